From an optimization exercise on the open Yosys and OpenROAD flow, aimed at small area, a short achievable clock period and few clock cycles per item; shortcuts taken in it are not production practice.
Where RTL was checked, it was by simulation tests only, not by an equivalence proof against the original.
The runs stand in the order in which they began. Some may have run side by side, so a run need not build on the results above it, and the first need not be the original design.
Some runs may be left out. An edit can pass the tests and still lose a function that they never use.
The RTL of runs 8, 10, 11, 15 to 18, 23 and 24 was laid out without a check of its function.
The clock port is modelled as an ideal driver; clocking choices that lean on that would not hold on a real chip.
Power and IR drop assume default switching activity.

--- config.mk ---
export PLATFORM = sky130hd
export DESIGN_NAME = pp_accumulator
export DESIGN_NICKNAME = pp_accumulator
export VERILOG_FILES = /design/flow/design.v
export SDC_FILE = /design/flow/constraint.sdc
export NUM_CORES = 4
export LEC_CHECK = 0
export CAP_MARGIN = 20
export CORE_MARGIN = 2
export CORE_UTILIZATION = 40
export SLEW_MARGIN = 20
--- constraint.sdc ---
create_clock -name core_clock -period 5.0 [get_ports {clk}]
set_input_delay 1.0000 -clock core_clock [delete_from_list [all_inputs] [get_ports {clk}]]
set_output_delay 1.0000 -clock core_clock [all_outputs]
set_load 0.01 [all_outputs]
--- design.v ---
package pp_pkg;
   localparam int N_DEF = 16;
   localparam int K_DEF = 4;
   typedef enum logic [1:0] {
      IDLE,
      REDUCE,
      FINAL,
      DONE
   } acc_state_t;
   typedef logic [2*N_DEF-1:0] pp_row_t;
endpackage
module csa_3to2 #(
   parameter int W = 32
) (
   input  logic [W-1:0] a,
   input  logic [W-1:0] b,
   input  logic [W-1:0] c,
   output logic [W-1:0] sum,
   output logic [W-1:0] carry
);
   logic [W-1:0] maj;
   assign maj   = (a & b) | (a & c) | (b & c);
   assign sum   = a ^ b ^ c;
   assign carry = {maj[W-2:0], 1'b0};
endmodule
module pp_accumulator #(
   parameter int N = pp_pkg::N_DEF,
   parameter int K = pp_pkg::K_DEF
) (
   input  logic           clk,
   input  logic           rst,
   input  logic           in_valid,
   output logic           in_ready,
   input  logic [N*2*N-1:0] in_pp,
   output logic           out_valid,
   input  logic           out_ready,
   output logic [2*N-1:0] out_product
);
   localparam int NREG = 96;
   logic as1;
   logic ac2;
   logic as3;
   logic ac4;
   logic as5;
   logic ac6;
   logic as7;
   logic ac8;
   logic as9;
   logic ac10;
   logic as11;
   logic ac12;
   logic as13;
   logic ac14;
   logic as15;
   logic ac16;
   logic as17;
   logic ac18;
   logic as19;
   logic ac20;
   logic as21;
   logic ac22;
   logic as23;
   logic ac24;
   logic as25;
   logic ac26;
   logic as27;
   logic ac28;
   logic as29;
   logic ac30;
   logic as31;
   logic ac32;
   logic as33;
   logic ac34;
   logic as35;
   logic ac36;
   logic as37;
   logic ac38;
   logic as39;
   logic ac40;
   logic as41;
   logic ac42;
   logic as43;
   logic ac44;
   logic as45;
   logic ac46;
   logic as47;
   logic ac48;
   logic as49;
   logic ac50;
   logic as51;
   logic ac52;
   logic as53;
   logic ac54;
   logic as55;
   logic ac56;
   logic as57;
   logic ac58;
   logic as59;
   logic ac60;
   logic as61;
   logic ac62;
   logic as63;
   logic ac64;
   logic as65;
   logic ac66;
   logic as67;
   logic ac68;
   logic as69;
   logic ac70;
   logic as71;
   logic ac72;
   logic as73;
   logic ac74;
   logic as75;
   logic ac76;
   logic as77;
   logic ac78;
   logic as79;
   logic ac80;
   logic as81;
   logic ac82;
   logic as83;
   logic ac84;
   logic as85;
   logic ac86;
   logic as87;
   logic ac88;
   logic as89;
   logic ac90;
   logic as91;
   logic ac92;
   logic as93;
   logic ac94;
   logic as95;
   logic ac96;
   logic as97;
   logic ac98;
   logic as99;
   logic ac100;
   logic as101;
   logic ac102;
   logic as103;
   logic ac104;
   logic as105;
   logic ac106;
   logic as107;
   logic ac108;
   logic as109;
   logic ac110;
   logic as111;
   logic ac112;
   logic as113;
   logic ac114;
   logic as115;
   logic ac116;
   logic as117;
   logic ac118;
   logic as119;
   logic ac120;
   logic as121;
   logic ac122;
   logic as123;
   logic ac124;
   logic as125;
   logic ac126;
   logic as127;
   logic ac128;
   logic as129;
   logic ac130;
   logic as131;
   logic ac132;
   logic as133;
   logic ac134;
   logic as135;
   logic ac136;
   logic as137;
   logic ac138;
   logic as139;
   logic ac140;
   logic as141;
   logic ac142;
   logic as143;
   logic ac144;
   logic as145;
   logic ac146;
   logic as147;
   logic ac148;
   logic as149;
   logic ac150;
   logic as151;
   logic ac152;
   logic as153;
   logic ac154;
   logic as155;
   logic ac156;
   logic as157;
   logic ac158;
   logic as159;
   logic ac160;
   logic as161;
   logic ac162;
   logic as163;
   logic ac164;
   logic as165;
   logic ac166;
   logic as167;
   logic ac168;
   logic as169;
   logic ac170;
   logic as171;
   logic ac172;
   logic as173;
   logic ac174;
   logic as175;
   logic ac176;
   logic as177;
   logic ac178;
   logic as179;
   logic ac180;
   logic as181;
   logic ac182;
   logic as183;
   logic ac184;
   logic as185;
   logic as186;
   logic as187;
   logic as188;
   logic ac189;
   logic as190;
   logic ac191;
   logic as192;
   logic ac193;
   logic as194;
   logic ac195;
   logic as196;
   logic ac197;
   logic as198;
   logic ac199;
   logic as200;
   logic ac201;
   logic as202;
   logic ac203;
   logic as204;
   logic ac205;
   logic as206;
   logic ac207;
   logic as208;
   logic ac209;
   logic as210;
   logic ac211;
   logic as212;
   logic ac213;
   logic as214;
   logic ac215;
   logic as216;
   logic ac217;
   logic as218;
   logic ac219;
   logic as220;
   logic ac221;
   logic as222;
   logic ac223;
   logic as224;
   logic ac225;
   logic as226;
   logic ac227;
   logic as228;
   logic ac229;
   logic as230;
   logic ac231;
   logic as232;
   logic ac233;
   logic as234;
   logic ac235;
   logic as236;
   logic ac237;
   logic as238;
   logic ac239;
   logic as240;
   logic ac241;
   logic as242;
   logic ac243;
   logic as244;
   logic ac245;
   logic as246;
   logic ac247;
   logic as248;
   logic ac249;
   logic as250;
   logic ac251;
   logic as252;
   logic ac253;
   logic as254;
   logic ac255;
   logic as256;
   logic ac257;
   logic as258;
   logic ac259;
   logic as260;
   logic ac261;
   logic as262;
   logic ac263;
   logic as264;
   logic ac265;
   logic as266;
   logic ac267;
   logic as268;
   logic ac269;
   logic as270;
   logic ac271;
   logic as272;
   logic ac273;
   logic as274;
   logic ac275;
   logic as276;
   logic ac277;
   logic as278;
   logic ac279;
   logic as280;
   logic ac281;
   logic as282;
   logic ac283;
   logic as284;
   logic ac285;
   logic as286;
   logic ac287;
   logic as288;
   logic ac289;
   logic as290;
   logic ac291;
   logic as292;
   logic ac293;
   logic as294;
   logic ac295;
   logic as296;
   logic ac297;
   logic as298;
   logic ac299;
   logic as300;
   logic ac301;
   logic as302;
   logic ac303;
   logic as304;
   logic ac305;
   logic as306;
   logic ac307;
   logic as308;
   logic ac309;
   logic as310;
   logic ac311;
   logic as312;
   logic ac313;
   logic as314;
   logic ac315;
   logic as316;
   logic ac317;
   logic as318;
   logic ac319;
   logic as320;
   logic ac321;
   logic as322;
   logic ac323;
   logic as324;
   logic ac325;
   logic as326;
   logic ac327;
   logic as328;
   logic ac329;
   logic as330;
   logic ac331;
   logic as332;
   logic ac333;
   logic as334;
   logic ac335;
   logic as336;
   logic ac337;
   logic as338;
   logic ac339;
   logic as340;
   logic ac341;
   logic as342;
   logic ac343;
   logic as344;
   logic ac345;
   logic as346;
   logic ac347;
   logic as348;
   logic ac349;
   logic as350;
   logic ac351;
   logic as352;
   logic ac353;
   logic as354;
   logic ac355;
   logic as356;
   logic ac357;
   logic as358;
   logic ac359;
   logic as360;
   logic ac361;
   logic as362;
   logic ac363;
   logic as364;
   logic ac365;
   logic as366;
   logic ac367;
   logic as368;
   logic ac369;
   logic as370;
   logic ac371;
   logic as372;
   logic ac373;
   logic as374;
   logic ac375;
   logic as376;
   logic ac377;
   logic as378;
   logic ac379;
   logic as380;
   logic ac381;
   logic as382;
   logic ac383;
   logic as384;
   logic ac385;
   logic as386;
   logic ac387;
   logic as388;
   logic ac389;
   logic as390;
   logic ac391;
   logic as392;
   logic ac393;
   logic as394;
   logic ac395;
   logic as396;
   logic ac397;
   logic as398;
   logic ac399;
   logic as400;
   logic ac401;
   logic as402;
   logic ac403;
   logic as404;
   logic ac405;
   logic as406;
   logic ac407;
   logic as408;
   logic ac409;
   logic as410;
   logic ac411;
   logic as412;
   logic ac413;
   logic as414;
   logic ac415;
   logic as416;
   logic ac417;
   logic as418;
   logic ac419;
   logic as420;
   logic ac421;
   logic as422;
   logic ac423;
   logic as424;
   logic ac425;
   logic as426;
   logic ac427;
   logic as428;
   logic ac429;
   logic as430;
   logic as431;
   logic as432;
   logic as433;
   logic as434;
   logic ac435;
   logic as436;
   logic ac437;
   logic as438;
   logic ac439;
   logic as440;
   logic ac441;
   logic as442;
   logic ac443;
   logic as444;
   logic ac445;
   logic as446;
   logic ac447;
   logic as448;
   logic ac449;
   logic as450;
   logic ac451;
   logic as452;
   logic ac453;
   logic as454;
   logic ac455;
   logic as456;
   logic ac457;
   logic as458;
   logic ac459;
   logic as460;
   logic ac461;
   logic as462;
   logic ac463;
   logic as464;
   logic ac465;
   logic as466;
   logic ac467;
   logic as468;
   logic ac469;
   logic as470;
   logic ac471;
   logic as472;
   logic ac473;
   logic as474;
   logic ac475;
   logic as476;
   logic ac477;
   logic as478;
   logic ac479;
   logic as480;
   logic ac481;
   logic as482;
   logic ac483;
   logic as484;
   logic ac485;
   logic as486;
   logic ac487;
   logic as488;
   logic ac489;
   logic as490;
   logic ac491;
   logic as492;
   logic ac493;
   logic as494;
   logic ac495;
   logic as496;
   logic ac497;
   logic as498;
   logic ac499;
   logic as500;
   logic ac501;
   logic as502;
   logic ac503;
   logic as504;
   logic ac505;
   logic as506;
   logic ac507;
   logic as508;
   logic ac509;
   logic as510;
   logic ac511;
   logic as512;
   logic ac513;
   logic as514;
   logic ac515;
   logic as516;
   logic ac517;
   logic as518;
   logic ac519;
   logic as520;
   logic ac521;
   logic as522;
   logic ac523;
   logic as524;
   logic ac525;
   logic as526;
   logic ac527;
   logic as528;
   logic ac529;
   logic as530;
   logic ac531;
   logic as532;
   logic ac533;
   logic as534;
   logic ac535;
   logic as536;
   logic ac537;
   logic as538;
   logic ac539;
   logic as540;
   logic ac541;
   logic as542;
   logic ac543;
   logic as544;
   logic ac545;
   logic as546;
   logic ac547;
   logic as548;
   logic ac549;
   logic as550;
   logic ac551;
   logic as552;
   logic ac553;
   logic as554;
   logic ac555;
   logic as556;
   logic ac557;
   logic as558;
   logic ac559;
   logic as560;
   logic ac561;
   logic as562;
   logic ac563;
   logic as564;
   logic ac565;
   logic as566;
   logic ac567;
   logic as568;
   logic ac569;
   logic as570;
   logic ac571;
   logic as572;
   logic ac573;
   logic as574;
   logic ac575;
   logic as576;
   logic ac577;
   logic as578;
   logic ac579;
   logic as580;
   logic ac581;
   logic as582;
   logic ac583;
   logic as584;
   logic ac585;
   logic as586;
   logic ac587;
   logic as588;
   logic ac589;
   logic as590;
   logic ac591;
   logic as592;
   logic ac593;
   logic as594;
   logic ac595;
   logic as596;
   logic ac597;
   logic as598;
   logic ac599;
   logic as600;
   logic ac601;
   logic as602;
   logic ac603;
   logic as604;
   logic ac605;
   logic as606;
   logic ac607;
   logic as608;
   logic ac609;
   logic as610;
   logic ac611;
   logic as612;
   logic ac613;
   logic as614;
   logic ac615;
   logic as616;
   logic ac617;
   logic as618;
   logic as619;
   logic as620;
   logic as621;
   logic ac622;
   logic as623;
   logic ac624;
   logic as625;
   logic ac626;
   logic as627;
   logic ac628;
   logic as629;
   logic ac630;
   logic as631;
   logic ac632;
   logic as633;
   logic ac634;
   logic as635;
   logic ac636;
   logic as637;
   logic ac638;
   logic as639;
   logic ac640;
   logic as641;
   logic ac642;
   logic as643;
   logic ac644;
   logic as645;
   logic ac646;
   logic as647;
   logic ac648;
   logic as649;
   logic ac650;
   logic as651;
   logic ac652;
   logic as653;
   logic ac654;
   logic as655;
   logic ac656;
   logic as657;
   logic ac658;
   logic as659;
   logic ac660;
   logic as661;
   logic ac662;
   logic as663;
   logic ac664;
   logic as665;
   logic ac666;
   logic as667;
   logic ac668;
   logic as669;
   logic ac670;
   logic as671;
   logic ac672;
   logic as673;
   logic ac674;
   logic as675;
   logic ac676;
   logic as677;
   logic ac678;
   logic as679;
   logic ac680;
   logic as681;
   logic ac682;
   logic as683;
   logic ac684;
   logic as685;
   logic ac686;
   logic as687;
   logic ac688;
   logic as689;
   logic ac690;
   logic as691;
   logic ac692;
   logic as693;
   logic ac694;
   logic as695;
   logic ac696;
   logic as697;
   logic ac698;
   logic as699;
   logic ac700;
   logic as701;
   logic ac702;
   logic as703;
   logic ac704;
   logic as705;
   logic ac706;
   logic as707;
   logic ac708;
   logic as709;
   logic ac710;
   logic as711;
   logic ac712;
   logic as713;
   logic ac714;
   logic as715;
   logic ac716;
   logic as717;
   logic ac718;
   logic as719;
   logic ac720;
   logic as721;
   logic ac722;
   logic as723;
   logic ac724;
   logic as725;
   logic ac726;
   logic as727;
   logic ac728;
   logic as729;
   logic ac730;
   logic as731;
   logic ac732;
   logic as733;
   logic ac734;
   logic as735;
   logic ac736;
   logic as737;
   logic ac738;
   logic as739;
   logic ac740;
   logic as741;
   logic ac742;
   logic as743;
   logic as744;
   logic as745;
   logic ac746;
   logic as747;
   logic ac748;
   logic as749;
   logic ac750;
   logic as751;
   logic ac752;
   logic as753;
   logic ac754;
   logic as755;
   logic ac756;
   logic as757;
   logic ac758;
   logic as759;
   logic ac760;
   logic as761;
   logic ac762;
   logic as763;
   logic ac764;
   logic as765;
   logic ac766;
   logic as767;
   logic ac768;
   logic as769;
   logic ac770;
   logic as771;
   logic ac772;
   logic as773;
   logic ac774;
   logic as775;
   logic ac776;
   logic as777;
   logic ac778;
   logic as779;
   logic ac780;
   logic as781;
   logic ac782;
   logic as783;
   logic ac784;
   logic as785;
   logic ac786;
   logic as787;
   logic ac788;
   logic as789;
   logic ac790;
   logic as791;
   logic ac792;
   logic as793;
   logic ac794;
   logic as795;
   logic ac796;
   logic as797;
   logic ac798;
   logic as799;
   logic ac800;
   logic as801;
   logic ac802;
   logic as803;
   logic ac804;
   logic as805;
   logic ac806;
   logic as807;
   logic bs808;
   logic bc809;
   logic bs810;
   logic bc811;
   logic bs812;
   logic bc813;
   logic bs814;
   logic bc815;
   logic bs816;
   logic bc817;
   logic bs818;
   logic bc819;
   logic bs820;
   logic bc821;
   logic bs822;
   logic bc823;
   logic bs824;
   logic bc825;
   logic bs826;
   logic bc827;
   logic bs828;
   logic bc829;
   logic bs830;
   logic bc831;
   logic bs832;
   logic bc833;
   logic bs834;
   logic bc835;
   logic bs836;
   logic bc837;
   logic bs838;
   logic bc839;
   logic bs840;
   logic bc841;
   logic bs842;
   logic bc843;
   logic bs844;
   logic bc845;
   logic bs846;
   logic bc847;
   logic bs848;
   logic bc849;
   logic bs850;
   logic bc851;
   logic bs852;
   logic bc853;
   logic bs854;
   logic bc855;
   logic bs856;
   logic bc857;
   logic bs858;
   logic bc859;
   logic bs860;
   logic bc861;
   logic bs862;
   logic bc863;
   logic bs864;
   logic bc865;
   logic bs866;
   logic bc867;
   logic bs868;
   logic bc869;
   logic bs870;
   logic [NREG-1:0] s1_d, s1_q;
   logic            v1;
   logic [31:0]     row_a, row_b;
   logic            adv, en1;
   assign adv = !out_valid || out_ready;
   assign en1 = adv || !v1;
   assign in_ready = en1 && !rst;
   assign as1 = in_pp[0] ^ in_pp[32] ^ in_pp[64];
   assign ac2 = (in_pp[0] & in_pp[32]) | (in_pp[0] & in_pp[64]) | (in_pp[32] & in_pp[64]);
   assign as3 = in_pp[96] ^ in_pp[128];
   assign ac4 = in_pp[96] & in_pp[128];
   assign as5 = in_pp[1] ^ in_pp[33] ^ in_pp[65];
   assign ac6 = (in_pp[1] & in_pp[33]) | (in_pp[1] & in_pp[65]) | (in_pp[33] & in_pp[65]);
   assign as7 = in_pp[97] ^ in_pp[129] ^ in_pp[161];
   assign ac8 = (in_pp[97] & in_pp[129]) | (in_pp[97] & in_pp[161]) | (in_pp[129] & in_pp[161]);
   assign as9 = in_pp[193] ^ in_pp[225];
   assign ac10 = in_pp[193] & in_pp[225];
   assign as11 = in_pp[2] ^ in_pp[34] ^ in_pp[66];
   assign ac12 = (in_pp[2] & in_pp[34]) | (in_pp[2] & in_pp[66]) | (in_pp[34] & in_pp[66]);
   assign as13 = in_pp[98] ^ in_pp[130] ^ in_pp[162];
   assign ac14 = (in_pp[98] & in_pp[130]) | (in_pp[98] & in_pp[162]) | (in_pp[130] & in_pp[162]);
   assign as15 = in_pp[194] ^ in_pp[226] ^ in_pp[258];
   assign ac16 = (in_pp[194] & in_pp[226]) | (in_pp[194] & in_pp[258]) | (in_pp[226] & in_pp[258]);
   assign as17 = in_pp[3] ^ in_pp[35] ^ in_pp[67];
   assign ac18 = (in_pp[3] & in_pp[35]) | (in_pp[3] & in_pp[67]) | (in_pp[35] & in_pp[67]);
   assign as19 = in_pp[99] ^ in_pp[131] ^ in_pp[163];
   assign ac20 = (in_pp[99] & in_pp[131]) | (in_pp[99] & in_pp[163]) | (in_pp[131] & in_pp[163]);
   assign as21 = in_pp[195] ^ in_pp[227] ^ in_pp[259];
   assign ac22 = (in_pp[195] & in_pp[227]) | (in_pp[195] & in_pp[259]) | (in_pp[227] & in_pp[259]);
   assign as23 = in_pp[4] ^ in_pp[36] ^ in_pp[68];
   assign ac24 = (in_pp[4] & in_pp[36]) | (in_pp[4] & in_pp[68]) | (in_pp[36] & in_pp[68]);
   assign as25 = in_pp[100] ^ in_pp[132] ^ in_pp[164];
   assign ac26 = (in_pp[100] & in_pp[132]) | (in_pp[100] & in_pp[164]) | (in_pp[132] & in_pp[164]);
   assign as27 = in_pp[196] ^ in_pp[228] ^ in_pp[260];
   assign ac28 = (in_pp[196] & in_pp[228]) | (in_pp[196] & in_pp[260]) | (in_pp[228] & in_pp[260]);
   assign as29 = in_pp[5] ^ in_pp[37] ^ in_pp[69];
   assign ac30 = (in_pp[5] & in_pp[37]) | (in_pp[5] & in_pp[69]) | (in_pp[37] & in_pp[69]);
   assign as31 = in_pp[101] ^ in_pp[133] ^ in_pp[165];
   assign ac32 = (in_pp[101] & in_pp[133]) | (in_pp[101] & in_pp[165]) | (in_pp[133] & in_pp[165]);
   assign as33 = in_pp[197] ^ in_pp[229] ^ in_pp[261];
   assign ac34 = (in_pp[197] & in_pp[229]) | (in_pp[197] & in_pp[261]) | (in_pp[229] & in_pp[261]);
   assign as35 = in_pp[6] ^ in_pp[38] ^ in_pp[70];
   assign ac36 = (in_pp[6] & in_pp[38]) | (in_pp[6] & in_pp[70]) | (in_pp[38] & in_pp[70]);
   assign as37 = in_pp[102] ^ in_pp[134] ^ in_pp[166];
   assign ac38 = (in_pp[102] & in_pp[134]) | (in_pp[102] & in_pp[166]) | (in_pp[134] & in_pp[166]);
   assign as39 = in_pp[198] ^ in_pp[230] ^ in_pp[262];
   assign ac40 = (in_pp[198] & in_pp[230]) | (in_pp[198] & in_pp[262]) | (in_pp[230] & in_pp[262]);
   assign as41 = in_pp[7] ^ in_pp[39] ^ in_pp[71];
   assign ac42 = (in_pp[7] & in_pp[39]) | (in_pp[7] & in_pp[71]) | (in_pp[39] & in_pp[71]);
   assign as43 = in_pp[103] ^ in_pp[135] ^ in_pp[167];
   assign ac44 = (in_pp[103] & in_pp[135]) | (in_pp[103] & in_pp[167]) | (in_pp[135] & in_pp[167]);
   assign as45 = in_pp[199] ^ in_pp[231] ^ in_pp[263];
   assign ac46 = (in_pp[199] & in_pp[231]) | (in_pp[199] & in_pp[263]) | (in_pp[231] & in_pp[263]);
   assign as47 = in_pp[8] ^ in_pp[40] ^ in_pp[72];
   assign ac48 = (in_pp[8] & in_pp[40]) | (in_pp[8] & in_pp[72]) | (in_pp[40] & in_pp[72]);
   assign as49 = in_pp[104] ^ in_pp[136] ^ in_pp[168];
   assign ac50 = (in_pp[104] & in_pp[136]) | (in_pp[104] & in_pp[168]) | (in_pp[136] & in_pp[168]);
   assign as51 = in_pp[200] ^ in_pp[232] ^ in_pp[264];
   assign ac52 = (in_pp[200] & in_pp[232]) | (in_pp[200] & in_pp[264]) | (in_pp[232] & in_pp[264]);
   assign as53 = in_pp[9] ^ in_pp[41] ^ in_pp[73];
   assign ac54 = (in_pp[9] & in_pp[41]) | (in_pp[9] & in_pp[73]) | (in_pp[41] & in_pp[73]);
   assign as55 = in_pp[105] ^ in_pp[137] ^ in_pp[169];
   assign ac56 = (in_pp[105] & in_pp[137]) | (in_pp[105] & in_pp[169]) | (in_pp[137] & in_pp[169]);
   assign as57 = in_pp[201] ^ in_pp[233] ^ in_pp[265];
   assign ac58 = (in_pp[201] & in_pp[233]) | (in_pp[201] & in_pp[265]) | (in_pp[233] & in_pp[265]);
   assign as59 = in_pp[10] ^ in_pp[42] ^ in_pp[74];
   assign ac60 = (in_pp[10] & in_pp[42]) | (in_pp[10] & in_pp[74]) | (in_pp[42] & in_pp[74]);
   assign as61 = in_pp[106] ^ in_pp[138] ^ in_pp[170];
   assign ac62 = (in_pp[106] & in_pp[138]) | (in_pp[106] & in_pp[170]) | (in_pp[138] & in_pp[170]);
   assign as63 = in_pp[202] ^ in_pp[234] ^ in_pp[266];
   assign ac64 = (in_pp[202] & in_pp[234]) | (in_pp[202] & in_pp[266]) | (in_pp[234] & in_pp[266]);
   assign as65 = in_pp[11] ^ in_pp[43] ^ in_pp[75];
   assign ac66 = (in_pp[11] & in_pp[43]) | (in_pp[11] & in_pp[75]) | (in_pp[43] & in_pp[75]);
   assign as67 = in_pp[107] ^ in_pp[139] ^ in_pp[171];
   assign ac68 = (in_pp[107] & in_pp[139]) | (in_pp[107] & in_pp[171]) | (in_pp[139] & in_pp[171]);
   assign as69 = in_pp[203] ^ in_pp[235] ^ in_pp[267];
   assign ac70 = (in_pp[203] & in_pp[235]) | (in_pp[203] & in_pp[267]) | (in_pp[235] & in_pp[267]);
   assign as71 = in_pp[12] ^ in_pp[44] ^ in_pp[76];
   assign ac72 = (in_pp[12] & in_pp[44]) | (in_pp[12] & in_pp[76]) | (in_pp[44] & in_pp[76]);
   assign as73 = in_pp[108] ^ in_pp[140] ^ in_pp[172];
   assign ac74 = (in_pp[108] & in_pp[140]) | (in_pp[108] & in_pp[172]) | (in_pp[140] & in_pp[172]);
   assign as75 = in_pp[204] ^ in_pp[236] ^ in_pp[268];
   assign ac76 = (in_pp[204] & in_pp[236]) | (in_pp[204] & in_pp[268]) | (in_pp[236] & in_pp[268]);
   assign as77 = in_pp[13] ^ in_pp[45] ^ in_pp[77];
   assign ac78 = (in_pp[13] & in_pp[45]) | (in_pp[13] & in_pp[77]) | (in_pp[45] & in_pp[77]);
   assign as79 = in_pp[109] ^ in_pp[141] ^ in_pp[173];
   assign ac80 = (in_pp[109] & in_pp[141]) | (in_pp[109] & in_pp[173]) | (in_pp[141] & in_pp[173]);
   assign as81 = in_pp[205] ^ in_pp[237] ^ in_pp[269];
   assign ac82 = (in_pp[205] & in_pp[237]) | (in_pp[205] & in_pp[269]) | (in_pp[237] & in_pp[269]);
   assign as83 = in_pp[14] ^ in_pp[46] ^ in_pp[78];
   assign ac84 = (in_pp[14] & in_pp[46]) | (in_pp[14] & in_pp[78]) | (in_pp[46] & in_pp[78]);
   assign as85 = in_pp[110] ^ in_pp[142] ^ in_pp[174];
   assign ac86 = (in_pp[110] & in_pp[142]) | (in_pp[110] & in_pp[174]) | (in_pp[142] & in_pp[174]);
   assign as87 = in_pp[206] ^ in_pp[238] ^ in_pp[270];
   assign ac88 = (in_pp[206] & in_pp[238]) | (in_pp[206] & in_pp[270]) | (in_pp[238] & in_pp[270]);
   assign as89 = in_pp[15] ^ in_pp[47] ^ in_pp[79];
   assign ac90 = (in_pp[15] & in_pp[47]) | (in_pp[15] & in_pp[79]) | (in_pp[47] & in_pp[79]);
   assign as91 = in_pp[111] ^ in_pp[143] ^ in_pp[175];
   assign ac92 = (in_pp[111] & in_pp[143]) | (in_pp[111] & in_pp[175]) | (in_pp[143] & in_pp[175]);
   assign as93 = in_pp[207] ^ in_pp[239] ^ in_pp[271];
   assign ac94 = (in_pp[207] & in_pp[239]) | (in_pp[207] & in_pp[271]) | (in_pp[239] & in_pp[271]);
   assign as95 = in_pp[16] ^ in_pp[48] ^ in_pp[80];
   assign ac96 = (in_pp[16] & in_pp[48]) | (in_pp[16] & in_pp[80]) | (in_pp[48] & in_pp[80]);
   assign as97 = in_pp[112] ^ in_pp[144] ^ in_pp[176];
   assign ac98 = (in_pp[112] & in_pp[144]) | (in_pp[112] & in_pp[176]) | (in_pp[144] & in_pp[176]);
   assign as99 = in_pp[208] ^ in_pp[240] ^ in_pp[272];
   assign ac100 = (in_pp[208] & in_pp[240]) | (in_pp[208] & in_pp[272]) | (in_pp[240] & in_pp[272]);
   assign as101 = in_pp[17] ^ in_pp[49] ^ in_pp[81];
   assign ac102 = (in_pp[17] & in_pp[49]) | (in_pp[17] & in_pp[81]) | (in_pp[49] & in_pp[81]);
   assign as103 = in_pp[113] ^ in_pp[145] ^ in_pp[177];
   assign ac104 = (in_pp[113] & in_pp[145]) | (in_pp[113] & in_pp[177]) | (in_pp[145] & in_pp[177]);
   assign as105 = in_pp[209] ^ in_pp[241] ^ in_pp[273];
   assign ac106 = (in_pp[209] & in_pp[241]) | (in_pp[209] & in_pp[273]) | (in_pp[241] & in_pp[273]);
   assign as107 = in_pp[18] ^ in_pp[50] ^ in_pp[82];
   assign ac108 = (in_pp[18] & in_pp[50]) | (in_pp[18] & in_pp[82]) | (in_pp[50] & in_pp[82]);
   assign as109 = in_pp[114] ^ in_pp[146] ^ in_pp[178];
   assign ac110 = (in_pp[114] & in_pp[146]) | (in_pp[114] & in_pp[178]) | (in_pp[146] & in_pp[178]);
   assign as111 = in_pp[210] ^ in_pp[242] ^ in_pp[274];
   assign ac112 = (in_pp[210] & in_pp[242]) | (in_pp[210] & in_pp[274]) | (in_pp[242] & in_pp[274]);
   assign as113 = in_pp[19] ^ in_pp[51] ^ in_pp[83];
   assign ac114 = (in_pp[19] & in_pp[51]) | (in_pp[19] & in_pp[83]) | (in_pp[51] & in_pp[83]);
   assign as115 = in_pp[115] ^ in_pp[147] ^ in_pp[179];
   assign ac116 = (in_pp[115] & in_pp[147]) | (in_pp[115] & in_pp[179]) | (in_pp[147] & in_pp[179]);
   assign as117 = in_pp[211] ^ in_pp[243] ^ in_pp[275];
   assign ac118 = (in_pp[211] & in_pp[243]) | (in_pp[211] & in_pp[275]) | (in_pp[243] & in_pp[275]);
   assign as119 = in_pp[20] ^ in_pp[52] ^ in_pp[84];
   assign ac120 = (in_pp[20] & in_pp[52]) | (in_pp[20] & in_pp[84]) | (in_pp[52] & in_pp[84]);
   assign as121 = in_pp[116] ^ in_pp[148] ^ in_pp[180];
   assign ac122 = (in_pp[116] & in_pp[148]) | (in_pp[116] & in_pp[180]) | (in_pp[148] & in_pp[180]);
   assign as123 = in_pp[212] ^ in_pp[244] ^ in_pp[276];
   assign ac124 = (in_pp[212] & in_pp[244]) | (in_pp[212] & in_pp[276]) | (in_pp[244] & in_pp[276]);
   assign as125 = in_pp[21] ^ in_pp[53] ^ in_pp[85];
   assign ac126 = (in_pp[21] & in_pp[53]) | (in_pp[21] & in_pp[85]) | (in_pp[53] & in_pp[85]);
   assign as127 = in_pp[117] ^ in_pp[149] ^ in_pp[181];
   assign ac128 = (in_pp[117] & in_pp[149]) | (in_pp[117] & in_pp[181]) | (in_pp[149] & in_pp[181]);
   assign as129 = in_pp[213] ^ in_pp[245] ^ in_pp[277];
   assign ac130 = (in_pp[213] & in_pp[245]) | (in_pp[213] & in_pp[277]) | (in_pp[245] & in_pp[277]);
   assign as131 = in_pp[22] ^ in_pp[54] ^ in_pp[86];
   assign ac132 = (in_pp[22] & in_pp[54]) | (in_pp[22] & in_pp[86]) | (in_pp[54] & in_pp[86]);
   assign as133 = in_pp[118] ^ in_pp[150] ^ in_pp[182];
   assign ac134 = (in_pp[118] & in_pp[150]) | (in_pp[118] & in_pp[182]) | (in_pp[150] & in_pp[182]);
   assign as135 = in_pp[214] ^ in_pp[246] ^ in_pp[278];
   assign ac136 = (in_pp[214] & in_pp[246]) | (in_pp[214] & in_pp[278]) | (in_pp[246] & in_pp[278]);
   assign as137 = in_pp[23] ^ in_pp[55] ^ in_pp[87];
   assign ac138 = (in_pp[23] & in_pp[55]) | (in_pp[23] & in_pp[87]) | (in_pp[55] & in_pp[87]);
   assign as139 = in_pp[119] ^ in_pp[151] ^ in_pp[183];
   assign ac140 = (in_pp[119] & in_pp[151]) | (in_pp[119] & in_pp[183]) | (in_pp[151] & in_pp[183]);
   assign as141 = in_pp[215] ^ in_pp[247] ^ in_pp[279];
   assign ac142 = (in_pp[215] & in_pp[247]) | (in_pp[215] & in_pp[279]) | (in_pp[247] & in_pp[279]);
   assign as143 = in_pp[24] ^ in_pp[56] ^ in_pp[88];
   assign ac144 = (in_pp[24] & in_pp[56]) | (in_pp[24] & in_pp[88]) | (in_pp[56] & in_pp[88]);
   assign as145 = in_pp[120] ^ in_pp[152] ^ in_pp[184];
   assign ac146 = (in_pp[120] & in_pp[152]) | (in_pp[120] & in_pp[184]) | (in_pp[152] & in_pp[184]);
   assign as147 = in_pp[216] ^ in_pp[248] ^ in_pp[280];
   assign ac148 = (in_pp[216] & in_pp[248]) | (in_pp[216] & in_pp[280]) | (in_pp[248] & in_pp[280]);
   assign as149 = in_pp[25] ^ in_pp[57] ^ in_pp[89];
   assign ac150 = (in_pp[25] & in_pp[57]) | (in_pp[25] & in_pp[89]) | (in_pp[57] & in_pp[89]);
   assign as151 = in_pp[121] ^ in_pp[153] ^ in_pp[185];
   assign ac152 = (in_pp[121] & in_pp[153]) | (in_pp[121] & in_pp[185]) | (in_pp[153] & in_pp[185]);
   assign as153 = in_pp[217] ^ in_pp[249] ^ in_pp[281];
   assign ac154 = (in_pp[217] & in_pp[249]) | (in_pp[217] & in_pp[281]) | (in_pp[249] & in_pp[281]);
   assign as155 = in_pp[26] ^ in_pp[58] ^ in_pp[90];
   assign ac156 = (in_pp[26] & in_pp[58]) | (in_pp[26] & in_pp[90]) | (in_pp[58] & in_pp[90]);
   assign as157 = in_pp[122] ^ in_pp[154] ^ in_pp[186];
   assign ac158 = (in_pp[122] & in_pp[154]) | (in_pp[122] & in_pp[186]) | (in_pp[154] & in_pp[186]);
   assign as159 = in_pp[218] ^ in_pp[250] ^ in_pp[282];
   assign ac160 = (in_pp[218] & in_pp[250]) | (in_pp[218] & in_pp[282]) | (in_pp[250] & in_pp[282]);
   assign as161 = in_pp[27] ^ in_pp[59] ^ in_pp[91];
   assign ac162 = (in_pp[27] & in_pp[59]) | (in_pp[27] & in_pp[91]) | (in_pp[59] & in_pp[91]);
   assign as163 = in_pp[123] ^ in_pp[155] ^ in_pp[187];
   assign ac164 = (in_pp[123] & in_pp[155]) | (in_pp[123] & in_pp[187]) | (in_pp[155] & in_pp[187]);
   assign as165 = in_pp[219] ^ in_pp[251] ^ in_pp[283];
   assign ac166 = (in_pp[219] & in_pp[251]) | (in_pp[219] & in_pp[283]) | (in_pp[251] & in_pp[283]);
   assign as167 = in_pp[28] ^ in_pp[60] ^ in_pp[92];
   assign ac168 = (in_pp[28] & in_pp[60]) | (in_pp[28] & in_pp[92]) | (in_pp[60] & in_pp[92]);
   assign as169 = in_pp[124] ^ in_pp[156] ^ in_pp[188];
   assign ac170 = (in_pp[124] & in_pp[156]) | (in_pp[124] & in_pp[188]) | (in_pp[156] & in_pp[188]);
   assign as171 = in_pp[220] ^ in_pp[252] ^ in_pp[284];
   assign ac172 = (in_pp[220] & in_pp[252]) | (in_pp[220] & in_pp[284]) | (in_pp[252] & in_pp[284]);
   assign as173 = in_pp[29] ^ in_pp[61] ^ in_pp[93];
   assign ac174 = (in_pp[29] & in_pp[61]) | (in_pp[29] & in_pp[93]) | (in_pp[61] & in_pp[93]);
   assign as175 = in_pp[125] ^ in_pp[157] ^ in_pp[189];
   assign ac176 = (in_pp[125] & in_pp[157]) | (in_pp[125] & in_pp[189]) | (in_pp[157] & in_pp[189]);
   assign as177 = in_pp[221] ^ in_pp[253] ^ in_pp[285];
   assign ac178 = (in_pp[221] & in_pp[253]) | (in_pp[221] & in_pp[285]) | (in_pp[253] & in_pp[285]);
   assign as179 = in_pp[30] ^ in_pp[62] ^ in_pp[94];
   assign ac180 = (in_pp[30] & in_pp[62]) | (in_pp[30] & in_pp[94]) | (in_pp[62] & in_pp[94]);
   assign as181 = in_pp[126] ^ in_pp[158] ^ in_pp[190];
   assign ac182 = (in_pp[126] & in_pp[158]) | (in_pp[126] & in_pp[190]) | (in_pp[158] & in_pp[190]);
   assign as183 = in_pp[222] ^ in_pp[254] ^ in_pp[286];
   assign ac184 = (in_pp[222] & in_pp[254]) | (in_pp[222] & in_pp[286]) | (in_pp[254] & in_pp[286]);
   assign as185 = in_pp[31] ^ in_pp[63] ^ in_pp[95];
   assign as186 = in_pp[127] ^ in_pp[159] ^ in_pp[191];
   assign as187 = in_pp[223] ^ in_pp[255] ^ in_pp[287];
   assign as188 = in_pp[160] ^ in_pp[192] ^ in_pp[224];
   assign ac189 = (in_pp[160] & in_pp[192]) | (in_pp[160] & in_pp[224]) | (in_pp[192] & in_pp[224]);
   assign as190 = in_pp[256] ^ in_pp[288] ^ in_pp[320];
   assign ac191 = (in_pp[256] & in_pp[288]) | (in_pp[256] & in_pp[320]) | (in_pp[288] & in_pp[320]);
   assign as192 = in_pp[257] ^ in_pp[289] ^ in_pp[321];
   assign ac193 = (in_pp[257] & in_pp[289]) | (in_pp[257] & in_pp[321]) | (in_pp[289] & in_pp[321]);
   assign as194 = in_pp[353] ^ in_pp[385] ^ in_pp[417];
   assign ac195 = (in_pp[353] & in_pp[385]) | (in_pp[353] & in_pp[417]) | (in_pp[385] & in_pp[417]);
   assign as196 = in_pp[449] ^ in_pp[481] ^ as5;
   assign ac197 = (in_pp[449] & in_pp[481]) | (in_pp[449] & as5) | (in_pp[481] & as5);
   assign as198 = in_pp[290] ^ in_pp[322] ^ in_pp[354];
   assign ac199 = (in_pp[290] & in_pp[322]) | (in_pp[290] & in_pp[354]) | (in_pp[322] & in_pp[354]);
   assign as200 = in_pp[386] ^ in_pp[418] ^ in_pp[450];
   assign ac201 = (in_pp[386] & in_pp[418]) | (in_pp[386] & in_pp[450]) | (in_pp[418] & in_pp[450]);
   assign as202 = in_pp[482] ^ as11 ^ as13;
   assign ac203 = (in_pp[482] & as11) | (in_pp[482] & as13) | (as11 & as13);
   assign as204 = as15 ^ ac6;
   assign ac205 = as15 & ac6;
   assign as206 = in_pp[291] ^ in_pp[323] ^ in_pp[355];
   assign ac207 = (in_pp[291] & in_pp[323]) | (in_pp[291] & in_pp[355]) | (in_pp[323] & in_pp[355]);
   assign as208 = in_pp[387] ^ in_pp[419] ^ in_pp[451];
   assign ac209 = (in_pp[387] & in_pp[419]) | (in_pp[387] & in_pp[451]) | (in_pp[419] & in_pp[451]);
   assign as210 = in_pp[483] ^ as17 ^ as19;
   assign ac211 = (in_pp[483] & as17) | (in_pp[483] & as19) | (as17 & as19);
   assign as212 = as21 ^ ac12 ^ ac14;
   assign ac213 = (as21 & ac12) | (as21 & ac14) | (ac12 & ac14);
   assign as214 = in_pp[292] ^ in_pp[324] ^ in_pp[356];
   assign ac215 = (in_pp[292] & in_pp[324]) | (in_pp[292] & in_pp[356]) | (in_pp[324] & in_pp[356]);
   assign as216 = in_pp[388] ^ in_pp[420] ^ in_pp[452];
   assign ac217 = (in_pp[388] & in_pp[420]) | (in_pp[388] & in_pp[452]) | (in_pp[420] & in_pp[452]);
   assign as218 = in_pp[484] ^ as23 ^ as25;
   assign ac219 = (in_pp[484] & as23) | (in_pp[484] & as25) | (as23 & as25);
   assign as220 = as27 ^ ac18 ^ ac20;
   assign ac221 = (as27 & ac18) | (as27 & ac20) | (ac18 & ac20);
   assign as222 = in_pp[293] ^ in_pp[325] ^ in_pp[357];
   assign ac223 = (in_pp[293] & in_pp[325]) | (in_pp[293] & in_pp[357]) | (in_pp[325] & in_pp[357]);
   assign as224 = in_pp[389] ^ in_pp[421] ^ in_pp[453];
   assign ac225 = (in_pp[389] & in_pp[421]) | (in_pp[389] & in_pp[453]) | (in_pp[421] & in_pp[453]);
   assign as226 = in_pp[485] ^ as29 ^ as31;
   assign ac227 = (in_pp[485] & as29) | (in_pp[485] & as31) | (as29 & as31);
   assign as228 = as33 ^ ac24 ^ ac26;
   assign ac229 = (as33 & ac24) | (as33 & ac26) | (ac24 & ac26);
   assign as230 = in_pp[294] ^ in_pp[326] ^ in_pp[358];
   assign ac231 = (in_pp[294] & in_pp[326]) | (in_pp[294] & in_pp[358]) | (in_pp[326] & in_pp[358]);
   assign as232 = in_pp[390] ^ in_pp[422] ^ in_pp[454];
   assign ac233 = (in_pp[390] & in_pp[422]) | (in_pp[390] & in_pp[454]) | (in_pp[422] & in_pp[454]);
   assign as234 = in_pp[486] ^ as35 ^ as37;
   assign ac235 = (in_pp[486] & as35) | (in_pp[486] & as37) | (as35 & as37);
   assign as236 = as39 ^ ac30 ^ ac32;
   assign ac237 = (as39 & ac30) | (as39 & ac32) | (ac30 & ac32);
   assign as238 = in_pp[295] ^ in_pp[327] ^ in_pp[359];
   assign ac239 = (in_pp[295] & in_pp[327]) | (in_pp[295] & in_pp[359]) | (in_pp[327] & in_pp[359]);
   assign as240 = in_pp[391] ^ in_pp[423] ^ in_pp[455];
   assign ac241 = (in_pp[391] & in_pp[423]) | (in_pp[391] & in_pp[455]) | (in_pp[423] & in_pp[455]);
   assign as242 = in_pp[487] ^ as41 ^ as43;
   assign ac243 = (in_pp[487] & as41) | (in_pp[487] & as43) | (as41 & as43);
   assign as244 = as45 ^ ac36 ^ ac38;
   assign ac245 = (as45 & ac36) | (as45 & ac38) | (ac36 & ac38);
   assign as246 = in_pp[296] ^ in_pp[328] ^ in_pp[360];
   assign ac247 = (in_pp[296] & in_pp[328]) | (in_pp[296] & in_pp[360]) | (in_pp[328] & in_pp[360]);
   assign as248 = in_pp[392] ^ in_pp[424] ^ in_pp[456];
   assign ac249 = (in_pp[392] & in_pp[424]) | (in_pp[392] & in_pp[456]) | (in_pp[424] & in_pp[456]);
   assign as250 = in_pp[488] ^ as47 ^ as49;
   assign ac251 = (in_pp[488] & as47) | (in_pp[488] & as49) | (as47 & as49);
   assign as252 = as51 ^ ac42 ^ ac44;
   assign ac253 = (as51 & ac42) | (as51 & ac44) | (ac42 & ac44);
   assign as254 = in_pp[297] ^ in_pp[329] ^ in_pp[361];
   assign ac255 = (in_pp[297] & in_pp[329]) | (in_pp[297] & in_pp[361]) | (in_pp[329] & in_pp[361]);
   assign as256 = in_pp[393] ^ in_pp[425] ^ in_pp[457];
   assign ac257 = (in_pp[393] & in_pp[425]) | (in_pp[393] & in_pp[457]) | (in_pp[425] & in_pp[457]);
   assign as258 = in_pp[489] ^ as53 ^ as55;
   assign ac259 = (in_pp[489] & as53) | (in_pp[489] & as55) | (as53 & as55);
   assign as260 = as57 ^ ac48 ^ ac50;
   assign ac261 = (as57 & ac48) | (as57 & ac50) | (ac48 & ac50);
   assign as262 = in_pp[298] ^ in_pp[330] ^ in_pp[362];
   assign ac263 = (in_pp[298] & in_pp[330]) | (in_pp[298] & in_pp[362]) | (in_pp[330] & in_pp[362]);
   assign as264 = in_pp[394] ^ in_pp[426] ^ in_pp[458];
   assign ac265 = (in_pp[394] & in_pp[426]) | (in_pp[394] & in_pp[458]) | (in_pp[426] & in_pp[458]);
   assign as266 = in_pp[490] ^ as59 ^ as61;
   assign ac267 = (in_pp[490] & as59) | (in_pp[490] & as61) | (as59 & as61);
   assign as268 = as63 ^ ac54 ^ ac56;
   assign ac269 = (as63 & ac54) | (as63 & ac56) | (ac54 & ac56);
   assign as270 = in_pp[299] ^ in_pp[331] ^ in_pp[363];
   assign ac271 = (in_pp[299] & in_pp[331]) | (in_pp[299] & in_pp[363]) | (in_pp[331] & in_pp[363]);
   assign as272 = in_pp[395] ^ in_pp[427] ^ in_pp[459];
   assign ac273 = (in_pp[395] & in_pp[427]) | (in_pp[395] & in_pp[459]) | (in_pp[427] & in_pp[459]);
   assign as274 = in_pp[491] ^ as65 ^ as67;
   assign ac275 = (in_pp[491] & as65) | (in_pp[491] & as67) | (as65 & as67);
   assign as276 = as69 ^ ac60 ^ ac62;
   assign ac277 = (as69 & ac60) | (as69 & ac62) | (ac60 & ac62);
   assign as278 = in_pp[300] ^ in_pp[332] ^ in_pp[364];
   assign ac279 = (in_pp[300] & in_pp[332]) | (in_pp[300] & in_pp[364]) | (in_pp[332] & in_pp[364]);
   assign as280 = in_pp[396] ^ in_pp[428] ^ in_pp[460];
   assign ac281 = (in_pp[396] & in_pp[428]) | (in_pp[396] & in_pp[460]) | (in_pp[428] & in_pp[460]);
   assign as282 = in_pp[492] ^ as71 ^ as73;
   assign ac283 = (in_pp[492] & as71) | (in_pp[492] & as73) | (as71 & as73);
   assign as284 = as75 ^ ac66 ^ ac68;
   assign ac285 = (as75 & ac66) | (as75 & ac68) | (ac66 & ac68);
   assign as286 = in_pp[301] ^ in_pp[333] ^ in_pp[365];
   assign ac287 = (in_pp[301] & in_pp[333]) | (in_pp[301] & in_pp[365]) | (in_pp[333] & in_pp[365]);
   assign as288 = in_pp[397] ^ in_pp[429] ^ in_pp[461];
   assign ac289 = (in_pp[397] & in_pp[429]) | (in_pp[397] & in_pp[461]) | (in_pp[429] & in_pp[461]);
   assign as290 = in_pp[493] ^ as77 ^ as79;
   assign ac291 = (in_pp[493] & as77) | (in_pp[493] & as79) | (as77 & as79);
   assign as292 = as81 ^ ac72 ^ ac74;
   assign ac293 = (as81 & ac72) | (as81 & ac74) | (ac72 & ac74);
   assign as294 = in_pp[302] ^ in_pp[334] ^ in_pp[366];
   assign ac295 = (in_pp[302] & in_pp[334]) | (in_pp[302] & in_pp[366]) | (in_pp[334] & in_pp[366]);
   assign as296 = in_pp[398] ^ in_pp[430] ^ in_pp[462];
   assign ac297 = (in_pp[398] & in_pp[430]) | (in_pp[398] & in_pp[462]) | (in_pp[430] & in_pp[462]);
   assign as298 = in_pp[494] ^ as83 ^ as85;
   assign ac299 = (in_pp[494] & as83) | (in_pp[494] & as85) | (as83 & as85);
   assign as300 = as87 ^ ac78 ^ ac80;
   assign ac301 = (as87 & ac78) | (as87 & ac80) | (ac78 & ac80);
   assign as302 = in_pp[303] ^ in_pp[335] ^ in_pp[367];
   assign ac303 = (in_pp[303] & in_pp[335]) | (in_pp[303] & in_pp[367]) | (in_pp[335] & in_pp[367]);
   assign as304 = in_pp[399] ^ in_pp[431] ^ in_pp[463];
   assign ac305 = (in_pp[399] & in_pp[431]) | (in_pp[399] & in_pp[463]) | (in_pp[431] & in_pp[463]);
   assign as306 = in_pp[495] ^ as89 ^ as91;
   assign ac307 = (in_pp[495] & as89) | (in_pp[495] & as91) | (as89 & as91);
   assign as308 = as93 ^ ac84 ^ ac86;
   assign ac309 = (as93 & ac84) | (as93 & ac86) | (ac84 & ac86);
   assign as310 = in_pp[304] ^ in_pp[336] ^ in_pp[368];
   assign ac311 = (in_pp[304] & in_pp[336]) | (in_pp[304] & in_pp[368]) | (in_pp[336] & in_pp[368]);
   assign as312 = in_pp[400] ^ in_pp[432] ^ in_pp[464];
   assign ac313 = (in_pp[400] & in_pp[432]) | (in_pp[400] & in_pp[464]) | (in_pp[432] & in_pp[464]);
   assign as314 = in_pp[496] ^ as95 ^ as97;
   assign ac315 = (in_pp[496] & as95) | (in_pp[496] & as97) | (as95 & as97);
   assign as316 = as99 ^ ac90 ^ ac92;
   assign ac317 = (as99 & ac90) | (as99 & ac92) | (ac90 & ac92);
   assign as318 = in_pp[305] ^ in_pp[337] ^ in_pp[369];
   assign ac319 = (in_pp[305] & in_pp[337]) | (in_pp[305] & in_pp[369]) | (in_pp[337] & in_pp[369]);
   assign as320 = in_pp[401] ^ in_pp[433] ^ in_pp[465];
   assign ac321 = (in_pp[401] & in_pp[433]) | (in_pp[401] & in_pp[465]) | (in_pp[433] & in_pp[465]);
   assign as322 = in_pp[497] ^ as101 ^ as103;
   assign ac323 = (in_pp[497] & as101) | (in_pp[497] & as103) | (as101 & as103);
   assign as324 = as105 ^ ac96 ^ ac98;
   assign ac325 = (as105 & ac96) | (as105 & ac98) | (ac96 & ac98);
   assign as326 = in_pp[306] ^ in_pp[338] ^ in_pp[370];
   assign ac327 = (in_pp[306] & in_pp[338]) | (in_pp[306] & in_pp[370]) | (in_pp[338] & in_pp[370]);
   assign as328 = in_pp[402] ^ in_pp[434] ^ in_pp[466];
   assign ac329 = (in_pp[402] & in_pp[434]) | (in_pp[402] & in_pp[466]) | (in_pp[434] & in_pp[466]);
   assign as330 = in_pp[498] ^ as107 ^ as109;
   assign ac331 = (in_pp[498] & as107) | (in_pp[498] & as109) | (as107 & as109);
   assign as332 = as111 ^ ac102 ^ ac104;
   assign ac333 = (as111 & ac102) | (as111 & ac104) | (ac102 & ac104);
   assign as334 = in_pp[307] ^ in_pp[339] ^ in_pp[371];
   assign ac335 = (in_pp[307] & in_pp[339]) | (in_pp[307] & in_pp[371]) | (in_pp[339] & in_pp[371]);
   assign as336 = in_pp[403] ^ in_pp[435] ^ in_pp[467];
   assign ac337 = (in_pp[403] & in_pp[435]) | (in_pp[403] & in_pp[467]) | (in_pp[435] & in_pp[467]);
   assign as338 = in_pp[499] ^ as113 ^ as115;
   assign ac339 = (in_pp[499] & as113) | (in_pp[499] & as115) | (as113 & as115);
   assign as340 = as117 ^ ac108 ^ ac110;
   assign ac341 = (as117 & ac108) | (as117 & ac110) | (ac108 & ac110);
   assign as342 = in_pp[308] ^ in_pp[340] ^ in_pp[372];
   assign ac343 = (in_pp[308] & in_pp[340]) | (in_pp[308] & in_pp[372]) | (in_pp[340] & in_pp[372]);
   assign as344 = in_pp[404] ^ in_pp[436] ^ in_pp[468];
   assign ac345 = (in_pp[404] & in_pp[436]) | (in_pp[404] & in_pp[468]) | (in_pp[436] & in_pp[468]);
   assign as346 = in_pp[500] ^ as119 ^ as121;
   assign ac347 = (in_pp[500] & as119) | (in_pp[500] & as121) | (as119 & as121);
   assign as348 = as123 ^ ac114 ^ ac116;
   assign ac349 = (as123 & ac114) | (as123 & ac116) | (ac114 & ac116);
   assign as350 = in_pp[309] ^ in_pp[341] ^ in_pp[373];
   assign ac351 = (in_pp[309] & in_pp[341]) | (in_pp[309] & in_pp[373]) | (in_pp[341] & in_pp[373]);
   assign as352 = in_pp[405] ^ in_pp[437] ^ in_pp[469];
   assign ac353 = (in_pp[405] & in_pp[437]) | (in_pp[405] & in_pp[469]) | (in_pp[437] & in_pp[469]);
   assign as354 = in_pp[501] ^ as125 ^ as127;
   assign ac355 = (in_pp[501] & as125) | (in_pp[501] & as127) | (as125 & as127);
   assign as356 = as129 ^ ac120 ^ ac122;
   assign ac357 = (as129 & ac120) | (as129 & ac122) | (ac120 & ac122);
   assign as358 = in_pp[310] ^ in_pp[342] ^ in_pp[374];
   assign ac359 = (in_pp[310] & in_pp[342]) | (in_pp[310] & in_pp[374]) | (in_pp[342] & in_pp[374]);
   assign as360 = in_pp[406] ^ in_pp[438] ^ in_pp[470];
   assign ac361 = (in_pp[406] & in_pp[438]) | (in_pp[406] & in_pp[470]) | (in_pp[438] & in_pp[470]);
   assign as362 = in_pp[502] ^ as131 ^ as133;
   assign ac363 = (in_pp[502] & as131) | (in_pp[502] & as133) | (as131 & as133);
   assign as364 = as135 ^ ac126 ^ ac128;
   assign ac365 = (as135 & ac126) | (as135 & ac128) | (ac126 & ac128);
   assign as366 = in_pp[311] ^ in_pp[343] ^ in_pp[375];
   assign ac367 = (in_pp[311] & in_pp[343]) | (in_pp[311] & in_pp[375]) | (in_pp[343] & in_pp[375]);
   assign as368 = in_pp[407] ^ in_pp[439] ^ in_pp[471];
   assign ac369 = (in_pp[407] & in_pp[439]) | (in_pp[407] & in_pp[471]) | (in_pp[439] & in_pp[471]);
   assign as370 = in_pp[503] ^ as137 ^ as139;
   assign ac371 = (in_pp[503] & as137) | (in_pp[503] & as139) | (as137 & as139);
   assign as372 = as141 ^ ac132 ^ ac134;
   assign ac373 = (as141 & ac132) | (as141 & ac134) | (ac132 & ac134);
   assign as374 = in_pp[312] ^ in_pp[344] ^ in_pp[376];
   assign ac375 = (in_pp[312] & in_pp[344]) | (in_pp[312] & in_pp[376]) | (in_pp[344] & in_pp[376]);
   assign as376 = in_pp[408] ^ in_pp[440] ^ in_pp[472];
   assign ac377 = (in_pp[408] & in_pp[440]) | (in_pp[408] & in_pp[472]) | (in_pp[440] & in_pp[472]);
   assign as378 = in_pp[504] ^ as143 ^ as145;
   assign ac379 = (in_pp[504] & as143) | (in_pp[504] & as145) | (as143 & as145);
   assign as380 = as147 ^ ac138 ^ ac140;
   assign ac381 = (as147 & ac138) | (as147 & ac140) | (ac138 & ac140);
   assign as382 = in_pp[313] ^ in_pp[345] ^ in_pp[377];
   assign ac383 = (in_pp[313] & in_pp[345]) | (in_pp[313] & in_pp[377]) | (in_pp[345] & in_pp[377]);
   assign as384 = in_pp[409] ^ in_pp[441] ^ in_pp[473];
   assign ac385 = (in_pp[409] & in_pp[441]) | (in_pp[409] & in_pp[473]) | (in_pp[441] & in_pp[473]);
   assign as386 = in_pp[505] ^ as149 ^ as151;
   assign ac387 = (in_pp[505] & as149) | (in_pp[505] & as151) | (as149 & as151);
   assign as388 = as153 ^ ac144 ^ ac146;
   assign ac389 = (as153 & ac144) | (as153 & ac146) | (ac144 & ac146);
   assign as390 = in_pp[314] ^ in_pp[346] ^ in_pp[378];
   assign ac391 = (in_pp[314] & in_pp[346]) | (in_pp[314] & in_pp[378]) | (in_pp[346] & in_pp[378]);
   assign as392 = in_pp[410] ^ in_pp[442] ^ in_pp[474];
   assign ac393 = (in_pp[410] & in_pp[442]) | (in_pp[410] & in_pp[474]) | (in_pp[442] & in_pp[474]);
   assign as394 = in_pp[506] ^ as155 ^ as157;
   assign ac395 = (in_pp[506] & as155) | (in_pp[506] & as157) | (as155 & as157);
   assign as396 = as159 ^ ac150 ^ ac152;
   assign ac397 = (as159 & ac150) | (as159 & ac152) | (ac150 & ac152);
   assign as398 = in_pp[315] ^ in_pp[347] ^ in_pp[379];
   assign ac399 = (in_pp[315] & in_pp[347]) | (in_pp[315] & in_pp[379]) | (in_pp[347] & in_pp[379]);
   assign as400 = in_pp[411] ^ in_pp[443] ^ in_pp[475];
   assign ac401 = (in_pp[411] & in_pp[443]) | (in_pp[411] & in_pp[475]) | (in_pp[443] & in_pp[475]);
   assign as402 = in_pp[507] ^ as161 ^ as163;
   assign ac403 = (in_pp[507] & as161) | (in_pp[507] & as163) | (as161 & as163);
   assign as404 = as165 ^ ac156 ^ ac158;
   assign ac405 = (as165 & ac156) | (as165 & ac158) | (ac156 & ac158);
   assign as406 = in_pp[316] ^ in_pp[348] ^ in_pp[380];
   assign ac407 = (in_pp[316] & in_pp[348]) | (in_pp[316] & in_pp[380]) | (in_pp[348] & in_pp[380]);
   assign as408 = in_pp[412] ^ in_pp[444] ^ in_pp[476];
   assign ac409 = (in_pp[412] & in_pp[444]) | (in_pp[412] & in_pp[476]) | (in_pp[444] & in_pp[476]);
   assign as410 = in_pp[508] ^ as167 ^ as169;
   assign ac411 = (in_pp[508] & as167) | (in_pp[508] & as169) | (as167 & as169);
   assign as412 = as171 ^ ac162 ^ ac164;
   assign ac413 = (as171 & ac162) | (as171 & ac164) | (ac162 & ac164);
   assign as414 = in_pp[317] ^ in_pp[349] ^ in_pp[381];
   assign ac415 = (in_pp[317] & in_pp[349]) | (in_pp[317] & in_pp[381]) | (in_pp[349] & in_pp[381]);
   assign as416 = in_pp[413] ^ in_pp[445] ^ in_pp[477];
   assign ac417 = (in_pp[413] & in_pp[445]) | (in_pp[413] & in_pp[477]) | (in_pp[445] & in_pp[477]);
   assign as418 = in_pp[509] ^ as173 ^ as175;
   assign ac419 = (in_pp[509] & as173) | (in_pp[509] & as175) | (as173 & as175);
   assign as420 = as177 ^ ac168 ^ ac170;
   assign ac421 = (as177 & ac168) | (as177 & ac170) | (ac168 & ac170);
   assign as422 = in_pp[318] ^ in_pp[350] ^ in_pp[382];
   assign ac423 = (in_pp[318] & in_pp[350]) | (in_pp[318] & in_pp[382]) | (in_pp[350] & in_pp[382]);
   assign as424 = in_pp[414] ^ in_pp[446] ^ in_pp[478];
   assign ac425 = (in_pp[414] & in_pp[446]) | (in_pp[414] & in_pp[478]) | (in_pp[446] & in_pp[478]);
   assign as426 = in_pp[510] ^ as179 ^ as181;
   assign ac427 = (in_pp[510] & as179) | (in_pp[510] & as181) | (as179 & as181);
   assign as428 = as183 ^ ac174 ^ ac176;
   assign ac429 = (as183 & ac174) | (as183 & ac176) | (ac174 & ac176);
   assign as430 = in_pp[319] ^ in_pp[351] ^ in_pp[383];
   assign as431 = in_pp[415] ^ in_pp[447] ^ in_pp[479];
   assign as432 = in_pp[511] ^ as185 ^ as186;
   assign as433 = as187 ^ ac180 ^ ac182;
   assign as434 = in_pp[352] ^ in_pp[384] ^ in_pp[416];
   assign ac435 = (in_pp[352] & in_pp[384]) | (in_pp[352] & in_pp[416]) | (in_pp[384] & in_pp[416]);
   assign as436 = in_pp[448] ^ in_pp[480];
   assign ac437 = in_pp[448] & in_pp[480];
   assign as438 = as7 ^ as9 ^ ac2;
   assign ac439 = (as7 & as9) | (as7 & ac2) | (as9 & ac2);
   assign as440 = ac4 ^ as192 ^ as194;
   assign ac441 = (ac4 & as192) | (ac4 & as194) | (as192 & as194);
   assign as442 = as196 ^ ac189;
   assign ac443 = as196 & ac189;
   assign as444 = ac8 ^ ac10 ^ as198;
   assign ac445 = (ac8 & ac10) | (ac8 & as198) | (ac10 & as198);
   assign as446 = as200 ^ as202 ^ as204;
   assign ac447 = (as200 & as202) | (as200 & as204) | (as202 & as204);
   assign as448 = ac193 ^ ac195 ^ ac197;
   assign ac449 = (ac193 & ac195) | (ac193 & ac197) | (ac195 & ac197);
   assign as450 = ac16 ^ as206 ^ as208;
   assign ac451 = (ac16 & as206) | (ac16 & as208) | (as206 & as208);
   assign as452 = as210 ^ as212 ^ ac199;
   assign ac453 = (as210 & as212) | (as210 & ac199) | (as212 & ac199);
   assign as454 = ac201 ^ ac203 ^ ac205;
   assign ac455 = (ac201 & ac203) | (ac201 & ac205) | (ac203 & ac205);
   assign as456 = ac22 ^ as214 ^ as216;
   assign ac457 = (ac22 & as214) | (ac22 & as216) | (as214 & as216);
   assign as458 = as218 ^ as220 ^ ac207;
   assign ac459 = (as218 & as220) | (as218 & ac207) | (as220 & ac207);
   assign as460 = ac209 ^ ac211 ^ ac213;
   assign ac461 = (ac209 & ac211) | (ac209 & ac213) | (ac211 & ac213);
   assign as462 = ac28 ^ as222 ^ as224;
   assign ac463 = (ac28 & as222) | (ac28 & as224) | (as222 & as224);
   assign as464 = as226 ^ as228 ^ ac215;
   assign ac465 = (as226 & as228) | (as226 & ac215) | (as228 & ac215);
   assign as466 = ac217 ^ ac219 ^ ac221;
   assign ac467 = (ac217 & ac219) | (ac217 & ac221) | (ac219 & ac221);
   assign as468 = ac34 ^ as230 ^ as232;
   assign ac469 = (ac34 & as230) | (ac34 & as232) | (as230 & as232);
   assign as470 = as234 ^ as236 ^ ac223;
   assign ac471 = (as234 & as236) | (as234 & ac223) | (as236 & ac223);
   assign as472 = ac225 ^ ac227 ^ ac229;
   assign ac473 = (ac225 & ac227) | (ac225 & ac229) | (ac227 & ac229);
   assign as474 = ac40 ^ as238 ^ as240;
   assign ac475 = (ac40 & as238) | (ac40 & as240) | (as238 & as240);
   assign as476 = as242 ^ as244 ^ ac231;
   assign ac477 = (as242 & as244) | (as242 & ac231) | (as244 & ac231);
   assign as478 = ac233 ^ ac235 ^ ac237;
   assign ac479 = (ac233 & ac235) | (ac233 & ac237) | (ac235 & ac237);
   assign as480 = ac46 ^ as246 ^ as248;
   assign ac481 = (ac46 & as246) | (ac46 & as248) | (as246 & as248);
   assign as482 = as250 ^ as252 ^ ac239;
   assign ac483 = (as250 & as252) | (as250 & ac239) | (as252 & ac239);
   assign as484 = ac241 ^ ac243 ^ ac245;
   assign ac485 = (ac241 & ac243) | (ac241 & ac245) | (ac243 & ac245);
   assign as486 = ac52 ^ as254 ^ as256;
   assign ac487 = (ac52 & as254) | (ac52 & as256) | (as254 & as256);
   assign as488 = as258 ^ as260 ^ ac247;
   assign ac489 = (as258 & as260) | (as258 & ac247) | (as260 & ac247);
   assign as490 = ac249 ^ ac251 ^ ac253;
   assign ac491 = (ac249 & ac251) | (ac249 & ac253) | (ac251 & ac253);
   assign as492 = ac58 ^ as262 ^ as264;
   assign ac493 = (ac58 & as262) | (ac58 & as264) | (as262 & as264);
   assign as494 = as266 ^ as268 ^ ac255;
   assign ac495 = (as266 & as268) | (as266 & ac255) | (as268 & ac255);
   assign as496 = ac257 ^ ac259 ^ ac261;
   assign ac497 = (ac257 & ac259) | (ac257 & ac261) | (ac259 & ac261);
   assign as498 = ac64 ^ as270 ^ as272;
   assign ac499 = (ac64 & as270) | (ac64 & as272) | (as270 & as272);
   assign as500 = as274 ^ as276 ^ ac263;
   assign ac501 = (as274 & as276) | (as274 & ac263) | (as276 & ac263);
   assign as502 = ac265 ^ ac267 ^ ac269;
   assign ac503 = (ac265 & ac267) | (ac265 & ac269) | (ac267 & ac269);
   assign as504 = ac70 ^ as278 ^ as280;
   assign ac505 = (ac70 & as278) | (ac70 & as280) | (as278 & as280);
   assign as506 = as282 ^ as284 ^ ac271;
   assign ac507 = (as282 & as284) | (as282 & ac271) | (as284 & ac271);
   assign as508 = ac273 ^ ac275 ^ ac277;
   assign ac509 = (ac273 & ac275) | (ac273 & ac277) | (ac275 & ac277);
   assign as510 = ac76 ^ as286 ^ as288;
   assign ac511 = (ac76 & as286) | (ac76 & as288) | (as286 & as288);
   assign as512 = as290 ^ as292 ^ ac279;
   assign ac513 = (as290 & as292) | (as290 & ac279) | (as292 & ac279);
   assign as514 = ac281 ^ ac283 ^ ac285;
   assign ac515 = (ac281 & ac283) | (ac281 & ac285) | (ac283 & ac285);
   assign as516 = ac82 ^ as294 ^ as296;
   assign ac517 = (ac82 & as294) | (ac82 & as296) | (as294 & as296);
   assign as518 = as298 ^ as300 ^ ac287;
   assign ac519 = (as298 & as300) | (as298 & ac287) | (as300 & ac287);
   assign as520 = ac289 ^ ac291 ^ ac293;
   assign ac521 = (ac289 & ac291) | (ac289 & ac293) | (ac291 & ac293);
   assign as522 = ac88 ^ as302 ^ as304;
   assign ac523 = (ac88 & as302) | (ac88 & as304) | (as302 & as304);
   assign as524 = as306 ^ as308 ^ ac295;
   assign ac525 = (as306 & as308) | (as306 & ac295) | (as308 & ac295);
   assign as526 = ac297 ^ ac299 ^ ac301;
   assign ac527 = (ac297 & ac299) | (ac297 & ac301) | (ac299 & ac301);
   assign as528 = ac94 ^ as310 ^ as312;
   assign ac529 = (ac94 & as310) | (ac94 & as312) | (as310 & as312);
   assign as530 = as314 ^ as316 ^ ac303;
   assign ac531 = (as314 & as316) | (as314 & ac303) | (as316 & ac303);
   assign as532 = ac305 ^ ac307 ^ ac309;
   assign ac533 = (ac305 & ac307) | (ac305 & ac309) | (ac307 & ac309);
   assign as534 = ac100 ^ as318 ^ as320;
   assign ac535 = (ac100 & as318) | (ac100 & as320) | (as318 & as320);
   assign as536 = as322 ^ as324 ^ ac311;
   assign ac537 = (as322 & as324) | (as322 & ac311) | (as324 & ac311);
   assign as538 = ac313 ^ ac315 ^ ac317;
   assign ac539 = (ac313 & ac315) | (ac313 & ac317) | (ac315 & ac317);
   assign as540 = ac106 ^ as326 ^ as328;
   assign ac541 = (ac106 & as326) | (ac106 & as328) | (as326 & as328);
   assign as542 = as330 ^ as332 ^ ac319;
   assign ac543 = (as330 & as332) | (as330 & ac319) | (as332 & ac319);
   assign as544 = ac321 ^ ac323 ^ ac325;
   assign ac545 = (ac321 & ac323) | (ac321 & ac325) | (ac323 & ac325);
   assign as546 = ac112 ^ as334 ^ as336;
   assign ac547 = (ac112 & as334) | (ac112 & as336) | (as334 & as336);
   assign as548 = as338 ^ as340 ^ ac327;
   assign ac549 = (as338 & as340) | (as338 & ac327) | (as340 & ac327);
   assign as550 = ac329 ^ ac331 ^ ac333;
   assign ac551 = (ac329 & ac331) | (ac329 & ac333) | (ac331 & ac333);
   assign as552 = ac118 ^ as342 ^ as344;
   assign ac553 = (ac118 & as342) | (ac118 & as344) | (as342 & as344);
   assign as554 = as346 ^ as348 ^ ac335;
   assign ac555 = (as346 & as348) | (as346 & ac335) | (as348 & ac335);
   assign as556 = ac337 ^ ac339 ^ ac341;
   assign ac557 = (ac337 & ac339) | (ac337 & ac341) | (ac339 & ac341);
   assign as558 = ac124 ^ as350 ^ as352;
   assign ac559 = (ac124 & as350) | (ac124 & as352) | (as350 & as352);
   assign as560 = as354 ^ as356 ^ ac343;
   assign ac561 = (as354 & as356) | (as354 & ac343) | (as356 & ac343);
   assign as562 = ac345 ^ ac347 ^ ac349;
   assign ac563 = (ac345 & ac347) | (ac345 & ac349) | (ac347 & ac349);
   assign as564 = ac130 ^ as358 ^ as360;
   assign ac565 = (ac130 & as358) | (ac130 & as360) | (as358 & as360);
   assign as566 = as362 ^ as364 ^ ac351;
   assign ac567 = (as362 & as364) | (as362 & ac351) | (as364 & ac351);
   assign as568 = ac353 ^ ac355 ^ ac357;
   assign ac569 = (ac353 & ac355) | (ac353 & ac357) | (ac355 & ac357);
   assign as570 = ac136 ^ as366 ^ as368;
   assign ac571 = (ac136 & as366) | (ac136 & as368) | (as366 & as368);
   assign as572 = as370 ^ as372 ^ ac359;
   assign ac573 = (as370 & as372) | (as370 & ac359) | (as372 & ac359);
   assign as574 = ac361 ^ ac363 ^ ac365;
   assign ac575 = (ac361 & ac363) | (ac361 & ac365) | (ac363 & ac365);
   assign as576 = ac142 ^ as374 ^ as376;
   assign ac577 = (ac142 & as374) | (ac142 & as376) | (as374 & as376);
   assign as578 = as378 ^ as380 ^ ac367;
   assign ac579 = (as378 & as380) | (as378 & ac367) | (as380 & ac367);
   assign as580 = ac369 ^ ac371 ^ ac373;
   assign ac581 = (ac369 & ac371) | (ac369 & ac373) | (ac371 & ac373);
   assign as582 = ac148 ^ as382 ^ as384;
   assign ac583 = (ac148 & as382) | (ac148 & as384) | (as382 & as384);
   assign as584 = as386 ^ as388 ^ ac375;
   assign ac585 = (as386 & as388) | (as386 & ac375) | (as388 & ac375);
   assign as586 = ac377 ^ ac379 ^ ac381;
   assign ac587 = (ac377 & ac379) | (ac377 & ac381) | (ac379 & ac381);
   assign as588 = ac154 ^ as390 ^ as392;
   assign ac589 = (ac154 & as390) | (ac154 & as392) | (as390 & as392);
   assign as590 = as394 ^ as396 ^ ac383;
   assign ac591 = (as394 & as396) | (as394 & ac383) | (as396 & ac383);
   assign as592 = ac385 ^ ac387 ^ ac389;
   assign ac593 = (ac385 & ac387) | (ac385 & ac389) | (ac387 & ac389);
   assign as594 = ac160 ^ as398 ^ as400;
   assign ac595 = (ac160 & as398) | (ac160 & as400) | (as398 & as400);
   assign as596 = as402 ^ as404 ^ ac391;
   assign ac597 = (as402 & as404) | (as402 & ac391) | (as404 & ac391);
   assign as598 = ac393 ^ ac395 ^ ac397;
   assign ac599 = (ac393 & ac395) | (ac393 & ac397) | (ac395 & ac397);
   assign as600 = ac166 ^ as406 ^ as408;
   assign ac601 = (ac166 & as406) | (ac166 & as408) | (as406 & as408);
   assign as602 = as410 ^ as412 ^ ac399;
   assign ac603 = (as410 & as412) | (as410 & ac399) | (as412 & ac399);
   assign as604 = ac401 ^ ac403 ^ ac405;
   assign ac605 = (ac401 & ac403) | (ac401 & ac405) | (ac403 & ac405);
   assign as606 = ac172 ^ as414 ^ as416;
   assign ac607 = (ac172 & as414) | (ac172 & as416) | (as414 & as416);
   assign as608 = as418 ^ as420 ^ ac407;
   assign ac609 = (as418 & as420) | (as418 & ac407) | (as420 & ac407);
   assign as610 = ac409 ^ ac411 ^ ac413;
   assign ac611 = (ac409 & ac411) | (ac409 & ac413) | (ac411 & ac413);
   assign as612 = ac178 ^ as422 ^ as424;
   assign ac613 = (ac178 & as422) | (ac178 & as424) | (as422 & as424);
   assign as614 = as426 ^ as428 ^ ac415;
   assign ac615 = (as426 & as428) | (as426 & ac415) | (as428 & ac415);
   assign as616 = ac417 ^ ac419 ^ ac421;
   assign ac617 = (ac417 & ac419) | (ac417 & ac421) | (ac419 & ac421);
   assign as618 = ac184 ^ as430 ^ as431;
   assign as619 = as432 ^ as433 ^ ac423;
   assign as620 = ac425 ^ ac427 ^ ac429;
   assign as621 = as1 ^ as3 ^ as188;
   assign ac622 = (as1 & as3) | (as1 & as188) | (as3 & as188);
   assign as623 = ac191 ^ as438 ^ as440;
   assign ac624 = (ac191 & as438) | (ac191 & as440) | (as438 & as440);
   assign as625 = as442 ^ ac435;
   assign ac626 = as442 & ac435;
   assign as627 = as444 ^ as446 ^ as448;
   assign ac628 = (as444 & as446) | (as444 & as448) | (as446 & as448);
   assign as629 = ac439 ^ ac441 ^ ac443;
   assign ac630 = (ac439 & ac441) | (ac439 & ac443) | (ac441 & ac443);
   assign as631 = as450 ^ as452 ^ as454;
   assign ac632 = (as450 & as452) | (as450 & as454) | (as452 & as454);
   assign as633 = ac445 ^ ac447 ^ ac449;
   assign ac634 = (ac445 & ac447) | (ac445 & ac449) | (ac447 & ac449);
   assign as635 = as456 ^ as458 ^ as460;
   assign ac636 = (as456 & as458) | (as456 & as460) | (as458 & as460);
   assign as637 = ac451 ^ ac453 ^ ac455;
   assign ac638 = (ac451 & ac453) | (ac451 & ac455) | (ac453 & ac455);
   assign as639 = as462 ^ as464 ^ as466;
   assign ac640 = (as462 & as464) | (as462 & as466) | (as464 & as466);
   assign as641 = ac457 ^ ac459 ^ ac461;
   assign ac642 = (ac457 & ac459) | (ac457 & ac461) | (ac459 & ac461);
   assign as643 = as468 ^ as470 ^ as472;
   assign ac644 = (as468 & as470) | (as468 & as472) | (as470 & as472);
   assign as645 = ac463 ^ ac465 ^ ac467;
   assign ac646 = (ac463 & ac465) | (ac463 & ac467) | (ac465 & ac467);
   assign as647 = as474 ^ as476 ^ as478;
   assign ac648 = (as474 & as476) | (as474 & as478) | (as476 & as478);
   assign as649 = ac469 ^ ac471 ^ ac473;
   assign ac650 = (ac469 & ac471) | (ac469 & ac473) | (ac471 & ac473);
   assign as651 = as480 ^ as482 ^ as484;
   assign ac652 = (as480 & as482) | (as480 & as484) | (as482 & as484);
   assign as653 = ac475 ^ ac477 ^ ac479;
   assign ac654 = (ac475 & ac477) | (ac475 & ac479) | (ac477 & ac479);
   assign as655 = as486 ^ as488 ^ as490;
   assign ac656 = (as486 & as488) | (as486 & as490) | (as488 & as490);
   assign as657 = ac481 ^ ac483 ^ ac485;
   assign ac658 = (ac481 & ac483) | (ac481 & ac485) | (ac483 & ac485);
   assign as659 = as492 ^ as494 ^ as496;
   assign ac660 = (as492 & as494) | (as492 & as496) | (as494 & as496);
   assign as661 = ac487 ^ ac489 ^ ac491;
   assign ac662 = (ac487 & ac489) | (ac487 & ac491) | (ac489 & ac491);
   assign as663 = as498 ^ as500 ^ as502;
   assign ac664 = (as498 & as500) | (as498 & as502) | (as500 & as502);
   assign as665 = ac493 ^ ac495 ^ ac497;
   assign ac666 = (ac493 & ac495) | (ac493 & ac497) | (ac495 & ac497);
   assign as667 = as504 ^ as506 ^ as508;
   assign ac668 = (as504 & as506) | (as504 & as508) | (as506 & as508);
   assign as669 = ac499 ^ ac501 ^ ac503;
   assign ac670 = (ac499 & ac501) | (ac499 & ac503) | (ac501 & ac503);
   assign as671 = as510 ^ as512 ^ as514;
   assign ac672 = (as510 & as512) | (as510 & as514) | (as512 & as514);
   assign as673 = ac505 ^ ac507 ^ ac509;
   assign ac674 = (ac505 & ac507) | (ac505 & ac509) | (ac507 & ac509);
   assign as675 = as516 ^ as518 ^ as520;
   assign ac676 = (as516 & as518) | (as516 & as520) | (as518 & as520);
   assign as677 = ac511 ^ ac513 ^ ac515;
   assign ac678 = (ac511 & ac513) | (ac511 & ac515) | (ac513 & ac515);
   assign as679 = as522 ^ as524 ^ as526;
   assign ac680 = (as522 & as524) | (as522 & as526) | (as524 & as526);
   assign as681 = ac517 ^ ac519 ^ ac521;
   assign ac682 = (ac517 & ac519) | (ac517 & ac521) | (ac519 & ac521);
   assign as683 = as528 ^ as530 ^ as532;
   assign ac684 = (as528 & as530) | (as528 & as532) | (as530 & as532);
   assign as685 = ac523 ^ ac525 ^ ac527;
   assign ac686 = (ac523 & ac525) | (ac523 & ac527) | (ac525 & ac527);
   assign as687 = as534 ^ as536 ^ as538;
   assign ac688 = (as534 & as536) | (as534 & as538) | (as536 & as538);
   assign as689 = ac529 ^ ac531 ^ ac533;
   assign ac690 = (ac529 & ac531) | (ac529 & ac533) | (ac531 & ac533);
   assign as691 = as540 ^ as542 ^ as544;
   assign ac692 = (as540 & as542) | (as540 & as544) | (as542 & as544);
   assign as693 = ac535 ^ ac537 ^ ac539;
   assign ac694 = (ac535 & ac537) | (ac535 & ac539) | (ac537 & ac539);
   assign as695 = as546 ^ as548 ^ as550;
   assign ac696 = (as546 & as548) | (as546 & as550) | (as548 & as550);
   assign as697 = ac541 ^ ac543 ^ ac545;
   assign ac698 = (ac541 & ac543) | (ac541 & ac545) | (ac543 & ac545);
   assign as699 = as552 ^ as554 ^ as556;
   assign ac700 = (as552 & as554) | (as552 & as556) | (as554 & as556);
   assign as701 = ac547 ^ ac549 ^ ac551;
   assign ac702 = (ac547 & ac549) | (ac547 & ac551) | (ac549 & ac551);
   assign as703 = as558 ^ as560 ^ as562;
   assign ac704 = (as558 & as560) | (as558 & as562) | (as560 & as562);
   assign as705 = ac553 ^ ac555 ^ ac557;
   assign ac706 = (ac553 & ac555) | (ac553 & ac557) | (ac555 & ac557);
   assign as707 = as564 ^ as566 ^ as568;
   assign ac708 = (as564 & as566) | (as564 & as568) | (as566 & as568);
   assign as709 = ac559 ^ ac561 ^ ac563;
   assign ac710 = (ac559 & ac561) | (ac559 & ac563) | (ac561 & ac563);
   assign as711 = as570 ^ as572 ^ as574;
   assign ac712 = (as570 & as572) | (as570 & as574) | (as572 & as574);
   assign as713 = ac565 ^ ac567 ^ ac569;
   assign ac714 = (ac565 & ac567) | (ac565 & ac569) | (ac567 & ac569);
   assign as715 = as576 ^ as578 ^ as580;
   assign ac716 = (as576 & as578) | (as576 & as580) | (as578 & as580);
   assign as717 = ac571 ^ ac573 ^ ac575;
   assign ac718 = (ac571 & ac573) | (ac571 & ac575) | (ac573 & ac575);
   assign as719 = as582 ^ as584 ^ as586;
   assign ac720 = (as582 & as584) | (as582 & as586) | (as584 & as586);
   assign as721 = ac577 ^ ac579 ^ ac581;
   assign ac722 = (ac577 & ac579) | (ac577 & ac581) | (ac579 & ac581);
   assign as723 = as588 ^ as590 ^ as592;
   assign ac724 = (as588 & as590) | (as588 & as592) | (as590 & as592);
   assign as725 = ac583 ^ ac585 ^ ac587;
   assign ac726 = (ac583 & ac585) | (ac583 & ac587) | (ac585 & ac587);
   assign as727 = as594 ^ as596 ^ as598;
   assign ac728 = (as594 & as596) | (as594 & as598) | (as596 & as598);
   assign as729 = ac589 ^ ac591 ^ ac593;
   assign ac730 = (ac589 & ac591) | (ac589 & ac593) | (ac591 & ac593);
   assign as731 = as600 ^ as602 ^ as604;
   assign ac732 = (as600 & as602) | (as600 & as604) | (as602 & as604);
   assign as733 = ac595 ^ ac597 ^ ac599;
   assign ac734 = (ac595 & ac597) | (ac595 & ac599) | (ac597 & ac599);
   assign as735 = as606 ^ as608 ^ as610;
   assign ac736 = (as606 & as608) | (as606 & as610) | (as608 & as610);
   assign as737 = ac601 ^ ac603 ^ ac605;
   assign ac738 = (ac601 & ac603) | (ac601 & ac605) | (ac603 & ac605);
   assign as739 = as612 ^ as614 ^ as616;
   assign ac740 = (as612 & as614) | (as612 & as616) | (as614 & as616);
   assign as741 = ac607 ^ ac609 ^ ac611;
   assign ac742 = (ac607 & ac609) | (ac607 & ac611) | (ac609 & ac611);
   assign as743 = as618 ^ as619 ^ as620;
   assign as744 = ac613 ^ ac615 ^ ac617;
   assign as745 = as190 ^ as434;
   assign ac746 = as190 & as434;
   assign as747 = ac437 ^ as623 ^ as625;
   assign ac748 = (ac437 & as623) | (ac437 & as625) | (as623 & as625);
   assign as749 = as627 ^ as629 ^ ac624;
   assign ac750 = (as627 & as629) | (as627 & ac624) | (as629 & ac624);
   assign as751 = as631 ^ as633 ^ ac628;
   assign ac752 = (as631 & as633) | (as631 & ac628) | (as633 & ac628);
   assign as753 = as635 ^ as637 ^ ac632;
   assign ac754 = (as635 & as637) | (as635 & ac632) | (as637 & ac632);
   assign as755 = as639 ^ as641 ^ ac636;
   assign ac756 = (as639 & as641) | (as639 & ac636) | (as641 & ac636);
   assign as757 = as643 ^ as645 ^ ac640;
   assign ac758 = (as643 & as645) | (as643 & ac640) | (as645 & ac640);
   assign as759 = as647 ^ as649 ^ ac644;
   assign ac760 = (as647 & as649) | (as647 & ac644) | (as649 & ac644);
   assign as761 = as651 ^ as653 ^ ac648;
   assign ac762 = (as651 & as653) | (as651 & ac648) | (as653 & ac648);
   assign as763 = as655 ^ as657 ^ ac652;
   assign ac764 = (as655 & as657) | (as655 & ac652) | (as657 & ac652);
   assign as765 = as659 ^ as661 ^ ac656;
   assign ac766 = (as659 & as661) | (as659 & ac656) | (as661 & ac656);
   assign as767 = as663 ^ as665 ^ ac660;
   assign ac768 = (as663 & as665) | (as663 & ac660) | (as665 & ac660);
   assign as769 = as667 ^ as669 ^ ac664;
   assign ac770 = (as667 & as669) | (as667 & ac664) | (as669 & ac664);
   assign as771 = as671 ^ as673 ^ ac668;
   assign ac772 = (as671 & as673) | (as671 & ac668) | (as673 & ac668);
   assign as773 = as675 ^ as677 ^ ac672;
   assign ac774 = (as675 & as677) | (as675 & ac672) | (as677 & ac672);
   assign as775 = as679 ^ as681 ^ ac676;
   assign ac776 = (as679 & as681) | (as679 & ac676) | (as681 & ac676);
   assign as777 = as683 ^ as685 ^ ac680;
   assign ac778 = (as683 & as685) | (as683 & ac680) | (as685 & ac680);
   assign as779 = as687 ^ as689 ^ ac684;
   assign ac780 = (as687 & as689) | (as687 & ac684) | (as689 & ac684);
   assign as781 = as691 ^ as693 ^ ac688;
   assign ac782 = (as691 & as693) | (as691 & ac688) | (as693 & ac688);
   assign as783 = as695 ^ as697 ^ ac692;
   assign ac784 = (as695 & as697) | (as695 & ac692) | (as697 & ac692);
   assign as785 = as699 ^ as701 ^ ac696;
   assign ac786 = (as699 & as701) | (as699 & ac696) | (as701 & ac696);
   assign as787 = as703 ^ as705 ^ ac700;
   assign ac788 = (as703 & as705) | (as703 & ac700) | (as705 & ac700);
   assign as789 = as707 ^ as709 ^ ac704;
   assign ac790 = (as707 & as709) | (as707 & ac704) | (as709 & ac704);
   assign as791 = as711 ^ as713 ^ ac708;
   assign ac792 = (as711 & as713) | (as711 & ac708) | (as713 & ac708);
   assign as793 = as715 ^ as717 ^ ac712;
   assign ac794 = (as715 & as717) | (as715 & ac712) | (as717 & ac712);
   assign as795 = as719 ^ as721 ^ ac716;
   assign ac796 = (as719 & as721) | (as719 & ac716) | (as721 & ac716);
   assign as797 = as723 ^ as725 ^ ac720;
   assign ac798 = (as723 & as725) | (as723 & ac720) | (as725 & ac720);
   assign as799 = as727 ^ as729 ^ ac724;
   assign ac800 = (as727 & as729) | (as727 & ac724) | (as729 & ac724);
   assign as801 = as731 ^ as733 ^ ac728;
   assign ac802 = (as731 & as733) | (as731 & ac728) | (as733 & ac728);
   assign as803 = as735 ^ as737 ^ ac732;
   assign ac804 = (as735 & as737) | (as735 & ac732) | (as737 & ac732);
   assign as805 = as739 ^ as741 ^ ac736;
   assign ac806 = (as739 & as741) | (as739 & ac736) | (as741 & ac736);
   assign as807 = as743 ^ as744 ^ ac740;
   assign bs808 = s1_q[0] ^ s1_q[1];
   assign bc809 = s1_q[0] & s1_q[1];
   assign bs810 = s1_q[3] ^ s1_q[4] ^ s1_q[5];
   assign bc811 = (s1_q[3] & s1_q[4]) | (s1_q[3] & s1_q[5]) | (s1_q[4] & s1_q[5]);
   assign bs812 = s1_q[6] ^ s1_q[7] ^ s1_q[8];
   assign bc813 = (s1_q[6] & s1_q[7]) | (s1_q[6] & s1_q[8]) | (s1_q[7] & s1_q[8]);
   assign bs814 = s1_q[9] ^ s1_q[10] ^ s1_q[11];
   assign bc815 = (s1_q[9] & s1_q[10]) | (s1_q[9] & s1_q[11]) | (s1_q[10] & s1_q[11]);
   assign bs816 = s1_q[12] ^ s1_q[13] ^ s1_q[14];
   assign bc817 = (s1_q[12] & s1_q[13]) | (s1_q[12] & s1_q[14]) | (s1_q[13] & s1_q[14]);
   assign bs818 = s1_q[15] ^ s1_q[16] ^ s1_q[17];
   assign bc819 = (s1_q[15] & s1_q[16]) | (s1_q[15] & s1_q[17]) | (s1_q[16] & s1_q[17]);
   assign bs820 = s1_q[18] ^ s1_q[19] ^ s1_q[20];
   assign bc821 = (s1_q[18] & s1_q[19]) | (s1_q[18] & s1_q[20]) | (s1_q[19] & s1_q[20]);
   assign bs822 = s1_q[21] ^ s1_q[22] ^ s1_q[23];
   assign bc823 = (s1_q[21] & s1_q[22]) | (s1_q[21] & s1_q[23]) | (s1_q[22] & s1_q[23]);
   assign bs824 = s1_q[24] ^ s1_q[25] ^ s1_q[26];
   assign bc825 = (s1_q[24] & s1_q[25]) | (s1_q[24] & s1_q[26]) | (s1_q[25] & s1_q[26]);
   assign bs826 = s1_q[27] ^ s1_q[28] ^ s1_q[29];
   assign bc827 = (s1_q[27] & s1_q[28]) | (s1_q[27] & s1_q[29]) | (s1_q[28] & s1_q[29]);
   assign bs828 = s1_q[30] ^ s1_q[31] ^ s1_q[32];
   assign bc829 = (s1_q[30] & s1_q[31]) | (s1_q[30] & s1_q[32]) | (s1_q[31] & s1_q[32]);
   assign bs830 = s1_q[33] ^ s1_q[34] ^ s1_q[35];
   assign bc831 = (s1_q[33] & s1_q[34]) | (s1_q[33] & s1_q[35]) | (s1_q[34] & s1_q[35]);
   assign bs832 = s1_q[36] ^ s1_q[37] ^ s1_q[38];
   assign bc833 = (s1_q[36] & s1_q[37]) | (s1_q[36] & s1_q[38]) | (s1_q[37] & s1_q[38]);
   assign bs834 = s1_q[39] ^ s1_q[40] ^ s1_q[41];
   assign bc835 = (s1_q[39] & s1_q[40]) | (s1_q[39] & s1_q[41]) | (s1_q[40] & s1_q[41]);
   assign bs836 = s1_q[42] ^ s1_q[43] ^ s1_q[44];
   assign bc837 = (s1_q[42] & s1_q[43]) | (s1_q[42] & s1_q[44]) | (s1_q[43] & s1_q[44]);
   assign bs838 = s1_q[45] ^ s1_q[46] ^ s1_q[47];
   assign bc839 = (s1_q[45] & s1_q[46]) | (s1_q[45] & s1_q[47]) | (s1_q[46] & s1_q[47]);
   assign bs840 = s1_q[48] ^ s1_q[49] ^ s1_q[50];
   assign bc841 = (s1_q[48] & s1_q[49]) | (s1_q[48] & s1_q[50]) | (s1_q[49] & s1_q[50]);
   assign bs842 = s1_q[51] ^ s1_q[52] ^ s1_q[53];
   assign bc843 = (s1_q[51] & s1_q[52]) | (s1_q[51] & s1_q[53]) | (s1_q[52] & s1_q[53]);
   assign bs844 = s1_q[54] ^ s1_q[55] ^ s1_q[56];
   assign bc845 = (s1_q[54] & s1_q[55]) | (s1_q[54] & s1_q[56]) | (s1_q[55] & s1_q[56]);
   assign bs846 = s1_q[57] ^ s1_q[58] ^ s1_q[59];
   assign bc847 = (s1_q[57] & s1_q[58]) | (s1_q[57] & s1_q[59]) | (s1_q[58] & s1_q[59]);
   assign bs848 = s1_q[60] ^ s1_q[61] ^ s1_q[62];
   assign bc849 = (s1_q[60] & s1_q[61]) | (s1_q[60] & s1_q[62]) | (s1_q[61] & s1_q[62]);
   assign bs850 = s1_q[63] ^ s1_q[64] ^ s1_q[65];
   assign bc851 = (s1_q[63] & s1_q[64]) | (s1_q[63] & s1_q[65]) | (s1_q[64] & s1_q[65]);
   assign bs852 = s1_q[66] ^ s1_q[67] ^ s1_q[68];
   assign bc853 = (s1_q[66] & s1_q[67]) | (s1_q[66] & s1_q[68]) | (s1_q[67] & s1_q[68]);
   assign bs854 = s1_q[69] ^ s1_q[70] ^ s1_q[71];
   assign bc855 = (s1_q[69] & s1_q[70]) | (s1_q[69] & s1_q[71]) | (s1_q[70] & s1_q[71]);
   assign bs856 = s1_q[72] ^ s1_q[73] ^ s1_q[74];
   assign bc857 = (s1_q[72] & s1_q[73]) | (s1_q[72] & s1_q[74]) | (s1_q[73] & s1_q[74]);
   assign bs858 = s1_q[75] ^ s1_q[76] ^ s1_q[77];
   assign bc859 = (s1_q[75] & s1_q[76]) | (s1_q[75] & s1_q[77]) | (s1_q[76] & s1_q[77]);
   assign bs860 = s1_q[78] ^ s1_q[79] ^ s1_q[80];
   assign bc861 = (s1_q[78] & s1_q[79]) | (s1_q[78] & s1_q[80]) | (s1_q[79] & s1_q[80]);
   assign bs862 = s1_q[81] ^ s1_q[82] ^ s1_q[83];
   assign bc863 = (s1_q[81] & s1_q[82]) | (s1_q[81] & s1_q[83]) | (s1_q[82] & s1_q[83]);
   assign bs864 = s1_q[84] ^ s1_q[85] ^ s1_q[86];
   assign bc865 = (s1_q[84] & s1_q[85]) | (s1_q[84] & s1_q[86]) | (s1_q[85] & s1_q[86]);
   assign bs866 = s1_q[87] ^ s1_q[88] ^ s1_q[89];
   assign bc867 = (s1_q[87] & s1_q[88]) | (s1_q[87] & s1_q[89]) | (s1_q[88] & s1_q[89]);
   assign bs868 = s1_q[90] ^ s1_q[91] ^ s1_q[92];
   assign bc869 = (s1_q[90] & s1_q[91]) | (s1_q[90] & s1_q[92]) | (s1_q[91] & s1_q[92]);
   assign bs870 = s1_q[93] ^ s1_q[94] ^ s1_q[95];
   assign s1_d = {ac806, as807, ac742, ac804, as805, ac738, ac802, as803, ac734, ac800, as801, ac730, ac798, as799, ac726, ac796, as797, ac722, ac794, as795, ac718, ac792, as793, ac714, ac790, as791, ac710, ac788, as789, ac706, ac786, as787, ac702, ac784, as785, ac698, ac782, as783, ac694, ac780, as781, ac690, ac778, as779, ac686, ac776, as777, ac682, ac774, as775, ac678, ac772, as773, ac674, ac770, as771, ac670, ac768, as769, ac666, ac766, as767, ac662, ac764, as765, ac658, ac762, as763, ac654, ac760, as761, ac650, ac758, as759, ac646, ac756, as757, ac642, ac754, as755, ac638, ac752, as753, ac634, ac750, as751, ac630, ac748, as749, ac626, ac746, as747, ac622, as745, as621, as436};
   assign row_a = {bs870, bs868, bs866, bs864, bs862, bs860, bs858, bs856, bs854, bs852, bs850, bs848, bs846, bs844, bs842, bs840, bs838, bs836, bs834, bs832, bs830, bs828, bs826, bs824, bs822, bs820, bs818, bs816, bs814, bs812, bs810, s1_q[2]};
   assign row_b = {bc869, bc867, bc865, bc863, bc861, bc859, bc857, bc855, bc853, bc851, bc849, bc847, bc845, bc843, bc841, bc839, bc837, bc835, bc833, bc831, bc829, bc827, bc825, bc823, bc821, bc819, bc817, bc815, bc813, bc811, bc809, bs808};
   always_ff @(posedge clk or posedge rst) begin
      if (rst) begin
         v1        <= 1'b0;
         out_valid <= 1'b0;
      end else begin
         if (en1) v1 <= in_valid;
         if (adv) out_valid <= v1;
      end
   end
   always_ff @(posedge clk) begin
      if (en1) s1_q <= s1_d;
      if (adv) out_product <= row_a + row_b;
   end
endmodule
--- run.sh ---
#!/bin/bash
# synth_recipe.tcl (not shown) runs the flow's synth.tcl, then flattens the netlist and writes it again
# the make line also repeats each setting of config.mk as NAME=value (left out here)
make -C /OpenROAD-flow-scripts/flow DESIGN_CONFIG=/design/flow/config.mk WORK_HOME=/design/flow/orfs CLKGATE_MAP_FILE= SYNTH_SCRIPT=/design/flow/synth_recipe.tcl finish
==> results of run 1 <==
-- registers in the layout, summed over array words and instances (netlist names) --
name	flops
out_valid	1
out_product	32
s1_q	96
v1	1
-- final timing paths --
check,slack [ns],cells after the start,end,from
setup / recovery,1.0,8,s1_q[37]$_DFFE_PN_,in_pp[108]
setup reg to reg,1.53,10,out_product[30]$_DFFE_PP_,s1_q[21]$_DFFE_PN_
hold reg to reg,0.55,1,out_valid$_DFFE_PP0P_,v1$_DFFE_PP0N_
max in group asynchronous,4.13,2,v1$_DFFE_PP0N_,rst
min in group asynchronous,0.76,2,out_valid$_DFFE_PP0P_,rst
hold / removal,0.55,1,out_valid$_DFFE_PP0P_,v1$_DFFE_PP0N_
-- report_power, final --
part           switching (mW)  internal [mW]
registers               0.230           2.46
clock network           0.487          0.883
logic                    4.68           4.08
-- cells by family (layout without fill, tap and decap cells) --
group | after synthesis | in the layout | share of synthesized area (%)
buffers and inverters | 611 | 1192 | 14.0
other | 0 | 5 | 0
AND/OR/NAND/NOR | 61 | 61 | 1.84
XOR/XNOR | 55 | 55 | 2.92
AO/OA/AOI/OAI | 82 | 82 | 3.60
flip-flops | 130 | 130 | 23.6
adder cells (fa/ha/maj) | 460 | 460 | 54.1
-- placed cells by master (no fill, tap or decap), drive strengths merged, types with 5 or more instances in the layout --
cell type and n:
diode 5, clkbuf 18, nor2 14, fa 421
nor2b 5, bufinv 5, a21oi 31, a21o 7
nand3 5, xor2 12, o211ai 7, inv 612
ha 39, clkdlybuf4s50 549, clkinv 6, o21ai 14
nand2 18, xnor2 43, edfxtp 128
-- per-layer routing --
layer | wire [um] | vias to the layer above | part of all wire (%)
met2 | 23100 | 311 | 55
met5 | 13 | - | 0.031
met3 | 2180 | 29 | 5.2
li1 | - | 5063 | -
met1 | 16200 | 5371 | 39
met4 | 594 | 2 | 1.4
-- area by class of cell --
type / count / area (um2) / area share (%)
multi-input cells: 658 / 10300 / 44.2
repair buffers: 550 / 5500 / 23.6
flip-flops and latches: 130 / 3890 / 16.7
inverters: 610 / 2290 / 9.82
well taps: 532 / 666 / 2.86
clock buffers: 18 / 429 / 1.84
clock inverters: 14 / 210 / 0.902
diodes: 5 / 12.5 / 0.0537
-- worst reg2reg max path, delay by kind of cell, from the launching register on --
kind,cells,cell delay [ns]
adders and majority gates,2,0.90
and+or+nand+nor,3,0.46
DFF,1,0.40
AOI/OAI and AO/OA,5,1.49
-- per-stage QoR --
step	util (%)	area, um2	instances	hold WS, ns
global placement	55.6	22700	2480	0.521
CTS	57.2	23300	2512	0.554
detailed placement	55.6	22700	2480	0.542
finish	57.2	23300	2517	0.546
global route	57.2	23300	2516	0.566
floorplan	-	16500	1399	0.457
==> reports/metrics.yaml, run 1 <==
fill_cells: 3559
status: "finished clean"
arrival_ns: 4.16
synth_most_common_cell: "inv_1"
async_reset_ff_share_pct: 1.54
cts.clk_slew.worst_paths_ns: 0.06
setup_violations: 0
rsz0062_at_grt: "no"
wl_per_cell_um: 16.7
fp-row-count: 74
drtIter0Drc: 271
relSlewSlack_pct: 37.0
synth_edf_count: 128
ir_worst_vdd_v: 0.000364
numCtsBuffers: 17
holdCritPathClass: "reg -> reg"
worst-path-buf-inv: 3
grt_max_degree: 70
route.vias.total: 10776
fin_worst_skew_ns: 0.0107
powerDensity_nw_per_um2: 550
fmax_mhz: 250
clk_path_buf_depth: 2
synthCells: 1399
yosysTopAreaCell: "fa_1"
timing.final.ws_setup_ns: 0.999
numPortBuffers: 549
grt_usage_pct: 20.4
dieArea_um2: 42900
fin_nets: 2943
firstDrtPassIters: 4
io_pins: 550
core_um2: 40700
ys_ff_latch: 130
cts_tree: "built"
synth_area_um2: 16500
cpMostUsedCell: "fa_1"
cp.required_ns: 5.16
layout_min_cycle_time_ns: 4.00
crit_chain: "clkdlybuf4s50_1, fa_1, inv_1, fa_1, inv_1, fa_1, fa_1, fa_1"
p_leak_nw: 10.9
drv_slew: 0
power.total_mw: 12.8
initial_core_util_pct: 40.5
end_kind: "register"
hold_viol_final: 0
top_usage_layer: "met2"
synth_top_area_share_pct: 51.1
cp_top_family: "adder cells"
cts_resized: 0
drt_wl_total_um: 42100
ctsHoldBuffers: 0
cp-start-kind: "primary input"
dp_hpwl_um: 39100
first_global_vias: 12897
critPathMaxFanout: 1
yosysSeqAreaShare_pct: 23.6
finalCritPeriodShare_pct: 80.0
drcViolationCount: 0
post_cts_buffers: 0
die_h_um: 207
die_w_um: 207
tightestPinTransition_ns: 0.944
synth.area.top_cells: "fa_1 (51%), edfxtp_1 (23%), inv_1 (14%), ha_1 (3.0%), xnor2_1 (2.3%)"
antenna_left: 0
pre_cts_ws_ns: 0.530
synth.distinct_cells: 48
ys.flop_type: "edfxtp_1"
cts.sinks: 130
drv_cap: 0
htree_levels: 4
met3_usage_pct: 4.21
layout-drive-gt1-share_pct: 2.22
crit_type: "in -> reg"
postSynthAreaPerCell_um2: 11.8
grt_use_met2_pct: 38.1
yosys-top-cells-count: "inv_1 (610), fa_1 (421), edfxtp_1 (128)"
synthToLayoutAreaGrowth_pct: 41.3
grt_use_met1_pct: 24.1
overflow: 0
synth_nets: 2375
clk_latency_ns: 0.43
routed_via_density: 4.28
fin_setup_tns_ns: 0
max_stage_delay_ns: 0.63
antenna_found_initial: 5
gp_congestion: 0.852
cpMaxStageDelayCell: "fa_1"
grt_pass1_wl_um: 66900
cts-root-buf: "clkbuf_16"
yosysWarnings: 1
Testbench counts, summed over its fixed seeds: cycles 1,616, items 1,600.
==> run 2: changes to the inputs <==
--- a/design.v
+++ b/design.v
@@ -37,5 +37,5 @@
    output logic [2*N-1:0] out_product
 );
-   localparam int NREG = 96;
+   localparam int NREG = 128;
    logic as1;
    logic ac2;
@@ -782,67 +782,67 @@
    logic as743;
    logic as744;
-   logic as745;
-   logic ac746;
-   logic as747;
-   logic ac748;
-   logic as749;
-   logic ac750;
-   logic as751;
-   logic ac752;
-   logic as753;
-   logic ac754;
-   logic as755;
-   logic ac756;
-   logic as757;
-   logic ac758;
-   logic as759;
-   logic ac760;
-   logic as761;
-   logic ac762;
-   logic as763;
-   logic ac764;
-   logic as765;
-   logic ac766;
-   logic as767;
-   logic ac768;
-   logic as769;
-   logic ac770;
-   logic as771;
-   logic ac772;
-   logic as773;
-   logic ac774;
-   logic as775;
-   logic ac776;
-   logic as777;
-   logic ac778;
-   logic as779;
-   logic ac780;
-   logic as781;
-   logic ac782;
-   logic as783;
-   logic ac784;
-   logic as785;
-   logic ac786;
-   logic as787;
-   logic ac788;
-   logic as789;
-   logic ac790;
-   logic as791;
-   logic ac792;
-   logic as793;
-   logic ac794;
-   logic as795;
-   logic ac796;
-   logic as797;
-   logic ac798;
-   logic as799;
-   logic ac800;
-   logic as801;
-   logic ac802;
-   logic as803;
-   logic ac804;
-   logic as805;
-   logic ac806;
-   logic as807;
+   logic bs745;
+   logic bc746;
+   logic bs747;
+   logic bc748;
+   logic bs749;
+   logic bc750;
+   logic bs751;
+   logic bc752;
+   logic bs753;
+   logic bc754;
+   logic bs755;
+   logic bc756;
+   logic bs757;
+   logic bc758;
+   logic bs759;
+   logic bc760;
+   logic bs761;
+   logic bc762;
+   logic bs763;
+   logic bc764;
+   logic bs765;
+   logic bc766;
+   logic bs767;
+   logic bc768;
+   logic bs769;
+   logic bc770;
+   logic bs771;
+   logic bc772;
+   logic bs773;
+   logic bc774;
+   logic bs775;
+   logic bc776;
+   logic bs777;
+   logic bc778;
+   logic bs779;
+   logic bc780;
+   logic bs781;
+   logic bc782;
+   logic bs783;
+   logic bc784;
+   logic bs785;
+   logic bc786;
+   logic bs787;
+   logic bc788;
+   logic bs789;
+   logic bc790;
+   logic bs791;
+   logic bc792;
+   logic bs793;
+   logic bc794;
+   logic bs795;
+   logic bc796;
+   logic bs797;
+   logic bc798;
+   logic bs799;
+   logic bc800;
+   logic bs801;
+   logic bc802;
+   logic bs803;
+   logic bc804;
+   logic bs805;
+   logic bc806;
+   logic bs807;
    logic bs808;
    logic bc809;
@@ -1659,132 +1659,132 @@
    assign as743 = as618 ^ as619 ^ as620;
    assign as744 = ac613 ^ ac615 ^ ac617;
-   assign as745 = as190 ^ as434;
-   assign ac746 = as190 & as434;
-   assign as747 = ac437 ^ as623 ^ as625;
-   assign ac748 = (ac437 & as623) | (ac437 & as625) | (as623 & as625);
-   assign as749 = as627 ^ as629 ^ ac624;
-   assign ac750 = (as627 & as629) | (as627 & ac624) | (as629 & ac624);
-   assign as751 = as631 ^ as633 ^ ac628;
-   assign ac752 = (as631 & as633) | (as631 & ac628) | (as633 & ac628);
-   assign as753 = as635 ^ as637 ^ ac632;
-   assign ac754 = (as635 & as637) | (as635 & ac632) | (as637 & ac632);
-   assign as755 = as639 ^ as641 ^ ac636;
-   assign ac756 = (as639 & as641) | (as639 & ac636) | (as641 & ac636);
-   assign as757 = as643 ^ as645 ^ ac640;
-   assign ac758 = (as643 & as645) | (as643 & ac640) | (as645 & ac640);
-   assign as759 = as647 ^ as649 ^ ac644;
-   assign ac760 = (as647 & as649) | (as647 & ac644) | (as649 & ac644);
-   assign as761 = as651 ^ as653 ^ ac648;
-   assign ac762 = (as651 & as653) | (as651 & ac648) | (as653 & ac648);
-   assign as763 = as655 ^ as657 ^ ac652;
-   assign ac764 = (as655 & as657) | (as655 & ac652) | (as657 & ac652);
-   assign as765 = as659 ^ as661 ^ ac656;
-   assign ac766 = (as659 & as661) | (as659 & ac656) | (as661 & ac656);
-   assign as767 = as663 ^ as665 ^ ac660;
-   assign ac768 = (as663 & as665) | (as663 & ac660) | (as665 & ac660);
-   assign as769 = as667 ^ as669 ^ ac664;
-   assign ac770 = (as667 & as669) | (as667 & ac664) | (as669 & ac664);
-   assign as771 = as671 ^ as673 ^ ac668;
-   assign ac772 = (as671 & as673) | (as671 & ac668) | (as673 & ac668);
-   assign as773 = as675 ^ as677 ^ ac672;
-   assign ac774 = (as675 & as677) | (as675 & ac672) | (as677 & ac672);
-   assign as775 = as679 ^ as681 ^ ac676;
-   assign ac776 = (as679 & as681) | (as679 & ac676) | (as681 & ac676);
-   assign as777 = as683 ^ as685 ^ ac680;
-   assign ac778 = (as683 & as685) | (as683 & ac680) | (as685 & ac680);
-   assign as779 = as687 ^ as689 ^ ac684;
-   assign ac780 = (as687 & as689) | (as687 & ac684) | (as689 & ac684);
-   assign as781 = as691 ^ as693 ^ ac688;
-   assign ac782 = (as691 & as693) | (as691 & ac688) | (as693 & ac688);
-   assign as783 = as695 ^ as697 ^ ac692;
-   assign ac784 = (as695 & as697) | (as695 & ac692) | (as697 & ac692);
-   assign as785 = as699 ^ as701 ^ ac696;
-   assign ac786 = (as699 & as701) | (as699 & ac696) | (as701 & ac696);
-   assign as787 = as703 ^ as705 ^ ac700;
-   assign ac788 = (as703 & as705) | (as703 & ac700) | (as705 & ac700);
-   assign as789 = as707 ^ as709 ^ ac704;
-   assign ac790 = (as707 & as709) | (as707 & ac704) | (as709 & ac704);
-   assign as791 = as711 ^ as713 ^ ac708;
-   assign ac792 = (as711 & as713) | (as711 & ac708) | (as713 & ac708);
-   assign as793 = as715 ^ as717 ^ ac712;
-   assign ac794 = (as715 & as717) | (as715 & ac712) | (as717 & ac712);
-   assign as795 = as719 ^ as721 ^ ac716;
-   assign ac796 = (as719 & as721) | (as719 & ac716) | (as721 & ac716);
-   assign as797 = as723 ^ as725 ^ ac720;
-   assign ac798 = (as723 & as725) | (as723 & ac720) | (as725 & ac720);
-   assign as799 = as727 ^ as729 ^ ac724;
-   assign ac800 = (as727 & as729) | (as727 & ac724) | (as729 & ac724);
-   assign as801 = as731 ^ as733 ^ ac728;
-   assign ac802 = (as731 & as733) | (as731 & ac728) | (as733 & ac728);
-   assign as803 = as735 ^ as737 ^ ac732;
-   assign ac804 = (as735 & as737) | (as735 & ac732) | (as737 & ac732);
-   assign as805 = as739 ^ as741 ^ ac736;
-   assign ac806 = (as739 & as741) | (as739 & ac736) | (as741 & ac736);
-   assign as807 = as743 ^ as744 ^ ac740;
-   assign bs808 = s1_q[0] ^ s1_q[1];
-   assign bc809 = s1_q[0] & s1_q[1];
-   assign bs810 = s1_q[3] ^ s1_q[4] ^ s1_q[5];
-   assign bc811 = (s1_q[3] & s1_q[4]) | (s1_q[3] & s1_q[5]) | (s1_q[4] & s1_q[5]);
-   assign bs812 = s1_q[6] ^ s1_q[7] ^ s1_q[8];
-   assign bc813 = (s1_q[6] & s1_q[7]) | (s1_q[6] & s1_q[8]) | (s1_q[7] & s1_q[8]);
-   assign bs814 = s1_q[9] ^ s1_q[10] ^ s1_q[11];
-   assign bc815 = (s1_q[9] & s1_q[10]) | (s1_q[9] & s1_q[11]) | (s1_q[10] & s1_q[11]);
-   assign bs816 = s1_q[12] ^ s1_q[13] ^ s1_q[14];
-   assign bc817 = (s1_q[12] & s1_q[13]) | (s1_q[12] & s1_q[14]) | (s1_q[13] & s1_q[14]);
-   assign bs818 = s1_q[15] ^ s1_q[16] ^ s1_q[17];
-   assign bc819 = (s1_q[15] & s1_q[16]) | (s1_q[15] & s1_q[17]) | (s1_q[16] & s1_q[17]);
-   assign bs820 = s1_q[18] ^ s1_q[19] ^ s1_q[20];
-   assign bc821 = (s1_q[18] & s1_q[19]) | (s1_q[18] & s1_q[20]) | (s1_q[19] & s1_q[20]);
-   assign bs822 = s1_q[21] ^ s1_q[22] ^ s1_q[23];
-   assign bc823 = (s1_q[21] & s1_q[22]) | (s1_q[21] & s1_q[23]) | (s1_q[22] & s1_q[23]);
-   assign bs824 = s1_q[24] ^ s1_q[25] ^ s1_q[26];
-   assign bc825 = (s1_q[24] & s1_q[25]) | (s1_q[24] & s1_q[26]) | (s1_q[25] & s1_q[26]);
-   assign bs826 = s1_q[27] ^ s1_q[28] ^ s1_q[29];
-   assign bc827 = (s1_q[27] & s1_q[28]) | (s1_q[27] & s1_q[29]) | (s1_q[28] & s1_q[29]);
-   assign bs828 = s1_q[30] ^ s1_q[31] ^ s1_q[32];
-   assign bc829 = (s1_q[30] & s1_q[31]) | (s1_q[30] & s1_q[32]) | (s1_q[31] & s1_q[32]);
-   assign bs830 = s1_q[33] ^ s1_q[34] ^ s1_q[35];
-   assign bc831 = (s1_q[33] & s1_q[34]) | (s1_q[33] & s1_q[35]) | (s1_q[34] & s1_q[35]);
-   assign bs832 = s1_q[36] ^ s1_q[37] ^ s1_q[38];
-   assign bc833 = (s1_q[36] & s1_q[37]) | (s1_q[36] & s1_q[38]) | (s1_q[37] & s1_q[38]);
-   assign bs834 = s1_q[39] ^ s1_q[40] ^ s1_q[41];
-   assign bc835 = (s1_q[39] & s1_q[40]) | (s1_q[39] & s1_q[41]) | (s1_q[40] & s1_q[41]);
-   assign bs836 = s1_q[42] ^ s1_q[43] ^ s1_q[44];
-   assign bc837 = (s1_q[42] & s1_q[43]) | (s1_q[42] & s1_q[44]) | (s1_q[43] & s1_q[44]);
-   assign bs838 = s1_q[45] ^ s1_q[46] ^ s1_q[47];
-   assign bc839 = (s1_q[45] & s1_q[46]) | (s1_q[45] & s1_q[47]) | (s1_q[46] & s1_q[47]);
-   assign bs840 = s1_q[48] ^ s1_q[49] ^ s1_q[50];
-   assign bc841 = (s1_q[48] & s1_q[49]) | (s1_q[48] & s1_q[50]) | (s1_q[49] & s1_q[50]);
-   assign bs842 = s1_q[51] ^ s1_q[52] ^ s1_q[53];
-   assign bc843 = (s1_q[51] & s1_q[52]) | (s1_q[51] & s1_q[53]) | (s1_q[52] & s1_q[53]);
-   assign bs844 = s1_q[54] ^ s1_q[55] ^ s1_q[56];
-   assign bc845 = (s1_q[54] & s1_q[55]) | (s1_q[54] & s1_q[56]) | (s1_q[55] & s1_q[56]);
-   assign bs846 = s1_q[57] ^ s1_q[58] ^ s1_q[59];
-   assign bc847 = (s1_q[57] & s1_q[58]) | (s1_q[57] & s1_q[59]) | (s1_q[58] & s1_q[59]);
-   assign bs848 = s1_q[60] ^ s1_q[61] ^ s1_q[62];
-   assign bc849 = (s1_q[60] & s1_q[61]) | (s1_q[60] & s1_q[62]) | (s1_q[61] & s1_q[62]);
-   assign bs850 = s1_q[63] ^ s1_q[64] ^ s1_q[65];
-   assign bc851 = (s1_q[63] & s1_q[64]) | (s1_q[63] & s1_q[65]) | (s1_q[64] & s1_q[65]);
-   assign bs852 = s1_q[66] ^ s1_q[67] ^ s1_q[68];
-   assign bc853 = (s1_q[66] & s1_q[67]) | (s1_q[66] & s1_q[68]) | (s1_q[67] & s1_q[68]);
-   assign bs854 = s1_q[69] ^ s1_q[70] ^ s1_q[71];
-   assign bc855 = (s1_q[69] & s1_q[70]) | (s1_q[69] & s1_q[71]) | (s1_q[70] & s1_q[71]);
-   assign bs856 = s1_q[72] ^ s1_q[73] ^ s1_q[74];
-   assign bc857 = (s1_q[72] & s1_q[73]) | (s1_q[72] & s1_q[74]) | (s1_q[73] & s1_q[74]);
-   assign bs858 = s1_q[75] ^ s1_q[76] ^ s1_q[77];
-   assign bc859 = (s1_q[75] & s1_q[76]) | (s1_q[75] & s1_q[77]) | (s1_q[76] & s1_q[77]);
-   assign bs860 = s1_q[78] ^ s1_q[79] ^ s1_q[80];
-   assign bc861 = (s1_q[78] & s1_q[79]) | (s1_q[78] & s1_q[80]) | (s1_q[79] & s1_q[80]);
-   assign bs862 = s1_q[81] ^ s1_q[82] ^ s1_q[83];
-   assign bc863 = (s1_q[81] & s1_q[82]) | (s1_q[81] & s1_q[83]) | (s1_q[82] & s1_q[83]);
-   assign bs864 = s1_q[84] ^ s1_q[85] ^ s1_q[86];
-   assign bc865 = (s1_q[84] & s1_q[85]) | (s1_q[84] & s1_q[86]) | (s1_q[85] & s1_q[86]);
-   assign bs866 = s1_q[87] ^ s1_q[88] ^ s1_q[89];
-   assign bc867 = (s1_q[87] & s1_q[88]) | (s1_q[87] & s1_q[89]) | (s1_q[88] & s1_q[89]);
-   assign bs868 = s1_q[90] ^ s1_q[91] ^ s1_q[92];
-   assign bc869 = (s1_q[90] & s1_q[91]) | (s1_q[90] & s1_q[92]) | (s1_q[91] & s1_q[92]);
-   assign bs870 = s1_q[93] ^ s1_q[94] ^ s1_q[95];
-   assign s1_d = {ac806, as807, ac742, ac804, as805, ac738, ac802, as803, ac734, ac800, as801, ac730, ac798, as799, ac726, ac796, as797, ac722, ac794, as795, ac718, ac792, as793, ac714, ac790, as791, ac710, ac788, as789, ac706, ac786, as787, ac702, ac784, as785, ac698, ac782, as783, ac694, ac780, as781, ac690, ac778, as779, ac686, ac776, as777, ac682, ac774, as775, ac678, ac772, as773, ac674, ac770, as771, ac670, ac768, as769, ac666, ac766, as767, ac662, ac764, as765, ac658, ac762, as763, ac654, ac760, as761, ac650, ac758, as759, ac646, ac756, as757, ac642, ac754, as755, ac638, ac752, as753, ac634, ac750, as751, ac630, ac748, as749, ac626, ac746, as747, ac622, as745, as621, as436};
-   assign row_a = {bs870, bs868, bs866, bs864, bs862, bs860, bs858, bs856, bs854, bs852, bs850, bs848, bs846, bs844, bs842, bs840, bs838, bs836, bs834, bs832, bs830, bs828, bs826, bs824, bs822, bs820, bs818, bs816, bs814, bs812, bs810, s1_q[2]};
+   assign bs745 = s1_q[0] ^ s1_q[1];
+   assign bc746 = s1_q[0] & s1_q[1];
+   assign bs747 = s1_q[4] ^ s1_q[5] ^ s1_q[6];
+   assign bc748 = (s1_q[4] & s1_q[5]) | (s1_q[4] & s1_q[6]) | (s1_q[5] & s1_q[6]);
+   assign bs749 = s1_q[8] ^ s1_q[9] ^ s1_q[10];
+   assign bc750 = (s1_q[8] & s1_q[9]) | (s1_q[8] & s1_q[10]) | (s1_q[9] & s1_q[10]);
+   assign bs751 = s1_q[12] ^ s1_q[13] ^ s1_q[14];
+   assign bc752 = (s1_q[12] & s1_q[13]) | (s1_q[12] & s1_q[14]) | (s1_q[13] & s1_q[14]);
+   assign bs753 = s1_q[16] ^ s1_q[17] ^ s1_q[18];
+   assign bc754 = (s1_q[16] & s1_q[17]) | (s1_q[16] & s1_q[18]) | (s1_q[17] & s1_q[18]);
+   assign bs755 = s1_q[20] ^ s1_q[21] ^ s1_q[22];
+   assign bc756 = (s1_q[20] & s1_q[21]) | (s1_q[20] & s1_q[22]) | (s1_q[21] & s1_q[22]);
+   assign bs757 = s1_q[24] ^ s1_q[25] ^ s1_q[26];
+   assign bc758 = (s1_q[24] & s1_q[25]) | (s1_q[24] & s1_q[26]) | (s1_q[25] & s1_q[26]);
+   assign bs759 = s1_q[28] ^ s1_q[29] ^ s1_q[30];
+   assign bc760 = (s1_q[28] & s1_q[29]) | (s1_q[28] & s1_q[30]) | (s1_q[29] & s1_q[30]);
+   assign bs761 = s1_q[32] ^ s1_q[33] ^ s1_q[34];
+   assign bc762 = (s1_q[32] & s1_q[33]) | (s1_q[32] & s1_q[34]) | (s1_q[33] & s1_q[34]);
+   assign bs763 = s1_q[36] ^ s1_q[37] ^ s1_q[38];
+   assign bc764 = (s1_q[36] & s1_q[37]) | (s1_q[36] & s1_q[38]) | (s1_q[37] & s1_q[38]);
+   assign bs765 = s1_q[40] ^ s1_q[41] ^ s1_q[42];
+   assign bc766 = (s1_q[40] & s1_q[41]) | (s1_q[40] & s1_q[42]) | (s1_q[41] & s1_q[42]);
+   assign bs767 = s1_q[44] ^ s1_q[45] ^ s1_q[46];
+   assign bc768 = (s1_q[44] & s1_q[45]) | (s1_q[44] & s1_q[46]) | (s1_q[45] & s1_q[46]);
+   assign bs769 = s1_q[48] ^ s1_q[49] ^ s1_q[50];
+   assign bc770 = (s1_q[48] & s1_q[49]) | (s1_q[48] & s1_q[50]) | (s1_q[49] & s1_q[50]);
+   assign bs771 = s1_q[52] ^ s1_q[53] ^ s1_q[54];
+   assign bc772 = (s1_q[52] & s1_q[53]) | (s1_q[52] & s1_q[54]) | (s1_q[53] & s1_q[54]);
+   assign bs773 = s1_q[56] ^ s1_q[57] ^ s1_q[58];
+   assign bc774 = (s1_q[56] & s1_q[57]) | (s1_q[56] & s1_q[58]) | (s1_q[57] & s1_q[58]);
+   assign bs775 = s1_q[60] ^ s1_q[61] ^ s1_q[62];
+   assign bc776 = (s1_q[60] & s1_q[61]) | (s1_q[60] & s1_q[62]) | (s1_q[61] & s1_q[62]);
+   assign bs777 = s1_q[64] ^ s1_q[65] ^ s1_q[66];
+   assign bc778 = (s1_q[64] & s1_q[65]) | (s1_q[64] & s1_q[66]) | (s1_q[65] & s1_q[66]);
+   assign bs779 = s1_q[68] ^ s1_q[69] ^ s1_q[70];
+   assign bc780 = (s1_q[68] & s1_q[69]) | (s1_q[68] & s1_q[70]) | (s1_q[69] & s1_q[70]);
+   assign bs781 = s1_q[72] ^ s1_q[73] ^ s1_q[74];
+   assign bc782 = (s1_q[72] & s1_q[73]) | (s1_q[72] & s1_q[74]) | (s1_q[73] & s1_q[74]);
+   assign bs783 = s1_q[76] ^ s1_q[77] ^ s1_q[78];
+   assign bc784 = (s1_q[76] & s1_q[77]) | (s1_q[76] & s1_q[78]) | (s1_q[77] & s1_q[78]);
+   assign bs785 = s1_q[80] ^ s1_q[81] ^ s1_q[82];
+   assign bc786 = (s1_q[80] & s1_q[81]) | (s1_q[80] & s1_q[82]) | (s1_q[81] & s1_q[82]);
+   assign bs787 = s1_q[84] ^ s1_q[85] ^ s1_q[86];
+   assign bc788 = (s1_q[84] & s1_q[85]) | (s1_q[84] & s1_q[86]) | (s1_q[85] & s1_q[86]);
+   assign bs789 = s1_q[88] ^ s1_q[89] ^ s1_q[90];
+   assign bc790 = (s1_q[88] & s1_q[89]) | (s1_q[88] & s1_q[90]) | (s1_q[89] & s1_q[90]);
+   assign bs791 = s1_q[92] ^ s1_q[93] ^ s1_q[94];
+   assign bc792 = (s1_q[92] & s1_q[93]) | (s1_q[92] & s1_q[94]) | (s1_q[93] & s1_q[94]);
+   assign bs793 = s1_q[96] ^ s1_q[97] ^ s1_q[98];
+   assign bc794 = (s1_q[96] & s1_q[97]) | (s1_q[96] & s1_q[98]) | (s1_q[97] & s1_q[98]);
+   assign bs795 = s1_q[100] ^ s1_q[101] ^ s1_q[102];
+   assign bc796 = (s1_q[100] & s1_q[101]) | (s1_q[100] & s1_q[102]) | (s1_q[101] & s1_q[102]);
+   assign bs797 = s1_q[104] ^ s1_q[105] ^ s1_q[106];
+   assign bc798 = (s1_q[104] & s1_q[105]) | (s1_q[104] & s1_q[106]) | (s1_q[105] & s1_q[106]);
+   assign bs799 = s1_q[108] ^ s1_q[109] ^ s1_q[110];
+   assign bc800 = (s1_q[108] & s1_q[109]) | (s1_q[108] & s1_q[110]) | (s1_q[109] & s1_q[110]);
+   assign bs801 = s1_q[112] ^ s1_q[113] ^ s1_q[114];
+   assign bc802 = (s1_q[112] & s1_q[113]) | (s1_q[112] & s1_q[114]) | (s1_q[113] & s1_q[114]);
+   assign bs803 = s1_q[116] ^ s1_q[117] ^ s1_q[118];
+   assign bc804 = (s1_q[116] & s1_q[117]) | (s1_q[116] & s1_q[118]) | (s1_q[117] & s1_q[118]);
+   assign bs805 = s1_q[120] ^ s1_q[121] ^ s1_q[122];
+   assign bc806 = (s1_q[120] & s1_q[121]) | (s1_q[120] & s1_q[122]) | (s1_q[121] & s1_q[122]);
+   assign bs807 = s1_q[124] ^ s1_q[125] ^ s1_q[126];
+   assign bs808 = s1_q[2] ^ s1_q[3];
+   assign bc809 = s1_q[2] & s1_q[3];
+   assign bs810 = s1_q[7] ^ bs747 ^ bc746;
+   assign bc811 = (s1_q[7] & bs747) | (s1_q[7] & bc746) | (bs747 & bc746);
+   assign bs812 = s1_q[11] ^ bs749 ^ bc748;
+   assign bc813 = (s1_q[11] & bs749) | (s1_q[11] & bc748) | (bs749 & bc748);
+   assign bs814 = s1_q[15] ^ bs751 ^ bc750;
+   assign bc815 = (s1_q[15] & bs751) | (s1_q[15] & bc750) | (bs751 & bc750);
+   assign bs816 = s1_q[19] ^ bs753 ^ bc752;
+   assign bc817 = (s1_q[19] & bs753) | (s1_q[19] & bc752) | (bs753 & bc752);
+   assign bs818 = s1_q[23] ^ bs755 ^ bc754;
+   assign bc819 = (s1_q[23] & bs755) | (s1_q[23] & bc754) | (bs755 & bc754);
+   assign bs820 = s1_q[27] ^ bs757 ^ bc756;
+   assign bc821 = (s1_q[27] & bs757) | (s1_q[27] & bc756) | (bs757 & bc756);
+   assign bs822 = s1_q[31] ^ bs759 ^ bc758;
+   assign bc823 = (s1_q[31] & bs759) | (s1_q[31] & bc758) | (bs759 & bc758);
+   assign bs824 = s1_q[35] ^ bs761 ^ bc760;
+   assign bc825 = (s1_q[35] & bs761) | (s1_q[35] & bc760) | (bs761 & bc760);
+   assign bs826 = s1_q[39] ^ bs763 ^ bc762;
+   assign bc827 = (s1_q[39] & bs763) | (s1_q[39] & bc762) | (bs763 & bc762);
+   assign bs828 = s1_q[43] ^ bs765 ^ bc764;
+   assign bc829 = (s1_q[43] & bs765) | (s1_q[43] & bc764) | (bs765 & bc764);
+   assign bs830 = s1_q[47] ^ bs767 ^ bc766;
+   assign bc831 = (s1_q[47] & bs767) | (s1_q[47] & bc766) | (bs767 & bc766);
+   assign bs832 = s1_q[51] ^ bs769 ^ bc768;
+   assign bc833 = (s1_q[51] & bs769) | (s1_q[51] & bc768) | (bs769 & bc768);
+   assign bs834 = s1_q[55] ^ bs771 ^ bc770;
+   assign bc835 = (s1_q[55] & bs771) | (s1_q[55] & bc770) | (bs771 & bc770);
+   assign bs836 = s1_q[59] ^ bs773 ^ bc772;
+   assign bc837 = (s1_q[59] & bs773) | (s1_q[59] & bc772) | (bs773 & bc772);
+   assign bs838 = s1_q[63] ^ bs775 ^ bc774;
+   assign bc839 = (s1_q[63] & bs775) | (s1_q[63] & bc774) | (bs775 & bc774);
+   assign bs840 = s1_q[67] ^ bs777 ^ bc776;
+   assign bc841 = (s1_q[67] & bs777) | (s1_q[67] & bc776) | (bs777 & bc776);
+   assign bs842 = s1_q[71] ^ bs779 ^ bc778;
+   assign bc843 = (s1_q[71] & bs779) | (s1_q[71] & bc778) | (bs779 & bc778);
+   assign bs844 = s1_q[75] ^ bs781 ^ bc780;
+   assign bc845 = (s1_q[75] & bs781) | (s1_q[75] & bc780) | (bs781 & bc780);
+   assign bs846 = s1_q[79] ^ bs783 ^ bc782;
+   assign bc847 = (s1_q[79] & bs783) | (s1_q[79] & bc782) | (bs783 & bc782);
+   assign bs848 = s1_q[83] ^ bs785 ^ bc784;
+   assign bc849 = (s1_q[83] & bs785) | (s1_q[83] & bc784) | (bs785 & bc784);
+   assign bs850 = s1_q[87] ^ bs787 ^ bc786;
+   assign bc851 = (s1_q[87] & bs787) | (s1_q[87] & bc786) | (bs787 & bc786);
+   assign bs852 = s1_q[91] ^ bs789 ^ bc788;
+   assign bc853 = (s1_q[91] & bs789) | (s1_q[91] & bc788) | (bs789 & bc788);
+   assign bs854 = s1_q[95] ^ bs791 ^ bc790;
+   assign bc855 = (s1_q[95] & bs791) | (s1_q[95] & bc790) | (bs791 & bc790);
+   assign bs856 = s1_q[99] ^ bs793 ^ bc792;
+   assign bc857 = (s1_q[99] & bs793) | (s1_q[99] & bc792) | (bs793 & bc792);
+   assign bs858 = s1_q[103] ^ bs795 ^ bc794;
+   assign bc859 = (s1_q[103] & bs795) | (s1_q[103] & bc794) | (bs795 & bc794);
+   assign bs860 = s1_q[107] ^ bs797 ^ bc796;
+   assign bc861 = (s1_q[107] & bs797) | (s1_q[107] & bc796) | (bs797 & bc796);
+   assign bs862 = s1_q[111] ^ bs799 ^ bc798;
+   assign bc863 = (s1_q[111] & bs799) | (s1_q[111] & bc798) | (bs799 & bc798);
+   assign bs864 = s1_q[115] ^ bs801 ^ bc800;
+   assign bc865 = (s1_q[115] & bs801) | (s1_q[115] & bc800) | (bs801 & bc800);
+   assign bs866 = s1_q[119] ^ bs803 ^ bc802;
+   assign bc867 = (s1_q[119] & bs803) | (s1_q[119] & bc802) | (bs803 & bc802);
+   assign bs868 = s1_q[123] ^ bs805 ^ bc804;
+   assign bc869 = (s1_q[123] & bs805) | (s1_q[123] & bc804) | (bs805 & bc804);
+   assign bs870 = s1_q[127] ^ bs807 ^ bc806;
+   assign s1_d = {ac742, ac740, as744, as743, ac738, ac736, as741, as739, ac734, ac732, as737, as735, ac730, ac728, as733, as731, ac726, ac724, as729, as727, ac722, ac720, as725, as723, ac718, ac716, as721, as719, ac714, ac712, as717, as715, ac710, ac708, as713, as711, ac706, ac704, as709, as707, ac702, ac700, as705, as703, ac698, ac696, as701, as699, ac694, ac692, as697, as695, ac690, ac688, as693, as691, ac686, ac684, as689, as687, ac682, ac680, as685, as683, ac678, ac676, as681, as679, ac674, ac672, as677, as675, ac670, ac668, as673, as671, ac666, ac664, as669, as667, ac662, ac660, as665, as663, ac658, ac656, as661, as659, ac654, ac652, as657, as655, ac650, ac648, as653, as651, ac646, ac644, as649, as647, ac642, ac640, as645, as643, ac638, ac636, as641, as639, ac634, ac632, as637, as635, ac630, ac628, as633, as631, ac626, ac624, as629, as627, ac622, as625, as623, ac437, as621, as436, as434, as190};
+   assign row_a = {bs870, bs868, bs866, bs864, bs862, bs860, bs858, bs856, bs854, bs852, bs850, bs848, bs846, bs844, bs842, bs840, bs838, bs836, bs834, bs832, bs830, bs828, bs826, bs824, bs822, bs820, bs818, bs816, bs814, bs812, bs810, bs745};
    assign row_b = {bc869, bc867, bc865, bc863, bc861, bc859, bc857, bc855, bc853, bc851, bc849, bc847, bc845, bc843, bc841, bc839, bc837, bc835, bc833, bc831, bc829, bc827, bc825, bc823, bc821, bc819, bc817, bc815, bc813, bc811, bc809, bs808};
    always_ff @(posedge clk or posedge rst) begin
==> run 2 against run 1 <==
Register-to-register slack got worse by 0.23 ns. Utilization is 0.78 points lower. Global-route usage is 1.4 points lower. Critical path type is now reg -> reg. Via count is 4.3% higher. Critical endpoint is now out_product[31]$_DFFE_PP_. Critical path depth is 4 higher. Sequential share of layout area rose by 3.3 points.
==> reports/metrics.yaml, run 2 <==
drv_slew: 0  # unchanged
cts_resized: 0  # unchanged
route.vias.total: 11238  # +4.3%
ys_ff_latch: 162  # +25%
reg_top3: "s1_q: 128 flops, out_product: 32 flops"
worst-path-buf-inv: 2  # -1
cp_top_family: "adder cells"
drt_wl_total_um: 41300  # -2.0%
cpMaxStageDelayCell: "fa_1"
drv_cap: 0  # unchanged
synth_edf_count: 160  # +25%
holdCritStartpoint: "v1$_DFFE_PP0N_"
cts.clk_slew.worst_paths_ns: 0.07  # about the same
synth_area_um2: 17400  # +5.8%
grt_max_degree: 65  # -7.1%
diodes: 0  # -5
crit_type: "reg -> reg"
r2r_slack_ns: 1.30  # -0.23 ns
grt_usage_pct: 19.0  # -1.4 points
yosys-top-cells-count: "inv_1 (578), fa_1 (421), edfxtp_1 (160)"
ctsHoldBuffers: 0  # unchanged
gp_congestion: 0.814  # -4.5%
synth.distinct_cells: 49  # +2.1%
yosysTopAreaCell: "fa_1"
synth_top_area_share_pct: 48.3  # -2.8 points
final_cell_mix: "inv_1 (578), clkdlybuf4s50_1 (549), fa_1 (421)"
whs_ns: 0.554  # +0.00788 ns
finalCritPeriodShare_pct: 74.1  # -5.9 points
post_cts_buffers: 0  # unchanged
synth_nets: 2395  # +0.84%
async_reset_ff_share_pct: 1.23  # -0.30 points
fmax_mhz: 270  # +8.0%
first_global_vias: 13246  # +2.7%
dp_cells: 2553  # +2.9%
die_h_um: 213  # +2.8%
synthToLayoutAreaGrowth_pct: 39.3
synth_most_common_cell: "inv_1"
drtIter0Drc: 354  # +31%
fin_util_pct: 56.4  # -0.78 points
rsz0062_at_grt: "no"
antenna_left: 0  # unchanged
firstDrtPassIters: 4  # unchanged
cp.required_ns: 5.31  # +0.15 ns
layout-drive-gt1-share_pct: 2.35  # +0.13 points
numPortBuffers: 549  # unchanged
postSynthAreaPerCell_um2: 12.3  # +4.3%
critPathMaxFanout: 3  # +2
hold_end: "out_valid$_DFFE_PP0P_"
layout_min_cycle_time_ns: 3.70  # -0.297 ns
worstRegToRegCells: 12  # +2
io_pins: 550  # unchanged
yosysSeqAreaShare_pct: 27.8  # +4.2 points
core_um2: 43100  # +5.7%
grt_pass1_wl_um: 65300  # -2.4%
regMostFlops: "s1_q"
holdCritPathClass: "reg -> reg"
r2r_start: "s1_q[4]$_DFFE_PN_"
yosysWarnings: 1  # unchanged
cts-root-buf: "clkbuf_16"
fin_setup_tns_ns: 0  # unchanged
finalNonFillerCells: 2585  # +2.7%
cp-start-kind: "register"
layout_commonest_cell: "inv_1"
clk_path_buf_depth: 2  # unchanged
die_w_um: 213  # +2.8%
r2r_end: "out_product[31]$_DFFE_PP_"
wl_per_cell_um: 16.0  # -4.6%
synthCells: 1419  # +1.4%
status: "finished clean"
min_path_cells: 1  # unchanged
hold_viol_final: 0  # unchanged
routed_via_density: 4.35  # +1.5%
dp_hpwl_um: 37700  # -3.5%
overflow: 0  # unchanged
crit_chain: "inv_1, fa_1, inv_1, fa_1, ha_1, a211oi_2, o211ai_2, a211oi_2, o21ai_2, o311a_1, or4_1, nand3_1"
relSlewSlack_pct: 65.0  # +28 points
fin_worst_skew_ns: 0.0111  # +0.000482 ns
largest_reg_flops: 128  # +33%
initial_core_util_pct: 40.5  # about the same
antenna_found_initial: 0  # -5
fin_nets: 2963  # +0.68%
max_stage_delay_ns: 0.53  # -0.10 ns
tightestPinTransition_ns: 0.524  # -0.420 ns
dieArea_um2: 45300  # +5.7%
ys.flop_type: "edfxtp_1"
drcViolationCount: 0  # unchanged
cts_tree: "built"
synth.area.top_cells: "fa_1 (48%), edfxtp_1 (28%), inv_1 (12%), ha_1 (2.8%), xnor2_1 (2.3%)"
arrival_ns: 4.01  # -0.15 ns
htree_levels: 4  # unchanged
numCtsBuffers: 17  # unchanged
setup_violations: 0  # unchanged
fp-row-count: 76  # +2.7%
clk_latency_ns: 0.44  # about the same
end_kind: "register"
cts.sinks: 162  # +25%
==> run 2: cell count changes in the layout (fill, tap and decap cells not counted), sizes merged, moves of 3 or more <==
cell and change:
o21a +3, a211oi +3, a31oi +6, edfxtp +32, buf +3, nand2 -5
o311ai -3, a21oi -9, a21o +12, diode -5, o211ai -3, and3 +4
inv -33, nand3 +3
==> run 2: worst max path at each step <==
stage / startpoint / endpoint / slack, ns / cells after the start
floorplan: out_ready / s1_q[0]$_DFFE_PN_ / 0.59 / 2
finish: s1_q[4]$_DFFE_PN_ / out_product[31]$_DFFE_PP_ / 1.30 / 12
detailed placement: in_pp[119] / s1_q[92]$_DFFE_PN_ / 1.09 / 7
global route: s1_q[16]$_DFFE_PN_ / out_product[26]$_DFFE_PP_ / 1.04 / 12
CTS: s1_q[4]$_DFFE_PN_ / out_product[31]$_DFFE_PP_ / 1.28 / 12
global placement: in_pp[220] / s1_q[112]$_DFFE_PN_ / 1.13 / 7
==> run 2: logic make-up (layout without fill, tap and decap cells) <==
| logic type | after synthesis | after routing | synth area share, % |
|---|---|---|---|
| buf+inv | 582 | 1163 | 12.5 |
| xor+xnor | 58 | 58 | 2.91 |
| compound gates | 93 | 93 | 3.74 |
| simple gates | 64 | 64 | 1.90 |
| fa+ha+maj | 460 | 460 | 51.1 |
| flops | 162 | 162 | 27.8 |
==> run 2: metrics by stage <==
step | area [um2] | setup slack (ns)
floorplan | 17400 | 0.587
global placement | 23700 | 1.13
detailed placement | 23700 | 1.09
CTS | 24300 | 1.28
global route | 24300 | 1.04
finish | 24300 | 1.30
==> run 2: worst register-to-register path: stages (launching register included) <==
cell	delay (ns)
edfxtp_1	0.32
inv_1	0.05
fa_1	0.53
inv_1	0.05
fa_1	0.49
ha_1	0.32
a211oi_2	0.31
o211ai_2	0.16
a211oi_2	0.26
o21ai_2	0.12
o311a_1	0.37
or4_1	0.52
nand3_1	0.08
==> run 2: final cells by class <==
class / instances / area [um2]
multi-input combinational: 675 / 10400
clock buffer: 17 / 425
timing repair buffer: 553 / 5550
clock inverter: 15 / 165
fill: 3749 / 18800
inverter: 578 / 2170
sequential: 162 / 4850
tap: 585 / 732
==> run 2: routing by layer <==
layer | vias up | track usage, % | part of all wire (%)
met1 | 5653 | 22.0 | 37
met4 | 0 | 4.49 | 1.8
met2 | 350 | 35.6 | 55
li1 | 5194 | - | -
met3 | 41 | 4.25 | 6.5
met5 | - | 0 | 0
Testbench counts for the RTL of run 2, summed over its fixed seeds: cycles 1,616, items 1,600.
Power of run 2 is not shown: the default activity estimate is doubtful for this run.
==> run 3: changes to the inputs <==
==> flow/run.sh (new file) <==
#!/bin/bash
# Own layout flow: the standard ORFS flow with two changes.
#  - Yosys's generic synth skips its early "abc -fast" pass (SYNTH_ARGS=-noabc) so the
#    3:2 counters of the adder tree reach extract_fa as written and map to full-adder
#    cells without polarity inverters between them. Registers are unchanged.
#  - Ports are buffered with sky130_fd_sc_hd__buf_1 instead of the default delay buffer.
set -euo pipefail
bash standard.sh SYNTH_ARGS=-noabc "BUFFER_PORTS_ARGS=-buffer_cell sky130_fd_sc_hd__buf_1" finish > flow_make.log 2>&1
==> standard.sh (new file) <==
#!/bin/bash
# synth_recipe.tcl (not shown) runs the flow's synth.tcl, then flattens the netlist and writes it again
# the make line also repeats each setting of config.mk as NAME=value (left out here)
make -C /OpenROAD-flow-scripts/flow DESIGN_CONFIG=/design/flow/config.mk WORK_HOME=/design/flow/orfs CLKGATE_MAP_FILE= SYNTH_SCRIPT=/design/flow/synth_recipe.tcl "${@:-finish}"
removed: run.sh
==> run 3 against run 2 <==
First-iteration DRC count down 18%. Wire length decreased by 17%. Clock-buffer cell count unchanged. Clock skew hardly changed. Critical endpoint unchanged.
==> reports/metrics.yaml, run 3 <==
synth_edf_count: 160  # unchanged
antenna_found_initial: 0  # unchanged
synth_nets: 1835  # -23%
core_um2: 37700  # -13%
arrival_ns: 3.75  # -0.26 ns
final_cell_mix: "buf_1 (549), fa_1 (421), edfxtp_1 (160)"
fmax_mhz: 280  # +3.6%
clk_path_buf_depth: 2  # unchanged
io_pins: 550  # unchanged
htree_levels: 4  # unchanged
yosysSeqAreaShare_pct: 31.7  # +3.9 points
cts.clk_slew.worst_paths_ns: 0.07  # about the same
diodes: 0  # unchanged
critPathMaxFanout: 6  # +3
rsz0062_at_grt: "no"
max_stage_delay_ns: 0.58  # +0.05 ns
firstDrtPassIters: 4  # unchanged
grt_usage_pct: 17.8  # -1.2 points
fin_nets: 2400  # -19%
initial_core_util_pct: 40.7  # +0.18 points
tightestPinTransition_ns: 0.857  # +0.333 ns
grt_pass1_wl_um: 52900  # -19%
overflow: 0  # unchanged
crit_chain: "fa_1, fa_1, ha_1, a21o_1, a211oi_1, a211o_1, a31oi_2, a211oi_1, o21bai_1, xnor2_1"
grt_max_degree: 70  # +7.7%
async_reset_ff_share_pct: 1.23  # unchanged
drcViolationCount: 0  # unchanged
crit_type: "reg -> reg"
synth.distinct_cells: 50  # +2.0%
largest_reg_flops: 128  # unchanged
gp_congestion: 0.847  # +4.1%
status: "finished clean"
cts_tree: "built"
seq_area_um2: 4850  # unchanged
antenna_left: 0  # unchanged
clk_latency_ns: 0.43  # about the same
end_kind: "register"
relSlewSlack_pct: 42.8  # -22 points
regMostFlops: "s1_q"
setup_violations: 0  # unchanged
die_w_um: 200  # -6.2%
fill_cells: 3323  # -11%
hold_viol_final: 0  # unchanged
yosysWarnings: 1  # unchanged
fin_worst_skew_ns: 0.0112  # +0.0000506 ns
synth_most_common_cell: "fa_1"
drtIter0Drc: 289  # -18%
cp.required_ns: 5.17  # -0.14 ns
fin_setup_tns_ns: 0  # unchanged
synthCells: 859  # -39%
layout-drive-gt1-share_pct: 3.20  # +0.85 points
cts-root-buf: "clkbuf_16"
fin_util_pct: 49.5  # -7.0 points
synth_top_area_share_pct: 55.0  # +6.7 points
fp-row-count: 71  # -6.6%
drv_cap: 0  # unchanged
reg_top3: "s1_q: 128 flops, out_product: 32 flops"
drt_wl_total_um: 34100  # -17%
cts.sinks: 162  # unchanged
postSynthAreaPerCell_um2: 17.8  # +45%
cp-start-kind: "register"
ys_ff_latch: 162  # unchanged
dp_hpwl_um: 31300  # -17%
ys.flop_type: "edfxtp_1"
holdCritPathClass: "in -> async"
multi_input_area_um2: 10400  # +0.12%
finalCritPeriodShare_pct: 71.5  # -2.6 points
yosysTopAreaCell: "fa_1"
post_cts_buffers: 0  # unchanged
synthToLayoutAreaGrowth_pct: 21.6
cpMaxStageDelayCell: "fa_1"
yosys-top-cells-count: "fa_1 (421), edfxtp_1 (160), ha_1 (39)"
layout_min_cycle_time_ns: 3.58  # -0.128 ns
drv_slew: 0  # unchanged
numPortBuffers: 549  # unchanged
synth.area.top_cells: "fa_1 (55%), edfxtp_1 (31%), ha_1 (3.2%), xnor2_1 (2.2%), xor2_1 (1.1%)"
dieArea_um2: 39900  # -12%
routed_via_density: 4.71  # +8.2%
die_h_um: 200  # -6.2%
first_global_vias: 10668  # -19%
route.vias.total: 9166  # -18%
numCtsBuffers: 17  # unchanged
cts_resized: 0  # unchanged
synth_area_um2: 15300  # -12%
ctsHoldBuffers: 0  # unchanged
layout_commonest_cell: "buf_1"
wl_per_cell_um: 17.5  # +9.6%
-- run 3: final timing paths --
check,cells past startpoint,slack (ns),to,start
setup reg to reg,10,1.42,out_product[31]$_DFFE_PP_,s1_q[24]$_DFFE_PP_
setup / recovery,10,1.42,out_product[31]$_DFFE_PP_,s1_q[24]$_DFFE_PP_
max in group asynchronous,2,4.49,v1$_DFFE_PP0P_,rst
min in group core_clock,1,0.56,out_valid$_DFFE_PP0P_,v1$_DFFE_PP0P_
hold reg to reg,1,0.56,out_valid$_DFFE_PP0P_,v1$_DFFE_PP0P_
hold / removal,2,0.40,out_valid$_DFFE_PP0P_,rst
-- run 3: metrics by stage --
step / hold WS [ns] / worst slack, ns / cell area [um2] / instances
4_1_cts: 0.380 / 1.42 / 18600 / 1948
5_1_grt: 0.389 / 1.21 / 18600 / 1948
2_1_floorplan: 0.457 / 0.587 / 15300 / 859
3_5_place_dp: 0.544 / 1.45 / 18000 / 1916
6_report: 0.400 / 1.42 / 18600 / 1948
3_3_place_gp: 0.532 / 1.44 / 18000 / 1916
-- run 3: cell families (layout without fill, tap and decap cells) --
family | Yosys count | in the layout | synth area share [%]
AO/OA/AOI/OAI | 95 | 95 | 4.09
XOR/XNOR | 58 | 58 | 3.32
adder cells (fa/ha/maj) | 460 | 460 | 58.2
buffers and inverters | 10 | 588 | 0.310
flip-flops | 162 | 162 | 31.7
multiplexers | 1 | 1 | 0.0653
AND/OR/NAND/NOR | 73 | 73 | 2.34
-- run 3: final cells by class --
| cell class | instances | share of cell area [%] |
|---|---|---|
| Clock buffer | 17 | 2.28 |
| Clock inverter | 15 | 0.934 |
| Inverter | 5 | 0.101 |
| Multi-Input combinational cell | 687 | 56.0 |
| Sequential cell | 162 | 26.1 |
| Tap cell | 511 | 3.43 |
| Timing Repair Buffer | 551 | 11.2 |
-- run 3: per-layer routing --
layer | global-route usage, % | part of all wire [%] | up-vias
met1 | 21.6 | 38 | 4741
met3 | 3.04 | 5.5 | 24
met4 | 4.44 | 1.6 | 0
li1 | - | - | 4076
met5 | 0 | 0 | -
met2 | 32.8 | 55 | 325
-- run 3: critical path, delay by kind of cell, from the launching register on --
kind            cells  cell delay [ns]
fa+ha+maj           3             1.38
flops               1             0.41
compound gates      6             1.38
xor+xnor            1             0.12
Power of run 3 is not shown: the default activity estimate is doubtful for this run.
==> run 4: changes to the inputs <==
--- a/config.mk
+++ b/config.mk
@@ -6,6 +6,8 @@
 export NUM_CORES = 4
 export LEC_CHECK = 0
+export ABC_CLOCK_PERIOD_IN_PS = 2500
 export CAP_MARGIN = 20
 export CORE_MARGIN = 2
 export CORE_UTILIZATION = 40
+export SETUP_SLACK_MARGIN = 2.5
 export SLEW_MARGIN = 20
==> run 4 against run 3 <==
Utilization rose by 4.3 points. Sequential share of layout area fell by 2.1 points. Clock-buffer cell count rose by 1. Largest cell class unchanged. Critical path type unchanged. Still clean on timing, DRC and antenna. First-iteration DRC count fell by 29%. Sequential cell count did not move.
==> reports/metrics.yaml, run 4 <==
dp_cells: 1915  # -0.052%
initial_core_util_pct: 40.7  # unchanged
gp_congestion: 0.799  # -5.7%
synth_area_um2: 15300  # unchanged
drt_wl_total_um: 35400  # +3.7%
synth_comb_area_leader: "adder cells"
synth_fa_ha_area_share_pct: 58.2  # unchanged
synth_top_area_share_pct: 55.0  # unchanged
cts-root-buf: "clkbuf_16"
htree_levels: 4  # unchanged
holdCritPathClass: "in -> async"
cp-start-kind: "register"
overflow: 0  # unchanged
yosysWarnings: 1  # unchanged
fin_worst_skew_ns: 0.0124  # +0.00115 ns
clk_path_buf_depth: 2  # unchanged
dieArea_um2: 39900  # unchanged
tightestPinTransition_ns: 0.984  # +0.126 ns
synth_most_common_cell: "fa_1"
cpMaxStageDelayCell: "fa_1"
final_cell_mix: "buf_1 (468), fa_1 (273), edfxtp_1 (160)"
numCtsBuffers: 17  # unchanged
yosys-top-cells-count: "fa_1 (421), edfxtp_1 (160), ha_1 (39)"
route.vias.total: 9182  # +0.17%
setup_violations: 0  # unchanged
cts_tree: "built"
reg_top3: "s1_q: 128 flops, out_product: 32 flops"
synth_edf_count: 160  # unchanged
finalCritPeriodShare_pct: 68.4  # -3.1 points
drtIter0Drc: 206  # -29%
finalNonFillerCells: 1971  # +1.2%
arrival_ns: 3.60  # -0.15 ns
dp_hpwl_um: 31200  # -0.25%
layout-drive-gt1-share_pct: 25.0  # +22 points
synthMuxAreaShare_pct: 0.0653  # unchanged
synth_compound_area_share_pct: 4.09  # unchanged
crit_chain: "fa_1, fa_1, ha_4, a21o_1, a211oi_4, buf_4, a21oi_4, o211ai_4, o21ai_4, buf_6, xor2_2"
numPortBuffers: 549  # unchanged
max_stage_delay_ns: 0.60  # +0.02 ns
status: "finished clean"
grt_max_degree: 130  # +86%
io_pins: 550  # unchanged
fin_setup_tns_ns: 0  # unchanged
synth.area.top_cells: "fa_1 (55%), edfxtp_1 (31%), ha_1 (3.2%), xnor2_1 (2.2%), xor2_1 (1.1%)"
first_global_vias: 10800  # +1.2%
wl_per_cell_um: 17.9  # +2.5%
yosys.area_share.simple_pct: 2.34  # unchanged
synthCells: 859  # unchanged
fill_cells: 3111  # -6.4%
largest_reg_flops: 128  # unchanged
cts.sinks: 162  # unchanged
grt_usage_pct: 18.2  # +0.40 points
ys_ff_latch: 162  # unchanged
ys.flop_type: "edfxtp_1"
firstDrtPassIters: 4  # unchanged
cp_top_family: "adder cells"
cpMostUsedCell: "fa_1"
synthToLayoutAreaGrowth_pct: 32.2
layout_min_cycle_time_ns: 3.42  # -0.154 ns
synth_nets: 1835  # unchanged
clk_latency_ns: 0.43  # about the same
r2r_slack_ns: 1.58  # +0.15 ns
fp-row-count: 71  # unchanged
antenna_found_initial: 0  # unchanged
crit_type: "reg -> reg"
async_reset_ff_share_pct: 1.23  # unchanged
fin_nets: 2423  # +0.96%
regMostFlops: "s1_q"
postSynthAreaPerCell_um2: 17.8  # unchanged
die_h_um: 200  # unchanged
relSlewSlack_pct: 34.4  # -8.4 points
cp.depth: 11  # +1
layout_commonest_cell: "buf_1"
worst-path-buf-inv: 2  # +2
yosysSeqAreaShare_pct: 31.7  # unchanged
cts.clk_slew.worst_paths_ns: 0.07  # about the same
drv_slew: 0  # unchanged
antenna_left: 0  # unchanged
rsz0062_at_grt: "yes"
cp.required_ns: 5.18  # about the same
die_w_um: 200  # unchanged
grt_pass1_wl_um: 54200  # +2.4%
drcViolationCount: 0  # unchanged
yosysTopAreaCell: "fa_1"
hold_viol_final: 0  # unchanged
synthXorXnorAreaFrac_pct: 3.32  # unchanged
ctsHoldBuffers: 0  # unchanged
routed_via_density: 4.66  # -0.99%
drv_cap: 0  # unchanged
critPathMaxFanout: 4  # -2
diodes: 0  # unchanged
core_um2: 37700  # unchanged
fmax_mhz: 292  # +4.5%
synth.distinct_cells: 50  # unchanged
end_kind: "register"
worstRegToRegCells: 11  # +1
run 4: cell counts after synthesis:
Identical to the previous run, type by type.
run 4: final cells by class:
cell class / instances / area [um2] / area share (%)
Clock inverter: 14 / 130 / 0.642
Clock buffer: 18 / 429 / 2.12
Sequential cell: 162 / 4850 / 24.0
Inverter: 5 / 18.8 / 0.0926
Tap cell: 511 / 639 / 3.16
Multi-Input combinational cell: 687 / 11400 / 56.1
Timing Repair Buffer: 574 / 2830 / 14.0
run 4: metrics by stage:
stage | hold slack [ns] | worst slack, ns | util (%) | cell area (um2)
final | 0.416 | 1.58 | 53.8 | 20300
after global routing | 0.407 | 1.50 | 53.8 | 20300
after CTS | 0.383 | 1.60 | 52.0 | 19600
after detailed placement | 0.617 | 1.37 | 48.6 | 18300
after global placement | 0.601 | 1.37 | 48.6 | 18300
after floorplan | 0.514 | 1.83 | - | 15600
run 4: metal layers:
metal | up-vias | track usage, % | routed length [um]
li1 | 4116 | - | -
met1 | 4726 | 22.0 | 13200
met2 | 319 | 34.0 | 19900
met3 | 21 | 3.00 | 1870
met4 | 0 | 3.90 | 379
met5 | - | 0 | 0
run 4: kinds of logic after synthesis:
| logic type | Yosys count |
|---|---|
| xor gates and xnor gates | 58 |
| AOI/OAI and AO/OA | 95 |
| muxes | 1 |
| DFF | 162 |
| buffers and inverters | 10 |
| and+or+nand+nor | 73 |
| adders and majority gates | 460 |
run 4: worst paths after layout:
path,endpoint,start
min reg2reg,out_valid$_DFFE_PP0P_,v1$_DFFE_PP0P_
max in group asynchronous,v1$_DFFE_PP0P_,rst
min,out_valid$_DFFE_PP0P_,rst
max reg2reg,out_product[21]$_DFFE_PP_,s1_q[26]$_DFFE_PP_
min in group core_clock,out_valid$_DFFE_PP0P_,v1$_DFFE_PP0P_
max,out_product[21]$_DFFE_PP_,s1_q[26]$_DFFE_PP_
run 4: timing repair:
action	4_1_cts	5_1_grt
endpoints found under the setup margin	146	146
setup buffers	10	14
pin swaps	118	87
resized for setup	207	163
run 4: worst reg2reg max path, cell delays in order, from the launching register on:
cell	delay, ns
edfxtp_1	0.40
fa_1	0.60
fa_1	0.47
ha_4	0.29
a21o_1	0.25
a211oi_4	0.28
buf_4	0.18
a21oi_4	0.07
o211ai_4	0.24
o21ai_4	0.12
buf_6	0.14
xor2_2	0.13
Power of run 4 is not shown: the default activity estimate is doubtful for this run.
## Run 5: large edit since run 4, in outline
design.v: 1803 -> 2277 lines; modules unchanged: 1
  pp_accumulator: edited, 1778 -> 2252 lines, shown in part
==> module pp_accumulator as of run 5, first 114 of 2252 lines <==
module pp_accumulator #(
   parameter int N = pp_pkg::N_DEF,
   parameter int K = pp_pkg::K_DEF
) (
   input  logic           clk,
   input  logic           rst,
   input  logic           in_valid,
   output logic           in_ready,
   input  logic [N*2*N-1:0] in_pp,
   output logic           out_valid,
   input  logic           out_ready,
   output logic [2*N-1:0] out_product
);
   logic s1;
   logic c2;
   logic s3;
   logic c4;
   logic s5;
   logic c6;
   logic s7;
   logic c8;
   logic s9;
   logic c10;
   logic s11;
   logic c12;
   logic s13;
   logic c14;
   logic s15;
   logic c16;
   logic s17;
   logic c18;
   logic s19;
   logic c20;
   logic s21;
   logic c22;
   logic s23;
   logic c24;
   logic s25;
   logic c26;
   logic s27;
   logic c28;
   logic s29;
   logic c30;
   logic s31;
   logic c32;
   logic s33;
   logic c34;
   logic s35;
   logic c36;
   logic s37;
   logic c38;
   logic s39;
   logic c40;
   logic s41;
   logic c42;
   logic s43;
   logic c44;
   logic s45;
   logic c46;
   logic s47;
   logic c48;
   logic s49;
   logic c50;
   logic s51;
   logic c52;
   logic s53;
   logic c54;
   logic s55;
   logic c56;
   logic s57;
   logic c58;
   logic s59;
   logic c60;
   logic s61;
   logic c62;
   logic s63;
   logic c64;
   logic s65;
   logic c66;
   logic s67;
   logic c68;
   logic s69;
   logic c70;
   logic s71;
   logic c72;
   logic s73;
   logic c74;
   logic s75;
   logic c76;
   logic s77;
   logic c78;
   logic s79;
   logic c80;
   logic s81;
   logic c82;
   logic s83;
   logic c84;
   logic s85;
   logic c86;
   logic s87;
   logic c88;
   logic s89;
   logic c90;
   logic s91;
   logic c92;
   logic s93;
   logic c94;
   logic s95;
   logic c96;
   logic s97;
   logic c98;
   logic s99;
   logic c100;
   logic s101;
--- a/config.mk
+++ b/config.mk
@@ -6,8 +6,6 @@
 export NUM_CORES = 4
 export LEC_CHECK = 0
-export ABC_CLOCK_PERIOD_IN_PS = 2500
 export CAP_MARGIN = 20
 export CORE_MARGIN = 2
 export CORE_UTILIZATION = 40
-export SETUP_SLACK_MARGIN = 2.5
 export SLEW_MARGIN = 20
==> run 5 against run 4 <==
Largest cell class unchanged. Highest routed layer is now met5. Synthesized cell count grew 7.8%. Design area grew 2.8%. Sequential share of layout area grew 8.7 points. Clock-buffer cell count grew 15. Final cell count grew 6.5%. Hold slack lost 0.071 ns. Global-route usage shrank 1.1 points. Synthesized area grew 13%.
==> reports/metrics.yaml, run 5 <==
yosysWarnings: 1  # unchanged
end_kind: "register"
synth_nets: 1902  # +3.7%
power.total_mw: 12.0
cts.clk_slew.worst_paths_ns: 0.06  # about the same
powerDensity_nw_per_um2: 575
pwr-share-seq_pct: 35.3
antenna_found_initial: 2  # +2
crit_type: "reg -> reg"
synthCells: 926  # +7.8%
initial_core_util_pct: 40.3  # -0.41 points
layout_min_cycle_time_ns: 3.27  # -0.156 ns
synth.distinct_cells: 46  # -8.0%
synth_area_um2: 17300  # +13%
cts.sinks: 227  # +40%
yosysSeqAreaShare_pct: 39.4  # +7.7 points
yosysTopAreaCell: "fa_1"
die_h_um: 212  # +6.0%
p_leak_nw: 7.29
status: "finished clean"
ys.flop_type: "edfxtp_1"
ys_ff_latch: 227  # +40%
layout-drive-gt1-share_pct: 2.97  # -22 points
synth_edf_count: 224  # +40%
wl_per_cell_um: 17.5  # -2.2%
cpMaxStageDelayCell: "a211oi_1"
synth_most_common_cell: "fa_1"
io_pins: 550  # unchanged
p_sw_share_pct: 37.4
cts_tree: "built"
grt_max_degree: 67  # -48%
cts_resized: 0  # -100%
numPortBuffers: 549  # unchanged
p_comb_share_pct: 50.6
first_global_vias: 11465  # +6.2%
async_reset_ff_share_pct: 1.32  # +0.087 points
fin_worst_skew_ns: 0.00781  # -0.00454 ns
setup_violations: 0  # unchanged
p_int_mw: 7.49
antenna_left: 0  # unchanged
ir_worst_vdd_v: 0.000221
dp_hpwl_um: 32300  # +3.7%
regMostFlops: "s1_q"
clk_latency_ns: 0.52  # +0.09 ns
postSynthAreaPerCell_um2: 18.6  # +4.5%
critPathMaxFanout: 3  # -1
clkPwrFrac_pct: 14.1
die_w_um: 212  # +6.0%
p_switching_mw: 4.48
fp-row-count: 76  # +7.0%
yosys-top-cells-count: "fa_1 (421), edfxtp_1 (224), xnor2_1 (44)"
max_stage_delay_ns: 0.67  # +0.07 ns
post_cts_buffers: 0  # -10
final_cell_mix: "buf_1 (549), fa_1 (421), edfxtp_1 (224)"
relSlewSlack_pct: 35.0  # +0.60 points
dieArea_um2: 44800  # +12%
finalCritPeriodShare_pct: 65.3  # -3.1 points
reg_top3: "s1_q: 128 flops, s2_q: 64 flops, out_product: 32 flops"
holdCritPathClass: "in -> async"
drv_cap: 0  # unchanged
htree_levels: 1  # -3
largest_reg_flops: 128  # unchanged
synthToLayoutAreaGrowth_pct: 20.6
crit_chain: "ha_1, a211oi_1, o211ai_1, a31oi_1, o21ai_1, a211oi_1, o211ai_1, xor2_1"
drcViolationCount: 0  # unchanged
drt_wl_total_um: 36800  # +4.1%
layout_commonest_cell: "buf_1"
route.vias.total: 9854  # +7.3%
grt_usage_pct: 17.1  # -1.1 points
cts-root-buf: "clkbuf_16"
hold_viol_final: 0  # unchanged
grt_pass1_wl_um: 58600  # +8.0%
routed_via_density: 4.69  # +0.77%
cp-start-kind: "register"
synth.area.top_cells: "fa_1 (49%), edfxtp_1 (39%), ha_1 (2.8%), xnor2_1 (2.2%), a21oi_1 (0.81%)"
firstDrtPassIters: 4  # unchanged
fin_nets: 2474  # +2.1%
synth_top_area_share_pct: 48.8  # -6.2 points
fmax_mhz: 306  # +4.8%
clk_path_buf_depth: 3  # +1
ctsHoldBuffers: 0  # unchanged
numCtsBuffers: 26  # +9
overflow: 0  # unchanged
drtIter0Drc: 374  # +82%
tightestPinTransition_ns: 0.975  # -0.00901 ns
arrival_ns: 3.52  # -0.08 ns
rsz0062_at_grt: "no"
core_um2: 42900  # +14%
drv_slew: 0  # unchanged
gp_congestion: 0.875  # +9.5%
cp.required_ns: 5.26  # +0.08 ns
fin_setup_tns_ns: 0  # unchanged
[run 5: cell count changes after synthesis, moves of 5 or more]
cell      change
edfxtp_1     +64
o21ai_0      -13
o21ai_1       +8
xor2_1        -7
nand4_1       +6
xnor2_1       +6
inv_1         +5
nor2b_1       -5
[run 5: per-stage QoR]
| step | cells | instance area (um2) | setup slack (ns) | utilization [%] | hold WS [ns] |
|---|---|---|---|---|---|
| 2_1_floorplan | 926 | 17300 | 1.07 | - | 0.479 |
| 3_3_place_gp | 2055 | 20100 | 1.49 | 46.8 | 0.522 |
| 3_5_place_dp | 2055 | 20100 | 1.48 | 46.8 | 0.537 |
| 4_1_cts | 2098 | 20800 | 1.70 | 48.6 | 0.315 |
| 5_1_grt | 2099 | 20800 | 1.40 | 48.6 | 0.333 |
| 6_report | 2099 | 20800 | 1.73 | 48.6 | 0.344 |
[run 5: final timing paths]
kind | startpoint | to | slack, ns | depth (start not counted)
setup / recovery | s2_q[2]$_DFFE_PP_ | out_product[29]$_DFFE_PP_ | 1.73 | 8
hold / removal | rst | v[2]$_DFFE_PP0P_ | 0.34 | 2
setup reg to reg | s2_q[2]$_DFFE_PP_ | out_product[29]$_DFFE_PP_ | 1.73 | 8
hold reg to reg | s1_q[3]$_DFFE_PP_ | s2_q[1]$_DFFE_PP_ | 0.54 | 1
max in group asynchronous | rst | v[1]$_DFFE_PP0P_ | 4.53 | 2
min in group core_clock | s1_q[3]$_DFFE_PP_ | s2_q[1]$_DFFE_PP_ | 0.54 | 1
[run 5: logic make-up after synthesis]
kind of cell	Yosys count	share of synthesized area (%)
compound gates	92	3.60
xor+xnor	57	2.89
fa+ha+maj	460	51.6
buf+inv	17	0.420
flops	227	39.4
simple gates	73	2.07
[run 5: critical path, delay by kind of cell, from the launching register on]
kind	cells	cell delay [ns]
fa+ha+maj	1	0.33
xor+xnor	1	0.18
flops	1	0.42
compound gates	6	2.06
[run 5: area by class of cell]
cell class / instances / area (um2)
Antenna cell: 1 / 2.50
Clock buffer: 33 / 698
Clock inverter: 10 / 51.3
Fill cell: 3734 / 22100
Inverter: 10 / 37.5
Multi-Input combinational cell: 682 / 10400
Sequential cell: 227 / 6800
Tap cell: 585 / 732
Timing Repair Buffer: 551 / 2090
[run 5: routing by layer]
layer	global-route usage [%]	wire, um
met1	22.2	14700
met2	30.5	19400
met3	2.91	2110
met4	2.89	514
met5	0	12
[run 5: power by group through the flow]
stage	sequential, mW	clock (mW)	combinational [mW]
5_1_grt	4.35	1.82	7.09
2_1_floorplan	4.23	0	4.22
3_5_place_dp	4.28	0	6.20
3_3_place_gp	4.26	0	6.10
4_1_cts	4.26	1.75	6.24
6_report	4.23	1.69	6.05
Testbench counts for the RTL of run 5, summed over its fixed seeds: cycles 1,624, items 1,600.
==> run 6: changes to the inputs <==
--- a/config.mk
+++ b/config.mk
@@ -9,3 +9,4 @@
 export CORE_MARGIN = 2
 export CORE_UTILIZATION = 40
+export SETUP_SLACK_MARGIN = 2.0
 export SLEW_MARGIN = 20
==> run 6 against run 5 <==
Synthesized cell count stayed put. Critical endpoint is now s1_q[76]$_DFFE_PP_. Critical path depth is 3 lower. Wire length hardly changed. Die area stayed put. Clock skew is 0.017 ns higher. Final cell count is 0.48% higher. Largest cell class unchanged. Hold slack worse by 0.034 ns. Still clean on timing, DRC and antenna. Synthesized area stayed put. Combinational power hardly changed. Critical path type is now in -> reg.
==> reports/metrics.yaml, run 6 <==
reg_top3: "s1_q: 128 flops, s2_q: 64 flops, out_product: 32 flops"
ctsHoldBuffers: 0  # unchanged
grt_max_degree: 71  # +6.0%
rsz0062_at_grt: "no"
holdCritPathClass: "in -> async"
synthToLayoutAreaGrowth_pct: 21.5
fin_setup_tns_ns: 0  # unchanged
numPortBuffers: 549  # unchanged
arrival_ns: 3.26  # -0.26 ns
antenna_found_initial: 5  # +3
layout-drive-gt1-share_pct: 3.36  # +0.38 points
grt_pass1_wl_um: 58100  # -0.84%
drt_wl_total_um: 36800  # about the same
synth_edf_count: 224  # unchanged
cts.sinks: 227  # unchanged
synth.distinct_cells: 46  # unchanged
cts-root-buf: "clkbuf_16"
post_cts_buffers: 0  # unchanged
hold_viol_final: 0  # unchanged
status: "finished clean"
cts_tree: "built"
clk_latency_ns: 0.55  # +0.03 ns
setup_violations: 0  # unchanged
drv_slew: 0  # unchanged
gp_congestion: 0.996  # +14%
finalCritPeriodShare_pct: 59.4  # -5.9 points
r2r_slack_ns: 2.18  # +0.45 ns
dpl_cell_area_um2: 20100  # unchanged
htree_levels: 1  # unchanged
routed_via_density: 4.63  # -1.3%
final_cell_mix: "buf_1 (549), fa_1 (421), edfxtp_1 (224)"
worstRegToRegCells: 9  # +1
largest_reg_flops: 128  # unchanged
firstDrtPassIters: 4  # unchanged
top_usage_layer: "met2"
overflow: 0  # unchanged
synth_nets: 1902  # unchanged
timing.final.ws_setup_ns: 2.03  # +0.295 ns
ir_worst_vdd_v: 0.000236  # +6.4%
postSynthAreaPerCell_um2: 18.6  # unchanged
cp.depth: 5  # -3
dieArea_um2: 44800  # unchanged
fin_nets: 2475  # +0.040%
r2r_end: "out_product[24]$_DFFE_PP_"
drtIter0Drc: 316  # -16%
dp_hpwl_um: 32000  # -0.87%
synth.area.top_cells: "fa_1 (49%), edfxtp_1 (39%), ha_1 (2.8%), xnor2_1 (2.2%), a21oi_1 (0.81%)"
cpMaxStageDelayCell: "fa_1"
route.vias.total: 9772  # -0.83%
regMostFlops: "s1_q"
met3_usage_pct: 2.57  # -0.34 points
crit_type: "in -> reg"
fmax_mhz: 337  # +9.9%
drv_cap: 0  # unchanged
ys_ff_latch: 227  # unchanged
ys.flop_type: "edfxtp_1"
numCtsBuffers: 27  # +3.8%
end_kind: "register"
initial_core_util_pct: 40.3  # unchanged
crit_chain: "buf_1, fa_1, fa_1, fa_1, fa_1"
fin_worst_skew_ns: 0.0248  # +0.0170 ns
r2r_start: "s2_q[0]$_DFFE_PP_"
antenna_left: 0  # unchanged
fill_cells: 3703  # -0.83%
final_area_um2: 21000  # +0.73%
core_um2: 42900  # unchanged
grt_use_met2_pct: 29.8  # -0.64 points
synthCells: 926  # unchanged
wl_per_cell_um: 17.4  # -0.53%
critPathMaxFanout: 1  # -2
synth_top_area_share_pct: 48.8  # unchanged
synth_most_common_cell: "fa_1"
cp.required_ns: 5.29  # +0.03 ns
cts.clk_slew.worst_paths_ns: 0.06  # about the same
worst-path-buf-inv: 1  # +1
fp-row-count: 76  # unchanged
max_stage_delay_ns: 0.71  # +0.04 ns
dp_cells: 2055  # unchanged
yosysTopAreaCell: "fa_1"
yosys-top-cells-count: "fa_1 (421), edfxtp_1 (224), xnor2_1 (44)"
first_global_vias: 11477  # +0.10%
p_leak_nw: 7.33  # +0.63%
cp_top_family: "adder cells"
tightestPinTransition_ns: 0.948  # -0.0267 ns
relSlewSlack_pct: 36.8  # +1.8 points
layout_commonest_cell: "buf_1"
synth_area_um2: 17300  # unchanged
drcViolationCount: 0  # unchanged
whs_ns: 0.311  # -0.0338 ns
cpMostUsedCell: "fa_1"
io_pins: 550  # unchanged
grt_use_met1_pct: 22.0  # -0.25 points
powerDensity_nw_per_um2: 581  # +1.2%
yosysSeqAreaShare_pct: 39.4  # unchanged
clk_path_buf_depth: 3  # unchanged
layout_min_cycle_time_ns: 2.97  # -0.295 ns
grt_usage_pct: 17.0  # -0.11 points
pre_cts_ws_ns: 1.51  # +0.0374 ns
cp-start-kind: "primary input"
yosysWarnings: 1  # unchanged
async_reset_ff_share_pct: 1.32  # unchanged
die_h_um: 212  # unchanged
finalNonFillerCells: 2109  # +0.48%
die_w_um: 212  # unchanged
==> run 6: report_power, final <==
part           internal, mW  switching [mW]
registers              3.81           0.399
logic                  2.72            3.35
clock network          1.14           0.777
==> run 6: worst max-delay path by stage <==
stage | startpoint | endpoint | slack [ns]
final | in_pp[19] | s1_q[76]$_DFFE_PP_ | 2.03
after global routing | s2_q[0]$_DFFE_PP_ | out_product[24]$_DFFE_PP_ | 1.98
after CTS | s2_q[2]$_DFFE_PP_ | out_product[29]$_DFFE_PP_ | 2.07
after detailed placement | in_pp[19] | s1_q[76]$_DFFE_PP_ | 1.51
after global placement | in_pp[19] | s1_q[76]$_DFFE_PP_ | 1.55
after floorplan | in_pp[281] | s1_q[100]$_DFFE_PP_ | 1.83
==> run 6: kinds of logic (layout without fill, tap and decap cells) <==
group / Yosys count / in the layout / share of synthesized area (%)
AOI/OAI and AO/OA: 92 / 92 / 3.60
xor gates and xnor gates: 57 / 57 / 2.89
DFF: 227 / 227 / 39.4
buffers and inverters: 17 / 610 / 0.420
adders and majority gates: 460 / 460 / 51.6
and+or+nand+nor: 73 / 73 / 2.07
other: 0 / 5 / 0
==> run 6: through the flow <==
step	total power, mW	util [%]
detailed placement	10.4	46.8
global placement	10.3	46.8
global route	13.5	48.9
floorplan	8.43	-
finish	12.2	48.9
CTS	12.5	48.8
==> run 6: repair_timing <==
item                                    CTS  global route
endpoints found under the setup margin    3             3
resized for setup                         2             3
hold endpoints to repair                  0             0
gates cloned                              0             0
==> run 6: cell type report <==
class / count / area (um2) / share of cell area, %
well taps: 585 / 732 / 3.49
inverters: 10 / 37.5 / 0.179
multi-input cells: 682 / 10400 / 49.8
clock inverters: 18 / 173 / 0.823
flip-flops and latches: 227 / 6800 / 32.4
clock buffers: 31 / 691 / 3.29
diodes: 5 / 12.5 / 0.0596
repair buffers: 551 / 2090 / 9.95
==> run 6: worst reg2reg max path: stages, from the launching register on <==
cell and delay (ns):
edfxtp_1 0.33, ha_1 0.22, fa_1 0.24, a21oi_1 0.12, nor3_1 0.41, nor3_4 0.11, o31ai_4 0.44, a21oi_4 0.14
o21a_4 0.26, o311a_1 0.33
==> run 6: per-layer routing <==
metal	part of all wire (%)	routed length, um
met5	0	0
met1	40	14700
met3	5.6	2050
met2	52	19000
met4	2.8	1040
==> run 7: changes to the inputs <==
--- a/config.mk
+++ b/config.mk
@@ -9,4 +9,4 @@
 export CORE_MARGIN = 2
 export CORE_UTILIZATION = 40
-export SETUP_SLACK_MARGIN = 2.0
+export SETUP_SLACK_MARGIN = 2.4
 export SLEW_MARGIN = 20
==> run 7 against run 6 <==
Die area did not move. Via count grew 1.8%. Still clean on timing, DRC and antenna. Clock-buffer cell count is 1 higher. Maximum frequency up 3.4%. Critical endpoint unchanged.
==> reports/metrics.yaml, run 7 <==
status: "finished clean"
io_pins: 550  # unchanged
grt_max_degree: 66  # -7.0%
die_w_um: 212  # unchanged
synth.distinct_cells: 46  # unchanged
gp_congestion: 0.857  # -14%
cts.clk_slew.worst_paths_ns: 0.06  # about the same
drt_wl_total_um: 37500  # +2.0%
ys_ff_latch: 227  # unchanged
worst-path-buf-inv: 1  # unchanged
regMostFlops: "s1_q"
rsz0062_at_grt: "yes"
numCtsBuffers: 28  # +3.7%
dp_hpwl_um: 32100  # about the same
cts_tree: "built"
ys.flop_type: "edfxtp_1"
layout_min_cycle_time_ns: 2.87  # -0.0987 ns
route.vias.total: 9944  # +1.8%
fin_setup_tns_ns: 0  # unchanged
fp-row-count: 76  # unchanged
powerDensity_nw_per_um2: 593  # +1.9%
tightestPinTransition_ns: 0.941  # -0.00672 ns
antenna_found_initial: 1  # -4
hold_viol_final: 0  # unchanged
drv_cap: 0  # unchanged
ctsHoldBuffers: 0  # unchanged
synth_top_area_share_pct: 48.8  # unchanged
drcViolationCount: 0  # unchanged
fin_worst_skew_ns: 0.0137  # -0.0111 ns
layout-drive-gt1-share_pct: 18.0  # +15 points
ir_worst_vdd_v: 0.000234  # -0.90%
die_h_um: 212  # unchanged
grt_pass1_wl_um: 58700  # +1.1%
antenna_left: 0  # unchanged
arrival_ns: 3.15  # -0.11 ns
cpMaxStageDelayCell: "fa_1"
clk_latency_ns: 0.54  # about the same
initial_core_util_pct: 40.3  # unchanged
yosysWarnings: 1  # unchanged
yosysTopAreaCell: "fa_1"
numPortBuffers: 549  # unchanged
cts-root-buf: "clkbuf_16"
first_global_vias: 11614  # +1.2%
overflow: 0  # unchanged
fin_nets: 2495  # +0.81%
drv_slew: 0  # unchanged
synthCells: 926  # unchanged
postSynthAreaPerCell_um2: 18.6  # unchanged
crit_chain: "buf_6, fa_1, fa_2, fa_2, fa_2"
power.total_mw: 13.1  # +7.7%
async_reset_ff_share_pct: 1.32  # unchanged
cp_top_family: "adder cells"
dieArea_um2: 44800  # unchanged
firstDrtPassIters: 4  # unchanged
critPathMaxFanout: 1  # unchanged
end_kind: "register"
synth_edf_count: 224  # unchanged
synth_area_um2: 17300  # unchanged
htree_levels: 1  # unchanged
synth.area.top_cells: "fa_1 (49%), edfxtp_1 (39%), ha_1 (2.8%), xnor2_1 (2.2%), a21oi_1 (0.81%)"
crit_type: "in -> reg"
yosys-top-cells-count: "fa_1 (421), edfxtp_1 (224), xnor2_1 (44)"
synthToLayoutAreaGrowth_pct: 28.3
whs_ns: 0.321  # +0.00995 ns
drtIter0Drc: 393  # +24%
core_um2: 42900  # unchanged
cts.sinks: 227  # unchanged
fill_cells: 3628  # -2.0%
largest_reg_flops: 128  # unchanged
synth_nets: 1902  # unchanged
relSlewSlack_pct: 37.2  # +0.45 points
fmax_mhz: 348  # +3.4%
wl_per_cell_um: 17.6  # +1.2%
holdCritPathClass: "in -> async"
routed_via_density: 4.68  # +0.90%
cp.required_ns: 5.28  # about the same
cp-start-kind: "primary input"
max_stage_delay_ns: 0.58  # -0.13 ns
layout_commonest_cell: "buf_1"
p_leak_nw: 7.71  # +5.1%
clk_path_buf_depth: 3  # unchanged
setup_violations: 0  # unchanged
synth_most_common_cell: "fa_1"
finalCritPeriodShare_pct: 57.4  # -2.0 points
final_cell_mix: "buf_1 (488), fa_1 (312), edfxtp_1 (224)"
cpMostUsedCell: "fa_2"
yosysSeqAreaShare_pct: 39.4  # unchanged
grt_usage_pct: 17.1  # +0.13 points
reg_top3: "s1_q: 128 flops, s2_q: 64 flops, out_product: 32 flops"
-- run 7: cell counts after synthesis --
Identical to the previous run, type by type.
-- run 7: path summary, 6_finish.rpt --
| check | end | startpoint | depth (start not counted) | slack, ns |
|---|---|---|---|---|
| worst max-delay path | s1_q[76]$_DFFE_PP_ | in_pp[211] | 5 | 2.13 |
| max in group asynchronous | v[2]$_DFFE_PP0P_ | rst | 2 | 4.55 |
| worst max register to register | out_product[24]$_DFFE_PP_ | s2_q[10]$_DFFE_PP_ | 8 | 2.43 |
| min in group core_clock | s2_q[1]$_DFFE_PP_ | s1_q[3]$_DFFE_PP_ | 1 | 0.54 |
| worst min-delay path | v[1]$_DFFE_PP0P_ | rst | 2 | 0.32 |
| worst min register to register | s2_q[1]$_DFFE_PP_ | s1_q[3]$_DFFE_PP_ | 1 | 0.54 |
-- run 7: logic make-up after synthesis --
group	after synthesis	share of synthesized area, %
AO/OA/AOI/OAI	92	3.60
XOR/XNOR	57	2.89
adder cells (fa/ha/maj)	460	51.6
buffers and inverters	17	0.420
flip-flops	227	39.4
AND/OR/NAND/NOR	73	2.07
-- run 7: power by group --
| group | switching (mW) | internal (mW) |
|---|---|---|
| Clock | 0.786 | 1.31 |
| Combinational | 3.59 | 3.19 |
| Sequential | 0.437 | 3.81 |
| Total | 4.82 | 8.32 |
-- run 7: through the flow --
step / cell area, um2 / std cells / utilization (%) / setup WS, ns
2_1_floorplan: 17300 / 926 / - / 1.83
3_3_place_gp: 20100 / 2057 / 46.9 / 1.60
3_5_place_dp: 20100 / 2057 / 46.9 / 1.57
4_1_cts: 21500 / 2113 / 50.0 / 2.20
5_1_grt: 22200 / 2127 / 51.7 / 2.13
6_report: 22200 / 2127 / 51.7 / 2.13
-- run 7: timing repair --
action,4_1_cts,5_1_grt
setup buffers,4,13
pin swaps,111,112
setup endpoints to repair,131,122
gates resized for setup,106,174
-- run 7: cell type report --
class	count	area, um2	area share (%)
multi-input combinational	682	11000	49.5
sequential	227	6800	30.7
timing repair buffer	570	2640	11.9
clock buffer	32	737	3.33
tap	585	732	3.30
clock inverter	20	230	1.04
inverter	10	37.5	0.169
antenna	1	2.50	0.0113
-- run 7: per-layer routing --
layer | global-route usage, % | vias up | part of all wire, %
li1 | - | 4421 | -
met1 | 21.6 | 5152 | 39
met2 | 30.8 | 320 | 54
met3 | 2.83 | 51 | 5.3
met4 | 3.96 | 0 | 2.2
met5 | 0 | - | 0
==> run 8: changes to the inputs <==
--- a/design.v
+++ b/design.v
@@ -908,11 +908,9 @@
    logic s870;
    logic [127:0] s1_q;
-   logic [63:0] s2_q;
-   logic [2:1] v, en;
+   logic [1:1] v, en;
    logic [31:0] row_a, row_b;
    logic        adv;
    assign adv = !out_valid || out_ready;
-   assign en[2] = !v[2] || adv;
-   assign en[1] = !v[1] || en[2];
+   assign en[1] = !v[1] || adv;
    assign in_ready = en[1] && !rst;
    assign s1 = in_pp[0] ^ in_pp[32] ^ in_pp[64];
@@ -2258,6 +2256,6 @@
    assign cpa_sum[30] = pg_p0[30] ^ pfx_g5_29;
    assign cpa_sum[31] = pg_p0[31] ^ pfx_g5_30;
-   assign row_a = {s2_q[62], s2_q[60], s2_q[58], s2_q[56], s2_q[54], s2_q[52], s2_q[50], s2_q[48], s2_q[46], s2_q[44], s2_q[42], s2_q[40], s2_q[38], s2_q[36], s2_q[34], s2_q[32], s2_q[30], s2_q[28], s2_q[26], s2_q[24], s2_q[22], s2_q[20], s2_q[18], s2_q[16], s2_q[14], s2_q[12], s2_q[10], s2_q[8], s2_q[6], s2_q[4], s2_q[2], s2_q[0]};
-   assign row_b = {s2_q[63], s2_q[61], s2_q[59], s2_q[57], s2_q[55], s2_q[53], s2_q[51], s2_q[49], s2_q[47], s2_q[45], s2_q[43], s2_q[41], s2_q[39], s2_q[37], s2_q[35], s2_q[33], s2_q[31], s2_q[29], s2_q[27], s2_q[25], s2_q[23], s2_q[21], s2_q[19], s2_q[17], s2_q[15], s2_q[13], s2_q[11], s2_q[9], s2_q[7], s2_q[5], s2_q[3], s2_q[1]};
+   assign row_a = {s870, s868, s866, s864, s862, s860, s858, s856, s854, s852, s850, s848, s846, s844, s842, s840, s838, s836, s834, s832, s830, s828, s826, s824, s822, s820, s818, s816, s814, s812, s810, s745};
+   assign row_b = {c869, c867, c865, c863, c861, c859, c857, c855, c853, c851, c849, c847, c845, c843, c841, c839, c837, c835, c833, c831, c829, c827, c825, c823, c821, c819, c817, c815, c813, c811, c809, s808};
    always_ff @(posedge clk or posedge rst) begin
       if (rst) begin
@@ -2266,11 +2264,9 @@
       end else begin
          if (en[1]) v[1] <= in_valid;
-         if (en[2]) v[2] <= v[1];
-         if (adv) out_valid <= v[2];
+         if (adv) out_valid <= v[1];
       end
    end
    always_ff @(posedge clk) begin
       if (en[1]) s1_q <= {c742, c740, s744, s743, c738, c736, s741, s739, c734, c732, s737, s735, c730, c728, s733, s731, c726, c724, s729, s727, c722, c720, s725, s723, c718, c716, s721, s719, c714, c712, s717, s715, c710, c708, s713, s711, c706, c704, s709, s707, c702, c700, s705, s703, c698, c696, s701, s699, c694, c692, s697, s695, c690, c688, s693, s691, c686, c684, s689, s687, c682, c680, s685, s683, c678, c676, s681, s679, c674, c672, s677, s675, c670, c668, s673, s671, c666, c664, s669, s667, c662, c660, s665, s663, c658, c656, s661, s659, c654, c652, s657, s655, c650, c648, s653, s651, c646, c644, s649, s647, c642, c640, s645, s643, c638, c636, s641, s639, c634, c632, s637, s635, c630, c628, s633, s631, c626, c624, s629, s627, c622, s625, s623, c437, s621, s436, s434, s190};
-      if (en[2]) s2_q <= {c869, s870, c867, s868, c865, s866, c863, s864, c861, s862, c859, s860, c857, s858, c855, s856, c853, s854, c851, s852, c849, s850, c847, s848, c845, s846, c843, s844, c841, s842, c839, s840, c837, s838, c835, s836, c833, s834, c831, s832, c829, s830, c827, s828, c825, s826, c823, s824, c821, s822, c819, s820, c817, s818, c815, s816, c813, s814, c811, s812, c809, s810, s808, s745};
       if (adv) out_product <= cpa_sum;
    end
==> flow/run.sh (replaced) <==
#!/bin/bash
# Own layout flow: the standard ORFS flow with these changes.
#  - Yosys's generic synth skips its early "abc -fast" pass (SYNTH_ARGS=-noabc) so the
#    3:2 counters of the adder tree reach extract_fa as written and map to full-adder
#    cells without polarity inverters between them. Registers are unchanged.
#  - Ports are buffered with sky130_fd_sc_hd__buf_1 instead of the default delay buffer.
#  - After clock tree synthesis, flow/skew.tcl delays the output register's clock
#    (useful skew for the register-to-register paths into it).
set -euo pipefail
here=$(pwd)
bash standard.sh SYNTH_ARGS=-noabc "BUFFER_PORTS_ARGS=-buffer_cell sky130_fd_sc_hd__buf_1" \
  "POST_CTS_TCL=$here/flow/skew.tcl" "SKEW_BUFS=sky130_fd_sc_hd__clkbuf_2 sky130_fd_sc_hd__clkbuf_8" \
  finish > flow_make.log 2>&1
==> flow/skew.tcl (new file) <==
# Sourced by ORFS's cts.tcl after clock tree synthesis (POST_CTS_TCL).
# Gives the output register (out_product) a later clock than the rest of the
# design, by SKEW_BUFS clock buffers in series in front of its clock pins on
# each clock-tree leaf net that reaches it. This only helps the paths between
# the pipeline register and the output register; the output register's paths
# to the outputs get correspondingly less slack.
set skew_cells [expr {[info exists ::env(SKEW_BUFS)] ? $::env(SKEW_BUFS) : "sky130_fd_sc_hd__clkbuf_2"}]
set groups [dict create]
foreach c [get_cells out_product*] {
  set pin [get_pins -of_objects $c -filter "lib_pin_name==CLK"]
  set net [get_nets -of_objects $pin]
  dict lappend groups [get_full_name $net] $pin
}
set k 0
dict for {n pins} $groups {
  set net [get_nets $n]
  foreach cell $skew_cells {
    set newnet "skew_net_$k"
    insert_buffer -buffer_cell $cell -net $net -load_pins $pins -buffer_name "skew_buf_$k" -net_name $newnet
    set net [get_nets $newnet]
    incr k
  }
}
puts "skew: inserted $k clock buffers on [dict size $groups] leaf nets"
detailed_placement
check_placement -verbose
estimate_parasitics -placement
report_clock_skew
report_checks -path_delay max -group_path_count 1
--- a/config.mk
+++ b/config.mk
@@ -9,4 +9,4 @@
 export CORE_MARGIN = 2
 export CORE_UTILIZATION = 40
-export SETUP_SLACK_MARGIN = 2.4
+export SETUP_SLACK_MARGIN = 2.0
 export SLEW_MARGIN = 20
==> run 8 against run 7 <==
Critical path depth increased by 5. Sequential cell count down 65. Maximum frequency down 9.2%. Die area shrank 11%. Hold slack improved by 0.095 ns. Clock skew increased by 0.23 ns. Sequential share of layout area is 5.5 points lower. Via count down 6.7%. Synthesized area is 11% lower. Final cell count decreased by 6.5%. Synthesized cell count decreased by 6.8%. Register-to-register slack got worse by 0.59 ns. Critical path type is now reg -> reg.
==> reports/metrics.yaml, run 8 <==
status: "finished clean"
synthCells: 863  # -6.8%
dieArea_um2: 39900  # -11%
cp-start-kind: "register"
yosys-top-cells-count: "fa_1 (421), edfxtp_1 (160), xnor2_1 (46)"
end_kind: "register"
tightestPinTransition_ns: 0.994  # +0.0527 ns
crit_type: "reg -> reg"
routed_via_density: 4.67  # -0.17%
synth_nets: 1839  # -3.3%
final_cell_mix: "buf_1 (549), fa_1 (417), edfxtp_1 (160)"
finalCritPeriodShare_pct: 63.3  # +5.8 points
initial_core_util_pct: 40.7  # +0.43 points
grt_max_degree: 130  # +97%
cts.sinks: 162  # -29%
cts_tree: "built"
layout_commonest_cell: "buf_1"
dp_hpwl_um: 31900  # -0.58%
setup_violations: 0  # unchanged
fin_nets: 2439  # -2.2%
fill_cells: 3322  # -8.4%
synth.distinct_cells: 41  # -11%
synth_edf_count: 160  # -29%
yosysTopAreaCell: "fa_1"
synth.area.top_cells: "fa_1 (55%), edfxtp_1 (31%), ha_1 (3.2%), xnor2_1 (2.6%), a21oi_1 (0.88%)"
drtIter0Drc: 276  # -30%
hold_viol_final: 0  # unchanged
multi_input_area_um2: 10800  # -1.7%
rsz0062_at_grt: "yes"
cp.required_ns: 5.39  # +0.11 ns
ys_ff_latch: 162  # -29%
drcViolationCount: 0  # unchanged
synthToLayoutAreaGrowth_pct: 25.9
critPathMaxFanout: 5  # +4
first_global_vias: 10886  # -6.3%
yosysSeqAreaShare_pct: 31.7  # -7.7 points
fin_setup_tns_ns: 0  # unchanged
async_reset_ff_share_pct: 1.23  # -0.087 points
layout_min_cycle_time_ns: 3.16  # +0.291 ns
crit_chain: "fa_1, fa_1, ha_4, a21o_1, a21oi_2, a31oi_2, o31a_1, o21ai_4, o221ai_2, xor2_1"
regMostFlops: "s1_q"
wl_per_cell_um: 18.1  # +2.4%
largest_reg_flops: 128  # unchanged
synth_top_area_share_pct: 55.0  # +6.2 points
reg_top3: "s1_q: 128 flops, out_product: 32 flops"
grt_usage_pct: 18.4  # +1.4 points
cpMaxStageDelayCell: "fa_1"
fmax_mhz: 316  # -9.2%
seq_area_um2: 4850  # -29%
arrival_ns: 3.56  # +0.41 ns
overflow: 0  # unchanged
io_pins: 550  # unchanged
yosysWarnings: 1  # unchanged
holdCritPathClass: "in -> async"
die_w_um: 200  # -5.7%
route.vias.total: 9278  # -6.7%
gp_congestion: 0.859  # +0.21%
synth_area_um2: 15300  # -11%
clk_latency_ns: 0.65  # +0.11 ns
core_um2: 37700  # -12%
cts.clk_slew.worst_paths_ns: 0.06  # about the same
synth_most_common_cell: "fa_1"
drv_cap: 0  # unchanged
drv_slew: 0  # unchanged
firstDrtPassIters: 6  # +2
relSlewSlack_pct: 33.7  # -3.5 points
grt_pass1_wl_um: 54500  # -7.1%
ys.flop_type: "edfxtp_1"
die_h_um: 200  # -5.7%
fp-row-count: 71  # -6.6%
antenna_left: 0  # unchanged
cpMostUsedCell: "fa_1"
postSynthAreaPerCell_um2: 17.8  # -4.8%
drt_wl_total_um: 35900  # -4.3%
layout-drive-gt1-share_pct: 8.74  # -9.2 points
numPortBuffers: 549  # unchanged
max_stage_delay_ns: 0.61  # +0.03 ns
fin_worst_skew_ns: 0.246  # +0.233 ns
antenna_found_initial: 1  # unchanged
run 8: cell count changes after synthesis, sizes merged, moves of 4 or more:
cell and delta:
a21o +7, o21ai +4, nand2b -4, nor2 +6, edfxtp -64
run 8: worst max-delay path: cells and delay by family, from the launching register on:
| kind | cells | cell delay (ns) |
|---|---|---|
| fa+ha+maj | 3 | 1.38 |
| compound gates | 6 | 1.22 |
| flops | 1 | 0.40 |
| xor+xnor | 1 | 0.16 |
run 8: logic make-up (layout without fill, tap and decap cells):
kind of cell,count (synthesis),after routing,share of synthesized area [%]
xor gates and xnor gates,58,58,3.31
other,0,1,0
buffers and inverters,19,632,0.645
and+or+nand+nor,68,68,1.98
DFF,162,162,31.7
AOI/OAI and AO/OA,96,96,4.23
adders and majority gates,460,460,58.2
run 8: cell type report, without the clock buffers:
cell class	count	share of cell area, %
inverters	12	0.233
clock inverters	13	0.713
well taps	511	3.31
repair buffers	566	11.4
diodes	1	0.0130
multi-input cells	682	55.9
flip-flops and latches	162	25.2
run 8: path summary, 6_finish.rpt:
kind	from	endpoint	slack, ns	cells past startpoint
hold reg to reg	s1_q[3]$_DFFE_PP_	out_product[0]$_DFFE_PP_	0.45	2
max in group asynchronous	rst	out_valid$_DFFE_PP0P_	4.48	2
min in group core_clock	s1_q[3]$_DFFE_PP_	out_product[0]$_DFFE_PP_	0.45	2
hold / removal	rst	v$_DFFE_PP0P_	0.42	2
setup / recovery	s1_q[14]$_DFFE_PP_	out_product[27]$_DFFE_PP_	1.84	10
setup reg to reg	s1_q[14]$_DFFE_PP_	out_product[27]$_DFFE_PP_	1.84	10
run 8: stage by stage:
step / utilization (%) / cell area (um2) / hold slack, ns / setup slack, ns / std cells
after floorplan: - / 15500 / 0.514 / 1.83 / 863
after global placement: 48.3 / 18200 / 0.605 / 1.52 / 1917
after detailed placement: 48.3 / 18200 / 0.606 / 1.52 / 1917
after global routing: 51.2 / 19300 / 0.402 / 1.75 / 1988
final: 51.2 / 19300 / 0.416 / 1.84 / 1988
run 8: routing by layer:
layer  vias up  global-route usage (%)  wire length (um)
met5         -                       0                 0
met4         0                    5.87               811
met3        45                    3.48              2120
met2       341                    33.5             19600
met1      4753                    22.2             13400
li1       4139                       -                 -
Power of run 8 is not shown: the default activity estimate is doubtful for this run.
==> run 9: changes to the inputs <==
==> design.v: back to that of run 5 <==
==> flow/run.sh (replaced) <==
#!/bin/bash
# Own layout flow: the standard ORFS flow with two changes.
#  - Yosys's generic synth skips its early "abc -fast" pass (SYNTH_ARGS=-noabc) so the
#    3:2 counters of the adder tree reach extract_fa as written and map to full-adder
#    cells without polarity inverters between them. Registers are unchanged.
#  - Ports are buffered with sky130_fd_sc_hd__buf_1 instead of the default delay buffer.
set -euo pipefail
bash standard.sh SYNTH_ARGS=-noabc "BUFFER_PORTS_ARGS=-buffer_cell sky130_fd_sc_hd__buf_1" finish > flow_make.log 2>&1
--- a/config.mk
+++ b/config.mk
@@ -8,5 +8,6 @@
 export CAP_MARGIN = 20
 export CORE_MARGIN = 2
-export CORE_UTILIZATION = 40
+export CORE_UTILIZATION = 60
+export PLACE_DENSITY = 0.75
 export SETUP_SLACK_MARGIN = 2.0
 export SLEW_MARGIN = 20
removed: flow/skew.tcl
==> run 9 against run 8 <==
Via count is 8.5% higher. Sequential cell count is 65 higher. Synthesized area is 13% higher. Die area is 24% lower. Highest routed layer unchanged. Still clean on timing, DRC and antenna. Utilization is 21 points higher. Largest cell class unchanged. Register-to-register slack better by 0.32 ns. Clock skew is 0.24 ns lower.
==> reports/metrics.yaml, run 9 <==
status: "finished clean"
cp-start-kind: "primary input"
drv_slew: 0  # unchanged
critPathMaxFanout: 1  # -4
synth_nets: 1902  # +3.4%
final_area_um2: 20700  # +7.1%
whs_ns: 0.340  # -0.0762 ns
wl_per_cell_um: 19.3  # +6.6%
p_comb_share_pct: 50.6
regMostFlops: "s1_q"
p_int_mw: 7.65
grt_max_degree: 76  # -42%
gp_congestion: 0.904  # +5.2%
yosysTopAreaCell: "fa_1"
postSynthAreaPerCell_um2: 18.6  # +5.0%
dr.max_layer_used: "met4"
initial_core_util_pct: 60.5  # +20 points
yosysSeqAreaShare_pct: 39.4  # +7.7 points
power.total_mw: 12.2
p_leak_nw: 7.32
fp-row-count: 62  # -13%
end_kind: "register"
fin_worst_skew_ns: 0.00683  # -0.240 ns
synth.distinct_cells: 46  # +12%
pre_cts_ws_ns: 1.56  # +0.0410 ns
p_sw_share_pct: 37.2
synth.area.top_cells: "fa_1 (49%), edfxtp_1 (39%), ha_1 (2.8%), xnor2_1 (2.2%), a21oi_1 (0.81%)"
drt_wl_total_um: 36700  # +2.3%
synth_top_area_share_pct: 48.8  # -6.2 points
timing.final.ws_setup_ns: 2.07  # +0.238 ns
io_pins: 550  # unchanged
setup_violations: 0  # unchanged
wl_met2_um: 19400  # -1.0%
cts.clk_slew.worst_paths_ns: 0.06  # about the same
dp_hpwl_um: 31600  # -0.72%
finalCritPeriodShare_pct: 58.5  # -4.8 points
drtIter0Drc: 562  # +100%
numPortBuffers: 549  # unchanged
htree_levels: 1
synth_most_common_cell: "fa_1"
fin_setup_tns_ns: 0  # unchanged
layout-drive-gt1-share_pct: 3.30  # -5.4 points
relSlewSlack_pct: 39.8  # +6.1 points
cts-root-buf: "clkbuf_16"
drt-met1-wl_um: 13700  # +2.1%
yosysWarnings: 1  # unchanged
layout_commonest_cell: "buf_1"
antenna_left: 0  # unchanged
ys.flop_type: "edfxtp_1"
crit_type: "in -> reg"
die_h_um: 174  # -13%
layout_min_cycle_time_ns: 2.93  # -0.238 ns
antenna_found_initial: 7  # +6
yosys-top-cells-count: "fa_1 (421), edfxtp_1 (224), xnor2_1 (44)"
final_cell_mix: "buf_1 (549), fa_1 (421), edfxtp_1 (224)"
hold_viol_final: 0  # unchanged
powerDensity_nw_per_um2: 589
reg_top3: "s1_q: 128 flops, s2_q: 64 flops, out_product: 32 flops"
grt_usage_pct: 25.7  # +7.3 points
first_global_vias: 11911  # +9.4%
dieArea_um2: 30200  # -24%
cts_tree: "built"
holdCritPathClass: "in -> async"
clkPwrFrac_pct: 14.7
numCtsBuffers: 25
synthToLayoutAreaGrowth_pct: 19.7
wl_met3_um: 2110  # -0.52%
overflow: 0  # unchanged
route.vias.total: 10063  # +8.5%
cp.required_ns: 5.24  # -0.15 ns
synthCells: 926  # +7.3%
fmax_mhz: 342  # +8.1%
ctsHoldBuffers: 0
firstDrtPassIters: 7  # +1
tightestPinTransition_ns: 0.902  # -0.0916 ns
drv_cap: 0  # unchanged
async_reset_ff_share_pct: 1.32  # +0.087 points
clk_path_buf_depth: 3
fin_nets: 2475  # +1.5%
p_switching_mw: 4.53
synth_edf_count: 224  # +40%
pwr-share-seq_pct: 34.7
clk_latency_ns: 0.51  # -0.14 ns
fill_cells: 1864  # -44%
cts.sinks: 227  # +40%
core_um2: 28500  # -24%
grt_pass1_wl_um: 59100  # +8.4%
rsz0062_at_grt: "no"
die_w_um: 174  # -13%
largest_reg_flops: 128  # unchanged
drcViolationCount: 0  # unchanged
dpl_cell_area_um2: 19800  # +9.0%
synth_area_um2: 17300  # +13%
ir_worst_vdd_v: 0.000292
routed_via_density: 5.27  # +13%
arrival_ns: 3.17  # -0.39 ns
ys_ff_latch: 227  # +40%
run 9: worst paths after layout:
check / startpoint / endpoint / slack (ns) / depth (start not counted)
worst max-delay path: in_pp[17] / s1_q[68]$_DFFE_PP_ / 2.07 / 5
worst min-delay path: rst / out_valid$_DFFE_PP0P_ / 0.34 / 2
worst max register to register: s2_q[22]$_DFFE_PP_ / out_product[28]$_DFFE_PP_ / 2.16 / 8
worst min register to register: s2_q[1]$_DFFE_PP_ / out_product[0]$_DFFE_PP_ / 0.54 / 1
max in group asynchronous: rst / v[2]$_DFFE_PP0P_ / 4.54 / 2
min in group core_clock: s2_q[1]$_DFFE_PP_ / out_product[0]$_DFFE_PP_ / 0.54 / 1
run 9: critical path, stage by stage:
cell and delay, ns:
buf_1 0.10, fa_1 0.51, fa_1 0.63, fa_1 0.47
fa_1 0.46
run 9: final cells by class:
| cell class | instances | area [um2] | area share [%] |
|---|---|---|---|
| diodes | 8 | 20.0 | 0.0969 |
| clock buffers | 30 | 654 | 3.17 |
| clock inverters | 14 | 141 | 0.684 |
| inverters | 10 | 37.5 | 0.182 |
| multi-input cells | 682 | 10400 | 50.5 |
| flip-flops and latches | 227 | 6800 | 32.9 |
| well taps | 384 | 480 | 2.33 |
| repair buffers | 553 | 2100 | 10.2 |
run 9: stage by stage:
stage	utilization [%]	instances
floorplan	-	926
global placement	69.4	1854
detailed placement	69.4	1854
CTS	72.2	1898
global route	72.4	1908
finish	72.4	1908
run 9: cell families (layout without fill, tap and decap cells):
| kind of cell | after synthesis | count (layout) | share of synthesized area (%) |
|---|---|---|---|
| AND/OR/NAND/NOR | 73 | 73 | 2.07 |
| AO/OA/AOI/OAI | 92 | 92 | 3.60 |
| XOR/XNOR | 57 | 57 | 2.89 |
| adder cells (fa/ha/maj) | 460 | 460 | 51.6 |
| flip-flops | 227 | 227 | 39.4 |
| buffers and inverters | 17 | 607 | 0.420 |
| other | 0 | 8 | 0 |
run 9: power groups by stage:
stage	combinational [mW]	clock (mW)	sequential, mW
after floorplan	4.21	0	4.22
after global placement	5.94	0	4.23
after detailed placement	6.14	0	4.28
after CTS	6.22	1.83	4.25
after global routing	7.07	1.90	4.34
final	6.16	1.79	4.23
run 9: routing by layer:
layer,global-route usage (%),up-vias
met5,0,-
met4,10.0,0
met3,3.88,91
met2,44.2,395
met1,33.7,5193
li1,-,4384
run 9: repair_timing:
item | in CTS | in global routing
setup endpoints to repair | 2 | 2
pin swaps | 0 | 1
setup buffers | 0 | 2
resized for setup | 1 | 1
Testbench counts for the RTL of run 9, summed over its fixed seeds: cycles 1,624, items 1,600.
==> run 10: changes to the inputs <==
==> design.v: back to that of run 8 <==
==> flow/run.sh (replaced) <==
#!/bin/bash
# Own layout flow: the standard ORFS flow with these changes.
#  - Yosys's generic synth skips its early "abc -fast" pass (SYNTH_ARGS=-noabc) so the
#    3:2 counters of the adder tree reach extract_fa as written and map to full-adder
#    cells without polarity inverters between them. Registers are unchanged.
#  - Ports are buffered with sky130_fd_sc_hd__buf_1 instead of the default delay buffer.
#  - After clock tree synthesis, flow/skew.tcl delays the output register's clock
#    (useful skew for the register-to-register paths into it).
set -euo pipefail
here=$(pwd)
bash standard.sh SYNTH_ARGS=-noabc "BUFFER_PORTS_ARGS=-buffer_cell sky130_fd_sc_hd__buf_1" \
  "POST_CTS_TCL=$here/flow/skew.tcl" "SKEW_BUFS=sky130_fd_sc_hd__clkbuf_2 sky130_fd_sc_hd__clkbuf_2 sky130_fd_sc_hd__clkbuf_8" \
  finish > flow_make.log 2>&1
==> flow/skew.tcl (new file) <==
# Sourced by ORFS's cts.tcl after clock tree synthesis (POST_CTS_TCL).
# Gives the output register (out_product) a later clock than the rest of the
# design, by SKEW_BUFS clock buffers in series in front of its clock pins on
# each clock-tree leaf net that reaches it. This only helps the paths between
# the pipeline register and the output register; the output register's paths
# to the outputs get correspondingly less slack.
set skew_cells [expr {[info exists ::env(SKEW_BUFS)] ? $::env(SKEW_BUFS) : "sky130_fd_sc_hd__clkbuf_2"}]
set groups [dict create]
foreach c [get_cells out_product*] {
  set pin [get_pins -of_objects $c -filter "lib_pin_name==CLK"]
  set net [get_nets -of_objects $pin]
  dict lappend groups [get_full_name $net] $pin
}
set k 0
dict for {n pins} $groups {
  set net [get_nets $n]
  foreach cell $skew_cells {
    set newnet "skew_net_$k"
    insert_buffer -buffer_cell $cell -net $net -load_pins $pins -buffer_name "skew_buf_$k" -net_name $newnet
    set net [get_nets $newnet]
    incr k
  }
}
puts "skew: inserted $k clock buffers on [dict size $groups] leaf nets"
detailed_placement
check_placement -verbose
estimate_parasitics -placement
report_clock_skew
report_checks -path_delay max -group_path_count 1
==> run 10 against run 9 <==
Clock skew rose by 0.36 ns. Critical path type is now reg -> reg. Worst setup slack lost 0.24 ns. Global-route usage grew 2.7 points. Highest routed layer unchanged. Design area shrank 7.6%. Wire length is 0.28% higher. First-iteration DRC count is 29% lower. Die area shrank 11%.
==> reports/metrics.yaml, run 10 <==
layout-drive-gt1-share_pct: 9.48  # +6.2 points
fmax_mhz: 315  # -7.7%
synthMuxAreaShare_pct: 0  # unchanged
cts.sinks: 162  # -29%
synth_most_common_cell: "fa_1"
layout_min_cycle_time_ns: 3.17  # +0.245 ns
grt_usage_pct: 28.4  # +2.7 points
hold_viol_final: 0  # unchanged
layout_commonest_cell: "buf_1"
final_area_um2: 19100  # -7.6%
relSlewSlack_pct: 33.9  # -6.0 points
tightestPinTransition_ns: 0.992  # +0.0897 ns
routed_via_density: 5.27  # -0.11%
fin_worst_skew_ns: 0.367  # +0.360 ns
final_cell_mix: "buf_1 (549), fa_1 (416), edfxtp_1 (160)"
end_kind: "register"
rsz0062_at_grt: "yes"
synth_area_um2: 15300  # -11%
yosysSeqAreaShare_pct: 31.7  # -7.7 points
drt_wl_total_um: 36800  # +0.28%
status: "finished clean"
cts.clk_slew.worst_paths_ns: 0.06  # about the same
holdCritPathClass: "reg -> reg"
synth_edf_count: 160  # -29%
drv_cap: 0  # unchanged
firstDrtPassIters: 4  # -3
yosys-top-cells-count: "fa_1 (421), edfxtp_1 (160), xnor2_1 (46)"
crit_type: "reg -> reg"
core_um2: 25100  # -12%
gp_congestion: 0.886  # -2.0%
synthXorXnorAreaFrac_pct: 3.31  # +0.42 points
io_pins: 550  # unchanged
async_reset_ff_share_pct: 1.23  # -0.087 points
fp-row-count: 58  # -6.5%
synthCells: 863  # -6.8%
die_h_um: 164  # -5.6%
arrival_ns: 3.63  # +0.46 ns
cp-start-kind: "register"
regMostFlops: "s1_q"
synth_compound_area_share_pct: 4.23  # +0.63 points
drcViolationCount: 0  # unchanged
yosysWarnings: 1  # unchanged
synth.distinct_cells: 41  # -11%
overflow: 0  # unchanged
grt_max_degree: 130  # +71%
postSynthAreaPerCell_um2: 17.8  # -4.8%
synthToLayoutAreaGrowth_pct: 24.5
synth_nets: 1839  # -3.3%
setup_violations: 0  # unchanged
critPathMaxFanout: 3  # +2
reg_top3: "s1_q: 128 flops, out_product: 32 flops"
drv_slew: 0  # unchanged
wl_per_cell_um: 20.1  # +4.4%
die_w_um: 164  # -5.6%
synth_comb_area_leader: "adder cells"
cp.required_ns: 5.46  # +0.22 ns
synth_top_area_share_pct: 55.0  # +6.2 points
numPortBuffers: 549  # unchanged
antenna_found_initial: 12  # +5
yosys.area_share.simple_pct: 1.98  # -0.090 points
clk_latency_ns: 0.77  # +0.26 ns
ys_ff_latch: 162  # -29%
fin_setup_tns_ns: 0  # unchanged
dieArea_um2: 26800  # -11%
cts_tree: "built"
synth_fa_ha_area_share_pct: 58.2  # +6.5 points
grt_pass1_wl_um: 55900  # -5.5%
synth.area.top_cells: "fa_1 (55%), edfxtp_1 (31%), ha_1 (3.2%), xnor2_1 (2.6%), a21oi_1 (0.88%)"
dpl_cell_area_um2: 18000  # -9.4%
fin_nets: 2451  # -0.97%
initial_core_util_pct: 61.0  # +0.56 points
yosysTopAreaCell: "fa_1"
finalCritPeriodShare_pct: 63.4  # +4.9 points
first_global_vias: 11304  # -5.1%
largest_reg_flops: 128  # unchanged
route.vias.total: 9652  # -4.1%
antenna_left: 0  # unchanged
dp_hpwl_um: 31700  # about the same
drtIter0Drc: 398  # -29%
ys.flop_type: "edfxtp_1"
run 10: cell families (layout without fill, tap and decap cells):
| logic type | Yosys count | in the layout |
|---|---|---|
| buffers and inverters | 19 | 644 |
| adder cells (fa/ha/maj) | 460 | 460 |
| other | 0 | 14 |
| flip-flops | 162 | 162 |
| XOR/XNOR | 58 | 58 |
| AND/OR/NAND/NOR | 68 | 68 |
| AO/OA/AOI/OAI | 96 | 96 |
run 10: per-layer routing:
layer	track usage (%)	part of all wire, %
met1	33.6	34
met2	51.1	57
met3	4.72	5.7
met4	13.3	3.9
met5	0	0
run 10: path summary, 6_finish.rpt:
| kind | startpoint | to | slack, ns | cells after the start |
|---|---|---|---|---|
| setup / recovery | s1_q[6]$_DFFE_PP_ | out_product[30]$_DFFE_PP_ | 1.83 | 10 |
| hold / removal | s1_q[2]$_DFFE_PP_ | out_product[0]$_DFFE_PP_ | 0.36 | 2 |
| setup reg to reg | s1_q[6]$_DFFE_PP_ | out_product[30]$_DFFE_PP_ | 1.83 | 10 |
| hold reg to reg | s1_q[2]$_DFFE_PP_ | out_product[0]$_DFFE_PP_ | 0.36 | 2 |
| max in group asynchronous | rst | v$_DFFE_PP0P_ | 4.45 | 2 |
| min in group asynchronous | rst | out_valid$_DFFE_PP0P_ | 0.43 | 2 |
run 10: worst max-delay path, cell delays in order (launching register included):
cell      delay (ns)
edfxtp_1        0.39
fa_1            0.59
fa_2            0.49
fa_2            0.42
a211oi_4        0.26
o21ai_2         0.11
a211oi_2        0.31
o41ai_2         0.13
a21oi_2         0.24
o211ai_2        0.11
xor2_1          0.15
run 10: cell type report, without the clock buffers:
cell class,count,area [um2]
Fill cell,1576,6020
Inverter,12,45.0
Tap cell,330,413
Clock inverter,14,108
Timing Repair Buffer,567,2200
Antenna cell,14,35.0
Multi-Input combinational cell,682,10700
Sequential cell,162,4850
run 10: through the flow:
stage	cells	hold slack, ns	setup WS (ns)	utilization, %
2_1_floorplan	863	0.514	1.83	-
3_3_place_gp	1736	0.600	1.58	71.5
3_5_place_dp	1736	0.618	1.44	71.5
5_1_grt	1830	0.353	1.77	76.0
6_report	1832	0.360	1.83	76.0
Power of run 10 is not shown: the default activity estimate is doubtful for this run.
==> run 11: changes to the inputs <==
--- a/flow/run.sh
+++ b/flow/run.sh
@@ -10,4 +10,4 @@
 here=$(pwd)
 bash standard.sh SYNTH_ARGS=-noabc "BUFFER_PORTS_ARGS=-buffer_cell sky130_fd_sc_hd__buf_1" \
-  "POST_CTS_TCL=$here/flow/skew.tcl" "SKEW_BUFS=sky130_fd_sc_hd__clkbuf_2 sky130_fd_sc_hd__clkbuf_2 sky130_fd_sc_hd__clkbuf_8" \
+  "POST_CTS_TCL=$here/flow/skew.tcl" "SKEW_BUFS=sky130_fd_sc_hd__clkdlybuf4s25_1 sky130_fd_sc_hd__clkbuf_8" \
   finish > flow_make.log 2>&1
==> run 11 against run 10 <==
Critical endpoint unchanged. Still clean on timing, DRC and antenna. Synthesized cell count unchanged. Wire length is 0.18% higher. Via count is 0.31% lower. Final cell count shrank 0.76%. First-iteration DRC count fell by 11%. Utilization about the same. Synthesized area did not move. Maximum frequency is 0.42% higher. Worst setup slack gained 0.013 ns. Highest routed layer unchanged. Sequential cell count stayed put.
==> reports/metrics.yaml, run 11 <==
status: "finished clean"
layout-drive-gt1-share_pct: 7.73  # -1.7 points
cp.required_ns: 5.53  # +0.07 ns
fp-row-count: 58  # unchanged
synth_edf_count: 160  # unchanged
cp_top_family: "adder cells"
tightestPinTransition_ns: 1.04  # +0.0502 ns
worst-path-buf-inv: 0  # unchanged
ys_ff_latch: 162  # unchanged
grt_max_degree: 130  # unchanged
fin_nets: 2437  # -0.57%
drtIter0Drc: 355  # -11%
die_h_um: 164  # unchanged
antenna_left: 0  # unchanged
yosys-top-cells-count: "fa_1 (421), edfxtp_1 (160), xnor2_1 (46)"
synth_nets: 1839  # unchanged
yosysSeqAreaShare_pct: 31.7  # unchanged
arrival_ns: 3.69  # +0.06 ns
numPortBuffers: 549  # unchanged
gp_congestion: 0.886  # unchanged
largest_reg_flops: 128  # unchanged
route.vias.total: 9622  # -0.31%
synth_area_um2: 15300  # unchanged
worstRegToRegCells: 10  # unchanged
layout_min_cycle_time_ns: 3.16  # -0.0133 ns
synthCells: 863  # unchanged
yosysTopAreaCell: "fa_1"
async_reset_ff_share_pct: 1.23  # unchanged
drv_cap: 0  # unchanged
grt_pass1_wl_um: 55600  # -0.43%
clk_latency_ns: 0.85  # +0.08 ns
crit_type: "reg -> reg"
first_global_vias: 11250  # -0.48%
fin_setup_tns_ns: 0  # unchanged
cp-start-kind: "register"
finalNonFillerCells: 1818  # -0.76%
final_cell_mix: "buf_1 (549), fa_1 (416), edfxtp_1 (160)"
holdCritPathClass: "reg -> reg"
rsz0062_at_grt: "yes"
wl_per_cell_um: 20.3  # +0.95%
synth.area.top_cells: "fa_1 (55%), edfxtp_1 (31%), ha_1 (3.2%), xnor2_1 (2.6%), a21oi_1 (0.88%)"
synth_top_area_share_pct: 55.0  # unchanged
firstDrtPassIters: 4  # unchanged
reg_top3: "s1_q: 128 flops, out_product: 32 flops"
synth.distinct_cells: 41  # unchanged
io_pins: 550  # unchanged
cts.sinks: 162  # unchanged
relSlewSlack_pct: 30.5  # -3.3 points
synth_most_common_cell: "fa_1"
drv_slew: 0  # unchanged
cts.clk_slew.worst_paths_ns: 0.06  # about the same
cp.depth: 10  # unchanged
dp_cells: 1736  # unchanged
max_stage_delay_ns: 0.59  # about the same
grt_usage_pct: 28.3  # -0.13 points
setup_violations: 0  # unchanged
cts_tree: "built"
fin_worst_skew_ns: 0.435  # +0.0685 ns
routed_via_density: 5.29  # +0.46%
layout_commonest_cell: "buf_1"
die_w_um: 164  # unchanged
critPathMaxFanout: 3  # unchanged
initial_core_util_pct: 61.0  # unchanged
end_kind: "register"
dp_hpwl_um: 31700  # unchanged
hold_viol_final: 0  # unchanged
min_path_cells: 2  # unchanged
dieArea_um2: 26800  # unchanged
overflow: 0  # unchanged
postSynthAreaPerCell_um2: 17.8  # unchanged
crit_chain: "fa_1, fa_2, fa_2, a211oi_4, o21ai_2, a211oi_2, o41ai_2, a21oi_2, o211ai_2, xor2_1"
synthToLayoutAreaGrowth_pct: 24.5  # about the same
cpMostUsedCell: "fa_2"
finalCritPeriodShare_pct: 63.1  # -0.27 points
yosysWarnings: 1  # unchanged
antenna_found_initial: 12  # unchanged
ys.flop_type: "edfxtp_1"
core_um2: 25100  # unchanged
fmax_mhz: 317  # +0.42%
cpMaxStageDelayCell: "fa_1"
drcViolationCount: 0  # unchanged
regMostFlops: "s1_q"
drt_wl_total_um: 36900  # +0.18%
==> run 11: cell counts after synthesis <==
No cell type changed its count.
==> run 11: worst reg2reg max path, cell delays in order, from the launching register on <==
cell and delay (ns):
edfxtp_1 0.39, fa_1 0.59, fa_2 0.48, fa_2 0.42, a211oi_4 0.27, o21ai_2 0.12
a211oi_2 0.34, o41ai_2 0.15, a21oi_2 0.25, o211ai_2 0.11, xor2_1 0.15
==> run 11: final cells by class, without the clock buffers <==
cell class / count / area, um2
Multi-Input combinational cell: 682 / 10800
Fill cell: 1572 / 6030
Sequential cell: 162 / 4850
Timing Repair Buffer: 564 / 2180
Tap cell: 330 / 413
Clock inverter: 14 / 108
Inverter: 12 / 45.0
Antenna cell: 14 / 35.0
==> run 11: per-stage QoR <==
step | hold WS, ns | utilization (%) | cell area, um2 | worst slack [ns]
2_1_floorplan | 0.514 | - | 15500 | 1.83
3_3_place_gp | 0.600 | 71.5 | 18000 | 1.58
3_5_place_dp | 0.618 | 71.5 | 18000 | 1.44
5_1_grt | 0.245 | 76.0 | 19100 | 1.78
6_report | 0.241 | 76.0 | 19100 | 1.84
==> run 11: path summary, 6_finish.rpt <==
check	from	end	slack [ns]
worst max-delay path	s1_q[6]$_DFFE_PP_	out_product[30]$_DFFE_PP_	1.84
worst min-delay path	s1_q[1]$_DFFE_PP_	out_product[0]$_DFFE_PP_	0.24
worst max register to register	s1_q[6]$_DFFE_PP_	out_product[30]$_DFFE_PP_	1.84
worst min register to register	s1_q[1]$_DFFE_PP_	out_product[0]$_DFFE_PP_	0.24
max in group asynchronous	rst	v$_DFFE_PP0P_	4.45
min in group asynchronous	rst	out_valid$_DFFE_PP0P_	0.43
==> run 11: kinds of logic after synthesis <==
| family | after synthesis | synth area share [%] |
|---|---|---|
| AO/OA/AOI/OAI | 96 | 4.23 |
| adder cells (fa/ha/maj) | 460 | 58.2 |
| flip-flops | 162 | 31.7 |
| buffers and inverters | 19 | 0.645 |
| XOR/XNOR | 58 | 3.31 |
| AND/OR/NAND/NOR | 68 | 1.98 |
==> run 11: per-layer routing <==
metal	routed length, um	vias to the layer above	track usage, %	part of all wire, %
met2	21000	384	51.0	57
met5	0	-	0	0
li1	-	4166	-	-
met4	1440	0	13.2	3.9
met3	2090	81	4.97	5.7
met1	12400	4991	33.1	34
Power of run 11 is not shown: the default activity estimate is doubtful for this run.
==> run 12: changes to the inputs <==
--- a/design.v
+++ b/design.v
@@ -1784,476 +1784,4 @@
    assign c869 = (s1_q[123] & s805) | (s1_q[123] & c804) | (s805 & c804);
    assign s870 = s1_q[127] ^ s807 ^ c806;
-   logic [31:0] cpa_sum;
-   logic [31:0] pg_p0, pg_g0;
-   assign pg_p0 = row_a ^ row_b;
-   assign pg_g0 = row_a & row_b;
-   logic pfx_g1_1;
-   assign pfx_g1_1 = pg_g0[1] | (pg_p0[1] & pg_g0[0]);
-   logic pfx_g1_2;
-   assign pfx_g1_2 = pg_g0[2] | (pg_p0[2] & pg_g0[1]);
-   logic pfx_p1_2;
-   assign pfx_p1_2 = pg_p0[2] & pg_p0[1];
-   logic pfx_g1_3;
-   assign pfx_g1_3 = pg_g0[3] | (pg_p0[3] & pg_g0[2]);
-   logic pfx_p1_3;
-   assign pfx_p1_3 = pg_p0[3] & pg_p0[2];
-   logic pfx_g1_4;
-   assign pfx_g1_4 = pg_g0[4] | (pg_p0[4] & pg_g0[3]);
-   logic pfx_p1_4;
-   assign pfx_p1_4 = pg_p0[4] & pg_p0[3];
-   logic pfx_g1_5;
-   assign pfx_g1_5 = pg_g0[5] | (pg_p0[5] & pg_g0[4]);
-   logic pfx_p1_5;
-   assign pfx_p1_5 = pg_p0[5] & pg_p0[4];
-   logic pfx_g1_6;
-   assign pfx_g1_6 = pg_g0[6] | (pg_p0[6] & pg_g0[5]);
-   logic pfx_p1_6;
-   assign pfx_p1_6 = pg_p0[6] & pg_p0[5];
-   logic pfx_g1_7;
-   assign pfx_g1_7 = pg_g0[7] | (pg_p0[7] & pg_g0[6]);
-   logic pfx_p1_7;
-   assign pfx_p1_7 = pg_p0[7] & pg_p0[6];
-   logic pfx_g1_8;
-   assign pfx_g1_8 = pg_g0[8] | (pg_p0[8] & pg_g0[7]);
-   logic pfx_p1_8;
-   assign pfx_p1_8 = pg_p0[8] & pg_p0[7];
-   logic pfx_g1_9;
-   assign pfx_g1_9 = pg_g0[9] | (pg_p0[9] & pg_g0[8]);
-   logic pfx_p1_9;
-   assign pfx_p1_9 = pg_p0[9] & pg_p0[8];
-   logic pfx_g1_10;
-   assign pfx_g1_10 = pg_g0[10] | (pg_p0[10] & pg_g0[9]);
-   logic pfx_p1_10;
-   assign pfx_p1_10 = pg_p0[10] & pg_p0[9];
-   logic pfx_g1_11;
-   assign pfx_g1_11 = pg_g0[11] | (pg_p0[11] & pg_g0[10]);
-   logic pfx_p1_11;
-   assign pfx_p1_11 = pg_p0[11] & pg_p0[10];
-   logic pfx_g1_12;
-   assign pfx_g1_12 = pg_g0[12] | (pg_p0[12] & pg_g0[11]);
-   logic pfx_p1_12;
-   assign pfx_p1_12 = pg_p0[12] & pg_p0[11];
-   logic pfx_g1_13;
-   assign pfx_g1_13 = pg_g0[13] | (pg_p0[13] & pg_g0[12]);
-   logic pfx_p1_13;
-   assign pfx_p1_13 = pg_p0[13] & pg_p0[12];
-   logic pfx_g1_14;
-   assign pfx_g1_14 = pg_g0[14] | (pg_p0[14] & pg_g0[13]);
-   logic pfx_p1_14;
-   assign pfx_p1_14 = pg_p0[14] & pg_p0[13];
-   logic pfx_g1_15;
-   assign pfx_g1_15 = pg_g0[15] | (pg_p0[15] & pg_g0[14]);
-   logic pfx_p1_15;
-   assign pfx_p1_15 = pg_p0[15] & pg_p0[14];
-   logic pfx_g1_16;
-   assign pfx_g1_16 = pg_g0[16] | (pg_p0[16] & pg_g0[15]);
-   logic pfx_p1_16;
-   assign pfx_p1_16 = pg_p0[16] & pg_p0[15];
-   logic pfx_g1_17;
-   assign pfx_g1_17 = pg_g0[17] | (pg_p0[17] & pg_g0[16]);
-   logic pfx_p1_17;
-   assign pfx_p1_17 = pg_p0[17] & pg_p0[16];
-   logic pfx_g1_18;
-   assign pfx_g1_18 = pg_g0[18] | (pg_p0[18] & pg_g0[17]);
-   logic pfx_p1_18;
-   assign pfx_p1_18 = pg_p0[18] & pg_p0[17];
-   logic pfx_g1_19;
-   assign pfx_g1_19 = pg_g0[19] | (pg_p0[19] & pg_g0[18]);
-   logic pfx_p1_19;
-   assign pfx_p1_19 = pg_p0[19] & pg_p0[18];
-   logic pfx_g1_20;
-   assign pfx_g1_20 = pg_g0[20] | (pg_p0[20] & pg_g0[19]);
-   logic pfx_p1_20;
-   assign pfx_p1_20 = pg_p0[20] & pg_p0[19];
-   logic pfx_g1_21;
-   assign pfx_g1_21 = pg_g0[21] | (pg_p0[21] & pg_g0[20]);
-   logic pfx_p1_21;
-   assign pfx_p1_21 = pg_p0[21] & pg_p0[20];
-   logic pfx_g1_22;
-   assign pfx_g1_22 = pg_g0[22] | (pg_p0[22] & pg_g0[21]);
-   logic pfx_p1_22;
-   assign pfx_p1_22 = pg_p0[22] & pg_p0[21];
-   logic pfx_g1_23;
-   assign pfx_g1_23 = pg_g0[23] | (pg_p0[23] & pg_g0[22]);
-   logic pfx_p1_23;
-   assign pfx_p1_23 = pg_p0[23] & pg_p0[22];
-   logic pfx_g1_24;
-   assign pfx_g1_24 = pg_g0[24] | (pg_p0[24] & pg_g0[23]);
-   logic pfx_p1_24;
-   assign pfx_p1_24 = pg_p0[24] & pg_p0[23];
-   logic pfx_g1_25;
-   assign pfx_g1_25 = pg_g0[25] | (pg_p0[25] & pg_g0[24]);
-   logic pfx_p1_25;
-   assign pfx_p1_25 = pg_p0[25] & pg_p0[24];
-   logic pfx_g1_26;
-   assign pfx_g1_26 = pg_g0[26] | (pg_p0[26] & pg_g0[25]);
-   logic pfx_p1_26;
-   assign pfx_p1_26 = pg_p0[26] & pg_p0[25];
-   logic pfx_g1_27;
-   assign pfx_g1_27 = pg_g0[27] | (pg_p0[27] & pg_g0[26]);
-   logic pfx_p1_27;
-   assign pfx_p1_27 = pg_p0[27] & pg_p0[26];
-   logic pfx_g1_28;
-   assign pfx_g1_28 = pg_g0[28] | (pg_p0[28] & pg_g0[27]);
-   logic pfx_p1_28;
-   assign pfx_p1_28 = pg_p0[28] & pg_p0[27];
-   logic pfx_g1_29;
-   assign pfx_g1_29 = pg_g0[29] | (pg_p0[29] & pg_g0[28]);
-   logic pfx_p1_29;
-   assign pfx_p1_29 = pg_p0[29] & pg_p0[28];
-   logic pfx_g1_30;
-   assign pfx_g1_30 = pg_g0[30] | (pg_p0[30] & pg_g0[29]);
-   logic pfx_p1_30;
-   assign pfx_p1_30 = pg_p0[30] & pg_p0[29];
-   logic pfx_g2_2;
-   assign pfx_g2_2 = pfx_g1_2 | (pfx_p1_2 & pg_g0[0]);
-   logic pfx_g2_3;
-   assign pfx_g2_3 = pfx_g1_3 | (pfx_p1_3 & pfx_g1_1);
-   logic pfx_g2_4;
-   assign pfx_g2_4 = pfx_g1_4 | (pfx_p1_4 & pfx_g1_2);
-   logic pfx_p2_4;
-   assign pfx_p2_4 = pfx_p1_4 & pfx_p1_2;
-   logic pfx_g2_5;
-   assign pfx_g2_5 = pfx_g1_5 | (pfx_p1_5 & pfx_g1_3);
-   logic pfx_p2_5;
-   assign pfx_p2_5 = pfx_p1_5 & pfx_p1_3;
-   logic pfx_g2_6;
-   assign pfx_g2_6 = pfx_g1_6 | (pfx_p1_6 & pfx_g1_4);
-   logic pfx_p2_6;
-   assign pfx_p2_6 = pfx_p1_6 & pfx_p1_4;
-   logic pfx_g2_7;
-   assign pfx_g2_7 = pfx_g1_7 | (pfx_p1_7 & pfx_g1_5);
-   logic pfx_p2_7;
-   assign pfx_p2_7 = pfx_p1_7 & pfx_p1_5;
-   logic pfx_g2_8;
-   assign pfx_g2_8 = pfx_g1_8 | (pfx_p1_8 & pfx_g1_6);
-   logic pfx_p2_8;
-   assign pfx_p2_8 = pfx_p1_8 & pfx_p1_6;
-   logic pfx_g2_9;
-   assign pfx_g2_9 = pfx_g1_9 | (pfx_p1_9 & pfx_g1_7);
-   logic pfx_p2_9;
-   assign pfx_p2_9 = pfx_p1_9 & pfx_p1_7;
-   logic pfx_g2_10;
-   assign pfx_g2_10 = pfx_g1_10 | (pfx_p1_10 & pfx_g1_8);
-   logic pfx_p2_10;
-   assign pfx_p2_10 = pfx_p1_10 & pfx_p1_8;
-   logic pfx_g2_11;
-   assign pfx_g2_11 = pfx_g1_11 | (pfx_p1_11 & pfx_g1_9);
-   logic pfx_p2_11;
-   assign pfx_p2_11 = pfx_p1_11 & pfx_p1_9;
-   logic pfx_g2_12;
-   assign pfx_g2_12 = pfx_g1_12 | (pfx_p1_12 & pfx_g1_10);
-   logic pfx_p2_12;
-   assign pfx_p2_12 = pfx_p1_12 & pfx_p1_10;
-   logic pfx_g2_13;
-   assign pfx_g2_13 = pfx_g1_13 | (pfx_p1_13 & pfx_g1_11);
-   logic pfx_p2_13;
-   assign pfx_p2_13 = pfx_p1_13 & pfx_p1_11;
-   logic pfx_g2_14;
-   assign pfx_g2_14 = pfx_g1_14 | (pfx_p1_14 & pfx_g1_12);
-   logic pfx_p2_14;
-   assign pfx_p2_14 = pfx_p1_14 & pfx_p1_12;
-   logic pfx_g2_15;
-   assign pfx_g2_15 = pfx_g1_15 | (pfx_p1_15 & pfx_g1_13);
-   logic pfx_p2_15;
-   assign pfx_p2_15 = pfx_p1_15 & pfx_p1_13;
-   logic pfx_g2_16;
-   assign pfx_g2_16 = pfx_g1_16 | (pfx_p1_16 & pfx_g1_14);
-   logic pfx_p2_16;
-   assign pfx_p2_16 = pfx_p1_16 & pfx_p1_14;
-   logic pfx_g2_17;
-   assign pfx_g2_17 = pfx_g1_17 | (pfx_p1_17 & pfx_g1_15);
-   logic pfx_p2_17;
-   assign pfx_p2_17 = pfx_p1_17 & pfx_p1_15;
-   logic pfx_g2_18;
-   assign pfx_g2_18 = pfx_g1_18 | (pfx_p1_18 & pfx_g1_16);
-   logic pfx_p2_18;
-   assign pfx_p2_18 = pfx_p1_18 & pfx_p1_16;
-   logic pfx_g2_19;
-   assign pfx_g2_19 = pfx_g1_19 | (pfx_p1_19 & pfx_g1_17);
-   logic pfx_p2_19;
-   assign pfx_p2_19 = pfx_p1_19 & pfx_p1_17;
-   logic pfx_g2_20;
-   assign pfx_g2_20 = pfx_g1_20 | (pfx_p1_20 & pfx_g1_18);
-   logic pfx_p2_20;
-   assign pfx_p2_20 = pfx_p1_20 & pfx_p1_18;
-   logic pfx_g2_21;
-   assign pfx_g2_21 = pfx_g1_21 | (pfx_p1_21 & pfx_g1_19);
-   logic pfx_p2_21;
-   assign pfx_p2_21 = pfx_p1_21 & pfx_p1_19;
-   logic pfx_g2_22;
-   assign pfx_g2_22 = pfx_g1_22 | (pfx_p1_22 & pfx_g1_20);
-   logic pfx_p2_22;
-   assign pfx_p2_22 = pfx_p1_22 & pfx_p1_20;
-   logic pfx_g2_23;
-   assign pfx_g2_23 = pfx_g1_23 | (pfx_p1_23 & pfx_g1_21);
-   logic pfx_p2_23;
-   assign pfx_p2_23 = pfx_p1_23 & pfx_p1_21;
-   logic pfx_g2_24;
-   assign pfx_g2_24 = pfx_g1_24 | (pfx_p1_24 & pfx_g1_22);
-   logic pfx_p2_24;
-   assign pfx_p2_24 = pfx_p1_24 & pfx_p1_22;
-   logic pfx_g2_25;
-   assign pfx_g2_25 = pfx_g1_25 | (pfx_p1_25 & pfx_g1_23);
-   logic pfx_p2_25;
-   assign pfx_p2_25 = pfx_p1_25 & pfx_p1_23;
-   logic pfx_g2_26;
-   assign pfx_g2_26 = pfx_g1_26 | (pfx_p1_26 & pfx_g1_24);
-   logic pfx_p2_26;
-   assign pfx_p2_26 = pfx_p1_26 & pfx_p1_24;
-   logic pfx_g2_27;
-   assign pfx_g2_27 = pfx_g1_27 | (pfx_p1_27 & pfx_g1_25);
-   logic pfx_p2_27;
-   assign pfx_p2_27 = pfx_p1_27 & pfx_p1_25;
-   logic pfx_g2_28;
-   assign pfx_g2_28 = pfx_g1_28 | (pfx_p1_28 & pfx_g1_26);
-   logic pfx_p2_28;
-   assign pfx_p2_28 = pfx_p1_28 & pfx_p1_26;
-   logic pfx_g2_29;
-   assign pfx_g2_29 = pfx_g1_29 | (pfx_p1_29 & pfx_g1_27);
-   logic pfx_p2_29;
-   assign pfx_p2_29 = pfx_p1_29 & pfx_p1_27;
-   logic pfx_g2_30;
-   assign pfx_g2_30 = pfx_g1_30 | (pfx_p1_30 & pfx_g1_28);
-   logic pfx_p2_30;
-   assign pfx_p2_30 = pfx_p1_30 & pfx_p1_28;
-   logic pfx_g3_4;
-   assign pfx_g3_4 = pfx_g2_4 | (pfx_p2_4 & pg_g0[0]);
-   logic pfx_g3_5;
-   assign pfx_g3_5 = pfx_g2_5 | (pfx_p2_5 & pfx_g1_1);
-   logic pfx_g3_6;
-   assign pfx_g3_6 = pfx_g2_6 | (pfx_p2_6 & pfx_g2_2);
-   logic pfx_g3_7;
-   assign pfx_g3_7 = pfx_g2_7 | (pfx_p2_7 & pfx_g2_3);
-   logic pfx_g3_8;
-   assign pfx_g3_8 = pfx_g2_8 | (pfx_p2_8 & pfx_g2_4);
-   logic pfx_p3_8;
-   assign pfx_p3_8 = pfx_p2_8 & pfx_p2_4;
-   logic pfx_g3_9;
-   assign pfx_g3_9 = pfx_g2_9 | (pfx_p2_9 & pfx_g2_5);
-   logic pfx_p3_9;
-   assign pfx_p3_9 = pfx_p2_9 & pfx_p2_5;
-   logic pfx_g3_10;
-   assign pfx_g3_10 = pfx_g2_10 | (pfx_p2_10 & pfx_g2_6);
-   logic pfx_p3_10;
-   assign pfx_p3_10 = pfx_p2_10 & pfx_p2_6;
-   logic pfx_g3_11;
-   assign pfx_g3_11 = pfx_g2_11 | (pfx_p2_11 & pfx_g2_7);
-   logic pfx_p3_11;
-   assign pfx_p3_11 = pfx_p2_11 & pfx_p2_7;
-   logic pfx_g3_12;
-   assign pfx_g3_12 = pfx_g2_12 | (pfx_p2_12 & pfx_g2_8);
-   logic pfx_p3_12;
-   assign pfx_p3_12 = pfx_p2_12 & pfx_p2_8;
-   logic pfx_g3_13;
-   assign pfx_g3_13 = pfx_g2_13 | (pfx_p2_13 & pfx_g2_9);
-   logic pfx_p3_13;
-   assign pfx_p3_13 = pfx_p2_13 & pfx_p2_9;
-   logic pfx_g3_14;
-   assign pfx_g3_14 = pfx_g2_14 | (pfx_p2_14 & pfx_g2_10);
-   logic pfx_p3_14;
-   assign pfx_p3_14 = pfx_p2_14 & pfx_p2_10;
-   logic pfx_g3_15;
-   assign pfx_g3_15 = pfx_g2_15 | (pfx_p2_15 & pfx_g2_11);
-   logic pfx_p3_15;
-   assign pfx_p3_15 = pfx_p2_15 & pfx_p2_11;
-   logic pfx_g3_16;
-   assign pfx_g3_16 = pfx_g2_16 | (pfx_p2_16 & pfx_g2_12);
-   logic pfx_p3_16;
-   assign pfx_p3_16 = pfx_p2_16 & pfx_p2_12;
-   logic pfx_g3_17;
-   assign pfx_g3_17 = pfx_g2_17 | (pfx_p2_17 & pfx_g2_13);
-   logic pfx_p3_17;
-   assign pfx_p3_17 = pfx_p2_17 & pfx_p2_13;
-   logic pfx_g3_18;
-   assign pfx_g3_18 = pfx_g2_18 | (pfx_p2_18 & pfx_g2_14);
-   logic pfx_p3_18;
-   assign pfx_p3_18 = pfx_p2_18 & pfx_p2_14;
-   logic pfx_g3_19;
-   assign pfx_g3_19 = pfx_g2_19 | (pfx_p2_19 & pfx_g2_15);
-   logic pfx_p3_19;
-   assign pfx_p3_19 = pfx_p2_19 & pfx_p2_15;
-   logic pfx_g3_20;
-   assign pfx_g3_20 = pfx_g2_20 | (pfx_p2_20 & pfx_g2_16);
-   logic pfx_p3_20;
-   assign pfx_p3_20 = pfx_p2_20 & pfx_p2_16;
-   logic pfx_g3_21;
-   assign pfx_g3_21 = pfx_g2_21 | (pfx_p2_21 & pfx_g2_17);
-   logic pfx_p3_21;
-   assign pfx_p3_21 = pfx_p2_21 & pfx_p2_17;
-   logic pfx_g3_22;
-   assign pfx_g3_22 = pfx_g2_22 | (pfx_p2_22 & pfx_g2_18);
-   logic pfx_p3_22;
-   assign pfx_p3_22 = pfx_p2_22 & pfx_p2_18;
-   logic pfx_g3_23;
-   assign pfx_g3_23 = pfx_g2_23 | (pfx_p2_23 & pfx_g2_19);
-   logic pfx_p3_23;
-   assign pfx_p3_23 = pfx_p2_23 & pfx_p2_19;
-   logic pfx_g3_24;
-   assign pfx_g3_24 = pfx_g2_24 | (pfx_p2_24 & pfx_g2_20);
-   logic pfx_p3_24;
-   assign pfx_p3_24 = pfx_p2_24 & pfx_p2_20;
-   logic pfx_g3_25;
-   assign pfx_g3_25 = pfx_g2_25 | (pfx_p2_25 & pfx_g2_21);
-   logic pfx_p3_25;
-   assign pfx_p3_25 = pfx_p2_25 & pfx_p2_21;
-   logic pfx_g3_26;
-   assign pfx_g3_26 = pfx_g2_26 | (pfx_p2_26 & pfx_g2_22);
-   logic pfx_p3_26;
-   assign pfx_p3_26 = pfx_p2_26 & pfx_p2_22;
-   logic pfx_g3_27;
-   assign pfx_g3_27 = pfx_g2_27 | (pfx_p2_27 & pfx_g2_23);
-   logic pfx_p3_27;
-   assign pfx_p3_27 = pfx_p2_27 & pfx_p2_23;
-   logic pfx_g3_28;
-   assign pfx_g3_28 = pfx_g2_28 | (pfx_p2_28 & pfx_g2_24);
-   logic pfx_p3_28;
-   assign pfx_p3_28 = pfx_p2_28 & pfx_p2_24;
-   logic pfx_g3_29;
-   assign pfx_g3_29 = pfx_g2_29 | (pfx_p2_29 & pfx_g2_25);
-   logic pfx_p3_29;
-   assign pfx_p3_29 = pfx_p2_29 & pfx_p2_25;
-   logic pfx_g3_30;
-   assign pfx_g3_30 = pfx_g2_30 | (pfx_p2_30 & pfx_g2_26);
-   logic pfx_p3_30;
-   assign pfx_p3_30 = pfx_p2_30 & pfx_p2_26;
-   logic pfx_g4_8;
-   assign pfx_g4_8 = pfx_g3_8 | (pfx_p3_8 & pg_g0[0]);
-   logic pfx_g4_9;
-   assign pfx_g4_9 = pfx_g3_9 | (pfx_p3_9 & pfx_g1_1);
-   logic pfx_g4_10;
-   assign pfx_g4_10 = pfx_g3_10 | (pfx_p3_10 & pfx_g2_2);
-   logic pfx_g4_11;
-   assign pfx_g4_11 = pfx_g3_11 | (pfx_p3_11 & pfx_g2_3);
-   logic pfx_g4_12;
-   assign pfx_g4_12 = pfx_g3_12 | (pfx_p3_12 & pfx_g3_4);
-   logic pfx_g4_13;
-   assign pfx_g4_13 = pfx_g3_13 | (pfx_p3_13 & pfx_g3_5);
-   logic pfx_g4_14;
-   assign pfx_g4_14 = pfx_g3_14 | (pfx_p3_14 & pfx_g3_6);
-   logic pfx_g4_15;
-   assign pfx_g4_15 = pfx_g3_15 | (pfx_p3_15 & pfx_g3_7);
-   logic pfx_g4_16;
-   assign pfx_g4_16 = pfx_g3_16 | (pfx_p3_16 & pfx_g3_8);
-   logic pfx_p4_16;
-   assign pfx_p4_16 = pfx_p3_16 & pfx_p3_8;
-   logic pfx_g4_17;
-   assign pfx_g4_17 = pfx_g3_17 | (pfx_p3_17 & pfx_g3_9);
-   logic pfx_p4_17;
-   assign pfx_p4_17 = pfx_p3_17 & pfx_p3_9;
-   logic pfx_g4_18;
-   assign pfx_g4_18 = pfx_g3_18 | (pfx_p3_18 & pfx_g3_10);
-   logic pfx_p4_18;
-   assign pfx_p4_18 = pfx_p3_18 & pfx_p3_10;
-   logic pfx_g4_19;
-   assign pfx_g4_19 = pfx_g3_19 | (pfx_p3_19 & pfx_g3_11);
-   logic pfx_p4_19;
-   assign pfx_p4_19 = pfx_p3_19 & pfx_p3_11;
-   logic pfx_g4_20;
-   assign pfx_g4_20 = pfx_g3_20 | (pfx_p3_20 & pfx_g3_12);
-   logic pfx_p4_20;
-   assign pfx_p4_20 = pfx_p3_20 & pfx_p3_12;
-   logic pfx_g4_21;
-   assign pfx_g4_21 = pfx_g3_21 | (pfx_p3_21 & pfx_g3_13);
-   logic pfx_p4_21;
-   assign pfx_p4_21 = pfx_p3_21 & pfx_p3_13;
-   logic pfx_g4_22;
-   assign pfx_g4_22 = pfx_g3_22 | (pfx_p3_22 & pfx_g3_14);
-   logic pfx_p4_22;
-   assign pfx_p4_22 = pfx_p3_22 & pfx_p3_14;
-   logic pfx_g4_23;
-   assign pfx_g4_23 = pfx_g3_23 | (pfx_p3_23 & pfx_g3_15);
-   logic pfx_p4_23;
-   assign pfx_p4_23 = pfx_p3_23 & pfx_p3_15;
-   logic pfx_g4_24;
-   assign pfx_g4_24 = pfx_g3_24 | (pfx_p3_24 & pfx_g3_16);
-   logic pfx_p4_24;
-   assign pfx_p4_24 = pfx_p3_24 & pfx_p3_16;
-   logic pfx_g4_25;
-   assign pfx_g4_25 = pfx_g3_25 | (pfx_p3_25 & pfx_g3_17);
-   logic pfx_p4_25;
-   assign pfx_p4_25 = pfx_p3_25 & pfx_p3_17;
-   logic pfx_g4_26;
-   assign pfx_g4_26 = pfx_g3_26 | (pfx_p3_26 & pfx_g3_18);
-   logic pfx_p4_26;
-   assign pfx_p4_26 = pfx_p3_26 & pfx_p3_18;
-   logic pfx_g4_27;
-   assign pfx_g4_27 = pfx_g3_27 | (pfx_p3_27 & pfx_g3_19);
-   logic pfx_p4_27;
-   assign pfx_p4_27 = pfx_p3_27 & pfx_p3_19;
-   logic pfx_g4_28;
-   assign pfx_g4_28 = pfx_g3_28 | (pfx_p3_28 & pfx_g3_20);
-   logic pfx_p4_28;
-   assign pfx_p4_28 = pfx_p3_28 & pfx_p3_20;
-   logic pfx_g4_29;
-   assign pfx_g4_29 = pfx_g3_29 | (pfx_p3_29 & pfx_g3_21);
-   logic pfx_p4_29;
-   assign pfx_p4_29 = pfx_p3_29 & pfx_p3_21;
-   logic pfx_g4_30;
-   assign pfx_g4_30 = pfx_g3_30 | (pfx_p3_30 & pfx_g3_22);
-   logic pfx_p4_30;
-   assign pfx_p4_30 = pfx_p3_30 & pfx_p3_22;
-   logic pfx_g5_16;
-   assign pfx_g5_16 = pfx_g4_16 | (pfx_p4_16 & pg_g0[0]);
-   logic pfx_g5_17;
-   assign pfx_g5_17 = pfx_g4_17 | (pfx_p4_17 & pfx_g1_1);
-   logic pfx_g5_18;
-   assign pfx_g5_18 = pfx_g4_18 | (pfx_p4_18 & pfx_g2_2);
-   logic pfx_g5_19;
-   assign pfx_g5_19 = pfx_g4_19 | (pfx_p4_19 & pfx_g2_3);
-   logic pfx_g5_20;
-   assign pfx_g5_20 = pfx_g4_20 | (pfx_p4_20 & pfx_g3_4);
-   logic pfx_g5_21;
-   assign pfx_g5_21 = pfx_g4_21 | (pfx_p4_21 & pfx_g3_5);
-   logic pfx_g5_22;
-   assign pfx_g5_22 = pfx_g4_22 | (pfx_p4_22 & pfx_g3_6);
-   logic pfx_g5_23;
-   assign pfx_g5_23 = pfx_g4_23 | (pfx_p4_23 & pfx_g3_7);
-   logic pfx_g5_24;
-   assign pfx_g5_24 = pfx_g4_24 | (pfx_p4_24 & pfx_g4_8);
-   logic pfx_g5_25;
-   assign pfx_g5_25 = pfx_g4_25 | (pfx_p4_25 & pfx_g4_9);
-   logic pfx_g5_26;
-   assign pfx_g5_26 = pfx_g4_26 | (pfx_p4_26 & pfx_g4_10);
-   logic pfx_g5_27;
-   assign pfx_g5_27 = pfx_g4_27 | (pfx_p4_27 & pfx_g4_11);
-   logic pfx_g5_28;
-   assign pfx_g5_28 = pfx_g4_28 | (pfx_p4_28 & pfx_g4_12);
-   logic pfx_g5_29;
-   assign pfx_g5_29 = pfx_g4_29 | (pfx_p4_29 & pfx_g4_13);
-   logic pfx_g5_30;
-   assign pfx_g5_30 = pfx_g4_30 | (pfx_p4_30 & pfx_g4_14);
-   assign cpa_sum[0] = pg_p0[0];
-   assign cpa_sum[1] = pg_p0[1] ^ pg_g0[0];
-   assign cpa_sum[2] = pg_p0[2] ^ pfx_g1_1;
-   assign cpa_sum[3] = pg_p0[3] ^ pfx_g2_2;
-   assign cpa_sum[4] = pg_p0[4] ^ pfx_g2_3;
-   assign cpa_sum[5] = pg_p0[5] ^ pfx_g3_4;
-   assign cpa_sum[6] = pg_p0[6] ^ pfx_g3_5;
-   assign cpa_sum[7] = pg_p0[7] ^ pfx_g3_6;
-   assign cpa_sum[8] = pg_p0[8] ^ pfx_g3_7;
-   assign cpa_sum[9] = pg_p0[9] ^ pfx_g4_8;
-   assign cpa_sum[10] = pg_p0[10] ^ pfx_g4_9;
-   assign cpa_sum[11] = pg_p0[11] ^ pfx_g4_10;
-   assign cpa_sum[12] = pg_p0[12] ^ pfx_g4_11;
-   assign cpa_sum[13] = pg_p0[13] ^ pfx_g4_12;
-   assign cpa_sum[14] = pg_p0[14] ^ pfx_g4_13;
-   assign cpa_sum[15] = pg_p0[15] ^ pfx_g4_14;
-   assign cpa_sum[16] = pg_p0[16] ^ pfx_g4_15;
-   assign cpa_sum[17] = pg_p0[17] ^ pfx_g5_16;
-   assign cpa_sum[18] = pg_p0[18] ^ pfx_g5_17;
-   assign cpa_sum[19] = pg_p0[19] ^ pfx_g5_18;
-   assign cpa_sum[20] = pg_p0[20] ^ pfx_g5_19;
-   assign cpa_sum[21] = pg_p0[21] ^ pfx_g5_20;
-   assign cpa_sum[22] = pg_p0[22] ^ pfx_g5_21;
-   assign cpa_sum[23] = pg_p0[23] ^ pfx_g5_22;
-   assign cpa_sum[24] = pg_p0[24] ^ pfx_g5_23;
-   assign cpa_sum[25] = pg_p0[25] ^ pfx_g5_24;
-   assign cpa_sum[26] = pg_p0[26] ^ pfx_g5_25;
-   assign cpa_sum[27] = pg_p0[27] ^ pfx_g5_26;
-   assign cpa_sum[28] = pg_p0[28] ^ pfx_g5_27;
-   assign cpa_sum[29] = pg_p0[29] ^ pfx_g5_28;
-   assign cpa_sum[30] = pg_p0[30] ^ pfx_g5_29;
-   assign cpa_sum[31] = pg_p0[31] ^ pfx_g5_30;
    assign row_a = {s870, s868, s866, s864, s862, s860, s858, s856, s854, s852, s850, s848, s846, s844, s842, s840, s838, s836, s834, s832, s830, s828, s826, s824, s822, s820, s818, s816, s814, s812, s810, s745};
    assign row_b = {c869, c867, c865, c863, c861, c859, c857, c855, c853, c851, c849, c847, c845, c843, c841, c839, c837, c835, c833, c831, c829, c827, c825, c823, c821, c819, c817, c815, c813, c811, c809, s808};
@@ -2269,5 +1797,5 @@
    always_ff @(posedge clk) begin
       if (en[1]) s1_q <= {c742, c740, s744, s743, c738, c736, s741, s739, c734, c732, s737, s735, c730, c728, s733, s731, c726, c724, s729, s727, c722, c720, s725, s723, c718, c716, s721, s719, c714, c712, s717, s715, c710, c708, s713, s711, c706, c704, s709, s707, c702, c700, s705, s703, c698, c696, s701, s699, c694, c692, s697, s695, c690, c688, s693, s691, c686, c684, s689, s687, c682, c680, s685, s683, c678, c676, s681, s679, c674, c672, s677, s675, c670, c668, s673, s671, c666, c664, s669, s667, c662, c660, s665, s663, c658, c656, s661, s659, c654, c652, s657, s655, c650, c648, s653, s651, c646, c644, s649, s647, c642, c640, s645, s643, c638, c636, s641, s639, c634, c632, s637, s635, c630, c628, s633, s631, c626, c624, s629, s627, c622, s625, s623, c437, s621, s436, s434, s190};
-      if (adv) out_product <= cpa_sum;
+      if (adv) out_product <= row_a + row_b;
    end
 endmodule
--- a/flow/run.sh
+++ b/flow/run.sh
@@ -10,4 +10,4 @@
 here=$(pwd)
 bash standard.sh SYNTH_ARGS=-noabc "BUFFER_PORTS_ARGS=-buffer_cell sky130_fd_sc_hd__buf_1" \
-  "POST_CTS_TCL=$here/flow/skew.tcl" "SKEW_BUFS=sky130_fd_sc_hd__clkdlybuf4s25_1 sky130_fd_sc_hd__clkbuf_8" \
+  "POST_CTS_TCL=$here/flow/skew.tcl" "SKEW_BUFS=sky130_fd_sc_hd__clkbuf_2 sky130_fd_sc_hd__clkbuf_2 sky130_fd_sc_hd__clkbuf_2 sky130_fd_sc_hd__clkbuf_8" \
   finish > flow_make.log 2>&1
--- a/config.mk
+++ b/config.mk
@@ -10,4 +10,3 @@
 export CORE_UTILIZATION = 60
 export PLACE_DENSITY = 0.75
-export SETUP_SLACK_MARGIN = 2.0
 export SLEW_MARGIN = 20
==> run 12 against run 11 <==
Final cell count rose by 0.11%. First-iteration DRC count rose by 8.7%. Via count rose by 0.36%. Design area fell by 1.6%. Sequential cell count did not move. Global-route usage rose by 0.21 points. Register-to-register slack got worse by 0.20 ns. Clock skew rose by 0.027 ns. Wire length fell by 1.1%. Critical endpoint is now out_product[24]$_DFFE_PP_. Synthesized area rose by 0.75%.
==> reports/metrics.yaml, run 12 <==
fin_nets: 2450  # +0.53%
arrival_ns: 3.92  # +0.23 ns
yosysWarnings: 1  # unchanged
synth_edf_count: 160  # unchanged
largest_reg_flops: 128  # unchanged
drcViolationCount: 0  # unchanged
synthCells: 872  # +1.0%
layout_min_cycle_time_ns: 3.36  # +0.205 ns
reg_top3: "s1_q: 128 flops, out_product: 32 flops"
yosysSeqAreaShare_pct: 31.4  # -0.24 points
setup.worst_path.start: "s1_q[4]$_DFFE_PP_"
cp.required_ns: 5.55  # +0.02 ns
finalCritPeriodShare_pct: 67.2  # +4.1 points
end_kind: "register"
ys.flop_type: "edfxtp_1"
route.vias.total: 9657  # +0.36%
cts_tree: "built"
status: "finished clean"
synth_area_um2: 15400  # +0.75%
initial_core_util_pct: 61.2  # +0.10 points
hold_viol_final: 0  # unchanged
postSynthAreaPerCell_um2: 17.7  # -0.29%
fmax_mhz: 297  # -6.1%
critPathMaxFanout: 3  # unchanged
drv_slew: 0  # unchanged
yosys-top-cells-count: "fa_1 (421), edfxtp_1 (160), ha_1 (39)"
dp_hpwl_um: 32200  # +1.8%
r2r_slack_ns: 1.64  # -0.20 ns
drtIter0Drc: 386  # +8.7%
numPortBuffers: 549  # unchanged
grt_pass1_wl_um: 55800  # +0.26%
drv_cap: 0  # unchanged
layout-drive-gt1-share_pct: 5.31  # -2.4 points
synth.distinct_cells: 55  # +34%
synth_most_common_cell: "fa_1"
antenna_found_initial: 3  # -9
grt_max_degree: 73  # -44%
final_cell_mix: "buf_1 (549), fa_1 (421), edfxtp_1 (160)"
fp-row-count: 58  # unchanged
io_pins: 550  # unchanged
synth.area.top_cells: "fa_1 (55%), edfxtp_1 (31%), ha_1 (3.2%), xnor2_1 (2.2%), xor2_1 (1.1%)"
holdCritPathClass: "in -> async"
fin_worst_skew_ns: 0.462  # +0.0267 ns
drt_wl_total_um: 36500  # -1.1%
yosysTopAreaCell: "fa_1"
tightestPinTransition_ns: 0.958  # -0.0844 ns
first_global_vias: 11349  # +0.88%
r2r_end: "out_product[24]$_DFFE_PP_"
r2r_start: "s1_q[4]$_DFFE_PP_"
cts.clk_slew.worst_paths_ns: 0.06  # about the same
regMostFlops: "s1_q"
antenna_left: 0  # unchanged
relSlewSlack_pct: 36.1  # +5.6 points
layout_commonest_cell: "buf_1"
synth_nets: 1848  # +0.49%
setup_violations: 0  # unchanged
worstRegToRegCells: 10  # unchanged
overflow: 0  # unchanged
dieArea_um2: 27000  # +0.73%
die_w_um: 164  # +0.37%
die_h_um: 164  # +0.37%
cp-start-kind: "register"
fin_setup_tns_ns: 0  # unchanged
clk_latency_ns: 0.87  # +0.02 ns
cts.sinks: 162  # unchanged
async_reset_ff_share_pct: 1.23  # unchanged
core_um2: 25300  # +0.58%
ys_ff_latch: 162  # unchanged
grt_usage_pct: 28.5  # +0.21 points
synthToLayoutAreaGrowth_pct: 21.6
crit_type: "reg -> reg"
routed_via_density: 5.31  # +0.25%
wl_per_cell_um: 20.1  # -1.2%
firstDrtPassIters: 5  # +1
rsz0062_at_grt: "no"
gp_congestion: 0.893  # +0.80%
synth_top_area_share_pct: 54.6  # -0.41 points
[run 12: changes by cell type after synthesis, moves of 6 or more]
| cell | change |
|---|---|
| and2_1 | +6 |
| inv_1 | -7 |
| nand3_1 | +7 |
| o21ai_0 | +7 |
| o21ai_1 | -10 |
| xnor2_1 | -8 |
| xor2_1 | +7 |
[run 12: final cells by class, without the clock buffers]
type / instances / area [um2]
Tap cell: 330 / 413
Fill cell: 1655 / 6470
Inverter: 5 / 18.8
Antenna cell: 3 / 7.51
Sequential cell: 162 / 4850
Clock inverter: 13 / 158
Multi-Input combinational cell: 697 / 10500
Timing Repair Buffer: 551 / 2080
[run 12: how the worst max path moves through the flow]
| stage | slack (ns) | cells past startpoint | to |
|---|---|---|---|
| final | 1.64 | 10 | out_product[24]$_DFFE_PP_ |
| after detailed placement | 1.28 | 10 | out_product[24]$_DFFE_PP_ |
| after floorplan | 0.59 | 2 | s1_q[0]$_DFFE_PP_ |
| after global placement | 1.39 | 10 | out_product[24]$_DFFE_PP_ |
| after global routing | 1.47 | 10 | out_product[24]$_DFFE_PP_ |
[run 12: kinds of logic after synthesis]
kind of cell / Yosys count / share of synthesized area (%)
fa+ha+maj: 460 / 57.7
flops: 162 / 31.4
compound gates: 97 / 4.53
simple gates: 82 / 2.59
xor+xnor: 57 / 3.23
buf+inv: 13 / 0.413
mux: 1 / 0.0648
[run 12: critical path: stages, from the launching register on]
cell	delay [ns]
edfxtp_1	0.40
fa_1	0.57
fa_1	0.47
fa_1	0.46
a211oi_1	0.26
o21bai_1	0.17
a21oi_1	0.33
o21bai_1	0.17
a311o_1	0.33
a41oi_1	0.25
xnor2_1	0.08
[run 12: layer usage]
metal  GRT usage, %  part of all wire, %
met4           13.4                  4.7
met5              0                    0
met1           32.4                   33
met2           51.1                   55
met3           6.60                  7.1
[run 12: stage by stage]
step	hold WS, ns	worst slack [ns]	cells	util, %	area, um2
2_1_floorplan	0.457	0.587	872	-	15400
3_3_place_gp	0.528	1.39	1745	70.9	17900
3_5_place_dp	0.548	1.28	1745	70.9	17900
5_1_grt	0.394	1.47	1819	74.4	18800
6_report	0.410	1.64	1820	74.4	18800
Testbench counts for the RTL of run 12, summed over its fixed seeds: cycles 1,616, items 1,600.
Power of run 12 is not shown: the default activity estimate is doubtful for this run.
==> run 13: changes to the inputs <==
--- a/flow/run.sh
+++ b/flow/run.sh
@@ -10,4 +10,4 @@
 here=$(pwd)
 bash standard.sh SYNTH_ARGS=-noabc "BUFFER_PORTS_ARGS=-buffer_cell sky130_fd_sc_hd__buf_1" \
-  "POST_CTS_TCL=$here/flow/skew.tcl" "SKEW_BUFS=sky130_fd_sc_hd__clkbuf_2 sky130_fd_sc_hd__clkbuf_2 sky130_fd_sc_hd__clkbuf_2 sky130_fd_sc_hd__clkbuf_8" \
+  "POST_CTS_TCL=$here/flow/skew.tcl" "SKEW_BUFS=sky130_fd_sc_hd__clkdlybuf4s50_1 sky130_fd_sc_hd__clkbuf_2 sky130_fd_sc_hd__clkbuf_8" \
   finish > flow_make.log 2>&1
--- a/config.mk
+++ b/config.mk
@@ -10,3 +10,4 @@
 export CORE_UTILIZATION = 60
 export PLACE_DENSITY = 0.75
+export SETUP_SLACK_MARGIN = 1.9
 export SLEW_MARGIN = 20
==> run 13 against run 12 <==
Final cell count up 1.6%. Synthesized cell count unchanged. Hold slack worse by 0.27 ns. Via count up 2.0%. Clock skew up 0.29 ns. Utilization up 2.9 points. Wire length up 2.2%. Sequential share of layout area down 0.98 points. Die area unchanged. Synthesized area unchanged. Sequential cell count unchanged.
==> reports/metrics.yaml, run 13 <==
io_pins: 550  # unchanged
cts.clk_slew.worst_paths_ns: 0.07  # about the same
synth_area_um2: 15400  # unchanged
status: "finished clean"
route.vias.total: 9850  # +2.0%
grt_max_degree: 130  # +78%
wl_met2_um: 21100  # +4.4%
grt_usage_pct: 29.3  # +0.78 points
end_kind: "register"
fmax_mhz: 334  # +12%
ys_ff_latch: 162  # unchanged
wl_met3_um: 2100  # -19%
async_reset_ff_share_pct: 1.23  # unchanged
fin_nets: 2472  # +0.90%
wl_per_cell_um: 20.2  # +0.63%
critPathMaxFanout: 1  # -2
cp.required_ns: 5.17  # -0.38 ns
antenna_left: 0  # unchanged
yosysSeqAreaShare_pct: 31.4  # unchanged
routed_via_density: 5.33  # +0.40%
synth_edf_count: 160  # unchanged
yosysTopAreaCell: "fa_1"
overflow: 0  # unchanged
gp_congestion: 0.889  # -0.40%
cts.sinks: 162  # unchanged
synth_compound_area_share_pct: 4.53  # unchanged
die_h_um: 164  # unchanged
synthXorXnorAreaFrac_pct: 3.23  # unchanged
hold_viol_final: 0  # unchanged
firstDrtPassIters: 4  # -1
reg_top3: "s1_q: 128 flops, out_product: 32 flops"
postSynthAreaPerCell_um2: 17.7  # unchanged
ys.flop_type: "edfxtp_1"
synth.area.top_cells: "fa_1 (55%), edfxtp_1 (31%), ha_1 (3.2%), xnor2_1 (2.2%), xor2_1 (1.1%)"
final_cell_mix: "buf_1 (549), fa_1 (390), edfxtp_1 (160)"
synth_fa_ha_area_share_pct: 57.7  # unchanged
fin_setup_tns_ns: 0  # unchanged
core_um2: 25300  # unchanged
fin_worst_skew_ns: 0.749  # +0.287 ns
yosys.area_share.simple_pct: 2.59  # unchanged
finalCritPeriodShare_pct: 59.9  # -7.3 points
drt_wl_total_um: 37300  # +2.2%
synthMuxAreaShare_pct: 0.0648  # unchanged
rsz0062_at_grt: "no"
antenna_found_initial: 8  # +5
tightestPinTransition_ns: 0.985  # +0.0270 ns
drv_slew: 0  # unchanged
drv_cap: 0  # unchanged
crit_type: "in -> reg"
regMostFlops: "s1_q"
yosysWarnings: 1  # unchanged
synthCells: 872  # unchanged
yosys-top-cells-count: "fa_1 (421), edfxtp_1 (160), ha_1 (39)"
grt_pass1_wl_um: 57700  # +3.5%
drtIter0Drc: 387  # +0.26%
initial_core_util_pct: 61.2  # unchanged
layout_min_cycle_time_ns: 3.00  # -0.366 ns
setup_violations: 0  # unchanged
numPortBuffers: 549  # unchanged
synth_nets: 1848  # unchanged
first_global_vias: 11699  # +3.1%
layout-drive-gt1-share_pct: 11.4  # +6.1 points
dr.max_layer_used: "met4"
fp-row-count: 58  # unchanged
cts_tree: "built"
synth_most_common_cell: "fa_1"
synth_comb_area_leader: "adder cells"
clk_latency_ns: 1.15  # +0.28 ns
dp_hpwl_um: 31600  # -1.8%
drt-met1-wl_um: 12600  # +5.4%
drcViolationCount: 0  # unchanged
relSlewSlack_pct: 34.3  # -1.8 points
timing.final.ws_setup_ns: 2.00  # +0.366 ns
dieArea_um2: 27000  # unchanged
synthToLayoutAreaGrowth_pct: 26.4
cp-start-kind: "primary input"
r2r_slack_ns: 2.28  # +0.64 ns
arrival_ns: 3.16  # -0.76 ns
holdCritPathClass: "reg -> reg"
die_w_um: 164  # unchanged
synth.distinct_cells: 55  # unchanged
pre_cts_ws_ns: 1.44  # +0.165 ns
layout_commonest_cell: "buf_1"
synth_top_area_share_pct: 54.6  # unchanged
largest_reg_flops: 128  # unchanged
-- run 13: cell counts after synthesis --
No cell type changed its count.
-- run 13: area by class of cell, without the clock buffers --
cell class | count | area, um2
flip-flops and latches | 162 | 4850
diodes | 10 | 25.0
multi-input cells | 697 | 11100
repair buffers | 583 | 2330
inverters | 5 | 18.8
well taps | 330 | 413
clock inverters | 15 | 109
fillers | 1522 | 5740
-- run 13: critical path: stages --
cell,delay (ns)
buf_1,0.10
fa_1,0.60
fa_1,0.46
fa_2,0.58
fa_1,0.43
-- run 13: cells by family (layout without fill, tap and decap cells) --
family / count (synthesis) / in the layout
and+or+nand+nor: 82 / 82
buffers and inverters: 13 / 650
xor gates and xnor gates: 57 / 57
adders and majority gates: 460 / 460
other: 0 / 10
muxes: 1 / 1
AOI/OAI and AO/OA: 97 / 97
DFF: 162 / 162
-- run 13: stage by stage --
stage	instance area, um2	instances	utilization (%)	hold slack [ns]
floorplan	15600	872	-	0.514
global placement	18000	1744	71.4	0.606
detailed placement	18000	1744	71.4	0.620
global route	19500	1847	77.3	0.180
finish	19500	1849	77.3	0.144
-- run 13: layer usage --
layer  vias to the layer above  track usage (%)
met4                         0             14.9
met2                       400             53.4
met1                      5089             33.5
met3                        95             4.60
li1                       4266                -
met5                         -                0
-- run 13: path summary, 6_finish.rpt --
path | from | end | depth (start not counted)
max in group asynchronous | rst | v$_DFFE_PP0P_ | 2
min in group asynchronous | rst | out_valid$_DFFE_PP0P_ | 2
hold reg to reg | s1_q[7]$_DFFE_PP_ | out_product[1]$_DFFE_PP_ | 2
setup reg to reg | s1_q[2]$_DFFE_PP_ | out_product[24]$_DFFE_PP_ | 11
setup / recovery | in_pp[262] | s1_q[24]$_DFFE_PP_ | 5
hold / removal | s1_q[7]$_DFFE_PP_ | out_product[1]$_DFFE_PP_ | 2
Power of run 13 is not shown: default switching activity piles up to over one toggle a cycle in this logic, so the estimate is an artifact.
==> run 14: changes to the inputs <==
--- a/config.mk
+++ b/config.mk
@@ -10,4 +10,3 @@
 export CORE_UTILIZATION = 60
 export PLACE_DENSITY = 0.75
-export SETUP_SLACK_MARGIN = 1.9
 export SLEW_MARGIN = 20
==> run 14 against run 13 <==
Largest cell class unchanged. Maximum frequency decreased by 3.5%. Global-route usage decreased by 0.84 points. Synthesized cell count unchanged. Critical path depth unchanged. Sequential share of layout area increased by 0.98 points. Hold slack got worse by 0.058 ns. Via count decreased by 2.2%. Die area unchanged. Clock skew increased by 0.049 ns. Register-to-register slack got worse by 0.32 ns. Wire length decreased by 2.4%. Utilization decreased by 2.9 points.
==> reports/metrics.yaml, run 14 <==
status: "finished clean"
worst-path-buf-inv: 1  # unchanged
clk_latency_ns: 1.20  # +0.05 ns
relSlewSlack_pct: 35.8  # +1.4 points
dieArea_um2: 27000  # unchanged
tightestPinTransition_ns: 0.964  # -0.0214 ns
numPortBuffers: 549  # unchanged
layout_min_cycle_time_ns: 3.11  # +0.110 ns
grt_usage_pct: 28.4  # -0.84 points
antenna_left: 0  # unchanged
cts.clk_slew.worst_paths_ns: 0.06  # about the same
grt_pass1_wl_um: 55700  # -3.6%
yosys-top-cells-count: "fa_1 (421), edfxtp_1 (160), ha_1 (39)"
reg_top3: "s1_q: 128 flops, out_product: 32 flops"
cp.depth: 5  # unchanged
critPathMaxFanout: 1  # unchanged
yosysTopAreaCell: "fa_1"
synth_area_um2: 15400  # unchanged
antenna_found_initial: 2  # -6
cpMaxStageDelayCell: "fa_1"
layout-drive-gt1-share_pct: 3.99  # -7.4 points
ys_ff_latch: 162  # unchanged
ys.flop_type: "edfxtp_1"
yosysSeqAreaShare_pct: 31.4  # unchanged
async_reset_ff_share_pct: 1.23  # unchanged
overflow: 0  # unchanged
arrival_ns: 3.27  # +0.11 ns
fin_nets: 2440  # -1.3%
synth_top_area_share_pct: 54.6  # unchanged
synth_nets: 1848  # unchanged
multi_input_area_um2: 10500  # -4.7%
crit_chain: "buf_1, fa_1, fa_1, fa_1, fa_1"
core_um2: 25300  # unchanged
wl_per_cell_um: 20.1  # -0.27%
synthToLayoutAreaGrowth_pct: 21.6
finalCritPeriodShare_pct: 62.1  # +2.2 points
grt_max_degree: 73  # -44%
synth_edf_count: 160  # unchanged
min_path_cells: 2  # unchanged
drv_slew: 0  # unchanged
cts_tree: "built"
layout_commonest_cell: "buf_1"
drcViolationCount: 0  # unchanged
rsz0062_at_grt: "no"
io_pins: 550  # unchanged
regMostFlops: "s1_q"
drtIter0Drc: 413  # +6.7%
r2r_slack_ns: 1.96  # -0.32 ns
first_global_vias: 11250  # -3.8%
synth.distinct_cells: 55  # unchanged
die_w_um: 164  # unchanged
initial_core_util_pct: 61.2  # unchanged
drt_wl_total_um: 36400  # -2.4%
largest_reg_flops: 128  # unchanged
yosysWarnings: 1  # unchanged
cts.sinks: 162  # unchanged
synth.area.top_cells: "fa_1 (55%), edfxtp_1 (31%), ha_1 (3.2%), xnor2_1 (2.2%), xor2_1 (1.1%)"
cp_top_family: "adder cells"
postSynthAreaPerCell_um2: 17.7  # unchanged
setup_violations: 0  # unchanged
cpMostUsedCell: "fa_1"
firstDrtPassIters: 5  # +1
routed_via_density: 5.33  # about the same
end_kind: "register"
hold_viol_final: 0  # unchanged
route.vias.total: 9636  # -2.2%
die_h_um: 164  # unchanged
fill_cells: 1651  # +8.5%
fin_setup_tns_ns: 0  # unchanged
cp-start-kind: "primary input"
final_cell_mix: "buf_1 (549), fa_1 (421), edfxtp_1 (160)"
fin_worst_skew_ns: 0.798  # +0.0488 ns
synth_most_common_cell: "fa_1"
dp_hpwl_um: 32200  # +1.8%
synthCells: 872  # unchanged
fmax_mhz: 322  # -3.5%
max_stage_delay_ns: 0.60  # about the same
holdCritPathClass: "reg -> reg"
worstRegToRegCells: 10  # -1
cp.required_ns: 5.16  # about the same
fp-row-count: 58  # unchanged
gp_congestion: 0.893  # +0.40%
crit_type: "in -> reg"
seq_area_um2: 4850  # unchanged
drv_cap: 0  # unchanged
## run 14: worst min-delay path, cell delays in order (launching register included)
cell and delay (ns):
edfxtp_1 0.35, ha_1 0.14, ha_1 0.17
## run 14: layout make-up, without the clock buffers
class                      instances  share of cell area, %
antenna                            2                 0.0267
clock inverter                    13                  0.840
inverter                           5                 0.0999
multi-input combinational        697                   56.1
sequential                       162                   25.9
tap                              330                   2.20
timing repair buffer             551                   11.1
## run 14: cell families after synthesis
kind of cell	after synthesis	synth area share (%)
muxes	1	0.0648
xor gates and xnor gates	57	3.23
and+or+nand+nor	82	2.59
buffers and inverters	13	0.413
adders and majority gates	460	57.7
AOI/OAI and AO/OA	97	4.53
DFF	162	31.4
## run 14: worst paths after layout
path | to | start
min in group asynchronous | out_valid$_DFFE_PP0P_ | rst
min | out_product[0]$_DFFE_PP_ | s1_q[3]$_DFFE_PP_
max | s1_q[68]$_DFFE_PP_ | in_pp[16]
min reg2reg | out_product[0]$_DFFE_PP_ | s1_q[3]$_DFFE_PP_
max reg2reg | out_product[24]$_DFFE_PP_ | s1_q[4]$_DFFE_PP_
max in group asynchronous | v$_DFFE_PP0P_ | rst
## run 14: stage by stage
step           setup slack [ns]  hold slack, ns  utilization, %  cells  area [um2]
2_1_floorplan             0.587           0.457               -    872       15400
3_3_place_gp               1.39           0.528            70.9   1745       17900
3_5_place_dp               1.28           0.548            70.9   1745       17900
5_1_grt                    1.78           0.107            74.3   1808       18800
6_report                   1.89          0.0867            74.4   1809       18800
## run 14: layer usage
layer | up-vias | track usage [%] | routed length, um
met2 | 420 | 50.8 | 20100
met3 | 85 | 7.03 | 2630
met1 | 4938 | 32.3 | 12000
met5 | - | 0 | 0
met4 | 0 | 13.2 | 1760
li1 | 4193 | - | -
Power of run 14 is not shown: the default activity estimate is doubtful for this run.
==> run 15: changes to the inputs <==
--- a/design.v
+++ b/design.v
@@ -908,10 +908,10 @@
    logic s870;
    logic [127:0] s1_q;
-   logic [1:1] v, en;
-   logic [31:0] row_a, row_b;
-   logic        adv;
-   assign adv = !out_valid || out_ready;
-   assign en[1] = !v[1] || adv;
-   assign in_ready = en[1] && !rst;
+   logic        v1, vs;
+   logic [31:0] row_a, row_b, sum, skid;
+   logic        take, out_load;
+   assign take     = out_valid && out_ready;
+   assign out_load = !out_valid || out_ready;
+   assign in_ready = !rst && ({1'b0, out_valid} + {1'b0, vs} + {1'b0, v1} <= 2'd1 + {1'b0, take});
    assign s1 = in_pp[0] ^ in_pp[32] ^ in_pp[64];
    assign c2 = (in_pp[0] & in_pp[32]) | (in_pp[0] & in_pp[64]) | (in_pp[32] & in_pp[64]);
@@ -1786,16 +1786,24 @@
    assign row_a = {s870, s868, s866, s864, s862, s860, s858, s856, s854, s852, s850, s848, s846, s844, s842, s840, s838, s836, s834, s832, s830, s828, s826, s824, s822, s820, s818, s816, s814, s812, s810, s745};
    assign row_b = {c869, c867, c865, c863, c861, c859, c857, c855, c853, c851, c849, c847, c845, c843, c841, c839, c837, c835, c833, c831, c829, c827, c825, c823, c821, c819, c817, c815, c813, c811, c809, s808};
+   assign sum = row_a + row_b;
    always_ff @(posedge clk or posedge rst) begin
       if (rst) begin
-         v         <= '0;
+         v1        <= 1'b0;
+         vs        <= 1'b0;
          out_valid <= 1'b0;
       end else begin
-         if (en[1]) v[1] <= in_valid;
-         if (adv) out_valid <= v[1];
+         v1 <= in_valid && in_ready;
+         if (out_load) begin
+            out_valid <= vs || v1;
+            vs        <= vs && v1;
+         end else begin
+            vs        <= vs || v1;
+         end
       end
    end
    always_ff @(posedge clk) begin
-      if (en[1]) s1_q <= {c742, c740, s744, s743, c738, c736, s741, s739, c734, c732, s737, s735, c730, c728, s733, s731, c726, c724, s729, s727, c722, c720, s725, s723, c718, c716, s721, s719, c714, c712, s717, s715, c710, c708, s713, s711, c706, c704, s709, s707, c702, c700, s705, s703, c698, c696, s701, s699, c694, c692, s697, s695, c690, c688, s693, s691, c686, c684, s689, s687, c682, c680, s685, s683, c678, c676, s681, s679, c674, c672, s677, s675, c670, c668, s673, s671, c666, c664, s669, s667, c662, c660, s665, s663, c658, c656, s661, s659, c654, c652, s657, s655, c650, c648, s653, s651, c646, c644, s649, s647, c642, c640, s645, s643, c638, c636, s641, s639, c634, c632, s637, s635, c630, c628, s633, s631, c626, c624, s629, s627, c622, s625, s623, c437, s621, s436, s434, s190};
-      if (adv) out_product <= row_a + row_b;
+      s1_q <= {c742, c740, s744, s743, c738, c736, s741, s739, c734, c732, s737, s735, c730, c728, s733, s731, c726, c724, s729, s727, c722, c720, s725, s723, c718, c716, s721, s719, c714, c712, s717, s715, c710, c708, s713, s711, c706, c704, s709, s707, c702, c700, s705, s703, c698, c696, s701, s699, c694, c692, s697, s695, c690, c688, s693, s691, c686, c684, s689, s687, c682, c680, s685, s683, c678, c676, s681, s679, c674, c672, s677, s675, c670, c668, s673, s671, c666, c664, s669, s667, c662, c660, s665, s663, c658, c656, s661, s659, c654, c652, s657, s655, c650, c648, s653, s651, c646, c644, s649, s647, c642, c640, s645, s643, c638, c636, s641, s639, c634, c632, s637, s635, c630, c628, s633, s631, c626, c624, s629, s627, c622, s625, s623, c437, s621, s436, s434, s190};
+      if (out_load) out_product <= vs ? skid : sum;
+      if (out_load || !vs) skid <= sum;
    end
 endmodule
--- a/flow/skew.tcl
+++ b/flow/skew.tcl
@@ -1,4 +1,4 @@
 # Sourced by ORFS's cts.tcl after clock tree synthesis (POST_CTS_TCL).
-# Gives the output register (out_product) a later clock than the rest of the
+# Gives the output register (out_product, and the skid register behind it) a later clock than the rest of the
 # design, by SKEW_BUFS clock buffers in series in front of its clock pins on
 # each clock-tree leaf net that reaches it. This only helps the paths between
@@ -7,5 +7,5 @@
 set skew_cells [expr {[info exists ::env(SKEW_BUFS)] ? $::env(SKEW_BUFS) : "sky130_fd_sc_hd__clkbuf_2"}]
 set groups [dict create]
-foreach c [get_cells out_product*] {
+foreach c [concat [get_cells out_product*] [get_cells -quiet skid*]] {
   set pin [get_pins -of_objects $c -filter "lib_pin_name==CLK"]
   set net [get_nets -of_objects $pin]
==> run 15 against run 14 <==
Still clean on timing, DRC and antenna. First-iteration DRC count grew 3.9%. Maximum frequency shrank 13%. Critical path depth grew 7.
==> reports/metrics.yaml, run 15 <==
status: "finished clean"
largest_reg_flops: 128  # unchanged
cp_top_family: "compound AO/OA/AOI/OAI gates"
antenna_left: 0  # unchanged
initial_core_util_pct: 60.5  # -0.64 points
cp.required_ns: 5.86  # +0.70 ns
arrival_ns: 4.42  # +1.15 ns
grt_max_degree: 34  # -53%
fin_worst_skew_ns: 0.777  # -0.0212 ns
critPathMaxFanout: 3  # +2
yosysSeqAreaShare_pct: 29.2  # -2.3 points
hold_viol_final: 0  # unchanged
clk_latency_ns: 1.18  # -0.02 ns
cts.clk_slew.worst_paths_ns: 0.06  # about the same
final_area_um2: 19100  # +1.5%
finalCritPeriodShare_pct: 71.2  # +9.1 points
crit_chain: "dlygate4sd3_1, ha_1, dlygate4sd3_1, ha_1, fa_1, a21o_2, a221o_1, o2111ai_2, a31oi_1, o31ai_1, xnor2_1, mux2_2"
die_w_um: 165  # +0.60%
layout-drive-gt1-share_pct: 5.81  # +1.8 points
crit_type: "reg -> reg"
cts.sinks: 195  # +20%
tightestPinTransition_ns: 0.792  # -0.171 ns
layout_commonest_cell: "buf_1"
drv_slew: 0  # unchanged
dp_hpwl_um: 31300  # -2.8%
synth_area_um2: 15600  # +1.2%
drcViolationCount: 0  # unchanged
synth_edf_count: 64  # -60%
synth.area.top_cells: "fa_1 (54%), dfxtp_1 (16%), edfxtp_1 (12%), ha_1 (3.3%), xnor2_1 (2.4%)"
fmax_mhz: 281  # -13%
layout_min_cycle_time_ns: 3.56  # +0.453 ns
die_h_um: 165  # +0.60%
first_global_vias: 11443  # +1.7%
synthCells: 972  # +11%
routed_via_density: 5.20  # -2.4%
fp-row-count: 59  # +1.7%
yosysWarnings: 1  # unchanged
end_kind: "register"
rsz0062_at_grt: "no"
ys.flop_type: "dfxtp_1"
synth_top_area_share_pct: 54.0  # -0.54 points
holdCritPathClass: "reg -> reg"
reg_top3: "s1_q: 128 flops, out_product: 32 flops, skid: 32 flops"
async_reset_ff_share_pct: 1.54  # +0.30 points
route.vias.total: 9996  # +3.7%
antenna_found_initial: 6  # +4
dieArea_um2: 27400  # +1.2%
fin_util_pct: 73.7  # -0.62 points
fin_nets: 2549  # +4.5%
grt_usage_pct: 27.3  # -1.2 points
max_stage_delay_ns: 0.55  # -0.05 ns
overflow: 0  # unchanged
ys_ff_latch: 195  # +20%
setup_violations: 0  # unchanged
drt_wl_total_um: 35500  # -2.4%
fin_setup_tns_ns: 0  # unchanged
core_um2: 25800  # +2.3%
firstDrtPassIters: 4  # -1
yosysTopAreaCell: "fa_1"
regMostFlops: "s1_q"
numPortBuffers: 549  # unchanged
drtIter0Drc: 429  # +3.9%
dpl_cell_area_um2: 18100  # +0.90%
synth_nets: 1951  # +5.6%
synth.distinct_cells: 63  # +15%
cpMaxStageDelayCell: "dlygate4sd3_1"
gp_congestion: 0.902  # +0.97%
relSlewSlack_pct: 47.0  # +11 points
synthToLayoutAreaGrowth_pct: 21.8
cts_tree: "built"
synth_most_common_cell: "fa_1"
wl_per_cell_um: 18.5  # -8.2%
postSynthAreaPerCell_um2: 16.1  # -9.2%
final_cell_mix: "buf_1 (549), fa_1 (422), dfxtp_1 (128)"
grt_pass1_wl_um: 55100  # -0.98%
drv_cap: 0  # unchanged
worst-path-buf-inv: 2  # +1
yosys-top-cells-count: "fa_1 (422), dfxtp_1 (128), edfxtp_1 (64)"
io_pins: 550  # unchanged
cp-start-kind: "register"
==> run 15: path summary, 6_finish.rpt <==
path,from,slack (ns),end,depth (start not counted)
max in group asynchronous,rst,4.42,out_valid$_DFFE_PP0P_,2
min,s1_q[1]$_DFF_P_,0.1,out_product[0]$_DFFE_PP_,3
max,s1_q[3]$_DFF_P_,1.44,out_product[30]$_DFFE_PP_,12
min reg2reg,s1_q[1]$_DFF_P_,0.1,out_product[0]$_DFFE_PP_,3
max reg2reg,s1_q[3]$_DFF_P_,1.44,out_product[30]$_DFFE_PP_,12
min in group asynchronous,rst,0.44,v1$_DFF_PP0_,2
==> run 15: final cells by class, without the clock buffers <==
cell class | instances | area, um2
inverters | 13 | 62.6
multi-input cells | 753 | 10900
fillers | 1713 | 6790
well taps | 335 | 419
diodes | 5 | 12.5
clock inverters | 14 | 168
flip-flops and latches | 195 | 4560
repair buffers | 554 | 2110
==> run 15: metrics by stage <==
stage / setup slack [ns] / hold slack, ns / std cells
finish: 1.44 / 0.0956 / 1923
global route: 1.31 / 0.115 / 1922
detailed placement: 1.22 / 0.507 / 1847
global placement: 1.28 / 0.502 / 1847
floorplan: 1.47 / 0.487 / 972
==> run 15: logic make-up (layout without fill, tap and decap cells) <==
group                      count (synthesis)  count (layout)  share of synthesized area [%]
adders and majority gates                464             464                           57.4
DFF                                      195             195                           29.2
AOI/OAI and AO/OA                        105             105                           4.56
and+or+nand+nor                          104             104                           3.17
xor gates and xnor gates                  58              58                           3.25
buffers and inverters                     24             635                          0.872
muxes                                     22              22                           1.61
other                                      0               5                              0
==> run 15: per-layer routing <==
| layer | global-route usage (%) | wire length (um) | vias up |
|---|---|---|---|
| met5 | 0 | 27 | - |
| met4 | 11.6 | 1280 | 4 |
| met3 | 5.39 | 2230 | 74 |
| met2 | 49.1 | 19600 | 409 |
| met1 | 32.0 | 12400 | 5074 |
| li1 | - | - | 4435 |
==> run 15: worst min-delay path, cell delays in order (launching register included) <==
cell	delay (ns)
dfxtp_1	0.31
ha_1	0.12
ha_1	0.16
mux2_2	0.14
Power of run 15 is left out: the tool's default activity adds up to more than one toggle a clock period on the data nets, which glitch-free logic cannot reach.
==> run 16: changes to the inputs <==
--- a/config.mk
+++ b/config.mk
@@ -10,3 +10,4 @@
 export CORE_UTILIZATION = 60
 export PLACE_DENSITY = 0.75
+export SETUP_SLACK_MARGIN = 2.0
 export SLEW_MARGIN = 20
==> run 16 against run 15 <==
Global-route usage is 0.70 points higher. Highest routed layer unchanged. Sequential share of layout area decreased by 0.79 points. Design area grew 3.5%. Clock skew decreased by 0.024 ns. Register-to-register slack improved by 0.62 ns.
==> reports/metrics.yaml, run 16 <==
r2r_slack_ns: 2.06  # +0.62 ns
core_um2: 25800  # unchanged
fp-row-count: 59  # unchanged
yosysTopAreaCell: "fa_1"
overflow: 0  # unchanged
largest_reg_flops: 128  # unchanged
wl_per_cell_um: 18.5  # +0.14%
critPathMaxFanout: 2  # -1
grt_max_degree: 34  # unchanged
synth_comb_area_leader: "adder cells"
regMostFlops: "s1_q"
yosys-top-cells-count: "fa_1 (422), dfxtp_1 (128), edfxtp_1 (64)"
status: "finished clean"
fin_worst_skew_ns: 0.752  # -0.0244 ns
dieArea_um2: 27400  # unchanged
synth.area.top_cells: "fa_1 (54%), dfxtp_1 (16%), edfxtp_1 (12%), ha_1 (3.3%), xnor2_1 (2.4%)"
synth_nets: 1951  # unchanged
synthToLayoutAreaGrowth_pct: 26.2
synth_compound_area_share_pct: 4.56  # unchanged
synth_fa_ha_area_share_pct: 57.4  # unchanged
fin_setup_tns_ns: 0  # unchanged
drv_slew: 0  # unchanged
cts.sinks: 195  # unchanged
worstRegToRegCells: 10  # -2
drv_cap: 0  # unchanged
die_w_um: 165  # unchanged
antenna_left: 0  # unchanged
initial_core_util_pct: 60.5  # unchanged
arrival_ns: 2.08  # -2.34 ns
die_h_um: 165  # unchanged
routed_via_density: 5.20  # about the same
cp.required_ns: 4.00  # -1.86 ns
dp_hpwl_um: 31200  # -0.57%
final_cell_mix: "buf_1 (548), fa_1 (418), dfxtp_1 (126)"
reg_top3: "s1_q: 128 flops, out_product: 32 flops, skid: 32 flops"
tightestPinTransition_ns: 0.469  # -0.323 ns
clk_latency_ns: 1.16  # -0.02 ns
synth_edf_count: 64  # unchanged
synthCells: 972  # unchanged
synth_area_um2: 15600  # unchanged
cp-start-kind: "register"
relSlewSlack_pct: 68.4  # +21 points
gp_congestion: 0.912  # +1.2%
cts.clk_slew.worst_paths_ns: 0.06  # about the same
synth_most_common_cell: "fa_1"
io_pins: 550  # unchanged
yosysSeqAreaShare_pct: 29.2  # unchanged
ys.flop_type: "dfxtp_1"
numPortBuffers: 549  # unchanged
r2r_end: "out_product[25]$_DFFE_PP_"
yosys.area_share.simple_pct: 3.17  # unchanged
cpMaxStageDelayCell: "fa_2"
setup_violations: 0  # unchanged
antenna_found_initial: 10  # +4
drt_wl_total_um: 36100  # +1.6%
drcViolationCount: 0  # unchanged
end_kind: "output port"
grt_pass1_wl_um: 56400  # +2.4%
synthMuxAreaShare_pct: 1.61  # unchanged
grt_usage_pct: 27.9  # +0.70 points
r2r_start: "s1_q[4]$_DFF_P_"
ys_ff_latch: 195  # unchanged
setup.worst_path.start: "vs$_DFF_PP0_"
crit_type: "reg -> out"
layout_min_cycle_time_ns: 3.08  # -0.476 ns
drtIter0Drc: 275  # -36%
crit_end: "in_ready"
fin_nets: 2572  # +0.90%
layout_commonest_cell: "buf_1"
finalCritPeriodShare_pct: 61.6  # -9.5 points
synthXorXnorAreaFrac_pct: 3.25  # unchanged
postSynthAreaPerCell_um2: 16.1  # unchanged
firstDrtPassIters: 7  # +3
fmax_mhz: 324  # +15%
synth.distinct_cells: 63  # unchanged
hold_viol_final: 0  # unchanged
layout-drive-gt1-share_pct: 11.8  # +6.0 points
rsz0062_at_grt: "yes"
holdCritPathClass: "reg -> reg"
max_stage_delay_ns: 0.58  # +0.03 ns
first_global_vias: 11944  # +4.4%
route.vias.total: 10137  # +1.4%
cts_tree: "built"
crit_chain: "fa_2, inv_2, ha_4, a21oi_2, nor2_2, buf_2"
synth_top_area_share_pct: 54.0  # unchanged
async_reset_ff_share_pct: 1.54  # unchanged
yosysWarnings: 1  # unchanged
holdCritStartpoint: "s1_q[3]$_DFF_P_"
## run 16: cell counts after synthesis
Identical to the previous run, type by type.
## run 16: metal layers
layer | vias to the layer above | track usage, % | share of wire [%]
met4 | 4 | 14.9 | 4.9
met1 | 5142 | 30.6 | 34
li1 | 4491 | - | -
met3 | 104 | 5.47 | 5.6
met2 | 396 | 51.2 | 56
met5 | - | 0 | 0.066
## run 16: per-stage QoR
step,area [um2],hold WS [ns],setup WS (ns),utilization (%),instances
after floorplan,15900,0.487,1.64,-,972
after global placement,18300,0.499,1.43,70.9,1847
after detailed placement,18300,0.513,1.39,70.9,1847
after global routing,19700,0.160,1.84,76.3,1948
final,19700,0.130,1.92,76.3,1950
## run 16: final cells by class, without the clock buffers
| type | instances | area [um2] |
|---|---|---|
| antenna | 9 | 22.5 |
| clock inverter | 15 | 170 |
| fill | 1620 | 6110 |
| inverter | 13 | 62.6 |
| multi-input combinational | 753 | 11400 |
| sequential | 195 | 4570 |
| tap | 335 | 419 |
| timing repair buffer | 577 | 2290 |
## run 16: worst max-delay path: cells and delay by family (launching register included)
kind                       cells  cell delay (ns)
DFF                            1             0.48
AOI/OAI and AO/OA              1             0.04
and+or+nand+nor                1             0.12
adders and majority gates      2             0.83
buffers and inverters          2             0.19
## run 16: cells by family after synthesis
logic type | after synthesis
flops | 195
xor+xnor | 58
simple gates | 104
fa+ha+maj | 464
compound gates | 105
buf+inv | 24
mux | 22
## run 16: how the worst min path moves through the flow
stage	depth (start not counted)	slack (ns)	end
finish	3	0.13	out_product[0]$_DFFE_PP_
detailed placement	2	0.51	out_product[16]$_DFFE_PP_
floorplan	2	0.49	out_product[12]$_DFFE_PP_
global route	3	0.16	out_product[0]$_DFFE_PP_
global placement	2	0.50	out_product[12]$_DFFE_PP_
Power of run 16 is left out for the same reason.
==> run 17: changes to the inputs <==
--- a/flow/run.sh
+++ b/flow/run.sh
@@ -10,4 +10,4 @@
 here=$(pwd)
 bash standard.sh SYNTH_ARGS=-noabc "BUFFER_PORTS_ARGS=-buffer_cell sky130_fd_sc_hd__buf_1" \
-  "POST_CTS_TCL=$here/flow/skew.tcl" "SKEW_BUFS=sky130_fd_sc_hd__clkdlybuf4s50_1 sky130_fd_sc_hd__clkbuf_2 sky130_fd_sc_hd__clkbuf_8" \
+  "POST_CTS_TCL=$here/flow/skew.tcl" "SKEW_BUFS=sky130_fd_sc_hd__clkdlybuf4s25_1 sky130_fd_sc_hd__clkbuf_8" \
   finish > flow_make.log 2>&1
==> run 17 against run 16 <==
Wire length up 0.93%. Maximum frequency fell by 4.9%. Critical path type is now reg -> reg. Register-to-register slack got worse by 0.30 ns. Via count rose by 0.12%. Worst setup slack worse by 0.16 ns. Highest routed layer unchanged. Final cell count down 0.21%. Die area is the same. Still clean on timing, DRC and antenna. Sequential share of layout area decreased by 0.099 points. Utilization grew 0.33 points. Synthesized area unchanged.
==> reports/metrics.yaml, run 17 <==
status: "finished clean"
layout-drive-gt1-share_pct: 12.2  # +0.40 points
drtIter0Drc: 276  # +0.36%
drt_wl_total_um: 36400  # +0.93%
synth_most_common_cell: "fa_1"
timing.final.ws_setup_ns: 1.76  # -0.158 ns
crit_type: "reg -> reg"
initial_core_util_pct: 60.5  # unchanged
die_h_um: 165  # unchanged
synth.area.top_cells: "fa_1 (54%), dfxtp_1 (16%), edfxtp_1 (12%), ha_1 (3.3%), xnor2_1 (2.4%)"
clk_latency_ns: 0.88  # -0.28 ns
drcViolationCount: 0  # unchanged
antenna_left: 0  # unchanged
largest_reg_flops: 128  # unchanged
yosys-top-cells-count: "fa_1 (422), dfxtp_1 (128), edfxtp_1 (64)"
reg_top3: "s1_q: 128 flops, out_product: 32 flops, skid: 32 flops"
numPortBuffers: 549  # unchanged
grt_use_met1_pct: 30.6  # about the same
yosysTopAreaCell: "fa_1"
ys_ff_latch: 195  # unchanged
first_global_vias: 11807  # -1.1%
final_area_um2: 19800  # +0.43%
wl_per_cell_um: 18.7  # +1.1%
cts_tree: "built"
layout_commonest_cell: "buf_1"
cp.required_ns: 5.60  # +1.60 ns
fin_setup_tns_ns: 0  # unchanged
layout_min_cycle_time_ns: 3.24  # +0.158 ns
regMostFlops: "s1_q"
drv_slew: 0  # unchanged
hold_viol_final: 0  # unchanged
relSlewSlack_pct: 68.5  # +0.076 points
dp_hpwl_um: 31200  # unchanged
critPathMaxFanout: 3  # +1
synth_nets: 1951  # unchanged
cp-start-kind: "register"
drv_cap: 0  # unchanged
arrival_ns: 3.84  # +1.76 ns
end_kind: "register"
synth_area_um2: 15600  # unchanged
setup_violations: 0  # unchanged
antenna_found_initial: 10  # unchanged
firstDrtPassIters: 4  # -3
core_um2: 25800  # unchanged
fp-row-count: 59  # unchanged
yosysSeqAreaShare_pct: 29.2  # unchanged
cts.sinks: 195  # unchanged
synth_edf_count: 64  # unchanged
io_pins: 550  # unchanged
fin_nets: 2568  # -0.16%
overflow: 0  # unchanged
dieArea_um2: 27400  # unchanged
fin_worst_skew_ns: 0.477  # -0.275 ns
tightestPinTransition_ns: 0.468  # -0.00112 ns
synthCells: 972  # unchanged
dpl_cell_area_um2: 18300  # unchanged
met3_usage_pct: 5.37  # -0.10 points
async_reset_ff_share_pct: 1.54  # unchanged
grt_pass1_wl_um: 56200  # -0.37%
top_usage_layer: "met2"
routed_via_density: 5.22  # +0.32%
gp_congestion: 0.912  # unchanged
finalCritPeriodShare_pct: 64.8  # +3.2 points
grt_use_met2_pct: 51.2  # -0.076 points
cts.clk_slew.worst_paths_ns: 0.06  # about the same
holdCritPathClass: "reg -> reg"
route.vias.total: 10149  # +0.12%
die_w_um: 165  # unchanged
fmax_mhz: 309  # -4.9%
grt_max_degree: 34  # unchanged
ys.flop_type: "dfxtp_1"
yosysWarnings: 1  # unchanged
synth_top_area_share_pct: 54.0  # unchanged
synthToLayoutAreaGrowth_pct: 26.7
final_cell_mix: "buf_1 (548), fa_1 (417), dfxtp_1 (126)"
rsz0062_at_grt: "yes"
synth.distinct_cells: 63  # unchanged
pre_cts_ws_ns: 1.39  # unchanged
postSynthAreaPerCell_um2: 16.1  # unchanged
grt_usage_pct: 27.8  # -0.11 points
## run 17: worst paths after layout
| path | slack, ns | start | endpoint | cells past startpoint |
|---|---|---|---|---|
| min in group asynchronous | 0.44 | rst | vs$_DFF_PP0_ | 2 |
| min reg2reg | 0.30 | s1_q[3]$_DFF_P_ | skid[0]$_DFFE_PP_ | 2 |
| max reg2reg | 1.76 | s1_q[4]$_DFF_P_ | out_product[25]$_DFFE_PP_ | 11 |
| max | 1.76 | s1_q[4]$_DFF_P_ | out_product[25]$_DFFE_PP_ | 11 |
| max in group asynchronous | 4.42 | rst | vs$_DFF_PP0_ | 2 |
| min | 0.30 | s1_q[3]$_DFF_P_ | skid[0]$_DFFE_PP_ | 2 |
## run 17: critical path: stages (launching register included)
cell and delay [ns]:
dfxtp_2 0.32, fa_1 0.56, fa_2 0.48, buf_12 0.15, ha_4 0.22, a21oi_4 0.18
nor2_4 0.07, o311ai_4 0.30, nand4b_1 0.21, and4b_2 0.29, or3_4 0.40, o221a_1 0.21
## run 17: cell type report, without the clock buffers
cell class / instances / area, um2
flip-flops and latches: 195 / 4570
multi-input cells: 753 / 11500
fillers: 1612 / 6030
inverters: 13 / 62.6
well taps: 335 / 419
clock inverters: 15 / 170
repair buffers: 585 / 2360
diodes: 9 / 22.5
## run 17: kinds of logic (layout without fill, tap and decap cells)
family / Yosys count / after routing / share of synthesized area, %
AO/OA/AOI/OAI: 105 / 105 / 4.56
XOR/XNOR: 58 / 58 / 3.25
adder cells (fa/ha/maj): 464 / 464 / 57.4
buffers and inverters: 24 / 654 / 0.872
flip-flops: 195 / 195 / 29.2
multiplexers: 22 / 22 / 1.61
other: 0 / 9 / 0
AND/OR/NAND/NOR: 104 / 104 / 3.17
## run 17: layer usage
metal | up-vias | part of all wire [%]
li1 | 4487 | -
met1 | 5133 | 33
met2 | 417 | 56
met3 | 108 | 5.8
met4 | 4 | 5.0
met5 | - | 0.066
## run 17: stage by stage
stage                     cells  hold WS [ns]  utilization, %
after global routing       1944         0.295            76.7
after detailed placement   1847         0.513            70.9
final                      1946         0.295            76.7
after floorplan             972         0.487               -
after global placement     1847         0.499            70.9
Power of run 17 is left out for the same reason.
==> run 18: changes to the inputs <==
--- a/config.mk
+++ b/config.mk
@@ -10,4 +10,3 @@
 export CORE_UTILIZATION = 60
 export PLACE_DENSITY = 0.75
-export SETUP_SLACK_MARGIN = 2.0
 export SLEW_MARGIN = 20
==> run 18 against run 17 <==
Die area is the same. Worst setup slack got worse by 0.19 ns. Wire length decreased by 2.8%. Register-to-register slack worse by 0.18 ns. Maximum frequency shrank 5.5%. Synthesized area is the same. Via count down 2.1%. Largest cell class unchanged. Highest routed layer unchanged.
==> reports/metrics.yaml, run 18 <==
cp-start-kind: "register"
antenna_found_initial: 6  # -4
dieArea_um2: 27400  # unchanged
rsz0062_at_grt: "no"
yosysSeqAreaShare_pct: 29.2  # unchanged
initial_core_util_pct: 60.5  # unchanged
reg_top3: "s1_q: 128 flops, out_product: 32 flops, skid: 32 flops"
drcViolationCount: 0  # unchanged
layout_min_cycle_time_ns: 3.43  # +0.189 ns
yosysTopAreaCell: "fa_1"
fin_worst_skew_ns: 0.445  # -0.0330 ns
critPathMaxFanout: 18  # +15
drtIter0Drc: 391  # +42%
synthToLayoutAreaGrowth_pct: 21.3
die_h_um: 165  # unchanged
synth_edf_count: 64  # unchanged
end_kind: "output port"
status: "finished clean"
fin_nets: 2534  # -1.3%
synth_top_area_share_pct: 54.0  # unchanged
synth_area_um2: 15600  # unchanged
wl_per_cell_um: 18.6  # -0.84%
r2r_end: "out_product[25]$_DFFE_PP_"
synth.area.top_cells: "fa_1 (54%), dfxtp_1 (16%), edfxtp_1 (12%), ha_1 (3.3%), xnor2_1 (2.4%)"
grt_max_degree: 34  # unchanged
cp.required_ns: 4.00  # -1.60 ns
routed_via_density: 5.20  # -0.20%
dp_hpwl_um: 31300  # +0.58%
numPortBuffers: 549  # unchanged
postSynthAreaPerCell_um2: 16.1  # unchanged
regMostFlops: "s1_q"
fmax_mhz: 292  # -5.5%
largest_reg_flops: 128  # unchanged
route.vias.total: 9931  # -2.1%
relSlewSlack_pct: 46.8  # -22 points
worstRegToRegCells: 10  # -1
synth_most_common_cell: "fa_1"
tightestPinTransition_ns: 0.796  # +0.328 ns
layout-drive-gt1-share_pct: 5.10  # -7.1 points
yosys-top-cells-count: "fa_1 (422), dfxtp_1 (128), edfxtp_1 (64)"
drv_cap: 0  # unchanged
async_reset_ff_share_pct: 1.54  # unchanged
synthCells: 972  # unchanged
ys.flop_type: "dfxtp_1"
min_path_cells: 2  # unchanged
io_pins: 550  # unchanged
overflow: 0  # unchanged
drt_wl_total_um: 35400  # -2.8%
arrival_ns: 2.43  # -1.41 ns
core_um2: 25800  # unchanged
fin_setup_tns_ns: 0  # unchanged
crit_type: "reg -> out"
grt_usage_pct: 27.1  # -0.70 points
yosysWarnings: 1  # unchanged
layout_commonest_cell: "buf_1"
final_cell_mix: "buf_1 (549), fa_1 (422), dfxtp_1 (128)"
drv_slew: 0  # unchanged
grt_pass1_wl_um: 54800  # -2.5%
hold_viol_final: 0  # unchanged
cts.sinks: 195  # unchanged
r2r_slack_ns: 1.58  # -0.18 ns
synth.distinct_cells: 63  # unchanged
gp_congestion: 0.902  # -1.1%
r2r_start: "s1_q[44]$_DFF_P_"
holdCritStartpoint: "s1_q[3]$_DFF_P_"
synth_nets: 1951  # unchanged
ys_ff_latch: 195  # unchanged
first_global_vias: 11300  # -4.3%
hold_end: "skid[0]$_DFFE_PP_"
clk_latency_ns: 0.85  # -0.03 ns
cts.clk_slew.worst_paths_ns: 0.06  # about the same
cts_tree: "built"
finalCritPeriodShare_pct: 68.6  # +3.8 points
die_w_um: 165  # unchanged
firstDrtPassIters: 5  # +1
fill_cells: 1721  # +6.8%
holdCritPathClass: "reg -> reg"
antenna_left: 0  # unchanged
fp-row-count: 59  # unchanged
setup_violations: 0  # unchanged
## run 18: cell type report, without the clock buffers
cell class              count  area, um2  area share (%)
clock inverters            14        168           0.884
multi-input cells         753      10900            57.7
diodes                      5       12.5          0.0660
repair buffers            551       2080            10.9
flip-flops and latches    195       4560            24.0
inverters                  13       62.6           0.330
well taps                 335        419            2.21
## run 18: kinds of logic (layout without fill, tap and decap cells)
family / after synthesis / in the layout / synth area share [%]
adders and majority gates: 464 / 464 / 57.4
muxes: 22 / 22 / 1.61
AOI/OAI and AO/OA: 105 / 105 / 4.56
DFF: 195 / 195 / 29.2
xor gates and xnor gates: 58 / 58 / 3.25
and+or+nand+nor: 104 / 104 / 3.17
other: 0 / 5 / 0
buffers and inverters: 24 / 620 / 0.872
## run 18: worst max path at each step
stage	start	slack, ns	cells after the start	endpoint
floorplan	s1_q[4]$_DFF_P_	1.47	10	out_product[28]$_DFFE_PP_
global placement	s1_q[12]$_DFF_P_	1.28	10	out_product[25]$_DFFE_PP_
detailed placement	s1_q[12]$_DFF_P_	1.22	10	out_product[25]$_DFFE_PP_
global route	s1_q[68]$_DFF_P_	1.37	10	out_product[31]$_DFFE_PP_
finish	vs$_DFF_PP0_	1.57	8	in_ready
## run 18: metal layers
layer  vias up  track usage [%]  wire [um]  part of all wire, %
li1       4403                -          -                    -
met1      5043             32.0      12500                   35
met2       413             49.2      19500                   55
met3        68             5.24       2180                  6.1
met4         4             10.7       1200                  3.4
met5         -                0         27                0.076
## run 18: metrics by stage
stage	setup slack, ns	area [um2]	std cells	hold slack (ns)	utilization [%]
after global routing	1.37	19000	1907	0.236	73.4
after detailed placement	1.22	18100	1847	0.507	69.9
final	1.57	19000	1908	0.235	73.4
after floorplan	1.47	15600	972	0.487	-
after global placement	1.28	18100	1847	0.502	69.9
## run 18: worst max-delay path, stage by stage (launching register included)
cell	delay, ns
dfrtp_1	0.79
fa_1	0.53
inv_1	0.06
ha_1	0.13
inv_1	0.03
a21oi_1	0.13
a21oi_1	0.06
nor2_1	0.11
buf_1	0.17
Power of run 18 is left out for the same reason.
==> run 19: changes to the inputs <==
==> design.v: back to that of run 12 <==
--- a/flow/run.sh
+++ b/flow/run.sh
@@ -10,4 +10,4 @@
 here=$(pwd)
 bash standard.sh SYNTH_ARGS=-noabc "BUFFER_PORTS_ARGS=-buffer_cell sky130_fd_sc_hd__buf_1" \
-  "POST_CTS_TCL=$here/flow/skew.tcl" "SKEW_BUFS=sky130_fd_sc_hd__clkdlybuf4s25_1 sky130_fd_sc_hd__clkbuf_8" \
+  "POST_CTS_TCL=$here/flow/skew.tcl" "SKEW_BUFS=sky130_fd_sc_hd__clkdlybuf4s50_1 sky130_fd_sc_hd__clkbuf_8" \
   finish > flow_make.log 2>&1
--- a/config.mk
+++ b/config.mk
@@ -9,4 +9,5 @@
 export CORE_MARGIN = 2
 export CORE_UTILIZATION = 60
+export CTS_BUF_LIST = sky130_fd_sc_hd__clkbuf_8
 export PLACE_DENSITY = 0.75
 export SLEW_MARGIN = 20
==> run 19 against run 18 <==
Utilization about the same. Still clean on timing, DRC and antenna. Clock skew increased by 0.23 ns. Final cell count decreased by 5.7%. Synthesized cell count decreased by 10%. Global-route usage increased by 0.91 points. Hold slack got worse by 0.13 ns. Register-to-register slack improved by 0.29 ns. Wire length increased by 1.3%.
==> reports/metrics.yaml, run 19 <==
antenna_left: 0  # unchanged
cp_top_family: "adder cells"
final_cell_mix: "buf_1 (549), fa_1 (421), edfxtp_1 (160)"
gp_congestion: 0.893  # -0.96%
firstDrtPassIters: 5  # unchanged
postSynthAreaPerCell_um2: 17.7  # +10%
layout_commonest_cell: "buf_1"
hold_viol_final: 0  # unchanged
relSlewSlack_pct: 35.6  # -11 points
synth_top_area_share_pct: 54.6  # +0.54 points
drv_cap: 0  # unchanged
tightestPinTransition_ns: 0.966  # +0.170 ns
fin_worst_skew_ns: 0.672  # +0.228 ns
finalNonFillerCells: 1799  # -5.7%
fin_setup_tns_ns: 0  # unchanged
critPathMaxFanout: 3  # -15
die_w_um: 164  # -0.60%
wl_per_cell_um: 19.9  # +7.4%
crit_chain: "fa_1, fa_1, fa_1, a211oi_1, o21bai_1, a21oi_1, a2bb2oi_1, o211a_1, o21ai_2, xor2_1"
layout_min_cycle_time_ns: 3.13  # -0.298 ns
drt-met1-wl_um: 12000  # -4.4%
cpMaxStageDelayCell: "fa_1"
drtIter0Drc: 370  # -5.4%
clk_latency_ns: 1.10  # +0.25 ns
dieArea_um2: 27000  # -1.2%
wl_met2_um: 20000  # +2.7%
fin_nets: 2430  # -4.1%
drcViolationCount: 0  # unchanged
synthToLayoutAreaGrowth_pct: 20.0
finalCritPeriodShare_pct: 62.6  # -6.0 points
setup_violations: 0  # unchanged
synth_edf_count: 160  # +150%
cp-start-kind: "register"
yosysWarnings: 1  # unchanged
yosys-top-cells-count: "fa_1 (421), edfxtp_1 (160), ha_1 (39)"
fp-row-count: 58  # -1.7%
reg_top3: "s1_q: 128 flops, out_product: 32 flops"
wl_met3_um: 2430  # +12%
async_reset_ff_share_pct: 1.23  # -0.30 points
antenna_found_initial: 2  # -4
synth_nets: 1848  # -5.3%
cp.required_ns: 5.82  # +1.82 ns
cts.sinks: 162  # -17%
grt_max_degree: 73  # +110%
cts.clk_slew.worst_paths_ns: 0.08  # +0.02 ns
fmax_mhz: 319  # +9.5%
regMostFlops: "s1_q"
final_area_um2: 18500  # -2.2%
layout-drive-gt1-share_pct: 3.34  # -1.8 points
drt_wl_total_um: 35900  # +1.3%
yosysTopAreaCell: "fa_1"
initial_core_util_pct: 61.2  # +0.64 points
whs_ns: 0.105  # -0.130 ns
grt_pass1_wl_um: 54900  # +0.15%
synth.area.top_cells: "fa_1 (55%), edfxtp_1 (31%), ha_1 (3.2%), xnor2_1 (2.2%), xor2_1 (1.1%)"
synth_area_um2: 15400  # -1.2%
synth_most_common_cell: "fa_1"
drv_slew: 0  # unchanged
arrival_ns: 3.95  # +1.52 ns
largest_reg_flops: 128  # unchanged
dp_cells: 1745  # -5.5%
synth.distinct_cells: 55  # -13%
rsz0062_at_grt: "no"
route.vias.total: 9547  # -3.9%
ys.flop_type: "edfxtp_1"
ys_ff_latch: 162  # -17%
dp_hpwl_um: 32200  # +2.9%
routed_via_density: 5.31  # +2.0%
end_kind: "register"
cpMostUsedCell: "fa_1"
synthCells: 872  # -10%
worst-path-buf-inv: 0  # -3
numPortBuffers: 549  # unchanged
grt_usage_pct: 28.1  # +0.91 points
crit_type: "reg -> reg"
die_h_um: 164  # -0.60%
dpl_cell_area_um2: 17900  # -0.89%
dr.max_layer_used: "met4"
first_global_vias: 11087  # -1.9%
cts_tree: "built"
yosysSeqAreaShare_pct: 31.4  # +2.3 points
holdCritPathClass: "reg -> reg"
io_pins: 550  # unchanged
overflow: 0  # unchanged
core_um2: 25300  # -2.3%
max_stage_delay_ns: 0.57  # -0.22 ns
status: "finished clean"
## run 19: per-stage QoR
| step | setup slack, ns | utilization (%) |
|---|---|---|
| 6_report | 1.87 | 73.4 |
| 5_1_grt | 1.69 | 73.4 |
| 3_5_place_dp | 1.28 | 70.9 |
| 3_3_place_gp | 1.39 | 70.9 |
| 2_1_floorplan | 0.587 | - |
## run 19: per-layer routing
layer  global-route usage, %  vias up
li1                        -     4169
met5                       0        -
met1                    32.2     4917
met2                    51.0      389
met4                    11.4        0
met3                    6.30       72
## run 19: logic make-up after synthesis
kind of cell	share of synthesized area, %
adder cells (fa/ha/maj)	57.7
flip-flops	31.4
AO/OA/AOI/OAI	4.53
AND/OR/NAND/NOR	2.59
XOR/XNOR	3.23
buffers and inverters	0.413
multiplexers	0.0648
## run 19: worst paths after layout
path	startpoint	to	depth (start not counted)	slack (ns)
worst max-delay path	s1_q[4]$_DFFE_PP_	out_product[30]$_DFFE_PP_	10	1.87
worst min-delay path	s1_q[1]$_DFFE_PP_	out_product[0]$_DFFE_PP_	2	0.10
min in group asynchronous	rst	out_valid$_DFFE_PP0P_	2	0.37
worst max register to register	s1_q[4]$_DFFE_PP_	out_product[30]$_DFFE_PP_	10	1.87
worst min register to register	s1_q[1]$_DFFE_PP_	out_product[0]$_DFFE_PP_	2	0.10
max in group asynchronous	rst	v$_DFFE_PP0P_	2	4.51
## run 19: worst register-to-register path, delay by kind of cell, from the launching register on
family | cells | cell delay [ns]
DFF | 1 | 0.41
adders and majority gates | 3 | 1.50
AOI/OAI and AO/OA | 6 | 1.45
xor gates and xnor gates | 1 | 0.14
## run 19: cell type report, without the clock buffers
| type | count | area, um2 |
|---|---|---|
| timing repair buffer | 551 | 2080 |
| clock inverter | 15 | 165 |
| fill | 1684 | 6720 |
| sequential | 162 | 4850 |
| multi-input combinational | 697 | 10500 |
| tap | 330 | 413 |
| antenna | 2 | 5.00 |
| inverter | 5 | 18.8 |
Testbench counts for the RTL of run 19, summed over its fixed seeds: cycles 1,616, items 1,600.
Power of run 19 is not shown: the default activity estimate is doubtful for this run.
==> run 20: changes to the inputs <==
--- a/config.mk
+++ b/config.mk
@@ -8,6 +8,5 @@
 export CAP_MARGIN = 20
 export CORE_MARGIN = 2
-export CORE_UTILIZATION = 60
-export CTS_BUF_LIST = sky130_fd_sc_hd__clkbuf_8
-export PLACE_DENSITY = 0.75
+export CORE_UTILIZATION = 70
+export PLACE_DENSITY = 0.85
 export SLEW_MARGIN = 20
==> run 20 against run 19 <==
The flow now stops in I/O pin placement (3_2_place_iop). Synthesized area is the same. Synthesized cell count is the same.
==> reports/metrics.yaml, run 20 <==
synth.area.top_cells: "fa_1 (55%), edfxtp_1 (31%), ha_1 (3.2%), xnor2_1 (2.2%), xor2_1 (1.1%)"
yosysTopAreaCell: "fa_1"
synth_edf_count: 160  # unchanged
initial_core_util_pct: 71.0  # +9.8 points
yosysSeqAreaShare_pct: 31.4  # unchanged
yosysWarnings: 1  # unchanged
die_w_um: 153  # -7.2%
synth_area_um2: 15400  # unchanged
synth_nets: 1848  # unchanged
die_h_um: 153  # -7.2%
synth.distinct_cells: 55  # unchanged
tool.error: "[ERROR PPL-0024] Number of IO pins (550) exceeds maximum number of available positions (544). Increase the die perimeter from 610.14um to 748.00um."
async_reset_ff_share_pct: 1.23  # unchanged
synth_most_common_cell: "fa_1"
synthCells: 872  # unchanged
postSynthAreaPerCell_um2: 17.7  # unchanged
ys.flop_type: "edfxtp_1"
yosys-top-cells-count: "fa_1 (421), edfxtp_1 (160), ha_1 (39)"
status: "did not finish"
ys_ff_latch: 162  # unchanged
synth_top_area_share_pct: 54.6  # unchanged
fp-row-count: 54  # -6.9%
stop_stage: "I/O pin placement (3_2_place_iop)"
-- run 20: logic make-up after synthesis --
logic type,synth area share [%]
AO/OA/AOI/OAI,4.53
XOR/XNOR,3.23
adder cells (fa/ha/maj),57.7
buffers and inverters,0.413
flip-flops,31.4
multiplexers,0.0648
AND/OR/NAND/NOR,2.59
==> run 21: changes to the inputs <==
--- a/flow/run.sh
+++ b/flow/run.sh
@@ -10,4 +10,4 @@
 here=$(pwd)
 bash standard.sh SYNTH_ARGS=-noabc "BUFFER_PORTS_ARGS=-buffer_cell sky130_fd_sc_hd__buf_1" \
-  "POST_CTS_TCL=$here/flow/skew.tcl" "SKEW_BUFS=sky130_fd_sc_hd__clkdlybuf4s50_1 sky130_fd_sc_hd__clkbuf_8" \
+  "POST_CTS_TCL=$here/flow/skew.tcl" "SKEW_BUFS=sky130_fd_sc_hd__clkdlybuf4s50_1 sky130_fd_sc_hd__clkbuf_2 sky130_fd_sc_hd__clkbuf_8" \
   finish > flow_make.log 2>&1
--- a/flow/skew.tcl
+++ b/flow/skew.tcl
@@ -1,4 +1,4 @@
 # Sourced by ORFS's cts.tcl after clock tree synthesis (POST_CTS_TCL).
-# Gives the output register (out_product, and the skid register behind it) a later clock than the rest of the
+# Gives the output register (out_product) a later clock than the rest of the
 # design, by SKEW_BUFS clock buffers in series in front of its clock pins on
 # each clock-tree leaf net that reaches it. This only helps the paths between
@@ -7,5 +7,5 @@
 set skew_cells [expr {[info exists ::env(SKEW_BUFS)] ? $::env(SKEW_BUFS) : "sky130_fd_sc_hd__clkbuf_2"}]
 set groups [dict create]
-foreach c [concat [get_cells out_product*] [get_cells -quiet skid*]] {
+foreach c [get_cells out_product*] {
   set pin [get_pins -of_objects $c -filter "lib_pin_name==CLK"]
   set net [get_nets -of_objects $pin]
--- a/config.mk
+++ b/config.mk
@@ -8,5 +8,6 @@
 export CAP_MARGIN = 20
 export CORE_MARGIN = 2
-export CORE_UTILIZATION = 70
-export PLACE_DENSITY = 0.85
+export CORE_UTILIZATION = 60
+export CTS_BUF_LIST = sky130_fd_sc_hd__clkbuf_8
+export PLACE_DENSITY = 0.75
 export SLEW_MARGIN = 20
==> run 21 against run 20 <==
The run now finishes clean. Synthesized cell count is the same. Synthesized area is the same.
==> reports/metrics.yaml, run 21 <==
status: "finished clean"
overflow: 0
die_w_um: 164  # +7.8%
yosysTopAreaCell: "fa_1"
ys.flop_type: "edfxtp_1"
finalCritPeriodShare_pct: 61.6
regMostFlops: "s1_q"
routed_via_density: 5.29
drt_wl_total_um: 36000
layout_commonest_cell: "buf_1"
tightestPinTransition_ns: 0.960
grt_max_degree: 73
async_reset_ff_share_pct: 1.23  # unchanged
end_kind: "register"
fill_cells: 1678
final_cell_mix: "buf_1 (549), fa_1 (421), edfxtp_1 (160)"
synth_nets: 1848  # unchanged
cts_tree: "built"
numPortBuffers: 549
pre_cts_ws_ns: 1.28
grt_pass1_wl_um: 55100
initial_core_util_pct: 61.2  # -9.8 points
fin_setup_tns_ns: 0
gp_congestion: 0.893
cp.required_ns: 5.89
multi_input_area_um2: 10500
wl_per_cell_um: 19.9
ys_ff_latch: 162  # unchanged
reg_top3: "s1_q: 128 flops, out_product: 32 flops"
synth_most_common_cell: "fa_1"
hold_viol_final: 0
firstDrtPassIters: 5
cts.sinks: 162
cts.clk_slew.worst_paths_ns: 0.08
synthCells: 872  # unchanged
fin_worst_skew_ns: 0.744
die_h_um: 164  # +7.8%
dp_hpwl_um: 32200
drv_slew: 0
crit_type: "reg -> reg"
critPathMaxFanout: 3
synthToLayoutAreaGrowth_pct: 20.4
synth_top_area_share_pct: 54.6  # unchanged
core_um2: 25300
largest_reg_flops: 128
synth.distinct_cells: 55  # unchanged
rsz0062_at_grt: "no"
postSynthAreaPerCell_um2: 17.7  # unchanged
layout-drive-gt1-share_pct: 3.99
antenna_found_initial: 2
grt_usage_pct: 28.1
cp-start-kind: "register"
relSlewSlack_pct: 36.0
synth_area_um2: 15400  # unchanged
synth.area.top_cells: "fa_1 (55%), edfxtp_1 (31%), ha_1 (3.2%), xnor2_1 (2.2%), xor2_1 (1.1%)"
holdCritPathClass: "reg -> reg"
setup_violations: 0
fin_util_pct: 73.6
timing.final.ws_setup_ns: 1.92
synth_edf_count: 160  # unchanged
drv_cap: 0
antenna_left: 0
yosys-top-cells-count: "fa_1 (421), edfxtp_1 (160), ha_1 (39)"
yosysSeqAreaShare_pct: 31.4  # unchanged
seq_area_um2: 4850
layout_min_cycle_time_ns: 3.08
yosysWarnings: 1  # unchanged
arrival_ns: 3.98
fmax_mhz: 324
drcViolationCount: 0
drtIter0Drc: 331
io_pins: 550
dieArea_um2: 27000
clk_latency_ns: 1.18
route.vias.total: 9569
first_global_vias: 11203
fin_nets: 2440
fp-row-count: 58  # +7.4%
run 21: cell counts after synthesis:
Identical to the previous run, type by type.
run 21: cell type report, without the clock buffers:
cell class                 instances  share of cell area [%]
sequential                       162                    26.1
antenna                            2                  0.0269
inverter                           5                   0.101
timing repair buffer             551                    11.2
multi-input combinational        697                    56.7
tap                              330                    2.22
clock inverter                    15                   0.889
run 21: worst max-delay path: stages, from the launching register on:
cell and delay [ns]:
edfxtp_1 0.41, fa_1 0.57, fa_1 0.47, fa_1 0.46
a211oi_1 0.27, o21bai_1 0.18, a21oi_1 0.33, a2bb2oi_1 0.38
o211a_1 0.26, o21ai_2 0.07, xor2_1 0.14
run 21: cells by family after synthesis:
family,count (synthesis),synth area share (%)
compound gates,97,4.53
xor+xnor,57,3.23
fa+ha+maj,460,57.7
buf+inv,13,0.413
flops,162,31.4
mux,1,0.0648
simple gates,82,2.59
run 21: routing by layer:
layer  vias to the layer above  wire (um)  track usage [%]
met5                         -          0                0
met4                         0       1490             12.0
met3                        75       2450             6.53
met2                       386      20100             51.1
met1                      4917      12000             32.0
li1                       4191          -                -
run 21: through the flow:
stage | cells | hold slack [ns] | area (um2)
3_3_place_gp | 1745 | 0.528 | 17900
2_1_floorplan | 872 | 0.457 | 15400
3_5_place_dp | 1745 | 0.548 | 17900
6_report | 1809 | 0.0181 | 18600
5_1_grt | 1808 | 0.0242 | 18600
run 21: final timing paths:
kind | startpoint | endpoint | slack [ns] | cells after the start
worst max-delay path | s1_q[4]$_DFFE_PP_ | out_product[30]$_DFFE_PP_ | 1.92 | 10
worst min-delay path | s1_q[1]$_DFFE_PP_ | out_product[0]$_DFFE_PP_ | 0.02 | 2
worst max register to register | s1_q[4]$_DFFE_PP_ | out_product[30]$_DFFE_PP_ | 1.92 | 10
worst min register to register | s1_q[1]$_DFFE_PP_ | out_product[0]$_DFFE_PP_ | 0.02 | 2
max in group asynchronous | rst | v$_DFFE_PP0P_ | 4.52 | 2
min in group asynchronous | rst | out_valid$_DFFE_PP0P_ | 0.37 | 2
Power of run 21 is not shown: the default activity estimate is doubtful for this run.
==> run 22: changes to the inputs <==
--- a/config.mk
+++ b/config.mk
@@ -8,6 +8,5 @@
 export CAP_MARGIN = 20
 export CORE_MARGIN = 2
-export CORE_UTILIZATION = 60
-export CTS_BUF_LIST = sky130_fd_sc_hd__clkbuf_8
-export PLACE_DENSITY = 0.75
+export CORE_UTILIZATION = 65
+export PLACE_DENSITY = 0.8
 export SLEW_MARGIN = 20
==> run 22 against run 21 <==
Critical path depth fell by 5. Register-to-register slack improved by 0.08 ns. Critical path type is now in -> reg. Die area fell by 7.5%. Wire length rose by 8.5%. Synthesized cell count did not move. Global-route usage rose by 4.4 points. Synthesized area did not move. Via count rose by 3.9%. Clock skew rose by 0.025 ns. Design area rose by 1.0%. Worst setup slack got worse by 0.068 ns. Hold slack improved by 0.015 ns.
==> reports/metrics.yaml, run 22 <==
yosysWarnings: 1  # unchanged
synth_fa_ha_area_share_pct: 57.7  # unchanged
yosysSeqAreaShare_pct: 31.4  # unchanged
fill_cells: 1299  # -23%
fmax_mhz: 317  # -2.2%
ys_ff_latch: 162  # unchanged
synth_edf_count: 160  # unchanged
numPortBuffers: 549  # unchanged
layout_min_cycle_time_ns: 3.15  # +0.0681 ns
synthToLayoutAreaGrowth_pct: 21.6
seq_area_um2: 4850  # unchanged
io_pins: 550  # unchanged
cpMaxStageDelayCell: "fa_1"
final_cell_mix: "buf_1 (549), fa_1 (421), edfxtp_1 (160)"
grt_usage_pct: 32.6  # +4.4 points
drtIter0Drc: 616  # +86%
crit_chain: "buf_1, fa_1, fa_1, fa_1, fa_1"
crit_type: "in -> reg"
arrival_ns: 3.32  # -0.66 ns
cp_top_family: "adder cells"
die_w_um: 158  # -3.8%
yosys.area_share.simple_pct: 2.59  # unchanged
cts_tree: "built"
synth_compound_area_share_pct: 4.53  # unchanged
synth_nets: 1848  # unchanged
cp-start-kind: "primary input"
tightestPinTransition_ns: 0.932  # -0.0272 ns
ys.flop_type: "edfxtp_1"
synth_most_common_cell: "fa_1"
r2r_slack_ns: 2.00  # +0.08 ns
route.vias.total: 9945  # +3.9%
drt_wl_total_um: 39100  # +8.5%
firstDrtPassIters: 5  # unchanged
multi_input_area_um2: 10500  # unchanged
synthXorXnorAreaFrac_pct: 3.23  # unchanged
max_stage_delay_ns: 0.68  # +0.11 ns
layout_commonest_cell: "buf_1"
cp.required_ns: 5.17  # -0.72 ns
cts.clk_slew.worst_paths_ns: 0.07  # about the same
critPathMaxFanout: 1  # -2
synth_comb_area_leader: "adder cells"
synthCells: 872  # unchanged
antenna_found_initial: 6  # +4
dp_hpwl_um: 33400  # +3.8%
largest_reg_flops: 128  # unchanged
status: "finished clean"
fin_setup_tns_ns: 0  # unchanged
reg_top3: "s1_q: 128 flops, out_product: 32 flops"
fin_worst_skew_ns: 0.769  # +0.0248 ns
drcViolationCount: 0  # unchanged
first_global_vias: 11245  # +0.37%
clk_latency_ns: 1.18  # about the same
die_h_um: 158  # -3.8%
grt_max_degree: 68  # -6.8%
end_kind: "register"
relSlewSlack_pct: 37.8  # +1.8 points
drv_cap: 0  # unchanged
cpMostUsedCell: "fa_1"
fin_nets: 2437  # -0.12%
wl_per_cell_um: 21.7  # +8.9%
synth.distinct_cells: 55  # unchanged
dieArea_um2: 25000  # -7.5%
rsz0062_at_grt: "no"
synth_top_area_share_pct: 54.6  # unchanged
overflow: 0  # unchanged
core_um2: 23400  # -7.3%
routed_via_density: 5.52  # +4.4%
antenna_left: 0  # unchanged
finalCritPeriodShare_pct: 63.0  # +1.4 points
yosysTopAreaCell: "fa_1"
layout-drive-gt1-share_pct: 4.14  # +0.14 points
drv_slew: 0  # unchanged
setup_violations: 0  # unchanged
initial_core_util_pct: 66.0  # +4.8 points
fp-row-count: 56  # -3.4%
synth.area.top_cells: "fa_1 (55%), edfxtp_1 (31%), ha_1 (3.2%), xnor2_1 (2.2%), xor2_1 (1.1%)"
synthMuxAreaShare_pct: 0.0648  # unchanged
async_reset_ff_share_pct: 1.23  # unchanged
postSynthAreaPerCell_um2: 17.7  # unchanged
synth_area_um2: 15400  # unchanged
worst-path-buf-inv: 1  # +1
hold_viol_final: 0  # unchanged
regMostFlops: "s1_q"
holdCritPathClass: "reg -> reg"
gp_congestion: 0.934  # +4.6%
yosys-top-cells-count: "fa_1 (421), edfxtp_1 (160), ha_1 (39)"
grt_pass1_wl_um: 58500  # +6.2%
cts.sinks: 162  # unchanged
-- run 22: changes by cell type in the layout (fill, tap and decap cells not counted), sizes merged --
| cell | delta |
|---|---|
| diode | +6 |
| inv | -4 |
| clkbuf | +2 |
| bufinv | -1 |
| clkdlybuf4s50 | -1 |
| clkinv | +1 |
-- run 22: final timing paths --
check,depth (start not counted),start,endpoint
max,5,in_pp[112],s1_q[64]$_DFFE_PP_
min,2,s1_q[3]$_DFFE_PP_,out_product[0]$_DFFE_PP_
max reg2reg,10,s1_q[4]$_DFFE_PP_,out_product[24]$_DFFE_PP_
min reg2reg,2,s1_q[3]$_DFFE_PP_,out_product[0]$_DFFE_PP_
max in group asynchronous,2,rst,out_valid$_DFFE_PP0P_
min in group asynchronous,2,rst,v$_DFFE_PP0P_
-- run 22: metal layers --
metal	GRT usage (%)	wire, um	vias to the layer above	part of all wire (%)
li1	-	-	4193	-
met1	39.2	13000	5136	33
met2	56.2	21400	500	55
met3	6.87	2830	114	7.2
met4	16.6	1800	2	4.6
met5	0	10	-	0.026
-- run 22: layout make-up, without the clock buffers --
cell class              count  share of cell area, %
inverters                   5                  0.100
diodes                      8                  0.107
repair buffers            551                   11.1
multi-input cells         697                   56.1
well taps                 319                   2.13
flip-flops and latches    162                   25.9
clock inverters            11                  0.687
-- run 22: stage by stage --
stage	util [%]	setup slack [ns]	instance area (um2)	hold WS [ns]	instances
final	80.2	1.85	18800	0.0335	1801
after global routing	80.2	1.79	18800	0.0535	1798
after detailed placement	76.5	1.34	17900	0.546	1734
after global placement	76.5	1.35	17900	0.530	1734
after floorplan	-	0.587	15400	0.457	872
-- run 22: worst register-to-register path: cells and delay by family, from the launching register on --
| kind | cells | cell delay (ns) |
|---|---|---|
| xor gates and xnor gates | 1 | 0.09 |
| AOI/OAI and AO/OA | 6 | 1.44 |
| adders and majority gates | 3 | 1.52 |
| DFF | 1 | 0.39 |
-- run 22: cells by family after synthesis --
kind of cell | count (synthesis)
compound gates | 97
xor+xnor | 57
fa+ha+maj | 460
buf+inv | 13
flops | 162
mux | 1
simple gates | 82
Power of run 22 is not shown: the default activity estimate is doubtful for this run.
==> run 23: changes to the inputs <==
==> design.v: back to that of run 15 <==
==> flow/run.sh (replaced) <==
#!/bin/bash
# Own layout flow: the standard ORFS flow with these changes.
#  - Yosys's generic synth skips its early "abc -fast" pass (SYNTH_ARGS=-noabc) so the
#    3:2 counters of the adder tree reach extract_fa as written and map to full-adder
#    cells without polarity inverters between them. Registers are unchanged.
#  - Ports are buffered with sky130_fd_sc_hd__buf_1 instead of the default delay buffer.
#  - After clock tree synthesis, flow/skew.tcl delays the clock of the last stage's
#    registers (useful skew for the register-to-register paths into them).
# Each tool's full output is in flow_make.log and in ORFS's logs under orfs/logs/.
set -euo pipefail
here=$(pwd)
bash standard.sh SYNTH_ARGS=-noabc "BUFFER_PORTS_ARGS=-buffer_cell sky130_fd_sc_hd__buf_1" \
  "POST_CTS_TCL=$here/flow/skew.tcl" "SKEW_BUFS=sky130_fd_sc_hd__clkdlybuf4s50_1 sky130_fd_sc_hd__clkbuf_2 sky130_fd_sc_hd__clkbuf_8" "SKEW_MIN_BIT=6" \
  finish > flow_make.log 2>&1
==> flow/skew.tcl (replaced) <==
# Sourced by ORFS's cts.tcl after clock tree synthesis (POST_CTS_TCL).
# Useful skew for the register-to-register paths of the last pipeline stage:
# the output register (out_product) and the skid register behind it get their
# clock later than the rest of the design, through SKEW_BUFS clock buffers in
# series in front of their clock pins on each clock-tree leaf net that reaches
# them. Bits below SKEW_MIN_BIT are left alone: their adder paths are short
# and would only need hold buffers. The output register's paths to the
# outputs get correspondingly less slack.
set skew_cells $::env(SKEW_BUFS)
set min_bit $::env(SKEW_MIN_BIT)
set groups [dict create]
foreach c [concat [get_cells out_product*] [get_cells -quiet skid*]] {
  if {![regexp {\[([0-9]+)\]} [get_full_name $c] -> bit] || $bit < $min_bit} { continue }
  set pin [get_pins -of_objects $c -filter "lib_pin_name==CLK"]
  set net [get_nets -of_objects $pin]
  dict lappend groups [get_full_name $net] $pin
}
set k 0
dict for {n pins} $groups {
  set net [get_nets $n]
  foreach cell $skew_cells {
    set newnet "skew_net_$k"
    insert_buffer -buffer_cell $cell -net $net -load_pins $pins -buffer_name "skew_buf_$k" -net_name $newnet
    set net [get_nets $newnet]
    incr k
  }
}
puts "skew: inserted $k clock buffers on [dict size $groups] leaf nets"
detailed_placement
check_placement -verbose
estimate_parasitics -placement
report_clock_skew
report_checks -path_delay max -group_path_count 1
--- a/config.mk
+++ b/config.mk
@@ -8,5 +8,5 @@
 export CAP_MARGIN = 20
 export CORE_MARGIN = 2
-export CORE_UTILIZATION = 65
-export PLACE_DENSITY = 0.8
+export CORE_UTILIZATION = 60
+export PLACE_DENSITY = 0.75
 export SLEW_MARGIN = 20
==> run 23 against run 22 <==
Final cell count grew 6.6%. Utilization shrank 6.6 points. Synthesized cell count grew 11%. Sequential share of layout area shrank 1.9 points. Hold slack gained 0.14 ns. Largest cell class unchanged. Highest routed layer unchanged.
==> reports/metrics.yaml, run 23 <==
fin_setup_tns_ns: 0  # unchanged
fp-row-count: 59  # +5.4%
grt_usage_pct: 27.2  # -5.4 points
postSynthAreaPerCell_um2: 16.1  # -9.2%
synth_edf_count: 64  # -60%
synth_top_area_share_pct: 54.0  # -0.54 points
fmax_mhz: 290  # -8.8%
drv_cap: 0  # unchanged
setup.worst_path.start: "vs$_DFF_PP0_"
synth_most_common_cell: "fa_1"
drcViolationCount: 0  # unchanged
crit_end: "in_ready"
reg_top3: "s1_q: 128 flops, out_product: 32 flops, skid: 32 flops"
relSlewSlack_pct: 48.8  # +11 points
wl_per_cell_um: 18.5  # -15%
end_kind: "output port"
die_w_um: 165  # +4.6%
hold_viol_final: 0  # unchanged
crit_type: "reg -> out"
grt_pass1_wl_um: 55000  # -6.0%
worstRegToRegCells: 10  # unchanged
r2r_start: "s1_q[32]$_DFF_P_"
r2r_end: "out_product[25]$_DFFE_PP_"
holdCritPathClass: "reg -> reg"
final_cell_mix: "buf_1 (549), fa_1 (422), dfxtp_1 (128)"
setup_violations: 0  # unchanged
regMostFlops: "s1_q"
synth.distinct_cells: 63  # +15%
largest_reg_flops: 128  # unchanged
fin_nets: 2546  # +4.5%
synth_nets: 1951  # +5.6%
grt_max_degree: 34  # -50%
dpl_cell_area_um2: 18100  # +0.91%
numPortBuffers: 549  # unchanged
critPathMaxFanout: 18  # +17
cts.clk_slew.worst_paths_ns: 0.07  # about the same
final_area_um2: 19000  # +1.3%
antenna_found_initial: 6  # unchanged
firstDrtPassIters: 5  # unchanged
yosysTopAreaCell: "fa_1"
tightestPinTransition_ns: 0.767  # -0.166 ns
rsz0062_at_grt: "no"
drtIter0Drc: 381  # -38%
yosysWarnings: 1  # unchanged
core_um2: 25800  # +10%
cp-start-kind: "register"
overflow: 0  # unchanged
route.vias.total: 9981  # +0.36%
status: "finished clean"
whs_ns: 0.177  # +0.144 ns
layout_commonest_cell: "buf_1"
async_reset_ff_share_pct: 1.54  # +0.30 points
dp_hpwl_um: 31300  # -6.3%
synth.area.top_cells: "fa_1 (54%), dfxtp_1 (16%), edfxtp_1 (12%), ha_1 (3.3%), xnor2_1 (2.4%)"
synthToLayoutAreaGrowth_pct: 21.7  # about the same
drv_slew: 0  # unchanged
die_h_um: 165  # +4.6%
yosys-top-cells-count: "fa_1 (422), dfxtp_1 (128), edfxtp_1 (64)"
initial_core_util_pct: 60.5  # -5.5 points
io_pins: 550  # unchanged
ys_ff_latch: 195  # +20%
yosysSeqAreaShare_pct: 29.2  # -2.3 points
routed_via_density: 5.20  # -5.9%
cp.required_ns: 4.00  # -1.17 ns
arrival_ns: 2.45  # -0.87 ns
dieArea_um2: 27400  # +9.4%
fin_util_pct: 73.6  # -6.6 points
layout-drive-gt1-share_pct: 5.82  # +1.7 points
layout_min_cycle_time_ns: 3.45  # +0.303 ns
first_global_vias: 11427  # +1.6%
fin_worst_skew_ns: 0.774  # +0.00504 ns
cts.sinks: 195  # +20%
ys.flop_type: "dfxtp_1"
synthCells: 972  # +11%
synth_area_um2: 15600  # +1.2%
r2r_slack_ns: 1.87  # -0.13 ns
cts_tree: "built"
gp_congestion: 0.902  # -3.5%
drt_wl_total_um: 35500  # -9.1%
clk_latency_ns: 1.18  # about the same
antenna_left: 0  # unchanged
finalCritPeriodShare_pct: 69.1  # +6.1 points
-- run 23: changes by cell type in the layout (fill, tap and decap cells not counted), sizes merged, moves of 4 or more --
cell,delta
and3,+4
dfxtp,+128
inv,+13
edfxtp,-96
clkinv,-4
nand3,-8
mux2,+22
xor2,-4
xnor2,+5
a21o,+6
o21a,-7
a21oi,+7
nand2,+20
-- run 23: worst min-delay path by stage --
stage,start,to,depth (start not counted),slack (ns)
2_1_floorplan,skid[12]$_DFFE_PP_,out_product[12]$_DFFE_PP_,2,0.49
3_3_place_gp,skid[5]$_DFFE_PP_,out_product[5]$_DFFE_PP_,2,0.50
3_5_place_dp,skid[4]$_DFFE_PP_,out_product[4]$_DFFE_PP_,2,0.51
5_1_grt,s1_q[125]$_DFF_P_,skid[31]$_DFFE_PP_,3,0.21
6_report,s1_q[125]$_DFF_P_,skid[31]$_DFFE_PP_,3,0.18
-- run 23: layout make-up, without the clock buffers --
type / count / area, um2
fillers: 1712 / 6820
diodes: 5 / 12.5
inverters: 13 / 62.6
multi-input cells: 753 / 10900
well taps: 335 / 419
clock inverters: 14 / 168
repair buffers: 551 / 2080
flip-flops and latches: 195 / 4560
-- run 23: stage by stage --
stage / setup slack, ns / cells
5_1_grt: 1.38 / 1919
2_1_floorplan: 1.47 / 972
3_5_place_dp: 1.22 / 1847
6_report: 1.55 / 1920
3_3_place_gp: 1.28 / 1847
-- run 23: metal layers --
metal / routed length, um / global-route usage (%)
met1: 12300 / 31.9
met3: 2320 / 5.34
met2: 19600 / 49.1
met5: 27 / 0
met4: 1290 / 11.5
-- run 23: kinds of logic (layout without fill, tap and decap cells) --
| group | Yosys count | count (layout) | share of synthesized area (%) |
|---|---|---|---|
| DFF | 195 | 195 | 29.2 |
| buffers and inverters | 24 | 632 | 0.872 |
| and+or+nand+nor | 104 | 104 | 3.17 |
| adders and majority gates | 464 | 464 | 57.4 |
| muxes | 22 | 22 | 1.61 |
| xor gates and xnor gates | 58 | 58 | 3.25 |
| AOI/OAI and AO/OA | 105 | 105 | 4.56 |
| other | 0 | 5 | 0 |
-- run 23: worst max-delay path, cell delays in order, from the launching register on --
cell and delay, ns:
dfrtp_1 0.80, fa_1 0.53, inv_1 0.06, ha_1 0.13, inv_1 0.03, a21oi_1 0.13
a21oi_1 0.06, nor2_1 0.11, buf_1 0.17
Power of run 23 is not shown: default switching activity piles up to over one toggle a cycle in this logic, so the estimate is an artifact.
==> run 24: changes to the inputs <==
--- a/design.v
+++ b/design.v
@@ -913,5 +913,6 @@
    assign take     = out_valid && out_ready;
    assign out_load = !out_valid || out_ready;
-   assign in_ready = !rst && ({1'b0, out_valid} + {1'b0, vs} + {1'b0, v1} <= 2'd1 + {1'b0, take});
+   assign in_ready = !rst && (({1'b0, out_valid} + {1'b0, vs} + {1'b0, v1} <= 2'd1)
+                              || (take && (vs ^ v1)));
    assign s1 = in_pp[0] ^ in_pp[32] ^ in_pp[64];
    assign c2 = (in_pp[0] & in_pp[32]) | (in_pp[0] & in_pp[64]) | (in_pp[32] & in_pp[64]);
--- a/flow/run.sh
+++ b/flow/run.sh
@@ -11,4 +11,4 @@
 here=$(pwd)
 bash standard.sh SYNTH_ARGS=-noabc "BUFFER_PORTS_ARGS=-buffer_cell sky130_fd_sc_hd__buf_1" \
-  "POST_CTS_TCL=$here/flow/skew.tcl" "SKEW_BUFS=sky130_fd_sc_hd__clkdlybuf4s50_1 sky130_fd_sc_hd__clkbuf_2 sky130_fd_sc_hd__clkbuf_8" "SKEW_MIN_BIT=6" \
+  "POST_CTS_TCL=$here/flow/skew.tcl" "SKEW_BUFS=sky130_fd_sc_hd__clkdlybuf4s50_1 sky130_fd_sc_hd__clkdlybuf4s25_1 sky130_fd_sc_hd__clkbuf_8" "SKEW_MIN_BIT=4" \
   finish > flow_make.log 2>&1
==> run 24 against run 23 <==
Still clean. Maximum frequency up 1.4%. Critical path depth down 3. Die area about the same. Highest routed layer unchanged.
==> reports/metrics.yaml, run 24 <==
status: "finished clean"
die_w_um: 165  # about the same
drt_wl_total_um: 36500  # +2.8%
layout_commonest_cell: "buf_1"
reg_top3: "s1_q: 128 flops, out_product: 32 flops, skid: 32 flops"
min_path_cells: 4  # +1
regMostFlops: "s1_q"
setup_violations: 0  # unchanged
synth.area.top_cells: "fa_1 (54%), dfxtp_1 (16%), edfxtp_1 (12%), ha_1 (3.3%), xnor2_1 (2.4%)"
yosys-top-cells-count: "fa_1 (422), dfxtp_1 (128), nand2_1 (73)"
grt_max_degree: 37  # +8.8%
synth_nets: 1974  # +1.2%
final_cell_mix: "buf_1 (549), fa_1 (422), dfxtp_1 (128)"
yosysWarnings: 1  # unchanged
wl_per_cell_um: 18.9  # +2.1%
end_kind: "output port"
cts.clk_slew.worst_paths_ns: 0.07  # about the same
largest_reg_flops: 128  # unchanged
crit_type: "reg -> out"
hold_end: "skid[31]$_DFFE_PP_"
holdCritStartpoint: "s1_q[124]$_DFF_P_"
clk_latency_ns: 1.35  # +0.17 ns
r2r_start: "s1_q[4]$_DFF_P_"
antenna_left: 0  # unchanged
synthCells: 995  # +2.4%
first_global_vias: 11557  # +1.1%
drtIter0Drc: 361  # -5.2%
die_h_um: 165  # about the same
cp-start-kind: "register"
cp.required_ns: 4.00  # about the same
grt_pass1_wl_um: 57200  # +4.1%
async_reset_ff_share_pct: 1.54  # unchanged
overflow: 0  # unchanged
top_usage_layer: "met2"
ys_ff_latch: 195  # unchanged
drv_slew: 0  # unchanged
synth.distinct_cells: 57  # -9.5%
io_pins: 550  # unchanged
synth_top_area_share_pct: 54.0  # about the same
layout_min_cycle_time_ns: 3.40  # -0.0481 ns
critPathMaxFanout: 21  # +3
fin_setup_tns_ns: 0  # unchanged
fmax_mhz: 294  # +1.4%
yosysSeqAreaShare_pct: 29.2  # about the same
fill_cells: 1776  # +3.7%
synth_area_um2: 15600  # about the same
drcViolationCount: 0  # unchanged
firstDrtPassIters: 5  # unchanged
synth_most_common_cell: "fa_1"
finalCritPeriodShare_pct: 68.1  # -0.96 points
route.vias.total: 10136  # +1.6%
arrival_ns: 2.40  # -0.05 ns
r2r_end: "out_product[30]$_DFFE_PP_"
whs_ns: 0.0479  # -0.129 ns
hold_viol_final: 0  # unchanged
fin_nets: 2561  # +0.59%
relSlewSlack_pct: 31.9  # -17 points
tightestPinTransition_ns: 1.02  # +0.254 ns
postSynthAreaPerCell_um2: 15.7  # -2.3%
layout-drive-gt1-share_pct: 5.02  # -0.81 points
routed_via_density: 5.24  # +0.82%
synth_edf_count: 64  # unchanged
gp_congestion: 0.880  # -2.4%
drv_cap: 0  # unchanged
grt_usage_pct: 28.3  # +1.1 points
worstRegToRegCells: 10  # unchanged
fp-row-count: 59  # unchanged
holdCritPathClass: "reg -> reg"
grt_use_met2_pct: 49.2  # +0.098 points
antenna_found_initial: 7  # +1
dieArea_um2: 27400  # about the same
r2r_slack_ns: 2.13  # +0.26 ns
grt_use_met1_pct: 35.3  # +3.4 points
yosysTopAreaCell: "fa_1"
dp_hpwl_um: 32000  # +2.1%
cts_tree: "built"
synthToLayoutAreaGrowth_pct: 21.8
core_um2: 25800  # unchanged
met3_usage_pct: 5.44  # +0.10 points
fin_worst_skew_ns: 0.944  # +0.170 ns
ys.flop_type: "dfxtp_1"
rsz0062_at_grt: "no"
initial_core_util_pct: 60.5  # about the same
numPortBuffers: 549  # unchanged
cts.sinks: 195  # unchanged
run 24: changes by cell type in the layout (fill, tap and decap cells not counted), sizes merged, moves of 5 or more:
cell,delta
nand2,+27
a41oi,-5
clkdlybuf4s25,+11
clkbuf,-14
a21o,-11
run 24: how the worst max path moves through the flow:
stage                                from                         to  slack (ns)  depth (start not counted)
final                        vs$_DFF_PP0_                   in_ready        1.60                          5
after global routing         vs$_DFF_PP0_                   in_ready        1.48                          5
after detailed placement  s1_q[4]$_DFF_P_  out_product[18]$_DFFE_PP_        1.25                         10
after global placement    s1_q[4]$_DFF_P_  out_product[18]$_DFFE_PP_        1.32                         10
after floorplan           s1_q[4]$_DFF_P_  out_product[18]$_DFFE_PP_        1.57                         10
run 24: metal layers:
metal / wire length, um / share of wire, %
met1: 13200 / 36
met2: 19300 / 53
met3: 2730 / 7.5
met4: 1230 / 3.4
met5: 22 / 0.060
run 24: area by class of cell, without the clock buffers:
| type | count | area, um2 | area share, % |
|---|---|---|---|
| Antenna cell | 4 | 10.0 | 0.0525 |
| Clock inverter | 15 | 191 | 1.00 |
| Multi-Input combinational cell | 774 | 11000 | 57.6 |
| Timing Repair Buffer | 550 | 2070 | 10.9 |
| Inverter | 11 | 41.3 | 0.217 |
| Tap cell | 335 | 419 | 2.20 |
| Sequential cell | 195 | 4560 | 23.9 |
run 24: worst max-delay path, stage by stage, from the launching register on:
cell     delay [ns]
dfrtp_1        0.95
inv_1          0.22
fa_1           0.43
a31oi_1        0.17
nor2_1         0.08
buf_1          0.14
run 24: cells by family after synthesis:
| kind of cell | Yosys count | synth area share [%] |
|---|---|---|
| AO/OA/AOI/OAI | 108 | 4.72 |
| AND/OR/NAND/NOR | 130 | 3.71 |
| XOR/XNOR | 55 | 3.08 |
| multiplexers | 18 | 1.30 |
| adder cells (fa/ha/maj) | 463 | 57.3 |
| flip-flops | 195 | 29.2 |
| buffers and inverters | 26 | 0.736 |
run 24: metrics by stage:
| step | utilization (%) | worst slack, ns | area (um2) | std cells |
|---|---|---|---|---|
| finish | 73.7 | 1.60 | 19100 | 1934 |
| global route | 73.7 | 1.48 | 19000 | 1932 |
| detailed placement | 69.9 | 1.25 | 18100 | 1865 |
| global placement | 69.9 | 1.32 | 18100 | 1865 |
| floorplan | - | 1.57 | 15600 | 995 |
Power of run 24 is left out for the same reason.
==> run 25: changes to the inputs <==
--- a/design.v
+++ b/design.v
@@ -910,9 +910,11 @@
    logic        v1, vs;
    logic [31:0] row_a, row_b, sum, skid;
-   logic        take, out_load;
-   assign take     = out_valid && out_ready;
+   logic        out_load;
+   logic        v1_n, vs_n, ov_n, room1, room2;
    assign out_load = !out_valid || out_ready;
-   assign in_ready = !rst && (({1'b0, out_valid} + {1'b0, vs} + {1'b0, v1} <= 2'd1)
-                              || (take && (vs ^ v1)));
+   assign in_ready = !rst && (room1 || (room2 && out_ready));
+   assign v1_n = in_valid && in_ready;
+   assign ov_n = out_load ? (vs || v1) : out_valid;
+   assign vs_n = out_load ? (vs && v1) : (vs || v1);
    assign s1 = in_pp[0] ^ in_pp[32] ^ in_pp[64];
    assign c2 = (in_pp[0] & in_pp[32]) | (in_pp[0] & in_pp[64]) | (in_pp[32] & in_pp[64]);
@@ -1793,12 +1795,12 @@
          vs        <= 1'b0;
          out_valid <= 1'b0;
+         room1     <= 1'b1;
+         room2     <= 1'b0;
       end else begin
-         v1 <= in_valid && in_ready;
-         if (out_load) begin
-            out_valid <= vs || v1;
-            vs        <= vs && v1;
-         end else begin
-            vs        <= vs || v1;
-         end
+         v1        <= v1_n;
+         vs        <= vs_n;
+         out_valid <= ov_n;
+         room1     <= ({1'b0, ov_n} + {1'b0, vs_n} + {1'b0, v1_n}) <= 2'd1;
+         room2     <= ov_n && (vs_n ^ v1_n);
       end
    end
--- a/flow/run.sh
+++ b/flow/run.sh
@@ -11,4 +11,4 @@
 here=$(pwd)
 bash standard.sh SYNTH_ARGS=-noabc "BUFFER_PORTS_ARGS=-buffer_cell sky130_fd_sc_hd__buf_1" \
-  "POST_CTS_TCL=$here/flow/skew.tcl" "SKEW_BUFS=sky130_fd_sc_hd__clkdlybuf4s50_1 sky130_fd_sc_hd__clkdlybuf4s25_1 sky130_fd_sc_hd__clkbuf_8" "SKEW_MIN_BIT=4" \
+  "POST_CTS_TCL=$here/flow/skew.tcl" "SKEW_BUFS=sky130_fd_sc_hd__clkdlybuf4s50_1 sky130_fd_sc_hd__clkbuf_2 sky130_fd_sc_hd__clkbuf_8" "SKEW_MIN_BIT=4" \
   finish > flow_make.log 2>&1
==> run 25 against run 24 <==
Register-to-register slack lost 0.26 ns. Largest cell class unchanged. Hold slack gained 0.15 ns. First-iteration DRC count grew 5.5%. Synthesized cell count shrank 3.7%. Still clean on timing, DRC and antenna. Clock skew shrank 0.18 ns. Worst setup slack gained 0.27 ns. Synthesized area shrank 0.32%. Wire length shrank 4.2%. Sequential cell count grew 2.
==> reports/metrics.yaml, run 25 <==
status: "finished clean"
yosysSeqAreaShare_pct: 29.6  # +0.42 points
yosys-top-cells-count: "fa_1 (422), dfxtp_1 (128), edfxtp_1 (64)"
die_w_um: 165  # -0.16%
layout-drive-gt1-share_pct: 5.76  # +0.74 points
synth_nets: 1935  # -2.0%
fin_util_pct: 74.6  # +0.86 points
grt_max_degree: 41  # +11%
routed_via_density: 5.17  # -1.3%
drv_slew: 0  # unchanged
wl_per_cell_um: 18.4  # -2.4%
relSlewSlack_pct: 39.3  # +7.4 points
reg_top3: "s1_q: 128 flops, out_product: 32 flops, skid: 32 flops"
cpMaxStageDelayCell: "fa_1"
holdCritPathClass: "reg -> reg"
io_pins: 550  # unchanged
layout_min_cycle_time_ns: 3.13  # -0.272 ns
crit_chain: "fa_1, fa_1, fa_1, a21oi_1, o22ai_2, o2111ai_2, o211a_1, o221ai_2, a211o_1, xor2_1, mux2_2"
end_kind: "register"
fp-row-count: 58  # -1.7%
crit_type: "reg -> reg"
antenna_found_initial: 4  # -3
cp.required_ns: 5.86  # +1.86 ns
antenna_left: 0  # unchanged
synth_edf_count: 64  # unchanged
initial_core_util_pct: 61.6  # +1.0 points
fill_cells: 1656  # -6.8%
whs_ns: 0.198  # +0.150 ns
drcViolationCount: 0  # unchanged
cts.clk_slew.worst_paths_ns: 0.07  # about the same
route.vias.total: 9817  # -3.1%
dpl_cell_area_um2: 18000  # -0.24%
cp-start-kind: "register"
yosysTopAreaCell: "fa_1"
seq_area_um2: 4610  # +1.2%
final_cell_mix: "buf_1 (549), fa_1 (422), dfxtp_1 (128)"
max_stage_delay_ns: 0.56  # -0.39 ns
arrival_ns: 4.00  # +1.60 ns
setup_violations: 0  # unchanged
core_um2: 25300  # -2.0%
synthToLayoutAreaGrowth_pct: 21.2
final_area_um2: 18900  # -0.83%
dp_hpwl_um: 31300  # -2.1%
critPathMaxFanout: 5  # -76%
first_global_vias: 11465  # -0.80%
synth_most_common_cell: "fa_1"
rsz0062_at_grt: "no"
gp_congestion: 0.884  # +0.42%
synth.distinct_cells: 53  # -7.0%
cpMostUsedCell: "fa_1"
numPortBuffers: 549  # unchanged
drt_wl_total_um: 35000  # -4.2%
tightestPinTransition_ns: 0.910  # -0.111 ns
cts.sinks: 197  # +1.0%
drtIter0Drc: 381  # +5.5%
fmax_mhz: 319  # +8.7%
synth_top_area_share_pct: 54.2  # +0.17 points
multi_input_area_um2: 10900  # -1.0%
finalCritPeriodShare_pct: 62.7  # -5.4 points
async_reset_ff_share_pct: 2.54  # +1.0 points
hold_viol_final: 0  # unchanged
drv_cap: 0  # unchanged
dieArea_um2: 27300  # -0.31%
yosysWarnings: 1  # unchanged
firstDrtPassIters: 5  # unchanged
fin_nets: 2527  # -1.3%
clk_latency_ns: 1.17  # -0.18 ns
synthCells: 958  # -3.7%
regMostFlops: "s1_q"
grt_usage_pct: 26.9  # -1.4 points
largest_reg_flops: 128  # unchanged
synth.area.top_cells: "fa_1 (54%), dfxtp_1 (16%), edfxtp_1 (12%), ha_1 (3.1%), xnor2_1 (2.3%)"
fin_setup_tns_ns: 0  # unchanged
overflow: 0  # unchanged
synth_area_um2: 15600  # -0.32%
ys_ff_latch: 197  # +1.0%
layout_commonest_cell: "buf_1"
fin_worst_skew_ns: 0.763  # -0.181 ns
grt_pass1_wl_um: 54200  # -5.3%
cts_tree: "built"
ys.flop_type: "dfxtp_1"
postSynthAreaPerCell_um2: 16.3  # +3.5%
die_h_um: 165  # -0.16%
==> run 25: per-layer routing <==
layer	part of all wire, %	up-vias	GRT usage [%]
met5	0	-	0
met4	3.0	0	11.6
met3	5.6	64	4.75
met2	56	399	48.3
met1	35	4975	31.9
li1	-	4379	-
==> run 25: kinds of logic after synthesis <==
family,Yosys count,share of synthesized area [%]
xor gates and xnor gates,56,3.15
adders and majority gates,462,57.4
AOI/OAI and AO/OA,106,4.66
and+or+nand+nor,79,2.41
muxes,28,2.02
buffers and inverters,30,0.803
DFF,197,29.6
==> run 25: through the flow <==
step | setup WS (ns) | cells
global placement | 1.21 | 1825
finish | 1.87 | 1898
global route | 1.74 | 1897
floorplan | 1.42 | 958
detailed placement | 1.17 | 1825
==> run 25: cell type report, without the clock buffers <==
class	instances	area share (%)
Antenna cell	5	0.0662
Clock inverter	13	0.430
Inverter	17	0.338
Multi-Input combinational cell	731	57.5
Sequential cell	197	24.4
Tap cell	330	2.19
Timing Repair Buffer	550	10.9
==> run 25: final timing paths <==
| kind | cells past startpoint | endpoint | slack [ns] | startpoint |
|---|---|---|---|---|
| setup / recovery | 11 | out_product[26]$_DFFE_PP_ | 1.87 | s1_q[4]$_DFF_P_ |
| hold / removal | 3 | skid[31]$_DFFE_PP_ | 0.20 | s1_q[124]$_DFF_P_ |
| setup reg to reg | 11 | out_product[26]$_DFFE_PP_ | 1.87 | s1_q[4]$_DFF_P_ |
| hold reg to reg | 3 | skid[31]$_DFFE_PP_ | 0.20 | s1_q[124]$_DFF_P_ |
| max in group asynchronous | 2 | room1$_DFF_PP1_ | 4.31 | rst |
| min in group asynchronous | 2 | room2$_DFF_PP0_ | 0.45 | rst |
==> run 25: worst max-delay path: cells and delay by family, from the launching register on <==
family,cells,cell delay (ns)
multiplexers,1,0.27
flip-flops,1,0.32
adder cells (fa/ha/maj),3,1.47
XOR/XNOR,1,0.16
AO/OA/AOI/OAI,6,1.36
Testbench counts for the RTL of run 25, summed over its fixed seeds: cycles 1,616, items 1,600.
Power of run 25 is not shown: the default activity estimate is doubtful for this run.
==> run 26: changes to the inputs <==
--- a/flow/run.sh
+++ b/flow/run.sh
@@ -11,4 +11,4 @@
 here=$(pwd)
 bash standard.sh SYNTH_ARGS=-noabc "BUFFER_PORTS_ARGS=-buffer_cell sky130_fd_sc_hd__buf_1" \
-  "POST_CTS_TCL=$here/flow/skew.tcl" "SKEW_BUFS=sky130_fd_sc_hd__clkdlybuf4s50_1 sky130_fd_sc_hd__clkbuf_2 sky130_fd_sc_hd__clkbuf_8" "SKEW_MIN_BIT=4" \
+  "POST_CTS_TCL=$here/flow/skew.tcl" "SKEW_BUFS=sky130_fd_sc_hd__clkdlybuf4s50_1 sky130_fd_sc_hd__clkdlybuf4s25_1 sky130_fd_sc_hd__clkbuf_8" "SKEW_MIN_BIT=4" \
   finish > flow_make.log 2>&1
==> run 26 against run 25 <==
Hold slack lost 0.19 ns. Die area did not move. Design area is 0.32% higher. Utilization grew 0.24 points. Clock skew up 0.18 ns. Via count is 0.18% higher. Synthesized cell count did not move. Worst setup slack improved by 0.21 ns. Still clean on timing, DRC and antenna. First-iteration DRC count grew 3.1%. Sequential cell count unchanged.
==> reports/metrics.yaml, run 26 <==
finalNonFillerCells: 1898  # unchanged
tightestPinTransition_ns: 0.899  # -0.0113 ns
initial_core_util_pct: 61.6  # unchanged
fin_worst_skew_ns: 0.946  # +0.183 ns
fp-row-count: 58  # unchanged
drtIter0Drc: 393  # +3.1%
route.vias.total: 9835  # +0.18%
grt_max_degree: 41  # unchanged
yosysTopAreaCell: "fa_1"
postSynthAreaPerCell_um2: 16.3  # unchanged
synth_most_common_cell: "fa_1"
dp_hpwl_um: 31300  # unchanged
drv_slew: 0  # unchanged
relSlewSlack_pct: 40.1  # +0.75 points
crit_end: "out_product[26]$_DFFE_PP_"
hold_viol_final: 0  # unchanged
critPathMaxFanout: 5  # unchanged
synth.area.top_cells: "fa_1 (54%), dfxtp_1 (16%), edfxtp_1 (12%), ha_1 (3.1%), xnor2_1 (2.3%)"
setup_violations: 0  # unchanged
synth.distinct_cells: 53  # unchanged
gp_congestion: 0.884  # unchanged
largest_reg_flops: 128  # unchanged
final_cell_mix: "buf_1 (549), fa_1 (422), dfxtp_1 (128)"
routed_via_density: 5.18  # +0.18%
drt_wl_total_um: 35200  # +0.53%
cts.sinks: 197  # unchanged
end_kind: "register"
cpMostUsedCell: "fa_1"
overflow: 0  # unchanged
drv_cap: 0  # unchanged
synth_nets: 1935  # unchanged
rsz0062_at_grt: "no"
numPortBuffers: 549  # unchanged
reg_top3: "s1_q: 128 flops, out_product: 32 flops, skid: 32 flops"
ys_ff_latch: 197  # unchanged
status: "finished clean"
synth_edf_count: 64  # unchanged
async_reset_ff_share_pct: 2.54  # unchanged
regMostFlops: "s1_q"
r2r_start: "s1_q[4]$_DFF_P_"
crit_type: "reg -> reg"
grt_usage_pct: 26.9  # +0.029 points
die_w_um: 165  # unchanged
whs_ns: 0.0109  # -0.187 ns
holdCritPathClass: "reg -> reg"
clk_latency_ns: 1.35  # +0.18 ns
ys.flop_type: "dfxtp_1"
drcViolationCount: 0  # unchanged
fin_util_pct: 74.8  # +0.24 points
io_pins: 550  # unchanged
layout-drive-gt1-share_pct: 4.99  # -0.77 points
fin_setup_tns_ns: 0  # unchanged
yosysWarnings: 1  # unchanged
arrival_ns: 3.98  # -0.02 ns
setup.worst_path.start: "s1_q[4]$_DFF_P_"
first_global_vias: 11494  # +0.25%
synth_top_area_share_pct: 54.2  # unchanged
die_h_um: 165  # unchanged
r2r_slack_ns: 2.08  # +0.21 ns
cts_tree: "built"
worstRegToRegCells: 11  # unchanged
fmax_mhz: 342  # +7.2%
dieArea_um2: 27300  # unchanged
synthToLayoutAreaGrowth_pct: 21.6
max_stage_delay_ns: 0.56  # about the same
yosys-top-cells-count: "fa_1 (422), dfxtp_1 (128), edfxtp_1 (64)"
fill_cells: 1644  # -0.72%
finalCritPeriodShare_pct: 58.4  # -4.2 points
fin_nets: 2527  # unchanged
cpMaxStageDelayCell: "fa_1"
yosysSeqAreaShare_pct: 29.6  # unchanged
r2r_end: "out_product[26]$_DFFE_PP_"
crit_chain: "fa_1, fa_1, fa_1, a21oi_1, o22ai_2, o2111ai_2, o211a_1, o221ai_2, a211o_1, xor2_1, mux2_2"
cp.required_ns: 6.06  # +0.20 ns
layout_min_cycle_time_ns: 2.92  # -0.212 ns
dp_cells: 1825  # unchanged
antenna_left: 0  # unchanged
cts.clk_slew.worst_paths_ns: 0.07  # about the same
firstDrtPassIters: 5  # unchanged
synth_area_um2: 15600  # unchanged
core_um2: 25300  # unchanged
antenna_found_initial: 4  # unchanged
cp-start-kind: "register"
wl_per_cell_um: 18.5  # +0.53%
layout_commonest_cell: "buf_1"
synthCells: 958  # unchanged
grt_pass1_wl_um: 54300  # about the same
==> run 26: cell counts after synthesis <==
Identical to the previous run, type by type.
==> run 26: cells by family (layout without fill, tap and decap cells) <==
family / after synthesis / after routing / share of synthesized area [%]
adders and majority gates: 462 / 462 / 57.4
DFF: 197 / 197 / 29.6
AOI/OAI and AO/OA: 106 / 106 / 4.66
and+or+nand+nor: 79 / 79 / 2.41
xor gates and xnor gates: 56 / 56 / 3.15
buffers and inverters: 30 / 635 / 0.803
muxes: 28 / 28 / 2.02
other: 0 / 5 / 0
==> run 26: final cells by class, without the clock buffers <==
cell class	instances	area [um2]	area share (%)
flip-flops and latches	197	4610	24.3
repair buffers	550	2070	10.9
multi-input cells	731	10900	57.3
diodes	5	12.5	0.0660
inverters	17	63.8	0.337
well taps	330	413	2.18
clock inverters	13	81.3	0.429
==> run 26: per-stage QoR <==
step	setup slack, ns	instance area [um2]
after global routing	1.94	19000
after global placement	1.21	18000
final	2.08	19000
after floorplan	1.42	15600
after detailed placement	1.17	18000
==> run 26: critical path, delay by kind of cell (launching register included) <==
kind | cells | cell delay [ns]
XOR/XNOR | 1 | 0.16
flip-flops | 1 | 0.31
multiplexers | 1 | 0.27
AO/OA/AOI/OAI | 6 | 1.36
adder cells (fa/ha/maj) | 3 | 1.47
==> run 26: worst min path at each step <==
stage | startpoint | endpoint | cells after the start
2_1_floorplan | v1$_DFF_PP0_ | out_valid$_DFF_PP0_ | 2
3_5_place_dp | v1$_DFF_PP0_ | out_valid$_DFF_PP0_ | 2
3_3_place_gp | v1$_DFF_PP0_ | out_valid$_DFF_PP0_ | 2
6_report | out_valid$_DFF_PP0_ | out_product[5]$_DFFE_PP_ | 2
5_1_grt | s1_q[124]$_DFF_P_ | skid[31]$_DFFE_PP_ | 3
==> run 26: per-layer routing <==
metal,GRT usage [%],part of all wire (%)
met5,0,0
met4,11.4,3.0
met3,4.80,5.6
met2,48.3,56
met1,32.1,35
Power of run 26 is left out: the tool's default activity adds up to more than one toggle a clock period on the data nets, which glitch-free logic cannot reach.
==> run 27: changes to the inputs <==
--- a/config.mk
+++ b/config.mk
@@ -9,4 +9,5 @@
 export CORE_MARGIN = 2
 export CORE_UTILIZATION = 60
+export CTS_BUF_LIST = sky130_fd_sc_hd__clkbuf_8
 export PLACE_DENSITY = 0.75
 export SLEW_MARGIN = 20
==> run 27 against run 26 <==
Largest cell class unchanged. Sequential share of layout area up 0.24 points. Wire length down 0.61%. First-iteration DRC count down 9.9%. Register-to-register slack worse by 0.04 ns. Die area unchanged. Critical path depth unchanged. Maximum frequency down 1.5%. Still clean. Sequential cell count unchanged. Final cell count about the same. Utilization down 0.75 points.
==> reports/metrics.yaml, run 27 <==
dp_hpwl_um: 31300  # unchanged
synth_most_common_cell: "fa_1"
fin_util_pct: 74.1  # -0.75 points
async_reset_ff_share_pct: 2.54  # unchanged
fin_setup_tns_ns: 0  # unchanged
dieArea_um2: 27300  # unchanged
route.vias.total: 9854  # +0.19%
routed_via_density: 5.19  # +0.14%
synth_edf_count: 64  # unchanged
largest_reg_flops: 128  # unchanged
layout_min_cycle_time_ns: 2.97  # +0.0440 ns
arrival_ns: 4.04  # +0.06 ns
overflow: 0  # unchanged
worst-path-buf-inv: 0  # unchanged
core_um2: 25300  # unchanged
dpl_cell_area_um2: 18000  # unchanged
layout-drive-gt1-share_pct: 4.99  # unchanged
synth_nets: 1935  # unchanged
relSlewSlack_pct: 39.2  # -0.90 points
cp.required_ns: 6.08  # +0.02 ns
fmax_mhz: 337  # -1.5%
end_kind: "register"
numPortBuffers: 549  # unchanged
holdCritPathClass: "reg -> reg"
clk_latency_ns: 1.36  # about the same
cp-start-kind: "register"
r2r_end: "out_product[26]$_DFFE_PP_"
synth_top_area_share_pct: 54.2  # unchanged
ys_ff_latch: 197  # unchanged
r2r_start: "s1_q[5]$_DFF_P_"
drcViolationCount: 0  # unchanged
fill_cells: 1666  # +1.3%
cpMostUsedCell: "fa_1"
crit_end: "out_product[26]$_DFFE_PP_"
tightestPinTransition_ns: 0.913  # +0.0135 ns
min_path_cells: 3  # +1
antenna_left: 0  # unchanged
firstDrtPassIters: 5  # unchanged
reg_top3: "s1_q: 128 flops, out_product: 32 flops, skid: 32 flops"
layout_commonest_cell: "buf_1"
synth_area_um2: 15600  # unchanged
die_h_um: 165  # unchanged
worstRegToRegCells: 11  # unchanged
yosysTopAreaCell: "fa_1"
antenna_found_initial: 4  # unchanged
regMostFlops: "s1_q"
r2r_slack_ns: 2.03  # -0.04 ns
drv_cap: 0  # unchanged
drtIter0Drc: 354  # -9.9%
yosysSeqAreaShare_pct: 29.6  # unchanged
critPathMaxFanout: 5  # unchanged
final_area_um2: 18800  # -1.0%
finalCritPeriodShare_pct: 59.3  # +0.88 points
die_w_um: 165  # unchanged
grt_usage_pct: 26.8  # -0.14 points
postSynthAreaPerCell_um2: 16.3  # unchanged
yosys-top-cells-count: "fa_1 (422), dfxtp_1 (128), edfxtp_1 (64)"
cp.depth: 11  # unchanged
drv_slew: 0  # unchanged
yosysWarnings: 1  # unchanged
whs_ns: 0.0178  # +0.00693 ns
grt_pass1_wl_um: 54300  # about the same
fin_nets: 2527  # unchanged
io_pins: 550  # unchanged
hold_viol_final: 0  # unchanged
cts_tree: "built"
status: "finished clean"
drt_wl_total_um: 34900  # -0.61%
rsz0062_at_grt: "no"
cp_top_family: "adder cells"
setup.worst_path.start: "s1_q[5]$_DFF_P_"
final_cell_mix: "buf_1 (549), fa_1 (422), dfxtp_1 (128)"
synth.area.top_cells: "fa_1 (54%), dfxtp_1 (16%), edfxtp_1 (12%), ha_1 (3.1%), xnor2_1 (2.3%)"
setup_violations: 0  # unchanged
grt_max_degree: 41  # unchanged
cpMaxStageDelayCell: "fa_1"
synthToLayoutAreaGrowth_pct: 20.4
cts.clk_slew.worst_paths_ns: 0.10  # +0.03 ns
initial_core_util_pct: 61.6  # unchanged
first_global_vias: 11412  # -0.71%
crit_chain: "fa_1, fa_1, fa_1, a21oi_1, o22ai_2, o2111ai_2, o211a_1, o221ai_2, a211o_1, xor2_1, mux2_2"
fin_worst_skew_ns: 0.936  # -0.00979 ns
crit_type: "reg -> reg"
max_stage_delay_ns: 0.52  # -0.04 ns
cts.sinks: 197  # unchanged
synthCells: 958  # unchanged
gp_congestion: 0.884  # unchanged
ys.flop_type: "dfxtp_1"
wl_per_cell_um: 18.4  # -0.66%
fp-row-count: 58  # unchanged
synth.distinct_cells: 53  # unchanged
-- run 27: cell counts after synthesis --
Identical to the previous run, type by type.
-- run 27: metal layers --
metal | track usage (%) | vias up | share of wire, %
met5 | 0 | - | 0
met4 | 10.5 | 0 | 2.8
met3 | 5.04 | 68 | 5.4
met2 | 48.4 | 383 | 56
met1 | 31.7 | 5027 | 36
li1 | - | 4376 | -
-- run 27: final cells by class, without the clock buffers --
cell class	instances	area [um2]	share of cell area, %
Antenna cell	6	15.0	0.0800
Timing Repair Buffer	550	2070	11.0
Inverter	17	63.8	0.340
Multi-Input combinational cell	731	10900	57.8
Tap cell	330	413	2.20
Clock inverter	14	85.1	0.453
Sequential cell	197	4610	24.6
-- run 27: metrics by stage --
step | std cells | worst slack, ns
after global placement | 1825 | 1.21
after global routing | 1897 | 1.89
after detailed placement | 1825 | 1.17
final | 1899 | 2.03
after floorplan | 958 | 1.42
-- run 27: kinds of logic after synthesis --
group | Yosys count | synth area share, %
AO/OA/AOI/OAI | 106 | 4.66
adder cells (fa/ha/maj) | 462 | 57.4
XOR/XNOR | 56 | 3.15
buffers and inverters | 30 | 0.803
flip-flops | 197 | 29.6
multiplexers | 28 | 2.02
AND/OR/NAND/NOR | 79 | 2.41
-- run 27: how the worst min path moves through the flow --
stage	slack (ns)	from	endpoint
final	0.02	s1_q[124]$_DFF_P_	skid[31]$_DFFE_PP_
after global routing	0.07	out_valid$_DFF_PP0_	out_product[6]$_DFFE_PP_
after floorplan	0.48	v1$_DFF_PP0_	out_valid$_DFF_PP0_
after global placement	0.50	v1$_DFF_PP0_	out_valid$_DFF_PP0_
after detailed placement	0.51	v1$_DFF_PP0_	out_valid$_DFF_PP0_
-- run 27: worst min-delay path, stage by stage, from the launching register on --
cell and delay [ns]:
dfxtp_1 0.33, xnor2_1 0.13, xnor2_1 0.09, xnor2_1 0.16
Power of run 27 is not shown: the default activity estimate is doubtful for this run.
==> run 28: changes to the inputs <==
--- a/config.mk
+++ b/config.mk
@@ -8,6 +8,6 @@
 export CAP_MARGIN = 20
 export CORE_MARGIN = 2
-export CORE_UTILIZATION = 60
+export CORE_UTILIZATION = 65
 export CTS_BUF_LIST = sky130_fd_sc_hd__clkbuf_8
-export PLACE_DENSITY = 0.75
+export PLACE_DENSITY = 0.8
 export SLEW_MARGIN = 20
==> run 28 against run 27 <==
Via count up 2.4%. Critical endpoint unchanged. Still clean on timing, DRC and antenna. Clock skew down 0.014 ns. Sequential cell count unchanged. Utilization up 6.0 points. Synthesized cell count unchanged.
==> reports/metrics.yaml, run 28 <==
antenna_found_initial: 12  # +8
cp.depth: 11  # unchanged
crit_type: "reg -> reg"
min_path_cells: 3  # unchanged
finalNonFillerCells: 1892  # -0.37%
fin_setup_tns_ns: 0  # unchanged
fin_util_pct: 80.1  # +6.0 points
met3_usage_pct: 5.85  # +0.81 points
synth_top_area_share_pct: 54.2  # unchanged
grt_max_degree: 41  # unchanged
holdCritPathClass: "reg -> reg"
rsz0062_at_grt: "no"
dieArea_um2: 25200  # -7.5%
ys.flop_type: "dfxtp_1"
yosysWarnings: 1  # unchanged
worstRegToRegCells: 11  # unchanged
hold_viol_final: 0  # unchanged
layout_min_cycle_time_ns: 3.13  # +0.163 ns
wl_per_cell_um: 19.7  # +6.9%
cts.clk_slew.worst_paths_ns: 0.10  # about the same
max_stage_delay_ns: 0.56  # +0.04 ns
critPathMaxFanout: 5  # unchanged
synth_area_um2: 15600  # unchanged
dp_hpwl_um: 32400  # +3.4%
clk_latency_ns: 1.37  # about the same
worst-path-buf-inv: 0  # unchanged
synthCells: 958  # unchanged
whs_ns: 0.0204  # +0.00262 ns
synthToLayoutAreaGrowth_pct: 21.0
cp-start-kind: "register"
async_reset_ff_share_pct: 2.54  # unchanged
antenna_left: 0  # unchanged
first_global_vias: 12266  # +7.5%
cpMaxStageDelayCell: "fa_1"
cts.sinks: 197  # unchanged
drv_slew: 0  # unchanged
multi_input_area_um2: 10900  # about the same
yosysTopAreaCell: "fa_1"
gp_congestion: 0.944  # +6.8%
core_um2: 23500  # -7.0%
grt_use_met2_pct: 57.4  # +9.0 points
grt_usage_pct: 32.1  # +5.3 points
fp-row-count: 56  # -3.4%
cp.required_ns: 6.11  # +0.03 ns
r2r_slack_ns: 1.87  # -0.16 ns
grt_use_met1_pct: 37.5  # +5.8 points
die_h_um: 159  # -3.8%
end_kind: "register"
routed_via_density: 5.33  # +2.8%
drcViolationCount: 0  # unchanged
fin_nets: 2528  # +0.040%
synth_most_common_cell: "fa_1"
seq_area_um2: 4610  # unchanged
synth_nets: 1935  # unchanged
final_cell_mix: "buf_1 (549), fa_1 (422), dfxtp_1 (128)"
route.vias.total: 10088  # +2.4%
drv_cap: 0  # unchanged
drt_wl_total_um: 37200  # +6.5%
regMostFlops: "s1_q"
synth.area.top_cells: "fa_1 (54%), dfxtp_1 (16%), edfxtp_1 (12%), ha_1 (3.1%), xnor2_1 (2.3%)"
drtIter0Drc: 646  # +82%
status: "finished clean"
yosys-top-cells-count: "fa_1 (422), dfxtp_1 (128), edfxtp_1 (64)"
relSlewSlack_pct: 39.1  # -0.098 points
top_usage_layer: "met2"
die_w_um: 159  # -3.8%
postSynthAreaPerCell_um2: 16.3  # unchanged
overflow: 0  # unchanged
synth.distinct_cells: 53  # unchanged
synth_edf_count: 64  # unchanged
firstDrtPassIters: 5  # unchanged
initial_core_util_pct: 66.2  # +4.7 points
grt_pass1_wl_um: 61300  # +13%
cp_top_family: "compound AO/OA/AOI/OAI gates"
ys_ff_latch: 197  # unchanged
largest_reg_flops: 128  # unchanged
yosysSeqAreaShare_pct: 29.6  # unchanged
crit_chain: "fa_1, fa_1, fa_1, a21oi_1, o22ai_2, o2111ai_2, o211a_1, o221ai_2, a211o_1, xor2_1, mux2_2"
fin_worst_skew_ns: 0.922  # -0.0142 ns
io_pins: 550  # unchanged
arrival_ns: 4.24  # +0.20 ns
reg_top3: "s1_q: 128 flops, out_product: 32 flops, skid: 32 flops"
tightestPinTransition_ns: 0.914  # +0.00147 ns
finalCritPeriodShare_pct: 62.6  # +3.3 points
layout_commonest_cell: "buf_1"
dp_cells: 1815  # -0.55%
numPortBuffers: 549  # unchanged
setup_violations: 0  # unchanged
fmax_mhz: 320  # -5.2%
fill_cells: 1362  # -18%
cts_tree: "built"
layout-drive-gt1-share_pct: 5.24  # +0.25 points
cpMostUsedCell: "fa_1"
-- run 28: cell type report, without the clock buffers --
class | instances | share of cell area (%)
Multi-Input combinational cell | 731 | 57.6
Sequential cell | 197 | 24.5
Timing Repair Buffer | 551 | 11.0
Tap cell | 319 | 2.12
Clock inverter | 15 | 1.01
Inverter | 17 | 0.338
Antenna cell | 9 | 0.119
-- run 28: per-layer routing --
layer | up-vias | share of wire, %
met4 | 2 | 4.7
li1 | 4380 | -
met3 | 111 | 5.9
met5 | - | 0.046
met1 | 5137 | 34
met2 | 458 | 55
-- run 28: path summary, 6_finish.rpt --
check	start	end
worst max-delay path	s1_q[4]$_DFF_P_	out_product[26]$_DFFE_PP_
worst min-delay path	s1_q[124]$_DFF_P_	skid[31]$_DFFE_PP_
worst max register to register	s1_q[4]$_DFF_P_	out_product[26]$_DFFE_PP_
worst min register to register	s1_q[124]$_DFF_P_	skid[31]$_DFFE_PP_
max in group asynchronous	rst	room1$_DFF_PP1_
min in group asynchronous	rst	room2$_DFF_PP0_
-- run 28: stage by stage --
step | cell area (um2) | setup WS (ns)
global placement | 18000 | 1.22
global route | 18900 | 1.78
finish | 18900 | 1.87
floorplan | 15600 | 1.42
detailed placement | 18000 | 1.12
-- run 28: logic make-up (layout without fill, tap and decap cells) --
family | count (synthesis) | in the layout | synth area share [%]
AO/OA/AOI/OAI | 106 | 106 | 4.66
XOR/XNOR | 56 | 56 | 3.15
flip-flops | 197 | 197 | 29.6
other | 0 | 9 | 0
buffers and inverters | 30 | 636 | 0.803
multiplexers | 28 | 28 | 2.02
AND/OR/NAND/NOR | 79 | 79 | 2.41
adder cells (fa/ha/maj) | 462 | 462 | 57.4
-- run 28: tightest hold or removal path, stage by stage (launching register included) --
cell and delay, ns:
dfxtp_1 0.33, xnor2_1 0.13, xnor2_1 0.10, xnor2_1 0.16
Power of run 28 is left out: the tool's default activity adds up to more than one toggle a clock period on the data nets, which glitch-free logic cannot reach.
==> run 29: changes to the inputs <==
--- a/config.mk
+++ b/config.mk
@@ -8,6 +8,6 @@
 export CAP_MARGIN = 20
 export CORE_MARGIN = 2
-export CORE_UTILIZATION = 65
-export CTS_BUF_LIST = sky130_fd_sc_hd__clkbuf_8
-export PLACE_DENSITY = 0.8
+export CORE_UTILIZATION = 60
+export PLACE_DENSITY = 0.75
+export SETUP_SLACK_MARGIN = 2.2
 export SLEW_MARGIN = 20
==> run 29 against run 28 <==
Register-to-register slack better by 0.42 ns. Utilization is 1.7 points lower. Hold slack better by 0.046 ns. Sequential share of layout area down 1.2 points. Critical path depth is 10 lower. First-iteration DRC count fell by 43%. Via count shrank 0.37%. Final cell count rose by 1.4%.
==> reports/metrics.yaml, run 29 <==
grt_max_degree: 41  # unchanged
drv_cap: 0  # unchanged
drv_slew: 0  # unchanged
die_w_um: 165  # +4.0%
synth_nets: 1935  # unchanged
regMostFlops: "s1_q"
final_area_um2: 19900  # +5.3%
cts.sinks: 197  # unchanged
first_global_vias: 11893  # -3.0%
largest_reg_flops: 128  # unchanged
grt_pass1_wl_um: 56400  # -8.0%
yosysTopAreaCell: "fa_1"
fill_cells: 1522  # +12%
drtIter0Drc: 371  # -43%
end_kind: "output port"
fmax_mhz: 340  # +6.5%
yosysWarnings: 1  # unchanged
pre_cts_ws_ns: 1.25  # +0.138 ns
numPortBuffers: 549  # unchanged
rsz0062_at_grt: "yes"
drcViolationCount: 0  # unchanged
drt_wl_total_um: 36200  # -2.8%
core_um2: 25300  # +7.6%
seq_area_um2: 4610  # about the same
relSlewSlack_pct: 40.4  # +1.3 points
firstDrtPassIters: 4  # -1
cp-start-kind: "register"
crit_end: "out_product[21]"
die_h_um: 165  # +4.0%
initial_core_util_pct: 61.6  # -4.7 points
timing.final.ws_setup_ns: 2.06  # +0.191 ns
overflow: 0  # unchanged
synth_area_um2: 15600  # unchanged
io_pins: 550  # unchanged
arrival_ns: 1.94  # -2.30 ns
fin_setup_tns_ns: 0  # unchanged
dpl_cell_area_um2: 18400  # +2.1%
setup_violations: 0  # unchanged
fin_nets: 2544  # +0.63%
hold_viol_final: 0  # unchanged
synth_edf_count: 64  # unchanged
cp.required_ns: 4.00  # -2.11 ns
wl_per_cell_um: 18.9  # -4.2%
holdCritPathClass: "reg -> reg"
cpMaxStageDelayCell: "edfxtp_1"
fp-row-count: 58  # +3.6%
fin_worst_skew_ns: 0.973  # +0.0506 ns
tightestPinTransition_ns: 0.894  # -0.0199 ns
synthToLayoutAreaGrowth_pct: 27.4
dp_hpwl_um: 31000  # -4.2%
dieArea_um2: 27300  # +8.1%
layout_min_cycle_time_ns: 2.94  # -0.191 ns
status: "finished clean"
synthCells: 958  # unchanged
critPathMaxFanout: 1  # -4
worstRegToRegCells: 11  # unchanged
cp.depth: 1  # -10
synth.distinct_cells: 53  # unchanged
crit_type: "reg -> out"
synth_most_common_cell: "fa_1"
antenna_left: 0  # unchanged
clk_latency_ns: 1.40  # +0.03 ns
yosysSeqAreaShare_pct: 29.6  # unchanged
max_stage_delay_ns: 0.42  # -0.14 ns
crit_chain: "clkbuf_2"
routed_via_density: 5.24  # -1.8%
synth.area.top_cells: "fa_1 (54%), dfxtp_1 (16%), edfxtp_1 (12%), ha_1 (3.1%), xnor2_1 (2.3%)"
synth_top_area_share_pct: 54.2  # unchanged
r2r_end: "out_product[30]$_DFFE_PP_"
layout_commonest_cell: "buf_1"
ys_ff_latch: 197  # unchanged
final_cell_mix: "buf_1 (521), fa_1 (306), dfxtp_1 (127)"
antenna_found_initial: 8  # -4
cp_top_family: "flip-flops"
cts_tree: "built"
layout-drive-gt1-share_pct: 18.5  # +13 points
grt_usage_pct: 27.8  # -4.3 points
yosys-top-cells-count: "fa_1 (422), dfxtp_1 (128), edfxtp_1 (64)"
cts.clk_slew.worst_paths_ns: 0.06  # -0.04 ns
route.vias.total: 10051  # -0.37%
worst-path-buf-inv: 1  # +1
finalCritPeriodShare_pct: 58.7  # -3.8 points
r2r_start: "s1_q[28]$_DFF_P_"
setup.worst_path.start: "out_product[21]$_DFFE_PP_"
reg_top3: "s1_q: 128 flops, out_product: 32 flops, skid: 32 flops"
postSynthAreaPerCell_um2: 16.3  # unchanged
gp_congestion: 0.888  # -5.9%
r2r_slack_ns: 2.29  # +0.42 ns
async_reset_ff_share_pct: 2.54  # unchanged
multi_input_area_um2: 11500  # +6.4%
ys.flop_type: "dfxtp_1"
run 29: kinds of logic (layout without fill, tap and decap cells):
family | count (synthesis) | after routing | share of synthesized area [%]
XOR/XNOR | 56 | 56 | 3.15
multiplexers | 28 | 28 | 2.02
other | 0 | 9 | 0
AO/OA/AOI/OAI | 106 | 106 | 4.66
flip-flops | 197 | 197 | 29.6
AND/OR/NAND/NOR | 79 | 79 | 2.41
adder cells (fa/ha/maj) | 462 | 462 | 57.4
buffers and inverters | 30 | 652 | 0.803
run 29: layout make-up, without the clock buffers:
cell class / count / area share, %
Multi-Input combinational cell: 731 / 58.1
Sequential cell: 197 / 23.2
Timing Repair Buffer: 567 / 11.3
Tap cell: 330 / 2.08
Clock inverter: 14 / 0.630
Inverter: 17 / 0.321
Antenna cell: 9 / 0.113
run 29: metrics by stage:
stage / std cells / util [%] / hold WS, ns
floorplan: 958 / - / 0.478
global placement: 1825 / 72.6 / 0.499
detailed placement: 1825 / 72.6 / 0.512
global route: 1917 / 78.4 / 0.0977
finish: 1919 / 78.4 / 0.0661
run 29: worst min-delay path by stage:
stage                                 from                   to  slack (ns)  depth (start not counted)
final                     s1_q[43]$_DFF_P_   skid[10]$_DFFE_PP_        0.07                          3
after global placement        v1$_DFF_PP0_  out_valid$_DFF_PP0_        0.50                          2
after detailed placement      v1$_DFF_PP0_  out_valid$_DFF_PP0_        0.51                          2
after floorplan               v1$_DFF_PP0_  out_valid$_DFF_PP0_        0.48                          2
after global routing      s1_q[43]$_DFF_P_   skid[10]$_DFFE_PP_         0.1                          3
run 29: layer usage:
metal | vias up | wire [um] | GRT usage [%]
li1 | 4426 | - | -
met1 | 5091 | 12800 | 32.3
met2 | 423 | 20000 | 50.4
met3 | 109 | 1980 | 4.35
met4 | 2 | 1420 | 13.1
met5 | - | 12 | 0
Power of run 29 is left out for the same reason.
==> run 30: changes to the inputs <==
--- a/config.mk
+++ b/config.mk
@@ -10,4 +10,4 @@
 export CORE_UTILIZATION = 60
 export PLACE_DENSITY = 0.75
-export SETUP_SLACK_MARGIN = 2.2
+export SETUP_SLACK_MARGIN = 2.4
 export SLEW_MARGIN = 20
==> run 30 against run 29 <==
The layout now fails its checks (negative hold slack). Final cell count rose by 0.52%. Largest cell class unchanged. Wire length up 6.2%. Register-to-register slack worse by 0.12 ns. Clock skew shrank 0.021 ns. Die area unchanged. Utilization increased by 2.6 points. Critical path type unchanged.
==> reports/metrics.yaml, run 30 <==
status: "finished with violations"
so.violations: "negative hold slack"
grt_max_degree: 41  # unchanged
die_w_um: 165  # unchanged
fin_worst_skew_ns: 0.951  # -0.0214 ns
crit_chain: "buf_1"
ys_ff_latch: 197  # unchanged
synth_nets: 1935  # unchanged
arrival_ns: 2.01  # +0.07 ns
worst-path-buf-inv: 1  # unchanged
drv_slew: 0  # unchanged
grt_usage_pct: 28.5  # +0.75 points
r2r_slack_ns: 2.17  # -0.12 ns
cts.clk_slew.worst_paths_ns: 0.07  # about the same
synthToLayoutAreaGrowth_pct: 31.7
drtIter0Drc: 469  # +26%
final_cell_mix: "buf_1 (470), fa_1 (295), fa_2 (127)"
cp.required_ns: 4.00  # about the same
max_stage_delay_ns: 0.48  # +0.06 ns
io_pins: 550  # unchanged
r2r_start: "s1_q[4]$_DFF_P_"
fin_setup_tns_ns: 0  # unchanged
r2r_end: "out_product[26]$_DFFE_PP_"
critPathMaxFanout: 1  # unchanged
antenna_left: 0  # unchanged
drcViolationCount: 0  # unchanged
largest_reg_flops: 128  # unchanged
finalCritPeriodShare_pct: 60.1  # +1.4 points
whs_ns: -0.0500  # -0.116 ns
worstRegToRegCells: 11  # unchanged
dp_hpwl_um: 31200  # +0.67%
core_um2: 25300  # unchanged
synth_edf_count: 64  # unchanged
relSlewSlack_pct: 33.5  # -6.9 points
fin_nets: 2559  # +0.59%
clk_latency_ns: 1.36  # -0.04 ns
cpMaxStageDelayCell: "edfxtp_1"
dieArea_um2: 27300  # unchanged
holdCritStartpoint: "s1_q[124]$_DFF_P_"
die_h_um: 165  # unchanged
crit_type: "reg -> out"
antenna_found_initial: 4  # -4
hold_viol_final: 1  # +1
drv_cap: 0  # unchanged
async_reset_ff_share_pct: 2.54  # unchanged
regMostFlops: "s1_q"
synth_area_um2: 15600  # unchanged
yosysWarnings: 1  # unchanged
numPortBuffers: 549  # unchanged
postSynthAreaPerCell_um2: 16.3  # unchanged
tightestPinTransition_ns: 0.998  # +0.104 ns
drt_wl_total_um: 38400  # +6.2%
route.vias.total: 10311  # +2.6%
layout_min_cycle_time_ns: 3.01  # +0.0680 ns
setup_violations: 0  # unchanged
synth_most_common_cell: "fa_1"
synth_top_area_share_pct: 54.2  # unchanged
gp_congestion: 0.890  # +0.18%
layout_commonest_cell: "buf_1"
cp-start-kind: "register"
synth.distinct_cells: 53  # unchanged
synth.area.top_cells: "fa_1 (54%), dfxtp_1 (16%), edfxtp_1 (12%), ha_1 (3.1%), xnor2_1 (2.3%)"
yosysTopAreaCell: "fa_1"
grt_pass1_wl_um: 57700  # +2.4%
firstDrtPassIters: 5  # +1
first_global_vias: 11968  # +0.63%
layout-drive-gt1-share_pct: 24.3  # +5.7 points
cts.sinks: 197  # unchanged
cts_tree: "built"
hold_end: "skid[31]$_DFFE_PP_"
reg_top3: "s1_q: 128 flops, out_product: 32 flops, skid: 32 flops"
end_kind: "output port"
synthCells: 958  # unchanged
fmax_mhz: 333  # -2.3%
fp-row-count: 58  # unchanged
rsz0062_at_grt: "yes"
cp_top_family: "flip-flops"
holdCritPathClass: "reg -> reg"
routed_via_density: 5.35  # +2.1%
ys.flop_type: "dfxtp_1"
initial_core_util_pct: 61.6  # unchanged
yosysSeqAreaShare_pct: 29.6  # unchanged
wl_per_cell_um: 19.9  # +5.7%
yosys-top-cells-count: "fa_1 (422), dfxtp_1 (128), edfxtp_1 (64)"
min_path_cells: 3  # unchanged
overflow: 0  # unchanged
## run 30: cell types whose count changed in the layout (fill, tap and decap cells not counted), sizes merged
cell | previous run | this run
clkbuf | 48 | 59
buf | 549 | 552
clkinv | 4 | 7
diode | 9 | 4
clkinvlp | 3 | 0
bufinv | 1 | 3
inv | 23 | 22
## run 30: final cells by class, without the clock buffers
type	instances	area [um2]
Tap cell	330	413
Timing Repair Buffer	582	2700
Clock inverter	15	194
Multi-Input combinational cell	731	11700
Antenna cell	4	10.0
Inverter	17	63.8
Sequential cell	197	4620
Fill cell	1391	4790
## run 30: per-layer routing
| layer | global-route usage (%) | vias to the layer above | part of all wire [%] |
|---|---|---|---|
| li1 | - | 4446 | - |
| met1 | 33.7 | 5251 | 34 |
| met5 | 0 | - | 0 |
| met3 | 4.22 | 114 | 5.8 |
| met4 | 13.2 | 0 | 4.1 |
| met2 | 51.6 | 500 | 56 |
## run 30: worst max-delay path by stage
stage,from,end,slack [ns],cells after the start
6_report,out_product[22]$_DFFE_PP_,out_product[22],1.99,1
3_5_place_dp,s1_q[34]$_DFF_P_,out_product[30]$_DFFE_PP_,1.29,11
2_1_floorplan,s1_q[34]$_DFF_P_,out_product[26]$_DFFE_PP_,1.60,12
5_1_grt,out_product[22]$_DFFE_PP_,out_product[22],1.97,1
3_3_place_gp,s1_q[34]$_DFF_P_,out_product[30]$_DFFE_PP_,1.34,11
## run 30: kinds of logic (layout without fill, tap and decap cells)
group / Yosys count / after routing / share of synthesized area, %
AND/OR/NAND/NOR: 79 / 79 / 2.41
multiplexers: 28 / 28 / 2.02
AO/OA/AOI/OAI: 106 / 106 / 4.66
XOR/XNOR: 56 / 56 / 3.15
flip-flops: 197 / 197 / 29.6
buffers and inverters: 30 / 667 / 0.803
other: 0 / 4 / 0
adder cells (fa/ha/maj): 462 / 462 / 57.4
## run 30: through the flow
stage	cell area (um2)	util [%]	setup slack [ns]	cells
2_1_floorplan	16000	-	1.60	958
5_1_grt	20500	81.1	1.97	1928
3_3_place_gp	18400	72.7	1.34	1825
3_5_place_dp	18400	72.7	1.29	1825
6_report	20500	81.1	1.99	1929
Power of run 30 is left out for the same reason.
==> run 31: changes to the inputs <==
--- a/config.mk
+++ b/config.mk
@@ -9,5 +9,5 @@
 export CORE_MARGIN = 2
 export CORE_UTILIZATION = 60
+export HOLD_SLACK_MARGIN = 0.1
 export PLACE_DENSITY = 0.75
-export SETUP_SLACK_MARGIN = 2.4
 export SLEW_MARGIN = 20
==> run 31 against run 30 <==
Now clean on timing, DRC and antenna. Largest cell class unchanged. First-iteration DRC count fell by 14%. Hold slack improved by 0.17 ns. Maximum frequency rose by 2.7%. Utilization fell by 6.1 points.
==> reports/metrics.yaml, run 31 <==
largest_reg_flops: 128  # unchanged
crit_chain: "fa_1, fa_1, fa_1, a21oi_1, o22ai_2, o2111ai_2, o211a_1, o221ai_2, a211o_1, xor2_1, mux2_2"
yosysSeqAreaShare_pct: 29.6  # unchanged
async_reset_ff_share_pct: 2.54  # unchanged
fmax_mhz: 342  # +2.7%
drcViolationCount: 0  # unchanged
setup_violations: 0  # unchanged
cpMaxStageDelayCell: "fa_1"
antenna_found_initial: 4  # unchanged
gp_congestion: 0.884  # -0.69%
io_pins: 550  # unchanged
cp_top_family: "adder cells"
ys.flop_type: "dfxtp_1"
dp_hpwl_um: 31300  # +0.21%
die_h_um: 165  # unchanged
cp.required_ns: 6.06  # +2.06 ns
ys_ff_latch: 197  # unchanged
drv_slew: 0  # unchanged
die_w_um: 165  # unchanged
critPathMaxFanout: 5  # +4
drv_cap: 0  # unchanged
synth_top_area_share_pct: 54.2  # unchanged
arrival_ns: 3.98  # +1.97 ns
postSynthAreaPerCell_um2: 16.3  # unchanged
rsz0062_at_grt: "no"
relSlewSlack_pct: 39.8  # +6.4 points
antenna_left: 0  # unchanged
crit_type: "reg -> reg"
yosysTopAreaCell: "fa_1"
fin_nets: 2531  # -1.1%
setup.worst_path.start: "s1_q[4]$_DFF_P_"
synth.distinct_cells: 53  # unchanged
synth_area_um2: 15600  # unchanged
tightestPinTransition_ns: 0.902  # -0.0959 ns
synth_nets: 1935  # unchanged
numPortBuffers: 549  # unchanged
end_kind: "register"
initial_core_util_pct: 61.6  # unchanged
first_global_vias: 11494  # -4.0%
r2r_slack_ns: 2.07  # -0.10 ns
layout_min_cycle_time_ns: 2.93  # -0.0783 ns
regMostFlops: "s1_q"
cts_tree: "built"
fin_worst_skew_ns: 0.946  # -0.00568 ns
layout_commonest_cell: "buf_1"
core_um2: 25300  # unchanged
cp-start-kind: "register"
routed_via_density: 5.17  # -3.3%
drt_wl_total_um: 35200  # -8.3%
status: "finished clean"
synth_most_common_cell: "fa_1"
synth.area.top_cells: "fa_1 (54%), dfxtp_1 (16%), edfxtp_1 (12%), ha_1 (3.1%), xnor2_1 (2.3%)"
reg_top3: "s1_q: 128 flops, out_product: 32 flops, skid: 32 flops"
cpMostUsedCell: "fa_1"
cts.clk_slew.worst_paths_ns: 0.07  # about the same
final_cell_mix: "buf_1 (549), fa_1 (422), dfxtp_1 (128)"
fin_setup_tns_ns: 0  # unchanged
route.vias.total: 9830  # -4.7%
overflow: 0  # unchanged
cts.sinks: 197  # unchanged
holdCritStartpoint: "s1_q[87]$_DFF_P_"
synth_edf_count: 64  # unchanged
yosys-top-cells-count: "fa_1 (422), dfxtp_1 (128), edfxtp_1 (64)"
dieArea_um2: 27300  # unchanged
layout-drive-gt1-share_pct: 4.98  # -19 points
worst-path-buf-inv: 0  # -1
r2r_start: "s1_q[4]$_DFF_P_"
fp-row-count: 58  # unchanged
wl_per_cell_um: 18.5  # -7.0%
yosysWarnings: 1  # unchanged
hold_viol_final: 0  # -1
max_stage_delay_ns: 0.56  # +0.08 ns
synthCells: 958  # unchanged
holdCritPathClass: "reg -> reg"
clk_latency_ns: 1.35  # about the same
grt_usage_pct: 26.9  # -1.6 points
synthToLayoutAreaGrowth_pct: 21.8
finalCritPeriodShare_pct: 58.5  # -1.6 points
drtIter0Drc: 405  # -14%
grt_max_degree: 41  # unchanged
whs_ns: 0.116  # +0.166 ns
grt_pass1_wl_um: 54300  # -6.0%
firstDrtPassIters: 5  # unchanged
==> run 31: cell counts after synthesis <==
No cell type changed its count.
==> run 31: area by class of cell, without the clock buffers <==
class | count | area (um2)
timing repair buffer | 554 | 2110
fill | 1639 | 6330
sequential | 197 | 4610
tap | 330 | 413
clock inverter | 13 | 81.3
inverter | 17 | 63.8
antenna | 5 | 12.5
multi-input combinational | 731 | 10900
==> run 31: through the flow <==
step	worst slack, ns	util, %	cell area [um2]	std cells
2_1_floorplan	1.42	-	15600	958
3_3_place_gp	1.21	71.1	18000	1825
3_5_place_dp	1.17	71.1	18000	1825
5_1_grt	1.94	75.0	19000	1901
6_report	2.07	75.0	19000	1902
==> run 31: worst paths after layout <==
kind	cells after the start	to
max	11	out_product[26]$_DFFE_PP_
min	3	skid[21]$_DFFE_PP_
max reg2reg	11	out_product[26]$_DFFE_PP_
min reg2reg	3	skid[21]$_DFFE_PP_
max in group asynchronous	2	room1$_DFF_PP1_
min in group asynchronous	2	room2$_DFF_PP0_
==> run 31: kinds of logic (layout without fill, tap and decap cells) <==
| logic type | after synthesis | after routing | share of synthesized area [%] |
|---|---|---|---|
| compound gates | 106 | 106 | 4.66 |
| xor+xnor | 56 | 56 | 3.15 |
| fa+ha+maj | 462 | 462 | 57.4 |
| buf+inv | 30 | 639 | 0.803 |
| flops | 197 | 197 | 29.6 |
| mux | 28 | 28 | 2.02 |
| other cells | 0 | 5 | 0 |
| simple gates | 79 | 79 | 2.41 |
==> run 31: worst reg2reg max path, cell delays in order, from the launching register on <==
cell	delay [ns]
dfxtp_1	0.31
fa_1	0.56
fa_1	0.46
fa_1	0.46
a21oi_1	0.22
o22ai_2	0.15
o2111ai_2	0.34
o211a_1	0.24
o221ai_2	0.11
a211o_1	0.30
xor2_1	0.16
mux2_2	0.27
==> run 31: routing by layer <==
layer / share of wire, % / global-route usage (%)
met5: 0 / 0
met1: 35 / 32.1
met2: 56 / 48.3
met4: 3.0 / 11.4
met3: 5.6 / 4.80
Power of run 31 is left out for the same reason.
==> run 32: changes to the inputs <==
--- a/config.mk
+++ b/config.mk
@@ -8,6 +8,6 @@
 export CAP_MARGIN = 20
 export CORE_MARGIN = 2
-export CORE_UTILIZATION = 60
+export CORE_UTILIZATION = 50
 export HOLD_SLACK_MARGIN = 0.1
-export PLACE_DENSITY = 0.75
+export PLACE_DENSITY = 0.7
 export SLEW_MARGIN = 20
==> run 32 against run 31 <==
Global-route usage down 3.7 points. Critical path type unchanged. Sequential share of layout area fell by 0.12 points. Synthesized cell count unchanged. Largest cell class unchanged. Maximum frequency shrank 3.5%. Die area rose by 19%. Via count fell by 0.49%.
==> reports/metrics.yaml, run 32 <==
arrival_ns: 4.08  # +0.10 ns
layout-drive-gt1-share_pct: 5.18  # +0.20 points
synth_top_area_share_pct: 54.2  # unchanged
yosysWarnings: 1  # unchanged
io_pins: 550  # unchanged
clk_latency_ns: 1.32  # -0.03 ns
die_w_um: 181  # +9.3%
timing.final.ws_setup_ns: 1.97  # -0.105 ns
wl_per_cell_um: 17.8  # -3.7%
finalCritPeriodShare_pct: 60.6  # +2.1 points
layout_commonest_cell: "buf_1"
postSynthAreaPerCell_um2: 16.3  # unchanged
critPathMaxFanout: 5  # unchanged
grt_usage_pct: 23.2  # -3.7 points
overflow: 0  # unchanged
yosysTopAreaCell: "fa_1"
drt_wl_total_um: 35000  # -0.55%
drcViolationCount: 0  # unchanged
ys_ff_latch: 197  # unchanged
min_path_cells: 2  # -1
cp-start-kind: "register"
dieArea_um2: 32600  # +19%
end_kind: "register"
cts_tree: "built"
tightestPinTransition_ns: 0.949  # +0.0467 ns
final_cell_mix: "buf_1 (549), fa_1 (422), dfxtp_1 (128)"
core_um2: 30700  # +21%
synth.distinct_cells: 53  # unchanged
layout_min_cycle_time_ns: 3.03  # +0.105 ns
die_h_um: 181  # +9.3%
crit_type: "reg -> reg"
antenna_left: 0  # unchanged
first_global_vias: 11908  # +3.6%
synth_edf_count: 64  # unchanged
drtIter0Drc: 263  # -35%
cts.sinks: 197  # unchanged
numPortBuffers: 549  # unchanged
yosys-top-cells-count: "fa_1 (422), dfxtp_1 (128), edfxtp_1 (64)"
setup_violations: 0  # unchanged
fp-row-count: 64  # +10%
r2r_end: "out_product[26]$_DFFE_PP_"
dp_hpwl_um: 31400  # +0.18%
largest_reg_flops: 128  # unchanged
regMostFlops: "s1_q"
hold_end: "out_product[4]$_DFFE_PP_"
antenna_found_initial: 3  # -1
synth_area_um2: 15600  # unchanged
holdCritPathClass: "reg -> reg"
whs_ns: 0.0900  # -0.0261 ns
initial_core_util_pct: 50.8  # -11 points
fin_util_pct: 62.2  # -13 points
status: "finished clean"
synthToLayoutAreaGrowth_pct: 22.5
r2r_start: "s1_q[4]$_DFF_P_"
cts.clk_slew.worst_paths_ns: 0.07  # about the same
firstDrtPassIters: 4  # -1
relSlewSlack_pct: 36.7  # -3.1 points
synth.area.top_cells: "fa_1 (54%), dfxtp_1 (16%), edfxtp_1 (12%), ha_1 (3.1%), xnor2_1 (2.3%)"
grt_pass1_wl_um: 58500  # +7.8%
fmax_mhz: 330  # -3.5%
drv_cap: 0  # unchanged
ys.flop_type: "dfxtp_1"
holdCritStartpoint: "out_valid$_DFF_PP0_"
yosysSeqAreaShare_pct: 29.6  # unchanged
pre_cts_ws_ns: 1.12  # -0.0459 ns
async_reset_ff_share_pct: 2.54  # unchanged
worstRegToRegCells: 11  # unchanged
gp_congestion: 0.874  # -1.1%
routed_via_density: 4.98  # -3.6%
grt_max_degree: 41  # unchanged
drv_slew: 0  # unchanged
reg_top3: "s1_q: 128 flops, out_product: 32 flops, skid: 32 flops"
rsz0062_at_grt: "no"
synth_nets: 1935  # unchanged
hold_viol_final: 0  # unchanged
synthCells: 958  # unchanged
fin_worst_skew_ns: 0.897  # -0.0490 ns
fin_nets: 2528  # -0.12%
fin_setup_tns_ns: 0  # unchanged
cp.required_ns: 6.05  # about the same
r2r_slack_ns: 1.97  # -0.11 ns
route.vias.total: 9782  # -0.49%
synth_most_common_cell: "fa_1"
run 32: cell types whose count changed in the layout (fill, tap and decap cells not counted):
| cell | before | now |
|---|---|---|
| clkinv_2 | 4 | 1 |
| dlygate4sd3_1 | 4 | 1 |
| inv_8 | 0 | 3 |
| clkinv_1 | 3 | 1 |
| clkinv_4 | 2 | 4 |
| clkinv_8 | 0 | 2 |
| clkbuf_1 | 1 | 0 |
| clkbuf_8 | 13 | 12 |
| clkinvlp_4 | 2 | 1 |
| diode_2 | 5 | 4 |
| inv_6 | 2 | 3 |
run 32: per-layer routing:
metal,vias up,track usage (%),routed length (um)
li1,4385,-,-
met3,59,3.94,1760
met4,0,8.03,895
met1,4949,27.7,12800
met2,389,42.4,19600
met5,-,0,0
run 32: area by class of cell, without the clock buffers:
class	count	area [um2]
fill	2404	11600
multi-input combinational	731	10900
sequential	197	4610
timing repair buffer	551	2080
tap	396	495
clock inverter	15	144
inverter	17	63.8
antenna	4	10.0
run 32: worst max path at each step:
stage,to,cells past startpoint,slack (ns),startpoint
final,out_product[26]$_DFFE_PP_,11,1.97,s1_q[4]$_DFF_P_
after global routing,out_product[26]$_DFFE_PP_,11,1.82,s1_q[4]$_DFF_P_
after detailed placement,out_product[26]$_DFFE_PP_,11,1.12,s1_q[4]$_DFF_P_
after global placement,out_product[26]$_DFFE_PP_,11,1.18,s1_q[4]$_DFF_P_
after floorplan,out_product[26]$_DFFE_PP_,11,1.42,s1_q[4]$_DFF_P_
run 32: worst max-delay path, stage by stage (launching register included):
cell and delay [ns]:
dfxtp_1 0.32, fa_1 0.57, fa_1 0.47, fa_1 0.44
a21oi_1 0.22, o22ai_2 0.17, o2111ai_2 0.38, o211a_1 0.25
o221ai_2 0.12, a211o_1 0.29, xor2_1 0.15, mux2_2 0.26
run 32: kinds of logic (layout without fill, tap and decap cells):
logic type | count (synthesis) | in the layout | synth area share, %
adder cells (fa/ha/maj) | 462 | 462 | 57.4
flip-flops | 197 | 197 | 29.6
AO/OA/AOI/OAI | 106 | 106 | 4.66
AND/OR/NAND/NOR | 79 | 79 | 2.41
XOR/XNOR | 56 | 56 | 3.15
buffers and inverters | 30 | 636 | 0.803
multiplexers | 28 | 28 | 2.02
other | 0 | 4 | 0
run 32: stage by stage:
step,instance area (um2),std cells
5_1_grt,19100,1963
2_1_floorplan,15600,958
3_3_place_gp,18100,1891
3_5_place_dp,18100,1891
6_report,19100,1964
Power of run 32 is not shown: the default activity estimate is doubtful for this run.

==> separate check: timing with driven ports <==
In the flow no input, the clock included, has a driving cell. The finished layouts below were timed again as built, in two steps.
Step 1: set_driving_cell puts a clkbuf_16 on clk and a buf_2 on each other input, an assumption about the parent block.
Step 2, shift: input delay + t, output delay - t, t = (earliest + latest rising clock arrival at the registers) / 2. This alone moves slack from input paths to output paths.
a / b / c = ideal ports / drivers / drivers and shift; a / b = the first two.
run | t (ns) | setup slack, ns | hold WS [ns] | latest minus earliest clock arrival (ns) | pins driven straight from the clock port
run 1 | 0.481 | 0.999 / 1.031 / 0.550 | 0.546 / 0.546 / 0.546 | 0.012 / 0.012 | 1
run 2 | 0.482 | 1.296 / 1.296 / 1.128 | 0.554 / 0.554 / 0.554 | 0.012 / 0.011 | 1
run 3 | 0.475 | 1.424 / 1.424 / 1.424 | 0.400 / 0.379 / 0.557 | 0.012 / 0.011 | 1
run 4 | 0.473 | 1.578 / 1.578 / 1.578 | 0.416 / 0.388 / 0.634 | 0.017 / 0.017 | 1
run 5 | 0.561 | 1.734 / 1.734 / 1.462 | 0.344 / 0.316 / 0.543 | 0.009 / 0.009 | 1
run 6 | 0.586 | 2.029 / 2.056 / 1.470 | 0.311 / 0.284 / 0.544 | 0.025 / 0.026 | 1
run 7 | 0.584 | 2.128 / 2.145 / 1.561 | 0.321 / 0.293 / 0.539 | 0.014 / 0.014 | 1
run 8 | 0.576 | 1.837 / 1.837 / 1.481 | 0.416 / 0.388 / 0.446 | 0.247 / 0.246 | 1
run 9 | 0.555 | 2.074 / 2.098 / 1.543 | 0.340 / 0.314 / 0.542 | 0.006 / 0.006 | 1
run 10 | 0.633 | 1.830 / 1.830 / 1.379 | 0.360 / 0.360 / 0.360 | 0.367 / 0.367 | 1
run 11 | 0.670 | 1.843 / 1.843 / 1.353 | 0.241 / 0.241 / 0.241 | 0.444 / 0.444 | 1
run 12 | 0.690 | 1.638 / 1.638 / 1.234 | 0.410 / 0.378 / 0.417 | 0.462 / 0.463 | 1
run 13 | 0.831 | 2.005 / 2.029 / 1.198 | 0.144 / 0.144 / 0.144 | 0.749 / 0.750 | 1
run 14 | 0.855 | 1.894 / 1.925 / 1.069 | 0.087 / 0.087 / 0.087 | 0.799 / 0.799 | 1
run 15 | 0.840 | 1.442 / 1.442 / 1.304 | 0.096 / 0.096 / 0.096 | 0.777 / 0.777 | 1
run 16 | 0.832 | 1.918 / 1.866 / 1.318 | 0.130 / 0.130 / 0.130 | 0.752 / 0.753 | 1
run 17 | 0.693 | 1.760 / 1.760 / 1.461 | 0.295 / 0.295 / 0.295 | 0.478 / 0.477 | 1
run 18 | 0.675 | 1.571 / 1.524 / 1.467 | 0.235 / 0.235 / 0.235 | 0.444 / 0.445 | 1
run 19 | 0.812 | 1.869 / 1.869 / 1.159 | 0.105 / 0.105 / 0.105 | 0.672 / 0.672 | 1
run 21 | 0.852 | 1.918 / 1.918 / 1.108 | 0.018 / 0.018 / 0.018 | 0.744 / 0.744 | 1
run 22 | 0.837 | 1.850 / 1.867 / 1.030 | 0.034 / 0.034 / 0.034 | 0.769 / 0.769 | 1
run 23 | 0.840 | 1.547 / 1.498 / 1.306 | 0.177 / 0.177 / 0.177 | 0.774 / 0.774 | 1
run 24 | 0.925 | 1.595 / 1.546 / 1.233 | 0.048 / 0.048 / 0.048 | 0.944 / 0.944 | 1
run 25 | 0.838 | 1.867 / 1.867 / 1.312 | 0.198 / 0.198 / 0.198 | 0.763 / 0.763 | 1
run 26 | 0.929 | 2.079 / 2.040 / 1.221 | 0.011 / 0.011 / 0.011 | 0.946 / 0.946 | 1
run 27 | 0.941 | 2.035 / 2.035 / 1.236 | 0.018 / 0.018 / 0.018 | 0.936 / 0.936 | 1
run 28 | 0.944 | 1.872 / 1.872 / 1.205 | 0.020 / 0.020 / 0.020 | 0.937 / 0.937 | 1
run 29 | 0.954 | 2.063 / 2.015 / 1.222 | 0.066 / 0.066 / 0.066 | 0.991 / 0.992 | 1
run 30 | 0.922 | 1.995 / 1.953 / 1.246 | -0.050 / -0.050 / -0.050 | 0.951 / 0.951 | 1
run 31 | 0.930 | 2.073 / 2.046 / 1.223 | 0.116 / 0.116 / 0.116 | 0.945 / 0.946 | 1
run 32 | 0.906 | 1.968 / 1.968 / 1.255 | 0.090 / 0.090 / 0.090 | 0.906 / 0.905 | 1
Clock arrivals are far apart in 22 of these runs, so t is only a midpoint there and step 2 fits no single register. The setup slack of run 26, which loses most, moves by -0.039 ns with the drivers and by -0.858 ns with both steps.
